This design comes from an exercise in tuning for small area, a short achievable clock period and few clock cycles per item on the open sky130 flow, not from production work.
At most, simulation tests tie the RTL to the original design; equivalence was not proved.
The runs stand in the order in which they began. Some may have run side by side, so a run need not build on the results above it, and the first need not be the original design.
The series may have gaps, and a smaller design here may also do less where the tests do not look.
Only the layout flow was run in runs 2 to 7, 16 to 18, 22, 24 to 26, 31, 33 and 35; the RTL was not checked for function there.
No activity file was given, so power comes from the tool's default toggle rates.

==> design/flow/design.v <==
`timescale 1ns / 1ps
package uvt_pkg;
    localparam int CmdW    = 2;
    localparam int ValueW  = 32;
    localparam int StatusW = 2;
    localparam int FoundW  = 4;
    localparam int CountW  = 5;
    localparam int InDataW  = 40;
    localparam int OutDataW = 16;
    typedef enum logic [CmdW-1:0] {
        CMD_APPEND = 2'd0,
        CMD_POP    = 2'd1,
        CMD_LOCATE = 2'd2,
        CMD_REMOVE = 2'd3
    } uvt_cmd_t;
    typedef enum logic [StatusW-1:0] {
        STAT_OK        = 2'd0,
        STAT_NOT_FOUND = 2'd1,
        STAT_FULL      = 2'd2,
        STAT_EMPTY     = 2'd3
    } uvt_status_t;
    typedef enum logic [1:0] {
        ST_IDLE,
        ST_SCAN,
        ST_MOVE,
        ST_RESP
    } uvt_state_t;
endpackage
`timescale 1ns / 1ps
module uvt_ram #(
    parameter int WIDTH = 32,
    parameter int DEPTH = 16
) (
    input  logic                     aclk,
    input  logic [DEPTH-1:0]         we,      
    input  logic [WIDTH-1:0]         wdata,   
    input  logic [DEPTH-1:0]         lsel,    
    input  logic [WIDTH-1:0]         key,     
    output logic [DEPTH-1:0]         eq,      
    output logic [WIDTH-1:0]         rdata    
);
    logic [WIDTH-1:0] mem [DEPTH];
    always_ff @(posedge aclk) begin
        for (int j = 0; j < DEPTH; j++) begin
            if (we[j]) mem[j] <= wdata;
        end
    end
    always_comb begin
        rdata = '0;
        for (int j = 0; j < DEPTH; j++) begin
            eq[j] = (mem[j] == key);
            rdata = rdata | (mem[j] & {WIDTH{lsel[j]}});
        end
    end
endmodule
`timescale 1ns / 1ps
import uvt_pkg::*;
module unordered_value_table_unit #(
    parameter int DEPTH = 16
) (
    input  logic                aclk,
    input  logic                aresetn,
    input  logic                s_tvalid,
    output logic                s_tready,
    input  logic [uvt_pkg::InDataW-1:0]  s_tdata,
    output logic                m_tvalid,
    input  logic                m_tready,
    output logic [uvt_pkg::OutDataW-1:0] m_tdata
);
    localparam int AW = $clog2(DEPTH);
    localparam int CW = $clog2(DEPTH + 1);
    localparam int RW = StatusW + FoundW + CountW;
    logic              req_valid;
    logic [CmdW-1:0]   req_cmd;
    logic [ValueW-1:0] req_val;
    logic              s_tready_reg;
    logic [CW-1:0]     cnt_reg;
    logic [DEPTH-1:0]  occ;
    logic [1:0]        q_n;
    logic [RW-1:0]     q_head;
    logic [RW-1:0]     q_tail;
    logic              accept;
    logic              fire;
    logic              pop;
    assign accept = s_tvalid && s_tready_reg;
    assign fire   = req_valid && !q_n[1];
    assign pop    = q_n != 2'd0 && m_tready;
    assign s_tready = s_tready_reg;
    assign m_tvalid = q_n != 2'd0;
    assign m_tdata  = {{(OutDataW-RW){1'b0}}, q_head};
    logic              is_app, is_pop, is_loc, is_rem;
    logic [DEPTH-1:0]  eq;
    logic [DEPTH-1:0]  hit;
    logic [DEPTH-1:0]  first;
    logic [DEPTH-1:0]  app_sel;
    logic [DEPTH-1:0]  last_sel;
    logic [DEPTH-1:0]  we;
    logic [ValueW-1:0] last_val;
    logic [ValueW-1:0] wdata;
    logic              any_hit;
    logic [AW-1:0]     fidx;
    logic              empty, full;
    logic              grow, shrink;
    logic [CW-1:0]     cnt_next;
    logic [DEPTH-1:0]  occ_next;
    logic [StatusW-1:0] stat;
    logic [RW-1:0]     res;
    assign is_app = req_cmd == CMD_APPEND;
    assign is_pop = req_cmd == CMD_POP;
    assign is_loc = req_cmd == CMD_LOCATE;
    assign is_rem = req_cmd == CMD_REMOVE;
    assign empty  = !occ[0];
    assign full   = occ[DEPTH-1];
    always_comb begin
        hit = eq & occ;
        first = '0;
        fidx = '0;
        for (int j = DEPTH - 1; j >= 0; j--) begin
            if (hit[j]) begin
                first = '0;
                first[j] = 1'b1;
                fidx = AW'(j);
            end
        end
        any_hit = |hit;
        for (int j = 0; j < DEPTH; j++) begin
            app_sel[j]  = !occ[j] && (j == 0 || occ[j == 0 ? 0 : j - 1]);
            last_sel[j] = occ[j] && (j == DEPTH - 1 || !occ[j == DEPTH - 1 ? j : j + 1]);
        end
    end
    assign wdata = is_rem ? last_val : req_val;
    assign we    = fire ? (is_app ? app_sel : is_rem ? first : '0) : '0;
    assign grow   = is_app && !full;
    assign shrink = (is_pop && !empty) || (is_rem && any_hit);
    always_comb begin
        cnt_next = cnt_reg;
        occ_next = occ;
        if (grow) begin
            cnt_next = cnt_reg + CW'(1);
            occ_next = {occ[DEPTH-2:0], 1'b1};
        end else if (shrink) begin
            cnt_next = cnt_reg - CW'(1);
            occ_next = {1'b0, occ[DEPTH-1:1]};
        end
    end
    always_comb begin
        if (is_app) stat = full ? STAT_FULL : STAT_OK;
        else if (empty) stat = STAT_EMPTY;
        else if (is_pop || any_hit) stat = STAT_OK;
        else stat = STAT_NOT_FOUND;
    end
    assign res = {cnt_next, (is_loc || is_rem) ? fidx : AW'(0), stat};
    uvt_ram #(
        .WIDTH(ValueW),
        .DEPTH(DEPTH)
    ) u_entries (
        .aclk  (aclk),
        .we    (we),
        .wdata (wdata),
        .lsel  (last_sel),
        .key   (req_val),
        .eq    (eq),
        .rdata (last_val)
    );
    always_ff @(posedge aclk) begin
        if (!aresetn) begin
            req_valid    <= 1'b0;
            s_tready_reg <= 1'b1;
            cnt_reg      <= '0;
            occ          <= '0;
            q_n          <= 2'd0;
        end else begin
            req_valid    <= accept || (req_valid && !fire);
            s_tready_reg <= !(accept || (req_valid && !fire)) ||
                            (q_n - 2'(pop) + 2'(fire)) != 2'd2;
            if (fire) begin
                cnt_reg <= cnt_next;
                occ     <= occ_next;
            end
            q_n <= q_n - 2'(pop) + 2'(fire);
        end
    end
    always_ff @(posedge aclk) begin
        if (accept) begin
            req_cmd <= s_tdata[CmdW-1:0];
            req_val <= s_tdata[CmdW+ValueW-1:CmdW];
        end
        if (q_n == 2'd0 || (q_n == 2'd1 && pop)) begin
            if (fire) q_head <= res;
        end else if (q_n == 2'd2 && pop) begin
            q_head <= q_tail;
        end
        if (fire && q_n == 2'd1 && !pop) q_tail <= res;
    end
endmodule
==> design/flow/run.sh <==
#!/bin/bash
# synth_recipe.tcl (not shown) runs the flow's synth.tcl, then flattens the netlist and writes it again
# the make line also repeats each setting of config.mk as NAME=value (left out here)
make -C /OpenROAD-flow-scripts/flow DESIGN_CONFIG=/design/flow/config.mk WORK_HOME=/design/flow/orfs CLKGATE_MAP_FILE= SYNTH_SCRIPT=/design/flow/synth_recipe.tcl finish
==> design/flow/config.mk <==
export PLATFORM = sky130hd
export DESIGN_NAME = unordered_value_table_unit
export DESIGN_NICKNAME = unordered_value_table_unit
export VERILOG_FILES = /design/flow/design.v
export SDC_FILE = /design/flow/constraint.sdc
export NUM_CORES = 4
export LEC_CHECK = 0
export CAP_MARGIN = 20
export CORE_MARGIN = 2
export CORE_UTILIZATION = 40
export PLACE_DENSITY = 0.6
export SLEW_MARGIN = 20
==> design/flow/constraint.sdc <==
create_clock -name core_clock -period 5.0 [get_ports {aclk}]
set_input_delay 1.0000 -clock core_clock [delete_from_list [all_inputs] [get_ports {aclk}]]
set_output_delay 1.0000 -clock core_clock [all_outputs]
set_load 0.01 [all_outputs]
==> impl_metrics.yaml, run 1 <==
run_status:
  status: "complete, no violations"
yosys:
  synth-seq-cells: 593
  synthDistinctLibCells: 61
  synth-edff-count: 568
  ys_seq_area_frac: 0.613
  synth_cells: 2097
  netlist_top_cells_area: "edfxtp_1, xor2_1, a22oi_1, xnor2_1, nor4_1"
  synthFlopType: "edfxtp_1"
  synth.most_common_cell: "edfxtp_1"
  async_reset_ff_frac: 0
  synthTopCellsByCount: "edfxtp_1, xor2_1, a22oi_1, xnor2_1, nor4_1"
  synth_area_leader_cell: "edfxtp_1"
  ys_warn_count: 3
  netlist_area_mm2: 0.0286
  synth.avg_cell_area_um2: 13.7
  synth_top_area_frac: 0.596
setup_path:
  crit_path_start_kind: "flip-flop"
  cp_slowest_cell: "o21ai_4"
  path_cells: "xor2_1, nor3_1, nand3_1, nor4_2, nor4b_4, and4_1, nand3_1, o21ai_4, buf_12"
  cp.required_ns: 5.30
  cpMostUsedCell: "nand3_1"
  critical_path_class: "reg -> reg"
  path_max_fanout: 17
  cp-end-kind: "flip-flop"
  cp_top_family: "simple AND/OR/NAND/NOR gates"
  slowest_delay_ns: 1.03
  crit_arrival_ns: 5.02
  path_buf_inv: 1
timing:
  min_period_over_period: 0.944
  fin_worst_skew_ns: 0.0263
  final-max-slew-violation-count: 0
  max_slew.worst_pin.slew_ns: 1.25
  setup_ws_ns: 0.278
  min_period_ns: 4.72
  slew_headroom: 0.164
  rsz0062_at_grt: "no"
  fmax_mhz: 212
  hold_viol: 0
  fin_setup_tns_ns: 0
  setup_viol: 0
final_layout:
  n_fill_cell: 6298
  seqCellArea_mm2: 0.0176
  reg_top3: "u_entries.mem: 512 flops, req_val: 32 flops, occ: 16 flops"
  largest-register: "u_entries.mem"
  largest_reg_flops: 512
  drive_gt1_frac: 0.113
  multi_input_area_mm2: 0.0104
  postLayoutCellArea_mm2: 0.0328
  final_nets: 2209
  final_cells: 3165
  syn2layout_area_growth_pct: 14.6
job:
  cap_violations: 0
grt:
  grt_overflow: 0
  grt_pass1_vias: 19200
  grt_max_degree: 34
  grt.total_usage: 0.315
  antenna_found_initial: 6
  grt_pass1_wl_um: 160000
placement:
  hpwlAfterDp_um: 81500
  dpl_cell_area_mm2: 0.0306
  gp_congestion: 1.07
  io_buffers: 50
  dp_cells: 3043
  dp_slack_ns: 0.532
detailed_routing:
  vias: 20600
  vias_per_cell: 6.52
  drt-initial-drc-count: 3941
  route.detailed.wl_per_inst_um: 37.4
  firstDrtPassIters: 7
  drt_wl_total_um: 119000
  postRouteAntennaNets: 0
  drc: 0
floorplanning:
  num_rows: 98
  fp.coreArea_mm2: 0.0712
  ios: 62
  initial_core_util: 0.402
  die_w_um: 272
  die_h_um: 272
  die_area_mm2: 0.0738
clocking:
  root_buffer: "clkbuf_16"
  hold_buffers: 0
  cts-resized-gates: 0
  clk_path_buf_depth: 3
  cts_tree: "done"
  postCtsSetupBuffers: 0
  clk_latency_ns: 0.61
  cts_sinks: 593
  cts_buffers: 66
  htree_levels: 3
  path_clk_slew_ns: 0.06
pwr:
  p_leak_nw: 10.7
  ir_drop_mv: 0.239
  p_per_area_mw_per_mm2: 409
hold_path:
  hp-class: "reg -> reg"
report_power, final:
group | internal (mW) | switching, mW | total [mW] | leakage, nW
Combinational | 0.684 | 1.65 | 2.33 | 4.31
Clock | 3.02 | 2.04 | 5.07 | 1.07
Sequential | 5.85 | 0.195 | 6.04 | 5.34
Total | 9.56 | 3.88 | 13.4 | 10.7
layout make-up:
type | count | share of cell area
antenna | 2 | 0.000152
inverter | 11 | 0.00126
tap | 950 | 0.0362
clock buffer | 92 | 0.0568
sequential | 593 | 0.535
multi-input combinational | 1334 | 0.316
timing repair buffer | 155 | 0.0446
clock inverter | 28 | 0.0103
cells by family (layout without fill, tap and decap cells):
logic type	Yosys count	in the layout	share of synthesized area
and+or+nand+nor	397	397	0.0796
muxes	22	22	0.00786
AOI/OAI and AO/OA	392	392	0.105
xor gates and xnor gates	514	514	0.157
other	1	7	0.000131
adders and majority gates	4	4	0.00175
buffers and inverters	174	286	0.0357
DFF	593	593	0.613
worst paths after layout:
check	startpoint	end	slack [ns]	depth (start not counted)
max	req_val[22]	u_entries.mem[14][1]	0.28	9
min	cnt_reg[4]	cnt_reg[4]	0.53	2
max reg2reg	req_val[22]	u_entries.mem[14][1]	0.28	9
min reg2reg	cnt_reg[4]	cnt_reg[4]	0.53	2
per-layer routing:
| layer | share of wire | routed length (um) | vias up | global-route usage |
|---|---|---|---|---|
| met1 | 0.37 | 43800 | 10300 | 0.421 |
| met4 | 0.073 | 8710 | 4 | 0.187 |
| li1 | - | - | 8218 | - |
| met3 | 0.13 | 14900 | 387 | 0.0709 |
| met2 | 0.43 | 51000 | 1729 | 0.468 |
| met5 | 0.00022 | 26 | - | 0 |
cells in the final DEF, fill, tap and decap left out, drive strengths merged, types with 3 or more instances in the layout:
cell type	instances
a41o	3
a22oi	177
nor2	26
nand2	55
mux2i	18
dfxtp	25
and2	8
nor3b	3
a31oi	3
nand3	54
o31ai	9
nand2b	7
a21oi	30
a221oi	57
a22o	25
inv	11
o21ai	30
mux2	4
o311a	14
or4	9
bufinv	8
ha	4
nor2b	22
conb	5
edfxtp	568
o22a	30
clkbuf	92
buf	105
clkinv	18
nand3b	4
xnor2	99
nand4	76
clkdlybuf4s50	50
nor4	101
xor2	415
a311oi	4
nor3	20
worst reg2reg max path, stage by stage, from the launching register on:
cell	delay [ns]
edfxtp_1	0.92
xor2_1	0.73
nor3_1	0.14
nand3_1	0.21
nor4_2	0.13
nor4b_4	0.51
and4_1	0.30
nand3_1	0.19
o21ai_4	1.03
buf_12	0.26
through the flow:
step	hold slack, ns	total power [mW]	util
after floorplan	0.488	7.37	-
after global placement	0.511	8.34	0.430
after detailed placement	0.519	8.37	0.430
after CTS	0.530	13.4	0.461
after global routing	0.560	13.7	0.461
final	0.528	13.4	0.461
Testbench counts, summed over its fixed seeds: cycles 12,016, items 12,000.
==> run 2, diff against run 1 <==
--- a/design/flow/design.v
+++ b/design/flow/design.v
@@ -70,10 +70,16 @@
     localparam int AW = $clog2(DEPTH);
     localparam int CW = $clog2(DEPTH + 1);
     localparam int RW = StatusW + FoundW + CountW;
-    logic              req_valid;
-    logic [CmdW-1:0]   req_cmd;
-    logic [ValueW-1:0] req_val;
+    logic              c_valid;
+    logic [CmdW-1:0]   c_cmd;
+    logic [ValueW-1:0] c_val;
     logic              s_tready_reg;
+    logic              e_valid;
+    logic [CmdW-1:0]   e_cmd;
+    logic [ValueW-1:0] e_val;
+    logic [DEPTH-1:0]  e_eq;
+    logic [DEPTH-1:0]  e_fix_sel;    
+    logic              e_fix_val;    
     logic [CW-1:0]     cnt_reg;
     logic [DEPTH-1:0]  occ;
     logic [1:0]        q_n;
@@ -81,21 +87,39 @@
     logic [RW-1:0]     q_tail;
     logic              accept;
     logic              fire;
+    logic              move;
     logic              pop;
+    logic [1:0]        q_n_next;
+    logic              c_valid_next;
+    logic              e_valid_next;
     assign accept = s_tvalid && s_tready_reg;
-    assign fire   = req_valid && !q_n[1];
+    assign fire   = e_valid && !q_n[1];
+    assign move   = c_valid && (!e_valid || fire);
     assign pop    = q_n != 2'd0 && m_tready;
+    assign q_n_next     = q_n - 2'(pop) + 2'(fire);
+    assign c_valid_next = accept || (c_valid && !move);
+    assign e_valid_next = move || (e_valid && !fire);
     assign s_tready = s_tready_reg;
     assign m_tvalid = q_n != 2'd0;
     assign m_tdata  = {{(OutDataW-RW){1'b0}}, q_head};
+    logic [DEPTH-1:0]  c_eq;
+    logic              c_same;
+    logic              c_last_eq;
+    logic [DEPTH-1:0]  last_sel;
+    logic [ValueW-1:0] last_val;
+    always_comb begin
+        for (int j = 0; j < DEPTH; j++) begin
+            last_sel[j] = occ[j] && (j == DEPTH - 1 || !occ[j == DEPTH - 1 ? j : j + 1]);
+        end
+    end
+    assign c_same    = c_val == e_val;
+    assign c_last_eq = |(c_eq & last_sel);
     logic              is_app, is_pop, is_loc, is_rem;
     logic [DEPTH-1:0]  eq;
     logic [DEPTH-1:0]  hit;
     logic [DEPTH-1:0]  first;
     logic [DEPTH-1:0]  app_sel;
-    logic [DEPTH-1:0]  last_sel;
     logic [DEPTH-1:0]  we;
-    logic [ValueW-1:0] last_val;
     logic [ValueW-1:0] wdata;
     logic              any_hit;
     logic [AW-1:0]     fidx;
@@ -105,13 +129,14 @@
     logic [DEPTH-1:0]  occ_next;
     logic [StatusW-1:0] stat;
     logic [RW-1:0]     res;
-    assign is_app = req_cmd == CMD_APPEND;
-    assign is_pop = req_cmd == CMD_POP;
-    assign is_loc = req_cmd == CMD_LOCATE;
-    assign is_rem = req_cmd == CMD_REMOVE;
+    assign is_app = e_cmd == CMD_APPEND;
+    assign is_pop = e_cmd == CMD_POP;
+    assign is_loc = e_cmd == CMD_LOCATE;
+    assign is_rem = e_cmd == CMD_REMOVE;
     assign empty  = !occ[0];
     assign full   = occ[DEPTH-1];
     always_comb begin
+        eq = (e_eq & ~e_fix_sel) | (e_fix_sel & {DEPTH{e_fix_val}});
         hit = eq & occ;
         first = '0;
         fidx = '0;
@@ -124,11 +149,10 @@
         end
         any_hit = |hit;
         for (int j = 0; j < DEPTH; j++) begin
-            app_sel[j]  = !occ[j] && (j == 0 || occ[j == 0 ? 0 : j - 1]);
-            last_sel[j] = occ[j] && (j == DEPTH - 1 || !occ[j == DEPTH - 1 ? j : j + 1]);
-        end
-    end
-    assign wdata = is_rem ? last_val : req_val;
+            app_sel[j] = !occ[j] && (j == 0 || occ[j == 0 ? 0 : j - 1]);
+        end
+    end
+    assign wdata = is_rem ? last_val : e_val;
     assign we    = fire ? (is_app ? app_sel : is_rem ? first : '0) : '0;
     assign grow   = is_app && !full;
     assign shrink = (is_pop && !empty) || (is_rem && any_hit);
@@ -158,32 +182,40 @@
         .we    (we),
         .wdata (wdata),
         .lsel  (last_sel),
-        .key   (req_val),
-        .eq    (eq),
+        .key   (c_val),
+        .eq    (c_eq),
         .rdata (last_val)
     );
     always_ff @(posedge aclk) begin
         if (!aresetn) begin
-            req_valid    <= 1'b0;
+            c_valid      <= 1'b0;
+            e_valid      <= 1'b0;
             s_tready_reg <= 1'b1;
             cnt_reg      <= '0;
             occ          <= '0;
             q_n          <= 2'd0;
         end else begin
-            req_valid    <= accept || (req_valid && !fire);
-            s_tready_reg <= !(accept || (req_valid && !fire)) ||
-                            (q_n - 2'(pop) + 2'(fire)) != 2'd2;
+            c_valid      <= c_valid_next;
+            e_valid      <= e_valid_next;
+            s_tready_reg <= !c_valid_next || !e_valid_next || !q_n_next[1];
             if (fire) begin
                 cnt_reg <= cnt_next;
                 occ     <= occ_next;
             end
-            q_n <= q_n - 2'(pop) + 2'(fire);
+            q_n <= q_n_next;
         end
     end
     always_ff @(posedge aclk) begin
         if (accept) begin
-            req_cmd <= s_tdata[CmdW-1:0];
-            req_val <= s_tdata[CmdW+ValueW-1:CmdW];
+            c_cmd <= s_tdata[CmdW-1:0];
+            c_val <= s_tdata[CmdW+ValueW-1:CmdW];
+        end
+        if (move) begin
+            e_cmd     <= c_cmd;
+            e_val     <= c_val;
+            e_eq      <= c_eq;
+            e_fix_sel <= we;
+            e_fix_val <= is_app ? c_same : c_last_eq;
         end
         if (q_n == 2'd0 || (q_n == 2'd1 && pop)) begin
             if (fire) q_head <= res;
==> run 2 against run 1 <==
Net effect:
- synthesized cell count rose by 5.3%
- still clean on timing, DRC and antenna
- clock power rose by 5.9%
- sequential share of layout area rose by 1.8 points
- critical path depth fell by 1
- critical path type unchanged
- non-clock buffer count fell by 28
- flip-flop and latch count rose by 68
- worst setup slack improved by 1.1 ns
- worst hold slack got worse by 0.11 ns
- via count rose by 5.4%
==> impl_metrics.yaml, run 2 <==
run_status:
  status: "complete, no violations"
yosys:
  synth_cells: 2209
  async_reset_ff_frac: 0
  synthTopCellsByCount: "edfxtp_1, xor2_1, xnor2_1, a22oi_1, nand4_1"
  synthDistinctLibCells: 64
  synthFlopType: "edfxtp_1"
  synth.avg_cell_area_um2: 14.1
  netlist_top_cells_area: "edfxtp_1, xor2_1, xnor2_1, a22oi_1, nand4_1"
  ys_warn_count: 3
  synth-seq-cells: 661
  ys_seq_area_frac: 0.629
  netlist_area_mm2: 0.0311
  synth_area_leader_cell: "edfxtp_1"
  synth-edff-count: 635
  synth.most_common_cell: "edfxtp_1"
  synth_top_area_frac: 0.612
hold_path:
  min_from: "c_cmd[1]"
  hp-class: "reg -> reg"
placement:
  dp_slack_ns: 1.46
  dpl_cell_area_mm2: 0.0331
  io_buffers: 50
  gp_congestion: 1.06
  hpwlAfterDp_um: 87200
  dp_cells: 3217
detailed_routing:
  postRouteAntennaNets: 0
  drc: 0
  vias_per_cell: 6.49
  drt-initial-drc-count: 4482
  firstDrtPassIters: 8
  route.detailed.wl_per_inst_um: 38.0
  vias: 21700
  drt_wl_total_um: 127000
floorplanning:
  num_rows: 102
  initial_core_util: 0.403
  die_w_um: 283
  fp.coreArea_mm2: 0.0772
  die_h_um: 283
  die_area_mm2: 0.0801
  ios: 62
final_layout:
  final_util: 0.459
  final_cells: 3350
  antenna_cells: 0
  multi_input_area_mm2: 0.0110
  final_common_cell: "edfxtp_1"
  postLayoutCellArea_mm2: 0.0354
  largest_reg_flops: 512
  n_fill_cell: 6759
  largest-register: "u_entries.mem"
  seqCellArea_mm2: 0.0196
  syn2layout_area_growth_pct: 13.8
  layout_common_cells: "edfxtp_1, xor2_1, xnor2_1"
  drive_gt1_frac: 0.113
  final_nets: 2301
  reg_top3: "u_entries.mem: 512 flops, c_val: 32 flops, e_val: 32 flops"
clocking:
  htree_levels: 3
  root_buffer: "clkbuf_16"
  path_clk_slew_ns: 0.06
  cts_tree: "done"
  clk_path_buf_depth: 3
  postCtsSetupBuffers: 0
  cts_sinks: 661
  cts-resized-gates: 0
  clk_latency_ns: 0.65
  hold_buffers: 0
  cts_buffers: 73
grt:
  grt_pass1_vias: 20500
  use_met3: 0.0895
  grt_pass1_wl_um: 171000
  grt_overflow: 0
  grt.met1_usage: 0.399
  grt.total_usage: 0.310
  antenna_found_initial: 3
  met2_usage: 0.460
  grt_max_degree: 43
  grt-busiest-layer: "met2"
timing:
  slew_headroom: 0.192
  max_slew.worst_pin.slew_ns: 1.20
  fmax_mhz: 273
  fin_setup_tns_ns: 0
  setup_ws_ns: 1.34
  setup_viol: 0
  hold_viol: 0
  fin_worst_skew_ns: 0.0349
  hold-worst-slack_ns: 0.418
  min_period_over_period: 0.732
  min_period_ns: 3.66
  rsz0062_at_grt: "no"
  final-max-slew-violation-count: 0
pwr:
  p_comb_frac: 0.113
  p_per_area_mw_per_mm2: 376
  p_switching_mw: 3.50
  swShare: 0.262
  ir_drop_mv: 0.234
  totalPowerFinal_mw: 13.3
  p_seq_frac: 0.484
  p_clk_frac: 0.403
  p_leak_nw: 11.2
  p_int_mw: 9.83
setup_path:
  reg2reg_depth: 8
  cp-endpoint: "u_entries.mem[12][17]"
  crit_path_start_kind: "flip-flop"
  r2r-start: "e_fix_val"
  reg2reg_slack_ns: 1.34
  path_max_fanout: 18
  critical_path_class: "reg -> reg"
  startpoint: "e_fix_val"
  cp-end-kind: "flip-flop"
  cp.required_ns: 5.32
  worst_r2r_endpoint: "u_entries.mem[12][17]"
  crit_arrival_ns: 3.97
job:
  cap_violations: 0
-- run 2: cell families after synthesis --
group / share of synthesized area
flops: 0.629
xor+xnor: 0.156
simple gates: 0.0769
compound gates: 0.0966
buf+inv: 0.0274
mux: 0.0125
fa+ha+maj: 0.00193
other cells: 0.000120
-- run 2: worst min-delay path by stage --
stage          slack, ns        to  cells after the start
2_1_floorplan       0.40  e_cmd[0]                      0
4_1_cts             0.42  e_cmd[1]                      0
3_3_place_gp        0.41  e_cmd[1]                      0
5_1_grt             0.45  e_cmd[1]                      0
3_5_place_dp        0.40  e_cmd[1]                      0
6_report            0.42  e_cmd[1]                      0
-- run 2: area by class of cell --
| type | count | share of cell area |
|---|---|---|
| inverters | 14 | 0.00148 |
| flip-flops and latches | 661 | 0.553 |
| repair buffers | 127 | 0.0329 |
| well taps | 1040 | 0.0367 |
| clock buffers | 87 | 0.0542 |
| clock inverters | 45 | 0.0117 |
| multi-input cells | 1376 | 0.310 |
-- run 2: power groups by stage --
| stage | combinational [mW] | sequential [mW] | clock (mW) |
|---|---|---|---|
| after CTS | 1.44 | 6.45 | 5.39 |
| final | 1.51 | 6.45 | 5.37 |
| after global routing | 1.53 | 6.47 | 5.60 |
| after detailed placement | 1.44 | 6.57 | 0 |
| after floorplan | 0.885 | 6.46 | 0 |
| after global placement | 1.43 | 6.56 | 0 |
-- run 2: worst max-delay path, cell delays in order, from the launching register on --
cell,delay (ns)
edfxtp_1,0.63
mux2_2,0.40
a22o_1,0.27
nand4b_4,0.26
nor3_2,0.34
and2_1,0.20
a22oi_1,0.12
nor2_4,0.77
buf_12,0.29
-- run 2: routing by layer --
metal / vias up / part of all wire / routed length (um)
li1: 8608 / - / -
met1: 11000 / 0.36 / 45800
met2: 1810 / 0.43 / 55100
met3: 349 / 0.14 / 17300
met4: 4 / 0.071 / 9100
met5: - / 0.00016 / 20
==> run 3, diff against run 2 <==
--- a/design/flow/config.mk
+++ b/design/flow/config.mk
@@ -9,4 +9,5 @@
 export CORE_MARGIN = 2
 export CORE_UTILIZATION = 40
 export PLACE_DENSITY = 0.6
+export SETUP_SLACK_MARGIN = 2.0
 export SLEW_MARGIN = 20
==> run 3 against run 2 <==
Net effect:
- still clean
- critical path depth unchanged
- utilization up 1.5 points
- die area stayed put
- worst setup slack better by 0.44 ns
- non-clock buffer count up 95
- clock skew decreased by 0.0058 ns
- synthesized cell count unchanged
- combinational power grew 11%
- global-route usage rose by 0.64 points
- largest cell class unchanged
- highest routed layer unchanged
==> impl_metrics.yaml, run 3 <==
run_status:
  status: "complete, no violations"
yosys:
  synthDistinctLibCells: 64
  ys_warn_count: 3
  synth_area_leader_cell: "edfxtp_1"
  synth_top_area_frac: 0.612
  synth.most_common_cell: "edfxtp_1"
  ys_seq_area_frac: 0.629
  netlist_top_cells_area: "edfxtp_1, xor2_1, xnor2_1, a22oi_1, nand4_1"
  synth-seq-cells: 661
  synth_cells: 2209
  synthFlopType: "edfxtp_1"
  netlist_area_mm2: 0.0311
  synthTopCellsByCount: "edfxtp_1, xor2_1, xnor2_1, a22oi_1, nand4_1"
  async_reset_ff_frac: 0
  synth-edff-count: 635
  synth.avg_cell_area_um2: 14.1
timing:
  fmax_mhz: 310
  fin_worst_skew_ns: 0.0291
  slew_headroom: 0.118
  fin_setup_tns_ns: 0
  max_slew.worst_pin.slew_ns: 1.31
  rsz0062_at_grt: "yes"
  setup_viol: 0
  min_period_over_period: 0.644
  final-max-slew-violation-count: 0
  hold_viol: 0
  min_period_ns: 3.22
hold_path:
  min_from: "c_cmd[1]"
  holdPathEnd: "e_cmd[1]"
  hp-class: "reg -> reg"
  hold_path_depth: 0
clocking:
  cts_sinks: 661
  path_clk_slew_ns: 0.06
  clk_path_buf_depth: 3
  root_buffer: "clkbuf_16"
  clk_latency_ns: 0.65
  htree_levels: 3
  cts_buffers: 73
  cts_tree: "done"
pwr:
  totalPowerFinal_mw: 13.5
  p_leak_nw: 11.9
  p_per_area_mw_per_mm2: 369
  ir_drop_mv: 0.211
grt:
  antenna_found_initial: 8
  grt_pass1_wl_um: 175000
  grt.total_usage: 0.316
  grt_overflow: 0
  grt_max_degree: 36
  grt_pass1_vias: 20800
final_layout:
  final_nets: 2396
  drive_gt1_frac: 0.159
  largest_reg_flops: 512
  final_cells: 3448
  final_common_cell: "edfxtp_1"
  largest-register: "u_entries.mem"
  syn2layout_area_growth_pct: 17.5
  postLayoutCellArea_mm2: 0.0366
  layout_common_cells: "edfxtp_1, xor2_1, xnor2_1"
  reg_top3: "u_entries.mem: 512 flops, c_val: 32 flops, e_val: 32 flops"
  final_util: 0.474
floorplanning:
  die_h_um: 283
  die_w_um: 283
  fp.coreArea_mm2: 0.0772
  num_rows: 102
  die_area_mm2: 0.0801
  initial_core_util: 0.403
  ios: 62
setup_path:
  r2r-start: "c_val[18]"
  path_max_fanout: 12
  cp-end-kind: "flip-flop"
  cp.required_ns: 5.48
  crit_path_start_kind: "flip-flop"
  crit_arrival_ns: 3.70
  critical_path_class: "reg -> reg"
  reg2reg_slack_ns: 1.78
  worst_r2r_endpoint: "e_fix_val"
  reg2reg_depth: 8
detailed_routing:
  route.detailed.wl_per_inst_um: 37.7
  postRouteAntennaNets: 0
  drc: 0
  firstDrtPassIters: 6
  vias_per_cell: 6.43
  vias: 22200
  drt-initial-drc-count: 4149
  drt_wl_total_um: 130000
placement:
  io_buffers: 50
  gp_congestion: 1.06
  dpl_cell_area_mm2: 0.0330
  dp_cells: 3210
  hpwlAfterDp_um: 86600
job:
  cap_violations: 0
==> run 3: cell counts after synthesis <==
No cell type changed its count.
==> run 3: what timing repair did <==
item | in CTS | in global routing
setup buffers | 90 | 12
setup endpoints to repair | 750 | 469
cloned | 0 | 1
pin swaps | 6 | 3
hold buffers | 0 | 0
gates resized for setup | 27 | 16
==> run 3: cells by family (layout without fill, tap and decap cells) <==
| kind of cell | count (synthesis) | after routing | synth area share |
|---|---|---|---|
| xor+xnor | 553 | 553 | 0.156 |
| flops | 661 | 661 | 0.629 |
| buf+inv | 176 | 368 | 0.0274 |
| fa+ha+maj | 5 | 5 | 0.00193 |
| compound gates | 371 | 371 | 0.0966 |
| mux | 35 | 35 | 0.0125 |
| simple gates | 407 | 407 | 0.0769 |
| other cells | 1 | 8 | 0.000120 |
==> run 3: worst max path at each step <==
stage / slack [ns] / cells after the start / endpoint / startpoint
after floorplan: 2.00 / 8 / u_entries.mem[13][0] / e_fix_val
after global placement: 1.48 / 8 / u_entries.mem[13][26] / e_fix_val
after detailed placement: 1.51 / 8 / u_entries.mem[15][5] / e_fix_val
after CTS: 2.00 / 6 / u_entries.mem[12][15] / occ[12]
after global routing: 1.88 / 8 / e_fix_val / c_val[18]
final: 1.78 / 8 / e_fix_val / c_val[18]
==> run 3: layout make-up <==
cell class	count	area (um2)
inverter	14	52.6
sequential	661	19600
clock buffer	87	1930
timing repair buffer	222	2120
clock inverter	45	429
fill	6713	40600
multi-input combinational	1376	11200
antenna	3	7.51
tap	1040	1300
==> run 3: through the flow <==
stage	hold WS [ns]	setup slack (ns)
floorplan	0.400	2.00
global placement	0.419	1.48
detailed placement	0.417	1.51
CTS	0.436	2.00
global route	0.441	1.88
finish	0.429	1.78
==> run 3: metal layers <==
metal	up-vias	global-route usage	wire [um]
li1	8809	-	-
met4	10	0.202	10100
met2	1932	0.465	55600
met1	11000	0.410	47100
met5	-	0	67
met3	392	0.0890	17300
==> run 3: power by group <==
part / switching, mW / internal [mW]
Sequential: 0.0947 / 6.29
Clock: 2.31 / 3.13
Combinational: 1.13 / 0.548
Total: 3.53 / 9.97
==> run 3: worst max-delay path, cell delays in order, from the launching register on <==
cell,delay [ns]
edfxtp_1,0.72
buf_4,0.37
xor2_1,0.10
nor4_1,0.68
nand4_1,0.16
nor2_1,0.49
a2111oi_0,0.25
nand4_1,0.15
o2bb2ai_1,0.11
==> run 4, diff against run 3 <==
--- a/design/flow/design.v
+++ b/design/flow/design.v
@@ -70,9 +70,6 @@
     localparam int AW = $clog2(DEPTH);
     localparam int CW = $clog2(DEPTH + 1);
     localparam int RW = StatusW + FoundW + CountW;
-    logic              c_valid;
-    logic [CmdW-1:0]   c_cmd;
-    logic [ValueW-1:0] c_val;
     logic              s_tready_reg;
     logic              e_valid;
     logic [CmdW-1:0]   e_cmd;
@@ -82,37 +79,32 @@
     logic              e_fix_val;    
     logic [CW-1:0]     cnt_reg;
     logic [DEPTH-1:0]  occ;
+    logic [DEPTH-1:0]  last_sel;
     logic [1:0]        q_n;
     logic [RW-1:0]     q_head;
     logic [RW-1:0]     q_tail;
     logic              accept;
     logic              fire;
-    logic              move;
     logic              pop;
     logic [1:0]        q_n_next;
-    logic              c_valid_next;
     logic              e_valid_next;
     assign accept = s_tvalid && s_tready_reg;
     assign fire   = e_valid && !q_n[1];
-    assign move   = c_valid && (!e_valid || fire);
     assign pop    = q_n != 2'd0 && m_tready;
     assign q_n_next     = q_n - 2'(pop) + 2'(fire);
-    assign c_valid_next = accept || (c_valid && !move);
-    assign e_valid_next = move || (e_valid && !fire);
+    assign e_valid_next = accept || (e_valid && !fire);
     assign s_tready = s_tready_reg;
     assign m_tvalid = q_n != 2'd0;
     assign m_tdata  = {{(OutDataW-RW){1'b0}}, q_head};
+    logic [CmdW-1:0]   s_cmd;
+    logic [ValueW-1:0] s_val;
     logic [DEPTH-1:0]  c_eq;
     logic              c_same;
     logic              c_last_eq;
-    logic [DEPTH-1:0]  last_sel;
     logic [ValueW-1:0] last_val;
-    always_comb begin
-        for (int j = 0; j < DEPTH; j++) begin
-            last_sel[j] = occ[j] && (j == DEPTH - 1 || !occ[j == DEPTH - 1 ? j : j + 1]);
-        end
-    end
-    assign c_same    = c_val == e_val;
+    assign s_cmd     = s_tdata[CmdW-1:0];
+    assign s_val     = s_tdata[CmdW+ValueW-1:CmdW];
+    assign c_same    = s_val == e_val;
     assign c_last_eq = |(c_eq & last_sel);
     logic              is_app, is_pop, is_loc, is_rem;
     logic [DEPTH-1:0]  eq;
@@ -127,6 +119,7 @@
     logic              grow, shrink;
     logic [CW-1:0]     cnt_next;
     logic [DEPTH-1:0]  occ_next;
+    logic [DEPTH-1:0]  last_next;
     logic [StatusW-1:0] stat;
     logic [RW-1:0]     res;
     assign is_app = e_cmd == CMD_APPEND;
@@ -148,23 +141,24 @@
             end
         end
         any_hit = |hit;
-        for (int j = 0; j < DEPTH; j++) begin
-            app_sel[j] = !occ[j] && (j == 0 || occ[j == 0 ? 0 : j - 1]);
-        end
+        app_sel = {last_sel[DEPTH-2:0], empty};
     end
     assign wdata = is_rem ? last_val : e_val;
     assign we    = fire ? (is_app ? app_sel : is_rem ? first : '0) : '0;
     assign grow   = is_app && !full;
     assign shrink = (is_pop && !empty) || (is_rem && any_hit);
     always_comb begin
-        cnt_next = cnt_reg;
-        occ_next = occ;
+        cnt_next  = cnt_reg;
+        occ_next  = occ;
+        last_next = last_sel;
         if (grow) begin
-            cnt_next = cnt_reg + CW'(1);
-            occ_next = {occ[DEPTH-2:0], 1'b1};
+            cnt_next  = cnt_reg + CW'(1);
+            occ_next  = {occ[DEPTH-2:0], 1'b1};
+            last_next = app_sel;
         end else if (shrink) begin
-            cnt_next = cnt_reg - CW'(1);
-            occ_next = {1'b0, occ[DEPTH-1:1]};
+            cnt_next  = cnt_reg - CW'(1);
+            occ_next  = {1'b0, occ[DEPTH-1:1]};
+            last_next = {1'b0, last_sel[DEPTH-1:1]};
         end
     end
     always_comb begin
@@ -182,37 +176,33 @@
         .we    (we),
         .wdata (wdata),
         .lsel  (last_sel),
-        .key   (c_val),
+        .key   (s_val),
         .eq    (c_eq),
         .rdata (last_val)
     );
     always_ff @(posedge aclk) begin
         if (!aresetn) begin
-            c_valid      <= 1'b0;
             e_valid      <= 1'b0;
             s_tready_reg <= 1'b1;
             cnt_reg      <= '0;
             occ          <= '0;
+            last_sel     <= '0;
             q_n          <= 2'd0;
         end else begin
-            c_valid      <= c_valid_next;
             e_valid      <= e_valid_next;
-            s_tready_reg <= !c_valid_next || !e_valid_next || !q_n_next[1];
+            s_tready_reg <= !e_valid_next || !q_n_next[1];
             if (fire) begin
-                cnt_reg <= cnt_next;
-                occ     <= occ_next;
+                cnt_reg  <= cnt_next;
+                occ      <= occ_next;
+                last_sel <= last_next;
             end
             q_n <= q_n_next;
         end
     end
     always_ff @(posedge aclk) begin
         if (accept) begin
-            c_cmd <= s_tdata[CmdW-1:0];
-            c_val <= s_tdata[CmdW+ValueW-1:CmdW];
-        end
-        if (move) begin
-            e_cmd     <= c_cmd;
-            e_val     <= c_val;
+            e_cmd     <= s_cmd;
+            e_val     <= s_val;
             e_eq      <= c_eq;
             e_fix_sel <= we;
             e_fix_val <= is_app ? c_same : c_last_eq;
--- a/design/flow/config.mk
+++ b/design/flow/config.mk
@@ -9,5 +9,5 @@
 export CORE_MARGIN = 2
 export CORE_UTILIZATION = 40
 export PLACE_DENSITY = 0.6
-export SETUP_SLACK_MARGIN = 2.0
+export SETUP_SLACK_MARGIN = 3.0
 export SLEW_MARGIN = 20
==> run 4 against run 3 <==
Net effect:
- still clean on timing, DRC and antenna
- design area grew 22%
- critical path depth rose by 4
- final cell count grew 7.5%
- synthesized cell count increased by 2.4%
- worst setup slack better by 0.13 ns
- critical endpoint is now u_entries.mem[15][1]
==> impl_metrics.yaml, run 4 <==
run_status:
  status: "complete, no violations"
clocking:
  cts_sinks: 642
  root_buffer: "clkbuf_16"
  cts_tree: "done"
  cts_buffers: 72
  hold_buffers: 0
  path_clk_slew_ns: 0.06
  clk_latency_ns: 0.67
  clk_path_buf_depth: 3
  htree_levels: 3
timing:
  min_period_ns: 3.09
  rsz0062_at_grt: "yes"
  fin_worst_skew_ns: 0.0292
  fin_setup_tns_ns: 0
  final-max-slew-violation-count: 0
  max_slew.worst_pin.slew_ns: 1.23
  hold_viol: 0
  slew_headroom: 0.177
  min_period_over_period: 0.617
  setup_ws_ns: 1.91
  setup_viol: 0
  fmax_mhz: 324
detailed_routing:
  firstDrtPassIters: 11
  drc: 0
  drt-initial-drc-count: 5595
  vias: 26900
  vias_per_cell: 7.24
  drt_wl_total_um: 175000
  postRouteAntennaNets: 0
  route.detailed.wl_per_inst_um: 47.2
final_layout:
  final_cells: 3707
  final_nets: 2712
  largest_reg_flops: 512
  syn2layout_area_growth_pct: 46.9
  drive_gt1_frac: 0.386
  largest-register: "u_entries.mem"
  final_util: 0.592
  reg_top3: "u_entries.mem: 512 flops, e_val: 32 flops"
  final_common_cell: "edfxtp_1"
  layout_common_cells: "edfxtp_1, xor2_1, buf_4"
yosys:
  synth.most_common_cell: "edfxtp_1"
  ys_seq_area_frac: 0.620
  synthDistinctLibCells: 63
  async_reset_ff_frac: 0
  synth-edff-count: 601
  synthTopCellsByCount: "edfxtp_1, xnor2_1, xor2_1, a22oi_1, nor2_1"
  synth_top_area_frac: 0.593
  synthFlopType: "edfxtp_1"
  synth.avg_cell_area_um2: 13.5
  ys_warn_count: 3
  synth_area_leader_cell: "edfxtp_1"
  synth_cells: 2261
  netlist_top_cells_area: "edfxtp_1, xnor2_1, xor2_1, a22oi_1, dfxtp_1"
  netlist_area_mm2: 0.0304
  synth-seq-cells: 642
pwr:
  p_seq_frac: 0.406
  ir_drop_mv: 0.279
  p_switching_mw: 5.24
  totalPowerFinal_mw: 16.6
  p_comb_frac: 0.257
  p_per_area_mw_per_mm2: 372
  p_int_mw: 11.4
  swShare: 0.316
  p_clk_frac: 0.337
  p_leak_nw: 15.0
floorplanning:
  initial_core_util: 0.403
  fp.coreArea_mm2: 0.0756
  die_w_um: 280
  die_area_mm2: 0.0783
  die_h_um: 280
  num_rows: 101
  ios: 62
grt:
  grt_overflow: 0
  grt_pass1_wl_um: 221000
  grt_pass1_vias: 24200
  antenna_found_initial: 17
  grt.total_usage: 0.427
  grt_max_degree: 38
job:
  cap_violations: 0
setup_path:
  cp-end-kind: "flip-flop"
  crit_path_start_kind: "flip-flop"
  path_cells: "mux2_4, a22oi_2, nand4_1, buf_4, nor4b_4, and2_4, buf_4, a32oi_2, nor2_4, buf_12, buf_12, buf_16"
  cp.required_ns: 5.35
  critical_path_class: "reg -> reg"
  r2r-start: "e_eq[2]"
  startpoint: "e_eq[2]"
  path_max_fanout: 8
  crit_arrival_ns: 3.43
  cp_slowest_cell: "edfxtp_1"
  slowest_delay_ns: 0.48
placement:
  gp_congestion: 1.14
  io_buffers: 50
  dp_slack_ns: 0.727
  hpwlAfterDp_um: 88900
  dp_cells: 3221
hold_path:
  hp-class: "reg -> reg"
  min_from: "e_valid"
==> run 4: kinds of logic after synthesis <==
family,synth area share
multiplexers,0.0104
flip-flops,0.620
adder cells (fa/ha/maj),0.00164
AO/OA/AOI/OAI,0.101
AND/OR/NAND/NOR,0.0818
other,0.000123
XOR/XNOR,0.158
buffers and inverters,0.0267
==> run 4: final cells by class <==
cell class              instances  area [um2]
diodes                         11        27.5
repair inverters                1        8.76
well taps                     978        1220
repair buffers                479        7150
multi-input cells            1442       14900
inverters                      26         110
clock inverters                44         505
flip-flops and latches        642       18900
clock buffers                  84        1890
fillers                      5488       30900
==> run 4: metrics by stage <==
step / hold WS (ns) / cell area, um2
2_1_floorplan: 0.463 / 31900
3_3_place_gp: 0.476 / 32900
3_5_place_dp: 0.492 / 32900
4_1_cts: 0.516 / 42600
5_1_grt: 0.561 / 44700
6_report: 0.526 / 44700
==> run 4: worst paths after layout <==
path,endpoint,slack (ns),depth (start not counted)
worst max-delay path,u_entries.mem[15][1],1.91,12
worst min-delay path,e_valid,0.53,2
worst max register to register,u_entries.mem[15][1],1.91,12
worst min register to register,e_valid,0.53,2
==> run 4: worst max-delay path, delay by kind of cell, from the launching register on <==
family,cells,cell delay (ns)
simple gates,4,0.80
compound gates,2,0.38
flops,1,0.48
buf+inv,5,0.76
mux,1,0.34
==> run 4: metal layers <==
| metal | vias up | global-route usage | part of all wire |
|---|---|---|---|
| met1 | 13100 | 0.480 | 0.31 |
| met2 | 3189 | 0.570 | 0.39 |
| met5 | - | 0.0519 | 0.0049 |
| met4 | 24 | 0.339 | 0.11 |
| met3 | 1009 | 0.264 | 0.19 |
| li1 | 9517 | - | - |
==> run 4: power by group through the flow <==
stage	logic [mW]	clock network, mW	registers, mW
after floorplan	1.64	0	6.67
final	4.27	5.60	6.74
after global routing	4.27	5.78	6.73
after global placement	2.34	0	6.94
after detailed placement	2.37	0	6.95
after CTS	3.60	5.53	6.71
==> run 4: timing repair <==
item | CTS | global route
pin swaps | 117 | 72
resized for setup | 868 | 208
gates cloned | 66 | 18
hold endpoints to repair | 0 | 0
endpoints found under the setup margin | 1179 | 1096
setup buffers | 208 | 55
==> run 5, diff against run 4 <==
--- a/design/flow/config.mk
+++ b/design/flow/config.mk
@@ -9,5 +9,5 @@
 export CORE_MARGIN = 2
 export CORE_UTILIZATION = 40
 export PLACE_DENSITY = 0.6
-export SETUP_SLACK_MARGIN = 3.0
+export SETUP_SLACK_MARGIN = 2.0
 export SLEW_MARGIN = 20
==> run 5 against run 4 <==
Net effect:
- area after synthesis did not move
- flip-flop and latch count is the same
- via count shrank 16%
- total power is 11% lower
- combinational power is 41% lower
- highest routed layer unchanged
- critical path depth fell by 4
- sequential share of layout area rose by 9.8 points
- non-clock buffer count is 274 lower
- largest power group unchanged
- synthesized cell count is the same
==> impl_metrics.yaml, run 5 <==
timing:
  fin_worst_skew_ns: 0.0390
  slew_headroom: 0.212
  min_period_over_period: 0.637
  max_slew.worst_pin.slew_ns: 1.18
  fin_setup_tns_ns: 0
  final-max-slew-violation-count: 0
  min_period_ns: 3.19
  fmax_mhz: 314
  hold_viol: 0
  setup_viol: 0
  rsz0062_at_grt: "yes"
placement:
  dpl_cell_area_mm2: 0.0326
  dp_cells: 3249
  hpwlAfterDp_um: 90700
  io_buffers: 50
  gp_congestion: 1.04
yosys:
  ys_seq_area_frac: 0.620
  synth-edff-count: 601
  synthFlopType: "edfxtp_1"
  ys_warn_count: 3
  synthDistinctLibCells: 63
  synth.most_common_cell: "edfxtp_1"
  synth-seq-cells: 642
  async_reset_ff_frac: 0
  netlist_top_cells_area: "edfxtp_1, xnor2_1, xor2_1, a22oi_1, dfxtp_1"
  synth_area_leader_cell: "edfxtp_1"
  synth_cells: 2261
  netlist_area_mm2: 0.0304
  synth.avg_cell_area_um2: 13.5
  synthTopCellsByCount: "edfxtp_1, xnor2_1, xor2_1, a22oi_1, nor2_1"
  synth_top_area_frac: 0.593
hold_path:
  hold_path_depth: 2
  min_from: "e_valid"
  holdPathEnd: "e_valid"
  hp-class: "reg -> reg"
grt:
  grt_pass1_wl_um: 179000
  antenna_found_initial: 8
  grt_overflow: 0
  grt.total_usage: 0.338
  grt_max_degree: 40
  grt_pass1_vias: 20800
final_layout:
  largest_reg_flops: 512
  final_cells: 3418
  final_common_cell: "edfxtp_1"
  layout_common_cells: "edfxtp_1, xor2_1, xnor2_1"
  largest-register: "u_entries.mem"
  postLayoutCellArea_mm2: 0.0363
  reg_top3: "u_entries.mem: 512 flops, e_val: 32 flops"
  final_nets: 2430
  syn2layout_area_growth_pct: 19.1
  drive_gt1_frac: 0.190
setup_path:
  critical_path_class: "in -> reg"
  r2r-start: "e_fix_val"
  path_cells: "dlygate4sd2_1, xor2_1, nor4_1, nand4_1, nor2_1, a2111oi_0, and4_1, o21ai_1"
  cp-end-kind: "flip-flop"
  reg2reg_depth: 11
  slowest_delay_ns: 0.60
  cp.required_ns: 5.48
  worst_r2r_endpoint: "u_entries.mem[14][3]"
  reg2reg_slack_ns: 2.00
  path_max_fanout: 7
  crit_path_start_kind: "primary input"
  cp_slowest_cell: "nor4_1"
  crit_arrival_ns: 3.66
job:
  cap_violations: 0
floorplanning:
  initial_core_util: 0.403
  die_h_um: 280
  num_rows: 101
  die_area_mm2: 0.0783
  fp.coreArea_mm2: 0.0756
  ios: 62
  die_w_um: 280
detailed_routing:
  drt_wl_total_um: 134000
  drc: 0
  vias: 22400
  firstDrtPassIters: 6
  postRouteAntennaNets: 0
  vias_per_cell: 6.56
  drt-initial-drc-count: 4262
  route.detailed.wl_per_inst_um: 39.3
pwr:
  p_switching_mw: 4.29
  p_clk_frac: 0.363
  p_leak_nw: 11.5
  p_seq_frac: 0.465
  ir_drop_mv: 0.224
  swShare: 0.292
  p_comb_frac: 0.172
  p_int_mw: 10.4
  p_per_area_mw_per_mm2: 406
clocking:
  cts_tree: "done"
  path_clk_slew_ns: 0.06
  clk_path_buf_depth: 3
  hold_buffers: 0
  cts_buffers: 73
  root_buffer: "clkbuf_16"
  htree_levels: 3
  cts_sinks: 642
  clk_latency_ns: 0.64
run_status:
  status: "complete, no violations"
run 5: cell counts after synthesis:
Identical to the previous run, type by type.
run 5: layer usage:
metal	vias up	wire length, um	GRT usage
met5	-	40	0
met4	6	9950	0.203
met3	374	17000	0.0892
met2	1816	57800	0.501
met1	11400	49500	0.446
li1	8874	-	-
run 5: critical path, delay by kind of cell:
family | cells | cell delay (ns)
and+or+nand+nor | 4 | 1.53
xor gates and xnor gates | 1 | 0.29
buffers and inverters | 1 | 0.52
AOI/OAI and AO/OA | 2 | 0.31
run 5: kinds of logic after synthesis:
logic type      count (synthesis)  share of synthesized area
simple gates                  468                     0.0818
xor+xnor                      550                      0.158
other cells                     1                   0.000123
buf+inv                       190                     0.0267
fa+ha+maj                       4                    0.00164
compound gates                378                      0.101
flops                         642                      0.620
mux                            28                     0.0104
run 5: worst max path at each step:
stage	start	end	slack, ns	cells past startpoint
6_report	s_tdata[2]	e_fix_val	1.81	8
5_1_grt	s_tdata[14]	e_fix_val	1.86	10
4_1_cts	e_cmd[0]	u_entries.mem[3][30]	1.96	7
3_5_place_dp	s_tdata[21]	e_fix_val	0.54	8
3_3_place_gp	s_tdata[21]	e_fix_val	0.56	8
2_1_floorplan	q_n[1]	e_fix_sel[0]	1.97	5
run 5: final cells by class:
cell class,instances,area [um2]
Sequential cell,642,18900
Timing Repair Buffer,205,2030
Fill cell,6571,39300
Multi-Input combinational cell,1434,11700
Inverter,26,97.6
Clock buffer,94,2030
Clock inverter,35,299
Tap cell,978,1220
Antenna cell,4,10.0
run 5: metrics by stage:
stage	power, mW	setup WS [ns]	hold slack [ns]	utilization
finish	14.7	1.81	0.494	0.480
global route	15.0	1.86	0.520	0.480
CTS	14.6	1.96	0.498	0.477
detailed placement	9.24	0.540	0.480	0.431
global placement	9.20	0.561	0.476	0.431
floorplan	8.11	1.97	0.463	-
run 5: timing repair:
item                       4_1_cts  5_1_grt
setup endpoints to repair      910      355
setup buffers                   25        4
hold endpoints to repair         0        0
pin swaps                       16        6
cloned                           5        1
resized for setup              197       26
run 5: power groups by stage:
stage                     clock network, mW  registers, mW  logic (mW)
after floorplan                           0           6.68        1.44
final                                  5.34           6.85        2.52
after CTS                              5.36           6.84        2.40
after global placement                    0           6.95        2.25
after detailed placement                  0           6.96        2.28
after global routing                   5.56           6.85        2.62
==> run 6, diff against run 5 <==
--- a/design/flow/config.mk
+++ b/design/flow/config.mk
@@ -7,7 +7,8 @@
 export LEC_CHECK = 0
 export CAP_MARGIN = 20
 export CORE_MARGIN = 2
-export CORE_UTILIZATION = 40
-export PLACE_DENSITY = 0.6
+export CORE_UTILIZATION = 65
+export CTS_BUF_LIST = sky130_fd_sc_hd__clkbuf_4 sky130_fd_sc_hd__clkbuf_8
+export PLACE_DENSITY = 0.75
 export SETUP_SLACK_MARGIN = 2.0
 export SLEW_MARGIN = 20
==> run 6 against run 5 <==
Net effect:
- still clean
- first-iteration DRC count is 41% higher
- utilization is 29 points higher
- global-route usage is 20 points higher
- clock skew is 0.0051 ns higher
- sequential power is 0.9% lower
- highest routed layer unchanged
==> impl_metrics.yaml, run 6 <==
clocking:
  clk_latency_ns: 0.76
  path_clk_slew_ns: 0.07
  cts_sinks: 642
  root_buffer: "clkbuf_8"
  hold_buffers: 0
  htree_levels: 3
  clk_path_buf_depth: 3
  cts_buffers: 101
  cts_tree: "done"
detailed_routing:
  vias: 24300
  firstDrtPassIters: 10
  postRouteAntennaNets: 0
  route.detailed.wl_per_inst_um: 42.8
  drt_wl_total_um: 133000
  drc: 0
  vias_per_cell: 7.80
  drt-initial-drc-count: 6025
hold_path:
  min_from: "e_valid"
  hold_path_depth: 2
  hp-class: "reg -> reg"
  holdPathEnd: "e_valid"
yosys:
  synthFlopType: "edfxtp_1"
  async_reset_ff_frac: 0
  netlist_top_cells_area: "edfxtp_1, xnor2_1, xor2_1, a22oi_1, dfxtp_1"
  synth_top_area_frac: 0.593
  synth_area_leader_cell: "edfxtp_1"
  synth-edff-count: 601
  synthDistinctLibCells: 63
  synth.avg_cell_area_um2: 13.5
  netlist_area_mm2: 0.0304
  synth-seq-cells: 642
  ys_warn_count: 3
  ys_seq_area_frac: 0.620
  synthTopCellsByCount: "edfxtp_1, xnor2_1, xor2_1, a22oi_1, nor2_1"
  synth_cells: 2261
  synth.most_common_cell: "edfxtp_1"
setup_path:
  cp_slowest_cell: "nand4_1"
  reg2reg_depth: 5
  cp-end-kind: "flip-flop"
  crit_path_start_kind: "primary input"
  worst_r2r_endpoint: "u_entries.mem[5][31]"
  critical_path_class: "in -> reg"
  cp.required_ns: 5.60
  crit_arrival_ns: 4.01
  path_cells: "dlygate4sd2_1, buf_4, xnor2_1, nand4_1, nor4_2, buf_4, nor3b_1, a2111oi_0, and4_1, o21ai_1"
  r2r-start: "last_sel[5]"
  path_buf_inv: 3
  path_max_fanout: 9
  reg2reg_slack_ns: 1.84
  slowest_delay_ns: 0.66
  cpMostUsedCell: "buf_4"
  cp_top_family: "simple AND/OR/NAND/NOR gates"
pwr:
  p_per_area_mw_per_mm2: 388
  ir_drop_mv: 0.296
  p_leak_nw: 11.6
grt:
  antenna_found_initial: 17
  grt_overflow: 0
  grt_max_degree: 52
  grt.total_usage: 0.539
  grt_pass1_wl_um: 174000
  grt_pass1_vias: 21600
timing:
  rsz0062_at_grt: "yes"
  slew_headroom: 0.198
  setup_viol: 0
  hold_viol: 0
  max_slew.worst_pin.slew_ns: 1.20
  min_period_ns: 3.41
  fin_worst_skew_ns: 0.0440
  final-max-slew-violation-count: 0
  fmax_mhz: 294
  min_period_over_period: 0.681
  hold-worst-slack_ns: 0.515
  fin_setup_tns_ns: 0
run_status:
  status: "complete, no violations"
floorplanning:
  initial_core_util: 0.656
  die_w_um: 220
  fp.coreArea_mm2: 0.0464
  die_h_um: 220
  num_rows: 79
  ios: 62
  die_area_mm2: 0.0486
final_layout:
  final_common_cell: "edfxtp_1"
  syn2layout_area_growth_pct: 17.7
  drive_gt1_frac: 0.206
  largest-register: "u_entries.mem"
  final_nets: 2471
  layout_common_cells: "edfxtp_1, xor2_1, xnor2_1"
  reg_top3: "u_entries.mem: 512 flops, e_val: 32 flops"
  largest_reg_flops: 512
placement:
  hpwlAfterDp_um: 85400
  gp_congestion: 1.16
  io_buffers: 50
job:
  cap_violations: 0
[run 6: timing repair]
item                       CTS  global route
cloned                       7             3
setup buffers               39            13
hold endpoints to repair     0             0
setup endpoints to repair  766           272
pin swaps                   23            11
resized for setup          152            45
[run 6: cells by family after synthesis]
logic type | count (synthesis) | share of synthesized area
flops | 642 | 0.620
xor+xnor | 550 | 0.158
simple gates | 468 | 0.0818
compound gates | 378 | 0.101
buf+inv | 190 | 0.0267
mux | 28 | 0.0104
fa+ha+maj | 4 | 0.00164
other cells | 1 | 0.000123
[run 6: worst reg2reg max path, cell delays in order, from the launching register on]
cell and delay (ns):
dfxtp_2 1.08, buf_4 0.50, a22oi_1 0.12, nand4_1 0.16, nor2_1 0.05, a21oi_1 0.88
[run 6: worst max-delay path by stage]
stage,start,to,depth (start not counted)
floorplan,q_n[1],e_fix_sel[0],5
global placement,s_tdata[4],e_fix_val,8
detailed placement,s_tdata[4],e_fix_val,8
CTS,e_fix_val,u_entries.mem[14][28],11
global route,s_tdata[30],e_fix_val,10
finish,s_tdata[30],e_fix_val,10
[run 6: area by class of cell]
type | instances | area [um2]
diodes | 11 | 27.5
clock buffers | 136 | 1700
clock inverters | 42 | 218
fillers | 2787 | 10500
inverters | 26 | 97.6
multi-input cells | 1433 | 11800
flip-flops and latches | 642 | 18900
well taps | 607 | 759
repair buffers | 219 | 2370
[run 6: routing by layer]
metal | part of all wire | track usage | vias up
met5 | 0.0010 | 0.0212 | -
met4 | 0.10 | 0.374 | 16
met3 | 0.20 | 0.291 | 817
met2 | 0.39 | 0.738 | 2962
met1 | 0.31 | 0.649 | 11500
li1 | - | - | 8975
[run 6: report_power, final]
part	internal, mW	switching [mW]	leakage [nW]
clock	2.24	2.18	1.01
sequential	6.46	0.330	5.81
combinational	0.867	1.83	4.79
total	9.57	4.34	11.6
[run 6: through the flow]
step                cells  worst slack [ns]  utilization  total power [mW]  instance area (um2)
CTS                  3089              1.96        0.760              13.5                35200
global placement     2865             0.783        0.691              9.10                32000
detailed placement   2865             0.764        0.691              9.16                32000
floorplan            2265              1.97            -              8.11                30500
global route         3108              1.67        0.772              14.1                35800
finish               3116              1.59        0.773              13.9                35800
==> run 7, diff against run 6 <==
--- a/design/flow/config.mk
+++ b/design/flow/config.mk
@@ -8,7 +8,6 @@
 export CAP_MARGIN = 20
 export CORE_MARGIN = 2
 export CORE_UTILIZATION = 65
-export CTS_BUF_LIST = sky130_fd_sc_hd__clkbuf_4 sky130_fd_sc_hd__clkbuf_8
 export PLACE_DENSITY = 0.75
 export SETUP_SLACK_MARGIN = 2.0
 export SLEW_MARGIN = 20
==> run 7 against run 6 <==
Net effect:
- still clean
- count of clock-buffer cells in the layout shrank 45
- flip-flop and latch count did not move
- utilization rose by 0.52 points
- register-to-register slack lost 0.03 ns
- worst hold slack lost 0.0052 ns
- critical path depth shrank 5
- first-iteration DRC count decreased by 10%
- worst setup slack better by 0.22 ns
- clock skew fell by 0.021 ns
- design area grew 0.67%
- sequential share of layout area is 0.35 points lower
- critical endpoint is now u_entries.mem[4][13]
- largest cell class unchanged
==> impl_metrics.yaml, run 7 <==
run_status:
  status: "complete, no violations"
yosys:
  synthFlopType: "edfxtp_1"
  synthDistinctLibCells: 63
  synth-edff-count: 601
  async_reset_ff_frac: 0
  ys_seq_area_frac: 0.620
  ys_warn_count: 3
  netlist_area_mm2: 0.0304
  synth_top_area_frac: 0.593
  synth-seq-cells: 642
  netlist_top_cells_area: "edfxtp_1, xnor2_1, xor2_1, a22oi_1, dfxtp_1"
  synth.avg_cell_area_um2: 13.5
  synth.most_common_cell: "edfxtp_1"
  synth_area_leader_cell: "edfxtp_1"
  synthTopCellsByCount: "edfxtp_1, xnor2_1, xor2_1, a22oi_1, nor2_1"
  synth_cells: 2261
hold_path:
  hp-class: "reg -> reg"
setup_path:
  reg2reg_slack_ns: 1.81
  slowest_delay_ns: 0.70
  cp.required_ns: 5.47
  worst_r2r_endpoint: "u_entries.mem[4][13]"
  cp-endpoint: "u_entries.mem[4][13]"
  crit_path_start_kind: "flip-flop"
  startpoint: "e_cmd[1]"
  cp-end-kind: "flip-flop"
  cp_top_family: "buffers and inverters"
  cp_slowest_cell: "buf_4"
  reg2reg_depth: 5
  crit_arrival_ns: 3.66
  worst-path-stages: 5
  critical_path_class: "reg -> reg"
  path_cells: "and2_4, buf_4, nor2_1, a41oi_1, buf_4"
  r2r-start: "e_cmd[1]"
  cpMostUsedCell: "buf_4"
  path_buf_inv: 2
  path_max_fanout: 44
timing:
  slew_headroom: 0.218
  final-max-slew-violation-count: 0
  fin_worst_skew_ns: 0.0231
  min_period_ns: 3.19
  rsz0062_at_grt: "yes"
  min_period_over_period: 0.638
  max_slew.worst_pin.slew_ns: 1.17
  fmax_mhz: 314
  fin_setup_tns_ns: 0
  setup_ws_ns: 1.81
  hold-worst-slack_ns: 0.510
  hold_viol: 0
  setup_viol: 0
clocking:
  path_clk_slew_ns: 0.06
  clk_path_buf_depth: 3
  cts_buffers: 68
  cts_sinks: 642
  root_buffer: "clkbuf_16"
  cts_tree: "done"
  htree_levels: 3
  clk_latency_ns: 0.63
detailed_routing:
  vias_per_cell: 7.84
  drt-initial-drc-count: 5405
  route.detailed.wl_per_inst_um: 43.2
  drc: 0
  postRouteAntennaNets: 0
  firstDrtPassIters: 8
  drt_wl_total_um: 132000
  vias: 23900
pwr:
  ir_drop_mv: 0.393
  totalPowerFinal_mw: 14.4
  p_per_area_mw_per_mm2: 399
  p_leak_nw: 11.7
final_layout:
  final_nets: 2435
  largest-register: "u_entries.mem"
  final_cells: 3044
  layout_common_cells: "edfxtp_1, xor2_1, xnor2_1"
  largest_reg_flops: 512
  drive_gt1_frac: 0.194
  syn2layout_area_growth_pct: 18.5
  reg_top3: "u_entries.mem: 512 flops, e_val: 32 flops"
  final_util: 0.778
  final_common_cell: "edfxtp_1"
  postLayoutCellArea_mm2: 0.0361
floorplanning:
  fp.coreArea_mm2: 0.0464
  die_w_um: 220
  die_area_mm2: 0.0486
  die_h_um: 220
  ios: 62
  num_rows: 79
  initial_core_util: 0.656
grt:
  antenna_found_initial: 11
  grt_pass1_wl_um: 172000
  grt_overflow: 0
  grt_pass1_vias: 21300
  grt_max_degree: 52
  grt.total_usage: 0.536
job:
  cap_violations: 0
placement:
  dp_slack_ns: 0.764
  dpl_cell_area_mm2: 0.0320
  io_buffers: 50
  gp_congestion: 1.16
  dp_cells: 2865
  hpwlAfterDp_um: 85400
-- run 7: where the power goes --
group,internal (mW),switching (mW),leakage [nW]
clock network,2.82,2.12,1.03
registers,6.46,0.323,5.81
logic,0.859,1.81,4.81
total,10.1,4.26,11.7
-- run 7: repair_timing --
item,4_1_cts,5_1_grt
hold buffers,0,0
setup endpoints to repair,731,292
hold endpoints to repair,0,0
gates cloned,2,7
gates resized for setup,185,61
pin swaps,33,8
setup buffers,43,7
-- run 7: worst register-to-register path, stage by stage, from the launching register on --
cell	delay, ns
edfxtp_1	0.49
and2_4	0.49
buf_4	0.70
nor2_1	0.40
a41oi_1	0.65
buf_4	0.31
-- run 7: cell type report --
cell class / instances / area, um2
Antenna cell: 3 / 7.51
Clock buffer: 91 / 1900
Clock inverter: 26 / 200
Fill cell: 2681 / 10300
Inverter: 26 / 97.6
Multi-Input combinational cell: 1433 / 11900
Sequential cell: 642 / 18900
Tap cell: 607 / 759
Timing Repair Buffer: 216 / 2270
-- run 7: routing by layer --
layer  global-route usage  share of wire  vias to the layer above
met5                    0         0.0023                        -
met4                0.379           0.11                       18
met3                0.271           0.19                      763
met2                0.740           0.40                     2788
met1                0.650           0.31                    11400
li1                     -              -                     8889
-- run 7: cells by family after synthesis --
group / synth area share
flip-flops: 0.620
XOR/XNOR: 0.158
AND/OR/NAND/NOR: 0.0818
AO/OA/AOI/OAI: 0.101
buffers and inverters: 0.0267
multiplexers: 0.0104
adder cells (fa/ha/maj): 0.00164
other: 0.000123
-- run 7: worst min path at each step --
| stage | from | to | slack [ns] | depth (start not counted) |
|---|---|---|---|---|
| 6_report | e_valid | e_valid | 0.51 | 2 |
| 5_1_grt | occ[5] | occ[4] | 0.54 | 2 |
| 3_5_place_dp | e_valid | e_valid | 0.50 | 2 |
| 4_1_cts | e_valid | e_valid | 0.51 | 2 |
| 3_3_place_gp | e_valid | e_valid | 0.47 | 2 |
| 2_1_floorplan | e_valid | e_valid | 0.46 | 2 |
==> run 8, diff against run 7 <==
--- a/design/flow/design.v
+++ b/design/flow/design.v
@@ -99,13 +99,11 @@
     logic [CmdW-1:0]   s_cmd;
     logic [ValueW-1:0] s_val;
     logic [DEPTH-1:0]  c_eq;
-    logic              c_same;
-    logic              c_last_eq;
+    logic              c_fix_eq;
     logic [ValueW-1:0] last_val;
     assign s_cmd     = s_tdata[CmdW-1:0];
     assign s_val     = s_tdata[CmdW+ValueW-1:CmdW];
-    assign c_same    = s_val == e_val;
-    assign c_last_eq = |(c_eq & last_sel);
+    assign c_fix_eq  = s_val == wdata;
     logic              is_app, is_pop, is_loc, is_rem;
     logic [DEPTH-1:0]  eq;
     logic [DEPTH-1:0]  hit;
@@ -205,7 +203,7 @@
             e_val     <= s_val;
             e_eq      <= c_eq;
             e_fix_sel <= we;
-            e_fix_val <= is_app ? c_same : c_last_eq;
+            e_fix_val <= c_fix_eq;
         end
         if (q_n == 2'd0 || (q_n == 2'd1 && pop)) begin
             if (fire) q_head <= res;
==> design/flow/flow/run.sh (new file) <==
#!/bin/bash
# Standard layout, but with ports buffered by a plain buffer instead of the
# default pick.
set -euo pipefail
export BUFFER_PORTS_ARGS="-buffer_cell sky130_fd_sc_hd__buf_4"
cp standard.sh standard_copy.sh.log
bash standard.sh > standard.log 2>&1
==> design/flow/standard.sh (new file) <==
#!/bin/bash
# synth_recipe.tcl (not shown) runs the flow's synth.tcl, then flattens the netlist and writes it again
# the make line also repeats each setting of config.mk as NAME=value (left out here)
make -C /OpenROAD-flow-scripts/flow DESIGN_CONFIG=/design/flow/config.mk WORK_HOME=/design/flow/orfs CLKGATE_MAP_FILE= SYNTH_SCRIPT=/design/flow/synth_recipe.tcl "${@:-finish}"
--- a/design/flow/config.mk
+++ b/design/flow/config.mk
@@ -7,7 +7,7 @@
 export LEC_CHECK = 0
 export CAP_MARGIN = 20
 export CORE_MARGIN = 2
-export CORE_UTILIZATION = 65
-export PLACE_DENSITY = 0.75
+export CORE_UTILIZATION = 40
+export PLACE_DENSITY = 0.6
 export SETUP_SLACK_MARGIN = 2.0
 export SLEW_MARGIN = 20
removed: design/flow/run.sh
==> run 8 against run 7 <==
Net effect:
- worst hold slack improved by 0.016 ns
- routed wire length decreased by 1.1%
- non-clock buffer count decreased by 48
- fmax increased by 2.0%
- flip-flop and latch count unchanged
- via count decreased by 5.8%
- still clean
- global-route usage decreased by 21 points
- register-to-register slack improved by 0.07 ns
- final cell count increased by 11%
- combinational power increased by 3%
- worst setup slack improved by 0.062 ns
- total power increased by 3.1%
==> impl_metrics.yaml, run 8 <==
timing:
  setup_viol: 0
  max_slew.worst_pin.slew_ns: 1.28
  rsz0062_at_grt: "yes"
  min_period_over_period: 0.625
  hold_viol: 0
  final-max-slew-violation-count: 0
  fmax_mhz: 320
  min_period_ns: 3.13
  fin_setup_tns_ns: 0
  slew_headroom: 0.137
  fin_worst_skew_ns: 0.0308
  hold-worst-slack_ns: 0.526
final_layout:
  syn2layout_area_growth_pct: 15.0
  final_common_cell: "edfxtp_1"
  n_fill_cell: 6771
  largest_reg_flops: 512
  drive_gt1_frac: 0.146
  reg_top3: "u_entries.mem: 512 flops, e_val: 32 flops"
  final_nets: 2397
  largest-register: "u_entries.mem"
  layout_common_cells: "edfxtp_1, xor2_1, buf_4"
yosys:
  async_reset_ff_frac: 0
  yosys.area_share.simple: 0.0747
  netlist_top_cells_area: "edfxtp_1, xor2_1, dfxtp_1, nor4_1, a22oi_1"
  synth-xor-area-share: 0.164
  ys_warn_count: 3
  synth.avg_cell_area_um2: 13.5
  synth_compound_area_frac: 0.101
  synth-edff-count: 601
  synth_cells: 2266
  synthMuxAreaShare: 0.0173
  ys_seq_area_frac: 0.616
  synth_adder_area_share: 0.00163
  synthFlopType: "edfxtp_1"
  synthDistinctLibCells: 54
  synth-seq-cells: 642
  synth_comb_area_leader: "XOR/XNOR gates"
  synthTopCellsByCount: "edfxtp_1, xor2_1, nor4_1, a22oi_1, clkbuf_1"
  synth.most_common_cell: "edfxtp_1"
  synth_top_area_frac: 0.589
  synth_area_leader_cell: "edfxtp_1"
  netlist_area_mm2: 0.0306
placement:
  hpwlAfterDp_um: 90900
  io_buffers: 50
  gp_congestion: 1.06
floorplanning:
  fp.coreArea_mm2: 0.0758
  num_rows: 101
  die_area_mm2: 0.0788
  initial_core_util: 0.404
  ios: 62
  die_w_um: 281
  die_h_um: 281
clocking:
  htree_levels: 3
  hold_buffers: 0
  path_clk_slew_ns: 0.06
  root_buffer: "clkbuf_16"
  cts_sinks: 642
  cts_buffers: 73
  clk_path_buf_depth: 3
  cts_tree: "done"
  clk_latency_ns: 0.64
setup_path:
  reg2reg_depth: 9
  path_max_fanout: 19
  r2r-start: "last_sel[12]"
  crit_arrival_ns: 3.59
  worst_r2r_endpoint: "e_fix_val"
  critical_path_class: "in -> reg"
  crit_path_start_kind: "primary input"
  cp.required_ns: 5.47
  cp-end-kind: "flip-flop"
  reg2reg_slack_ns: 1.88
grt:
  grt_overflow: 0
  grt.total_usage: 0.326
  grt_max_degree: 51
  grt_pass1_vias: 21000
  grt_pass1_wl_um: 175000
  antenna_found_initial: 9
detailed_routing:
  route.detailed.wl_per_inst_um: 38.4
  vias_per_cell: 6.63
  postRouteAntennaNets: 0
  vias: 22500
  drt_wl_total_um: 130000
  drc: 0
  drt-initial-drc-count: 4444
  firstDrtPassIters: 7
pwr:
  p_per_area_mw_per_mm2: 421
  p_comb_frac: 0.184
  p_leak_nw: 12.2
  ir_drop_mv: 0.261
  p_switching_mw: 4.44
  p_seq_frac: 0.455
  swShare: 0.299
  p_clk_frac: 0.360
  p_int_mw: 10.4
  totalPowerFinal_mw: 14.8
hold_path:
  hold_path_depth: 1
  min_from: "occ[3]"
  hp-class: "reg -> reg"
  holdPathEnd: "occ[3]"
run_status:
  status: "complete, no violations"
job:
  cap_violations: 0
## run 8: worst max-delay path by stage
stage	from	endpoint	slack, ns	cells past startpoint
6_report	s_tdata[24]	e_fix_val	1.87	8
3_5_place_dp	e_fix_val	u_entries.mem[9][10]	1.39	7
2_1_floorplan	e_fix_val	e_fix_sel[8]	1.60	7
5_1_grt	s_tdata[24]	e_fix_val	1.87	8
3_3_place_gp	e_fix_val	u_entries.mem[9][10]	1.40	7
4_1_cts	last_sel[12]	e_fix_val	2.01	9
## run 8: cells by family (layout without fill, tap and decap cells)
family / after synthesis / count (layout)
other: 1 / 11
AO/OA/AOI/OAI: 389 / 389
flip-flops: 642 / 642
XOR/XNOR: 575 / 575
multiplexers: 50 / 50
buffers and inverters: 179 / 313
AND/OR/NAND/NOR: 426 / 427
adder cells (fa/ha/maj): 4 / 4
## run 8: per-layer routing
layer,GRT usage,wire length [um],part of all wire
met1,0.424,47100,0.36
met2,0.480,54900,0.42
met3,0.0990,18400,0.14
met4,0.196,9610,0.074
met5,0,34,0.00026
## run 8: cell type report
type / instances / area, um2 / area share
Inverter: 14 / 52.6 / 0.00149
Clock buffer: 92 / 1970 / 0.0559
Antenna cell: 6 / 15.0 / 0.000426
Tap cell: 978 / 1220 / 0.0347
Timing Repair Buffer: 168 / 1450 / 0.0413
Multi-Input combinational cell: 1450 / 11300 / 0.319
Sequential cell: 642 / 18900 / 0.537
Clock inverter: 39 / 349 / 0.00991
## run 8: power by group through the flow
| stage | registers (mW) | logic [mW] | clock network (mW) |
|---|---|---|---|
| final | 6.76 | 2.74 | 5.35 |
| after global routing | 6.76 | 2.82 | 5.53 |
| after CTS | 6.74 | 2.62 | 5.34 |
| after detailed placement | 6.86 | 2.57 | 0 |
| after global placement | 6.85 | 2.55 | 0 |
| after floorplan | 6.64 | 1.54 | 0 |
## run 8: worst max-delay path, stage by stage
cell	delay (ns)
buf_4	0.22
xnor2_1	0.38
nand4_1	0.31
nor3_1	0.99
a31oi_1	0.19
a21oi_1	0.18
nand4_1	0.14
nor3_1	0.17
## run 8: timing repair
action	CTS	global route
pin swaps	6	3
setup endpoints to repair	548	373
resized for setup	31	13
setup buffers	17	3
gates cloned	1	1
## run 8: stage by stage
| stage | utilization | area [um2] | worst slack (ns) | cells |
|---|---|---|---|---|
| after floorplan | - | 30700 | 1.60 | 2270 |
| after global placement | 0.428 | 32500 | 1.40 | 3230 |
| after detailed placement | 0.429 | 32500 | 1.39 | 3230 |
| after CTS | 0.464 | 35100 | 2.01 | 3379 |
| after global routing | 0.464 | 35200 | 1.87 | 3383 |
| final | 0.465 | 35200 | 1.87 | 3389 |
Testbench counts for the RTL of run 8, summed over its fixed seeds: cycles 12,016, items 12,000.
==> run 9, diff against run 8 <==
==> design/flow/run.sh (new file) <==
#!/bin/bash
# synth_recipe.tcl (not shown) runs the flow's synth.tcl, then flattens the netlist and writes it again
# the make line also repeats each setting of config.mk as NAME=value (left out here)
make -C /OpenROAD-flow-scripts/flow DESIGN_CONFIG=/design/flow/config.mk WORK_HOME=/design/flow/orfs CLKGATE_MAP_FILE= SYNTH_SCRIPT=/design/flow/synth_recipe.tcl finish
--- a/design/flow/config.mk
+++ b/design/flow/config.mk
@@ -8,6 +8,9 @@
 export CAP_MARGIN = 20
 export CORE_MARGIN = 2
 export CORE_UTILIZATION = 40
+export CTS_BUF_LIST = sky130_fd_sc_hd__clkbuf_8
+export CTS_CLUSTER_DIAMETER = 50
+export CTS_CLUSTER_SIZE = 16
 export PLACE_DENSITY = 0.6
 export SETUP_SLACK_MARGIN = 2.0
 export SLEW_MARGIN = 20
removed: design/flow/flow/run.sh
removed: design/flow/standard.sh
==> run 9 against run 8 <==
Net effect:
- routed wire length up 8.3%
- via count down 0.25%
- total power down 6.1%
- sequential power down 0.6%
- register-to-register slack better by 0.04 ns
- synthesized cell count unchanged
- count of clock-buffer cells in the layout down 15
- critical path depth down 2
- largest cell class unchanged
==> impl_metrics.yaml, run 9 <==
pwr:
  p_switching_mw: 4.53
  ir_drop_mv: 0.199
  p_leak_nw: 12.2
  p_clk_frac: 0.309
  p_comb_frac: 0.209
  p_seq_frac: 0.482
  p_per_area_mw_per_mm2: 394
  p_int_mw: 9.41
  swShare: 0.325
detailed_routing:
  drc: 0
  postRouteAntennaNets: 0
  drt_wl_total_um: 141000
  vias_per_cell: 6.53
  route.detailed.wl_per_inst_um: 41.0
  vias: 22400
  drt-initial-drc-count: 4164
  firstDrtPassIters: 7
setup_path:
  path_max_fanout: 19
  crit_arrival_ns: 3.68
  crit_path_start_kind: "primary input"
  startpoint: "s_tdata[7]"
  cp.required_ns: 5.51
  r2r-start: "last_sel[8]"
  critical_path_class: "in -> reg"
  cp-end-kind: "flip-flop"
grt:
  grt_pass1_vias: 20800
  use_met3: 0.0837
  grt-busiest-layer: "met2"
  grt.met1_usage: 0.473
  grt_pass1_wl_um: 185000
  antenna_found_initial: 17
  met2_usage: 0.527
  grt_overflow: 0
  grt_max_degree: 51
  grt.total_usage: 0.353
job:
  cap_violations: 0
timing:
  setup_ws_ns: 1.83
  min_period_over_period: 0.634
  rsz0062_at_grt: "yes"
  fin_worst_skew_ns: 0.0315
  fmax_mhz: 316
  min_period_ns: 3.17
  slew_headroom: 0.274
  final-max-slew-violation-count: 0
  fin_setup_tns_ns: 0
  hold_viol: 0
  setup_viol: 0
  max_slew.worst_pin.slew_ns: 1.09
yosys:
  async_reset_ff_frac: 0
  ys_seq_area_frac: 0.616
  netlist_area_mm2: 0.0306
  synth_area_leader_cell: "edfxtp_1"
  synth.most_common_cell: "edfxtp_1"
  synthDistinctLibCells: 54
  synth_top_area_frac: 0.589
  synth.avg_cell_area_um2: 13.5
  synth-seq-cells: 642
  synthTopCellsByCount: "edfxtp_1, xor2_1, nor4_1, a22oi_1, clkbuf_1"
  synth_cells: 2266
  synthFlopType: "edfxtp_1"
  ys_warn_count: 3
  synth-edff-count: 601
  netlist_top_cells_area: "edfxtp_1, xor2_1, dfxtp_1, nor4_1, a22oi_1"
run_status:
  status: "complete, no violations"
floorplanning:
  num_rows: 101
  fp.coreArea_mm2: 0.0758
  ios: 62
  die_area_mm2: 0.0788
  initial_core_util: 0.404
  die_h_um: 281
  die_w_um: 281
hold_path:
  hp-class: "reg -> reg"
  min_from: "cnt_reg[4]"
placement:
  hpwlAfterDp_um: 98500
  gp_congestion: 1.05
  dp_slack_ns: 1.11
  io_buffers: 50
clocking:
  path_clk_slew_ns: 0.09
  root_buffer: "clkbuf_8"
  clk_path_buf_depth: 3
  cts_sinks: 642
  htree_levels: 3
  clk_latency_ns: 0.71
  cts_tree: "done"
  cts_buffers: 76
final_layout:
  syn2layout_area_growth_pct: 15.5
  layout_common_cells: "edfxtp_1, xor2_1, buf_4"
  final_nets: 2444
  drive_gt1_frac: 0.156
  final_common_cell: "edfxtp_1"
  reg_top3: "u_entries.mem: 512 flops, e_val: 32 flops"
  largest_reg_flops: 512
  n_fill_cell: 6659
  largest-register: "u_entries.mem"
run 9: cell counts after synthesis:
Identical to the previous run, type by type.
run 9: final timing paths:
| kind | to | slack, ns | depth (start not counted) |
|---|---|---|---|
| worst min register to register | cnt_reg[4] | 0.53 | 2 |
| worst max register to register | e_fix_val | 1.92 | 9 |
| worst max-delay path | e_eq[8] | 1.83 | 6 |
| worst min-delay path | cnt_reg[4] | 0.53 | 2 |
run 9: worst max-delay path, cell delays in order:
cell and delay (ns):
clkdlybuf4s50_1 0.46, buf_4 0.31, xor2_1 0.24, nor4_1 0.80
nand4_1 0.46, nor2_1 0.38
run 9: power groups by stage:
stage / Sequential, mW / Combinational, mW / Clock [mW]
after detailed placement: 6.84 / 2.71 / 0
after global placement: 6.83 / 2.69 / 0
after global routing: 6.73 / 3.00 / 4.53
after CTS: 6.71 / 2.78 / 4.33
after floorplan: 6.64 / 1.54 / 0
final: 6.72 / 2.91 / 4.31
run 9: what timing repair did:
action	CTS	global route
endpoints found under the setup margin	540	239
hold buffers	0	0
resized for setup	48	26
pin swaps	7	3
setup buffers	17	5
cloned	0	2
hold endpoints to repair	0	0
run 9: layout make-up:
cell class	count	area [um2]	share of cell area
repair buffers	212	2070	0.0585
clock inverters	57	658	0.0186
multi-input cells	1450	11400	0.322
clock buffers	77	1060	0.0300
inverters	14	52.6	0.00149
diodes	3	7.51	0.000212
well taps	978	1220	0.0346
flip-flops and latches	642	18900	0.535
run 9: metal layers:
metal  vias to the layer above  share of wire
met5                         -         0.0013
met4                        20          0.067
met3                       353           0.12
met2                      1769           0.43
met1                     11400           0.38
li1                       8908              -
run 9: cells by family (layout without fill, tap and decap cells):
family / Yosys count / count (layout) / synth area share
fa+ha+maj: 4 / 4 / 0.00163
buf+inv: 179 / 360 / 0.0247
other cells: 1 / 8 / 0.000122
xor+xnor: 575 / 575 / 0.164
flops: 642 / 642 / 0.616
simple gates: 426 / 427 / 0.0747
compound gates: 389 / 389 / 0.101
mux: 50 / 50 / 0.0173
run 9: per-stage QoR:
stage,utilization,cell area (um2),power [mW],instances,hold slack [ns]
finish,0.467,35400,13.9,3433,0.529
global placement,0.435,33000,9.53,3272,0.503
detailed placement,0.435,33000,9.54,3272,0.513
global route,0.467,35400,14.3,3431,0.558
CTS,0.464,35200,13.8,3423,0.527
floorplan,-,30700,8.19,2270,0.477
==> run 10, diff against run 9 <==
--- a/design/flow/config.mk
+++ b/design/flow/config.mk
@@ -8,9 +8,9 @@
 export CAP_MARGIN = 20
 export CORE_MARGIN = 2
 export CORE_UTILIZATION = 40
-export CTS_BUF_LIST = sky130_fd_sc_hd__clkbuf_8
-export CTS_CLUSTER_DIAMETER = 50
-export CTS_CLUSTER_SIZE = 16
+export CTS_BUF_LIST = sky130_fd_sc_hd__clkbuf_16
+export CTS_CLUSTER_DIAMETER = 60
+export CTS_CLUSTER_SIZE = 25
 export PLACE_DENSITY = 0.6
 export SETUP_SLACK_MARGIN = 2.0
 export SLEW_MARGIN = 20
==> run 10 against run 9 <==
Net effect:
- worst setup slack gained 0.0028 ns
- sequential power barely moved
- register-to-register slack barely moved
- die area stayed put
- clock power is 11% higher
- design area up 0.99%
- critical path depth down 1
- largest cell class unchanged
- flip-flop and latch count unchanged
- non-clock buffer count did not move
- sequential share of layout area is 0.52 points lower
- global-route usage decreased by 0.22 points
==> impl_metrics.yaml, run 10 <==
run_status:
  status: "complete, no violations"
clocking:
  clk_latency_ns: 0.66
  cts_buffers: 56
  path_clk_slew_ns: 0.09
  hold_buffers: 0
  root_buffer: "clkbuf_16"
  cts_sinks: 642
  clk_path_buf_depth: 3
  cts_tree: "done"
  htree_levels: 2
setup_path:
  cp-end-kind: "flip-flop"
  cp.required_ns: 5.41
  path_max_fanout: 12
  crit_arrival_ns: 3.57
  crit_path_start_kind: "primary input"
  critical_path_class: "in -> reg"
final_layout:
  drive_gt1_frac: 0.153
  seqCellArea_mm2: 0.0189
  multi_input_area_mm2: 0.0114
  final_nets: 2424
  final_common_cell: "edfxtp_1"
  largest_reg_flops: 512
  largest-register: "u_entries.mem"
  n_fill_cell: 6618
  layout_common_cells: "edfxtp_1, xor2_1, buf_4"
  final_util: 0.471
  reg_top3: "u_entries.mem: 512 flops, e_val: 32 flops"
  syn2layout_area_growth_pct: 16.7
yosys:
  synth_top_area_frac: 0.589
  synthFlopType: "edfxtp_1"
  synth-edff-count: 601
  netlist_area_mm2: 0.0306
  synth.avg_cell_area_um2: 13.5
  netlist_top_cells_area: "edfxtp_1, xor2_1, dfxtp_1, nor4_1, a22oi_1"
  ys_seq_area_frac: 0.616
  synth.most_common_cell: "edfxtp_1"
  ys_warn_count: 3
  synthDistinctLibCells: 54
  synthTopCellsByCount: "edfxtp_1, xor2_1, nor4_1, a22oi_1, clkbuf_1"
  synth_area_leader_cell: "edfxtp_1"
  synth-seq-cells: 642
  async_reset_ff_frac: 0
  synth_cells: 2266
detailed_routing:
  route.detailed.wl_per_inst_um: 41.4
  vias_per_cell: 6.59
  vias: 22400
  drt_wl_total_um: 141000
  drt-initial-drc-count: 4119
  postRouteAntennaNets: 0
  firstDrtPassIters: 6
  drc: 0
floorplanning:
  num_rows: 101
  fp.coreArea_mm2: 0.0758
  ios: 62
  die_w_um: 281
  die_h_um: 281
  die_area_mm2: 0.0788
  initial_core_util: 0.404
hold_path:
  hp-class: "reg -> reg"
pwr:
  p_leak_nw: 12.4
  ir_drop_mv: 0.310
  p_per_area_mw_per_mm2: 403
job:
  cap_violations: 0
grt:
  grt_pass1_wl_um: 184000
  grt_pass1_vias: 20600
  antenna_found_initial: 9
  grt.total_usage: 0.351
  grt_overflow: 0
  grt_max_degree: 51
timing:
  hold_viol: 0
  fmax_mhz: 316
  final-max-slew-violation-count: 0
  min_period_ns: 3.17
  slew_headroom: 0.246
  setup_viol: 0
  fin_worst_skew_ns: 0.0378
  max_slew.worst_pin.slew_ns: 1.12
  rsz0062_at_grt: "no"
  min_period_over_period: 0.633
  hold-worst-slack_ns: 0.527
  fin_setup_tns_ns: 0
placement:
  gp_congestion: 1.05
  hpwlAfterDp_um: 98500
  io_buffers: 50
==> run 10: timing repair <==
action                                  4_1_cts  5_1_grt
pin swaps                                     7        3
resized for setup                            53       34
setup buffers                                15        6
cloned                                        0        3
endpoints found under the setup margin      546      219
==> run 10: layer usage <==
layer,track usage,wire [um],vias up
met3,0.0781,16700,336
met1,0.475,54000,11500
met4,0.207,9690,8
met5,0,42,-
li1,-,-,8894
met2,0.518,60700,1749
==> run 10: logic make-up (layout without fill, tap and decap cells) <==
group           Yosys count  after routing  share of synthesized area
compound gates          389            389                      0.101
xor+xnor                575            575                      0.164
fa+ha+maj                 4              4                    0.00163
buf+inv                 179            332                     0.0247
flops                   642            642                      0.616
mux                      50             50                     0.0173
other cells               1             11                   0.000122
simple gates            426            427                     0.0747
==> run 10: report_power, final <==
part           switching [mW]  internal (mW)  total, mW
registers               0.299           6.41       6.71
clock network            2.44           2.33       4.77
logic                    1.98          0.945       2.93
==> run 10: final timing paths <==
| path | end | slack (ns) | startpoint | cells past startpoint |
|---|---|---|---|---|
| setup reg to reg | e_fix_val | 1.93 | last_sel[10] | 9 |
| hold reg to reg | cnt_reg[4] | 0.53 | cnt_reg[4] | 2 |
| hold / removal | cnt_reg[4] | 0.53 | cnt_reg[4] | 2 |
| setup / recovery | e_eq[3] | 1.83 | s_tdata[20] | 5 |
==> run 10: critical path, cell delays in order <==
cell           delay [ns]
dlygate4sd2_1        0.77
xor2_1               0.36
nor4_1               0.78
nand4_1              0.18
nor2_1               0.44
==> run 10: metrics by stage <==
stage	area, um2	instances	setup slack, ns	total power, mW
final	35700	3408	1.83	14.4
after global placement	33000	3272	1.07	9.53
after CTS	35400	3393	2.00	14.3
after floorplan	30700	2270	1.60	8.19
after global routing	35700	3402	1.96	14.7
after detailed placement	33000	3272	1.11	9.54
==> run 10: cell type report <==
cell class,instances,share of cell area
Antenna cell,6,0.000420
Clock buffer,58,0.0406
Clock inverter,48,0.0151
Inverter,14,0.00147
Multi-Input combinational cell,1450,0.320
Sequential cell,642,0.530
Tap cell,978,0.0342
Timing Repair Buffer,212,0.0588
==> run 11, diff against run 10 <==
--- a/design/flow/config.mk
+++ b/design/flow/config.mk
@@ -8,9 +8,6 @@
 export CAP_MARGIN = 20
 export CORE_MARGIN = 2
 export CORE_UTILIZATION = 40
-export CTS_BUF_LIST = sky130_fd_sc_hd__clkbuf_16
-export CTS_CLUSTER_DIAMETER = 60
-export CTS_CLUSTER_SIZE = 25
 export PLACE_DENSITY = 0.6
 export SETUP_SLACK_MARGIN = 2.0
 export SLEW_MARGIN = 20
==> run 11 against run 10 <==
Net effect:
- clock power is 13% higher
- non-clock buffer count is 3 lower
- sequential power hardly changed
- still clean on timing, DRC and antenna
- fmax is 1.2% higher
- clock skew is 0.014 ns lower
- highest routed layer unchanged
- via count is 0.10% lower
- final cell count is 0.29% higher
- critical endpoint is now e_eq[12]
- register-to-register slack worse by 0.03 ns
- worst setup slack better by 0.038 ns
- routed wire length is 0.19% lower
- sequential share of layout area is 0.35 points lower
==> impl_metrics.yaml, run 11 <==
run_status:
  status: "complete, no violations"
placement:
  hpwlAfterDp_um: 98500
  dpl_cell_area_mm2: 0.0330
  gp_congestion: 1.05
  io_buffers: 50
  dp_slack_ns: 1.11
final_layout:
  final_common_cell: "edfxtp_1"
  largest_reg_flops: 512
  reg_top3: "u_entries.mem: 512 flops, e_val: 32 flops"
  n_fill_cell: 6579
  drive_gt1_frac: 0.148
  layout_common_cells: "edfxtp_1, xor2_1, buf_4"
  syn2layout_area_growth_pct: 17.4
  antenna_cells: 0
  final_nets: 2438
  largest-register: "u_entries.mem"
  postLayoutCellArea_mm2: 0.0360
yosys:
  synth-edff-count: 601
  synth-seq-cells: 642
  synthFlopType: "edfxtp_1"
  async_reset_ff_frac: 0
  synthTopCellsByCount: "edfxtp_1, xor2_1, nor4_1, a22oi_1, clkbuf_1"
  ys_seq_area_frac: 0.616
  synth_top_area_frac: 0.589
  synth_cells: 2266
  synthDistinctLibCells: 54
  netlist_area_mm2: 0.0306
  synth.avg_cell_area_um2: 13.5
  ys_warn_count: 3
  synth_area_leader_cell: "edfxtp_1"
  netlist_top_cells_area: "edfxtp_1, xor2_1, dfxtp_1, nor4_1, a22oi_1"
  synth.most_common_cell: "edfxtp_1"
grt:
  grt_overflow: 0
  grt_pass1_vias: 20800
  antenna_found_initial: 9
  grt_max_degree: 51
  grt.total_usage: 0.353
  grt_pass1_wl_um: 185000
detailed_routing:
  postRouteAntennaNets: 0
  firstDrtPassIters: 6
  drt-initial-drc-count: 4117
  vias: 22400
  drt_wl_total_um: 141000
  route.detailed.wl_per_inst_um: 41.2
  vias_per_cell: 6.56
  drc: 0
timing:
  setup_ws_ns: 1.87
  max_slew.worst_pin.slew_ns: 1.08
  hold_viol: 0
  min_period_over_period: 0.626
  fmax_mhz: 320
  fin_setup_tns_ns: 0
  fin_worst_skew_ns: 0.0243
  rsz0062_at_grt: "yes"
  min_period_ns: 3.13
  final-max-slew-violation-count: 0
  slew_headroom: 0.277
  setup_viol: 0
  hold-worst-slack_ns: 0.525
setup_path:
  critical_path_class: "in -> reg"
  cp-end-kind: "flip-flop"
  path_max_fanout: 18
  worst_r2r_endpoint: "e_fix_val"
  startpoint: "s_tdata[2]"
  cp-endpoint: "e_eq[12]"
  crit_path_start_kind: "primary input"
  cp.required_ns: 5.38
  crit_arrival_ns: 3.51
  r2r-start: "last_sel[8]"
  reg2reg_depth: 9
  reg2reg_slack_ns: 1.90
clocking:
  clk_path_buf_depth: 3
  root_buffer: "clkbuf_16"
  htree_levels: 3
  clk_latency_ns: 0.63
  cts_tree: "done"
  path_clk_slew_ns: 0.06
  cts_buffers: 73
  cts_sinks: 642
  hold_buffers: 0
pwr:
  p_leak_nw: 12.5
  p_clk_frac: 0.359
  p_int_mw: 10.5
  p_per_area_mw_per_mm2: 417
  p_seq_frac: 0.449
  p_comb_frac: 0.192
  swShare: 0.302
  p_switching_mw: 4.52
  ir_drop_mv: 0.233
hold_path:
  hp-class: "reg -> reg"
floorplanning:
  die_h_um: 281
  initial_core_util: 0.404
  ios: 62
  die_area_mm2: 0.0788
  fp.coreArea_mm2: 0.0758
  die_w_um: 281
  num_rows: 101
job:
  cap_violations: 0
## run 11: cell counts after synthesis
Identical to the previous run, type by type.
## run 11: worst max-delay path, cell delays in order
cell and delay, ns:
clkdlybuf4s50_1 0.66, buf_4 0.36, xor2_1 0.22, nor4_1 0.58, nand4_1 0.23, nor2_1 0.43
## run 11: repair_timing
item,in CTS,in global routing
setup buffers,16,2
gates cloned,0,3
resized for setup,59,24
pin swaps,7,3
endpoints found under the setup margin,552,233
hold endpoints to repair,0,0
## run 11: logic make-up (layout without fill, tap and decap cells)
family | after synthesis | in the layout | synth area share
AOI/OAI and AO/OA | 389 | 389 | 0.101
muxes | 50 | 50 | 0.0173
other | 1 | 5 | 0.000122
and+or+nand+nor | 426 | 427 | 0.0747
DFF | 642 | 642 | 0.616
buffers and inverters | 179 | 348 | 0.0247
adders and majority gates | 4 | 4 | 0.00163
xor gates and xnor gates | 575 | 575 | 0.164
## run 11: how the worst min path moves through the flow
stage,start,end,slack (ns),depth (start not counted)
floorplan,cnt_reg[4],cnt_reg[4],0.48,2
global placement,cnt_reg[4],cnt_reg[4],0.50,2
detailed placement,cnt_reg[4],cnt_reg[4],0.51,2
CTS,cnt_reg[4],cnt_reg[4],0.53,2
global route,occ[3],occ[3],0.55,1
finish,cnt_reg[4],cnt_reg[4],0.52,2
## run 11: power groups by stage
stage          combinational, mW  sequential [mW]  clock, mW
6_report                    2.88             6.73       5.38
5_1_grt                     2.97             6.74       5.59
4_1_cts                     2.78             6.72       5.39
3_5_place_dp                2.71             6.84          0
3_3_place_gp                2.69             6.83          0
2_1_floorplan               1.54             6.64          0
## run 11: through the flow
step           total power, mW  instances  utilization
5_1_grt                   15.3       3418        0.474
6_report                  15.0       3418        0.474
3_3_place_gp              9.53       3272        0.435
4_1_cts                   14.9       3413        0.472
2_1_floorplan             8.19       2270            -
3_5_place_dp              9.54       3272        0.435
## run 11: area by class of cell
cell class	count	area, um2	share of cell area
flip-flops and latches	642	18900	0.526
multi-input cells	1450	11400	0.317
repair buffers	209	2070	0.0574
clock buffers	96	2040	0.0567
well taps	978	1220	0.0340
clock inverters	29	277	0.00769
inverters	14	52.6	0.00146
## run 11: layer usage
| metal | vias to the layer above | wire (um) | global-route usage |
|---|---|---|---|
| li1 | 8913 | - | - |
| met1 | 11300 | 53600 | 0.472 |
| met2 | 1786 | 60500 | 0.525 |
| met3 | 369 | 17000 | 0.0865 |
| met4 | 12 | 9720 | 0.201 |
| met5 | - | 66 | 0 |
==> run 12, diff against run 11 <==
==> design/flow/flow/run.sh (new file) <==
#!/bin/bash
# Standard layout, but with ports buffered by a plain buffer instead of the
# default pick.
set -euo pipefail
export BUFFER_PORTS_ARGS="-buffer_cell sky130_fd_sc_hd__buf_4"
cp standard.sh standard_copy.sh.log
bash standard.sh > standard.log 2>&1
==> design/flow/standard.sh (new file) <==
#!/bin/bash
# synth_recipe.tcl (not shown) runs the flow's synth.tcl, then flattens the netlist and writes it again
# the make line also repeats each setting of config.mk as NAME=value (left out here)
make -C /OpenROAD-flow-scripts/flow DESIGN_CONFIG=/design/flow/config.mk WORK_HOME=/design/flow/orfs CLKGATE_MAP_FILE= SYNTH_SCRIPT=/design/flow/synth_recipe.tcl "${@:-finish}"
--- a/design/flow/config.mk
+++ b/design/flow/config.mk
@@ -8,6 +8,9 @@
 export CAP_MARGIN = 20
 export CORE_MARGIN = 2
 export CORE_UTILIZATION = 40
+export CTS_BUF_LIST = sky130_fd_sc_hd__clkbuf_8
+export CTS_CLUSTER_DIAMETER = 50
+export CTS_CLUSTER_SIZE = 16
 export PLACE_DENSITY = 0.6
-export SETUP_SLACK_MARGIN = 2.0
+export SETUP_SLACK_MARGIN = 2.5
 export SLEW_MARGIN = 20
removed: design/flow/run.sh
==> run 12 against run 11 <==
Net effect:
- critical path depth rose by 3
- first-iteration DRC count rose by 24%
- fmax rose by 7.7%
- sequential power fell by 2%
- combinational power rose by 27%
- highest routed layer unchanged
- area after synthesis did not move
- worst setup slack improved by 0.22 ns
==> impl_metrics.yaml, run 12 <==
placement:
  hpwlAfterDp_um: 91500
  dpl_cell_area_mm2: 0.0326
  io_buffers: 50
  gp_congestion: 1.12
  dp_slack_ns: 1.32
hold_path:
  hp-class: "in -> reg"
setup_path:
  cp_top_family: "simple AND/OR/NAND/NOR gates"
  crit_arrival_ns: 3.44
  path_cells: "buf_12, a22o_1, a221oi_1, and4_1, xor2_1, nand4_1, nor3_4, a41oi_4, nor3_4"
  cp.required_ns: 5.53
  cpMostUsedCell: "nor3_4"
  critical_path_class: "reg -> reg"
  path_buf_inv: 1
  slowest_delay_ns: 0.44
  crit_path_start_kind: "flip-flop"
  cp-end-kind: "flip-flop"
  path_max_fanout: 14
  cp_slowest_cell: "dfxtp_4"
pwr:
  p_leak_nw: 13.5
  ir_drop_mv: 0.198
  p_per_area_mw_per_mm2: 377
grt:
  grt.met1_usage: 0.445
  grt_pass1_wl_um: 186000
  grt_max_degree: 51
  met2_usage: 0.507
  grt_pass1_vias: 21600
  antenna_found_initial: 21
  grt.total_usage: 0.352
  grt_overflow: 0
  grt-busiest-layer: "met2"
  use_met3: 0.131
floorplanning:
  num_rows: 101
  die_w_um: 281
  fp.coreArea_mm2: 0.0758
  die_h_um: 281
  die_area_mm2: 0.0788
  ios: 62
  initial_core_util: 0.404
detailed_routing:
  route.detailed.wl_per_inst_um: 41.3
  vias_per_cell: 6.79
  firstDrtPassIters: 8
  postRouteAntennaNets: 0
  drt_wl_total_um: 147000
  drc: 0
  vias: 24200
  drt-initial-drc-count: 5087
yosys:
  netlist_top_cells_area: "edfxtp_1, xor2_1, dfxtp_1, nor4_1, a22oi_1"
  netlist_area_mm2: 0.0306
  synth-seq-cells: 642
  synth_cells: 2266
  synth_top_area_frac: 0.589
  async_reset_ff_frac: 0
  ys_seq_area_frac: 0.616
  synthDistinctLibCells: 54
  synthFlopType: "edfxtp_1"
  synth_area_leader_cell: "edfxtp_1"
  ys_warn_count: 3
  synth-edff-count: 601
  synth.avg_cell_area_um2: 13.5
  synth.most_common_cell: "edfxtp_1"
  synthTopCellsByCount: "edfxtp_1, xor2_1, nor4_1, a22oi_1, clkbuf_1"
final_layout:
  final_common_cell: "edfxtp_1"
  n_fill_cell: 6339
  reg_top3: "u_entries.mem: 512 flops, e_val: 32 flops"
  postLayoutCellArea_mm2: 0.0385
  final_util: 0.507
  largest-register: "u_entries.mem"
  final_nets: 2560
  largest_reg_flops: 512
  syn2layout_area_growth_pct: 25.6
  drive_gt1_frac: 0.265
  layout_common_cells: "edfxtp_1, xor2_1, buf_4"
timing:
  rsz0062_at_grt: "yes"
  setup_ws_ns: 2.10
  fmax_mhz: 344
  slew_headroom: 0.128
  min_period_ns: 2.90
  hold_viol: 0
  fin_setup_tns_ns: 0
  max_slew.worst_pin.slew_ns: 1.30
  fin_worst_skew_ns: 0.0576
  min_period_over_period: 0.581
  final-max-slew-violation-count: 0
  setup_viol: 0
clocking:
  cts_sinks: 642
  cts_buffers: 80
  root_buffer: "clkbuf_8"
  cts_tree: "done"
  htree_levels: 3
  path_clk_slew_ns: 0.09
  hold_buffers: 0
  clk_path_buf_depth: 3
  clk_latency_ns: 0.75
run_status:
  status: "complete, no violations"
job:
  cap_violations: 0
run 12: cell counts after synthesis:
Identical to the previous run, type by type.
run 12: worst paths after layout:
check	to	from	slack, ns	depth (start not counted)
worst max-delay path	e_fix_val	last_sel[5]	2.10	9
worst min-delay path	e_cmd[0]	s_tdata[0]	0.46	1
worst max register to register	e_fix_val	last_sel[5]	2.10	9
worst min register to register	occ[3]	occ[3]	0.55	1
run 12: cells by family (layout without fill, tap and decap cells):
kind of cell	Yosys count	after routing	synth area share
AOI/OAI and AO/OA	389	389	0.101
muxes	50	50	0.0173
adders and majority gates	4	4	0.00163
DFF	642	642	0.616
xor gates and xnor gates	575	575	0.164
other	1	17	0.000122
buffers and inverters	179	483	0.0247
and+or+nand+nor	426	428	0.0747
run 12: power breakdown:
group	leakage, nW	internal, mW	total, mW	switching (mW)
sequential	5.84	6.42	6.62	0.203
clock	0.878	1.83	4.21	2.39
combinational	6.80	1.33	3.67	2.34
total	13.5	9.57	14.5	4.93
run 12: metrics by stage:
stage          hold slack [ns]  cells  power (mW)
2_1_floorplan            0.477   2270        8.21
3_3_place_gp             0.490   3223        9.42
3_5_place_dp             0.504   3223        9.46
4_1_cts                  0.436   3467        13.8
5_1_grt                  0.443   3555        14.8
6_report                 0.461   3566        14.5
run 12: area by class of cell:
type	instances	area [um2]	area share
Inverter	14	57.6	0.00150
Sequential cell	642	18900	0.492
Tap cell	978	1220	0.0318
Timing Repair Buffer	323	4210	0.109
Clock inverter	64	583	0.0152
Multi-Input combinational cell	1451	12300	0.320
Clock buffer	82	1130	0.0293
Antenna cell	12	30.0	0.000780
run 12: repair_timing:
item	CTS	global route
gates resized for setup	174	193
setup buffers	78	70
endpoints found under the setup margin	873	512
pin swaps	24	71
gates cloned	20	17
run 12: worst reg2reg max path, stage by stage, from the launching register on:
cell and delay (ns):
dfxtp_4 0.44, buf_12 0.22, a22o_1 0.22, a221oi_1 0.22
and4_1 0.26, xor2_1 0.17, nand4_1 0.27, nor3_4 0.31
a41oi_4 0.26, nor3_4 0.34
run 12: routing by layer:
metal / vias to the layer above / share of wire
li1: 9180 / -
met1: 12000 / 0.34
met2: 2344 / 0.41
met3: 640 / 0.15
met4: 26 / 0.091
met5: - / 0.0022
==> run 13, diff against run 12 <==
--- a/design/flow/config.mk
+++ b/design/flow/config.mk
@@ -12,5 +12,5 @@
 export CTS_CLUSTER_DIAMETER = 50
 export CTS_CLUSTER_SIZE = 16
 export PLACE_DENSITY = 0.6
-export SETUP_SLACK_MARGIN = 2.5
-export SLEW_MARGIN = 20
+export SETUP_SLACK_MARGIN = 2.3
+export SLEW_MARGIN = 70
==> run 13 against run 12 <==
Net effect:
- final cell count hardly changed
- non-clock buffer count grew 15
- die area is the same
- flip-flop and latch count unchanged
- design area increased by 1.6%
- worst setup slack gained 0.0098 ns
- sequential share of layout area shrank 0.77 points
- sequential power about the same
- total power shrank 1.2%
- clock power barely moved
- global-route usage rose by 1.0 points
- area after synthesis is the same
- critical endpoint is now u_entries.mem[14][17]
==> impl_metrics.yaml, run 13 <==
run_status:
  status: "complete, no violations"
pwr:
  p_per_area_mw_per_mm2: 367
  totalPowerFinal_mw: 14.3
  ir_drop_mv: 0.325
  p_leak_nw: 13.5
final_layout:
  largest_reg_flops: 512
  postLayoutCellArea_mm2: 0.0391
  syn2layout_area_growth_pct: 27.6
  largest-register: "u_entries.mem"
  drive_gt1_frac: 0.308
  final_util: 0.515
  final_cells: 3569
  reg_top3: "u_entries.mem: 512 flops, e_val: 32 flops"
  n_fill_cell: 6304
  final_common_cell: "edfxtp_1"
  final_nets: 2571
  layout_common_cells: "edfxtp_1, xor2_1, buf_4"
timing:
  fmax_mhz: 346
  setup_viol: 0
  slew_headroom: 0.644
  hold-worst-slack_ns: 0.453
  setup_ws_ns: 2.11
  min_period_over_period: 0.579
  hold_viol: 0
  fin_worst_skew_ns: 0.0548
  final-max-slew-violation-count: 0
  min_period_ns: 2.89
  fin_setup_tns_ns: 0
  rsz0062_at_grt: "yes"
  max_slew.worst_pin.slew_ns: 0.530
placement:
  io_buffers: 50
  dpl_cell_area_mm2: 0.0353
  gp_congestion: 1.08
  dp_slack_ns: 1.64
  hpwlAfterDp_um: 105000
  dp_cells: 3337
clocking:
  root_buffer: "clkbuf_8"
  htree_levels: 3
  cts_buffers: 78
  clk_latency_ns: 0.75
  hold_buffers: 0
  cts_tree: "done"
  clk_path_buf_depth: 3
  path_clk_slew_ns: 0.09
  cts_sinks: 642
yosys:
  synth.most_common_cell: "edfxtp_1"
  synth_cells: 2266
  synth_top_area_frac: 0.589
  ys_seq_area_frac: 0.616
  synthFlopType: "edfxtp_1"
  netlist_top_cells_area: "edfxtp_1, xor2_1, dfxtp_1, nor4_1, a22oi_1"
  synthTopCellsByCount: "edfxtp_1, xor2_1, nor4_1, a22oi_1, clkbuf_1"
  ys_warn_count: 3
  netlist_area_mm2: 0.0306
  synthDistinctLibCells: 54
  async_reset_ff_frac: 0
  synth-seq-cells: 642
  synth-edff-count: 601
  synth.avg_cell_area_um2: 13.5
  synth_area_leader_cell: "edfxtp_1"
grt:
  grt_pass1_wl_um: 191000
  grt_max_degree: 41
  grt_pass1_vias: 21700
  grt_overflow: 0
  grt.total_usage: 0.362
  antenna_found_initial: 12
setup_path:
  crit_path_start_kind: "flip-flop"
  path_max_fanout: 7
  cp_top_family: "simple AND/OR/NAND/NOR gates"
  path_buf_inv: 4
  cp_slowest_cell: "edfxtp_1"
  critical_path_class: "reg -> reg"
  crit_arrival_ns: 3.32
  cp-end-kind: "flip-flop"
  path_cells: "buf_6, mux2_4, a2bb2oi_4, and4_4, and3_4, and3_4, a32oi_2, nor2_4, buf_6, buf_8, buf_12"
  cp.required_ns: 5.43
  slowest_delay_ns: 0.52
floorplanning:
  die_w_um: 281
  initial_core_util: 0.404
  fp.coreArea_mm2: 0.0758
  num_rows: 101
  ios: 62
  die_h_um: 281
  die_area_mm2: 0.0788
detailed_routing:
  postRouteAntennaNets: 0
  firstDrtPassIters: 7
  drt_wl_total_um: 145000
  route.detailed.wl_per_inst_um: 40.8
  vias: 23400
  vias_per_cell: 6.57
  drt-initial-drc-count: 4360
  drc: 0
hold_path:
  hp-class: "in -> reg"
job:
  cap_violations: 0
## run 13: worst paths after layout
path                                 start                    end  slack [ns]  cells past startpoint
worst max-delay path             e_fix_val  u_entries.mem[14][17]        2.11                     11
worst min-delay path            s_tdata[1]               e_cmd[1]        0.45                      1
worst max register to register   e_fix_val  u_entries.mem[14][17]        2.11                     11
worst min register to register  cnt_reg[4]             cnt_reg[4]        0.54                      2
## run 13: what timing repair did
item | in CTS | in global routing
pin swaps | 23 | 16
setup endpoints to repair | 353 | 361
gates resized for setup | 100 | 57
setup buffers | 43 | 20
gates cloned | 6 | 12
## run 13: layout make-up
cell class / instances / area, um2 / area share
Sequential cell: 642 / 18900 / 0.484
Multi-Input combinational cell: 1449 / 13400 / 0.344
Timing Repair Buffer: 338 / 3710 / 0.0949
Tap cell: 978 / 1220 / 0.0313
Clock buffer: 80 / 1100 / 0.0282
Clock inverter: 64 / 621 / 0.0159
Inverter: 14 / 57.6 / 0.00147
Antenna cell: 4 / 10.0 / 0.000256
## run 13: per-layer routing
| metal | up-vias | routed length (um) | track usage |
|---|---|---|---|
| met5 | - | 160 | 0.00188 |
| met4 | 16 | 11500 | 0.230 |
| met3 | 437 | 18700 | 0.0858 |
| met2 | 2065 | 62100 | 0.537 |
| met1 | 11900 | 53000 | 0.479 |
| li1 | 9063 | - | - |
## run 13: logic make-up (layout without fill, tap and decap cells)
kind of cell | Yosys count | count (layout) | synth area share
flops | 642 | 642 | 0.616
xor+xnor | 575 | 575 | 0.164
simple gates | 426 | 426 | 0.0747
compound gates | 389 | 389 | 0.101
buf+inv | 179 | 496 | 0.0247
mux | 50 | 50 | 0.0173
fa+ha+maj | 4 | 4 | 0.00163
other cells | 1 | 9 | 0.000122
## run 13: power breakdown
group / internal, mW / switching [mW] / leakage (nW)
Combinational: 1.23 / 2.24 / 6.75
Sequential: 6.41 / 0.222 / 5.84
Clock: 1.81 / 2.41 / 0.889
Total: 9.45 / 4.88 / 13.5
==> run 14, diff against run 13 <==
--- a/design/flow/config.mk
+++ b/design/flow/config.mk
@@ -13,4 +13,4 @@
 export CTS_CLUSTER_SIZE = 16
 export PLACE_DENSITY = 0.6
 export SETUP_SLACK_MARGIN = 2.3
-export SLEW_MARGIN = 70
+export SLEW_MARGIN = 50
==> run 14 against run 13 <==
Net effect:
- area after synthesis stayed put
- total power is 2.0% higher
- routed wire length is 1.9% higher
- flip-flop and latch count stayed put
- worst hold slack better by 0.0049 ns
- register-to-register slack hardly changed
- critical path depth is 1 higher
- count of clock-buffer cells in the layout is 7 higher
- combinational power is 3% lower
- final cell count is 1.3% lower
- sequential share of layout area is 2.3 points higher
- via count is 1.1% lower
- critical endpoint is now u_entries.mem[11][23]
- highest routed layer unchanged
==> impl_metrics.yaml, run 14 <==
setup_path:
  slowest_delay_ns: 0.39
  r2r-start: "e_fix_val"
  crit_arrival_ns: 3.30
  path_max_fanout: 9
  worst_r2r_endpoint: "u_entries.mem[11][23]"
  reg2reg_depth: 12
  cp_slowest_cell: "edfxtp_1"
  critical_path_class: "reg -> reg"
  startpoint: "e_fix_val"
  reg2reg_slack_ns: 2.10
  cpMostUsedCell: "buf_12"
  path_cells: "buf_6, buf_12, mux2i_2, a2bb2oi_4, and4_4, and3_4, buf_4, buf_4, a32oi_1, nor2_4, buf_12, buf_12"
  cp-endpoint: "u_entries.mem[11][23]"
  cp.required_ns: 5.40
  crit_path_start_kind: "flip-flop"
  cp-end-kind: "flip-flop"
pwr:
  p_int_mw: 9.77
  ir_drop_mv: 0.266
  swShare: 0.331
  p_seq_frac: 0.454
  totalPowerFinal_mw: 14.6
  p_per_area_mw_per_mm2: 391
  p_clk_frac: 0.316
  p_comb_frac: 0.230
  p_switching_mw: 4.84
  p_leak_nw: 13.1
timing:
  final-max-slew-violation-count: 0
  max_slew.worst_pin.slew_ns: 0.920
  fin_setup_tns_ns: 0
  slew_headroom: 0.382
  min_period_ns: 2.90
  setup_ws_ns: 2.10
  min_period_over_period: 0.580
  fin_worst_skew_ns: 0.0448
  fmax_mhz: 345
  setup_viol: 0
  hold_viol: 0
  rsz0062_at_grt: "yes"
clocking:
  path_clk_slew_ns: 0.09
  cts_tree: "done"
  root_buffer: "clkbuf_8"
  htree_levels: 3
  cts_buffers: 80
  clk_latency_ns: 0.73
  hold_buffers: 0
  clk_path_buf_depth: 3
  cts_sinks: 642
grt:
  antenna_found_initial: 8
  grt.total_usage: 0.364
  grt_pass1_vias: 21600
  grt_max_degree: 41
  grt_pass1_wl_um: 191000
  grt_overflow: 0
yosys:
  yosys.area_share.simple: 0.0747
  synth.most_common_cell: "edfxtp_1"
  async_reset_ff_frac: 0
  synth-seq-cells: 642
  ys_warn_count: 3
  synth_comb_area_leader: "XOR/XNOR gates"
  synth_top_area_frac: 0.589
  synthMuxAreaShare: 0.0173
  synth_area_leader_cell: "edfxtp_1"
  synthTopCellsByCount: "edfxtp_1, xor2_1, nor4_1, a22oi_1, clkbuf_1"
  synth-edff-count: 601
  synth_adder_area_share: 0.00163
  synth_compound_area_frac: 0.101
  synth.avg_cell_area_um2: 13.5
  synth_cells: 2266
  ys_seq_area_frac: 0.616
  synth-xor-area-share: 0.164
  netlist_area_mm2: 0.0306
  synthFlopType: "edfxtp_1"
  netlist_top_cells_area: "edfxtp_1, xor2_1, dfxtp_1, nor4_1, a22oi_1"
  synthDistinctLibCells: 54
final_layout:
  drive_gt1_frac: 0.238
  largest_reg_flops: 512
  final_common_cell: "edfxtp_1"
  reg_top3: "u_entries.mem: 512 flops, e_val: 32 flops"
  final_util: 0.493
  layout_common_cells: "edfxtp_1, xor2_1, buf_4"
  final_nets: 2524
  final_cells: 3524
  largest-register: "u_entries.mem"
  syn2layout_area_growth_pct: 21.9
detailed_routing:
  vias: 23200
  drt_wl_total_um: 148000
  drc: 0
  vias_per_cell: 6.58
  route.detailed.wl_per_inst_um: 42.0
  drt-initial-drc-count: 4080
  dr_wl_met2_um: 62800
  wl_met1_um: 53700
  firstDrtPassIters: 6
  wl_met3_um: 19600
  top_layer: "met5"
  postRouteAntennaNets: 0
floorplanning:
  num_rows: 101
  die_w_um: 281
  initial_core_util: 0.404
  die_h_um: 281
  die_area_mm2: 0.0788
  ios: 62
  fp.coreArea_mm2: 0.0758
run_status:
  status: "complete, no violations"
placement:
  hpwlAfterDp_um: 101000
  gp_congestion: 1.08
  dp_slack_ns: 1.45
  io_buffers: 50
  dp_cells: 3253
hold_path:
  hp-class: "in -> reg"
job:
  cap_violations: 0
-- run 14: cells by family after synthesis --
kind of cell,count (synthesis)
multiplexers,50
other,1
AO/OA/AOI/OAI,389
flip-flops,642
AND/OR/NAND/NOR,426
XOR/XNOR,575
buffers and inverters,179
adder cells (fa/ha/maj),4
-- run 14: per-stage QoR --
stage | instance area [um2] | hold WS (ns)
after floorplan | 30800 | 0.477
after global placement | 32600 | 0.491
after detailed placement | 33100 | 0.520
after CTS | 36400 | 0.410
after global routing | 37300 | 0.436
final | 37300 | 0.458
-- run 14: cell type report --
cell class              instances  area, um2
fillers                      6556      38500
flip-flops and latches        642      18900
multi-input cells            1449      11900
repair buffers                289       3340
well taps                     978       1220
clock buffers                  87       1200
clock inverters                63        722
inverters                      14       55.1
diodes                          2       5.00
-- run 14: worst max-delay path, delay by kind of cell (launching register included) --
kind                   cells  cell delay, ns
buffers and inverters      6            0.89
multiplexers               1            0.28
flip-flops                 1            0.39
AO/OA/AOI/OAI              2            0.35
AND/OR/NAND/NOR            3            0.64
-- run 14: power by group through the flow --
stage | logic, mW | clock network [mW] | registers [mW]
after global placement | 2.68 | 0 | 6.82
after global routing | 3.43 | 4.82 | 6.64
final | 3.36 | 4.62 | 6.63
after CTS | 3.08 | 4.62 | 6.63
after floorplan | 1.55 | 0 | 6.64
after detailed placement | 2.74 | 0 | 6.82
-- run 14: what timing repair did --
action | 4_1_cts | 5_1_grt
setup buffers | 71 | 29
gates cloned | 6 | 13
pin swaps | 22 | 24
gates resized for setup | 92 | 78
setup endpoints to repair | 529 | 397
-- run 14: worst min path at each step --
| stage | startpoint | to | slack, ns | depth (start not counted) |
|---|---|---|---|---|
| 2_1_floorplan | cnt_reg[4] | cnt_reg[4] | 0.48 | 2 |
| 3_3_place_gp | cnt_reg[4] | cnt_reg[4] | 0.49 | 2 |
| 3_5_place_dp | cnt_reg[4] | cnt_reg[4] | 0.52 | 2 |
| 4_1_cts | s_tdata[1] | e_cmd[1] | 0.41 | 1 |
| 5_1_grt | s_tdata[1] | e_cmd[1] | 0.44 | 1 |
| 6_report | s_tdata[1] | e_cmd[1] | 0.46 | 1 |
-- run 14: metal layers --
layer  vias up  global-route usage
met5         -                   0
met4        10               0.239
met3       492              0.0910
met2      1921               0.541
met1     11700               0.473
li1       9086                   -
==> run 15, diff against run 14 <==
--- a/design/flow/config.mk
+++ b/design/flow/config.mk
@@ -13,4 +13,4 @@
 export CTS_CLUSTER_SIZE = 16
 export PLACE_DENSITY = 0.6
 export SETUP_SLACK_MARGIN = 2.3
-export SLEW_MARGIN = 50
+export SLEW_MARGIN = 20
==> run 15 against run 14 <==
Net effect:
- critical endpoint is now e_eq[14]
- critical path depth down 7
- global-route usage fell by 0.19 points
- sequential power is essentially flat
- worst setup slack better by 0.047 ns
- clock power shrank 8.0%
- flip-flop and latch count did not move
- largest cell class unchanged
- utilization is 1.4 points lower
- still clean
- design area decreased by 2.9%
- final cell count shrank 0.77%
- routed wire length down 1.5%
- non-clock buffer count down 24
- largest power group unchanged
- register-to-register slack better by 0.16 ns
==> impl_metrics.yaml, run 15 <==
yosys:
  synth_cells: 2266
  ys_seq_area_frac: 0.616
  netlist_area_mm2: 0.0306
  synthTopCellsByCount: "edfxtp_1, xor2_1, nor4_1, a22oi_1, clkbuf_1"
  synth.most_common_cell: "edfxtp_1"
  netlist_top_cells_area: "edfxtp_1, xor2_1, dfxtp_1, nor4_1, a22oi_1"
  ys_warn_count: 3
  synthFlopType: "edfxtp_1"
  synthDistinctLibCells: 54
  synth-edff-count: 601
  synth_area_leader_cell: "edfxtp_1"
  synth-seq-cells: 642
  synth_top_area_frac: 0.589
  synth.avg_cell_area_um2: 13.5
  async_reset_ff_frac: 0
setup_path:
  critical_path_class: "in -> reg"
  reg2reg_depth: 9
  slowest_delay_ns: 1.05
  startpoint: "s_tdata[12]"
  cp_top_family: "simple AND/OR/NAND/NOR gates"
  crit_arrival_ns: 3.40
  r2r-start: "last_sel[9]"
  reg2reg_slack_ns: 2.26
  cp-end-kind: "flip-flop"
  cp.required_ns: 5.54
  cp_slowest_cell: "nor4_1"
  path_cells: "buf_4, xor2_1, nor4_1, nand4_1, nor2_1"
  path_max_fanout: 19
  path_buf_inv: 1
  worst_r2r_endpoint: "e_fix_val"
  worst-path-stages: 5
  crit_path_start_kind: "primary input"
clocking:
  root_buffer: "clkbuf_8"
  cts_tree: "done"
  cts_buffers: 78
  htree_levels: 3
  hold_buffers: 0
  clk_latency_ns: 0.73
  cts_sinks: 642
  clk_path_buf_depth: 3
  path_clk_slew_ns: 0.10
job:
  cap_violations: 0
placement:
  hpwlAfterDp_um: 100000
  dpl_cell_area_mm2: 0.0327
  gp_congestion: 1.08
  dp_slack_ns: 1.32
  io_buffers: 50
detailed_routing:
  drc: 0
  vias_per_cell: 6.60
  vias: 23100
  postRouteAntennaNets: 0
  firstDrtPassIters: 6
  route.detailed.wl_per_inst_um: 41.7
  drt_wl_total_um: 146000
  drt-initial-drc-count: 4266
hold_path:
  hold_path_depth: 1
  hp-class: "in -> reg"
  min_from: "s_tdata[0]"
  holdPathEnd: "e_cmd[0]"
final_layout:
  drive_gt1_frac: 0.212
  final_util: 0.478
  largest-register: "u_entries.mem"
  final_common_cell: "edfxtp_1"
  largest_reg_flops: 512
  n_fill_cell: 6661
  layout_common_cells: "edfxtp_1, xor2_1, buf_4"
  syn2layout_area_growth_pct: 18.4
  postLayoutCellArea_mm2: 0.0363
  reg_top3: "u_entries.mem: 512 flops, e_val: 32 flops"
  final_nets: 2499
floorplanning:
  initial_core_util: 0.404
  fp.coreArea_mm2: 0.0758
  num_rows: 101
  ios: 62
  die_area_mm2: 0.0788
  die_w_um: 281
  die_h_um: 281
timing:
  slew_headroom: 0.209
  final-max-slew-violation-count: 0
  min_period_ns: 2.85
  min_period_over_period: 0.571
  fmax_mhz: 350
  rsz0062_at_grt: "yes"
  setup_ws_ns: 2.15
  fin_setup_tns_ns: 0
  fin_worst_skew_ns: 0.0636
  setup_viol: 0
  hold_viol: 0
  max_slew.worst_pin.slew_ns: 1.18
pwr:
  ir_drop_mv: 0.256
  totalPowerFinal_mw: 14.2
  p_leak_nw: 12.7
  p_per_area_mw_per_mm2: 391
grt:
  grt_pass1_vias: 21400
  antenna_found_initial: 6
  grt.total_usage: 0.363
  grt_max_degree: 58
  grt_pass1_wl_um: 190000
  grt_overflow: 0
run_status:
  status: "complete, no violations"
==> run 15: changes by cell type in the layout (fill, tap and decap cells not counted), moves of 9 or more <==
cell    before  now
nor4_1      98  128
nor4_2      33    3
xor2_1     518  527
buf_6       20   11
buf_12      47   36
xor2_2      16    7
buf_4      188  202
==> run 15: cells by family (layout without fill, tap and decap cells) <==
family / Yosys count / in the layout / synth area share
flops: 642 / 642 / 0.616
xor+xnor: 575 / 575 / 0.164
simple gates: 426 / 427 / 0.0747
compound gates: 389 / 389 / 0.101
buf+inv: 179 / 425 / 0.0247
mux: 50 / 50 / 0.0173
fa+ha+maj: 4 / 4 / 0.00163
other cells: 1 / 7 / 0.000122
==> run 15: worst max path at each step <==
stage | slack [ns] | endpoint
4_1_cts | 2.28 | u_entries.mem[15][7]
6_report | 2.15 | e_eq[14]
5_1_grt | 2.22 | e_fix_val
3_5_place_dp | 1.32 | u_entries.mem[14][23]
3_3_place_gp | 1.34 | u_entries.mem[14][17]
2_1_floorplan | 1.99 | s_tready_reg
==> run 15: routing by layer <==
layer	global-route usage	part of all wire	vias up
met5	0	0.00029	-
met4	0.244	0.086	6
met3	0.0888	0.12	467
met2	0.537	0.42	1870
met1	0.471	0.37	11700
li1	-	-	9036
==> run 15: cell type report <==
| class | count | area (um2) | share of cell area |
|---|---|---|---|
| sequential | 642 | 18900 | 0.522 |
| clock inverter | 63 | 588 | 0.0162 |
| antenna | 2 | 5.00 | 0.000138 |
| timing repair buffer | 265 | 2710 | 0.0747 |
| multi-input combinational | 1450 | 11600 | 0.320 |
| inverter | 14 | 52.6 | 0.00145 |
| tap | 978 | 1220 | 0.0337 |
| clock buffer | 83 | 1140 | 0.0315 |
==> run 15: per-stage QoR <==
stage	cells	hold WS [ns]
2_1_floorplan	2270	0.477
3_3_place_gp	3245	0.491
3_5_place_dp	3246	0.520
4_1_cts	3465	0.400
5_1_grt	3496	0.427
6_report	3497	0.452
==> run 15: report_power, final <==
group / switching, mW / internal (mW) / leakage, nW
Clock: 2.41 / 1.85 / 0.874
Combinational: 2.20 / 1.11 / 6.01
Sequential: 0.201 / 6.42 / 5.84
==> run 15: worst register-to-register path, stage by stage, from the launching register on <==
cell	delay, ns
dfxtp_4	0.37
clkbuf_4	0.21
a22oi_2	0.17
nand4_1	0.28
nor3_4	0.33
xor2_2	0.25
nand4_1	0.22
nor3_2	0.35
a41oi_4	0.22
nor3_2	0.19
==> run 15: what timing repair did <==
action / CTS / global route
setup buffers: 71 / 25
endpoints found under the setup margin: 677 / 293
gates cloned: 2 / 5
hold endpoints to repair: 0 / 0
gates resized for setup: 83 / 61
pin swaps: 19 / 23
==> run 16, diff against run 15 <==
--- a/design/flow/design.v
+++ b/design/flow/design.v
@@ -129,13 +129,13 @@
     always_comb begin
         eq = (e_eq & ~e_fix_sel) | (e_fix_sel & {DEPTH{e_fix_val}});
         hit = eq & occ;
-        first = '0;
+        for (int j = 0; j < DEPTH; j++) begin
+            first[j] = hit[j] && !(|(hit & ((DEPTH)'(1) << j) - (DEPTH)'(1)));
+        end
         fidx = '0;
-        for (int j = DEPTH - 1; j >= 0; j--) begin
-            if (hit[j]) begin
-                first = '0;
-                first[j] = 1'b1;
-                fidx = AW'(j);
+        for (int b = 0; b < AW; b++) begin
+            for (int j = 0; j < DEPTH; j++) begin
+                if (j[b]) fidx[b] = fidx[b] | first[j];
             end
         end
         any_hit = |hit;
==> run 16 against run 15 <==
Net effect:
- largest cell class unchanged
- register-to-register slack worse by 0.41 ns
- highest routed layer unchanged
- die area down 0.38%
- count of clock-buffer cells in the layout down 13
- critical path depth up 8
- flip-flop and latch count unchanged
==> impl_metrics.yaml, run 16 <==
floorplanning:
  initial_core_util: 0.403
  die_w_um: 280
  num_rows: 101
  fp.coreArea_mm2: 0.0757
  ios: 62
  die_h_um: 280
  die_area_mm2: 0.0785
timing:
  fmax_mhz: 317
  final-max-slew-violation-count: 0
  hold_viol: 0
  rsz0062_at_grt: "yes"
  setup_viol: 0
  fin_setup_tns_ns: 0
  min_period_over_period: 0.631
  slew_headroom: 0.170
  min_period_ns: 3.15
  fin_worst_skew_ns: 0.0936
  max_slew.worst_pin.slew_ns: 1.23
clocking:
  root_buffer: "clkbuf_8"
  cts_buffers: 70
  hold_buffers: 0
  cts_tree: "done"
  cts_sinks: 642
  htree_levels: 3
  clk_latency_ns: 0.78
  clk_path_buf_depth: 3
  path_clk_slew_ns: 0.10
grt:
  grt_overflow: 0
  antenna_found_initial: 22
  grt.total_usage: 0.354
  grt_max_degree: 57
  grt_pass1_vias: 22400
  grt_pass1_wl_um: 189000
hold_path:
  hp-class: "in -> reg"
  min_from: "s_tdata[1]"
final_layout:
  final_nets: 2588
  layout_common_cells: "edfxtp_1, xor2_1, buf_4"
  reg_top3: "u_entries.mem: 512 flops, e_val: 32 flops"
  final_util: 0.501
  final_common_cell: "edfxtp_1"
  drive_gt1_frac: 0.248
  largest-register: "u_entries.mem"
  largest_reg_flops: 512
  syn2layout_area_growth_pct: 24.2
yosys:
  netlist_area_mm2: 0.0305
  synth-seq-cells: 642
  synth_cells: 2289
  synth.avg_cell_area_um2: 13.3
  async_reset_ff_frac: 0
  synth-edff-count: 601
  synthFlopType: "edfxtp_1"
  netlist_top_cells_area: "edfxtp_1, xor2_1, a22oi_1, nor4_1, dfxtp_1"
  synthDistinctLibCells: 53
  ys_warn_count: 3
  synthTopCellsByCount: "edfxtp_1, xor2_1, a22oi_1, nor4_1, clkbuf_1"
  synth.most_common_cell: "edfxtp_1"
  ys_seq_area_frac: 0.618
  synth_area_leader_cell: "edfxtp_1"
  synth_top_area_frac: 0.591
detailed_routing:
  postRouteAntennaNets: 0
  vias: 24700
  dr_wl_met2_um: 58300
  route.detailed.wl_per_inst_um: 40.3
  drt_wl_total_um: 145000
  vias_per_cell: 6.88
  drc: 0
  drt-initial-drc-count: 4865
  wl_met3_um: 22000
  wl_met1_um: 49100
  top_layer: "met5"
  firstDrtPassIters: 8
placement:
  gp_congestion: 1.08
  hpwlAfterDp_um: 91200
  io_buffers: 50
pwr:
  p_clk_frac: 0.280
  p_leak_nw: 13.1
  ir_drop_mv: 0.265
  p_seq_frac: 0.461
  p_per_area_mw_per_mm2: 383
  p_switching_mw: 4.95
  p_int_mw: 9.56
  swShare: 0.341
  p_comb_frac: 0.259
setup_path:
  crit_path_start_kind: "flip-flop"
  cp-end-kind: "flip-flop"
  cp.required_ns: 5.46
  startpoint: "e_fix_val"
  critical_path_class: "reg -> reg"
  r2r-start: "e_fix_val"
  path_max_fanout: 8
  crit_arrival_ns: 3.62
job:
  cap_violations: 0
run_status:
  status: "complete, no violations"
[run 16: cell count changes in the layout (fill, tap and decap cells not counted), moves of 14 or more]
cell | before | now
a211oi_2 | 1 | 18
a221oi_1 | 63 | 44
a22o_1 | 78 | 51
a22oi_1 | 98 | 147
buf_16 | 6 | 33
buf_6 | 11 | 41
diode_2 | 2 | 16
nand4_1 | 52 | 67
nor2_4 | 18 | 34
o211a_1 | 29 | 1
[run 16: power groups by stage]
stage                     clock network (mW)  registers (mW)  logic (mW)
after global placement                     0            6.85        2.73
after floorplan                            0            6.68        1.62
after global routing                    4.23            6.70        3.82
after detailed placement                   0            6.85        2.75
after CTS                               4.03            6.66        3.31
final                                   4.07            6.69        3.76
[run 16: layer usage]
layer / global-route usage / up-vias
met5: 0 / -
met4: 0.282 / 24
met3: 0.137 / 751
met2: 0.499 / 2612
met1: 0.431 / 12100
li1: - / 9245
[run 16: timing repair]
item	in CTS	in global routing
resized for setup	209	126
gates cloned	34	11
endpoints found under the setup margin	657	611
setup buffers	108	27
pin swaps	46	47
[run 16: worst paths after layout]
path,end,slack [ns],cells past startpoint
setup reg to reg,u_entries.mem[12][24],1.85,13
setup / recovery,u_entries.mem[12][24],1.85,13
hold / removal,e_cmd[1],0.46,1
hold reg to reg,e_valid,0.50,2
[run 16: cells by family after synthesis]
family                   synth area share
multiplexers                       0.0186
AND/OR/NAND/NOR                    0.0781
other                            0.000123
buffers and inverters              0.0238
AO/OA/AOI/OAI                      0.0948
flip-flops                          0.618
XOR/XNOR                            0.164
adder cells (fa/ha/maj)           0.00164
[run 16: layout make-up]
cell class,count,area (um2)
sequential,642,18900
clock buffer,70,963
tap,978,1220
timing repair buffer,331,4050
inverter,11,42.5
clock inverter,58,611
multi-input combinational,1484,12100
fill,6404,37800
antenna,16,40.0
[run 16: stage by stage]
step	worst slack (ns)	power [mW]	instances	instance area, um2	hold WS [ns]
3_3_place_gp	1.08	9.58	3265	32500	0.475
6_report	1.85	14.5	3590	37900	0.457
2_1_floorplan	1.95	8.30	2293	30700	0.463
4_1_cts	1.98	14.0	3536	36800	0.443
3_5_place_dp	1.09	9.61	3266	32500	0.488
5_1_grt	1.77	14.7	3575	37900	0.451
[run 16: critical path, cell delays in order, from the launching register on]
cell and delay, ns:
edfxtp_1 0.42, buf_6 0.15, mux2_2 0.28, a22oi_2 0.44, nand4_1 0.33, nor2_2 0.23, nand2_2 0.12, buf_6 0.18
nor2_4 0.08, a21oi_2 0.05, nor2_4 0.13, buf_12 0.16, buf_12 0.14, buf_16 0.16
==> run 17, diff against run 16 <==
--- a/design/flow/config.mk
+++ b/design/flow/config.mk
@@ -8,9 +8,6 @@
 export CAP_MARGIN = 20
 export CORE_MARGIN = 2
 export CORE_UTILIZATION = 40
-export CTS_BUF_LIST = sky130_fd_sc_hd__clkbuf_8
-export CTS_CLUSTER_DIAMETER = 50
-export CTS_CLUSTER_SIZE = 16
 export PLACE_DENSITY = 0.6
 export SETUP_SLACK_MARGIN = 2.3
 export SLEW_MARGIN = 20
==> run 17 against run 16 <==
Net effect:
- largest cell class unchanged
- via count is 1.7% higher
- area after synthesis stayed put
- clock power is 31% higher
- fmax is 0.56% lower
- final cell count is 1.3% higher
- sequential share of layout area is 1.8 points lower
==> impl_metrics.yaml, run 17 <==
run_status:
  status: "complete, no violations"
final_layout:
  final_common_cell: "edfxtp_1"
  largest-register: "u_entries.mem"
  syn2layout_area_growth_pct: 28.8
  final_cells: 3635
  drive_gt1_frac: 0.253
  final_nets: 2633
  postLayoutCellArea_mm2: 0.0393
  reg_top3: "u_entries.mem: 512 flops, e_val: 32 flops"
  layout_common_cells: "edfxtp_1, xor2_1, buf_4"
  largest_reg_flops: 512
setup_path:
  cp-end-kind: "flip-flop"
  cp_slowest_cell: "edfxtp_1"
  cp.required_ns: 5.35
  slowest_delay_ns: 0.39
  cp_top_family: "buffers and inverters"
  crit_arrival_ns: 3.52
  critical_path_class: "reg -> reg"
  path_cells: "buf_6, mux2_4, a222oi_1, buf_4, nand4_1, nor2_4, nand2_2, buf_6, nor2_4, a21oi_2, nor2_4, buf_6, buf_8, buf_12"
  reg2reg_depth: 14
  worst_r2r_endpoint: "u_entries.mem[14][19]"
  path_max_fanout: 5
  crit_path_start_kind: "flip-flop"
  path_buf_inv: 6
  reg2reg_slack_ns: 1.83
  r2r-start: "e_fix_val"
detailed_routing:
  drt-initial-drc-count: 5125
  postRouteAntennaNets: 0
  vias: 25100
  drc: 0
  vias_per_cell: 6.90
  route.detailed.wl_per_inst_um: 40.6
  drt_wl_total_um: 148000
  firstDrtPassIters: 7
clocking:
  htree_levels: 3
  clk_path_buf_depth: 3
  path_clk_slew_ns: 0.06
  hold_buffers: 0
  cts_sinks: 642
  root_buffer: "clkbuf_16"
  clk_latency_ns: 0.67
  cts_tree: "done"
  cts_buffers: 73
grt:
  antenna_found_initial: 19
  grt_pass1_vias: 22400
  grt.total_usage: 0.353
  grt_overflow: 0
  grt_pass1_wl_um: 188000
  grt_max_degree: 57
timing:
  setup_ws_ns: 1.83
  rsz0062_at_grt: "yes"
  fmax_mhz: 315
  min_period_ns: 3.17
  fin_setup_tns_ns: 0
  setup_viol: 0
  max_slew.worst_pin.slew_ns: 1.29
  min_period_over_period: 0.634
  final-max-slew-violation-count: 0
  fin_worst_skew_ns: 0.0389
  slew_headroom: 0.134
  hold_viol: 0
hold_path:
  hold_path_depth: 2
  min_from: "e_valid"
  holdPathEnd: "e_valid"
  hp-class: "reg -> reg"
pwr:
  ir_drop_mv: 0.336
  totalPowerFinal_mw: 15.9
  p_switching_mw: 5.01
  p_comb_frac: 0.242
  p_clk_frac: 0.336
  p_seq_frac: 0.422
  swShare: 0.316
  p_per_area_mw_per_mm2: 404
  p_int_mw: 10.9
  p_leak_nw: 13.7
yosys:
  synth_area_leader_cell: "edfxtp_1"
  synthDistinctLibCells: 53
  ys_warn_count: 3
  synth-seq-cells: 642
  synth_cells: 2289
  synthFlopType: "edfxtp_1"
  synth.avg_cell_area_um2: 13.3
  synthTopCellsByCount: "edfxtp_1, xor2_1, a22oi_1, nor4_1, clkbuf_1"
  synth.most_common_cell: "edfxtp_1"
  synth_top_area_frac: 0.591
  async_reset_ff_frac: 0
  netlist_area_mm2: 0.0305
  synth-edff-count: 601
  netlist_top_cells_area: "edfxtp_1, xor2_1, a22oi_1, nor4_1, dfxtp_1"
  ys_seq_area_frac: 0.618
placement:
  dp_slack_ns: 1.09
  hpwlAfterDp_um: 91200
  dp_cells: 3266
  dpl_cell_area_mm2: 0.0325
  io_buffers: 50
  gp_congestion: 1.08
floorplanning:
  fp.coreArea_mm2: 0.0757
  die_w_um: 280
  num_rows: 101
  initial_core_util: 0.403
  die_area_mm2: 0.0785
  die_h_um: 280
  ios: 62
job:
  cap_violations: 0
[run 17: cell count changes in the layout (fill, tap and decap cells not counted), sizes merged]
cell	change
buf	+34
clkbuf	+36
inv	-22
bufinv	-2
clkinvlp	-7
o21a	-1
clkinv	+7
[run 17: cell type report]
type | instances | area [um2]
fill | 6212 | 36400
sequential | 642 | 18900
multi-input combinational | 1483 | 12000
timing repair buffer | 374 | 4730
clock buffer | 97 | 1960
tap | 978 | 1220
clock inverter | 34 | 348
inverter | 11 | 42.5
antenna | 16 | 40.0
[run 17: worst reg2reg max path, cell delays in order, from the launching register on]
cell and delay, ns:
edfxtp_1 0.39, buf_6 0.15, mux2_4 0.28, a222oi_1 0.37
buf_4 0.20, nand4_1 0.24, nor2_4 0.20, nand2_2 0.11
buf_6 0.18, nor2_4 0.09, a21oi_2 0.06, nor2_4 0.15
buf_6 0.12, buf_8 0.15, buf_12 0.18
[run 17: cell families after synthesis]
kind of cell,share of synthesized area
other,0.000123
XOR/XNOR,0.164
AO/OA/AOI/OAI,0.0948
adder cells (fa/ha/maj),0.00164
AND/OR/NAND/NOR,0.0781
flip-flops,0.618
buffers and inverters,0.0238
multiplexers,0.0186
[run 17: how the worst max path moves through the flow]
stage                     cells after the start       from               endpoint
after floorplan                               6  e_fix_val    u_entries.mem[4][0]
after global placement                        6  e_fix_val  u_entries.mem[10][23]
after detailed placement                      6  e_fix_val  u_entries.mem[10][14]
after CTS                                    14  e_fix_val  u_entries.mem[14][19]
after global routing                         14  e_fix_val  u_entries.mem[14][19]
final                                        14  e_fix_val  u_entries.mem[14][19]
[run 17: layer usage]
metal	vias up	global-route usage	share of wire
met4	18	0.283	0.11
met5	-	0.00375	0.0015
met3	802	0.138	0.16
li1	9366	-	-
met2	2617	0.494	0.40
met1	12300	0.432	0.33
[run 17: stage by stage]
step                       util  hold WS, ns
after floorplan               -        0.463
after global placement    0.429        0.475
after detailed placement  0.429        0.488
after CTS                 0.496        0.502
after global routing      0.519        0.535
final                     0.519        0.495
[run 17: power groups by stage]
stage                     Sequential [mW]  Clock, mW  Combinational [mW]
after floorplan                      6.68          0                1.62
after global placement               6.85          0                2.73
after detailed placement             6.85          0                2.75
after CTS                            6.68       5.31                3.31
after global routing                 6.71       5.53                3.88
final                                6.70       5.34                3.83
[run 17: timing repair]
action                     4_1_cts  5_1_grt
resized for setup              215      147
gates cloned                    26       25
pin swaps                       41       51
setup endpoints to repair      655      708
setup buffers                  125       46
==> run 18, diff against run 17 <==
==> design/flow/flow/run.sh (replaced) <==
#!/bin/bash
# Standard layout with two changes: ports are buffered by a plain buffer
# instead of the default pick, and the resizer may change a cell's footprint
# in every stage (the platform limits it to same-footprint swaps before
# global routing).
set -euo pipefail
export BUFFER_PORTS_ARGS="-buffer_cell sky130_fd_sc_hd__buf_4"
sed 's/CLKGATE_MAP_FILE= /CLKGATE_MAP_FILE= MATCH_CELL_FOOTPRINT=0 /' standard.sh > standard_fp.sh
cp standard_fp.sh standard_fp.sh.log
bash standard_fp.sh > standard.log 2>&1
==> run 18 against run 17 <==
Net effect:
- clock power about the same
- largest power group unchanged
- utilization down 1.3 points
- routed wire length down 0.81%
- via count down 2.4%
- final cell count down 1.4%
- combinational power down 4%
==> impl_metrics.yaml, run 18 <==
setup_path:
  worst_r2r_endpoint: "e_fix_val"
  cp-end-kind: "flip-flop"
  cp-endpoint: "e_fix_val"
  reg2reg_slack_ns: 1.93
  startpoint: "last_sel[5]"
  cp_top_family: "simple AND/OR/NAND/NOR gates"
  path_cells: "buf_6, buf_4, a22o_1, a221oi_1, nand3_1, nor2_1, xnor2_1, o21ai_1, nand3_1, nor4_4"
  critical_path_class: "reg -> reg"
  slowest_delay_ns: 0.46
  worst-path-stages: 10
  reg2reg_depth: 10
  path_buf_inv: 2
  r2r-start: "last_sel[5]"
  cpMostUsedCell: "nand3_1"
  cp_slowest_cell: "o21ai_1"
  crit_path_start_kind: "flip-flop"
  cp.required_ns: 5.44
  crit_arrival_ns: 3.52
  path_max_fanout: 9
yosys:
  synth.avg_cell_area_um2: 13.3
  synth-seq-cells: 642
  async_reset_ff_frac: 0
  synthTopCellsByCount: "edfxtp_1, xor2_1, a22oi_1, nor4_1, clkbuf_1"
  netlist_top_cells_area: "edfxtp_1, xor2_1, a22oi_1, nor4_1, dfxtp_1"
  synth_area_leader_cell: "edfxtp_1"
  synth.most_common_cell: "edfxtp_1"
  synthDistinctLibCells: 53
  synthFlopType: "edfxtp_1"
  netlist_area_mm2: 0.0305
  synth_top_area_frac: 0.591
  synth-edff-count: 601
  synth_cells: 2289
  ys_seq_area_frac: 0.618
  ys_warn_count: 3
floorplanning:
  die_h_um: 280
  ios: 62
  num_rows: 101
  die_w_um: 280
  die_area_mm2: 0.0785
  initial_core_util: 0.403
  fp.coreArea_mm2: 0.0757
hold_path:
  hold_path_depth: 2
  hp-class: "reg -> reg"
pwr:
  p_seq_frac: 0.427
  totalPowerFinal_mw: 15.7
  p_switching_mw: 4.94
  p_clk_frac: 0.340
  p_leak_nw: 13.3
  ir_drop_mv: 0.336
  swShare: 0.315
  p_per_area_mw_per_mm2: 410
  p_int_mw: 10.8
  p_comb_frac: 0.234
timing:
  rsz0062_at_grt: "yes"
  min_period_ns: 3.07
  hold_viol: 0
  slew_headroom: 0.172
  max_slew.worst_pin.slew_ns: 1.23
  final-max-slew-violation-count: 0
  fin_setup_tns_ns: 0
  setup_viol: 0
  min_period_over_period: 0.615
  fmax_mhz: 325
  fin_worst_skew_ns: 0.0370
  setup_ws_ns: 1.93
final_layout:
  largest_reg_flops: 512
  n_fill_cell: 6339
  reg_top3: "u_entries.mem: 512 flops, e_val: 32 flops"
  multi_input_area_mm2: 0.0118
  largest-register: "u_entries.mem"
  final_common_cell: "edfxtp_1"
  final_util: 0.506
  seqCellArea_mm2: 0.0189
  layout_common_cells: "edfxtp_1, xor2_1, buf_4"
  drive_gt1_frac: 0.228
  syn2layout_area_growth_pct: 25.6
  final_nets: 2589
clocking:
  root_buffer: "clkbuf_16"
  cts_sinks: 642
  hold_buffers: 0
  clk_path_buf_depth: 3
  clk_latency_ns: 0.66
  cts_tree: "done"
  htree_levels: 3
  cts_buffers: 73
  path_clk_slew_ns: 0.06
detailed_routing:
  drt_wl_total_um: 146000
  route.detailed.wl_per_inst_um: 40.9
  drc: 0
  vias_per_cell: 6.84
  vias: 24500
  postRouteAntennaNets: 0
  drt-initial-drc-count: 4796
  firstDrtPassIters: 7
grt:
  antenna_found_initial: 12
  grt.total_usage: 0.349
  grt_pass1_vias: 22100
  grt_max_degree: 57
  grt_overflow: 0
  grt_pass1_wl_um: 186000
placement:
  hpwlAfterDp_um: 91200
  gp_congestion: 1.08
  dp_slack_ns: 1.09
  io_buffers: 50
job:
  cap_violations: 0
run_status:
  status: "complete, no violations"
==> run 18: how the worst min path moves through the flow <==
stage	start	to	slack, ns
floorplan	e_valid	e_valid	0.46
CTS	e_valid	e_valid	0.50
global route	e_valid	e_valid	0.55
detailed placement	e_valid	e_valid	0.49
global placement	e_valid	e_valid	0.47
finish	e_valid	e_valid	0.50
==> run 18: through the flow <==
| stage | instance area [um2] | hold slack (ns) | std cells |
|---|---|---|---|
| 6_report | 38300 | 0.496 | 3583 |
| 3_3_place_gp | 32500 | 0.475 | 3265 |
| 5_1_grt | 38300 | 0.547 | 3577 |
| 4_1_cts | 36900 | 0.502 | 3508 |
| 2_1_floorplan | 30700 | 0.463 | 2293 |
| 3_5_place_dp | 32500 | 0.488 | 3266 |
==> run 18: what timing repair did <==
| item | 4_1_cts | 5_1_grt |
|---|---|---|
| pin swaps | 41 | 32 |
| resized for setup | 173 | 114 |
| cloned | 25 | 24 |
| setup endpoints to repair | 655 | 684 |
| setup buffers | 86 | 42 |
| endpoints found under the hold margin | 0 | 0 |
==> run 18: cells by family (layout without fill, tap and decap cells) <==
group / count (synthesis) / count (layout) / share of synthesized area
muxes: 53 / 53 / 0.0186
adders and majority gates: 4 / 4 / 0.00164
buffers and inverters: 176 / 473 / 0.0238
AOI/OAI and AO/OA: 383 / 389 / 0.0948
xor gates and xnor gates: 573 / 573 / 0.164
DFF: 642 / 642 / 0.618
other: 1 / 13 / 0.000123
and+or+nand+nor: 457 / 458 / 0.0781
==> run 18: power by group through the flow <==
stage | registers, mW | logic (mW) | clock network, mW
6_report | 6.70 | 3.67 | 5.34
5_1_grt | 6.70 | 3.72 | 5.53
4_1_cts | 6.68 | 3.24 | 5.31
3_5_place_dp | 6.85 | 2.75 | 0
3_3_place_gp | 6.85 | 2.73 | 0
2_1_floorplan | 6.68 | 1.62 | 0
==> run 18: per-layer routing <==
| metal | global-route usage | up-vias | share of wire |
|---|---|---|---|
| li1 | - | 9249 | - |
| met1 | 0.423 | 12000 | 0.33 |
| met2 | 0.493 | 2484 | 0.40 |
| met3 | 0.132 | 710 | 0.16 |
| met4 | 0.282 | 12 | 0.11 |
| met5 | 0.00876 | - | 0.0013 |
==> run 18: tightest hold or removal path: cells and delay by family (launching register included) <==
family | cells | cell delay [ns]
flops | 1 | 0.32
compound gates | 1 | 0.07
simple gates | 1 | 0.07
==> run 18: cell type report <==
type                            instances  area share
Inverter                               11     0.00118
Sequential cell                       642       0.494
Timing Repair Buffer                  331       0.104
Multi-Input combinational cell       1482       0.308
Tap cell                              978      0.0319
Antenna cell                            8    0.000522
Clock buffer                           97      0.0511
Clock inverter                         34     0.00908
==> run 19, diff against run 18 <==
--- a/design/flow/design.v
+++ b/design/flow/design.v
@@ -129,13 +129,13 @@
     always_comb begin
         eq = (e_eq & ~e_fix_sel) | (e_fix_sel & {DEPTH{e_fix_val}});
         hit = eq & occ;
-        for (int j = 0; j < DEPTH; j++) begin
-            first[j] = hit[j] && !(|(hit & ((DEPTH)'(1) << j) - (DEPTH)'(1)));
-        end
+        first = '0;
         fidx = '0;
-        for (int b = 0; b < AW; b++) begin
-            for (int j = 0; j < DEPTH; j++) begin
-                if (j[b]) fidx[b] = fidx[b] | first[j];
+        for (int j = DEPTH - 1; j >= 0; j--) begin
+            if (hit[j]) begin
+                first = '0;
+                first[j] = 1'b1;
+                fidx = AW'(j);
             end
         end
         any_hit = |hit;
==> design/flow/flow/run.sh (replaced) <==
#!/bin/bash
# Standard layout, but with ports buffered by a plain buffer instead of the
# default pick.
set -euo pipefail
export BUFFER_PORTS_ARGS="-buffer_cell sky130_fd_sc_hd__buf_4"
cp standard.sh standard_copy.sh.log
bash standard.sh > standard.log 2>&1
==> run 19 against run 18 <==
Net effect:
- worst hold slack improved by 0.027 ns
- final cell count decreased by 3.6%
- largest cell class unchanged
- clock power is essentially flat
- highest routed layer unchanged
- largest power group unchanged
- still clean
- routed wire length fell by 0.91%
==> impl_metrics.yaml, run 19 <==
yosys:
  synthTopCellsByCount: "edfxtp_1, xor2_1, nor4_1, a22oi_1, clkbuf_1"
  synthDistinctLibCells: 54
  synth-seq-cells: 642
  synth.avg_cell_area_um2: 13.5
  synth_adder_area_share: 0.00163
  synth_compound_area_frac: 0.101
  ys_seq_area_frac: 0.616
  netlist_top_cells_area: "edfxtp_1, xor2_1, dfxtp_1, nor4_1, a22oi_1"
  synth_comb_area_leader: "XOR/XNOR gates"
  synthMuxAreaShare: 0.0173
  synth.most_common_cell: "edfxtp_1"
  synthFlopType: "edfxtp_1"
  synth-edff-count: 601
  synth-xor-area-share: 0.164
  yosys.area_share.simple: 0.0747
  ys_warn_count: 3
  async_reset_ff_frac: 0
  synth_area_leader_cell: "edfxtp_1"
  netlist_area_mm2: 0.0306
  synth_cells: 2266
  synth_top_area_frac: 0.589
grt:
  grt_pass1_wl_um: 188000
  grt_max_degree: 58
  antenna_found_initial: 9
  grt.total_usage: 0.358
  grt_overflow: 0
  grt_pass1_vias: 21200
clocking:
  hold_buffers: 0
  path_clk_slew_ns: 0.06
  root_buffer: "clkbuf_16"
  clk_path_buf_depth: 3
  htree_levels: 3
  cts_sinks: 642
  cts_buffers: 73
  clk_latency_ns: 0.64
  cts_tree: "done"
final_layout:
  layout_common_cells: "edfxtp_1, xor2_1, buf_4"
  syn2layout_area_growth_pct: 19.0
  n_fill_cell: 6582
  postLayoutCellArea_mm2: 0.0364
  final_cells: 3455
  largest-register: "u_entries.mem"
  drive_gt1_frac: 0.183
  reg_top3: "u_entries.mem: 512 flops, e_val: 32 flops"
  final_nets: 2461
  final_common_cell: "edfxtp_1"
  largest_reg_flops: 512
setup_path:
  r2r-start: "last_sel[3]"
  reg2reg_slack_ns: 2.22
  cp.required_ns: 5.39
  critical_path_class: "in -> reg"
  cp-endpoint: "e_eq[7]"
  startpoint: "s_tdata[27]"
  cp-end-kind: "flip-flop"
  path_max_fanout: 19
  crit_arrival_ns: 3.21
  crit_path_start_kind: "primary input"
  worst_r2r_endpoint: "e_fix_val"
  reg2reg_depth: 9
timing:
  setup_ws_ns: 2.18
  rsz0062_at_grt: "yes"
  fin_setup_tns_ns: 0
  fin_worst_skew_ns: 0.0311
  hold_viol: 0
  hold-worst-slack_ns: 0.523
  slew_headroom: 0.155
  min_period_over_period: 0.563
  final-max-slew-violation-count: 0
  max_slew.worst_pin.slew_ns: 1.26
  setup_viol: 0
  fmax_mhz: 355
  min_period_ns: 2.82
placement:
  gp_congestion: 1.08
  dp_cells: 3246
  dpl_cell_area_mm2: 0.0327
  dp_slack_ns: 1.32
  io_buffers: 50
  hpwlAfterDp_um: 100000
detailed_routing:
  vias: 23000
  drt-initial-drc-count: 4213
  vias_per_cell: 6.66
  postRouteAntennaNets: 0
  route.detailed.wl_per_inst_um: 42.0
  firstDrtPassIters: 9
  drt_wl_total_um: 145000
  drc: 0
pwr:
  p_leak_nw: 12.7
  p_per_area_mw_per_mm2: 415
  ir_drop_mv: 0.283
job:
  cap_violations: 0
floorplanning:
  die_h_um: 281
  fp.coreArea_mm2: 0.0758
  initial_core_util: 0.404
  die_area_mm2: 0.0788
  ios: 62
  die_w_um: 281
  num_rows: 101
run_status:
  status: "complete, no violations"
hold_path:
  hp-class: "reg -> reg"
run 19: per-stage QoR:
stage                     power [mW]  utilization
after detailed placement        9.53        0.431
after global placement          9.50        0.430
after global routing            15.4        0.480
final                           15.1        0.481
after CTS                       14.9        0.473
after floorplan                 8.20            -
run 19: repair_timing:
item	4_1_cts	5_1_grt
pin swaps	16	11
resized for setup	76	53
setup buffers	49	9
gates cloned	1	11
endpoints found under the setup margin	680	440
run 19: power breakdown:
part	total, mW	switching, mW	internal (mW)
sequential	6.68	0.254	6.42
combinational	3.10	2.09	1.01
clock	5.34	2.30	3.04
total	15.1	4.65	10.5
run 19: cells by family after synthesis:
logic type	after synthesis
other	1
muxes	50
adders and majority gates	4
DFF	642
and+or+nand+nor	426
AOI/OAI and AO/OA	389
xor gates and xnor gates	575
buffers and inverters	179
run 19: layout make-up:
cell class | count | area [um2] | area share
Clock buffer | 90 | 1950 | 0.0536
Timing Repair Buffer | 232 | 2440 | 0.0670
Tap cell | 978 | 1220 | 0.0336
Inverter | 14 | 55.1 | 0.00151
Antenna cell | 7 | 17.5 | 0.000481
Sequential cell | 642 | 18900 | 0.519
Clock inverter | 42 | 344 | 0.00944
Multi-Input combinational cell | 1450 | 11500 | 0.315
run 19: worst min-delay path by stage:
stage,to,cells past startpoint,start,slack [ns]
floorplan,cnt_reg[4],2,cnt_reg[4],0.48
global placement,cnt_reg[4],2,cnt_reg[4],0.49
detailed placement,occ[6],1,occ[6],0.52
CTS,e_cmd[1],1,s_tdata[1],0.53
global route,e_cmd[1],1,s_tdata[1],0.53
finish,cnt_reg[4],2,cnt_reg[4],0.52
run 19: critical path, stage by stage:
cell and delay (ns):
buf_4 0.32, xor2_1 0.22, nor4_1 0.78, nand4_1 0.45, nor2_1 0.41
run 19: routing by layer:
| metal | vias up | global-route usage | part of all wire |
|---|---|---|---|
| li1 | 8971 | - | - |
| met1 | 11700 | 0.465 | 0.37 |
| met3 | 466 | 0.0985 | 0.13 |
| met5 | - | 0 | 0.0011 |
| met2 | 1924 | 0.527 | 0.42 |
| met4 | 8 | 0.235 | 0.083 |
Testbench counts for the RTL of run 19, summed over its fixed seeds: cycles 12,016, items 12,000.
==> run 20, diff against run 19 <==
==> design/flow/flow/run.sh (replaced) <==
#!/bin/bash
# Standard layout with two changes: ports are buffered by a plain buffer
# instead of the default pick, and the resizer may change a cell's footprint
# in every stage (the platform limits it to same-footprint swaps before
# global routing).
set -euo pipefail
export BUFFER_PORTS_ARGS="-buffer_cell sky130_fd_sc_hd__buf_4"
sed 's/CLKGATE_MAP_FILE= /CLKGATE_MAP_FILE= MATCH_CELL_FOOTPRINT=0 /' standard.sh > standard_fp.sh
cp standard_fp.sh standard_fp.sh.log
bash standard_fp.sh > standard.log 2>&1
--- a/design/flow/config.mk
+++ b/design/flow/config.mk
@@ -9,5 +9,5 @@
 export CORE_MARGIN = 2
 export CORE_UTILIZATION = 40
 export PLACE_DENSITY = 0.6
-export SETUP_SLACK_MARGIN = 2.3
+export SETUP_SLACK_MARGIN = 2.6
 export SLEW_MARGIN = 20
==> run 20 against run 19 <==
Net effect:
- largest power group unchanged
- still clean on timing, DRC and antenna
- sequential share of layout area down 3.8 points
- non-clock buffer count up 112
- flip-flop and latch count is the same
==> impl_metrics.yaml, run 20 <==
yosys:
  async_reset_ff_frac: 0
  netlist_top_cells_area: "edfxtp_1, xor2_1, dfxtp_1, nor4_1, a22oi_1"
  synth_top_area_frac: 0.589
  synth_area_leader_cell: "edfxtp_1"
  synthFlopType: "edfxtp_1"
  synth_cells: 2266
  ys_seq_area_frac: 0.616
  synth-seq-cells: 642
  synth-edff-count: 601
  synthTopCellsByCount: "edfxtp_1, xor2_1, nor4_1, a22oi_1, clkbuf_1"
  synthDistinctLibCells: 54
  netlist_area_mm2: 0.0306
  synth.avg_cell_area_um2: 13.5
  ys_warn_count: 3
  synth.most_common_cell: "edfxtp_1"
setup_path:
  worst_r2r_endpoint: "e_fix_val"
  crit_path_start_kind: "flip-flop"
  reg2reg_depth: 9
  crit_arrival_ns: 3.35
  cp.required_ns: 5.44
  r2r-start: "last_sel[4]"
  path_max_fanout: 8
  reg2reg_slack_ns: 2.10
  cp-end-kind: "flip-flop"
  startpoint: "last_sel[4]"
  critical_path_class: "reg -> reg"
floorplanning:
  num_rows: 101
  die_h_um: 281
  initial_core_util: 0.404
  die_area_mm2: 0.0788
  fp.coreArea_mm2: 0.0758
  ios: 62
  die_w_um: 281
pwr:
  p_int_mw: 10.8
  swShare: 0.314
  p_per_area_mw_per_mm2: 401
  p_clk_frac: 0.340
  p_switching_mw: 4.95
  p_leak_nw: 13.9
  ir_drop_mv: 0.264
  p_seq_frac: 0.421
  p_comb_frac: 0.240
detailed_routing:
  firstDrtPassIters: 6
  vias: 24500
  vias_per_cell: 6.86
  drt-initial-drc-count: 5109
  drc: 0
  route.detailed.wl_per_inst_um: 43.1
  postRouteAntennaNets: 0
  drt_wl_total_um: 154000
grt:
  grt_pass1_wl_um: 200000
  grt_pass1_vias: 22400
  grt_overflow: 0
  antenna_found_initial: 14
  grt_max_degree: 56
  grt.total_usage: 0.381
hold_path:
  min_from: "occ[6]"
  hp-class: "reg -> reg"
  hold_path_depth: 1
  holdPathEnd: "occ[6]"
clocking:
  cts_buffers: 74
  path_clk_slew_ns: 0.06
  root_buffer: "clkbuf_16"
  htree_levels: 3
  clk_latency_ns: 0.65
  clk_path_buf_depth: 3
  cts_tree: "done"
  cts_sinks: 642
  hold_buffers: 0
placement:
  io_buffers: 50
  hpwlAfterDp_um: 93100
  gp_congestion: 1.11
  dpl_cell_area_mm2: 0.0326
final_layout:
  syn2layout_area_growth_pct: 28.3
  final_util: 0.518
  postLayoutCellArea_mm2: 0.0393
  largest_reg_flops: 512
  final_common_cell: "edfxtp_1"
  final_nets: 2578
  reg_top3: "u_entries.mem: 512 flops, e_val: 32 flops"
  largest-register: "u_entries.mem"
  layout_common_cells: "edfxtp_1, xor2_1, buf_4"
  drive_gt1_frac: 0.269
run_status:
  status: "complete, no violations"
timing:
  slew_headroom: 0.224
  min_period_ns: 2.90
  fin_worst_skew_ns: 0.0294
  final-max-slew-violation-count: 0
  setup_viol: 0
  max_slew.worst_pin.slew_ns: 1.16
  fin_setup_tns_ns: 0
  min_period_over_period: 0.580
  rsz0062_at_grt: "yes"
  fmax_mhz: 345
  hold_viol: 0
job:
  cap_violations: 0
run 20: worst max-delay path by stage:
stage,to,slack (ns)
after global placement,e_fix_val,1.15
final,e_fix_val,2.10
after detailed placement,e_fix_val,1.15
after CTS,e_fix_val,2.20
after floorplan,u_entries.mem[15][0],2.26
after global routing,u_entries.mem[14][2],2.14
run 20: repair_timing:
item | CTS | global route
setup endpoints to repair | 1104 | 621
cloned | 39 | 6
pin swaps | 40 | 60
setup buffers | 106 | 55
endpoints found under the hold margin | 0 | 0
gates resized for setup | 226 | 165
run 20: power groups by stage:
stage               combinational (mW)  sequential (mW)  clock (mW)
floorplan                         1.58             6.65           0
global placement                  2.62             6.84           0
detailed placement                2.64             6.85           0
CTS                               3.26             6.63        5.36
global route                      3.82             6.65        5.58
finish                            3.78             6.64        5.36
run 20: area by class of cell:
type / count / area, um2
Sequential cell: 642 / 18900
Multi-Input combinational cell: 1454 / 12500
Clock buffer: 99 / 2050
Clock inverter: 37 / 299
Timing Repair Buffer: 344 / 4240
Tap cell: 978 / 1220
Antenna cell: 5 / 12.5
Fill cell: 6289 / 36500
Inverter: 14 / 57.6
run 20: cell families after synthesis:
kind of cell,share of synthesized area
simple gates,0.0747
xor+xnor,0.164
compound gates,0.101
flops,0.616
fa+ha+maj,0.00163
buf+inv,0.0247
mux,0.0173
other cells,0.000122
run 20: stage by stage:
step / setup WS (ns) / power (mW) / hold slack (ns) / instances
after detailed placement: 1.15 / 9.49 / 0.513 / 3226
after global routing: 2.14 / 16.0 / 0.530 / 3568
after CTS: 2.20 / 15.3 / 0.520 / 3507
after floorplan: 2.26 / 8.23 / 0.477 / 2270
after global placement: 1.15 / 9.46 / 0.487 / 3225
final: 2.10 / 15.8 / 0.533 / 3573
run 20: worst max-delay path, cell delays in order (launching register included):
cell,delay [ns]
dfxtp_4,0.43
buf_8,0.19
a22o_1,0.22
a221oi_1,0.21
and4_1,0.28
xor2_1,0.23
nand4_1,0.25
nor3_4,0.30
a41oi_4,0.23
nor3_4,0.33
run 20: per-layer routing:
metal | GRT usage | wire (um) | vias up
met5 | 0 | 283 | -
met1 | 0.477 | 52800 | 12200
met2 | 0.526 | 61100 | 2437
met4 | 0.274 | 14900 | 18
met3 | 0.162 | 24800 | 658
li1 | - | - | 9220
==> run 21, diff against run 20 <==
==> design/flow/run.sh (new file) <==
#!/bin/bash
# synth_recipe.tcl (not shown) runs the flow's synth.tcl, then flattens the netlist and writes it again
# the make line also repeats each setting of config.mk as NAME=value (left out here)
make -C /OpenROAD-flow-scripts/flow DESIGN_CONFIG=/design/flow/config.mk WORK_HOME=/design/flow/orfs CLKGATE_MAP_FILE= SYNTH_SCRIPT=/design/flow/synth_recipe.tcl finish
--- a/design/flow/config.mk
+++ b/design/flow/config.mk
@@ -9,5 +9,5 @@
 export CORE_MARGIN = 2
 export CORE_UTILIZATION = 40
 export PLACE_DENSITY = 0.6
-export SETUP_SLACK_MARGIN = 2.6
+export SETUP_SLACK_MARGIN = 2.3
 export SLEW_MARGIN = 20
removed: design/flow/flow/run.sh
removed: design/flow/standard.sh
==> run 21 against run 20 <==
Net effect:
- via count is 3.4% lower
- utilization fell by 1.3 points
- fmax hardly changed
- still clean on timing, DRC and antenna
- worst hold slack worse by 0.0076 ns
- sequential share of layout area is 1.2 points higher
- routed wire length shrank 5.1%
- count of clock-buffer cells in the layout is 12 lower
- largest cell class unchanged
- die area unchanged
- synthesized cell count stayed put
==> impl_metrics.yaml, run 21 <==
run_status:
  status: "complete, no violations"
pwr:
  p_per_area_mw_per_mm2: 404
  totalPowerFinal_mw: 15.5
  ir_drop_mv: 0.231
  p_leak_nw: 13.4
hold_path:
  hp-class: "reg -> reg"
  min_from: "cnt_reg[4]"
  hold_path_depth: 2
yosys:
  synth.avg_cell_area_um2: 13.5
  synth_adder_area_share: 0.00163
  netlist_top_cells_area: "edfxtp_1, xor2_1, dfxtp_1, nor4_1, a22oi_1"
  ys_warn_count: 3
  synth_top_area_frac: 0.589
  synth-xor-area-share: 0.164
  ys_seq_area_frac: 0.616
  yosys.area_share.simple: 0.0747
  synth_comb_area_leader: "XOR/XNOR gates"
  synth_area_leader_cell: "edfxtp_1"
  synth-seq-cells: 642
  synth_compound_area_frac: 0.101
  synthDistinctLibCells: 54
  synthMuxAreaShare: 0.0173
  synth-edff-count: 601
  netlist_area_mm2: 0.0306
  synth.most_common_cell: "edfxtp_1"
  synth_cells: 2266
  synthFlopType: "edfxtp_1"
  synthTopCellsByCount: "edfxtp_1, xor2_1, nor4_1, a22oi_1, clkbuf_1"
  async_reset_ff_frac: 0
grt:
  grt.total_usage: 0.355
  grt_pass1_vias: 21600
  grt_max_degree: 41
  grt_overflow: 0
  antenna_found_initial: 8
  grt_pass1_wl_um: 188000
timing:
  final-max-slew-violation-count: 0
  fin_setup_tns_ns: 0
  min_period_over_period: 0.580
  fmax_mhz: 345
  slew_headroom: 0.249
  min_period_ns: 2.90
  rsz0062_at_grt: "yes"
  fin_worst_skew_ns: 0.0361
  max_slew.worst_pin.slew_ns: 1.12
  setup_viol: 0
  hold_viol: 0
detailed_routing:
  drt-initial-drc-count: 4487
  route.detailed.wl_per_inst_um: 41.2
  postRouteAntennaNets: 0
  drc: 0
  vias_per_cell: 6.69
  drt_wl_total_um: 146000
  vias: 23700
  firstDrtPassIters: 8
clocking:
  hold_buffers: 0
  cts_sinks: 642
  clk_latency_ns: 0.63
  root_buffer: "clkbuf_16"
  path_clk_slew_ns: 0.06
  cts_tree: "done"
  htree_levels: 3
  cts_buffers: 73
  clk_path_buf_depth: 3
setup_path:
  path_cells: "clkdlybuf4s50_1, xnor2_2, nand4_1, nor3_2, buf_4, a31oi_1, a21oi_1, nand4_1, nor3_4"
  worst-path-stages: 9
  slowest_delay_ns: 0.57
  path_buf_inv: 2
  crit_path_start_kind: "primary input"
  cp_slowest_cell: "clkdlybuf4s50_1"
  startpoint: "s_tdata[5]"
  cp.required_ns: 5.43
  crit_arrival_ns: 3.33
  path_max_fanout: 2
  cp_top_family: "simple AND/OR/NAND/NOR gates"
  r2r-start: "last_sel[1]"
  reg2reg_depth: 9
  cp-end-kind: "flip-flop"
  critical_path_class: "in -> reg"
  cpMostUsedCell: "nand4_1"
floorplanning:
  num_rows: 101
  die_h_um: 281
  fp.coreArea_mm2: 0.0758
  die_area_mm2: 0.0788
  ios: 62
  initial_core_util: 0.404
  die_w_um: 281
final_layout:
  drive_gt1_frac: 0.233
  reg_top3: "u_entries.mem: 512 flops, e_val: 32 flops"
  largest_reg_flops: 512
  n_fill_cell: 6447
  final_common_cell: "edfxtp_1"
  final_cells: 3542
  final_nets: 2548
  layout_common_cells: "edfxtp_1, xor2_1, buf_4"
  seqCellArea_mm2: 0.0189
  multi_input_area_mm2: 0.0123
  largest-register: "u_entries.mem"
  syn2layout_area_growth_pct: 25.1
placement:
  io_buffers: 50
  dp_cells: 3271
  gp_congestion: 1.08
  hpwlAfterDp_um: 95200
job:
  cap_violations: 0
## run 21: cell type report
| cell class | count | share of cell area |
|---|---|---|
| multi-input combinational | 1450 | 0.321 |
| clock buffer | 87 | 0.0498 |
| inverter | 14 | 0.00137 |
| timing repair buffer | 319 | 0.0915 |
| sequential | 642 | 0.494 |
| antenna | 7 | 0.000457 |
| tap | 978 | 0.0319 |
| clock inverter | 45 | 0.0103 |
## run 21: layer usage
metal,track usage,wire length (um),up-vias
met2,0.517,61300,2006
met5,0,23,-
li1,-,-,9159
met3,0.0934,20700,477
met1,0.465,51900,12000
met4,0.240,12100,4
## run 21: worst paths after layout
path              slack, ns    endpoint
hold reg to reg        0.53  cnt_reg[4]
setup reg to reg       2.12   e_fix_val
setup / recovery       2.10   e_fix_val
hold / removal         0.53  cnt_reg[4]
## run 21: worst register-to-register path, cell delays in order, from the launching register on
cell and delay (ns):
dfxtp_4 0.47, buf_4 0.28, a22o_1 0.21, a221oi_2 0.27, nand3_1 0.14, nor2_1 0.23, xnor2_1 0.18, nor4_4 0.50
a21oi_2 0.13, nor3_4 0.28
## run 21: cells by family (layout without fill, tap and decap cells)
group,Yosys count,in the layout
other cells,1,12
xor+xnor,575,575
fa+ha+maj,4,4
simple gates,426,427
flops,642,642
mux,50,50
buf+inv,179,465
compound gates,389,389
## run 21: what timing repair did
action                     CTS  global route
setup endpoints to repair  645           362
gates resized for setup    157           141
pin swaps                   19            44
gates cloned                 3            12
setup buffers               47            70
## run 21: power by group
part           switching, mW  leakage (nW)  internal, mW  total [mW]
combinational           2.25          6.44          1.22        3.47
sequential             0.234          5.84          6.42        6.66
clock                   2.27          1.14          3.08        5.35
## run 21: through the flow
stage                     setup WS [ns]  hold WS, ns  utilization  area [um2]
after floorplan                    1.99        0.477            -       30800
after global placement             1.01        0.487        0.435       33000
after detailed placement           1.03        0.515        0.435       33000
after CTS                          2.12        0.529        0.483       36600
after global routing               2.14        0.549        0.505       38300
final                              2.10        0.526        0.505       38300
==> run 22, diff against run 21 <==
--- a/design/flow/design.v
+++ b/design/flow/design.v
@@ -70,7 +70,6 @@
     localparam int AW = $clog2(DEPTH);
     localparam int CW = $clog2(DEPTH + 1);
     localparam int RW = StatusW + FoundW + CountW;
-    logic              s_tready_reg;
     logic              e_valid;
     logic [CmdW-1:0]   e_cmd;
     logic [ValueW-1:0] e_val;
@@ -80,22 +79,15 @@
     logic [CW-1:0]     cnt_reg;
     logic [DEPTH-1:0]  occ;
     logic [DEPTH-1:0]  last_sel;
-    logic [1:0]        q_n;
-    logic [RW-1:0]     q_head;
-    logic [RW-1:0]     q_tail;
+    logic              m_valid;
+    logic [RW-1:0]     m_res;
     logic              accept;
     logic              fire;
-    logic              pop;
-    logic [1:0]        q_n_next;
-    logic              e_valid_next;
-    assign accept = s_tvalid && s_tready_reg;
-    assign fire   = e_valid && !q_n[1];
-    assign pop    = q_n != 2'd0 && m_tready;
-    assign q_n_next     = q_n - 2'(pop) + 2'(fire);
-    assign e_valid_next = accept || (e_valid && !fire);
-    assign s_tready = s_tready_reg;
-    assign m_tvalid = q_n != 2'd0;
-    assign m_tdata  = {{(OutDataW-RW){1'b0}}, q_head};
+    assign fire   = e_valid && (!m_valid || m_tready);
+    assign accept = s_tvalid && s_tready;
+    assign s_tready = !e_valid || fire;
+    assign m_tvalid = m_valid;
+    assign m_tdata  = {{(OutDataW-RW){1'b0}}, m_res};
     logic [CmdW-1:0]   s_cmd;
     logic [ValueW-1:0] s_val;
     logic [DEPTH-1:0]  c_eq;
@@ -181,20 +173,18 @@
     always_ff @(posedge aclk) begin
         if (!aresetn) begin
             e_valid      <= 1'b0;
-            s_tready_reg <= 1'b1;
             cnt_reg      <= '0;
             occ          <= '0;
             last_sel     <= '0;
-            q_n          <= 2'd0;
+            m_valid      <= 1'b0;
         end else begin
-            e_valid      <= e_valid_next;
-            s_tready_reg <= !e_valid_next || !q_n_next[1];
+            e_valid      <= accept || (e_valid && !fire);
             if (fire) begin
                 cnt_reg  <= cnt_next;
                 occ      <= occ_next;
                 last_sel <= last_next;
             end
-            q_n <= q_n_next;
+            m_valid <= fire || (m_valid && !m_tready);
         end
     end
     always_ff @(posedge aclk) begin
@@ -205,11 +195,6 @@
             e_fix_sel <= we;
             e_fix_val <= c_fix_eq;
         end
-        if (q_n == 2'd0 || (q_n == 2'd1 && pop)) begin
-            if (fire) q_head <= res;
-        end else if (q_n == 2'd2 && pop) begin
-            q_head <= q_tail;
-        end
-        if (fire && q_n == 2'd1 && !pop) q_tail <= res;
+        if (fire) m_res <= res;
     end
 endmodule
==> design/flow/flow/run.sh (new file) <==
#!/bin/bash
# Standard layout with two changes: ports are buffered by a plain buffer
# instead of the default pick, and the resizer may change a cell's footprint
# in every stage (the platform limits it to same-footprint swaps before
# global routing).
set -euo pipefail
export BUFFER_PORTS_ARGS="-buffer_cell sky130_fd_sc_hd__buf_4"
sed 's/CLKGATE_MAP_FILE= /CLKGATE_MAP_FILE= MATCH_CELL_FOOTPRINT=0 /' standard.sh > standard_fp.sh
cp standard_fp.sh standard_fp.sh.log
bash standard_fp.sh > standard.log 2>&1
==> design/flow/standard.sh (new file) <==
#!/bin/bash
# synth_recipe.tcl (not shown) runs the flow's synth.tcl, then flattens the netlist and writes it again
# the make line also repeats each setting of config.mk as NAME=value (left out here)
make -C /OpenROAD-flow-scripts/flow DESIGN_CONFIG=/design/flow/config.mk WORK_HOME=/design/flow/orfs CLKGATE_MAP_FILE= SYNTH_SCRIPT=/design/flow/synth_recipe.tcl "${@:-finish}"
removed: design/flow/run.sh
==> run 22 against run 21 <==
Net effect:
- fmax rose by 1.6%
- first-iteration DRC count fell by 6.0%
- total power fell by 17%
- final cell count fell by 3.1%
- critical path depth fell by 4
- synthesized cell count fell by 0.79%
- combinational power fell by 53%
- via count fell by 3.5%
- die area fell by 1.9%
- global-route usage fell by 0.45 points
- flip-flop and latch count fell by 13
- clock skew fell by 0.0063 ns
==> impl_metrics.yaml, run 22 <==
pwr:
  p_comb_frac: 0.126
  p_clk_frac: 0.406
  totalPowerFinal_mw: 12.8
  p_seq_frac: 0.468
  ir_drop_mv: 0.200
  p_switching_mw: 3.44
  p_int_mw: 9.39
  p_leak_nw: 12.6
  p_per_area_mw_per_mm2: 356
  swShare: 0.268
yosys:
  synth.most_common_cell: "edfxtp_1"
  synthFlopType: "edfxtp_1"
  synth_cells: 2248
  synthTopCellsByCount: "edfxtp_1, xor2_1, a22oi_1, nor4_1, nand2_1"
  synthDistinctLibCells: 59
  netlist_top_cells_area: "edfxtp_1, xor2_1, a22oi_1, nor4_1, dfxtp_1"
  synth_top_area_frac: 0.590
  synth.avg_cell_area_um2: 13.4
  async_reset_ff_frac: 0
  synth_area_leader_cell: "edfxtp_1"
  netlist_area_mm2: 0.0300
  ys_warn_count: 3
  synth-seq-cells: 629
  synth-edff-count: 590
  ys_seq_area_frac: 0.616
clocking:
  path_clk_slew_ns: 0.06
  cts_sinks: 629
  cts_tree: "done"
  cts_buffers: 73
  hold_buffers: 0
  root_buffer: "clkbuf_16"
  clk_path_buf_depth: 3
  htree_levels: 3
  clk_latency_ns: 0.64
final_layout:
  reg_top3: "u_entries.mem: 512 flops, e_val: 32 flops"
  final_util: 0.484
  syn2layout_area_growth_pct: 20.1
  final_cells: 3431
  drive_gt1_frac: 0.190
  largest-register: "u_entries.mem"
  layout_common_cells: "edfxtp_1, xor2_1, buf_4"
  final_common_cell: "edfxtp_1"
  postLayoutCellArea_mm2: 0.0361
  largest_reg_flops: 512
  final_nets: 2453
job:
  cap_violations: 0
timing:
  min_period_ns: 2.86
  fin_worst_skew_ns: 0.0298
  slew_headroom: 0.112
  max_slew.worst_pin.slew_ns: 1.32
  fmax_mhz: 350
  hold_viol: 0
  setup_ws_ns: 2.14
  rsz0062_at_grt: "yes"
  min_period_over_period: 0.571
  setup_viol: 0
  final-max-slew-violation-count: 0
  fin_setup_tns_ns: 0
  hold-worst-slack_ns: 0.530
placement:
  dp_cells: 3210
  gp_congestion: 1.09
  hpwlAfterDp_um: 93500
  dpl_cell_area_mm2: 0.0320
  io_buffers: 50
  dp_slack_ns: 1.31
setup_path:
  crit_path_start_kind: "primary input"
  critical_path_class: "in -> reg"
  cp.required_ns: 5.37
  reg2reg_slack_ns: 2.26
  crit_arrival_ns: 3.22
  path_max_fanout: 19
  cp-end-kind: "flip-flop"
floorplanning:
  die_w_um: 278
  num_rows: 100
  ios: 62
  die_area_mm2: 0.0773
  die_h_um: 278
  initial_core_util: 0.403
  fp.coreArea_mm2: 0.0744
detailed_routing:
  drt-initial-drc-count: 4220
  vias_per_cell: 6.66
  drc: 0
  vias: 22900
  drt_wl_total_um: 139000
  route.detailed.wl_per_inst_um: 40.5
  postRouteAntennaNets: 0
  firstDrtPassIters: 6
hold_path:
  hp-class: "reg -> reg"
grt:
  grt_pass1_wl_um: 184000
  grt.total_usage: 0.351
  antenna_found_initial: 14
  grt_pass1_vias: 21300
  grt_overflow: 0
  grt_max_degree: 45
run_status:
  status: "complete, no violations"
## run 22: per-layer routing
metal	part of all wire	wire length, um	GRT usage	up-vias
li1	-	-	-	8869
met1	0.36	50600	0.460	11400
met2	0.42	58100	0.510	2122
met3	0.13	18500	0.0915	474
met4	0.084	11700	0.238	12
met5	0.00050	70	0	-
## run 22: cell type report
| cell class | count | area, um2 |
|---|---|---|
| clock inverters | 26 | 211 |
| well taps | 969 | 1210 |
| flip-flops and latches | 629 | 18600 |
| inverters | 16 | 60.1 |
| multi-input cells | 1447 | 11500 |
| diodes | 6 | 15.0 |
| clock buffers | 98 | 2030 |
| repair buffers | 240 | 2490 |
| fillers | 6447 | 38400 |
## run 22: timing repair
item,CTS,global route
cloned,1,3
gates resized for setup,86,71
endpoints found under the hold margin,0,0
endpoints found under the setup margin,642,338
setup buffers,62,25
pin swaps,13,21
## run 22: cell families after synthesis
kind of cell | synth area share
compound gates | 0.0999
xor+xnor | 0.167
fa+ha+maj | 0.000833
buf+inv | 0.0248
flops | 0.616
mux | 0.0137
other cells | 0.000125
simple gates | 0.0779
## run 22: worst paths after layout
check / start / endpoint / cells past startpoint
worst max-delay path: s_tdata[29] / e_eq[4] / 5
worst min-delay path: occ[6] / occ[6] / 1
worst max register to register: last_sel[12] / e_fix_val / 9
worst min register to register: occ[6] / occ[6] / 1
## run 22: power by group through the flow
stage	Combinational (mW)	Clock, mW	Sequential [mW]
2_1_floorplan	0.754	0	6.07
3_5_place_dp	1.31	0	6.16
4_1_cts	1.47	5.21	6.00
3_3_place_gp	1.30	0	6.16
6_report	1.62	5.21	6.00
5_1_grt	1.63	5.41	6.00
## run 22: worst max-delay path: stages
cell and delay, ns:
buf_4 0.30, xor2_1 0.26, nor4_1 0.79, nand4_1 0.34
nor2_1 0.51
==> run 23, diff against run 22 <==
==> design/flow/design.v: back to that of run 8 <==
--- a/design/flow/config.mk
+++ b/design/flow/config.mk
@@ -7,7 +7,7 @@
 export LEC_CHECK = 0
 export CAP_MARGIN = 20
 export CORE_MARGIN = 2
-export CORE_UTILIZATION = 40
-export PLACE_DENSITY = 0.6
+export CORE_UTILIZATION = 55
+export PLACE_DENSITY = 0.75
 export SETUP_SLACK_MARGIN = 2.3
 export SLEW_MARGIN = 20
==> run 23 against run 22 <==
Net effect:
- utilization up 18 points
- area after synthesis increased by 2.0%
- flip-flop and latch count is 13 higher
==> impl_metrics.yaml, run 23 <==
final_layout:
  drive_gt1_frac: 0.204
  reg_top3: "u_entries.mem: 512 flops, e_val: 32 flops"
  n_fill_cell: 4006
  syn2layout_area_growth_pct: 19.8
  final_util: 0.666
  final_common_cell: "edfxtp_1"
  final_nets: 2482
  largest_reg_flops: 512
  largest-register: "u_entries.mem"
  final_cells: 3238
  layout_common_cells: "edfxtp_1, xor2_1, buf_4"
yosys:
  synth_comb_area_leader: "XOR/XNOR gates"
  synth-seq-cells: 642
  synthTopCellsByCount: "edfxtp_1, xor2_1, nor4_1, a22oi_1, clkbuf_1"
  synth.avg_cell_area_um2: 13.5
  ys_warn_count: 3
  netlist_area_mm2: 0.0306
  synth-edff-count: 601
  synthFlopType: "edfxtp_1"
  async_reset_ff_frac: 0
  synthDistinctLibCells: 54
  synth_area_leader_cell: "edfxtp_1"
  synth_adder_area_share: 0.00163
  synth_cells: 2266
  synthMuxAreaShare: 0.0173
  synth_top_area_frac: 0.589
  yosys.area_share.simple: 0.0747
  ys_seq_area_frac: 0.616
  synth.most_common_cell: "edfxtp_1"
  synth_compound_area_frac: 0.101
  netlist_top_cells_area: "edfxtp_1, xor2_1, dfxtp_1, nor4_1, a22oi_1"
  synth-xor-area-share: 0.164
setup_path:
  slowest_delay_ns: 0.80
  crit_arrival_ns: 3.29
  path_max_fanout: 19
  critical_path_class: "in -> reg"
  path_cells: "buf_4, xor2_1, nor4_1, nand4_1, nor2_1"
  path_buf_inv: 1
  worst-path-stages: 5
  crit_path_start_kind: "primary input"
  reg2reg_depth: 7
  cp-end-kind: "flip-flop"
  cp_top_family: "simple AND/OR/NAND/NOR gates"
  cp_slowest_cell: "nor4_1"
  cp.required_ns: 5.44
clocking:
  path_clk_slew_ns: 0.06
  htree_levels: 3
  hold_buffers: 0
  root_buffer: "clkbuf_16"
  clk_latency_ns: 0.63
  cts_tree: "done"
  clk_path_buf_depth: 3
  cts_sinks: 642
  cts_buffers: 71
timing:
  slew_headroom: 0.187
  fin_worst_skew_ns: 0.0183
  rsz0062_at_grt: "yes"
  max_slew.worst_pin.slew_ns: 1.21
  hold_viol: 0
  setup_viol: 0
  hold-worst-slack_ns: 0.507
  min_period_over_period: 0.571
  fin_setup_tns_ns: 0
  final-max-slew-violation-count: 0
  min_period_ns: 2.85
  fmax_mhz: 351
detailed_routing:
  route.detailed.wl_per_inst_um: 43.5
  vias_per_cell: 7.32
  drt-initial-drc-count: 5024
  drc: 0
  drt_wl_total_um: 141000
  postRouteAntennaNets: 0
  vias: 23700
  firstDrtPassIters: 8
pwr:
  p_leak_nw: 13.0
  p_per_area_mw_per_mm2: 413
  ir_drop_mv: 0.305
  p_comb_frac: 0.226
  p_switching_mw: 4.68
  swShare: 0.309
  p_int_mw: 10.5
  p_clk_frac: 0.336
  p_seq_frac: 0.438
placement:
  hpwlAfterDp_um: 93400
  io_buffers: 50
  gp_congestion: 1.07
  dp_cells: 3007
run_status:
  status: "complete, no violations"
floorplanning:
  die_area_mm2: 0.0576
  die_w_um: 240
  ios: 62
  initial_core_util: 0.556
  die_h_um: 240
  fp.coreArea_mm2: 0.0551
  num_rows: 86
grt:
  grt_max_degree: 57
  antenna_found_initial: 9
  grt_pass1_wl_um: 183000
  grt_overflow: 0
  grt.total_usage: 0.482
  grt_pass1_vias: 21600
hold_path:
  hold_path_depth: 2
  hp-class: "reg -> reg"
job:
  cap_violations: 0
-- run 23: final cells by class --
class	instances	area [um2]	share of cell area
sequential	642	18900	0.516
multi-input combinational	1451	11900	0.323
timing repair buffer	254	2740	0.0746
clock buffer	93	1940	0.0530
tap	748	936	0.0255
clock inverter	32	233	0.00634
inverter	14	52.6	0.00143
antenna	4	10.0	0.000273
-- run 23: worst min-delay path, cell delays in order, from the launching register on --
cell,delay [ns]
dfxtp_1,0.32
o21ai_0,0.07
a21boi_0,0.07
-- run 23: metal layers --
| layer | part of all wire | global-route usage | vias up |
|---|---|---|---|
| li1 | - | - | 9007 |
| met5 | 0.00048 | 0 | - |
| met4 | 0.091 | 0.306 | 10 |
| met2 | 0.40 | 0.680 | 2402 |
| met1 | 0.34 | 0.627 | 11700 |
| met3 | 0.17 | 0.177 | 534 |
-- run 23: per-stage QoR --
step	setup WS, ns	power, mW	cell area (um2)
after floorplan	1.99	8.20	30800
after global placement	0.999	9.42	32300
after detailed placement	1.01	9.47	32300
after CTS	2.30	14.7	35800
after global routing	2.23	15.4	36700
final	2.15	15.2	36700
-- run 23: power groups by stage --
stage	Clock, mW	Combinational, mW	Sequential [mW]
floorplan	0	1.55	6.64
global placement	0	2.58	6.84
detailed placement	0	2.62	6.85
CTS	5.06	3.02	6.65
global route	5.25	3.45	6.65
finish	5.09	3.42	6.64
-- run 23: cell families after synthesis --
kind of cell,after synthesis
xor+xnor,575
simple gates,426
mux,50
fa+ha+maj,4
compound gates,389
buf+inv,179
flops,642
other cells,1
-- run 23: path summary, 6_finish.rpt --
check | start | end | slack [ns]
hold reg to reg | cnt_reg[4] | cnt_reg[4] | 0.51
setup / recovery | s_tdata[18] | e_eq[0] | 2.15
hold / removal | cnt_reg[4] | cnt_reg[4] | 0.51
setup reg to reg | e_fix_val | u_entries.mem[7][28] | 2.23
-- run 23: what timing repair did --
action                                  in CTS  in global routing
gates resized for setup                     99                 97
pin swaps                                   24                 33
setup buffers                               69                 27
gates cloned                                 3                  3
endpoints found under the setup margin     683                290
hold endpoints to repair                     0                  0
Testbench counts for the RTL of run 23, summed over its fixed seeds: cycles 12,016, items 12,000.
==> run 24, diff against run 23 <==
==> design/flow/design.v: back to that of run 22 <==
--- a/design/flow/config.mk
+++ b/design/flow/config.mk
@@ -7,7 +7,7 @@
 export LEC_CHECK = 0
 export CAP_MARGIN = 20
 export CORE_MARGIN = 2
-export CORE_UTILIZATION = 55
-export PLACE_DENSITY = 0.75
-export SETUP_SLACK_MARGIN = 2.3
+export CORE_UTILIZATION = 40
+export PLACE_DENSITY = 0.6
+export SETUP_SLACK_MARGIN = 2.4
 export SLEW_MARGIN = 20
==> run 24 against run 23 <==
Net effect:
- still clean on timing, DRC and antenna
- die area grew 34%
- utilization fell by 16 points
- non-clock buffer count increased by 36
- largest cell class unchanged
==> impl_metrics.yaml, run 24 <==
run_status:
  status: "complete, no violations"
pwr:
  p_per_area_mw_per_mm2: 346
  p_int_mw: 9.47
  p_switching_mw: 3.47
  swShare: 0.268
  ir_drop_mv: 0.248
  p_clk_frac: 0.408
  p_leak_nw: 13.1
  p_comb_frac: 0.129
  p_seq_frac: 0.464
yosys:
  synth_adder_area_share: 0.000833
  synthDistinctLibCells: 59
  synth-seq-cells: 629
  synth.most_common_cell: "edfxtp_1"
  synth-xor-area-share: 0.167
  synth_area_leader_cell: "edfxtp_1"
  netlist_area_mm2: 0.0300
  synthMuxAreaShare: 0.0137
  synthFlopType: "edfxtp_1"
  ys_warn_count: 3
  yosys.area_share.simple: 0.0779
  synth_comb_area_leader: "XOR/XNOR gates"
  async_reset_ff_frac: 0
  synth-edff-count: 590
  netlist_top_cells_area: "edfxtp_1, xor2_1, a22oi_1, nor4_1, dfxtp_1"
  synthTopCellsByCount: "edfxtp_1, xor2_1, a22oi_1, nor4_1, nand2_1"
  synth_top_area_frac: 0.590
  synth_compound_area_frac: 0.0999
  ys_seq_area_frac: 0.616
  synth.avg_cell_area_um2: 13.4
  synth_cells: 2248
final_layout:
  layout_common_cells: "edfxtp_1, xor2_1, a22oi_1"
  final_common_cell: "edfxtp_1"
  largest_reg_flops: 512
  final_cells: 3489
  syn2layout_area_growth_pct: 24.7
  drive_gt1_frac: 0.213
  largest-register: "u_entries.mem"
  postLayoutCellArea_mm2: 0.0374
  final_nets: 2503
  reg_top3: "u_entries.mem: 512 flops, e_val: 32 flops"
setup_path:
  path_cells: "buf_12, buf_12, mux2_4, a2bb2oi_2, nand2_2, buf_6, nor2_4, buf_4, nand4_1, a21oi_4, buf_12, clkbuf_16"
  crit_arrival_ns: 3.23
  cp-end-kind: "flip-flop"
  cp_slowest_cell: "edfxtp_1"
  critical_path_class: "reg -> reg"
  cpMostUsedCell: "buf_12"
  path_buf_inv: 6
  cp_top_family: "buffers and inverters"
  cp.required_ns: 5.32
  crit_path_start_kind: "flip-flop"
  path_max_fanout: 8
  slowest_delay_ns: 0.42
clocking:
  cts_buffers: 71
  root_buffer: "clkbuf_16"
  clk_path_buf_depth: 3
  hold_buffers: 0
  htree_levels: 3
  path_clk_slew_ns: 0.06
  cts_sinks: 629
  cts_tree: "done"
  clk_latency_ns: 0.65
grt:
  grt_pass1_vias: 21400
  antenna_found_initial: 9
  grt_pass1_wl_um: 186000
  grt_overflow: 0
  grt_max_degree: 52
  grt.total_usage: 0.355
floorplanning:
  die_area_mm2: 0.0773
  initial_core_util: 0.403
  die_h_um: 278
  num_rows: 100
  die_w_um: 278
  ios: 62
  fp.coreArea_mm2: 0.0744
detailed_routing:
  dr_wl_met2_um: 58700
  wl_met3_um: 21800
  vias: 23700
  top_layer: "met5"
  drt-initial-drc-count: 4594
  drt_wl_total_um: 145000
  postRouteAntennaNets: 0
  wl_met1_um: 50500
  route.detailed.wl_per_inst_um: 41.5
  vias_per_cell: 6.78
  firstDrtPassIters: 7
  drc: 0
timing:
  final-max-slew-violation-count: 0
  fin_setup_tns_ns: 0
  slew_headroom: 0.104
  setup_viol: 0
  max_slew.worst_pin.slew_ns: 1.33
  min_period_ns: 2.91
  hold_viol: 0
  min_period_over_period: 0.581
  rsz0062_at_grt: "yes"
  fin_worst_skew_ns: 0.0469
  fmax_mhz: 344
hold_path:
  hp-class: "reg -> reg"
placement:
  dpl_cell_area_mm2: 0.0320
  io_buffers: 50
  hpwlAfterDp_um: 91000
  gp_congestion: 1.10
  dp_cells: 3193
job:
  cap_violations: 0
## run 24: cell count changes after synthesis, moves of 8 or more
cell | previous run | this run
a221oi_1 | 77 | 43
a22o_1 | 78 | 40
xnor2_1 | 40 | 27
nand3_1 | 32 | 23
xor2_1 | 535 | 545
clkbuf_1 | 92 | 101
nand4_1 | 52 | 69
mux2_2 | 20 | 9
edfxtp_1 | 601 | 590
buf_2 | 31 | 22
and2_1 | 14 | 6
nand2_1 | 81 | 102
a22oi_1 | 103 | 174
## run 24: path summary, 6_finish.rpt
kind,start,to,slack [ns],cells after the start
max reg2reg,e_fix_val,u_entries.mem[12][10],2.09,12
min,occ[13],occ[13],0.50,1
min reg2reg,occ[13],occ[13],0.50,1
max,e_fix_val,u_entries.mem[12][10],2.09,12
## run 24: stage by stage
step / utilization / total power, mW / hold slack, ns / setup WS (ns)
2_1_floorplan: - / 6.82 / 0.468 / 2.14
3_3_place_gp: 0.429 / 7.45 / 0.482 / 1.29
3_5_place_dp: 0.429 / 7.46 / 0.488 / 1.36
4_1_cts: 0.488 / 12.8 / 0.501 / 2.16
5_1_grt: 0.503 / 13.1 / 0.515 / 2.08
6_report: 0.503 / 12.9 / 0.502 / 2.09
## run 24: cell type report
cell class / instances / area, um2
fill: 6197 / 37000
timing repair buffer: 290 / 3670
sequential: 629 / 18600
inverter: 16 / 60.1
tap: 969 / 1210
multi-input combinational: 1449 / 11600
antenna: 6 / 15.0
clock inverter: 35 / 294
clock buffer: 95 / 1990
## run 24: layer usage
layer  track usage  vias to the layer above
met5             0                        -
met4         0.246                        6
met3         0.109                      581
met2         0.507                     2270
met1         0.460                    11800
li1              -                     8982
## run 24: repair_timing
| item | CTS | global route |
|---|---|---|
| setup endpoints to repair | 739 | 427 |
| cloned | 17 | 16 |
| setup buffers | 93 | 34 |
| pin swaps | 33 | 39 |
| resized for setup | 146 | 78 |
## run 24: power by group through the flow
stage,Combinational (mW),Clock [mW],Sequential (mW)
5_1_grt,1.68,5.46,6.00
6_report,1.66,5.28,6.00
2_1_floorplan,0.757,0,6.07
3_5_place_dp,1.31,0,6.15
4_1_cts,1.50,5.26,6.00
3_3_place_gp,1.30,0,6.15
## run 24: cell families (layout without fill, tap and decap cells)
kind of cell	after synthesis	after routing
xor gates and xnor gates	572	572
adders and majority gates	2	2
AOI/OAI and AO/OA	388	388
and+or+nand+nor	440	443
other	1	11
DFF	629	629
muxes	39	39
buffers and inverters	177	436
==> run 25, diff against run 24 <==
--- a/design/flow/config.mk
+++ b/design/flow/config.mk
@@ -9,5 +9,5 @@
 export CORE_MARGIN = 2
 export CORE_UTILIZATION = 40
 export PLACE_DENSITY = 0.6
-export SETUP_SLACK_MARGIN = 2.4
+export SETUP_SLACK_MARGIN = 2.2
 export SLEW_MARGIN = 20
==> run 25 against run 24 <==
Net effect:
- flip-flop and latch count unchanged
- final cell count down 3.0%
- critical path depth down 7
- largest power group unchanged
==> impl_metrics.yaml, run 25 <==
timing:
  max_slew.worst_pin.slew_ns: 1.24
  rsz0062_at_grt: "yes"
  fin_worst_skew_ns: 0.0352
  fmax_mhz: 325
  setup_viol: 0
  final-max-slew-violation-count: 0
  min_period_ns: 3.08
  slew_headroom: 0.164
  min_period_over_period: 0.615
  fin_setup_tns_ns: 0
  hold_viol: 0
floorplanning:
  die_area_mm2: 0.0773
  initial_core_util: 0.403
  fp.coreArea_mm2: 0.0744
  num_rows: 100
  die_w_um: 278
  ios: 62
  die_h_um: 278
placement:
  hpwlAfterDp_um: 89200
  io_buffers: 50
  gp_congestion: 1.07
  dpl_cell_area_mm2: 0.0319
pwr:
  p_leak_nw: 12.3
  totalPowerFinal_mw: 12.8
  p_per_area_mw_per_mm2: 362
  ir_drop_mv: 0.199
grt:
  grt_overflow: 0
  antenna_found_initial: 9
  grt_pass1_wl_um: 175000
  grt_max_degree: 58
  grt.total_usage: 0.330
  grt_pass1_vias: 20900
detailed_routing:
  drc: 0
  vias_per_cell: 6.66
  route.detailed.wl_per_inst_um: 38.9
  drt_wl_total_um: 132000
  drt-initial-drc-count: 4147
  postRouteAntennaNets: 0
  vias: 22500
  firstDrtPassIters: 9
clocking:
  cts_tree: "done"
  cts_buffers: 71
  clk_path_buf_depth: 3
  clk_latency_ns: 0.63
  htree_levels: 3
  cts_sinks: 629
  root_buffer: "clkbuf_16"
  path_clk_slew_ns: 0.06
run_status:
  status: "complete, no violations"
final_layout:
  largest_reg_flops: 512
  reg_top3: "u_entries.mem: 512 flops, e_val: 32 flops"
  postLayoutCellArea_mm2: 0.0353
  largest-register: "u_entries.mem"
  final_util: 0.474
  final_nets: 2405
  n_fill_cell: 6552
  layout_common_cells: "edfxtp_1, xor2_1, a22oi_1"
  syn2layout_area_growth_pct: 17.4
  final_common_cell: "edfxtp_1"
  drive_gt1_frac: 0.168
setup_path:
  critical_path_class: "in -> reg"
  cp.required_ns: 5.36
  path_buf_inv: 1
  crit_arrival_ns: 3.44
  cp_slowest_cell: "nor4_1"
  slowest_delay_ns: 1.01
  crit_path_start_kind: "primary input"
  path_cells: "buf_4, xor2_1, nor4_1, nand4_1, nor2_1"
  path_max_fanout: 20
  cp-end-kind: "flip-flop"
  cp_top_family: "simple AND/OR/NAND/NOR gates"
yosys:
  ys_seq_area_frac: 0.616
  synthDistinctLibCells: 59
  netlist_area_mm2: 0.0300
  synth_top_area_frac: 0.590
  synthTopCellsByCount: "edfxtp_1, xor2_1, a22oi_1, nor4_1, nand2_1"
  ys_warn_count: 3
  synth-edff-count: 590
  synth_cells: 2248
  synth.most_common_cell: "edfxtp_1"
  synth.avg_cell_area_um2: 13.4
  synth_area_leader_cell: "edfxtp_1"
  synthFlopType: "edfxtp_1"
  async_reset_ff_frac: 0
  netlist_top_cells_area: "edfxtp_1, xor2_1, a22oi_1, nor4_1, dfxtp_1"
  synth-seq-cells: 629
hold_path:
  hp-class: "reg -> reg"
job:
  cap_violations: 0
==> run 25: cell counts after synthesis <==
Identical to the previous run, type by type.
==> run 25: final timing paths <==
path	from	end	slack [ns]	cells after the start
max	s_tdata[5]	e_eq[8]	1.92	5
min	occ[13]	occ[13]	0.50	1
max reg2reg	last_sel[1]	e_fix_val	1.96	9
min reg2reg	occ[13]	occ[13]	0.50	1
==> run 25: final cells by class <==
type                       count  area (um2)  share of cell area
timing repair buffer         194        1850              0.0525
clock buffer                  84        1890              0.0536
multi-input combinational   1447       11300               0.320
tap                          969        1210              0.0344
inverter                      16        60.1             0.00170
sequential                   629       18600               0.526
clock inverter                42         394              0.0112
antenna                        3        7.51            0.000213
==> run 25: metrics by stage <==
step,setup slack (ns),hold slack (ns),instances
floorplan,2.11,0.468,2252
global placement,1.16,0.484,3198
detailed placement,1.16,0.486,3198
CTS,2.00,0.504,3345
global route,1.99,0.540,3382
finish,1.92,0.500,3384
==> run 25: routing by layer <==
layer  up-vias  global-route usage  share of wire
li1       8776                   -              -
met1     11300               0.431           0.36
met2      2031               0.474           0.41
met3       465              0.0994           0.14
met4        10               0.217          0.087
met5         -                   0        0.00044
==> run 25: worst register-to-register path: stages, from the launching register on <==
cell and delay, ns:
dfxtp_4 0.43, buf_4 0.27, a22o_1 0.24, a221oi_2 0.26, and4_1 0.29, xor2_1 0.25, nand4_1 0.30, nor4_4 0.33
a31oi_2 0.18, nor4_1 0.33
==> run 25: logic make-up (layout without fill, tap and decap cells) <==
family | count (synthesis) | in the layout | synth area share
xor gates and xnor gates | 572 | 572 | 0.167
other | 1 | 8 | 0.000125
DFF | 629 | 629 | 0.616
muxes | 39 | 39 | 0.0137
and+or+nand+nor | 440 | 441 | 0.0779
buffers and inverters | 177 | 336 | 0.0248
adders and majority gates | 2 | 2 | 0.000833
AOI/OAI and AO/OA | 388 | 388 | 0.0999
==> run 25: repair_timing <==
| item | in CTS | in global routing |
|---|---|---|
| gates cloned | 5 | 0 |
| gates resized for setup | 54 | 49 |
| pin swaps | 12 | 15 |
| endpoints found under the setup margin | 581 | 160 |
| hold buffers | 0 | 0 |
| setup buffers | 16 | 36 |
==> run 25: report_power, final <==
group | switching [mW] | internal [mW] | total [mW]
Sequential | 0.103 | 5.91 | 6.02
Clock | 2.22 | 3.06 | 5.28
Combinational | 1.06 | 0.430 | 1.49
Total | 3.38 | 9.40 | 12.8
==> run 26, diff against run 25 <==
==> design/flow/flow/run.sh (replaced) <==
#!/bin/bash
# Standard layout with three changes: ports are buffered by a plain buffer
# instead of the default pick, the resizer may change a cell's footprint in
# every stage (the platform limits it to same-footprint swaps before global
# routing), and wire parasitic estimates are raised 20% (setRC_scaled.tcl).
set -euo pipefail
here=$(pwd)
export BUFFER_PORTS_ARGS="-buffer_cell sky130_fd_sc_hd__buf_4"
export LAYER_PARASITICS_FILE="$here/flow/setRC_scaled.tcl"
sed 's/CLKGATE_MAP_FILE= /CLKGATE_MAP_FILE= MATCH_CELL_FOOTPRINT=0 /' standard.sh > standard_fp.sh
cp standard_fp.sh standard_fp.sh.log
bash standard_fp.sh > standard.log 2>&1
==> design/flow/flow/setRC_scaled.tcl (new file) <==
# The platform's layer parasitics with wire capacitance and resistance
# raised 20%, so that placement, clock tree and repair see wires closer
# to what extraction finds after detailed routing.
# correlateRC.py gcd,ibex,aes,jpeg,chameleon,riscv32i,chameleon_hier
# cap units pf/um
set_layer_rc -layer li1 -capacitance 1.798800e-04 -resistance 8.611200e-02
set_layer_rc -layer met1 -capacitance 2.068500e-04 -resistance 1.071480e-03
set_layer_rc -layer met2 -capacitance 1.634796e-04 -resistance 1.071480e-03
set_layer_rc -layer met3 -capacitance 2.579544e-04 -resistance 1.880400e-04
set_layer_rc -layer met4 -capacitance 1.777536e-04 -resistance 1.880400e-04
set_layer_rc -layer met5 -capacitance 1.849044e-04 -resistance 2.137200e-05
# end correlate

set_layer_rc -via mcon -resistance 9.249146E-3
set_layer_rc -via via -resistance 4.5E-3
set_layer_rc -via via2 -resistance 3.368786E-3
set_layer_rc -via via3 -resistance 0.376635E-3
set_layer_rc -via via4 -resistance 0.00580E-3

set_wire_rc -signal -layer met1
set_wire_rc -clock -layer met3
--- a/design/flow/config.mk
+++ b/design/flow/config.mk
@@ -9,5 +9,5 @@
 export CORE_MARGIN = 2
 export CORE_UTILIZATION = 40
 export PLACE_DENSITY = 0.6
-export SETUP_SLACK_MARGIN = 2.2
+export SETUP_SLACK_MARGIN = 2.3
 export SLEW_MARGIN = 20
==> run 26 against run 25 <==
Net effect:
- still clean
- flip-flop and latch count unchanged
- first-iteration DRC count increased by 11%
- design area increased by 9.1%
- worst setup slack improved by 0.035 ns
- sequential share of layout area decreased by 4.4 points
- combinational power increased by 21%
- sequential power about the same
- highest routed layer unchanged
==> impl_metrics.yaml, run 26 <==
final_layout:
  largest-register: "u_entries.mem"
  n_fill_cell: 6228
  multi_input_area_mm2: 0.0119
  final_util: 0.517
  largest_reg_flops: 512
  reg_top3: "u_entries.mem: 512 flops, e_val: 32 flops"
  seqCellArea_mm2: 0.0186
  syn2layout_area_growth_pct: 28.1
  final_nets: 2538
  final_common_cell: "edfxtp_1"
  layout_common_cells: "edfxtp_1, xor2_1, buf_4"
  postLayoutCellArea_mm2: 0.0385
  drive_gt1_frac: 0.238
detailed_routing:
  postRouteAntennaNets: 0
  drt_wl_total_um: 151000
  vias: 23800
  drt-initial-drc-count: 4604
  route.detailed.wl_per_inst_um: 42.6
  firstDrtPassIters: 6
  vias_per_cell: 6.72
  drc: 0
grt:
  grt_overflow: 0
  grt.total_usage: 0.368
  antenna_found_initial: 6
  grt_pass1_wl_um: 191000
  grt_max_degree: 44
  grt_pass1_vias: 21500
hold_path:
  hp-class: "reg -> reg"
clocking:
  clk_path_buf_depth: 3
  cts_tree: "done"
  cts_sinks: 629
  clk_latency_ns: 0.66
  path_clk_slew_ns: 0.06
  htree_levels: 3
  cts_buffers: 79
  root_buffer: "clkbuf_16"
setup_path:
  cp_slowest_cell: "nor4_4"
  cp-end-kind: "flip-flop"
  cp.required_ns: 5.50
  crit_path_start_kind: "flip-flop"
  crit_arrival_ns: 3.54
  cp_top_family: "simple AND/OR/NAND/NOR gates"
  path_buf_inv: 3
  slowest_delay_ns: 0.47
  path_cells: "buf_16, buf_4, a22oi_1, nand4_1, nor3_2, xor2_1, nand4_1, nor4_4, a31oi_4, nor4_2, buf_4"
  critical_path_class: "reg -> reg"
  path_max_fanout: 4
yosys:
  async_reset_ff_frac: 0
  synth_area_leader_cell: "edfxtp_1"
  netlist_top_cells_area: "edfxtp_1, xor2_1, a22oi_1, nor4_1, dfxtp_1"
  synth_top_area_frac: 0.590
  synthDistinctLibCells: 59
  synth-seq-cells: 629
  ys_warn_count: 3
  ys_seq_area_frac: 0.616
  synthFlopType: "edfxtp_1"
  synth-edff-count: 590
  synth_cells: 2248
  synth.avg_cell_area_um2: 13.4
  synthTopCellsByCount: "edfxtp_1, xor2_1, a22oi_1, nor4_1, nand2_1"
  netlist_area_mm2: 0.0300
  synth.most_common_cell: "edfxtp_1"
timing:
  final-max-slew-violation-count: 0
  fin_setup_tns_ns: 0
  min_period_over_period: 0.608
  max_slew.worst_pin.slew_ns: 1.18
  fin_worst_skew_ns: 0.0339
  hold-worst-slack_ns: 0.506
  rsz0062_at_grt: "yes"
  fmax_mhz: 329
  min_period_ns: 3.04
  slew_headroom: 0.213
  setup_viol: 0
  hold_viol: 0
floorplanning:
  die_h_um: 278
  ios: 62
  num_rows: 100
  die_w_um: 278
  initial_core_util: 0.403
  die_area_mm2: 0.0773
  fp.coreArea_mm2: 0.0744
pwr:
  totalPowerFinal_mw: 13.9
  p_leak_nw: 13.6
  ir_drop_mv: 0.281
  p_per_area_mw_per_mm2: 361
run_status:
  status: "complete, no violations"
placement:
  dpl_cell_area_mm2: 0.0321
  io_buffers: 50
  gp_congestion: 1.05
  hpwlAfterDp_um: 94500
job:
  cap_violations: 0
[run 26: cell count changes in the layout (fill, tap and decap cells not counted), moves of 8 or more]
cell       previous run  this run
o21ai_1               0         8
o21ai_0              39        28
buf_4               155       171
buf_16                3        13
buf_6                12        41
clkbuf_1             10        18
a22oi_2               6        21
nor4_1              124       116
buf_12               16        57
a221oi_2              8        17
a22oi_1             168       153
a221oi_1             35        25
clkbuf_16            77       105
[run 26: worst paths after layout]
check                   start         to  slack (ns)  depth (start not counted)
setup / recovery  last_sel[0]  e_fix_val        1.96                         11
hold / removal        occ[13]    occ[13]        0.51                          1
setup reg to reg  last_sel[0]  e_fix_val        1.96                         11
hold reg to reg       occ[13]    occ[13]        0.51                          1
[run 26: cells by family (layout without fill, tap and decap cells)]
kind of cell | after synthesis | in the layout | share of synthesized area
DFF | 629 | 629 | 0.616
xor gates and xnor gates | 572 | 572 | 0.167
and+or+nand+nor | 440 | 445 | 0.0779
AOI/OAI and AO/OA | 388 | 388 | 0.0999
buffers and inverters | 177 | 479 | 0.0248
muxes | 39 | 39 | 0.0137
adders and majority gates | 2 | 2 | 0.000833
other | 1 | 15 | 0.000125
[run 26: final cells by class]
type                    instances  share of cell area
clock inverters                49              0.0165
multi-input cells            1451               0.310
diodes                         10            0.000650
repair buffers                315               0.104
well taps                     969              0.0315
inverters                      16             0.00156
flip-flops and latches        629               0.482
clock buffers                  99              0.0541
[run 26: power breakdown]
| part | internal (mW) | switching [mW] |
|---|---|---|
| sequential | 5.91 | 0.0861 |
| clock | 3.69 | 2.39 |
| combinational | 0.572 | 1.23 |
[run 26: repair_timing]
item / 4_1_cts / 5_1_grt
hold buffers: 0 / 0
resized for setup: 159 / 159
endpoints found under the hold margin: 0 / 0
setup buffers: 91 / 43
setup endpoints to repair: 774 / 439
pin swaps: 26 / 58
gates cloned: 13 / 24
[run 26: per-stage QoR]
step / cells / setup WS (ns)
3_5_place_dp: 3208 / 1.25
3_3_place_gp: 3208 / 1.19
4_1_cts: 3460 / 2.00
5_1_grt: 3528 / 1.92
2_1_floorplan: 2252 / 2.11
6_report: 3538 / 1.96
[run 26: per-layer routing]
metal / routed length, um / track usage
met3: 21600 / 0.110
met5: 9 / 0
met4: 12400 / 0.235
met2: 62900 / 0.531
met1: 54000 / 0.482
==> run 27, diff against run 26 <==
==> design/flow/design.v: back to that of run 8 <==
==> design/flow/flow/run.sh (replaced) <==
#!/bin/bash
# Standard layout with two changes: ports are buffered by a plain buffer
# instead of the default pick, and the resizer may change a cell's footprint
# in every stage (the platform limits it to same-footprint swaps before
# global routing).
set -euo pipefail
export BUFFER_PORTS_ARGS="-buffer_cell sky130_fd_sc_hd__buf_4"
sed 's/CLKGATE_MAP_FILE= /CLKGATE_MAP_FILE= MATCH_CELL_FOOTPRINT=0 /' standard.sh > standard_fp.sh
cp standard_fp.sh standard_fp.sh.log
bash standard_fp.sh > standard.log 2>&1
removed: design/flow/flow/setRC_scaled.tcl
==> run 27 against run 26 <==
Net effect:
- final cell count shrank 2.1%
- highest routed layer unchanged
- critical path type is now in -> reg
- sequential share of layout area grew 3.6 points
- design area shrank 5.1%
- first-iteration DRC count shrank 11%
- combinational power grew 77%
- largest power group is now registers
==> impl_metrics.yaml, run 27 <==
timing:
  min_period_over_period: 0.576
  slew_headroom: 0.146
  min_period_ns: 2.88
  final-max-slew-violation-count: 0
  max_slew.worst_pin.slew_ns: 1.27
  fin_setup_tns_ns: 0
  fmax_mhz: 347
  setup_viol: 0
  rsz0062_at_grt: "yes"
  fin_worst_skew_ns: 0.0305
  hold_viol: 0
setup_path:
  reg2reg_slack_ns: 2.23
  crit_path_start_kind: "primary input"
  cp-endpoint: "e_eq[14]"
  reg2reg_depth: 10
  crit_arrival_ns: 3.34
  cp.required_ns: 5.46
  r2r-start: "e_fix_val"
  path_max_fanout: 20
  critical_path_class: "in -> reg"
  cp-end-kind: "flip-flop"
  worst_r2r_endpoint: "u_entries.mem[15][0]"
  startpoint: "s_tdata[6]"
clocking:
  cts_tree: "done"
  clk_latency_ns: 0.63
  path_clk_slew_ns: 0.06
  clk_path_buf_depth: 3
  cts_sinks: 642
  hold_buffers: 0
  cts_buffers: 73
  root_buffer: "clkbuf_16"
  htree_levels: 3
pwr:
  p_leak_nw: 12.8
  p_clk_frac: 0.351
  p_switching_mw: 4.65
  p_int_mw: 10.5
  p_seq_frac: 0.439
  ir_drop_mv: 0.286
  swShare: 0.307
  p_per_area_mw_per_mm2: 415
  p_comb_frac: 0.210
floorplanning:
  die_h_um: 281
  num_rows: 101
  fp.coreArea_mm2: 0.0758
  ios: 62
  die_area_mm2: 0.0788
  initial_core_util: 0.404
  die_w_um: 281
placement:
  io_buffers: 50
  dp_cells: 3246
  gp_congestion: 1.08
  hpwlAfterDp_um: 100000
grt:
  grt_max_degree: 58
  antenna_found_initial: 9
  grt_pass1_vias: 21300
  grt_pass1_wl_um: 189000
  grt.total_usage: 0.361
  grt_overflow: 0
yosys:
  synth_top_area_frac: 0.589
  synthDistinctLibCells: 54
  async_reset_ff_frac: 0
  netlist_area_mm2: 0.0306
  synth.most_common_cell: "edfxtp_1"
  synthFlopType: "edfxtp_1"
  synth-seq-cells: 642
  ys_seq_area_frac: 0.616
  synthTopCellsByCount: "edfxtp_1, xor2_1, nor4_1, a22oi_1, clkbuf_1"
  netlist_top_cells_area: "edfxtp_1, xor2_1, dfxtp_1, nor4_1, a22oi_1"
  synth.avg_cell_area_um2: 13.5
  synth-edff-count: 601
  synth_cells: 2266
  synth_area_leader_cell: "edfxtp_1"
  ys_warn_count: 3
detailed_routing:
  vias: 22800
  postRouteAntennaNets: 0
  drt-initial-drc-count: 4087
  drc: 0
  vias_per_cell: 6.58
  drt_wl_total_um: 145000
  route.detailed.wl_per_inst_um: 41.8
  firstDrtPassIters: 6
final_layout:
  largest-register: "u_entries.mem"
  final_nets: 2474
  final_common_cell: "edfxtp_1"
  largest_reg_flops: 512
  drive_gt1_frac: 0.191
  final_cells: 3462
  layout_common_cells: "edfxtp_1, xor2_1, buf_4"
  n_fill_cell: 6569
  reg_top3: "u_entries.mem: 512 flops, e_val: 32 flops"
  syn2layout_area_growth_pct: 19.3
job:
  cap_violations: 0
run_status:
  status: "complete, no violations"
hold_path:
  min_from: "cnt_reg[4]"
  hp-class: "reg -> reg"
[run 27: changes by cell type after synthesis, sizes merged, moves of 9 or more]
cell    previous run  this run
nand2            102        81
edfxtp           590       601
nand4             69        52
a22oi            174       103
a221oi            44        77
nand3             23        32
a22o              40        78
clkbuf           101        92
mux2               9        21
buf               60        73
xnor2             27        40
xor2             545       535
[run 27: what timing repair did]
item	4_1_cts	5_1_grt
pin swaps	18	21
setup buffers	46	28
setup endpoints to repair	680	434
resized for setup	81	53
cloned	4	5
[run 27: worst max-delay path, cell delays in order]
cell and delay, ns:
buf_4 0.30, xor2_1 0.28, nor4_1 1.04, nand4_1 0.42
nor2_1 0.28
[run 27: stage by stage]
stage | setup slack (ns) | cell area [um2] | total power, mW | util | hold WS (ns)
floorplan | 1.99 | 30800 | 8.20 | - | 0.477
CTS | 2.28 | 35900 | 14.9 | 0.474 | 0.527
global route | 2.20 | 36500 | 15.5 | 0.482 | 0.529
global placement | 1.34 | 32600 | 9.50 | 0.430 | 0.491
detailed placement | 1.32 | 32700 | 9.53 | 0.431 | 0.520
finish | 2.12 | 36500 | 15.2 | 0.482 | 0.522
[run 27: kinds of logic after synthesis]
group           count (synthesis)  synth area share
fa+ha+maj                       4           0.00163
mux                            50            0.0173
simple gates                  426            0.0747
flops                         642             0.616
compound gates                389             0.101
other cells                     1          0.000122
xor+xnor                      575             0.164
buf+inv                       179            0.0247
[run 27: worst min-delay path by stage]
stage	to	depth (start not counted)
after floorplan	cnt_reg[4]	2
after global placement	cnt_reg[4]	2
after detailed placement	occ[6]	1
after CTS	e_cmd[1]	1
after global routing	e_cmd[1]	1
final	cnt_reg[4]	2
[run 27: layout make-up]
type / count / area (um2) / share of cell area
inverter: 14 / 52.6 / 0.00144
timing repair buffer: 245 / 2450 / 0.0671
tap: 978 / 1220 / 0.0335
antenna: 1 / 2.50 / 0.0000685
multi-input combinational: 1450 / 11600 / 0.317
clock buffer: 90 / 1950 / 0.0535
clock inverter: 42 / 344 / 0.00942
sequential: 642 / 18900 / 0.518
[run 27: power groups by stage]
stage / Sequential (mW) / Clock, mW / Combinational [mW]
after CTS: 6.67 / 5.34 / 2.92
after global routing: 6.67 / 5.53 / 3.27
after detailed placement: 6.83 / 0 / 2.70
after global placement: 6.82 / 0 / 2.68
final: 6.66 / 5.33 / 3.18
after floorplan: 6.64 / 0 / 1.55
[run 27: layer usage]
layer  up-vias  part of all wire  GRT usage
li1       8993                 -          -
met1     11500              0.37      0.463
met2      1777              0.42      0.530
met3       467              0.13      0.108
met4        16             0.086      0.237
met5         -            0.0015          0
Testbench counts for the RTL of run 27, summed over its fixed seeds: cycles 12,016, items 12,000.
==> run 28, diff against run 27 <==
--- a/design/flow/config.mk
+++ b/design/flow/config.mk
@@ -8,6 +8,7 @@
 export CAP_MARGIN = 20
 export CORE_MARGIN = 2
 export CORE_UTILIZATION = 40
+export GPL_ROUTABILITY_DRIVEN = 0
 export PLACE_DENSITY = 0.6
 export SETUP_SLACK_MARGIN = 2.3
 export SLEW_MARGIN = 20
==> run 28 against run 27 <==
Net effect:
- global-route usage is 1.8 points lower
- largest power group unchanged
- routed wire length is 4.6% lower
- still clean
- combinational power is 2% higher
- synthesized cell count stayed put
==> impl_metrics.yaml, run 28 <==
run_status:
  status: "complete, no violations"
yosys:
  synthDistinctLibCells: 54
  async_reset_ff_frac: 0
  synth-edff-count: 601
  synth.most_common_cell: "edfxtp_1"
  synthTopCellsByCount: "edfxtp_1, xor2_1, nor4_1, a22oi_1, clkbuf_1"
  synth_top_area_frac: 0.589
  synth.avg_cell_area_um2: 13.5
  synth_cells: 2266
  ys_seq_area_frac: 0.616
  netlist_top_cells_area: "edfxtp_1, xor2_1, dfxtp_1, nor4_1, a22oi_1"
  synth_area_leader_cell: "edfxtp_1"
  ys_warn_count: 3
  synthFlopType: "edfxtp_1"
  netlist_area_mm2: 0.0306
  synth-seq-cells: 642
setup_path:
  startpoint: "s_tdata[33]"
  r2r-start: "last_sel[7]"
  crit_path_start_kind: "primary input"
  path_buf_inv: 1
  slowest_delay_ns: 0.85
  cp_top_family: "simple AND/OR/NAND/NOR gates"
  worst-path-stages: 5
  cp_slowest_cell: "nor4_1"
  crit_arrival_ns: 3.33
  path_max_fanout: 19
  critical_path_class: "in -> reg"
  cp-end-kind: "flip-flop"
  path_cells: "buf_4, xor2_1, nor4_1, nand4_1, nor2_1"
  reg2reg_depth: 9
  cp.required_ns: 5.37
timing:
  fin_worst_skew_ns: 0.0408
  slew_headroom: 0.190
  hold_viol: 0
  rsz0062_at_grt: "yes"
  setup_viol: 0
  min_period_over_period: 0.593
  min_period_ns: 2.96
  max_slew.worst_pin.slew_ns: 1.20
  final-max-slew-violation-count: 0
  hold-worst-slack_ns: 0.515
  fin_setup_tns_ns: 0
  fmax_mhz: 337
final_layout:
  drive_gt1_frac: 0.189
  final_cells: 3462
  largest-register: "u_entries.mem"
  final_common_cell: "edfxtp_1"
  final_nets: 2472
  syn2layout_area_growth_pct: 19.4
  reg_top3: "u_entries.mem: 512 flops, e_val: 32 flops"
  n_fill_cell: 6515
  largest_reg_flops: 512
  layout_common_cells: "edfxtp_1, xor2_1, buf_4"
floorplanning:
  fp.coreArea_mm2: 0.0758
  ios: 62
  die_area_mm2: 0.0788
  initial_core_util: 0.404
  die_h_um: 281
  die_w_um: 281
  num_rows: 101
hold_path:
  min_from: "cnt_reg[4]"
  hold_path_depth: 2
  hp-class: "reg -> reg"
detailed_routing:
  vias: 23700
  drc: 0
  postRouteAntennaNets: 0
  drt-initial-drc-count: 4753
  firstDrtPassIters: 9
  vias_per_cell: 6.84
  route.detailed.wl_per_inst_um: 39.9
  drt_wl_total_um: 138000
clocking:
  hold_buffers: 0
  clk_latency_ns: 0.65
  cts_sinks: 642
  root_buffer: "clkbuf_16"
  cts_tree: "done"
  htree_levels: 3
  cts_buffers: 71
  clk_path_buf_depth: 3
  path_clk_slew_ns: 0.06
placement:
  dp_cells: 3231
  io_buffers: 50
  hpwlAfterDp_um: 90500
grt:
  grt_overflow: 0
  grt_pass1_vias: 21600
  antenna_found_initial: 22
  grt_pass1_wl_um: 182000
  grt.total_usage: 0.343
  grt_max_degree: 45
pwr:
  ir_drop_mv: 0.327
  p_per_area_mw_per_mm2: 409
  p_leak_nw: 12.8
job:
  cap_violations: 0
==> run 28: changes by cell type in the layout (fill, tap and decap cells not counted), sizes merged <==
| cell | change |
|---|---|
| clkinv | -8 |
| buf | +2 |
| inv | +2 |
| clkinvlp | +2 |
| diode | +7 |
| bufinv | -1 |
| clkbuf | -4 |
==> run 28: metal layers <==
layer / wire length [um] / vias up / part of all wire / global-route usage
li1: - / 9010 / - / -
met1: 47000 / 11700 / 0.34 / 0.421
met2: 56700 / 2355 / 0.41 / 0.485
met3: 21500 / 620 / 0.16 / 0.142
met4: 12700 / 24 / 0.092 / 0.244
met5: 291 / - / 0.0021 / 0.0113
==> run 28: kinds of logic (layout without fill, tap and decap cells) <==
kind of cell,after synthesis,in the layout,synth area share
DFF,642,642,0.616
adders and majority gates,4,4,0.00163
muxes,50,50,0.0173
xor gates and xnor gates,575,575,0.164
buffers and inverters,179,384,0.0247
AOI/OAI and AO/OA,389,389,0.101
other,1,13,0.000122
and+or+nand+nor,426,427,0.0747
==> run 28: worst register-to-register path, delay by kind of cell, from the launching register on <==
family	cells	cell delay (ns)
AOI/OAI and AO/OA	2	0.42
xor gates and xnor gates	1	0.38
DFF	1	0.40
buffers and inverters	1	0.22
and+or+nand+nor	5	1.28
==> run 28: metrics by stage <==
step                area (um2)  setup WS, ns  power, mW  utilization
floorplan                30800          1.99       8.20            -
global placement         32500          1.33       9.38        0.429
detailed placement       32600          1.31       9.43        0.429
CTS                      36100          2.30       14.7        0.476
global route             36500          2.17       15.2        0.482
finish                   36600          2.04       15.0        0.482
==> run 28: power by group <==
part / switching (mW) / total [mW] / internal [mW]
clock: 2.26 / 5.09 / 2.84
combinational: 2.17 / 3.23 / 1.06
sequential: 0.199 / 6.62 / 6.43
==> run 28: cell type report <==
cell class,count,area [um2],share of cell area
antenna,8,20.0,0.000548
clock buffer,88,1840,0.0503
clock inverter,37,335,0.00917
inverter,14,55.1,0.00151
multi-input combinational,1450,11600,0.318
sequential,642,18900,0.518
tap,978,1220,0.0335
timing repair buffer,245,2540,0.0694
==> run 28: worst paths after layout <==
check	slack (ns)	to
worst max register to register	2.12	e_fix_val
worst min-delay path	0.52	cnt_reg[4]
worst min register to register	0.52	cnt_reg[4]
worst max-delay path	2.04	e_eq[12]
==> run 28: repair_timing <==
action                                  in CTS  in global routing
hold endpoints to repair                     0                  0
gates cloned                                 1                  6
setup buffers                               87                  3
pin swaps                                   22                  9
gates resized for setup                     83                 54
endpoints found under the setup margin     694                427
==> run 29, diff against run 28 <==
--- a/design/flow/flow/run.sh
+++ b/design/flow/flow/run.sh
@@ -4,7 +4,7 @@
 # in every stage (the platform limits it to same-footprint swaps before
 # global routing).
 set -euo pipefail
-export BUFFER_PORTS_ARGS="-buffer_cell sky130_fd_sc_hd__buf_4"
+export BUFFER_PORTS_ARGS="-buffer_cell sky130_fd_sc_hd__buf_8"
 sed 's/CLKGATE_MAP_FILE= /CLKGATE_MAP_FILE= MATCH_CELL_FOOTPRINT=0 /' standard.sh > standard_fp.sh
 cp standard_fp.sh standard_fp.sh.log
 bash standard_fp.sh > standard.log 2>&1
--- a/design/flow/config.mk
+++ b/design/flow/config.mk
@@ -8,7 +8,6 @@
 export CAP_MARGIN = 20
 export CORE_MARGIN = 2
 export CORE_UTILIZATION = 40
-export GPL_ROUTABILITY_DRIVEN = 0
 export PLACE_DENSITY = 0.6
 export SETUP_SLACK_MARGIN = 2.3
 export SLEW_MARGIN = 20
==> run 29 against run 28 <==
Net effect:
- still clean
- design area is 2.6% higher
- total power is 4.4% higher
- sequential power is 0.8% higher
- routed wire length is 5.4% higher
- count of clock-buffer cells in the layout is 5 higher
- worst hold slack better by 0.0098 ns
- critical path type is now reg -> reg
==> impl_metrics.yaml, run 29 <==
run_status:
  status: "complete, no violations"
yosys:
  ys_warn_count: 3
  synthDistinctLibCells: 54
  synthMuxAreaShare: 0.0173
  synth.most_common_cell: "edfxtp_1"
  synth.avg_cell_area_um2: 13.5
  synth-edff-count: 601
  ys_seq_area_frac: 0.616
  synth_area_leader_cell: "edfxtp_1"
  netlist_top_cells_area: "edfxtp_1, xor2_1, dfxtp_1, nor4_1, a22oi_1"
  synth_compound_area_frac: 0.101
  synth_cells: 2266
  synthFlopType: "edfxtp_1"
  yosys.area_share.simple: 0.0747
  synth_comb_area_leader: "XOR/XNOR gates"
  async_reset_ff_frac: 0
  synth_adder_area_share: 0.00163
  synth-seq-cells: 642
  synth_top_area_frac: 0.589
  synth-xor-area-share: 0.164
  netlist_area_mm2: 0.0306
  synthTopCellsByCount: "edfxtp_1, xor2_1, nor4_1, a22oi_1, clkbuf_1"
detailed_routing:
  postRouteAntennaNets: 0
  firstDrtPassIters: 9
  drc: 0
  vias: 23100
  drt-initial-drc-count: 4458
  route.detailed.wl_per_inst_um: 41.9
  drt_wl_total_um: 146000
  vias_per_cell: 6.65
final_layout:
  final_nets: 2487
  drive_gt1_frac: 0.205
  syn2layout_area_growth_pct: 22.5
  largest_reg_flops: 512
  reg_top3: "u_entries.mem: 512 flops, e_val: 32 flops"
  final_common_cell: "edfxtp_1"
  layout_common_cells: "edfxtp_1, xor2_1, buf_4"
  largest-register: "u_entries.mem"
  n_fill_cell: 6543
  postLayoutCellArea_mm2: 0.0375
  antenna_cells: 0
setup_path:
  path_cells: "buf_12, a22o_1, a221oi_1, and4_4, xor2_2, nand4_1, nor3_2, a41oi_2, nor3_4"
  path_max_fanout: 22
  cp-end-kind: "flip-flop"
  slowest_delay_ns: 0.41
  crit_arrival_ns: 3.30
  cp_slowest_cell: "dfxtp_4"
  crit_path_start_kind: "flip-flop"
  cp.required_ns: 5.47
  critical_path_class: "reg -> reg"
placement:
  hpwlAfterDp_um: 98100
  gp_congestion: 1.05
  io_buffers: 50
  dpl_cell_area_mm2: 0.0330
floorplanning:
  initial_core_util: 0.404
  die_h_um: 281
  num_rows: 101
  die_w_um: 281
  die_area_mm2: 0.0788
  ios: 62
  fp.coreArea_mm2: 0.0758
timing:
  fmax_mhz: 353
  fin_worst_skew_ns: 0.0380
  fin_setup_tns_ns: 0
  min_period_ns: 2.83
  final-max-slew-violation-count: 0
  max_slew.worst_pin.slew_ns: 1.32
  setup_viol: 0
  slew_headroom: 0.114
  hold_viol: 0
  min_period_over_period: 0.566
  rsz0062_at_grt: "yes"
grt:
  grt.total_usage: 0.353
  grt_max_degree: 41
  grt_pass1_wl_um: 186000
  grt_overflow: 0
  grt_pass1_vias: 21200
  antenna_found_initial: 3
clocking:
  cts_tree: "done"
  root_buffer: "clkbuf_16"
  cts_sinks: 642
  htree_levels: 3
  path_clk_slew_ns: 0.06
  clk_latency_ns: 0.67
  cts_buffers: 75
  hold_buffers: 0
  clk_path_buf_depth: 3
pwr:
  ir_drop_mv: 0.260
  p_leak_nw: 13.2
  p_per_area_mw_per_mm2: 416
hold_path:
  hp-class: "in -> reg"
job:
  cap_violations: 0
## run 29: final cells by class
type,count,area (um2),area share
clock buffers,93,1990,0.0529
clock inverters,42,389,0.0104
inverters,14,52.6,0.00140
multi-input cells,1450,11800,0.314
flip-flops and latches,642,18900,0.505
well taps,978,1220,0.0326
repair buffers,256,3140,0.0838
## run 29: per-stage QoR
step	hold WS, ns	power (mW)	setup WS, ns	std cells	utilization
after floorplan	0.477	8.20	1.99	2270	-
after global placement	0.484	9.59	1.25	3234	0.435
after detailed placement	0.514	9.62	1.23	3235	0.436
after CTS	0.510	15.1	1.76	3398	0.475
after global routing	0.513	15.9	2.22	3475	0.495
final	0.525	15.6	2.17	3475	0.495
## run 29: kinds of logic after synthesis
family                     count (synthesis)
adders and majority gates                  4
muxes                                     50
buffers and inverters                    179
DFF                                      642
xor gates and xnor gates                 575
AOI/OAI and AO/OA                        389
other                                      1
and+or+nand+nor                          426
## run 29: final timing paths
| kind | depth (start not counted) | startpoint | slack [ns] | end |
|---|---|---|---|---|
| setup / recovery | 9 | last_sel[7] | 2.17 | e_fix_val |
| hold / removal | 1 | s_tdata[1] | 0.52 | e_cmd[1] |
| setup reg to reg | 9 | last_sel[7] | 2.17 | e_fix_val |
| hold reg to reg | 1 | occ[6] | 0.53 | occ[6] |
## run 29: worst max-delay path, delay by kind of cell, from the launching register on
kind | cells | cell delay, ns
simple gates | 4 | 1.02
xor+xnor | 1 | 0.20
compound gates | 3 | 0.76
flops | 1 | 0.41
buf+inv | 1 | 0.19
## run 29: where the power goes
group          internal (mW)  total (mW)  switching (mW)
combinational           1.22        3.47            2.25
clock                   3.14        5.47            2.34
sequential              6.43        6.67           0.241
## run 29: repair_timing
item                                    4_1_cts  5_1_grt
setup buffers                                26       69
pin swaps                                    12       29
hold endpoints to repair                      0        0
cloned                                        2        7
endpoints found under the setup margin      761      456
gates resized for setup                      58      101
## run 29: layer usage
layer | vias to the layer above | GRT usage | routed length [um]
li1 | 9014 | - | -
met1 | 11700 | 0.478 | 54000
met5 | - | 0 | 14
met4 | 2 | 0.215 | 11800
met2 | 1982 | 0.528 | 61600
met3 | 393 | 0.0659 | 18100
==> run 30, diff against run 29 <==
--- a/design/flow/flow/run.sh
+++ b/design/flow/flow/run.sh
@@ -4,7 +4,7 @@
 # in every stage (the platform limits it to same-footprint swaps before
 # global routing).
 set -euo pipefail
-export BUFFER_PORTS_ARGS="-buffer_cell sky130_fd_sc_hd__buf_8"
+export BUFFER_PORTS_ARGS="-buffer_cell sky130_fd_sc_hd__buf_4"
 sed 's/CLKGATE_MAP_FILE= /CLKGATE_MAP_FILE= MATCH_CELL_FOOTPRINT=0 /' standard.sh > standard_fp.sh
 cp standard_fp.sh standard_fp.sh.log
 bash standard_fp.sh > standard.log 2>&1
--- a/design/flow/config.mk
+++ b/design/flow/config.mk
@@ -11,3 +11,4 @@
 export PLACE_DENSITY = 0.6
 export SETUP_SLACK_MARGIN = 2.3
 export SLEW_MARGIN = 20
+export TNS_END_PERCENT = 30
==> run 30 against run 29 <==
Net effect:
- final cell count decreased by 0.17%
- routed wire length decreased by 3.0%
- total power decreased by 1.2%
- clock skew decreased by 0.0084 ns
- non-clock buffer count decreased by 3
- via count increased by 0.32%
- sequential power decreased by 0.6%
- count of clock-buffer cells in the layout unchanged
- critical path depth decreased by 4
- largest cell class unchanged
==> impl_metrics.yaml, run 30 <==
floorplanning:
  num_rows: 101
  die_area_mm2: 0.0788
  die_w_um: 281
  die_h_um: 281
  ios: 62
  fp.coreArea_mm2: 0.0758
  initial_core_util: 0.404
detailed_routing:
  vias: 23200
  postRouteAntennaNets: 0
  route.detailed.wl_per_inst_um: 40.7
  drc: 0
  firstDrtPassIters: 6
  drt-initial-drc-count: 4461
  vias_per_cell: 6.69
  drt_wl_total_um: 141000
clocking:
  clk_path_buf_depth: 3
  cts_tree: "done"
  root_buffer: "clkbuf_16"
  cts_sinks: 642
  htree_levels: 3
  clk_latency_ns: 0.64
  cts_buffers: 73
  hold_buffers: 0
  path_clk_slew_ns: 0.06
final_layout:
  drive_gt1_frac: 0.200
  reg_top3: "u_entries.mem: 512 flops, e_val: 32 flops"
  syn2layout_area_growth_pct: 20.3
  largest_reg_flops: 512
  postLayoutCellArea_mm2: 0.0369
  layout_common_cells: "edfxtp_1, xor2_1, buf_4"
  largest-register: "u_entries.mem"
  final_common_cell: "edfxtp_1"
  final_nets: 2482
grt:
  grt.total_usage: 0.354
  grt_overflow: 0
  grt_pass1_wl_um: 187000
  grt_max_degree: 57
  antenna_found_initial: 6
  grt_pass1_vias: 21700
setup_path:
  path_max_fanout: 19
  cp.required_ns: 5.37
  crit_path_start_kind: "primary input"
  cp-end-kind: "flip-flop"
  crit_arrival_ns: 3.45
  critical_path_class: "in -> reg"
yosys:
  synth_top_area_frac: 0.589
  ys_seq_area_frac: 0.616
  async_reset_ff_frac: 0
  synth_cells: 2266
  netlist_area_mm2: 0.0306
  synthDistinctLibCells: 54
  synthTopCellsByCount: "edfxtp_1, xor2_1, nor4_1, a22oi_1, clkbuf_1"
  synth_area_leader_cell: "edfxtp_1"
  synth-seq-cells: 642
  ys_warn_count: 3
  netlist_top_cells_area: "edfxtp_1, xor2_1, dfxtp_1, nor4_1, a22oi_1"
  synth.most_common_cell: "edfxtp_1"
  synth.avg_cell_area_um2: 13.5
  synth-edff-count: 601
  synthFlopType: "edfxtp_1"
placement:
  io_buffers: 50
  gp_congestion: 1.09
  dpl_cell_area_mm2: 0.0326
  hpwlAfterDp_um: 94800
  dp_slack_ns: 1.40
run_status:
  status: "complete, no violations"
pwr:
  p_per_area_mw_per_mm2: 418
  ir_drop_mv: 0.293
  totalPowerFinal_mw: 15.4
  p_leak_nw: 12.9
timing:
  min_period_ns: 3.08
  rsz0062_at_grt: "yes"
  max_slew.worst_pin.slew_ns: 1.32
  fin_setup_tns_ns: 0
  slew_headroom: 0.112
  min_period_over_period: 0.616
  final-max-slew-violation-count: 0
  hold-worst-slack_ns: 0.513
  hold_viol: 0
  fmax_mhz: 325
  setup_ws_ns: 1.92
  setup_viol: 0
  fin_worst_skew_ns: 0.0296
hold_path:
  hp-class: "reg -> reg"
job:
  cap_violations: 0
==> run 30: changes by cell type in the layout (fill, tap and decap cells not counted), moves of 5 or more <==
cell / before / now
nor4_2: 3 / 8
a221oi_2: 12 / 18
buf_4: 132 / 186
buf_12: 42 / 33
inv_6: 5 / 0
buf_8: 52 / 6
a22oi_1: 100 / 93
a22oi_2: 3 / 10
==> run 30: what timing repair did <==
item | CTS | global route
gates resized for setup | 117 | 45
setup buffers | 79 | 17
pin swaps | 31 | 18
endpoints found under the setup margin | 579 | 438
gates cloned | 3 | 2
==> run 30: final cells by class <==
type	count	area (um2)
diodes	4	10.0
fillers	6580	39000
flip-flops and latches	642	18900
clock buffers	93	1990
inverters	14	55.1
repair buffers	253	2570
well taps	978	1220
multi-input cells	1450	11700
clock inverters	35	350
==> run 30: final timing paths <==
path,from,endpoint,cells past startpoint,slack [ns]
max,s_tdata[5],e_eq[10],5,1.92
min,cnt_reg[4],cnt_reg[4],2,0.51
max reg2reg,u_entries.mem[10][3],e_eq[10],4,2.16
min reg2reg,cnt_reg[4],cnt_reg[4],2,0.51
==> run 30: per-layer routing <==
layer	track usage	wire length, um	vias up
li1	-	-	9003
met5	0.0100	144	-
met3	0.125	20400	496
met1	0.451	50000	11600
met4	0.236	12500	10
met2	0.505	58300	2094
==> run 30: stage by stage <==
step | cells | util
after detailed placement | 3235 | 0.429
after CTS | 3445 | 0.480
final | 3469 | 0.486
after global routing | 3465 | 0.486
after global placement | 3235 | 0.429
after floorplan | 2270 | -
==> run 30: cell families (layout without fill, tap and decap cells) <==
group	count (synthesis)	after routing	synth area share
flops	642	642	0.616
fa+ha+maj	4	4	0.00163
other cells	1	9	0.000122
buf+inv	179	395	0.0247
compound gates	389	389	0.101
xor+xnor	575	575	0.164
mux	50	50	0.0173
simple gates	426	427	0.0747
==> run 30: report_power, final <==
group | internal [mW] | leakage [nW] | switching, mW | total [mW]
clock | 3.16 | 1.15 | 2.24 | 5.41
combinational | 1.15 | 5.93 | 2.24 | 3.38
sequential | 6.42 | 5.84 | 0.202 | 6.63
==> run 30: critical path, cell delays in order <==
cell     delay (ns)
buf_4          0.30
xor2_1         0.17
nor4_1         1.08
nand4_1        0.42
nor2_1         0.45
==> run 31, diff against run 30 <==
==> design/flow/design.v: back to that of run 22 <==
--- a/design/flow/config.mk
+++ b/design/flow/config.mk
@@ -8,7 +8,9 @@
 export CAP_MARGIN = 20
 export CORE_MARGIN = 2
 export CORE_UTILIZATION = 40
+export CTS_BUF_LIST = sky130_fd_sc_hd__clkbuf_16
+export CTS_CLUSTER_DIAMETER = 80
+export CTS_CLUSTER_SIZE = 30
 export PLACE_DENSITY = 0.6
 export SETUP_SLACK_MARGIN = 2.3
 export SLEW_MARGIN = 20
-export TNS_END_PERCENT = 30
==> run 31 against run 30 <==
Net effect:
- design area down 4.8%
- global-route usage down 0.35 points
- worst hold slack better by 0.022 ns
- largest power group unchanged
- count of clock-buffer cells in the layout down 56
- routed wire length down 0.29%
- total power down 28%
- largest cell class unchanged
- synthesized cell count down 0.79%
- sequential share of layout area up 1.5 points
- final cell count down 2.7%
- critical path depth up 4
- flip-flop and latch count down 13
- critical path type is now reg -> reg
==> impl_metrics.yaml, run 31 <==
detailed_routing:
  postRouteAntennaNets: 0
  route.detailed.wl_per_inst_um: 41.7
  drt_wl_total_um: 141000
  drc: 0
  vias: 22700
  drt-initial-drc-count: 4372
  firstDrtPassIters: 6
  vias_per_cell: 6.73
placement:
  hpwlAfterDp_um: 93500
  gp_congestion: 1.09
  io_buffers: 50
  dp_cells: 3210
setup_path:
  slowest_delay_ns: 0.42
  crit_arrival_ns: 3.37
  path_cells: "buf_12, a22o_1, a221oi_1, and4_1, xor2_1, nand4_1, nor4_2, a31oi_2, nor4_1"
  path_max_fanout: 13
  cp-end-kind: "flip-flop"
  cp.required_ns: 5.44
  reg2reg_depth: 9
  cp_slowest_cell: "dfxtp_4"
  crit_path_start_kind: "flip-flop"
  critical_path_class: "reg -> reg"
floorplanning:
  die_h_um: 278
  initial_core_util: 0.403
  ios: 62
  num_rows: 100
  die_w_um: 278
  die_area_mm2: 0.0773
  fp.coreArea_mm2: 0.0744
clocking:
  clk_latency_ns: 0.61
  path_clk_slew_ns: 0.12
  root_buffer: "clkbuf_16"
  cts_buffers: 35
  cts_tree: "done"
  cts_sinks: 629
  htree_levels: 2
  clk_path_buf_depth: 3
yosys:
  netlist_area_mm2: 0.0300
  async_reset_ff_frac: 0
  synth.avg_cell_area_um2: 13.4
  netlist_top_cells_area: "edfxtp_1, xor2_1, a22oi_1, nor4_1, dfxtp_1"
  synth.most_common_cell: "edfxtp_1"
  synth-edff-count: 590
  synthDistinctLibCells: 59
  synth-seq-cells: 629
  synthFlopType: "edfxtp_1"
  synth_cells: 2248
  ys_warn_count: 3
  synth_top_area_frac: 0.590
  synthTopCellsByCount: "edfxtp_1, xor2_1, a22oi_1, nor4_1, nand2_1"
  ys_seq_area_frac: 0.616
  synth_area_leader_cell: "edfxtp_1"
pwr:
  p_per_area_mw_per_mm2: 315
  totalPowerFinal_mw: 11.1
  p_leak_nw: 12.1
  ir_drop_mv: 0.195
final_layout:
  final_common_cell: "edfxtp_1"
  n_fill_cell: 6558
  reg_top3: "u_entries.mem: 512 flops, e_val: 32 flops"
  multi_input_area_mm2: 0.0113
  final_nets: 2421
  largest_reg_flops: 512
  final_cells: 3376
  layout_common_cells: "edfxtp_1, xor2_1, buf_4"
  seqCellArea_mm2: 0.0186
  syn2layout_area_growth_pct: 16.9
  largest-register: "u_entries.mem"
  drive_gt1_frac: 0.176
grt:
  grt.total_usage: 0.350
  grt_overflow: 0
  use_met3: 0.0985
  antenna_found_initial: 12
  grt_max_degree: 45
  met2_usage: 0.509
  grt.met1_usage: 0.456
  grt_pass1_vias: 20800
  grt-busiest-layer: "met2"
  grt_pass1_wl_um: 183000
timing:
  rsz0062_at_grt: "yes"
  min_period_ns: 2.94
  final-max-slew-violation-count: 0
  fin_worst_skew_ns: 0.0331
  slew_headroom: 0.136
  hold_viol: 0
  fin_setup_tns_ns: 0
  setup_viol: 0
  hold-worst-slack_ns: 0.534
  min_period_over_period: 0.588
  max_slew.worst_pin.slew_ns: 1.29
  fmax_mhz: 340
run_status:
  status: "complete, no violations"
hold_path:
  hold_path_depth: 1
  hp-class: "reg -> reg"
job:
  cap_violations: 0
run 31: worst paths after layout:
| kind | endpoint | from | slack [ns] |
|---|---|---|---|
| worst max-delay path | e_fix_val | last_sel[10] | 2.06 |
| worst min-delay path | occ[6] | occ[6] | 0.53 |
| worst max register to register | e_fix_val | last_sel[10] | 2.06 |
| worst min register to register | occ[6] | occ[6] | 0.53 |
run 31: stage by stage:
stage                util  setup slack [ns]  cell area (um2)
CTS                 0.463              2.22            34500
finish              0.471              2.06            35100
detailed placement  0.430              1.31            32000
global route        0.471              2.10            35100
global placement    0.429              1.40            32000
floorplan               -              2.11            30200
run 31: area by class of cell:
type                    count  area share
inverters                  16     0.00171
flip-flops and latches    629       0.529
repair buffers            246      0.0771
well taps                 969      0.0345
clock inverters            25     0.00774
diodes                      7    0.000499
clock buffers              37      0.0264
multi-input cells        1447       0.323
run 31: where the power goes:
group          switching [mW]  internal [mW]  total [mW]
Sequential             0.0866           5.90        5.99
Clock                    1.98           1.49        3.48
Combinational            1.12          0.472        1.59
run 31: cells by family (layout without fill, tap and decap cells):
| logic type | after synthesis | in the layout | synth area share |
|---|---|---|---|
| DFF | 629 | 629 | 0.616 |
| xor gates and xnor gates | 572 | 572 | 0.167 |
| and+or+nand+nor | 440 | 441 | 0.0779 |
| AOI/OAI and AO/OA | 388 | 388 | 0.0999 |
| buffers and inverters | 177 | 324 | 0.0248 |
| muxes | 39 | 39 | 0.0137 |
| adders and majority gates | 2 | 2 | 0.000833 |
| other | 1 | 12 | 0.000125 |
run 31: layer usage:
| layer | vias to the layer above | routed length, um |
|---|---|---|
| li1 | 8791 | - |
| met1 | 11400 | 50200 |
| met2 | 2040 | 59000 |
| met3 | 453 | 19900 |
| met4 | 14 | 11600 |
| met5 | - | 146 |
run 31: repair_timing:
item / CTS / global route
hold buffers: 0 / 0
cloned: 4 / 9
hold endpoints to repair: 0 / 0
setup buffers: 63 / 21
resized for setup: 107 / 40
pin swaps: 15 / 16
endpoints found under the setup margin: 663 / 415
run 31: worst max-delay path: cells and delay by family (launching register included):
| family | cells | cell delay (ns) |
|---|---|---|
| simple gates | 4 | 1.10 |
| buf+inv | 1 | 0.18 |
| compound gates | 3 | 0.80 |
| xor+xnor | 1 | 0.22 |
| flops | 1 | 0.42 |
==> run 32, diff against run 31 <==
==> design/flow/design.v: back to that of run 8 <==
==> run 32 against run 31 <==
Net effect:
- worst setup slack better by 0.13 ns
- via count is 0.23% higher
- still clean on timing, DRC and antenna
- critical endpoint is now e_eq[12]
- critical path type is now in -> reg
- global-route usage grew 0.99 points
- highest routed layer unchanged
==> impl_metrics.yaml, run 32 <==
setup_path:
  crit_arrival_ns: 3.15
  critical_path_class: "in -> reg"
  reg2reg_slack_ns: 2.20
  crit_path_start_kind: "primary input"
  cp.required_ns: 5.34
  path_max_fanout: 19
  cp-end-kind: "flip-flop"
yosys:
  synth_area_leader_cell: "edfxtp_1"
  synthTopCellsByCount: "edfxtp_1, xor2_1, nor4_1, a22oi_1, clkbuf_1"
  ys_warn_count: 3
  synth-seq-cells: 642
  synth-edff-count: 601
  synthFlopType: "edfxtp_1"
  synth_top_area_frac: 0.589
  ys_seq_area_frac: 0.616
  synth.most_common_cell: "edfxtp_1"
  netlist_top_cells_area: "edfxtp_1, xor2_1, dfxtp_1, nor4_1, a22oi_1"
  netlist_area_mm2: 0.0306
  async_reset_ff_frac: 0
  synthDistinctLibCells: 54
  synth.avg_cell_area_um2: 13.5
  synth_cells: 2266
detailed_routing:
  route.detailed.wl_per_inst_um: 42.5
  firstDrtPassIters: 8
  drt-initial-drc-count: 4215
  vias: 22800
  drc: 0
  postRouteAntennaNets: 0
  vias_per_cell: 6.68
  drt_wl_total_um: 145000
pwr:
  swShare: 0.324
  p_per_area_mw_per_mm2: 378
  p_switching_mw: 4.39
  p_int_mw: 9.14
  p_comb_frac: 0.243
  p_leak_nw: 12.4
  p_clk_frac: 0.268
  ir_drop_mv: 0.249
  p_seq_frac: 0.490
floorplanning:
  die_w_um: 281
  num_rows: 101
  initial_core_util: 0.404
  die_h_um: 281
  die_area_mm2: 0.0788
  ios: 62
  fp.coreArea_mm2: 0.0758
timing:
  fin_setup_tns_ns: 0
  final-max-slew-violation-count: 0
  fmax_mhz: 356
  hold_viol: 0
  rsz0062_at_grt: "yes"
  max_slew.worst_pin.slew_ns: 1.21
  fin_worst_skew_ns: 0.0510
  min_period_ns: 2.81
  slew_headroom: 0.186
  min_period_over_period: 0.562
  setup_viol: 0
grt:
  grt.total_usage: 0.360
  grt_overflow: 0
  use_met3: 0.0972
  grt_max_degree: 58
  grt_pass1_wl_um: 189000
  grt.met1_usage: 0.464
  grt_pass1_vias: 21000
  antenna_found_initial: 10
  met2_usage: 0.537
  grt-busiest-layer: "met2"
clocking:
  cts_sinks: 642
  root_buffer: "clkbuf_16"
  hold_buffers: 0
  path_clk_slew_ns: 0.11
  cts_buffers: 35
  clk_path_buf_depth: 3
  cts_tree: "done"
  htree_levels: 2
  clk_latency_ns: 0.62
job:
  cap_violations: 0
placement:
  dpl_cell_area_mm2: 0.0327
  gp_congestion: 1.08
  hpwlAfterDp_um: 100000
  dp_cells: 3246
  io_buffers: 50
final_layout:
  syn2layout_area_growth_pct: 16.7
  seqCellArea_mm2: 0.0189
  postLayoutCellArea_mm2: 0.0357
  final_cells: 3410
  final_common_cell: "edfxtp_1"
  final_nets: 2451
  final_util: 0.471
  largest_reg_flops: 512
  drive_gt1_frac: 0.185
  n_fill_cell: 6666
  multi_input_area_mm2: 0.0116
  reg_top3: "u_entries.mem: 512 flops, e_val: 32 flops"
  layout_common_cells: "edfxtp_1, xor2_1, buf_4"
  largest-register: "u_entries.mem"
run_status:
  status: "complete, no violations"
hold_path:
  hp-class: "reg -> reg"
run 32: cell types whose count changed in the layout (fill, tap and decap cells not counted), moves of 13 or more:
| cell | delta |
|---|---|
| xor2_1 | -13 |
| buf_4 | +23 |
| a22oi_1 | -71 |
| a221oi_1 | +33 |
| nand4_1 | -17 |
| nand2_1 | -18 |
| a22o_1 | +38 |
run 32: stage by stage:
stage | worst slack [ns] | hold slack, ns | power (mW)
finish | 2.19 | 0.535 | 13.5
global route | 2.19 | 0.542 | 13.8
CTS | 2.21 | 0.534 | 13.2
detailed placement | 1.32 | 0.520 | 9.53
global placement | 1.34 | 0.491 | 9.50
floorplan | 1.99 | 0.477 | 8.20
run 32: critical path: stages:
cell	delay, ns
buf_4	0.32
xor2_1	0.18
nor4_1	0.90
nand4_1	0.26
nor2_1	0.46
run 32: timing repair:
action	in CTS	in global routing
endpoints found under the setup margin	677	411
resized for setup	85	64
setup buffers	66	22
pin swaps	19	26
gates cloned	5	5
run 32: logic make-up after synthesis:
group	after synthesis	synth area share
DFF	642	0.616
xor gates and xnor gates	575	0.164
and+or+nand+nor	426	0.0747
AOI/OAI and AO/OA	389	0.101
buffers and inverters	179	0.0247
muxes	50	0.0173
adders and majority gates	4	0.00163
other	1	0.000122
run 32: area by class of cell:
cell class | instances | area share
sequential | 642 | 0.530
multi-input combinational | 1450 | 0.325
timing repair buffer | 260 | 0.0749
tap | 978 | 0.0342
clock buffer | 37 | 0.0259
clock inverter | 24 | 0.00854
inverter | 14 | 0.00147
antenna | 5 | 0.000350
run 32: power groups by stage:
stage	Sequential, mW	Clock [mW]	Combinational [mW]
2_1_floorplan	6.64	0	1.55
3_3_place_gp	6.82	0	2.68
3_5_place_dp	6.83	0	2.70
4_1_cts	6.63	3.61	3.00
5_1_grt	6.64	3.77	3.36
6_report	6.63	3.62	3.28
run 32: worst paths after layout:
check / start / to / cells past startpoint
worst max register to register: e_fix_val / u_entries.mem[15][0] / 10
worst min-delay path: cnt_reg[4] / cnt_reg[4] / 2
worst min register to register: cnt_reg[4] / cnt_reg[4] / 2
worst max-delay path: s_tdata[24] / e_eq[12] / 5
run 32: per-layer routing:
| metal | vias up | part of all wire |
|---|---|---|
| li1 | 8907 | - |
| met1 | 11500 | 0.37 |
| met2 | 1862 | 0.42 |
| met3 | 465 | 0.12 |
| met4 | 6 | 0.086 |
| met5 | - | 0.00032 |
Testbench counts for the RTL of run 32, summed over its fixed seeds: cycles 12,016, items 12,000.
==> run 33, diff against run 32 <==
--- a/design/flow/design.v
+++ b/design/flow/design.v
@@ -36,7 +36,8 @@
     input  logic [WIDTH-1:0]         wdata,   
     input  logic [DEPTH-1:0]         lsel,    
     input  logic [WIDTH-1:0]         key,     
-    output logic [DEPTH-1:0]         eq,      
+    output logic [DEPTH-1:0]         eq_lo,   
+    output logic [DEPTH-1:0]         eq_hi,   
     output logic [WIDTH-1:0]         rdata    
 );
     logic [WIDTH-1:0] mem [DEPTH];
@@ -48,7 +49,8 @@
     always_comb begin
         rdata = '0;
         for (int j = 0; j < DEPTH; j++) begin
-            eq[j] = (mem[j] == key);
+            eq_lo[j] = (mem[j][WIDTH/2-1:0] == key[WIDTH/2-1:0]);
+            eq_hi[j] = (mem[j][WIDTH-1:WIDTH/2] == key[WIDTH-1:WIDTH/2]);
             rdata = rdata | (mem[j] & {WIDTH{lsel[j]}});
         end
     end
@@ -74,7 +76,8 @@
     logic              e_valid;
     logic [CmdW-1:0]   e_cmd;
     logic [ValueW-1:0] e_val;
-    logic [DEPTH-1:0]  e_eq;
+    logic [DEPTH-1:0]  e_eq_lo;
+    logic [DEPTH-1:0]  e_eq_hi;
     logic [DEPTH-1:0]  e_fix_sel;    
     logic              e_fix_val;    
     logic [CW-1:0]     cnt_reg;
@@ -98,7 +101,8 @@
     assign m_tdata  = {{(OutDataW-RW){1'b0}}, q_head};
     logic [CmdW-1:0]   s_cmd;
     logic [ValueW-1:0] s_val;
-    logic [DEPTH-1:0]  c_eq;
+    logic [DEPTH-1:0]  c_eq_lo;
+    logic [DEPTH-1:0]  c_eq_hi;
     logic              c_fix_eq;
     logic [ValueW-1:0] last_val;
     assign s_cmd     = s_tdata[CmdW-1:0];
@@ -127,7 +131,7 @@
     assign empty  = !occ[0];
     assign full   = occ[DEPTH-1];
     always_comb begin
-        eq = (e_eq & ~e_fix_sel) | (e_fix_sel & {DEPTH{e_fix_val}});
+        eq = (e_eq_lo & e_eq_hi & ~e_fix_sel) | (e_fix_sel & {DEPTH{e_fix_val}});
         hit = eq & occ;
         first = '0;
         fidx = '0;
@@ -175,7 +179,8 @@
         .wdata (wdata),
         .lsel  (last_sel),
         .key   (s_val),
-        .eq    (c_eq),
+        .eq_lo (c_eq_lo),
+        .eq_hi (c_eq_hi),
         .rdata (last_val)
     );
     always_ff @(posedge aclk) begin
@@ -201,7 +206,8 @@
         if (accept) begin
             e_cmd     <= s_cmd;
             e_val     <= s_val;
-            e_eq      <= c_eq;
+            e_eq_lo   <= c_eq_lo;
+            e_eq_hi   <= c_eq_hi;
             e_fix_sel <= we;
             e_fix_val <= c_fix_eq;
         end
==> run 33 against run 32 <==
Net effect:
- design area grew 1.8%
- fmax shrank 6.2%
- register-to-register slack got worse by 0.18 ns
- via count fell by 1.0%
- sequential power up 3.3%
- clock skew is 0.011 ns lower
- worst setup slack lost 0.19 ns
- global-route usage fell by 8.3 points
- combinational power decreased by 7.6%
- largest cell class unchanged
- largest power group unchanged
- highest routed layer unchanged
==> impl_metrics.yaml, run 33 <==
run_status:
  status: "complete, no violations"
grt:
  grt.total_usage: 0.278
  grt_max_degree: 62
  grt_overflow: 0
  antenna_found_initial: 13
  grt_pass1_vias: 20200
  grt.met1_usage: 0.391
  use_met3: 0.0852
  grt-busiest-layer: "met2"
  met2_usage: 0.413
  grt_pass1_wl_um: 158000
timing:
  slew_headroom: 0.267
  fmax_mhz: 334
  setup_viol: 0
  fin_worst_skew_ns: 0.0398
  hold_viol: 0
  min_period_ns: 3.00
  rsz0062_at_grt: "yes"
  fin_setup_tns_ns: 0
  final-max-slew-violation-count: 0
  max_slew.worst_pin.slew_ns: 1.09
  min_period_over_period: 0.599
setup_path:
  crit_arrival_ns: 3.25
  slowest_delay_ns: 0.93
  crit_path_start_kind: "primary input"
  critical_path_class: "in -> reg"
  r2r-start: "last_sel[12]"
  startpoint: "s_tdata[18]"
  cp_slowest_cell: "nor4_1"
  cp-end-kind: "flip-flop"
  path_max_fanout: 19
  path_cells: "buf_4, xnor2_1, nand4_1, nor4_1"
  cp.required_ns: 5.26
yosys:
  synth_top_area_frac: 0.595
  synthTopCellsByCount: "edfxtp_1, xnor2_1, nand4_1, a22oi_1, nand2_1"
  ys_warn_count: 3
  synth_area_leader_cell: "edfxtp_1"
  synthDistinctLibCells: 64
  synth-seq-cells: 658
  netlist_area_mm2: 0.0311
  netlist_top_cells_area: "edfxtp_1, xnor2_1, nand4_1, dfxtp_1, a22oi_1"
  async_reset_ff_frac: 0
  synthFlopType: "edfxtp_1"
  synth.avg_cell_area_um2: 13.7
  synth.most_common_cell: "edfxtp_1"
  ys_seq_area_frac: 0.621
  synth_cells: 2273
  synth-edff-count: 617
final_layout:
  final_common_cell: "edfxtp_1"
  final_nets: 2437
  syn2layout_area_growth_pct: 16.8
  final_cells: 3459
  reg_top3: "u_entries.mem: 512 flops, e_val: 32 flops"
  layout_common_cells: "edfxtp_1, xnor2_1, buf_4"
  largest-register: "u_entries.mem"
  largest_reg_flops: 512
  final_util: 0.471
  drive_gt1_frac: 0.176
detailed_routing:
  drc: 0
  postRouteAntennaNets: 0
  vias: 22500
  route.detailed.wl_per_inst_um: 35.6
  drt_wl_total_um: 123000
  firstDrtPassIters: 9
  drt-initial-drc-count: 3861
  vias_per_cell: 6.52
pwr:
  swShare: 0.317
  p_comb_frac: 0.224
  p_clk_frac: 0.267
  p_seq_frac: 0.508
  p_leak_nw: 11.5
  p_per_area_mw_per_mm2: 371
  p_int_mw: 9.21
  p_switching_mw: 4.28
  ir_drop_mv: 0.253
  totalPowerFinal_mw: 13.5
clocking:
  clk_latency_ns: 0.62
  cts_tree: "done"
  cts_buffers: 35
  clk_path_buf_depth: 3
  htree_levels: 2
  path_clk_slew_ns: 0.11
  root_buffer: "clkbuf_16"
  hold_buffers: 0
  cts_sinks: 658
placement:
  hpwlAfterDp_um: 77100
  dp_cells: 3287
  io_buffers: 50
  gp_congestion: 0.964
floorplanning:
  initial_core_util: 0.403
  die_w_um: 283
  num_rows: 102
  die_h_um: 283
  fp.coreArea_mm2: 0.0772
  ios: 62
  die_area_mm2: 0.0801
hold_path:
  min_from: "q_tail[0]"
  hp-class: "reg -> reg"
job:
  cap_violations: 0
run 33: cell count changes after synthesis, moves of 8 or more:
| cell | before | now |
|---|---|---|
| nand4_1 | 52 | 146 |
| nand2_1 | 81 | 90 |
| o21ai_1 | 0 | 12 |
| nor4_1 | 131 | 43 |
| xor2_1 | 535 | 28 |
| and3b_1 | 0 | 10 |
| xnor2_1 | 40 | 545 |
| mux2_2 | 20 | 11 |
| a22oi_1 | 103 | 95 |
| nor2_1 | 69 | 48 |
| edfxtp_1 | 601 | 617 |
run 33: stage by stage:
step,setup slack (ns),area [um2],hold slack (ns)
finish,2.00,36400,0.558
global route,2.02,36400,0.565
CTS,1.90,34900,0.562
detailed placement,1.33,33000,0.534
global placement,1.27,33000,0.533
floorplan,1.78,31400,0.502
run 33: what timing repair did:
action,CTS,global route
setup endpoints to repair,588,434
pin swaps,11,16
setup buffers,35,48
cloned,2,20
resized for setup,56,117
run 33: power by group through the flow:
stage,clock network [mW],registers [mW],logic (mW)
3_3_place_gp,0,7.00,2.54
2_1_floorplan,0,6.81,1.60
5_1_grt,3.78,6.87,3.13
3_5_place_dp,0,7.00,2.56
4_1_cts,3.62,6.87,2.64
6_report,3.61,6.85,3.03
run 33: worst max-delay path, delay by kind of cell:
family / cells / cell delay [ns]
XOR/XNOR: 1 / 0.71
buffers and inverters: 1 / 0.22
AND/OR/NAND/NOR: 2 / 1.30
run 33: final timing paths:
kind | to | slack [ns] | cells after the start
setup reg to reg | e_fix_val | 2.02 | 8
hold reg to reg | q_head[0] | 0.56 | 1
hold / removal | q_head[0] | 0.56 | 1
setup / recovery | e_eq_hi[14] | 2.00 | 4
run 33: cell type report:
class / instances / area, um2
antenna: 4 / 10.0
clock buffer: 37 / 926
clock inverter: 26 / 333
fill: 6708 / 40800
inverter: 9 / 33.8
multi-input combinational: 1453 / 11800
sequential: 658 / 19400
tap: 1040 / 1300
timing repair buffer: 232 / 2600
run 33: cell families after synthesis:
group                      count (synthesis)  share of synthesized area
and+or+nand+nor                          436                     0.0781
DFF                                      658                      0.621
xor gates and xnor gates                 573                      0.161
buffers and inverters                    171                     0.0236
adders and majority gates                  4                    0.00161
muxes                                     40                     0.0133
AOI/OAI and AO/OA                        390                      0.101
other                                      1                   0.000120
run 33: routing by layer:
| metal | wire [um] | vias to the layer above |
|---|---|---|
| met5 | 126 | - |
| met4 | 5450 | 18 |
| met3 | 18600 | 295 |
| met2 | 52300 | 1874 |
| met1 | 46800 | 11400 |
| li1 | - | 8921 |
==> run 34, diff against run 33 <==
--- a/design/flow/design.v
+++ b/design/flow/design.v
@@ -107,7 +107,7 @@
     logic [ValueW-1:0] last_val;
     assign s_cmd     = s_tdata[CmdW-1:0];
     assign s_val     = s_tdata[CmdW+ValueW-1:CmdW];
-    assign c_fix_eq  = s_val == wdata;
+    assign c_fix_eq  = is_rem ? (s_val == last_val) : (s_val == e_val);
     logic              is_app, is_pop, is_loc, is_rem;
     logic [DEPTH-1:0]  eq;
     logic [DEPTH-1:0]  hit;
==> run 34 against run 33 <==
Net effect:
- global-route usage is 2.6 points higher
- count of clock-buffer cells in the layout is 3 lower
- first-iteration DRC count increased by 3.8%
- combinational power decreased by 6%
- total power down 2.7%
- routed wire length is 2.8% higher
- synthesized cell count increased by 4.0%
- clock power is 2% lower
- worst setup slack improved by 0.20 ns
- critical endpoint is now e_eq_hi[3]
- largest power group unchanged
==> impl_metrics.yaml, run 34 <==
setup_path:
  reg2reg_slack_ns: 2.28
  path_buf_inv: 1
  cp_top_family: "simple AND/OR/NAND/NOR gates"
  path_cells: "buf_4, xnor2_1, nand4_1, nor4_1"
  worst-path-stages: 4
  slowest_delay_ns: 0.93
  crit_arrival_ns: 3.07
  r2r-start: "e_fix_val"
  critical_path_class: "in -> reg"
  crit_path_start_kind: "primary input"
  worst_r2r_endpoint: "u_entries.mem[14][10]"
  cp.required_ns: 5.28
  reg2reg_depth: 11
  cp-end-kind: "flip-flop"
  path_max_fanout: 19
  cp_slowest_cell: "nor4_1"
run_status:
  status: "complete, no violations"
hold_path:
  holdPathEnd: "q_head[5]"
  hp-class: "reg -> reg"
  min_from: "q_tail[5]"
  hold_path_depth: 2
clocking:
  root_buffer: "clkbuf_16"
  cts_sinks: 658
  cts_tree: "done"
  clk_latency_ns: 0.63
  clk_path_buf_depth: 3
  htree_levels: 2
  path_clk_slew_ns: 0.11
  cts_buffers: 34
  hold_buffers: 0
grt:
  antenna_found_initial: 6
  grt_pass1_wl_um: 172000
  grt_overflow: 0
  grt.total_usage: 0.303
  grt_pass1_vias: 21200
  grt_max_degree: 61
job:
  cap_violations: 0
placement:
  io_buffers: 50
  dp_cells: 3389
  dp_slack_ns: 1.41
  gp_congestion: 1.00
  hpwlAfterDp_um: 82100
  dpl_cell_area_mm2: 0.0333
pwr:
  totalPowerFinal_mw: 13.1
  ir_drop_mv: 0.201
  p_switching_mw: 4.04
  p_int_mw: 9.08
  p_leak_nw: 11.3
  p_clk_frac: 0.269
  p_comb_frac: 0.217
  p_seq_frac: 0.513
  p_per_area_mw_per_mm2: 362
  swShare: 0.308
yosys:
  synthTopCellsByCount: "edfxtp_1, xnor2_1, nand2_1, nand4_1, a22o_1"
  synthFlopType: "edfxtp_1"
  async_reset_ff_frac: 0
  netlist_top_cells_area: "edfxtp_1, xnor2_1, nand4_1, dfxtp_1, a22o_1"
  synth.avg_cell_area_um2: 13.4
  ys_seq_area_frac: 0.612
  synth_cells: 2365
  netlist_area_mm2: 0.0316
  ys_warn_count: 3
  synth.most_common_cell: "edfxtp_1"
  synth_area_leader_cell: "edfxtp_1"
  synth_top_area_frac: 0.586
  synthDistinctLibCells: 67
  synth-edff-count: 617
  synth-seq-cells: 658
floorplanning:
  initial_core_util: 0.402
  die_w_um: 285
  die_h_um: 285
  num_rows: 103
  ios: 62
  fp.coreArea_mm2: 0.0786
  die_area_mm2: 0.0813
final_layout:
  drive_gt1_frac: 0.162
  syn2layout_area_growth_pct: 14.6
  final_nets: 2517
  n_fill_cell: 7006
  largest-register: "u_entries.mem"
  final_util: 0.461
  final_common_cell: "edfxtp_1"
  final_cells: 3546
  postLayoutCellArea_mm2: 0.0362
  largest_reg_flops: 512
  reg_top3: "u_entries.mem: 512 flops, e_val: 32 flops"
  layout_common_cells: "edfxtp_1, xnor2_1, buf_4"
timing:
  hold_viol: 0
  slew_headroom: 0.183
  hold-worst-slack_ns: 0.534
  fin_worst_skew_ns: 0.0414
  min_period_over_period: 0.559
  min_period_ns: 2.80
  fmax_mhz: 358
  final-max-slew-violation-count: 0
  fin_setup_tns_ns: 0
  setup_viol: 0
  max_slew.worst_pin.slew_ns: 1.22
  setup_ws_ns: 2.20
  rsz0062_at_grt: "yes"
detailed_routing:
  vias_per_cell: 6.42
  drc: 0
  route.detailed.wl_per_inst_um: 35.7
  firstDrtPassIters: 6
  drt-initial-drc-count: 4009
  vias: 22800
  drt_wl_total_um: 127000
  postRouteAntennaNets: 0
-- run 34: worst max path at each step --
stage                       endpoint        start
3_3_place_gp   u_entries.mem[14][19]    e_fix_val
6_report                  e_eq_hi[3]  s_tdata[24]
4_1_cts        u_entries.mem[14][10]    e_fix_val
2_1_floorplan   u_entries.mem[13][0]    e_fix_val
5_1_grt        u_entries.mem[14][29]    e_fix_val
3_5_place_dp   u_entries.mem[14][28]    e_fix_val
-- run 34: cells by family (layout without fill, tap and decap cells) --
logic type / count (synthesis) / after routing / share of synthesized area
flip-flops: 658 / 658 / 0.612
XOR/XNOR: 568 / 568 / 0.157
AND/OR/NAND/NOR: 548 / 548 / 0.0938
AO/OA/AOI/OAI: 397 / 398 / 0.102
buffers and inverters: 182 / 305 / 0.0309
multiplexers: 7 / 7 / 0.00241
adder cells (fa/ha/maj): 4 / 4 / 0.00158
other: 1 / 8 / 0.000119
-- run 34: tightest hold or removal path, delay by kind of cell, from the launching register on --
family,cells,cell delay (ns)
and+or+nand+nor,2,0.10
DFF,1,0.33
-- run 34: final cells by class --
cell class / count / area [um2] / share of cell area
Sequential cell: 658 / 19400 / 0.536
Multi-Input combinational cell: 1530 / 11700 / 0.324
Timing Repair Buffer: 234 / 2520 / 0.0697
Tap cell: 1050 / 1310 / 0.0363
Clock buffer: 34 / 851 / 0.0235
Clock inverter: 26 / 339 / 0.00936
Inverter: 11 / 41.3 / 0.00114
Antenna cell: 3 / 7.51 / 0.000207
-- run 34: power groups by stage --
stage	Sequential (mW)	Clock (mW)	Combinational, mW
6_report	6.74	3.53	2.85
5_1_grt	6.75	3.70	2.97
4_1_cts	6.77	3.53	2.65
3_5_place_dp	6.94	0	2.45
3_3_place_gp	6.93	0	2.43
2_1_floorplan	6.78	0	1.56
-- run 34: timing repair --
item	4_1_cts	5_1_grt
setup buffers	59	20
gates cloned	15	0
pin swaps	29	16
resized for setup	77	37
endpoints found under the setup margin	629	416
-- run 34: per-layer routing --
metal	vias to the layer above	track usage	routed length, um
met1	11400	0.427	49600
li1	9193	-	-
met4	12	0.127	6510
met5	-	0	84
met2	1826	0.438	53200
met3	320	0.0869	17300
Testbench counts for the RTL of run 34, summed over its fixed seeds: cycles 12,016, items 12,000.
==> run 35, diff against run 34 <==
--- a/design/flow/design.v
+++ b/design/flow/design.v
@@ -72,7 +72,6 @@
     localparam int AW = $clog2(DEPTH);
     localparam int CW = $clog2(DEPTH + 1);
     localparam int RW = StatusW + FoundW + CountW;
-    logic              s_tready_reg;
     logic              e_valid;
     logic [CmdW-1:0]   e_cmd;
     logic [ValueW-1:0] e_val;
@@ -83,22 +82,15 @@
     logic [CW-1:0]     cnt_reg;
     logic [DEPTH-1:0]  occ;
     logic [DEPTH-1:0]  last_sel;
-    logic [1:0]        q_n;
-    logic [RW-1:0]     q_head;
-    logic [RW-1:0]     q_tail;
+    logic              m_valid;
+    logic [RW-1:0]     m_res;
     logic              accept;
     logic              fire;
-    logic              pop;
-    logic [1:0]        q_n_next;
-    logic              e_valid_next;
-    assign accept = s_tvalid && s_tready_reg;
-    assign fire   = e_valid && !q_n[1];
-    assign pop    = q_n != 2'd0 && m_tready;
-    assign q_n_next     = q_n - 2'(pop) + 2'(fire);
-    assign e_valid_next = accept || (e_valid && !fire);
-    assign s_tready = s_tready_reg;
-    assign m_tvalid = q_n != 2'd0;
-    assign m_tdata  = {{(OutDataW-RW){1'b0}}, q_head};
+    assign fire   = e_valid && (!m_valid || m_tready);
+    assign accept = s_tvalid && s_tready;
+    assign s_tready = !e_valid || fire;
+    assign m_tvalid = m_valid;
+    assign m_tdata  = {{(OutDataW-RW){1'b0}}, m_res};
     logic [CmdW-1:0]   s_cmd;
     logic [ValueW-1:0] s_val;
     logic [DEPTH-1:0]  c_eq_lo;
@@ -186,20 +178,18 @@
     always_ff @(posedge aclk) begin
         if (!aresetn) begin
             e_valid      <= 1'b0;
-            s_tready_reg <= 1'b1;
             cnt_reg      <= '0;
             occ          <= '0;
             last_sel     <= '0;
-            q_n          <= 2'd0;
+            m_valid      <= 1'b0;
         end else begin
-            e_valid      <= e_valid_next;
-            s_tready_reg <= !e_valid_next || !q_n_next[1];
+            e_valid      <= accept || (e_valid && !fire);
             if (fire) begin
                 cnt_reg  <= cnt_next;
                 occ      <= occ_next;
                 last_sel <= last_next;
             end
-            q_n <= q_n_next;
+            m_valid <= fire || (m_valid && !m_tready);
         end
     end
     always_ff @(posedge aclk) begin
@@ -211,11 +201,6 @@
             e_fix_sel <= we;
             e_fix_val <= c_fix_eq;
         end
-        if (q_n == 2'd0 || (q_n == 2'd1 && pop)) begin
-            if (fire) q_head <= res;
-        end else if (q_n == 2'd2 && pop) begin
-            q_head <= q_tail;
-        end
-        if (fire && q_n == 2'd1 && !pop) q_tail <= res;
+        if (fire) m_res <= res;
     end
 endmodule
==> run 35 against run 34 <==
Net effect:
- still clean on timing, DRC and antenna
- sequential power shrank 8.9%
- total power shrank 15%
- sequential share of layout area shrank 0.87 points
- clock skew shrank 0.0088 ns
- area after synthesis shrank 3.5%
- design area shrank 0.28%
- largest cell class unchanged
==> impl_metrics.yaml, run 35 <==
run_status:
  status: "complete, no violations"
setup_path:
  cp-end-kind: "flip-flop"
  path_max_fanout: 8
  crit_path_start_kind: "flip-flop"
  cpMostUsedCell: "buf_6"
  critical_path_class: "reg -> reg"
  crit_arrival_ns: 3.19
  slowest_delay_ns: 0.45
  cp.required_ns: 5.33
  path_cells: "buf_6, buf_6, nand2_4, a21boi_4, nor4_4, and3_4, nor3b_4, and2_4, buf_6, a32oi_4, nor2_4, buf_12, clkbuf_16"
  cp_slowest_cell: "edfxtp_1"
grt:
  antenna_found_initial: 7
  grt_pass1_wl_um: 167000
  grt_pass1_vias: 21000
  grt_overflow: 0
  grt.total_usage: 0.306
  grt_max_degree: 72
final_layout:
  postLayoutCellArea_mm2: 0.0361
  final_cells: 3401
  largest_reg_flops: 512
  final_util: 0.477
  largest-register: "u_entries.mem"
  final_common_cell: "edfxtp_1"
  final_nets: 2440
  reg_top3: "u_entries.mem: 512 flops, e_val: 32 flops"
  layout_common_cells: "edfxtp_1, xnor2_1, buf_4"
  syn2layout_area_growth_pct: 18.4
  n_fill_cell: 6478
  drive_gt1_frac: 0.202
yosys:
  synth.most_common_cell: "edfxtp_1"
  netlist_area_mm2: 0.0305
  synth_area_leader_cell: "edfxtp_1"
  ys_seq_area_frac: 0.622
  synth.avg_cell_area_um2: 13.5
  synthDistinctLibCells: 70
  synth_cells: 2263
  async_reset_ff_frac: 0
  synth_top_area_frac: 0.597
  synthTopCellsByCount: "edfxtp_1, xnor2_1, nand4_1, nand2_1, a22oi_1"
  synth-edff-count: 606
  synthFlopType: "edfxtp_1"
  netlist_top_cells_area: "edfxtp_1, xnor2_1, nand4_1, a22oi_1, dfxtp_1"
  synth-seq-cells: 645
  ys_warn_count: 3
timing:
  setup_viol: 0
  final-max-slew-violation-count: 0
  hold_viol: 0
  fin_worst_skew_ns: 0.0327
  rsz0062_at_grt: "yes"
  fin_setup_tns_ns: 0
  slew_headroom: 0.183
  min_period_over_period: 0.572
  max_slew.worst_pin.slew_ns: 1.21
  min_period_ns: 2.86
  fmax_mhz: 350
  hold-worst-slack_ns: 0.529
  setup_ws_ns: 2.14
floorplanning:
  die_w_um: 280
  ios: 62
  num_rows: 101
  fp.coreArea_mm2: 0.0757
  die_h_um: 280
  die_area_mm2: 0.0785
  initial_core_util: 0.403
placement:
  io_buffers: 50
  dp_slack_ns: 1.25
  dpl_cell_area_mm2: 0.0322
  dp_cells: 3210
  hpwlAfterDp_um: 76300
  gp_congestion: 0.977
clocking:
  cts_buffers: 35
  clk_path_buf_depth: 3
  cts_sinks: 645
  cts_tree: "done"
  htree_levels: 2
  clk_latency_ns: 0.62
  root_buffer: "clkbuf_16"
  path_clk_slew_ns: 0.11
pwr:
  p_seq_frac: 0.549
  p_int_mw: 8.08
  p_comb_frac: 0.137
  totalPowerFinal_mw: 11.2
  p_switching_mw: 3.12
  p_per_area_mw_per_mm2: 310
  ir_drop_mv: 0.204
  p_leak_nw: 10.9
  swShare: 0.278
  p_clk_frac: 0.314
detailed_routing:
  vias: 22300
  drc: 0
  postRouteAntennaNets: 0
  drt_wl_total_um: 125000
  vias_per_cell: 6.55
  drt-initial-drc-count: 3956
  route.detailed.wl_per_inst_um: 36.7
  firstDrtPassIters: 7
job:
  cap_violations: 0
hold_path:
  hp-class: "reg -> reg"
## run 35: cells by family after synthesis
logic type / Yosys count / synth area share
buf+inv: 175 / 0.0263
flops: 645 / 0.622
xor+xnor: 570 / 0.164
compound gates: 390 / 0.103
simple gates: 480 / 0.0841
other cells: 1 / 0.000123
fa+ha+maj: 2 / 0.000820
## run 35: power groups by stage
stage	logic, mW	clock network [mW]	registers [mW]
6_report	1.54	3.51	6.14
5_1_grt	1.58	3.69	6.15
4_1_cts	1.42	3.50	6.14
2_1_floorplan	0.776	0	6.21
3_3_place_gp	1.22	0	6.30
3_5_place_dp	1.23	0	6.30
## run 35: timing repair
action,4_1_cts,5_1_grt
gates cloned,16,12
hold buffers,0,0
pin swaps,26,26
setup endpoints to repair,523,352
setup buffers,83,14
resized for setup,136,101
## run 35: worst paths after layout
check / from / cells after the start / endpoint / slack [ns]
max: e_fix_val / 13 / u_entries.mem[12][22] / 2.14
min: cnt_reg[4] / 2 / cnt_reg[4] / 0.53
max reg2reg: e_fix_val / 13 / u_entries.mem[12][22] / 2.14
min reg2reg: cnt_reg[4] / 2 / cnt_reg[4] / 0.53
## run 35: routing by layer
layer | track usage | share of wire
met4 | 0.134 | 0.055
met3 | 0.0962 | 0.15
met1 | 0.424 | 0.38
met2 | 0.440 | 0.42
met5 | 0 | 0.00033
## run 35: cell type report
| cell class | instances | area, um2 | share of cell area |
|---|---|---|---|
| Inverter | 11 | 41.3 | 0.00114 |
| Sequential cell | 645 | 19000 | 0.527 |
| Tap cell | 978 | 1220 | 0.0339 |
| Timing Repair Buffer | 247 | 2890 | 0.0799 |
| Clock buffer | 35 | 876 | 0.0243 |
| Multi-Input combinational cell | 1454 | 11700 | 0.325 |
| Clock inverter | 27 | 325 | 0.00901 |
| Antenna cell | 4 | 10.0 | 0.000277 |
## run 35: critical path, delay by kind of cell, from the launching register on
| kind | cells | cell delay (ns) |
|---|---|---|
| AND/OR/NAND/NOR | 6 | 1.12 |
| AO/OA/AOI/OAI | 2 | 0.17 |
| flip-flops | 1 | 0.45 |
| buffers and inverters | 5 | 0.79 |
==> run 36, diff against run 35 <==
==> design/flow/design.v: back to that of run 34 <==
--- a/design/flow/config.mk
+++ b/design/flow/config.mk
@@ -12,5 +12,5 @@
 export CTS_CLUSTER_DIAMETER = 80
 export CTS_CLUSTER_SIZE = 30
 export PLACE_DENSITY = 0.6
-export SETUP_SLACK_MARGIN = 2.3
+export SETUP_SLACK_MARGIN = 2.4
 export SLEW_MARGIN = 20
==> run 36 against run 35 <==
Net effect:
- count of clock-buffer cells in the layout is 1 higher
- first-iteration DRC count is 10% higher
- total power is 19% higher
- sequential share of layout area is 0.44 points lower
- combinational power rose by 94%
- fmax increased by 1.8%
- synthesized cell count is 4.5% higher
- worst setup slack improved by 0.051 ns
- critical endpoint is now u_entries.mem[13][7]
- largest power group unchanged
==> impl_metrics.yaml, run 36 <==
final_layout:
  final_cells: 3597
  final_common_cell: "edfxtp_1"
  drive_gt1_frac: 0.190
  syn2layout_area_growth_pct: 17.5
  largest-register: "u_entries.mem"
  layout_common_cells: "edfxtp_1, xnor2_1, buf_4"
  largest_reg_flops: 512
  reg_top3: "u_entries.mem: 512 flops, e_val: 32 flops"
  final_nets: 2567
floorplanning:
  ios: 62
  num_rows: 103
  die_area_mm2: 0.0813
  die_w_um: 285
  fp.coreArea_mm2: 0.0786
  initial_core_util: 0.402
  die_h_um: 285
placement:
  io_buffers: 50
  dp_cells: 3388
  hpwlAfterDp_um: 81300
  gp_congestion: 1.04
hold_path:
  hp-class: "reg -> reg"
  min_from: "q_tail[5]"
  holdPathEnd: "q_head[5]"
  hold_path_depth: 2
timing:
  min_period_over_period: 0.562
  setup_viol: 0
  hold-worst-slack_ns: 0.542
  hold_viol: 0
  max_slew.worst_pin.slew_ns: 1.18
  final-max-slew-violation-count: 0
  fin_setup_tns_ns: 0
  rsz0062_at_grt: "yes"
  slew_headroom: 0.209
  fin_worst_skew_ns: 0.0443
  min_period_ns: 2.81
  fmax_mhz: 356
clocking:
  cts_sinks: 658
  clk_path_buf_depth: 3
  cts_buffers: 35
  path_clk_slew_ns: 0.11
  clk_latency_ns: 0.63
  htree_levels: 2
  root_buffer: "clkbuf_16"
  cts_tree: "done"
yosys:
  ys_warn_count: 3
  synth.most_common_cell: "edfxtp_1"
  synth.avg_cell_area_um2: 13.4
  netlist_top_cells_area: "edfxtp_1, xnor2_1, nand4_1, dfxtp_1, a22o_1"
  synth_top_area_frac: 0.586
  synth_cells: 2365
  netlist_area_mm2: 0.0316
  ys_seq_area_frac: 0.612
  synth-seq-cells: 658
  async_reset_ff_frac: 0
  synth_area_leader_cell: "edfxtp_1"
  synthFlopType: "edfxtp_1"
  synthDistinctLibCells: 67
  synth-edff-count: 617
  synthTopCellsByCount: "edfxtp_1, xnor2_1, nand2_1, nand4_1, a22o_1"
setup_path:
  r2r-start: "e_fix_val"
  path_buf_inv: 5
  crit_path_start_kind: "flip-flop"
  critical_path_class: "reg -> reg"
  slowest_delay_ns: 0.48
  reg2reg_depth: 12
  worst_r2r_endpoint: "u_entries.mem[13][7]"
  cp_top_family: "buffers and inverters"
  crit_arrival_ns: 3.14
  path_cells: "buf_6, nand2_4, a21boi_4, nor4_4, nand4_1, buf_4, nor4_4, buf_4, a32oi_4, nor2_4, buf_12, clkbuf_16"
  path_max_fanout: 8
  cp_slowest_cell: "edfxtp_1"
  cp.required_ns: 5.33
  reg2reg_slack_ns: 2.19
  cp-end-kind: "flip-flop"
pwr:
  p_leak_nw: 11.7
  totalPowerFinal_mw: 13.3
  p_per_area_mw_per_mm2: 359
  ir_drop_mv: 0.213
detailed_routing:
  wl_met3_um: 19500
  wl_met1_um: 49600
  top_layer: "met5"
  vias: 23400
  drc: 0
  dr_wl_met2_um: 53600
  drt-initial-drc-count: 4364
  vias_per_cell: 6.51
  firstDrtPassIters: 9
  drt_wl_total_um: 130000
  route.detailed.wl_per_inst_um: 36.1
  postRouteAntennaNets: 0
grt:
  grt_overflow: 0
  grt.total_usage: 0.301
  grt_pass1_vias: 21200
  grt_max_degree: 44
  antenna_found_initial: 6
  grt_pass1_wl_um: 172000
run_status:
  status: "complete, no violations"
job:
  cap_violations: 0
[run 36: changes by cell type in the layout (fill, tap and decap cells not counted), sizes merged, moves of 12 or more]
cell	previous run	this run
nand3	18	42
nand2	123	161
a22o	73	85
xor2	39	10
a311oi	27	2
a221oi	71	85
a22oi	118	81
nor2	72	49
buf	229	263
xnor2	531	558
o211a	0	30
[run 36: tightest hold or removal path, stage by stage (launching register included)]
cell	delay (ns)
edfxtp_1	0.34
nand2_1	0.04
nand2_1	0.05
[run 36: how the worst max path moves through the flow]
| stage | depth (start not counted) | from | end |
|---|---|---|---|
| 3_5_place_dp | 8 | e_fix_val | u_entries.mem[12][0] |
| 3_3_place_gp | 8 | e_fix_val | u_entries.mem[12][0] |
| 2_1_floorplan | 8 | e_fix_val | u_entries.mem[13][0] |
| 4_1_cts | 11 | e_fix_val | u_entries.mem[15][20] |
| 6_report | 12 | e_fix_val | u_entries.mem[13][7] |
| 5_1_grt | 12 | e_fix_val | u_entries.mem[14][30] |
[run 36: stage by stage]
| step | cell area, um2 | util | setup slack, ns |
|---|---|---|---|
| after detailed placement | 33200 | 0.423 | 1.37 |
| after global placement | 33200 | 0.423 | 1.42 |
| after global routing | 37100 | 0.472 | 2.08 |
| final | 37100 | 0.472 | 2.19 |
| after CTS | 36100 | 0.459 | 2.25 |
| after floorplan | 31700 | - | 1.93 |
[run 36: area by class of cell]
cell class / count / area, um2
diodes: 1 / 2.50
clock buffers: 36 / 901
clock inverters: 28 / 328
fillers: 6868 / 41500
inverters: 11 / 41.3
multi-input cells: 1530 / 12000
flip-flops and latches: 658 / 19400
well taps: 1050 / 1310
repair buffers: 283 / 3180
[run 36: kinds of logic after synthesis]
group                    share of synthesized area
flip-flops                                   0.612
XOR/XNOR                                     0.157
AND/OR/NAND/NOR                             0.0938
AO/OA/AOI/OAI                                0.102
buffers and inverters                       0.0309
multiplexers                               0.00241
adder cells (fa/ha/maj)                    0.00158
other                                     0.000119
[run 36: repair_timing]
action	in CTS	in global routing
setup buffers	77	38
hold buffers	0	0
pin swaps	22	35
endpoints found under the setup margin	665	392
resized for setup	114	80
cloned	16	13
[run 36: metal layers]
| layer | global-route usage | vias to the layer above |
|---|---|---|
| met5 | 0 | - |
| met4 | 0.106 | 8 |
| met3 | 0.0756 | 361 |
| met2 | 0.440 | 2048 |
| met1 | 0.432 | 11700 |
| li1 | - | 9310 |
[run 36: report_power, final]
part | total (mW) | switching, mW | internal (mW) | leakage, nW
Combinational | 2.99 | 1.94 | 1.05 | 5.13
Sequential | 6.73 | 0.183 | 6.55 | 6.01
Clock | 3.60 | 2.03 | 1.57 | 0.612
Testbench counts for the RTL of run 36, summed over its fixed seeds: cycles 12,016, items 12,000.
==> run 37, diff against run 36 <==
--- a/design/flow/config.mk
+++ b/design/flow/config.mk
@@ -8,9 +8,6 @@
 export CAP_MARGIN = 20
 export CORE_MARGIN = 2
 export CORE_UTILIZATION = 40
-export CTS_BUF_LIST = sky130_fd_sc_hd__clkbuf_16
-export CTS_CLUSTER_DIAMETER = 80
-export CTS_CLUSTER_SIZE = 30
 export PLACE_DENSITY = 0.6
-export SETUP_SLACK_MARGIN = 2.4
+export SETUP_SLACK_MARGIN = 2.3
 export SLEW_MARGIN = 20
==> run 37 against run 36 <==
Net effect:
- clock power grew 53%
- flip-flop and latch count stayed put
- fmax fell by 2.1%
- worst setup slack got worse by 0.060 ns
- die area unchanged
- combinational power decreased by 8.4%
- register-to-register slack worse by 0.06 ns
==> impl_metrics.yaml, run 37 <==
run_status:
  status: "complete, no violations"
detailed_routing:
  drc: 0
  firstDrtPassIters: 6
  postRouteAntennaNets: 0
  drt_wl_total_um: 127000
  vias_per_cell: 6.36
  drt-initial-drc-count: 4101
  route.detailed.wl_per_inst_um: 35.2
  vias: 22900
hold_path:
  holdPathEnd: "q_head[5]"
  hold_path_depth: 2
  hp-class: "reg -> reg"
  min_from: "q_tail[5]"
setup_path:
  path_max_fanout: 5
  cp-end-kind: "flip-flop"
  reg2reg_depth: 13
  reg2reg_slack_ns: 2.13
  cp.required_ns: 5.33
  crit_path_start_kind: "flip-flop"
  worst_r2r_endpoint: "u_entries.mem[13][19]"
  r2r-start: "e_fix_val"
  crit_arrival_ns: 3.20
  critical_path_class: "reg -> reg"
final_layout:
  final_nets: 2542
  largest_reg_flops: 512
  reg_top3: "u_entries.mem: 512 flops, e_val: 32 flops"
  final_util: 0.473
  drive_gt1_frac: 0.169
  largest-register: "u_entries.mem"
  layout_common_cells: "edfxtp_1, xnor2_1, buf_4"
  final_common_cell: "edfxtp_1"
  syn2layout_area_growth_pct: 17.6
yosys:
  synth_cells: 2365
  synthFlopType: "edfxtp_1"
  ys_warn_count: 3
  synth_top_area_frac: 0.586
  netlist_top_cells_area: "edfxtp_1, xnor2_1, nand4_1, dfxtp_1, a22o_1"
  synth-edff-count: 617
  synth-seq-cells: 658
  netlist_area_mm2: 0.0316
  synth.avg_cell_area_um2: 13.4
  synthTopCellsByCount: "edfxtp_1, xnor2_1, nand2_1, nand4_1, a22o_1"
  synth.most_common_cell: "edfxtp_1"
  async_reset_ff_frac: 0
  ys_seq_area_frac: 0.612
  synthDistinctLibCells: 67
  synth_area_leader_cell: "edfxtp_1"
grt:
  grt-busiest-layer: "met2"
  grt_overflow: 0
  grt_pass1_wl_um: 171000
  use_met3: 0.0798
  antenna_found_initial: 8
  grt.met1_usage: 0.426
  grt.total_usage: 0.300
  grt_max_degree: 61
  grt_pass1_vias: 21300
  met2_usage: 0.438
timing:
  min_period_ns: 2.87
  fin_worst_skew_ns: 0.0278
  final-max-slew-violation-count: 0
  fmax_mhz: 349
  setup_viol: 0
  hold_viol: 0
  min_period_over_period: 0.574
  max_slew.worst_pin.slew_ns: 1.04
  rsz0062_at_grt: "yes"
  fin_setup_tns_ns: 0
  slew_headroom: 0.301
clocking:
  cts_sinks: 658
  cts_buffers: 74
  clk_latency_ns: 0.62
  cts_tree: "done"
  root_buffer: "clkbuf_16"
  clk_path_buf_depth: 3
  path_clk_slew_ns: 0.06
  htree_levels: 3
  hold_buffers: 0
placement:
  gp_congestion: 1.00
  hpwlAfterDp_um: 82100
  io_buffers: 50
floorplanning:
  num_rows: 103
  die_w_um: 285
  die_h_um: 285
  die_area_mm2: 0.0813
  fp.coreArea_mm2: 0.0786
  initial_core_util: 0.402
  ios: 62
pwr:
  p_per_area_mw_per_mm2: 405
  ir_drop_mv: 0.241
  p_leak_nw: 11.8
job:
  cap_violations: 0
## run 37: worst max path at each step
stage	endpoint	cells after the start	slack, ns	start
global route	u_entries.mem[13][23]	14	2.07	e_fix_val
detailed placement	u_entries.mem[14][28]	8	1.41	e_fix_val
floorplan	u_entries.mem[13][0]	8	1.93	e_fix_val
global placement	u_entries.mem[14][19]	8	1.47	e_fix_val
CTS	u_entries.mem[13][23]	13	2.21	e_fix_val
finish	u_entries.mem[13][19]	13	2.13	e_fix_val
## run 37: cell type report
cell class / count / area, um2
well taps: 1050 / 1310
clock buffers: 92 / 1980
diodes: 1 / 2.50
clock inverters: 41 / 418
multi-input cells: 1530 / 11700
inverters: 11 / 41.3
flip-flops and latches: 658 / 19400
repair buffers: 219 / 2320
fillers: 6937 / 41400
## run 37: logic make-up (layout without fill, tap and decap cells)
kind of cell | Yosys count | after routing | share of synthesized area
buffers and inverters | 182 | 363 | 0.0309
AO/OA/AOI/OAI | 397 | 398 | 0.102
adder cells (fa/ha/maj) | 4 | 4 | 0.00158
other | 1 | 6 | 0.000119
flip-flops | 658 | 658 | 0.612
AND/OR/NAND/NOR | 548 | 548 | 0.0938
XOR/XNOR | 568 | 568 | 0.157
multiplexers | 7 | 7 | 0.00241
## run 37: metrics by stage
stage	total power [mW]	hold slack, ns	setup slack [ns]	cells	instance area, um2
2_1_floorplan	8.34	0.491	1.93	2369	31700
3_3_place_gp	9.37	0.513	1.47	3389	33300
3_5_place_dp	9.39	0.515	1.41	3389	33300
4_1_cts	14.9	0.522	2.21	3581	36700
5_1_grt	15.4	0.529	2.07	3601	37200
6_report	15.0	0.519	2.13	3602	37200
## run 37: routing by layer
| layer | wire length, um | share of wire |
|---|---|---|
| met5 | 84 | 0.00066 |
| met4 | 6160 | 0.049 |
| met3 | 17900 | 0.14 |
| met2 | 53700 | 0.42 |
| met1 | 49100 | 0.39 |
## run 37: critical path: stages (launching register included)
cell       delay (ns)
edfxtp_1         0.42
buf_6            0.15
and2_1           0.16
o21ai_4          0.19
nor2b_4          0.18
nand4_1          0.11
buf_4            0.18
nor4_4           0.31
buf_4            0.18
a32oi_2          0.12
nor2_4           0.15
buf_12           0.18
buf_12           0.12
clkbuf_16        0.14
## run 37: power by group
group	switching, mW	internal, mW
logic	1.79	0.945
clock network	2.27	3.23
registers	0.236	6.56
total	4.30	10.7
## run 37: timing repair
item                       4_1_cts  5_1_grt
pin swaps                       19       11
gates resized for setup         77       34
setup buffers                   50       12
cloned                           9        8
setup endpoints to repair      630      304

## re-timing with driven ports
The results above use ideal ports. As a check the final layouts listed here were re-extracted and re-timed, cells and wires unchanged.
Step 1, drivers: a clkbuf_16 drives aclk and a buf_2 each remaining input, both assumed.
Step 2 also shifts input and output timing later by t, the mid clock arrival at the registers, as if the neighbouring blocks saw the same clock.
a / b / c = ideal ports / drivers / drivers and shift; a / b = the first two.
run	t (ns)	slack for setup (ns)	worst setup path after step 2	cell pins on the clock port's net
run 1	0.663	0.278 / 0.278 / 0.278	register to register	1
run 2	0.696	1.342 / 1.342 / 1.342	register to register	1
run 3	0.691	1.779 / 1.779 / 1.779	register to register	1
run 4	0.720	1.914 / 1.914 / 1.229	input to register	1
run 5	0.687	1.813 / 1.863 / 1.176	input to register	1
run 6	0.793	1.594 / 1.633 / 0.840	input to register	1
run 7	0.679	1.811 / 1.811 / 1.177	input to register	1
run 8	0.686	1.873 / 1.876 / 1.223	input to register	1
run 9	0.763	1.831 / 1.867 / 1.104	input to register	1
run 10	0.720	1.834 / 1.889 / 1.169	input to register	1
run 11	0.694	1.872 / 1.902 / 1.219	input to register	1
run 12	0.782	2.096 / 2.096 / 1.392	input to register	1
run 13	0.791	2.106 / 2.106 / 1.713	input to register	1
run 14	0.774	2.099 / 2.099 / 1.624	input to register	1
run 15	0.774	2.146 / 2.194 / 1.420	input to register	1
run 16	0.794	1.847 / 1.847 / 1.402	input to register	1
run 17	0.720	1.829 / 1.829 / 1.377	input to register	1
run 18	0.710	1.925 / 1.925 / 1.326	input to register	1
run 19	0.690	2.183 / 2.222 / 1.537	input to register	1
run 20	0.698	2.098 / 2.098 / 1.513	input to register	1
run 21	0.684	2.100 / 2.119 / 1.459	input to register	1
run 22	0.690	2.145 / 2.125 / 1.436	input to register	1
run 23	0.686	2.147 / 2.188 / 1.502	input to register	1
run 24	0.696	2.093 / 2.093 / 1.528	input to register	1
run 25	0.684	1.924 / 1.961 / 1.278	input to register	1
run 26	0.718	1.959 / 1.959 / 1.320	input to register	1
run 27	0.688	2.119 / 2.166 / 1.479	input to register	1
run 28	0.706	2.037 / 2.081 / 1.375	input to register	1
run 29	0.716	2.168 / 2.168 / 1.523	input to register	1
run 30	0.686	1.921 / 1.957 / 1.271	input to register	1
run 31	0.661	2.061 / 2.061 / 1.412	input to register	1
run 32	0.663	2.191 / 2.201 / 1.571	input to register	1
run 33	0.660	2.005 / 1.989 / 1.329	input to register	1
run 34	0.678	2.204 / 2.236 / 1.558	input to register	1
run 35	0.674	2.140 / 2.140 / 1.577	input to register	1
run 36	0.678	2.191 / 2.191 / 1.669	input to register	1
run 37	0.675	2.131 / 2.131 / 1.481	input to register	1
After both steps setup and hold are still met in every run listed. For run 6, which loses most, drivers alone change the setup slack by +0.039 ns; drivers and shift together by -0.754 ns.
